Source: an optimization exercise on an open RTL-to-GDS flow (aim: small area, a short achievable clock period and few clock cycles per item). Production flows keep margins and buffers that such runs may drop. At most, simulation tests tie the RTL to the original design; equivalence was not proved. Runs are listed by start time; runs that overlapped did not see each other's results, and the first one shown may already differ from the original design. Not every run is shown, and edits may drop behaviour that the tests do not exercise. For runs 2 to 7, 10, 20, 21, 24 and 28, only the layout was checked, not whether the RTL still works. Power figures rest on the tool's default switching activity, not on a simulated workload.

==> flow/design.v <==
package aes_pkg;
   localparam int BYTE_W = 8;
   typedef logic [BYTE_W-1:0] lane_t;
endpackage
module aes_sbox
(
   input  logic [aes_pkg::BYTE_W-1:0] din,
   input  logic              inv,
   output logic [aes_pkg::BYTE_W-1:0] dout
);
   logic [aes_pkg::BYTE_W-1:0] fwd_b, inv_b;
   always_comb begin
      case (din)
         8'h00: fwd_b = 8'h63;
         8'h01: fwd_b = 8'h7c;
         8'h02: fwd_b = 8'h77;
         8'h03: fwd_b = 8'h7b;
         8'h04: fwd_b = 8'hf2;
         8'h05: fwd_b = 8'h6b;
         8'h06: fwd_b = 8'h6f;
         8'h07: fwd_b = 8'hc5;
         8'h08: fwd_b = 8'h30;
         8'h09: fwd_b = 8'h01;
         8'h0a: fwd_b = 8'h67;
         8'h0b: fwd_b = 8'h2b;
         8'h0c: fwd_b = 8'hfe;
         8'h0d: fwd_b = 8'hd7;
         8'h0e: fwd_b = 8'hab;
         8'h0f: fwd_b = 8'h76;
         8'h10: fwd_b = 8'hca;
         8'h11: fwd_b = 8'h82;
         8'h12: fwd_b = 8'hc9;
         8'h13: fwd_b = 8'h7d;
         8'h14: fwd_b = 8'hfa;
         8'h15: fwd_b = 8'h59;
         8'h16: fwd_b = 8'h47;
         8'h17: fwd_b = 8'hf0;
         8'h18: fwd_b = 8'had;
         8'h19: fwd_b = 8'hd4;
         8'h1a: fwd_b = 8'ha2;
         8'h1b: fwd_b = 8'haf;
         8'h1c: fwd_b = 8'h9c;
         8'h1d: fwd_b = 8'ha4;
         8'h1e: fwd_b = 8'h72;
         8'h1f: fwd_b = 8'hc0;
         8'h20: fwd_b = 8'hb7;
         8'h21: fwd_b = 8'hfd;
         8'h22: fwd_b = 8'h93;
         8'h23: fwd_b = 8'h26;
         8'h24: fwd_b = 8'h36;
         8'h25: fwd_b = 8'h3f;
         8'h26: fwd_b = 8'hf7;
         8'h27: fwd_b = 8'hcc;
         8'h28: fwd_b = 8'h34;
         8'h29: fwd_b = 8'ha5;
         8'h2a: fwd_b = 8'he5;
         8'h2b: fwd_b = 8'hf1;
         8'h2c: fwd_b = 8'h71;
         8'h2d: fwd_b = 8'hd8;
         8'h2e: fwd_b = 8'h31;
         8'h2f: fwd_b = 8'h15;
         8'h30: fwd_b = 8'h04;
         8'h31: fwd_b = 8'hc7;
         8'h32: fwd_b = 8'h23;
         8'h33: fwd_b = 8'hc3;
         8'h34: fwd_b = 8'h18;
         8'h35: fwd_b = 8'h96;
         8'h36: fwd_b = 8'h05;
         8'h37: fwd_b = 8'h9a;
         8'h38: fwd_b = 8'h07;
         8'h39: fwd_b = 8'h12;
         8'h3a: fwd_b = 8'h80;
         8'h3b: fwd_b = 8'he2;
         8'h3c: fwd_b = 8'heb;
         8'h3d: fwd_b = 8'h27;
         8'h3e: fwd_b = 8'hb2;
         8'h3f: fwd_b = 8'h75;
         8'h40: fwd_b = 8'h09;
         8'h41: fwd_b = 8'h83;
         8'h42: fwd_b = 8'h2c;
         8'h43: fwd_b = 8'h1a;
         8'h44: fwd_b = 8'h1b;
         8'h45: fwd_b = 8'h6e;
         8'h46: fwd_b = 8'h5a;
         8'h47: fwd_b = 8'ha0;
         8'h48: fwd_b = 8'h52;
         8'h49: fwd_b = 8'h3b;
         8'h4a: fwd_b = 8'hd6;
         8'h4b: fwd_b = 8'hb3;
         8'h4c: fwd_b = 8'h29;
         8'h4d: fwd_b = 8'he3;
         8'h4e: fwd_b = 8'h2f;
         8'h4f: fwd_b = 8'h84;
         8'h50: fwd_b = 8'h53;
         8'h51: fwd_b = 8'hd1;
         8'h52: fwd_b = 8'h00;
         8'h53: fwd_b = 8'hed;
         8'h54: fwd_b = 8'h20;
         8'h55: fwd_b = 8'hfc;
         8'h56: fwd_b = 8'hb1;
         8'h57: fwd_b = 8'h5b;
         8'h58: fwd_b = 8'h6a;
         8'h59: fwd_b = 8'hcb;
         8'h5a: fwd_b = 8'hbe;
         8'h5b: fwd_b = 8'h39;
         8'h5c: fwd_b = 8'h4a;
         8'h5d: fwd_b = 8'h4c;
         8'h5e: fwd_b = 8'h58;
         8'h5f: fwd_b = 8'hcf;
         8'h60: fwd_b = 8'hd0;
         8'h61: fwd_b = 8'hef;
         8'h62: fwd_b = 8'haa;
         8'h63: fwd_b = 8'hfb;
         8'h64: fwd_b = 8'h43;
         8'h65: fwd_b = 8'h4d;
         8'h66: fwd_b = 8'h33;
         8'h67: fwd_b = 8'h85;
         8'h68: fwd_b = 8'h45;
         8'h69: fwd_b = 8'hf9;
         8'h6a: fwd_b = 8'h02;
         8'h6b: fwd_b = 8'h7f;
         8'h6c: fwd_b = 8'h50;
         8'h6d: fwd_b = 8'h3c;
         8'h6e: fwd_b = 8'h9f;
         8'h6f: fwd_b = 8'ha8;
         8'h70: fwd_b = 8'h51;
         8'h71: fwd_b = 8'ha3;
         8'h72: fwd_b = 8'h40;
         8'h73: fwd_b = 8'h8f;
         8'h74: fwd_b = 8'h92;
         8'h75: fwd_b = 8'h9d;
         8'h76: fwd_b = 8'h38;
         8'h77: fwd_b = 8'hf5;
         8'h78: fwd_b = 8'hbc;
         8'h79: fwd_b = 8'hb6;
         8'h7a: fwd_b = 8'hda;
         8'h7b: fwd_b = 8'h21;
         8'h7c: fwd_b = 8'h10;
         8'h7d: fwd_b = 8'hff;
         8'h7e: fwd_b = 8'hf3;
         8'h7f: fwd_b = 8'hd2;
         8'h80: fwd_b = 8'hcd;
         8'h81: fwd_b = 8'h0c;
         8'h82: fwd_b = 8'h13;
         8'h83: fwd_b = 8'hec;
         8'h84: fwd_b = 8'h5f;
         8'h85: fwd_b = 8'h97;
         8'h86: fwd_b = 8'h44;
         8'h87: fwd_b = 8'h17;
         8'h88: fwd_b = 8'hc4;
         8'h89: fwd_b = 8'ha7;
         8'h8a: fwd_b = 8'h7e;
         8'h8b: fwd_b = 8'h3d;
         8'h8c: fwd_b = 8'h64;
         8'h8d: fwd_b = 8'h5d;
         8'h8e: fwd_b = 8'h19;
         8'h8f: fwd_b = 8'h73;
         8'h90: fwd_b = 8'h60;
         8'h91: fwd_b = 8'h81;
         8'h92: fwd_b = 8'h4f;
         8'h93: fwd_b = 8'hdc;
         8'h94: fwd_b = 8'h22;
         8'h95: fwd_b = 8'h2a;
         8'h96: fwd_b = 8'h90;
         8'h97: fwd_b = 8'h88;
         8'h98: fwd_b = 8'h46;
         8'h99: fwd_b = 8'hee;
         8'h9a: fwd_b = 8'hb8;
         8'h9b: fwd_b = 8'h14;
         8'h9c: fwd_b = 8'hde;
         8'h9d: fwd_b = 8'h5e;
         8'h9e: fwd_b = 8'h0b;
         8'h9f: fwd_b = 8'hdb;
         8'ha0: fwd_b = 8'he0;
         8'ha1: fwd_b = 8'h32;
         8'ha2: fwd_b = 8'h3a;
         8'ha3: fwd_b = 8'h0a;
         8'ha4: fwd_b = 8'h49;
         8'ha5: fwd_b = 8'h06;
         8'ha6: fwd_b = 8'h24;
         8'ha7: fwd_b = 8'h5c;
         8'ha8: fwd_b = 8'hc2;
         8'ha9: fwd_b = 8'hd3;
         8'haa: fwd_b = 8'hac;
         8'hab: fwd_b = 8'h62;
         8'hac: fwd_b = 8'h91;
         8'had: fwd_b = 8'h95;
         8'hae: fwd_b = 8'he4;
         8'haf: fwd_b = 8'h79;
         8'hb0: fwd_b = 8'he7;
         8'hb1: fwd_b = 8'hc8;
         8'hb2: fwd_b = 8'h37;
         8'hb3: fwd_b = 8'h6d;
         8'hb4: fwd_b = 8'h8d;
         8'hb5: fwd_b = 8'hd5;
         8'hb6: fwd_b = 8'h4e;
         8'hb7: fwd_b = 8'ha9;
         8'hb8: fwd_b = 8'h6c;
         8'hb9: fwd_b = 8'h56;
         8'hba: fwd_b = 8'hf4;
         8'hbb: fwd_b = 8'hea;
         8'hbc: fwd_b = 8'h65;
         8'hbd: fwd_b = 8'h7a;
         8'hbe: fwd_b = 8'hae;
         8'hbf: fwd_b = 8'h08;
         8'hc0: fwd_b = 8'hba;
         8'hc1: fwd_b = 8'h78;
         8'hc2: fwd_b = 8'h25;
         8'hc3: fwd_b = 8'h2e;
         8'hc4: fwd_b = 8'h1c;
         8'hc5: fwd_b = 8'ha6;
         8'hc6: fwd_b = 8'hb4;
         8'hc7: fwd_b = 8'hc6;
         8'hc8: fwd_b = 8'he8;
         8'hc9: fwd_b = 8'hdd;
         8'hca: fwd_b = 8'h74;
         8'hcb: fwd_b = 8'h1f;
         8'hcc: fwd_b = 8'h4b;
         8'hcd: fwd_b = 8'hbd;
         8'hce: fwd_b = 8'h8b;
         8'hcf: fwd_b = 8'h8a;
         8'hd0: fwd_b = 8'h70;
         8'hd1: fwd_b = 8'h3e;
         8'hd2: fwd_b = 8'hb5;
         8'hd3: fwd_b = 8'h66;
         8'hd4: fwd_b = 8'h48;
         8'hd5: fwd_b = 8'h03;
         8'hd6: fwd_b = 8'hf6;
         8'hd7: fwd_b = 8'h0e;
         8'hd8: fwd_b = 8'h61;
         8'hd9: fwd_b = 8'h35;
         8'hda: fwd_b = 8'h57;
         8'hdb: fwd_b = 8'hb9;
         8'hdc: fwd_b = 8'h86;
         8'hdd: fwd_b = 8'hc1;
         8'hde: fwd_b = 8'h1d;
         8'hdf: fwd_b = 8'h9e;
         8'he0: fwd_b = 8'he1;
         8'he1: fwd_b = 8'hf8;
         8'he2: fwd_b = 8'h98;
         8'he3: fwd_b = 8'h11;
         8'he4: fwd_b = 8'h69;
         8'he5: fwd_b = 8'hd9;
         8'he6: fwd_b = 8'h8e;
         8'he7: fwd_b = 8'h94;
         8'he8: fwd_b = 8'h9b;
         8'he9: fwd_b = 8'h1e;
         8'hea: fwd_b = 8'h87;
         8'heb: fwd_b = 8'he9;
         8'hec: fwd_b = 8'hce;
         8'hed: fwd_b = 8'h55;
         8'hee: fwd_b = 8'h28;
         8'hef: fwd_b = 8'hdf;
         8'hf0: fwd_b = 8'h8c;
         8'hf1: fwd_b = 8'ha1;
         8'hf2: fwd_b = 8'h89;
         8'hf3: fwd_b = 8'h0d;
         8'hf4: fwd_b = 8'hbf;
         8'hf5: fwd_b = 8'he6;
         8'hf6: fwd_b = 8'h42;
         8'hf7: fwd_b = 8'h68;
         8'hf8: fwd_b = 8'h41;
         8'hf9: fwd_b = 8'h99;
         8'hfa: fwd_b = 8'h2d;
         8'hfb: fwd_b = 8'h0f;
         8'hfc: fwd_b = 8'hb0;
         8'hfd: fwd_b = 8'h54;
         8'hfe: fwd_b = 8'hbb;
         8'hff: fwd_b = 8'h16;
         default: fwd_b = 8'h00;
      endcase
   end
   always_comb begin
      case (din)
         8'h00: inv_b = 8'h52;
         8'h01: inv_b = 8'h09;
         8'h02: inv_b = 8'h6a;
         8'h03: inv_b = 8'hd5;
         8'h04: inv_b = 8'h30;
         8'h05: inv_b = 8'h36;
         8'h06: inv_b = 8'ha5;
         8'h07: inv_b = 8'h38;
         8'h08: inv_b = 8'hbf;
         8'h09: inv_b = 8'h40;
         8'h0a: inv_b = 8'ha3;
         8'h0b: inv_b = 8'h9e;
         8'h0c: inv_b = 8'h81;
         8'h0d: inv_b = 8'hf3;
         8'h0e: inv_b = 8'hd7;
         8'h0f: inv_b = 8'hfb;
         8'h10: inv_b = 8'h7c;
         8'h11: inv_b = 8'he3;
         8'h12: inv_b = 8'h39;
         8'h13: inv_b = 8'h82;
         8'h14: inv_b = 8'h9b;
         8'h15: inv_b = 8'h2f;
         8'h16: inv_b = 8'hff;
         8'h17: inv_b = 8'h87;
         8'h18: inv_b = 8'h34;
         8'h19: inv_b = 8'h8e;
         8'h1a: inv_b = 8'h43;
         8'h1b: inv_b = 8'h44;
         8'h1c: inv_b = 8'hc4;
         8'h1d: inv_b = 8'hde;
         8'h1e: inv_b = 8'he9;
         8'h1f: inv_b = 8'hcb;
         8'h20: inv_b = 8'h54;
         8'h21: inv_b = 8'h7b;
         8'h22: inv_b = 8'h94;
         8'h23: inv_b = 8'h32;
         8'h24: inv_b = 8'ha6;
         8'h25: inv_b = 8'hc2;
         8'h26: inv_b = 8'h23;
         8'h27: inv_b = 8'h3d;
         8'h28: inv_b = 8'hee;
         8'h29: inv_b = 8'h4c;
         8'h2a: inv_b = 8'h95;
         8'h2b: inv_b = 8'h0b;
         8'h2c: inv_b = 8'h42;
         8'h2d: inv_b = 8'hfa;
         8'h2e: inv_b = 8'hc3;
         8'h2f: inv_b = 8'h4e;
         8'h30: inv_b = 8'h08;
         8'h31: inv_b = 8'h2e;
         8'h32: inv_b = 8'ha1;
         8'h33: inv_b = 8'h66;
         8'h34: inv_b = 8'h28;
         8'h35: inv_b = 8'hd9;
         8'h36: inv_b = 8'h24;
         8'h37: inv_b = 8'hb2;
         8'h38: inv_b = 8'h76;
         8'h39: inv_b = 8'h5b;
         8'h3a: inv_b = 8'ha2;
         8'h3b: inv_b = 8'h49;
         8'h3c: inv_b = 8'h6d;
         8'h3d: inv_b = 8'h8b;
         8'h3e: inv_b = 8'hd1;
         8'h3f: inv_b = 8'h25;
         8'h40: inv_b = 8'h72;
         8'h41: inv_b = 8'hf8;
         8'h42: inv_b = 8'hf6;
         8'h43: inv_b = 8'h64;
         8'h44: inv_b = 8'h86;
         8'h45: inv_b = 8'h68;
         8'h46: inv_b = 8'h98;
         8'h47: inv_b = 8'h16;
         8'h48: inv_b = 8'hd4;
         8'h49: inv_b = 8'ha4;
         8'h4a: inv_b = 8'h5c;
         8'h4b: inv_b = 8'hcc;
         8'h4c: inv_b = 8'h5d;
         8'h4d: inv_b = 8'h65;
         8'h4e: inv_b = 8'hb6;
         8'h4f: inv_b = 8'h92;
         8'h50: inv_b = 8'h6c;
         8'h51: inv_b = 8'h70;
         8'h52: inv_b = 8'h48;
         8'h53: inv_b = 8'h50;
         8'h54: inv_b = 8'hfd;
         8'h55: inv_b = 8'hed;
         8'h56: inv_b = 8'hb9;
         8'h57: inv_b = 8'hda;
         8'h58: inv_b = 8'h5e;
         8'h59: inv_b = 8'h15;
         8'h5a: inv_b = 8'h46;
         8'h5b: inv_b = 8'h57;
         8'h5c: inv_b = 8'ha7;
         8'h5d: inv_b = 8'h8d;
         8'h5e: inv_b = 8'h9d;
         8'h5f: inv_b = 8'h84;
         8'h60: inv_b = 8'h90;
         8'h61: inv_b = 8'hd8;
         8'h62: inv_b = 8'hab;
         8'h63: inv_b = 8'h00;
         8'h64: inv_b = 8'h8c;
         8'h65: inv_b = 8'hbc;
         8'h66: inv_b = 8'hd3;
         8'h67: inv_b = 8'h0a;
         8'h68: inv_b = 8'hf7;
         8'h69: inv_b = 8'he4;
         8'h6a: inv_b = 8'h58;
         8'h6b: inv_b = 8'h05;
         8'h6c: inv_b = 8'hb8;
         8'h6d: inv_b = 8'hb3;
         8'h6e: inv_b = 8'h45;
         8'h6f: inv_b = 8'h06;
         8'h70: inv_b = 8'hd0;
         8'h71: inv_b = 8'h2c;
         8'h72: inv_b = 8'h1e;
         8'h73: inv_b = 8'h8f;
         8'h74: inv_b = 8'hca;
         8'h75: inv_b = 8'h3f;
         8'h76: inv_b = 8'h0f;
         8'h77: inv_b = 8'h02;
         8'h78: inv_b = 8'hc1;
         8'h79: inv_b = 8'haf;
         8'h7a: inv_b = 8'hbd;
         8'h7b: inv_b = 8'h03;
         8'h7c: inv_b = 8'h01;
         8'h7d: inv_b = 8'h13;
         8'h7e: inv_b = 8'h8a;
         8'h7f: inv_b = 8'h6b;
         8'h80: inv_b = 8'h3a;
         8'h81: inv_b = 8'h91;
         8'h82: inv_b = 8'h11;
         8'h83: inv_b = 8'h41;
         8'h84: inv_b = 8'h4f;
         8'h85: inv_b = 8'h67;
         8'h86: inv_b = 8'hdc;
         8'h87: inv_b = 8'hea;
         8'h88: inv_b = 8'h97;
         8'h89: inv_b = 8'hf2;
         8'h8a: inv_b = 8'hcf;
         8'h8b: inv_b = 8'hce;
         8'h8c: inv_b = 8'hf0;
         8'h8d: inv_b = 8'hb4;
         8'h8e: inv_b = 8'he6;
         8'h8f: inv_b = 8'h73;
         8'h90: inv_b = 8'h96;
         8'h91: inv_b = 8'hac;
         8'h92: inv_b = 8'h74;
         8'h93: inv_b = 8'h22;
         8'h94: inv_b = 8'he7;
         8'h95: inv_b = 8'had;
         8'h96: inv_b = 8'h35;
         8'h97: inv_b = 8'h85;
         8'h98: inv_b = 8'he2;
         8'h99: inv_b = 8'hf9;
         8'h9a: inv_b = 8'h37;
         8'h9b: inv_b = 8'he8;
         8'h9c: inv_b = 8'h1c;
         8'h9d: inv_b = 8'h75;
         8'h9e: inv_b = 8'hdf;
         8'h9f: inv_b = 8'h6e;
         8'ha0: inv_b = 8'h47;
         8'ha1: inv_b = 8'hf1;
         8'ha2: inv_b = 8'h1a;
         8'ha3: inv_b = 8'h71;
         8'ha4: inv_b = 8'h1d;
         8'ha5: inv_b = 8'h29;
         8'ha6: inv_b = 8'hc5;
         8'ha7: inv_b = 8'h89;
         8'ha8: inv_b = 8'h6f;
         8'ha9: inv_b = 8'hb7;
         8'haa: inv_b = 8'h62;
         8'hab: inv_b = 8'h0e;
         8'hac: inv_b = 8'haa;
         8'had: inv_b = 8'h18;
         8'hae: inv_b = 8'hbe;
         8'haf: inv_b = 8'h1b;
         8'hb0: inv_b = 8'hfc;
         8'hb1: inv_b = 8'h56;
         8'hb2: inv_b = 8'h3e;
         8'hb3: inv_b = 8'h4b;
         8'hb4: inv_b = 8'hc6;
         8'hb5: inv_b = 8'hd2;
         8'hb6: inv_b = 8'h79;
         8'hb7: inv_b = 8'h20;
         8'hb8: inv_b = 8'h9a;
         8'hb9: inv_b = 8'hdb;
         8'hba: inv_b = 8'hc0;
         8'hbb: inv_b = 8'hfe;
         8'hbc: inv_b = 8'h78;
         8'hbd: inv_b = 8'hcd;
         8'hbe: inv_b = 8'h5a;
         8'hbf: inv_b = 8'hf4;
         8'hc0: inv_b = 8'h1f;
         8'hc1: inv_b = 8'hdd;
         8'hc2: inv_b = 8'ha8;
         8'hc3: inv_b = 8'h33;
         8'hc4: inv_b = 8'h88;
         8'hc5: inv_b = 8'h07;
         8'hc6: inv_b = 8'hc7;
         8'hc7: inv_b = 8'h31;
         8'hc8: inv_b = 8'hb1;
         8'hc9: inv_b = 8'h12;
         8'hca: inv_b = 8'h10;
         8'hcb: inv_b = 8'h59;
         8'hcc: inv_b = 8'h27;
         8'hcd: inv_b = 8'h80;
         8'hce: inv_b = 8'hec;
         8'hcf: inv_b = 8'h5f;
         8'hd0: inv_b = 8'h60;
         8'hd1: inv_b = 8'h51;
         8'hd2: inv_b = 8'h7f;
         8'hd3: inv_b = 8'ha9;
         8'hd4: inv_b = 8'h19;
         8'hd5: inv_b = 8'hb5;
         8'hd6: inv_b = 8'h4a;
         8'hd7: inv_b = 8'h0d;
         8'hd8: inv_b = 8'h2d;
         8'hd9: inv_b = 8'he5;
         8'hda: inv_b = 8'h7a;
         8'hdb: inv_b = 8'h9f;
         8'hdc: inv_b = 8'h93;
         8'hdd: inv_b = 8'hc9;
         8'hde: inv_b = 8'h9c;
         8'hdf: inv_b = 8'hef;
         8'he0: inv_b = 8'ha0;
         8'he1: inv_b = 8'he0;
         8'he2: inv_b = 8'h3b;
         8'he3: inv_b = 8'h4d;
         8'he4: inv_b = 8'hae;
         8'he5: inv_b = 8'h2a;
         8'he6: inv_b = 8'hf5;
         8'he7: inv_b = 8'hb0;
         8'he8: inv_b = 8'hc8;
         8'he9: inv_b = 8'heb;
         8'hea: inv_b = 8'hbb;
         8'heb: inv_b = 8'h3c;
         8'hec: inv_b = 8'h83;
         8'hed: inv_b = 8'h53;
         8'hee: inv_b = 8'h99;
         8'hef: inv_b = 8'h61;
         8'hf0: inv_b = 8'h17;
         8'hf1: inv_b = 8'h2b;
         8'hf2: inv_b = 8'h04;
         8'hf3: inv_b = 8'h7e;
         8'hf4: inv_b = 8'hba;
         8'hf5: inv_b = 8'h77;
         8'hf6: inv_b = 8'hd6;
         8'hf7: inv_b = 8'h26;
         8'hf8: inv_b = 8'he1;
         8'hf9: inv_b = 8'h69;
         8'hfa: inv_b = 8'h14;
         8'hfb: inv_b = 8'h63;
         8'hfc: inv_b = 8'h55;
         8'hfd: inv_b = 8'h21;
         8'hfe: inv_b = 8'h0c;
         8'hff: inv_b = 8'h7d;
         default: inv_b = 8'h00;
      endcase
   end
   always_comb begin
      dout = inv ? inv_b : fwd_b;
   end
endmodule
module subbytes_stream
#(
   parameter int LANES      = 16,
   parameter int FIFO_DEPTH = 4,
   parameter int CNT_W      = 32
) (
   input  logic                    clk,
   input  logic                    rst,
   input  logic                    in_valid,
   output logic                    in_ready,
   input  logic [aes_pkg::BYTE_W*LANES-1:0] in_data,
   input  logic                    in_inv,
   input  logic                    in_last,
   output logic                    out_valid,
   input  logic                    out_ready,
   output logic [aes_pkg::BYTE_W*LANES-1:0] out_data,
   output logic                    out_last,
   output logic [CNT_W-1:0]        beat_count
);
   localparam int PTR_W = $clog2(FIFO_DEPTH);
   localparam int OCC_W = PTR_W + 2;
   typedef struct packed {
      logic [aes_pkg::BYTE_W*LANES-1:0] data;
      logic                    last;
   } beat_t;
   logic [aes_pkg::BYTE_W*LANES-1:0] sub_data;
   genvar gi;
   for (gi = 0; gi < LANES; gi++) begin : g_lane
      aes_sbox u_sbox (
         .din  (in_data[aes_pkg::BYTE_W*gi +: aes_pkg::BYTE_W]),
         .inv  (in_inv),
         .dout (sub_data[aes_pkg::BYTE_W*gi +: aes_pkg::BYTE_W])
      );
   end
   beat_t             s1_q, s1_d;
   logic              s1_valid_q, s1_valid_d;
   logic [aes_pkg::BYTE_W*LANES:0] mem_q [FIFO_DEPTH];
   logic [PTR_W-1:0]  wr_ptr_q, wr_ptr_d;
   logic [PTR_W-1:0]  rd_ptr_q, rd_ptr_d;
   logic [PTR_W:0]    count_q, count_d;
   logic [CNT_W-1:0]  beat_count_q, beat_count_d;
   logic              in_fire;
   logic              push;
   logic              pop;
   logic [OCC_W-1:0]  occupancy;
   beat_t             head;
   always_comb begin
      occupancy  = OCC_W'(count_q) + OCC_W'(s1_valid_q);
      in_ready   = occupancy < OCC_W'(FIFO_DEPTH);
      in_fire    = in_valid && in_ready;
      out_valid  = (count_q != '0);
      pop        = out_valid && out_ready;
      push       = s1_valid_q;
      head       = mem_q[rd_ptr_q];
      out_data   = out_valid ? head.data : '0;
      out_last   = out_valid ? head.last : 1'b0;
      beat_count = beat_count_q;
      s1_valid_d = in_fire;
      s1_d       = s1_q;
      if (in_fire) begin
         s1_d.data = sub_data;
         s1_d.last = in_last;
      end
      wr_ptr_d = push ? wr_ptr_q + 1'b1 : wr_ptr_q;
      rd_ptr_d = pop  ? rd_ptr_q + 1'b1 : rd_ptr_q;
      count_d = count_q;
      case ({push, pop})
         2'b10:   count_d = count_q + 1'b1;
         2'b01:   count_d = count_q - 1'b1;
         default: count_d = count_q;
      endcase
      beat_count_d = beat_count_q + CNT_W'(in_fire);
   end
   always_ff @(posedge clk or posedge rst) begin
      if (rst) begin
         s1_q         <= '0;
         s1_valid_q   <= 1'b0;
         wr_ptr_q     <= '0;
         rd_ptr_q     <= '0;
         count_q      <= '0;
         beat_count_q <= '0;
      end else begin
         s1_q         <= s1_d;
         s1_valid_q   <= s1_valid_d;
         wr_ptr_q     <= wr_ptr_d;
         rd_ptr_q     <= rd_ptr_d;
         count_q      <= count_d;
         beat_count_q <= beat_count_d;
      end
   end
   always_ff @(posedge clk) begin
      if (push) begin
         mem_q[wr_ptr_q] <= s1_q;
      end
   end
endmodule
==> flow/run.sh <==
#!/bin/bash
# synth_recipe.tcl (not shown) runs the flow's synth.tcl, then flattens the netlist and writes it again
# the make line also repeats each setting of config.mk as NAME=value (left out here)
make -C /OpenROAD-flow-scripts/flow DESIGN_CONFIG=/design/flow/config.mk WORK_HOME=/design/flow/orfs CLKGATE_MAP_FILE= SYNTH_SCRIPT=/design/flow/synth_recipe.tcl finish
==> flow/config.mk <==
export PLATFORM = sky130hd
export DESIGN_NAME = subbytes_stream
export DESIGN_NICKNAME = subbytes_stream
export VERILOG_FILES = /design/flow/design.v
export SDC_FILE = /design/flow/constraint.sdc
export NUM_CORES = 8
export LEC_CHECK = 0
export CAP_MARGIN = 20
export CORE_MARGIN = 2
export CORE_UTILIZATION = 25
export PLACE_DENSITY = 0.35
export SLEW_MARGIN = 20
==> flow/constraint.sdc <==
create_clock -name core_clock -period 5.5 [get_ports {clk}]
set_input_delay 1.1000 -clock core_clock [delete_from_list [all_inputs] [get_ports {clk}]]
set_output_delay 1.1000 -clock core_clock [all_outputs]
set_load 0.01 [all_outputs]
==> flow_metrics.tcl, run 1 <==
set metrics [dict create \
    ys_warn_count 2 \
    rsz0062_at_grt "no" \
    ff2ff_setup_slack_ns 1.91 \
    drive_gt1_share_pct 12.43 \
    drtAntennaViolNets 0 \
    fin_crit_sh_pct 83.34 \
    slew-limit-headroom_pct 11.24 \
    synth_cells 17080 \
    power.density_mw_per_mm2 258.4 \
    die-area_mm2 0.4931 \
    die_h_um 702.2 \
    whs_endpoint "beat_count_q[31]$_DFF_PP0_" \
    yosys-top-cells-area "edfxtp_1 13%, a21oi_1 6.1%, mux4_2 6.0%" \
    end_kind "primary output" \
    ios 297 \
    wirelength_mm 880.4 \
    hold_path_class "register to register" \
    crit_buf_inv 2 \
    grt_pass1_wl_mm 1223 \
    track_usage_pct 33.75 \
    syn2layout_area_growth_pct 11.52 \
    setup_tns_ns 0 \
    layout.nets 16810 \
    gp_congestion 1.041 \
    syn_area_per_cell_um2 7.134 \
    wl_per_cell_um 38.48 \
    critPathKind "register to primary output" \
    port_buffers 296 \
    ys_async_sr_fraction_pct 24.67 \
    maxCapViolations 0 \
    cts_buffer_depth 4 \
    layout.cells.non_filler 22880 \
    finalClockSkew_ns 0.07496 \
    synth_nets 17570 \
    start_util_pct 25.08 \
    synth_cell_types 99 \
    vias 160100 \
    root_buffer "clkbuf_16" \
    final-setup-viol-count 0 \
    synth.ff_latch_count 685 \
    whs_path_depth 1 \
    synth_area_mm2 0.1219 \
    status "timing/DRC/antenna clean" \
    placed_cells 22670 \
    clk_latency_ns 0.94 \
    r2r_start "s1_valid_q$_DFF_PP0_" \
    die_w_um 702.2 \
    core_mm2 0.4859 \
    timing_hold_violations_final 0 \
    hpwlAfterDp_mm 613.9 \
    synthTopCellsByCount "1491 x a21oi_1, 1443 x o21ai_0, 1393 x nand2_1" \
    antenna_found_initial 72 \
    drc 0 \
    tightest_slew_ns 1.298 \
    cts_tree "built" \
    yosys.area.top_type "edfxtp_1" \
    leakage_nw 45.81 \
    detail_route.vias_per_cell 6.996 \
    grt_max_degree 145 \
    synth_top_area_share_pct 12.71 \
    path_max_fanout 41 \
    grt_pass1_vias 149900 \
    post-synth-top-count-cell "a21oi_1" \
    max_stage_delay_ns 0.62 \
    cts_resized 0 \
    r2r_cells 9 \
    cp-start-kind "register" \
    htree_levels 3 \
    min_period_ns 4.584 \
    seq_area_frac_synth_pct 16.18 \
    cp_slowest_cell "dfrtp_4" \
    hold_start "beat_count_q[31]$_DFF_PP0_" \
    cts_inserted_buffers 104 \
    clkSinkCount 685 \
    crit_chain "buf_12, mux4_2, and2_1, clkdlybuf4s50_1" \
    grt_overflow 0 \
    clkTransAtPathRegs_ns 0.06 \
    postCtsSetupBuffers 0 \
    critPathTopFamily "buffers and inverters" \
    synth_flop_cell "edfxtp_1" \
    clock.fmax_mhz 218.2 \
    cp.arrival_ns 3.48 \
    drt_iter0_drc 29960 \
    cts_hold_buf 0 \
    ir_drop_uv 388.7 \
    synth_edf_count 516 \
    worst_ep_required_time_ns 4.40 \
    drv_slew 0 \
    rr_endpoint "s1_q[63]$_DFFE_PP0N_" \
    rows 256 \
    first_pass_iters 9 \
]
## layer usage
layer	global-route usage, %	vias up	routed length (um)
met3	8.161	3186	101900
met4	18.92	52	62540
met2	49.75	13280	365200
met5	0	-	391
li1	-	64840	-
met1	44.86	78740	350400
## sequential cells by signal, indices dropped and copies added (netlist names)
name,count
beat_count_q,32
s1_q,129
wr_ptr_q,2
rd_ptr_q,2
mem_q,516
count_q,3
s1_valid_q,1
## where the power goes
| group | internal, mW | switching, mW |
|---|---|---|
| Clock | 4.15 | 2.98 |
| Sequential | 7.30 | 1.05 |
| Combinational | 6.73 | 12.9 |
## worst max-delay path by stage
stage                     slack, ns              endpoint  cells after the start                    start
after floorplan                1.33  s1_q[12]$_DFFE_PP0N_                     14               in_data[9]
after global placement         0.30  s1_q[75]$_DFFE_PP0N_                     12              in_data[72]
after detailed placement       0.38  s1_q[75]$_DFFE_PP0N_                     12              in_data[72]
after CTS                      0.73          out_data[39]                      4  rd_ptr_q[0]$_DFFE_PP0N_
after global routing           0.76          out_data[35]                      4   count_q[0]$_DFFE_PP0P_
final                          0.92          out_data[39]                      4  rd_ptr_q[0]$_DFFE_PP0N_
## cells in the final DEF (no fill, tap or decap), types with 104 or more instances in the layout
cell             instances
and2_1                 307
inv_1                  133
o311a_1                112
edfxtp_1               516
nor3_1                 688
nand3_1                624
a31oi_1                450
clkdlybuf4s50_1        190
o22ai_1                137
a211o_1                114
mux2i_1                149
o211ai_1               380
a221oi_1               168
a211oi_1               453
a311oi_1               374
o31ai_1                200
nand2b_1               510
or2_2                  158
dfrtp_1                167
o221ai_1               167
nand2_1               1390
a2111oi_0              127
nor2_1                1250
a21oi_1               1491
o2111ai_1              117
o311ai_0               358
mux4_2                 325
ha_1                   351
or3_1                  107
nor2b_1                423
clkbuf_16              104
o21ai_0               1442
buf_4                 1037
## logic make-up (layout without fill, tap and decap cells)
logic type,after synthesis,count (layout),synth area share (%)
AOI/OAI and AO/OA,7053,7053,39.59
other,0,25,0
DFF,685,685,16.18
buffers and inverters,2437,1762,8.323
and+or+nand+nor,5957,5957,24.05
adders and majority gates,355,355,3.647
muxes,521,521,7.664
xor gates and xnor gates,75,75,0.5390
## per-stage QoR
step	cell area (um^2)	worst slack (ns)	power, mW	utilization, %	hold WS, ns
floorplan	121900	1.325	18.08	-	0.4554
global placement	132300	0.2974	27.91	27.23	0.4646
detailed placement	132300	0.3815	27.57	27.23	0.4645
CTS	135800	0.7350	34.95	27.95	0.4110
global route	135900	0.7557	36.43	27.96	0.4490
finish	135900	0.9164	35.12	27.97	0.4720
## layout make-up
| type | count | area, um^2 |
|---|---|---|
| clock buffer | 136 | 2813 |
| sequential | 685 | 19730 |
| inverter | 198 | 759.5 |
| multi-input combinational | 13960 | 92110 |
| clock inverter | 55 | 683.2 |
| timing repair buffer | 1373 | 11690 |
| antenna | 25 | 62.56 |
| fill | 53960 | 350000 |
| tap | 6450 | 8070 |
Testbench counts, summed over its fixed seeds: cycles 4,112, items 4,096.
==> run 2, diff against run 1 <==
==> flow/design.v (replaced) <==
package aes_pkg;
   localparam int BYTE_W = 8;
   typedef logic [BYTE_W-1:0] lane_t;
endpackage
module sb_xor2 (input logic a, b, output logic y); assign y = a ^ b; endmodule
module sb_xnor2 (input logic a, b, output logic y); assign y = ~(a ^ b); endmodule
module sb_nand2 (input logic a, b, output logic y); assign y = ~(a & b); endmodule
module sb_nor2 (input logic a, b, output logic y); assign y = ~(a | b); endmodule
module sb_nand2b (input logic an, b, output logic y); assign y = ~(~an & b); endmodule
module sb_nor2b (input logic a, bn, output logic y); assign y = ~(a | ~bn); endmodule
module sb_mux2i (input logic s, a0, a1, output logic y); assign y = ~(s ? a1 : a0); endmodule
module sb_mux2 (input logic s, a0, a1, output logic y); assign y = s ? a1 : a0; endmodule
module sb_inv (input logic a, output logic y); assign y = ~a; endmodule
module sbox_st0 (input logic [7:0] si, input logic inv, output logic [11:0] so);
   logic n1;
   logic n2;
   logic n3;
   logic n4;
   logic n5;
   logic n6;
   logic n7;
   logic n8;
   logic n9;
   logic n10;
   logic n11;
   logic n12;
   logic T1;
   logic T2;
   logic T3;
   logic T4;
   logic T5;
   logic T6;
   logic T7;
   logic T8;
   logic T9;
   logic T10;
   logic T11;
   logic T12;
   logic T13;
   logic T14;
   logic T15;
   logic T16;
   logic T17;
   logic T18;
   logic T19;
   logic T20;
   logic T21;
   logic T22;
   logic T23;
   logic T24;
   logic T25;
   logic T26;
   logic T27;
   logic M1;
   logic M2;
   logic M3;
   logic M4;
   logic M5;
   logic M6;
   logic M7;
   logic M8;
   logic M9;
   logic M10;
   logic M11;
   logic M12;
   logic M13;
   logic M14;
   logic M15;
   logic M16;
   logic M17;
   logic M18;
   logic M19;
   sb_xor2 g0 (.a(si[2]), .b(si[5]), .y(n1));
   sb_xnor2 g1 (.a(si[1]), .b(si[6]), .y(n2));
   sb_xor2 g2 (.a(si[0]), .b(si[3]), .y(n3));
   sb_xor2 g3 (.a(si[4]), .b(si[7]), .y(n4));
   sb_xor2 g4 (.a(si[5]), .b(n3), .y(n5));
   sb_xnor2 g5 (.a(si[1]), .b(n4), .y(n6));
   sb_xor2 g6 (.a(si[2]), .b(n4), .y(n7));
   sb_xor2 g7 (.a(si[0]), .b(n1), .y(n8));
   sb_xor2 g8 (.a(si[6]), .b(n3), .y(n9));
   sb_xnor2 g9 (.a(si[4]), .b(n2), .y(n10));
   sb_xnor2 g10 (.a(si[3]), .b(n2), .y(n11));
   sb_xnor2 g11 (.a(si[7]), .b(n1), .y(n12));
   sb_mux2i g12 (.s(inv), .a0(si[0]), .a1(n12), .y(so[0]));
   sb_mux2i g13 (.s(inv), .a0(si[1]), .a1(n9), .y(so[1]));
   sb_mux2i g14 (.s(inv), .a0(si[2]), .a1(n6), .y(so[2]));
   sb_mux2i g15 (.s(inv), .a0(si[3]), .a1(n8), .y(so[3]));
   sb_mux2i g16 (.s(inv), .a0(si[4]), .a1(n11), .y(so[4]));
   sb_mux2i g17 (.s(inv), .a0(si[5]), .a1(n7), .y(so[5]));
   sb_mux2i g18 (.s(inv), .a0(si[6]), .a1(n5), .y(so[6]));
   sb_mux2i g19 (.s(inv), .a0(si[7]), .a1(n10), .y(so[7]));
   sb_xor2 g20 (.a(so[7]), .b(so[4]), .y(T1));
   sb_xor2 g21 (.a(so[7]), .b(so[2]), .y(T2));
   sb_xor2 g22 (.a(so[7]), .b(so[1]), .y(T3));
   sb_xor2 g23 (.a(so[4]), .b(so[2]), .y(T4));
   sb_xor2 g24 (.a(so[3]), .b(so[1]), .y(T5));
   sb_xor2 g25 (.a(T1), .b(T5), .y(T6));
   sb_xnor2 g26 (.a(so[6]), .b(so[5]), .y(T7));
   sb_xnor2 g27 (.a(so[0]), .b(T6), .y(T8));
   sb_xor2 g28 (.a(so[0]), .b(T7), .y(T9));
   sb_xnor2 g29 (.a(T6), .b(T7), .y(T10));
   sb_xor2 g30 (.a(so[6]), .b(so[2]), .y(T11));
   sb_xnor2 g31 (.a(so[5]), .b(so[2]), .y(T12));
   sb_xor2 g32 (.a(T3), .b(T4), .y(T13));
   sb_xnor2 g33 (.a(T6), .b(T11), .y(T14));
   sb_xor2 g34 (.a(T5), .b(T11), .y(T15));
   sb_xnor2 g35 (.a(T5), .b(T12), .y(T16));
   sb_xor2 g36 (.a(T9), .b(T16), .y(T17));
   sb_xnor2 g37 (.a(so[4]), .b(so[0]), .y(T18));
   sb_xnor2 g38 (.a(T7), .b(T18), .y(T19));
   sb_xnor2 g39 (.a(T1), .b(T19), .y(T20));
   sb_xor2 g40 (.a(so[1]), .b(so[0]), .y(T21));
   sb_xnor2 g41 (.a(T7), .b(T21), .y(T22));
   sb_xor2 g42 (.a(T2), .b(T22), .y(T23));
   sb_xnor2 g43 (.a(T2), .b(T10), .y(T24));
   sb_xnor2 g44 (.a(T20), .b(T17), .y(T25));
   sb_xnor2 g45 (.a(T3), .b(T16), .y(T26));
   sb_xnor2 g46 (.a(T1), .b(T12), .y(T27));
   sb_nand2 g47 (.a(T13), .b(T6), .y(M1));
   sb_nand2 g48 (.a(T23), .b(T8), .y(M2));
   sb_xor2 g49 (.a(T14), .b(M1), .y(M3));
   sb_nor2 g50 (.a(T19), .b(so[0]), .y(M4));
   sb_xor2 g51 (.a(M4), .b(M1), .y(M5));
   sb_nand2 g52 (.a(T3), .b(T16), .y(M6));
   sb_nand2 g53 (.a(T22), .b(T9), .y(M7));
   sb_xor2 g54 (.a(T26), .b(M6), .y(M8));
   sb_nand2 g55 (.a(T20), .b(T17), .y(M9));
   sb_xor2 g56 (.a(M9), .b(M6), .y(M10));
   sb_nand2 g57 (.a(T1), .b(T15), .y(M11));
   sb_nand2 g58 (.a(T4), .b(T27), .y(M12));
   sb_xor2 g59 (.a(M12), .b(M11), .y(M13));
   sb_nand2 g60 (.a(T2), .b(T10), .y(M14));
   sb_xnor2 g61 (.a(M14), .b(M11), .y(M15));
   sb_xnor2 g62 (.a(M3), .b(M2), .y(M16));
   sb_xnor2 g63 (.a(M5), .b(T24), .y(M17));
   sb_xnor2 g64 (.a(M8), .b(M7), .y(M18));
   sb_xnor2 g65 (.a(M10), .b(M15), .y(M19));
   sb_xor2 g66 (.a(M16), .b(M13), .y(so[8]));
   sb_xor2 g67 (.a(M17), .b(M15), .y(so[9]));
   sb_xor2 g68 (.a(M18), .b(M13), .y(so[10]));
   sb_xnor2 g69 (.a(M19), .b(T25), .y(so[11]));
endmodule
module sbox_st1 (input logic [11:0] si, input logic inv, output logic [7:0] so);
   logic T1;
   logic T2;
   logic T3;
   logic T4;
   logic T5;
   logic T6;
   logic T7;
   logic T8;
   logic T9;
   logic T10;
   logic T11;
   logic T12;
   logic T13;
   logic T15;
   logic T16;
   logic T17;
   logic T18;
   logic T19;
   logic T20;
   logic T21;
   logic T22;
   logic T23;
   logic T27;
   logic M24;
   logic M25;
   logic M26;
   logic M27;
   logic M28;
   logic M29;
   logic M30;
   logic M31;
   logic M32;
   logic M33;
   logic M34;
   logic M35;
   logic M36;
   logic M37;
   logic M38;
   logic M39;
   logic M40;
   logic M41;
   logic M42;
   logic M43;
   logic M44;
   logic M45;
   logic M46;
   logic M47;
   logic M48;
   logic M49;
   logic M50;
   logic M51;
   logic M52;
   logic M53;
   logic M54;
   logic M55;
   logic M56;
   logic M57;
   logic M58;
   logic M59;
   logic M60;
   logic M61;
   logic M62;
   logic M63;
   logic n23;
   logic n24;
   logic n25;
   logic n26;
   logic n27;
   logic n28;
   logic n29;
   logic n30;
   logic n31;
   logic n32;
   logic n33;
   logic n34;
   logic n35;
   logic n36;
   logic n37;
   logic n38;
   logic n39;
   logic n40;
   logic n41;
   logic n42;
   logic n45;
   logic n46;
   logic n49;
   logic n50;
   logic n52;
   sb_xor2 g0 (.a(si[7]), .b(si[4]), .y(T1));
   sb_xor2 g1 (.a(si[7]), .b(si[2]), .y(T2));
   sb_xor2 g2 (.a(si[7]), .b(si[1]), .y(T3));
   sb_xor2 g3 (.a(si[4]), .b(si[2]), .y(T4));
   sb_xor2 g4 (.a(si[3]), .b(si[1]), .y(T5));
   sb_xor2 g5 (.a(T1), .b(T5), .y(T6));
   sb_xnor2 g6 (.a(si[6]), .b(si[5]), .y(T7));
   sb_xnor2 g7 (.a(si[0]), .b(T6), .y(T8));
   sb_xor2 g8 (.a(si[0]), .b(T7), .y(T9));
   sb_xnor2 g9 (.a(T6), .b(T7), .y(T10));
   sb_xnor2 g10 (.a(si[6]), .b(si[2]), .y(T11));
   sb_xnor2 g11 (.a(si[5]), .b(si[2]), .y(T12));
   sb_xor2 g12 (.a(T3), .b(T4), .y(T13));
   sb_xnor2 g13 (.a(T5), .b(T11), .y(T15));
   sb_xnor2 g14 (.a(T5), .b(T12), .y(T16));
   sb_xor2 g15 (.a(T9), .b(T16), .y(T17));
   sb_xor2 g16 (.a(si[4]), .b(si[0]), .y(T18));
   sb_xor2 g17 (.a(T7), .b(T18), .y(T19));
   sb_xnor2 g18 (.a(T1), .b(T19), .y(T20));
   sb_xor2 g19 (.a(si[1]), .b(si[0]), .y(T21));
   sb_xnor2 g20 (.a(T7), .b(T21), .y(T22));
   sb_xor2 g21 (.a(T2), .b(T22), .y(T23));
   sb_xnor2 g22 (.a(T1), .b(T12), .y(T27));
   sb_xnor2 g23 (.a(si[10]), .b(si[11]), .y(M24));
   sb_nand2 g24 (.a(si[10]), .b(si[8]), .y(M25));
   sb_xor2 g25 (.a(si[9]), .b(M25), .y(M26));
   sb_xnor2 g26 (.a(si[8]), .b(si[9]), .y(M27));
   sb_xor2 g27 (.a(si[11]), .b(M25), .y(M28));
   sb_nor2 g28 (.a(M28), .b(M27), .y(M29));
   sb_nor2 g29 (.a(M26), .b(M24), .y(M30));
   sb_nand2 g30 (.a(si[8]), .b(si[11]), .y(M31));
   sb_nor2 g31 (.a(M27), .b(M31), .y(M32));
   sb_xor2 g32 (.a(M27), .b(M25), .y(M33));
   sb_nand2 g33 (.a(si[9]), .b(si[10]), .y(M34));
   sb_nor2 g34 (.a(M24), .b(M34), .y(M35));
   sb_xor2 g35 (.a(M24), .b(M25), .y(M36));
   sb_xor2 g36 (.a(si[9]), .b(M29), .y(M37));
   sb_xor2 g37 (.a(M32), .b(M33), .y(M38));
   sb_xnor2 g38 (.a(si[11]), .b(M30), .y(M39));
   sb_xor2 g39 (.a(M35), .b(M36), .y(M40));
   sb_xor2 g40 (.a(M38), .b(M40), .y(M41));
   sb_xnor2 g41 (.a(M37), .b(M39), .y(M42));
   sb_xor2 g42 (.a(M37), .b(M38), .y(M43));
   sb_xnor2 g43 (.a(M39), .b(M40), .y(M44));
   sb_xor2 g44 (.a(M42), .b(M41), .y(M45));
   sb_nand2 g45 (.a(M44), .b(T6), .y(M46));
   sb_nand2 g46 (.a(M40), .b(T8), .y(M47));
   sb_nor2 g47 (.a(M39), .b(si[0]), .y(M48));
   sb_nand2 g48 (.a(M43), .b(T16), .y(M49));
   sb_nand2 g49 (.a(M38), .b(T9), .y(M50));
   sb_nand2 g50 (.a(M37), .b(T17), .y(M51));
   sb_nand2 g51 (.a(M42), .b(T15), .y(M52));
   sb_nand2 g52 (.a(M45), .b(T27), .y(M53));
   sb_nand2 g53 (.a(M41), .b(T10), .y(M54));
   sb_nand2 g54 (.a(M44), .b(T13), .y(M55));
   sb_nand2 g55 (.a(M40), .b(T23), .y(M56));
   sb_nor2 g56 (.a(M39), .b(T19), .y(M57));
   sb_nand2 g57 (.a(M43), .b(T3), .y(M58));
   sb_nand2 g58 (.a(M38), .b(T22), .y(M59));
   sb_nand2 g59 (.a(M37), .b(T20), .y(M60));
   sb_nand2 g60 (.a(M42), .b(T1), .y(M61));
   sb_nand2 g61 (.a(M45), .b(T4), .y(M62));
   sb_nand2 g62 (.a(M41), .b(T2), .y(M63));
   sb_xnor2 g63 (.a(M61), .b(M62), .y(n23));
   sb_xnor2 g64 (.a(M56), .b(n23), .y(n24));
   sb_xnor2 g65 (.a(M50), .b(n24), .y(n25));
   sb_xor2 g66 (.a(M49), .b(n25), .y(n26));
   sb_xnor2 g67 (.a(M47), .b(M55), .y(n27));
   sb_xnor2 g68 (.a(M46), .b(M58), .y(n28));
   sb_xor2 g69 (.a(M48), .b(n28), .y(n29));
   sb_xnor2 g70 (.a(M54), .b(n29), .y(n30));
   sb_xor2 g71 (.a(M53), .b(n26), .y(n31));
   sb_xnor2 g72 (.a(M51), .b(M59), .y(n32));
   sb_xor2 g73 (.a(n23), .b(n32), .y(n33));
   sb_xnor2 g74 (.a(M60), .b(n30), .y(n34));
   sb_xnor2 g75 (.a(M46), .b(n27), .y(n35));
   sb_xnor2 g76 (.a(M52), .b(n24), .y(n36));
   sb_xnor2 g77 (.a(M63), .b(n34), .y(n37));
   sb_xnor2 g78 (.a(M53), .b(n35), .y(n38));
   sb_xor2 g79 (.a(M50), .b(n33), .y(n39));
   sb_xnor2 g80 (.a(M54), .b(M58), .y(n40));
   sb_xnor2 g81 (.a(M48), .b(n25), .y(n41));
   sb_xnor2 g82 (.a(M51), .b(n41), .y(n42));
   sb_xnor2 g83 (.a(n26), .b(n35), .y(so[4]));
   sb_xnor2 g84 (.a(n36), .b(n38), .y(so[6]));
   sb_xor2 g85 (.a(n29), .b(n33), .y(n45));
   sb_xnor2 g86 (.a(M61), .b(n37), .y(n46));
   sb_xor2 g87 (.a(M52), .b(n46), .y(so[5]));
   sb_xor2 g88 (.a(n27), .b(n42), .y(so[3]));
   sb_xnor2 g89 (.a(n31), .b(n34), .y(n49));
   sb_xor2 g90 (.a(M53), .b(n39), .y(n50));
   sb_xor2 g91 (.a(n40), .b(n50), .y(so[1]));
   sb_xnor2 g92 (.a(M55), .b(n31), .y(n52));
   sb_xnor2 g93 (.a(M49), .b(n45), .y(so[0]));
   sb_xnor2 g94 (.a(M57), .b(n49), .y(so[2]));
   sb_xor2 g95 (.a(M52), .b(n52), .y(so[7]));
endmodule
module sbox_st2 (input logic [7:0] si, input logic inv, output logic [7:0] so);
   logic n56;
   logic n57;
   logic n58;
   logic n59;
   logic n60;
   logic n61;
   logic n62;
   logic n63;
   logic n64;
   logic n65;
   logic n66;
   logic n67;
   logic o0;
   logic o1;
   logic o2;
   logic o4;
   logic o6;
   logic o7;
   sb_xnor2 g0 (.a(si[0]), .b(si[3]), .y(n56));
   sb_xnor2 g1 (.a(si[4]), .b(si[7]), .y(n57));
   sb_xor2 g2 (.a(si[1]), .b(si[6]), .y(n58));
   sb_xnor2 g3 (.a(si[2]), .b(si[5]), .y(n59));
   sb_xor2 g4 (.a(si[4]), .b(n58), .y(n60));
   sb_xnor2 g5 (.a(si[5]), .b(n56), .y(n61));
   sb_xor2 g6 (.a(si[6]), .b(n56), .y(n62));
   sb_xnor2 g7 (.a(si[3]), .b(n58), .y(n63));
   sb_xor2 g8 (.a(si[1]), .b(n57), .y(n64));
   sb_xor2 g9 (.a(si[2]), .b(n57), .y(n65));
   sb_xnor2 g10 (.a(si[7]), .b(n59), .y(n66));
   sb_xnor2 g11 (.a(si[0]), .b(n59), .y(n67));
   sb_mux2i g12 (.s(inv), .a0(si[0]), .a1(n66), .y(o0));
   sb_mux2i g13 (.s(inv), .a0(si[1]), .a1(n62), .y(o1));
   sb_mux2i g14 (.s(inv), .a0(si[2]), .a1(n64), .y(o2));
   sb_mux2i g15 (.s(inv), .a0(si[3]), .a1(n67), .y(so[3]));
   sb_mux2i g16 (.s(inv), .a0(si[4]), .a1(n63), .y(o4));
   sb_mux2i g17 (.s(inv), .a0(si[5]), .a1(n65), .y(so[5]));
   sb_mux2i g18 (.s(inv), .a0(si[6]), .a1(n61), .y(o6));
   sb_mux2i g19 (.s(inv), .a0(si[7]), .a1(n60), .y(o7));
   sb_inv g20 (.a(o0), .y(so[0]));
   sb_inv g21 (.a(o1), .y(so[1]));
   sb_inv g22 (.a(o2), .y(so[2]));
   sb_inv g23 (.a(o4), .y(so[4]));
   sb_inv g24 (.a(o6), .y(so[6]));
   sb_inv g25 (.a(o7), .y(so[7]));
endmodule
module subbytes_stream
#(
   parameter int LANES      = 16,
   parameter int CNT_W      = 32
) (
   input  logic                    clk,
   input  logic                    rst,
   input  logic                    in_valid,
   output logic                    in_ready,
   input  logic [aes_pkg::BYTE_W*LANES-1:0] in_data,
   input  logic                    in_inv,
   input  logic                    in_last,
   output logic                    out_valid,
   input  logic                    out_ready,
   output logic [aes_pkg::BYTE_W*LANES-1:0] out_data,
   output logic                    out_last,
   output logic [CNT_W-1:0]        beat_count
);
   localparam int W1 = 12;
   localparam int W2 = 8;
   logic [W1*LANES-1:0] s1_d, s1_q;
   logic [W2*LANES-1:0] s2_d, s2_q;
   logic [2:1] inv_q, last_q, valid_q;
   logic load, in_fire;
   logic [CNT_W-1:0] cnt_q, cnt_d;
   genvar gi;
   for (gi = 0; gi < LANES; gi++) begin : g_lane
      sbox_st0 u_st0 (.si(in_data[aes_pkg::BYTE_W*gi +: aes_pkg::BYTE_W]), .inv(in_inv), .so(s1_d[W1*gi +: W1]));
      sbox_st1 u_st1 (.si(s1_q[W1*gi +: W1]), .inv(inv_q[1]), .so(s2_d[W2*gi +: W2]));
      sbox_st2 u_st2 (.si(s2_q[W2*gi +: W2]), .inv(inv_q[2]), .so(out_data[aes_pkg::BYTE_W*gi +: aes_pkg::BYTE_W]));
   end
   assign load      = ~valid_q[2] | out_ready;
   assign in_ready  = load;
   assign in_fire   = in_valid & load;
   assign out_valid = valid_q[2];
   assign out_last  = last_q[2];
   beat_count_next #(.W(CNT_W)) u_cnt (.q(cnt_q), .inc(in_fire), .d(cnt_d));
   assign beat_count = cnt_q;
   always_ff @(posedge clk or posedge rst) begin
      if (rst) begin
         valid_q <= '0;
         cnt_q   <= '0;
      end else begin
         if (load) valid_q <= {valid_q[2-1:1], in_valid};
         cnt_q <= cnt_d;
      end
   end
   always_ff @(posedge clk) begin
      if (load) begin
         s1_q <= s1_d;
         inv_q[1] <= in_inv;
         last_q[1] <= in_last;
         s2_q <= s2_d;
         inv_q[2] <= inv_q[1];
         last_q[2] <= last_q[1];
      end
   end
endmodule
module beat_count_next
#(
   parameter int W = 32
) (
   input  logic [W-1:0] q,
   input  logic         inc,
   output logic [W-1:0] d
);
   logic [W-1:0] ones, tn;
   always_comb begin
      ones[0] = 1'b1;
      for (int i = 1; i < W; i++) ones[i] = ones[i-1] & q[i-1];
   end
   sb_xor2 u_b0 (.a(q[0]), .b(inc), .y(d[0]));
   assign tn[0] = 1'b0;
   genvar gi;
   for (gi = 1; gi < W; gi++) begin : g_bit
      sb_nand2 u_t (.a(inc), .b(ones[gi]), .y(tn[gi]));
      sb_xnor2 u_d (.a(q[gi]), .b(tn[gi]), .y(d[gi]));
   end
endmodule
--- a/flow/config.mk
+++ b/flow/config.mk
@@ -7,6 +7,8 @@
 export LEC_CHECK = 0
 export CAP_MARGIN = 20
 export CORE_MARGIN = 2
-export CORE_UTILIZATION = 25
-export PLACE_DENSITY = 0.35
+export CORE_UTILIZATION = 45
+export PLACE_DENSITY = 0.6
 export SLEW_MARGIN = 20
+export SYNTH_HIERARCHICAL = 1
+export SYNTH_MINIMUM_KEEP_SIZE = 0
==> flow_metrics.tcl, run 2 <==
set metrics [dict create \
    status "timing/DRC/antenna clean" \
    gp_congestion 0.8344 \
    place_ws_ns 1.131 \
    core_mm2 0.07772 \
    ys_async_sr_fraction_pct 9.497 \
    final-setup-viol-count 0 \
    setup_tns_ns 0 \
    whs_endpoint "last_q[2]$_DFFE_PP_" \
    r2r_start "s1_q[23]$_DFFE_PP_" \
    grt_max_degree 157 \
    post-synth-top-count-cell "xnor2_1" \
    rr_endpoint "s2_q[15]$_DFFE_PP_" \
    synth.ff_latch_count 358 \
    whs_path_depth 0 \
    regMostFlops "s1_q" \
    cts_hold_buf 0 \
    tightest_slew_ns 1.041 \
    rsz0062_at_grt "no" \
    layout.cells.non_filler 5001 \
    max_stage_delay_ns 1.02 \
    htree_levels 2 \
    ff2ff_setup_slack_ns 1.54 \
    grt_pass1_vias 23270 \
    grt_overflow 0 \
    cts_tree "built" \
    cts_buffer_depth 3 \
    rows 102 \
    clkSinkCount 358 \
    wl_per_cell_um 13.77 \
    synth_comb_area_leader "XOR/XNOR gates" \
    first_pass_iters 5 \
    drc 0 \
    worst_slack_ns 1.293 \
    critPathTopFamily "buffers and inverters" \
    critPathKind "register to primary output" \
    cts_inserted_buffers 47 \
    drv_slew 0 \
    drt_iter0_drc 733 \
    synth_flop_cell "edfxtp_1" \
    min_period_ns 4.207 \
    port_buffers 296 \
    synthTopCellsByCount "1135 x xnor2_1, 1073 x xor2_1, 472 x nand2_1" \
    ys_warn_count 8 \
    drtAntennaViolNets 0 \
    r2r_cells 13 \
    slew-limit-headroom_pct 30.57 \
    synth-xor-area-share_pct 54.59 \
    synth_cells 3566 \
    start_util_pct 45.58 \
    largestRegisters "s1_q: 192 flops, s2_q: 128 flops, cnt_q: 32 flops" \
    hold_path_class "register to register" \
    clock.fmax_mhz 237.7 \
    worst_ep_required_time_ns 4.40 \
    synth_nets 3700 \
    syn2layout_area_growth_pct 16.70 \
    cts_resized 0 \
    final_cell_mix "1135 x xnor2_1, 1073 x xor2_1, 472 x nand2_1, 324 x edfxtp_1, 295 x clkdlybuf4s50_1" \
    synth_fa_ha_area_share_pct 0 \
    antenna_found_initial 0 \
    insertedDiodeCount 0 \
    yosys-top-cells-area "xnor2_1 28%, edfxtp_1 27%, xor2_1 27%" \
    finalClockSkew_ns 0.01986 \
    synth_mux_area_share_pct 7.276 \
    yosys.area.top_type "xnor2_1" \
    root_buffer "clkbuf_16" \
    layout_commonest_cell "xnor2_1" \
    synth_edf_count 324 \
    synth_top_area_share_pct 28.06 \
    maxCapViolations 0 \
    placed_cells 4916 \
    cp-start-kind "register" \
    synth_cell_types 24 \
    vias 22830 \
    grt_pass1_wl_mm 115.2 \
    track_usage_pct 17.05 \
    die-area_mm2 0.08098 \
    clkTransAtPathRegs_ns 0.06 \
    crit_buf_inv 2 \
    detail_route.vias_per_cell 4.565 \
    syn_area_per_cell_um2 9.933 \
    fin_crit_sh_pct 76.49 \
    wirelength_mm 68.86 \
    die_h_um 284.6 \
    path_max_fanout 24 \
    seq_area_frac_synth_pct 29.87 \
    synth_area_mm2 0.03542 \
    clk_latency_ns 0.59 \
    postCtsSetupBuffers 0 \
    end_kind "primary output" \
    hold_start "last_q[1]$_DFFE_PP_" \
    die_w_um 284.6 \
    hold-worst-slack_ns 0.4309 \
    drive_gt1_share_pct 2.373 \
    hpwlAfterDp_mm 55.92 \
    synthSimpleGateAreaFrac_pct 7.114 \
    fillers 7077 \
    cp.arrival_ns 3.11 \
    synth_compound_area_share_pct 0 \
    cp_slowest_cell "edfxtp_1" \
    crit_chain "buf_4, mux2i_1, clkdlybuf4s50_1" \
    largest_reg_flops 192 \
    layout.nets 4059 \
    timing_hold_violations_final 0 \
    ios 297 \
]
[run 2: cell count changes after synthesis, sizes merged, moves of 1036 or more]
cell and change:
nor2 -1143, a21oi -1491, o21ai -1444, clkbuf -1257, xor2 +1036, xnor2 +1097
[run 2: how the worst max path moves through the flow]
| stage | end | start | slack, ns | cells after the start |
|---|---|---|---|---|
| 3_3_place_gp | s1_q[143]$_DFFE_PP_ | in_data[89] | 1.15 | 11 |
| 5_1_grt | out_data[120] | inv_q[2]$_DFFE_PP_ | 1.09 | 4 |
| 2_1_floorplan | out_data[101] | inv_q[2]$_DFFE_PP_ | -0.29 | 1 |
| 3_5_place_dp | s1_q[143]$_DFFE_PP_ | in_data[89] | 1.13 | 11 |
| 6_report | out_data[123] | inv_q[2]$_DFFE_PP_ | 1.29 | 3 |
| 4_1_cts | out_data[120] | inv_q[2]$_DFFE_PP_ | 1.14 | 4 |
[run 2: cells by family after synthesis]
logic type             after synthesis
AND/OR/NAND/NOR                    635
flip-flops                         358
XOR/XNOR                          2208
buffers and inverters              108
multiplexers                       257
[run 2: final cells by class]
type                            count  area [um^2]  area share (%)
Multi-Input combinational cell   3100        24440           59.11
Sequential cell                   358        10580           25.59
Timing Repair Buffer              312         3149           7.619
Tap cell                         1040         1301           3.148
Clock buffer                       57         1214           2.936
Inverter                          106        397.9          0.9625
Clock inverter                     28        259.0          0.6266
[run 2: metrics by stage]
stage	instance area, um^2	util, %
final	41340	53.19
after detailed placement	39860	51.29
after global placement	39860	51.29
after global routing	41340	53.19
after floorplan	35420	-
after CTS	41340	53.19
[run 2: modules after synthesis, one instance, submodules excluded, excerpt]
module           flip-flops and latches  cell area, um^2
sb_mux2i                              0            10.01
sb_xnor2                              0            8.758
sb_xor2                               0            8.758
sb_inv                                0            3.754
sb_nand2                              0            3.754
subbytes_stream                     358            10630
sb_nor2                               0            3.754
[run 2: routing by layer]
layer / vias up / part of all wire [%] / GRT usage, %
met3: 78 / 2.8 / 2.006
li1: 12080 / - / -
met5: - / 0 / 0
met2: 268 / 50 / 30.82
met1: 10410 / 46 / 21.53
met4: 0 / 2.0 / 4.066
Power of run 2 is not shown: default switching activity piles up to over one toggle a cycle in this logic, so the estimate is an artifact.
==> run 3, diff against run 2 <==
--- a/flow/config.mk
+++ b/flow/config.mk
@@ -9,6 +9,7 @@
 export CORE_MARGIN = 2
 export CORE_UTILIZATION = 45
 export PLACE_DENSITY = 0.6
+export SETUP_SLACK_MARGIN = 1.5
 export SLEW_MARGIN = 20
 export SYNTH_HIERARCHICAL = 1
 export SYNTH_MINIMUM_KEEP_SIZE = 0
==> flow_metrics.tcl, run 3 <==
set metrics [dict create \
    status "timing/DRC/antenna clean" \
    grt_max_degree 123 \
    htree_levels 2 \
    ios 297 \
    grt_overflow 0 \
    cp_slowest_cell "clkdlybuf4s50_1" \
    die_h_um 284.6 \
    min_period_ns 3.825 \
    synth_cells 3566 \
    fin_crit_sh_pct 69.55 \
    cp.arrival_ns 4.16 \
    max_stage_delay_ns 0.54 \
    fillers 6939 \
    synthTopCellsByCount "1135 x xnor2_1, 1073 x xor2_1, 472 x nand2_1" \
    drc 0 \
    cts_hold_buf 0 \
    clock.fmax_mhz 261.4 \
    die-area_mm2 0.08098 \
    timing_hold_violations_final 0 \
    drtAntennaViolNets 0 \
    cp-start-kind "input port" \
    die_w_um 284.6 \
    vias 22950 \
    ys_warn_count 8 \
    synth_flop_cell "edfxtp_1" \
    start_util_pct 45.58 \
    tightest_slew_ns 0.9607 \
    root_buffer "clkbuf_16" \
    path_max_fanout 4 \
    layout_commonest_cell "xnor2_1" \
    synth_top_area_share_pct 28.06 \
    clkTransAtPathRegs_ns 0.06 \
    drv_slew 0 \
    fin_util_pct 54.64 \
    largest_reg_flops 192 \
    placed_cells 4913 \
    detail_route.vias_per_cell 4.569 \
    largestRegisters "s1_q: 192 flops, s2_q: 128 flops, cnt_q: 32 flops" \
    seq_area_frac_synth_pct 29.87 \
    gp_congestion 0.8281 \
    rsz0062_at_grt "yes" \
    drt_iter0_drc 753 \
    layout.nets 4077 \
    critPathKind "input port to register" \
    cts_inserted_buffers 46 \
    layout.area.seq_mm2 0.01058 \
    worst_ep_required_time_ns 5.83 \
    maxCapViolations 0 \
    core_mm2 0.07772 \
    cts_buffer_depth 3 \
    hold_path_class "register to register" \
    port_buffers 296 \
    synth_area_mm2 0.03542 \
    rows 102 \
    grt_pass1_vias 23310 \
    yosys-top-cells-area "xnor2_1 28%, edfxtp_1 27%, xor2_1 27%" \
    syn_area_per_cell_um2 9.933 \
    multi_input_area_mm2 0.02526 \
    yosys.area.top_type "xnor2_1" \
    crit_chain "clkdlybuf4s50_1, xor2_1, xor2_1, mux2i_1, xor2_1, xor2_1, xnor2_1, nand2_1, xnor2_1, xnor2_1, xnor2_1" \
    final-setup-viol-count 0 \
    setup_tns_ns 0 \
    grt_pass1_wl_mm 115.3 \
    syn2layout_area_growth_pct 19.89 \
    first_pass_iters 5 \
    clkSinkCount 358 \
    final_cell_mix "1083 x xnor2_1, 1018 x xor2_1, 472 x nand2_1, 324 x edfxtp_1, 295 x clkdlybuf4s50_1" \
    wl_per_cell_um 13.88 \
    wirelength_mm 69.70 \
    clk_latency_ns 0.59 \
    drive_gt1_share_pct 5.829 \
    track_usage_pct 17.02 \
    layout.cells.non_filler 5023 \
    ys_async_sr_fraction_pct 9.497 \
    synth_cell_types 24 \
    synth_nets 3700 \
    end_kind "register" \
    synth.ff_latch_count 358 \
    regMostFlops "s1_q" \
    cts_tree "built" \
    post-synth-top-count-cell "xnor2_1" \
    slew-limit-headroom_pct 35.95 \
    finalClockSkew_ns 0.02311 \
    hpwlAfterDp_mm 55.79 \
    synth_edf_count 324 \
    antenna_found_initial 7 \
]
-- run 3: worst max-delay path: cells and delay by family --
| kind | cells | cell delay [ns] |
|---|---|---|
| xor+xnor | 8 | 1.93 |
| buf+inv | 1 | 0.54 |
| mux | 1 | 0.47 |
| simple gates | 1 | 0.10 |
-- run 3: through the flow --
step	hold WS (ns)	setup slack [ns]	instance area, um^2
after global placement	0.4026	1.154	39840
after global routing	0.4257	1.426	42470
after CTS	0.4192	1.501	41520
final	0.4165	1.675	42470
after detailed placement	0.4057	1.088	39840
after floorplan	0.4003	-0.2884	35420
-- run 3: cell type report --
class,count,area share (%)
multi-input combinational,3100,59.48
sequential,358,24.91
timing repair buffer,331,7.751
tap,1040,3.064
clock buffer,47,2.719
clock inverter,38,1.123
inverter,106,0.9369
antenna,3,0.01768
-- run 3: modules after synthesis, one instance, submodules excluded, a selection --
module / cells inside / cell area (um^2) / times used / flops+latches
sb_inv: 1 / 3.754 / 96 / 0
sb_xnor2: 1 / 8.758 / 1135 / 0
subbytes_stream: 363 / 10630 / 1 / 358
sb_nand2: 1 / 3.754 / 463 / 0
sb_xor2: 1 / 8.758 / 1073 / 0
sb_nor2: 1 / 3.754 / 112 / 0
sb_mux2i: 1 / 10.01 / 256 / 0
-- run 3: worst paths after layout --
kind / start / to / slack, ns / cells past startpoint
setup / recovery: in_data[83] / s1_q[131]$_DFFE_PP_ / 1.68 / 11
hold / removal: last_q[1]$_DFFE_PP_ / last_q[2]$_DFFE_PP_ / 0.42 / 0
setup reg to reg: s1_q[11]$_DFFE_PP_ / s2_q[7]$_DFFE_PP_ / 1.71 / 13
hold reg to reg: last_q[1]$_DFFE_PP_ / last_q[2]$_DFFE_PP_ / 0.42 / 0
max in group asynchronous: rst / cnt_q[5]$_DFF_PP0_ / 4.28 / 3
min in group asynchronous: rst / valid_q[1]$_DFFE_PP0P_ / 0.90 / 3
-- run 3: repair_timing --
item,in CTS,in global routing
resized for setup,3,109
setup buffers,3,19
pin swaps,2,42
setup endpoints to repair,98,35
-- run 3: logic make-up (layout without fill, tap and decap cells) --
| logic type | count (synthesis) | count (layout) | share of synthesized area [%] |
|---|---|---|---|
| XOR/XNOR | 2208 | 2208 | 54.59 |
| flip-flops | 358 | 358 | 29.87 |
| buffers and inverters | 108 | 522 | 1.148 |
| AND/OR/NAND/NOR | 635 | 635 | 7.114 |
| other | 0 | 3 | 0 |
| multiplexers | 257 | 257 | 7.276 |
-- run 3: metal layers --
| layer | vias to the layer above | track usage (%) | share of wire, % |
|---|---|---|---|
| met5 | - | 0 | 0.052 |
| met4 | 6 | 3.987 | 1.8 |
| met3 | 72 | 2.640 | 3.4 |
| met2 | 284 | 30.82 | 50 |
| met1 | 10540 | 21.10 | 45 |
| li1 | 12050 | - | - |
Power of run 3 is left out for the same reason.
==> run 4, diff against run 3 <==
--- a/flow/config.mk
+++ b/flow/config.mk
@@ -9,7 +9,7 @@
 export CORE_MARGIN = 2
 export CORE_UTILIZATION = 45
 export PLACE_DENSITY = 0.6
-export SETUP_SLACK_MARGIN = 1.5
+export SETUP_SLACK_MARGIN = 2.5
 export SLEW_MARGIN = 20
 export SYNTH_HIERARCHICAL = 1
 export SYNTH_MINIMUM_KEEP_SIZE = 0
==> flow_metrics.tcl, run 4 <==
set metrics [dict create \
    clkTransAtPathRegs_ns 0.07 \
    cts_inserted_buffers 46 \
    synth_edf_count 324 \
    drtAntennaViolNets 0 \
    root_buffer "clkbuf_16" \
    wirelength_mm 94.09 \
    clkSinkCount 358 \
    fin_crit_sh_pct 63.54 \
    first_pass_iters 5 \
    gp_congestion 0.8189 \
    maxCapViolations 0 \
    worst_ep_required_time_ns 5.81 \
    seq_area_frac_synth_pct 29.87 \
    synth_top_area_share_pct 28.06 \
    grt_max_degree 117 \
    grt_pass1_vias 27490 \
    largestRegisters "s1_q: 192 flops, s2_q: 128 flops, cnt_q: 32 flops" \
    synth_area_mm2 0.03542 \
    grt_overflow 0 \
    synth.ff_latch_count 358 \
    end_kind "register" \
    cts_tree "built" \
    ios 297 \
    htree_levels 2 \
    cp_slowest_cell "edfxtp_1" \
    core_mm2 0.07772 \
    status "timing/DRC/antenna clean" \
    tightest_slew_ns 0.7771 \
    syn2layout_area_growth_pct 57.19 \
    vias 27260 \
    layout.nets 4928 \
    place_ws_ns 1.344 \
    syn_area_per_cell_um2 9.933 \
    hold_path_class "register to register" \
    yosys.area.top_type "xnor2_1" \
    rsz0062_at_grt "yes" \
    drive_gt1_share_pct 42.57 \
    worst_slack_ns 2.005 \
    clock.fmax_mhz 286.1 \
    regMostFlops "s1_q" \
    hpwlAfterDp_mm 56.36 \
    max_stage_delay_ns 0.49 \
    synthTopCellsByCount "1135 x xnor2_1, 1073 x xor2_1, 472 x nand2_1" \
    cp.arrival_ns 3.81 \
    slew-limit-headroom_pct 48.19 \
    synth_cells 3566 \
    min_period_ns 3.495 \
    synth_flop_cell "edfxtp_1" \
    r2r_start "s1_q[104]$_DFFE_PP_" \
    synth_nets 3700 \
    hold_start "inv_q[1]$_DFFE_PP_" \
    cp-start-kind "register" \
    crit_buf_inv 0 \
    antenna_found_initial 3 \
    die_w_um 284.6 \
    fin_util_pct 71.64 \
    post-synth-top-count-cell "xnor2_1" \
    largest_reg_flops 192 \
    wl_per_cell_um 16.04 \
    timing_hold_violations_final 0 \
    synth_cell_types 24 \
    path_max_fanout 3 \
    final_cell_mix "798 x xnor2_1, 755 x buf_4, 741 x xor2_1, 427 x nand2_1, 324 x edfxtp_1" \
    final-setup-viol-count 0 \
    detail_route.vias_per_cell 4.646 \
    grt_pass1_wl_mm 140.4 \
    rows 102 \
    ys_warn_count 8 \
    critPathKind "register to register" \
    track_usage_pct 21.20 \
    port_buffers 296 \
    insertedDiodeCount 0 \
    layout_commonest_cell "xnor2_1" \
    drt_iter0_drc 875 \
    yosys-top-cells-area "xnor2_1 28%, edfxtp_1 27%, xor2_1 27%" \
    die_h_um 284.6 \
    cts_buffer_depth 3 \
    clk_latency_ns 0.59 \
    crit_chain "xnor2_2, xor2_2, xor2_2, xor2_2, xor2_1, nand2_1, xnor2_2, xnor2_2, xnor2_2, xor2_2, xor2_2, xnor2_1, xor2_1" \
    die-area_mm2 0.08098 \
    cpMostUsedCell "xor2_2" \
    drv_slew 0 \
    ys_async_sr_fraction_pct 9.497 \
    finalClockSkew_ns 0.02833 \
    critPathTopFamily "XOR/XNOR gates" \
    cp-startpoint "s1_q[104]$_DFFE_PP_" \
    start_util_pct 45.58 \
    drc 0 \
    cts_hold_buf 0 \
]
[run 4: cell counts after synthesis]
No cell type changed its count.
[run 4: what timing repair did]
| action | in CTS | in global routing |
|---|---|---|
| resized for setup | 1011 | 775 |
| endpoints found under the setup margin | 301 | 368 |
| pin swaps | 469 | 415 |
| setup buffers | 583 | 268 |
| cloned | 14 | 7 |
[run 4: per-layer routing]
| layer | track usage, % | vias up | share of wire [%] |
|---|---|---|---|
| met4 | 4.934 | 4 | 2.4 |
| met5 | 0 | - | 0.027 |
| met1 | 25.37 | 13190 | 39 |
| li1 | - | 13550 | - |
| met2 | 40.46 | 377 | 55 |
| met3 | 2.143 | 133 | 3.1 |
[run 4: cell families after synthesis]
group         synth area share, %
xor+xnor                    54.59
simple gates                7.114
flops                       29.87
mux                         7.276
buf+inv                     1.148
[run 4: final cells by class]
cell class                 instances  area, um^2
clock inverter                    27       269.0
fill                            5550       22040
inverter                         106       397.9
tap                             1040        1301
multi-input combinational       3101       32050
clock buffer                      54        1202
sequential                       358       10580
timing repair buffer            1181        9883
[run 4: final timing paths]
| kind | endpoint | slack (ns) | depth (start not counted) |
|---|---|---|---|
| max | s2_q[71]$_DFFE_PP_ | 2.01 | 13 |
| max reg2reg | s2_q[71]$_DFFE_PP_ | 2.01 | 13 |
| min | inv_q[2]$_DFFE_PP_ | 0.41 | 0 |
| min reg2reg | inv_q[2]$_DFFE_PP_ | 0.41 | 0 |
| max in group asynchronous | cnt_q[10]$_DFF_PP0_ | 4.26 | 3 |
| min in group asynchronous | valid_q[2]$_DFFE_PP0P_ | 0.92 | 3 |
[run 4: metrics by stage]
step | setup TNS [ns] | instance area (um^2) | instances | hold WS [ns]
global route | 0 | 55680 | 5867 | 0.4208
detailed placement | 0 | 41710 | 4914 | 0.4066
finish | 0 | 55680 | 5867 | 0.4069
global placement | 0 | 41710 | 4914 | 0.4077
floorplan | -28.44 | 37280 | 3566 | 0.4003
CTS | 0 | 51330 | 5592 | 0.4024
[run 4: per-module statistics from Yosys, one instance, submodules excluded, excerpt]
module / flops+latches / cells inside / copies in the design
subbytes_stream: 358 / 363 / 1
sb_nand2: 0 / 1 / 463
sb_xor2: 0 / 1 / 1073
sb_mux2i: 0 / 1 / 256
sb_inv: 0 / 1 / 96
sb_nor2: 0 / 1 / 112
sb_xnor2: 0 / 1 / 1135
Power of run 4 is left out for the same reason.
==> run 5, diff against run 4 <==
--- a/flow/config.mk
+++ b/flow/config.mk
@@ -9,7 +9,7 @@
 export CORE_MARGIN = 2
 export CORE_UTILIZATION = 45
 export PLACE_DENSITY = 0.6
-export SETUP_SLACK_MARGIN = 2.5
+export SETUP_SLACK_MARGIN = 2.0
 export SLEW_MARGIN = 20
 export SYNTH_HIERARCHICAL = 1
 export SYNTH_MINIMUM_KEEP_SIZE = 0
==> flow_metrics.tcl, run 5 <==
set metrics [dict create \
    status "timing/DRC/antenna clean" \
    cp.arrival_ns 3.80 \
    hpwlAfterDp_mm 55.79 \
    yosys-top-cells-area "xnor2_1 28%, edfxtp_1 27%, xor2_1 27%" \
    clock.fmax_mhz 288.9 \
    final-setup-viol-count 0 \
    synth_flop_cell "edfxtp_1" \
    routed.top_layer "met5" \
    synth_cell_types 24 \
    wl_met1_mm 33.07 \
    rr_endpoint "s2_q[15]$_DFFE_PP_" \
    wirelength_mm 77.93 \
    rsz0062_at_grt "yes" \
    synth.ff_latch_count 358 \
    synthTopCellsByCount "1135 x xnor2_1, 1073 x xor2_1, 472 x nand2_1" \
    clkSinkCount 358 \
    ys_warn_count 8 \
    place_ws_ns 1.088 \
    tightest_slew_ns 0.9659 \
    synth_nets 3700 \
    hold_path_class "register to register" \
    ios 297 \
    first_pass_iters 5 \
    finalClockSkew_ns 0.02292 \
    grt_pass1_wl_mm 121.2 \
    min_period_ns 3.462 \
    synth_area_mm2 0.03542 \
    clkTransAtPathRegs_ns 0.06 \
    layout_commonest_cell "xnor2_1" \
    worst_slack_ns 2.038 \
    regMostFlops "s1_q" \
    clk_latency_ns 0.60 \
    fin_crit_sh_pct 62.94 \
    die_w_um 284.6 \
    whs_path_depth 0 \
    ys_async_sr_fraction_pct 9.497 \
    root_buffer "clkbuf_16" \
    detail_route.vias_per_cell 4.617 \
    drive_gt1_share_pct 21.20 \
    maxCapViolations 0 \
    cts_hold_buf 0 \
    hold_start "last_q[1]$_DFFE_PP_" \
    routed-wl-met3_mm 2.419 \
    rows 102 \
    r2r_cells 14 \
    syn2layout_area_growth_pct 34.96 \
    synth_top_area_share_pct 28.06 \
    port_buffers 296 \
    cts_inserted_buffers 46 \
    cts_tree "built" \
    path_max_fanout 4 \
    start_util_pct 45.58 \
    layout.cells.non_filler 5283 \
    grt_pass1_vias 24380 \
    drtAntennaViolNets 0 \
    hold-worst-slack_ns 0.4166 \
    critPathKind "input port to register" \
    syn_area_per_cell_um2 9.933 \
    die-area_mm2 0.08098 \
    die_h_um 284.6 \
    wl_per_cell_um 14.75 \
    grt_overflow 0 \
    layout.nets 4338 \
    drt_iter0_drc 863 \
    grt_max_degree 123 \
    fillers 6335 \
    timing_hold_violations_final 0 \
    seq_area_frac_synth_pct 29.87 \
    synth_cells 3566 \
    track_usage_pct 18.03 \
    antenna_found_initial 7 \
    post-synth-top-count-cell "xnor2_1" \
    core_mm2 0.07772 \
    final_cell_mix "950 x xnor2_1, 889 x xor2_1, 458 x nand2_1, 324 x edfxtp_1, 286 x clkdlybuf4s50_1" \
    worst_ep_required_time_ns 5.83 \
    drc 0 \
    wl_met2_mm 41.06 \
    r2r_start "s1_q[20]$_DFFE_PP_" \
    slew-limit-headroom_pct 35.61 \
    final_area_mm2 0.04781 \
    yosys.area.top_type "xnor2_1" \
    htree_levels 2 \
    drv_slew 0 \
    cp-start-kind "input port" \
    dpl_cell_area_mm2 0.03984 \
    cts_buffer_depth 3 \
    gp_congestion 0.8281 \
    whs_endpoint "last_q[2]$_DFFE_PP_" \
    vias 24390 \
    placed_cells 4913 \
    end_kind "register" \
    largest_reg_flops 192 \
    ff2ff_setup_slack_ns 2.08 \
    synth_edf_count 324 \
    largestRegisters "s1_q: 192 flops, s2_q: 128 flops, cnt_q: 32 flops" \
]
run 5: cells by family (layout without fill, tap and decap cells):
| logic type | Yosys count | after routing | share of synthesized area, % |
|---|---|---|---|
| DFF | 358 | 358 | 29.87 |
| buffers and inverters | 108 | 782 | 1.148 |
| and+or+nand+nor | 635 | 636 | 7.114 |
| xor gates and xnor gates | 2208 | 2208 | 54.59 |
| other | 0 | 2 | 0 |
| muxes | 257 | 257 | 7.276 |
run 5: critical path, cell delays in order:
cell and delay (ns):
clkdlybuf4s50_1 0.62, xnor2_2 0.17, xnor2_1 0.12, mux2i_2 0.35, xor2_2 0.34, xor2_2 0.30
xnor2_1 0.19, nand2_1 0.10, xnor2_1 0.25, xnor2_1 0.12, xnor2_1 0.13
run 5: cell type report:
class	count	area (um^2)	area share, %
Sequential cell	358	10580	22.13
Timing Repair Buffer	591	5403	11.30
Tap cell	1040	1301	2.722
Multi-Input combinational cell	3101	28490	59.59
Antenna cell	2	5.005	0.01047
Clock buffer	47	1155	2.416
Clock inverter	38	476.7	0.9972
Inverter	106	397.9	0.8323
run 5: worst max path at each step:
| stage | depth (start not counted) | start | to | slack (ns) |
|---|---|---|---|---|
| 4_1_cts | 10 | in_inv | s1_q[143]$_DFFE_PP_ | 1.82 |
| 6_report | 11 | in_data[89] | s1_q[143]$_DFFE_PP_ | 2.04 |
| 3_5_place_dp | 11 | in_data[102] | s1_q[155]$_DFFE_PP_ | 1.09 |
| 2_1_floorplan | 1 | inv_q[2]$_DFFE_PP_ | out_data[101] | -0.29 |
| 3_3_place_gp | 11 | in_data[102] | s1_q[155]$_DFFE_PP_ | 1.15 |
| 5_1_grt | 11 | in_data[89] | s1_q[143]$_DFFE_PP_ | 1.84 |
run 5: metrics by stage:
stage / utilization, % / setup TNS [ns]
CTS: 56.67 / 0
floorplan: - / -28.44
finish: 61.51 / 0
detailed placement: 51.26 / 0
global route: 61.51 / 0
global placement: 51.26 / 0
run 5: routing by layer:
layer	vias up	GRT usage, %
li1	12480	-
met4	6	4.184
met3	77	2.640
met1	11530	22.07
met2	306	33.16
met5	-	0
run 5: per-module statistics from Yosys, one instance, submodules excluded, excerpt:
module | flip-flops and latches | copies in the design | cells | cell area [um^2]
sb_inv | 0 | 96 | 1 | 3.754
sb_mux2i | 0 | 256 | 1 | 10.01
sb_nand2 | 0 | 463 | 1 | 3.754
sb_nor2 | 0 | 112 | 1 | 3.754
sb_xnor2 | 0 | 1135 | 1 | 8.758
sb_xor2 | 0 | 1073 | 1 | 8.758
subbytes_stream | 358 | 1 | 363 | 10630
run 5: what timing repair did:
action                     CTS  global route
pin swaps                   96           197
gates resized for setup    247           370
setup buffers              114           163
gates cloned                 3             3
setup endpoints to repair  208           152
Power of run 5 is left out for the same reason.
==> run 6, diff against run 5 <==
==> flow/design.v (replaced) <==
package aes_pkg;
   localparam int BYTE_W = 8;
   typedef logic [BYTE_W-1:0] lane_t;
endpackage
module sb_xor2 (input logic a, b, output logic y); assign y = a ^ b; endmodule
module sb_xnor2 (input logic a, b, output logic y); assign y = ~(a ^ b); endmodule
module sb_nand2 (input logic a, b, output logic y); assign y = ~(a & b); endmodule
module sb_nor2 (input logic a, b, output logic y); assign y = ~(a | b); endmodule
module sb_nand2b (input logic an, b, output logic y); assign y = ~(~an & b); endmodule
module sb_nor2b (input logic a, bn, output logic y); assign y = ~(a | ~bn); endmodule
module sb_mux2i (input logic s, a0, a1, output logic y); assign y = ~(s ? a1 : a0); endmodule
module sb_mux2 (input logic s, a0, a1, output logic y); assign y = s ? a1 : a0; endmodule
module sb_inv (input logic a, output logic y); assign y = ~a; endmodule
module sbox_st0 (input logic [7:0] si, input logic inv, output logic [11:0] so);
   logic n1;
   logic n2;
   logic n3;
   logic n4;
   logic n5;
   logic n6;
   logic n7;
   logic n8;
   logic n9;
   logic n10;
   logic n11;
   logic n12;
   logic n15;
   logic n16;
   logic n17;
   logic n18;
   logic n19;
   logic n20;
   logic n21;
   logic n22;
   logic T2;
   logic T3;
   logic T5;
   logic T6;
   logic T7;
   logic T8;
   logic T9;
   logic T11;
   logic T12;
   logic T14;
   logic T18;
   logic T20;
   logic T21;
   logic T22;
   logic T23;
   logic T24;
   logic T25;
   logic T26;
   logic T27;
   logic M1;
   logic M2;
   logic M3;
   logic M4;
   logic M5;
   logic M6;
   logic M7;
   logic M8;
   logic M9;
   logic M10;
   logic M11;
   logic M12;
   logic M13;
   logic M14;
   logic M15;
   logic M16;
   logic M17;
   logic M18;
   logic M19;
   sb_xor2 g0 (.a(si[2]), .b(si[5]), .y(n1));
   sb_xnor2 g1 (.a(si[1]), .b(si[6]), .y(n2));
   sb_xor2 g2 (.a(si[0]), .b(si[3]), .y(n3));
   sb_xor2 g3 (.a(si[4]), .b(si[7]), .y(n4));
   sb_xor2 g4 (.a(si[5]), .b(n3), .y(n5));
   sb_xnor2 g5 (.a(si[1]), .b(n4), .y(n6));
   sb_xor2 g6 (.a(si[2]), .b(n4), .y(n7));
   sb_xor2 g7 (.a(si[0]), .b(n1), .y(n8));
   sb_xor2 g8 (.a(si[6]), .b(n3), .y(n9));
   sb_xnor2 g9 (.a(si[4]), .b(n2), .y(n10));
   sb_xnor2 g10 (.a(si[3]), .b(n2), .y(n11));
   sb_xnor2 g11 (.a(si[7]), .b(n1), .y(n12));
   sb_mux2i g12 (.s(inv), .a0(si[0]), .a1(n12), .y(n15));
   sb_mux2i g13 (.s(inv), .a0(si[1]), .a1(n9), .y(n16));
   sb_mux2i g14 (.s(inv), .a0(si[2]), .a1(n6), .y(n17));
   sb_mux2i g15 (.s(inv), .a0(si[3]), .a1(n8), .y(n18));
   sb_mux2i g16 (.s(inv), .a0(si[4]), .a1(n11), .y(n19));
   sb_mux2i g17 (.s(inv), .a0(si[5]), .a1(n7), .y(n20));
   sb_mux2i g18 (.s(inv), .a0(si[6]), .a1(n5), .y(n21));
   sb_mux2i g19 (.s(inv), .a0(si[7]), .a1(n10), .y(n22));
   sb_xor2 g20 (.a(n22), .b(n19), .y(so[6]));
   sb_xor2 g21 (.a(n22), .b(n17), .y(T2));
   sb_xor2 g22 (.a(n22), .b(n16), .y(T3));
   sb_xor2 g23 (.a(n19), .b(n17), .y(so[7]));
   sb_xor2 g24 (.a(n18), .b(n16), .y(T5));
   sb_xor2 g25 (.a(so[6]), .b(T5), .y(T6));
   sb_xnor2 g26 (.a(n21), .b(n20), .y(T7));
   sb_xnor2 g27 (.a(n15), .b(T6), .y(T8));
   sb_xor2 g28 (.a(n15), .b(T7), .y(T9));
   sb_xnor2 g29 (.a(T6), .b(T7), .y(so[3]));
   sb_xor2 g30 (.a(n21), .b(n17), .y(T11));
   sb_xnor2 g31 (.a(n20), .b(n17), .y(T12));
   sb_xor2 g32 (.a(T3), .b(so[7]), .y(so[4]));
   sb_xnor2 g33 (.a(T6), .b(T11), .y(T14));
   sb_xor2 g34 (.a(T5), .b(T11), .y(so[2]));
   sb_xnor2 g35 (.a(T5), .b(T12), .y(so[0]));
   sb_xor2 g36 (.a(T9), .b(so[0]), .y(so[1]));
   sb_xnor2 g37 (.a(n19), .b(n15), .y(T18));
   sb_xor2 g38 (.a(T7), .b(T18), .y(so[5]));
   sb_xor2 g39 (.a(so[6]), .b(so[5]), .y(T20));
   sb_xor2 g40 (.a(n16), .b(n15), .y(T21));
   sb_xnor2 g41 (.a(T7), .b(T21), .y(T22));
   sb_xor2 g42 (.a(T2), .b(T22), .y(T23));
   sb_xnor2 g43 (.a(T2), .b(so[3]), .y(T24));
   sb_xnor2 g44 (.a(T20), .b(so[1]), .y(T25));
   sb_xnor2 g45 (.a(T3), .b(so[0]), .y(T26));
   sb_xnor2 g46 (.a(so[6]), .b(T12), .y(T27));
   sb_nand2 g47 (.a(so[4]), .b(T6), .y(M1));
   sb_nand2 g48 (.a(T23), .b(T8), .y(M2));
   sb_xor2 g49 (.a(T14), .b(M1), .y(M3));
   sb_nand2b g50 (.an(n15), .b(so[5]), .y(M4));
   sb_xnor2 g51 (.a(M4), .b(M1), .y(M5));
   sb_nand2 g52 (.a(T3), .b(so[0]), .y(M6));
   sb_nand2 g53 (.a(T22), .b(T9), .y(M7));
   sb_xor2 g54 (.a(T26), .b(M6), .y(M8));
   sb_nand2 g55 (.a(T20), .b(so[1]), .y(M9));
   sb_xor2 g56 (.a(M9), .b(M6), .y(M10));
   sb_nand2 g57 (.a(so[6]), .b(so[2]), .y(M11));
   sb_nand2 g58 (.a(so[7]), .b(T27), .y(M12));
   sb_xor2 g59 (.a(M12), .b(M11), .y(M13));
   sb_nand2 g60 (.a(T2), .b(so[3]), .y(M14));
   sb_xnor2 g61 (.a(M14), .b(M11), .y(M15));
   sb_xnor2 g62 (.a(M3), .b(M2), .y(M16));
   sb_xnor2 g63 (.a(M5), .b(T24), .y(M17));
   sb_xnor2 g64 (.a(M8), .b(M7), .y(M18));
   sb_xnor2 g65 (.a(M10), .b(M15), .y(M19));
   sb_xor2 g66 (.a(M16), .b(M13), .y(so[8]));
   sb_xor2 g67 (.a(M17), .b(M15), .y(so[9]));
   sb_xor2 g68 (.a(M18), .b(M13), .y(so[10]));
   sb_xnor2 g69 (.a(M19), .b(T25), .y(so[11]));
endmodule
module sbox_st1 (input logic [11:0] si, input logic inv, output logic [7:0] so);
   logic n10072;
   logic n10073;
   logic n10074;
   logic n10075;
   logic n10076;
   logic n10077;
   logic n10078;
   logic n10079;
   logic n10080;
   logic n10081;
   logic n10082;
   logic M24;
   logic M25;
   logic M26;
   logic M27;
   logic M28;
   logic M29;
   logic M30;
   logic M31;
   logic M32;
   logic M33;
   logic M34;
   logic M35;
   logic M36;
   logic M37;
   logic M38;
   logic M39;
   logic M40;
   logic M41;
   logic M42;
   logic M43;
   logic M44;
   logic M45;
   logic M46;
   logic M47;
   logic M48;
   logic M49;
   logic M50;
   logic M51;
   logic M52;
   logic M53;
   logic M54;
   logic M55;
   logic M56;
   logic M57;
   logic M58;
   logic M59;
   logic M60;
   logic M61;
   logic M62;
   logic M63;
   logic n23;
   logic n24;
   logic n25;
   logic n26;
   logic n27;
   logic n28;
   logic n29;
   logic n30;
   logic n31;
   logic n32;
   logic n33;
   logic n34;
   logic n35;
   logic n36;
   logic n37;
   logic n38;
   logic n39;
   logic n40;
   logic n41;
   logic n42;
   logic n45;
   logic n46;
   logic n49;
   logic n50;
   logic n52;
   sb_xnor2 g0 (.a(si[0]), .b(si[3]), .y(n10072));
   sb_xor2 g1 (.a(si[4]), .b(si[5]), .y(n10073));
   sb_xor2 g2 (.a(si[6]), .b(si[7]), .y(n10074));
   sb_xnor2 g3 (.a(si[2]), .b(n10072), .y(n10075));
   sb_xnor2 g4 (.a(si[1]), .b(n10072), .y(n10076));
   sb_xor2 g5 (.a(si[1]), .b(si[2]), .y(n10077));
   sb_xor2 g6 (.a(si[0]), .b(si[1]), .y(n10078));
   sb_xor2 g7 (.a(si[2]), .b(si[3]), .y(n10079));
   sb_xor2 g8 (.a(si[4]), .b(si[7]), .y(n10080));
   sb_xor2 g9 (.a(n10073), .b(n10074), .y(n10081));
   sb_xor2 g10 (.a(si[5]), .b(si[6]), .y(n10082));
   sb_xnor2 g11 (.a(si[10]), .b(si[11]), .y(M24));
   sb_nand2 g12 (.a(si[10]), .b(si[8]), .y(M25));
   sb_xor2 g13 (.a(si[9]), .b(M25), .y(M26));
   sb_xnor2 g14 (.a(si[8]), .b(si[9]), .y(M27));
   sb_xor2 g15 (.a(si[11]), .b(M25), .y(M28));
   sb_nor2 g16 (.a(M28), .b(M27), .y(M29));
   sb_nor2 g17 (.a(M26), .b(M24), .y(M30));
   sb_nand2 g18 (.a(si[8]), .b(si[11]), .y(M31));
   sb_nor2 g19 (.a(M27), .b(M31), .y(M32));
   sb_xnor2 g20 (.a(M27), .b(M25), .y(M33));
   sb_nand2 g21 (.a(si[9]), .b(si[10]), .y(M34));
   sb_nor2 g22 (.a(M24), .b(M34), .y(M35));
   sb_xor2 g23 (.a(M24), .b(M25), .y(M36));
   sb_xor2 g24 (.a(si[9]), .b(M29), .y(M37));
   sb_xnor2 g25 (.a(M32), .b(M33), .y(M38));
   sb_xor2 g26 (.a(si[11]), .b(M30), .y(M39));
   sb_xor2 g27 (.a(M35), .b(M36), .y(M40));
   sb_xor2 g28 (.a(M38), .b(M40), .y(M41));
   sb_xor2 g29 (.a(M37), .b(M39), .y(M42));
   sb_xor2 g30 (.a(M37), .b(M38), .y(M43));
   sb_xor2 g31 (.a(M39), .b(M40), .y(M44));
   sb_xor2 g32 (.a(M42), .b(M41), .y(M45));
   sb_nand2 g33 (.a(M44), .b(n10075), .y(M46));
   sb_nand2 g34 (.a(M40), .b(n10076), .y(M47));
   sb_nand2 g35 (.a(M39), .b(n10077), .y(M48));
   sb_nand2 g36 (.a(M43), .b(si[0]), .y(M49));
   sb_nand2 g37 (.a(M38), .b(n10078), .y(M50));
   sb_nand2 g38 (.a(M37), .b(si[1]), .y(M51));
   sb_nand2 g39 (.a(M42), .b(si[2]), .y(M52));
   sb_nand2 g40 (.a(M45), .b(n10079), .y(M53));
   sb_nand2 g41 (.a(M41), .b(si[3]), .y(M54));
   sb_nand2 g42 (.a(M44), .b(si[4]), .y(M55));
   sb_nand2 g43 (.a(M40), .b(n10073), .y(M56));
   sb_nand2 g44 (.a(M39), .b(si[5]), .y(M57));
   sb_nand2 g45 (.a(M43), .b(n10080), .y(M58));
   sb_nand2 g46 (.a(M38), .b(n10081), .y(M59));
   sb_nand2 g47 (.a(M37), .b(n10082), .y(M60));
   sb_nand2 g48 (.a(M42), .b(si[6]), .y(M61));
   sb_nand2 g49 (.a(M45), .b(si[7]), .y(M62));
   sb_nand2 g50 (.a(M41), .b(n10074), .y(M63));
   sb_xor2 g51 (.a(M61), .b(M62), .y(n23));
   sb_xor2 g52 (.a(M56), .b(n23), .y(n24));
   sb_xnor2 g53 (.a(M50), .b(n24), .y(n25));
   sb_xnor2 g54 (.a(M49), .b(n25), .y(n26));
   sb_xor2 g55 (.a(M47), .b(M55), .y(n27));
   sb_xor2 g56 (.a(M46), .b(M58), .y(n28));
   sb_xor2 g57 (.a(M48), .b(n28), .y(n29));
   sb_xor2 g58 (.a(M54), .b(n29), .y(n30));
   sb_xnor2 g59 (.a(M53), .b(n26), .y(n31));
   sb_xnor2 g60 (.a(M51), .b(M59), .y(n32));
   sb_xnor2 g61 (.a(n23), .b(n32), .y(n33));
   sb_xnor2 g62 (.a(M60), .b(n30), .y(n34));
   sb_xor2 g63 (.a(M46), .b(n27), .y(n35));
   sb_xnor2 g64 (.a(M52), .b(n24), .y(n36));
   sb_xor2 g65 (.a(M63), .b(n34), .y(n37));
   sb_xor2 g66 (.a(M53), .b(n35), .y(n38));
   sb_xor2 g67 (.a(M50), .b(n33), .y(n39));
   sb_xnor2 g68 (.a(M54), .b(M58), .y(n40));
   sb_xnor2 g69 (.a(M48), .b(n25), .y(n41));
   sb_xnor2 g70 (.a(M51), .b(n41), .y(n42));
   sb_xnor2 g71 (.a(n26), .b(n35), .y(so[4]));
   sb_xnor2 g72 (.a(n36), .b(n38), .y(so[6]));
   sb_xnor2 g73 (.a(n29), .b(n33), .y(n45));
   sb_xnor2 g74 (.a(M61), .b(n37), .y(n46));
   sb_xor2 g75 (.a(M52), .b(n46), .y(so[5]));
   sb_xor2 g76 (.a(n27), .b(n42), .y(so[3]));
   sb_xor2 g77 (.a(n31), .b(n34), .y(n49));
   sb_xnor2 g78 (.a(M53), .b(n39), .y(n50));
   sb_xor2 g79 (.a(n40), .b(n50), .y(so[1]));
   sb_xnor2 g80 (.a(M55), .b(n31), .y(n52));
   sb_xnor2 g81 (.a(M49), .b(n45), .y(so[0]));
   sb_xnor2 g82 (.a(M57), .b(n49), .y(so[2]));
   sb_xnor2 g83 (.a(M52), .b(n52), .y(so[7]));
endmodule
module sbox_st2 (input logic [7:0] si, input logic inv, output logic [7:0] so);
   logic n56;
   logic n57;
   logic n58;
   logic n59;
   logic n60;
   logic n61;
   logic n62;
   logic n63;
   logic n64;
   logic n65;
   logic n66;
   logic n67;
   sb_xor2 g0 (.a(si[0]), .b(si[3]), .y(n56));
   sb_xnor2 g1 (.a(si[4]), .b(si[7]), .y(n57));
   sb_xnor2 g2 (.a(si[1]), .b(si[6]), .y(n58));
   sb_xnor2 g3 (.a(si[2]), .b(si[5]), .y(n59));
   sb_xnor2 g4 (.a(si[4]), .b(n58), .y(n60));
   sb_xor2 g5 (.a(si[5]), .b(n56), .y(n61));
   sb_xor2 g6 (.a(si[6]), .b(n56), .y(n62));
   sb_xnor2 g7 (.a(si[3]), .b(n58), .y(n63));
   sb_xor2 g8 (.a(si[1]), .b(n57), .y(n64));
   sb_xnor2 g9 (.a(si[2]), .b(n57), .y(n65));
   sb_xor2 g10 (.a(si[7]), .b(n59), .y(n66));
   sb_xnor2 g11 (.a(si[0]), .b(n59), .y(n67));
   sb_mux2i g12 (.s(inv), .a0(si[0]), .a1(n66), .y(so[0]));
   sb_mux2i g13 (.s(inv), .a0(si[1]), .a1(n62), .y(so[1]));
   sb_mux2i g14 (.s(inv), .a0(si[2]), .a1(n64), .y(so[2]));
   sb_mux2i g15 (.s(inv), .a0(si[3]), .a1(n67), .y(so[3]));
   sb_mux2i g16 (.s(inv), .a0(si[4]), .a1(n63), .y(so[4]));
   sb_mux2i g17 (.s(inv), .a0(si[5]), .a1(n65), .y(so[5]));
   sb_mux2i g18 (.s(inv), .a0(si[6]), .a1(n61), .y(so[6]));
   sb_mux2i g19 (.s(inv), .a0(si[7]), .a1(n60), .y(so[7]));
endmodule
module subbytes_stream
#(
   parameter int LANES      = 16,
   parameter int CNT_W      = 32
) (
   input  logic                    clk,
   input  logic                    rst,
   input  logic                    in_valid,
   output logic                    in_ready,
   input  logic [aes_pkg::BYTE_W*LANES-1:0] in_data,
   input  logic                    in_inv,
   input  logic                    in_last,
   output logic                    out_valid,
   input  logic                    out_ready,
   output logic [aes_pkg::BYTE_W*LANES-1:0] out_data,
   output logic                    out_last,
   output logic [CNT_W-1:0]        beat_count
);
   localparam int W1 = 12;
   localparam int W2 = 8;
   logic [W1*LANES-1:0] s1_d, s1_q;
   logic [W2*LANES-1:0] s2_d, s2_q;
   logic [2:1] inv_q, last_q, valid_q;
   logic load, in_fire;
   logic [CNT_W-1:0] cnt_q, cnt_d;
   genvar gi;
   for (gi = 0; gi < LANES; gi++) begin : g_lane
      sbox_st0 u_st0 (.si(in_data[aes_pkg::BYTE_W*gi +: aes_pkg::BYTE_W]), .inv(in_inv), .so(s1_d[W1*gi +: W1]));
      sbox_st1 u_st1 (.si(s1_q[W1*gi +: W1]), .inv(inv_q[1]), .so(s2_d[W2*gi +: W2]));
      sbox_st2 u_st2 (.si(s2_q[W2*gi +: W2]), .inv(inv_q[2]), .so(out_data[aes_pkg::BYTE_W*gi +: aes_pkg::BYTE_W]));
   end
   assign load      = ~valid_q[2] | out_ready;
   assign in_ready  = load;
   assign in_fire   = in_valid & load;
   assign out_valid = valid_q[2];
   assign out_last  = last_q[2];
   beat_count_next #(.W(CNT_W)) u_cnt (.q(cnt_q), .inc(in_fire), .d(cnt_d));
   assign beat_count = cnt_q;
   always_ff @(posedge clk or posedge rst) begin
      if (rst) begin
         valid_q <= '0;
         cnt_q   <= '0;
      end else begin
         if (load) valid_q <= {valid_q[2-1:1], in_valid};
         cnt_q <= cnt_d;
      end
   end
   always_ff @(posedge clk) begin
      if (load) begin
         s1_q <= s1_d;
         inv_q[1] <= in_inv;
         last_q[1] <= in_last;
         s2_q <= s2_d;
         inv_q[2] <= inv_q[1];
         last_q[2] <= last_q[1];
      end
   end
endmodule
module beat_count_next
#(
   parameter int W = 32
) (
   input  logic [W-1:0] q,
   input  logic         inc,
   output logic [W-1:0] d
);
   logic [W-1:0] ones, tn;
   always_comb begin
      ones[0] = 1'b1;
      for (int i = 1; i < W; i++) ones[i] = ones[i-1] & q[i-1];
   end
   sb_xor2 u_b0 (.a(q[0]), .b(inc), .y(d[0]));
   assign tn[0] = 1'b0;
   genvar gi;
   for (gi = 1; gi < W; gi++) begin : g_bit
      sb_nand2 u_t (.a(inc), .b(ones[gi]), .y(tn[gi]));
      sb_xnor2 u_d (.a(q[gi]), .b(tn[gi]), .y(d[gi]));
   end
endmodule
--- a/flow/config.mk
+++ b/flow/config.mk
@@ -9,7 +9,7 @@
 export CORE_MARGIN = 2
 export CORE_UTILIZATION = 45
 export PLACE_DENSITY = 0.6
-export SETUP_SLACK_MARGIN = 2.0
+export SETUP_SLACK_MARGIN = 1.5
 export SLEW_MARGIN = 20
 export SYNTH_HIERARCHICAL = 1
 export SYNTH_MINIMUM_KEEP_SIZE = 0
==> flow_metrics.tcl, run 6 <==
set metrics [dict create \
    status "timing/DRC/antenna clean" \
    grt_max_degree 195 \
    drv_slew 0 \
    synth_cell_types 25 \
    hpwlAfterDp_mm 55.46 \
    first_pass_iters 5 \
    die_w_um 276.5 \
    critPathKind "register to register" \
    htree_levels 2 \
    critPathTopFamily "XOR/XNOR gates" \
    cts_inserted_buffers 45 \
    core_mm2 0.07321 \
    ios 297 \
    rsz0062_at_grt "yes" \
    ff2ff_setup_slack_ns 1.69 \
    fin_crit_sh_pct 69.19 \
    path_max_fanout 4 \
    tightest_slew_ns 1.003 \
    cp.arrival_ns 4.11 \
    synthTopCellsByCount "1073 x xor2_1, 943 x xnor2_1, 504 x nand2_1" \
    synth_nets 3412 \
    rr_endpoint "s2_q[98]$_DFFE_PP_" \
    grt_overflow 0 \
    synth_edf_count 324 \
    wl_per_cell_um 14.85 \
    synth_area_mm2 0.03342 \
    final-setup-viol-count 0 \
    layout_commonest_cell "xor2_1" \
    drc 0 \
    worst_ep_required_time_ns 5.80 \
    syn_area_per_cell_um2 10.20 \
    largest_reg_flops 192 \
    layout.nets 3766 \
    max_stage_delay_ns 0.50 \
    cts_hold_buf 0 \
    clk_latency_ns 0.57 \
    setup_tns_ns 0 \
    cp-startpoint "s1_q[155]$_DFFE_PP_" \
    synth_comb_area_leader "XOR/XNOR gates" \
    die-area_mm2 0.07646 \
    grt_pass1_vias 23100 \
    detail_route.vias_per_cell 4.759 \
    port_buffers 296 \
    synth-xor-area-share_pct 52.83 \
    seq_area_frac_synth_pct 31.66 \
    endpoint "s2_q[98]$_DFFE_PP_" \
    hold-worst-slack_ns 0.4184 \
    yosys.area.top_type "edfxtp_1" \
    die_h_um 276.5 \
    drive_gt1_share_pct 5.563 \
    wirelength_mm 68.72 \
    synth_compound_area_share_pct 0 \
    hold_path_class "register to register" \
    place_ws_ns 1.048 \
    fillers 6388 \
    synth_fa_ha_area_share_pct 0 \
    antenna_found_initial 4 \
    ys_async_sr_fraction_pct 9.497 \
    track_usage_pct 17.71 \
    maxCapViolations 0 \
    timing_hold_violations_final 0 \
    vias 22020 \
    rows 99 \
    synth_top_area_share_pct 29.11 \
    drt_iter0_drc 895 \
    regMostFlops "s1_q" \
    synth.ff_latch_count 358 \
    clock.fmax_mhz 262.8 \
    largestRegisters "s1_q: 192 flops, s2_q: 128 flops, cnt_q: 32 flops" \
    r2r_cells 13 \
    synth_flop_cell "edfxtp_1" \
    ys_warn_count 8 \
    root_buffer "clkbuf_16" \
    synthSimpleGateAreaFrac_pct 7.660 \
    cts_tree "built" \
    clkSinkCount 358 \
    yosys-top-cells-area "edfxtp_1 29%, xor2_1 28%, xnor2_1 25%" \
    synth_cells 3278 \
    synth_mux_area_share_pct 7.712 \
    min_period_ns 3.806 \
    gp_congestion 0.8897 \
    r2r_start "s1_q[155]$_DFFE_PP_" \
    grt_pass1_wl_mm 113.8 \
    drtAntennaViolNets 0 \
    end_kind "register" \
    crit_buf_inv 0 \
    final_cell_mix "1007 x xor2_1, 899 x xnor2_1, 504 x nand2_1, 324 x edfxtp_1, 294 x clkdlybuf4s50_1" \
    start_util_pct 45.65 \
    hold_start "inv_q[1]$_DFFE_PP_" \
    cp_slowest_cell "edfxtp_1" \
    slew-limit-headroom_pct 33.15 \
    cpMostUsedCell "xor2_1" \
    finalClockSkew_ns 0.01966 \
    clkTransAtPathRegs_ns 0.06 \
    cp.depth 13 \
    cp-start-kind "register" \
    crit_chain "xnor2_2, xor2_1, xor2_2, xor2_1, xor2_1, nand2_1, xor2_1, xor2_1, xnor2_1, xnor2_1, xnor2_1, xor2_1, xnor2_1" \
    post-synth-top-count-cell "xor2_1" \
    syn2layout_area_growth_pct 19.87 \
    cts_buffer_depth 3 \
    worst_slack_ns 1.694 \
]
-- run 6: cell types whose count changed after synthesis --
cell / before / now
nand2b_1: 0 / 16
nand2_1: 472 / 504
nor2_1: 118 / 70
xnor2_1: 1135 / 943
inv_1: 106 / 10
-- run 6: worst register-to-register path, stage by stage (launching register included) --
cell	delay (ns)
edfxtp_1	0.50
xnor2_2	0.26
xor2_1	0.26
xor2_2	0.26
xor2_1	0.27
xor2_1	0.24
nand2_1	0.09
xor2_1	0.31
xor2_1	0.31
xnor2_1	0.17
xnor2_1	0.33
xnor2_1	0.23
xor2_1	0.22
xnor2_1	0.11
-- run 6: per-stage QoR --
step | instances | util (%) | instance area [um^2]
floorplan | 3278 | - | 33420
global placement | 4541 | 51.50 | 37700
detailed placement | 4541 | 51.50 | 37700
CTS | 4623 | 53.53 | 39190
global route | 4628 | 54.72 | 40060
finish | 4628 | 54.72 | 40060
-- run 6: how the worst min path moves through the flow --
stage / end / slack (ns) / cells after the start
6_report: inv_q[2]$_DFFE_PP_ / 0.42 / 0
5_1_grt: inv_q[2]$_DFFE_PP_ / 0.43 / 0
4_1_cts: inv_q[2]$_DFFE_PP_ / 0.42 / 0
3_5_place_dp: inv_q[2]$_DFFE_PP_ / 0.41 / 0
3_3_place_gp: inv_q[2]$_DFFE_PP_ / 0.40 / 0
2_1_floorplan: inv_q[2]$_DFFE_PP_ / 0.40 / 0
-- run 6: per-layer routing --
layer	global-route usage, %	vias up	part of all wire [%]
met5	0	-	0.017
met4	4.666	2	2.2
met3	2.459	89	3.6
met1	22.10	10360	45
li1	-	11240	-
met2	31.90	329	50
-- run 6: area by class of cell --
cell class                      count  area, um^2  share of cell area, %
Antenna cell                        2       5.005                0.01249
Clock inverter                     30       287.8                 0.7183
Sequential cell                   358       10580                  26.41
Inverter                           10       37.54                0.09370
Tap cell                          959        1200                  2.995
Timing Repair Buffer              309        3117                  7.780
Clock buffer                       52        1195                  2.983
Multi-Input combinational cell   2908       23640                  59.01
-- run 6: kinds of logic (layout without fill, tap and decap cells) --
kind of cell,count (synthesis),in the layout
XOR/XNOR,2016,2016
AND/OR/NAND/NOR,635,635
flip-flops,358,358
multiplexers,257,257
buffers and inverters,12,401
other,0,2
-- run 6: per-module statistics from Yosys, one instance, submodules excluded, a selection --
module	area, um^2	flops+latches
sb_mux2i	10.01	0
sb_nand2	3.754	0
sb_nand2b	6.256	0
sb_nor2	3.754	0
sb_xnor2	8.758	0
sb_xor2	8.758	0
subbytes_stream	10630	358
-- run 6: timing repair --
item                       in CTS  in global routing
setup endpoints to repair       1                 45
setup buffers                   0                  3
hold endpoints to repair        0                  0
resized for setup               1                116
pin swaps                       0                 18
Power of run 6 is left out for the same reason.
==> run 7, diff against run 6 <==
--- a/flow/config.mk
+++ b/flow/config.mk
@@ -7,8 +7,8 @@
 export LEC_CHECK = 0
 export CAP_MARGIN = 20
 export CORE_MARGIN = 2
-export CORE_UTILIZATION = 45
-export PLACE_DENSITY = 0.6
+export CORE_UTILIZATION = 60
+export PLACE_DENSITY = 0.7
 export SETUP_SLACK_MARGIN = 1.5
 export SLEW_MARGIN = 20
 export SYNTH_HIERARCHICAL = 1
==> flow_metrics.tcl, run 7 <==
set metrics [dict create \
    min_period_ns 3.845 \
    rows 86 \
    crit_chain "buf_4, mux2i_1, clkdlybuf4s50_1" \
    yosys-top-cells-area "edfxtp_1 29%, xor2_1 28%, xnor2_1 25%" \
    grt_overflow 0 \
    r2r_cells 13 \
    synth_flop_cell "edfxtp_1" \
    grt_max_degree 82 \
    ys_async_sr_fraction_pct 9.497 \
    die_h_um 240.0 \
    synth.ff_latch_count 358 \
    synth_edf_count 324 \
    start_util_pct 60.66 \
    clk_latency_ns 0.57 \
    die-area_mm2 0.05760 \
    maxCapViolations 0 \
    synth_area_mm2 0.03342 \
    clock.fmax_mhz 260.1 \
    clkTransAtPathRegs_ns 0.05 \
    synth_cells 3278 \
    max_stage_delay_ns 0.69 \
    port_buffers 296 \
    grt_pass1_wl_mm 108.7 \
    synth_cell_types 25 \
    ff2ff_setup_slack_ns 1.69 \
    final_cell_mix "998 x xor2_1, 908 x xnor2_1, 504 x nand2_1, 324 x edfxtp_1, 295 x clkdlybuf4s50_1" \
    yosys.area.top_type "edfxtp_1" \
    synth_nets 3412 \
    drive_gt1_share_pct 5.427 \
    syn_area_per_cell_um2 10.20 \
    track_usage_pct 22.80 \
    timing_hold_violations_final 0 \
    detail_route.vias_per_cell 5.061 \
    layout.nets 3768 \
    critPathKind "register to primary output" \
    cp.arrival_ns 2.75 \
    status "timing/DRC/antenna clean" \
    drc 0 \
    rr_endpoint "s2_q[58]$_DFFE_PP_" \
    htree_levels 2 \
    ys_warn_count 8 \
    cts_inserted_buffers 42 \
    fin_crit_sh_pct 69.92 \
    clkSinkCount 358 \
    gp_congestion 0.9100 \
    cp-start-kind "register" \
    regMostFlops "s1_q" \
    die_w_um 240.0 \
    cp-startpoint "inv_q[2]$_DFFE_PP_" \
    layout_commonest_cell "xor2_1" \
    tightest_slew_ns 0.9916 \
    r2r_start "s1_q[93]$_DFFE_PP_" \
    wl_per_cell_um 15.20 \
    endpoint "out_data[28]" \
    syn2layout_area_growth_pct 18.90 \
    wirelength_mm 67.12 \
    hpwlAfterDp_mm 53.26 \
    hold_path_class "register to register" \
    cts_tree "built" \
    antenna_found_initial 2 \
    core_mm2 0.05509 \
    first_pass_iters 5 \
    cp_slowest_cell "buf_4" \
    end_kind "primary output" \
    finalClockSkew_ns 0.01661 \
    grt_pass1_vias 22770 \
    post-synth-top-count-cell "xor2_1" \
    ios 297 \
    cts_buffer_depth 3 \
    drtAntennaViolNets 0 \
    rsz0062_at_grt "yes" \
    synthTopCellsByCount "1073 x xor2_1, 943 x xnor2_1, 504 x nand2_1" \
    largestRegisters "s1_q: 192 flops, s2_q: 128 flops, cnt_q: 32 flops" \
    drv_slew 0 \
    worst_ep_required_time_ns 4.40 \
    fin_util_pct 72.13 \
    seq_area_frac_synth_pct 31.66 \
    final-setup-viol-count 0 \
    largest_reg_flops 192 \
    setup_tns_ns 0 \
    synth_top_area_share_pct 29.11 \
    slew-limit-headroom_pct 33.89 \
    vias 22360 \
    root_buffer "clkbuf_16" \
    path_max_fanout 48 \
    drt_iter0_drc 802 \
]
-- run 7: cell count changes in the layout (fill, tap and decap cells not counted), moves of 2 or more --
cell and delta:
xnor2_2 -9, buf_4 +7, clkinvlp_4 -7, clkinv_1 -5, clkbuf_1 +8, mux2i_1 +2, xnor2_1 +9, xor2_2 +9
mux2i_2 -2, xor2_1 -9, clkbuf_8 +2
-- run 7: cells by family (layout without fill, tap and decap cells) --
group / Yosys count / count (layout) / share of synthesized area (%)
simple gates: 635 / 635 / 7.660
buf+inv: 12 / 401 / 0.1385
mux: 257 / 257 / 7.712
other cells: 0 / 2 / 0
flops: 358 / 358 / 31.66
xor+xnor: 2016 / 2016 / 52.83
-- run 7: through the flow --
stage                     hold WS, ns  cell area [um^2]  std cells  setup slack [ns]
after floorplan                0.4003             33420       3278           -0.2884
after global routing           0.4270             39730       4415             1.425
final                          0.4205             39740       4417             1.655
after global placement         0.4097             37440       4332             1.185
after detailed placement       0.4110             37440       4332            0.9901
after CTS                      0.4245             38850       4409             1.521
-- run 7: area by class of cell --
| cell class | count | area [um^2] |
|---|---|---|
| diodes | 2 | 5.005 |
| clock buffers | 62 | 1241 |
| clock inverters | 15 | 168.9 |
| fillers | 4060 | 15360 |
| inverters | 10 | 37.54 |
| multi-input cells | 2908 | 23630 |
| flip-flops and latches | 358 | 10580 |
| well taps | 748 | 935.9 |
| repair buffers | 314 | 3137 |
-- run 7: metal layers --
metal | vias to the layer above | wire length (um) | track usage, %
met4 | 4 | 1768 | 7.002
li1 | 11230 | - | -
met3 | 110 | 2441 | 3.215
met5 | - | 30 | 0
met1 | 10620 | 29000 | 28.31
met2 | 391 | 33880 | 40.88
-- run 7: per-module statistics from Yosys (local to each module, per instance), a selection --
module           flip-flops and latches  area (um^2)  cells inside
sb_xnor2                              0        8.758             1
sb_nand2b                             0        6.256             1
subbytes_stream                     358        10630           363
sb_mux2i                              0        10.01             1
sb_nor2                               0        3.754             1
sb_nand2                              0        3.754             1
sb_xor2                               0        8.758             1
-- run 7: critical path, delay by kind of cell (launching register included) --
family,cells,cell delay [ns]
buf+inv,2,1.31
mux,1,0.46
flops,1,0.39
-- run 7: how the worst min path moves through the flow --
stage | start | endpoint | depth (start not counted)
2_1_floorplan | inv_q[1]$_DFFE_PP_ | inv_q[2]$_DFFE_PP_ | 0
3_3_place_gp | inv_q[1]$_DFFE_PP_ | inv_q[2]$_DFFE_PP_ | 0
3_5_place_dp | inv_q[1]$_DFFE_PP_ | inv_q[2]$_DFFE_PP_ | 0
4_1_cts | inv_q[1]$_DFFE_PP_ | inv_q[2]$_DFFE_PP_ | 0
5_1_grt | inv_q[1]$_DFFE_PP_ | inv_q[2]$_DFFE_PP_ | 0
6_report | inv_q[1]$_DFFE_PP_ | inv_q[2]$_DFFE_PP_ | 0
-- run 7: repair_timing --
action,CTS,global route
endpoints found under the setup margin,0,46
gates resized for setup,0,113
hold buffers,0,0
setup buffers,0,6
Power of run 7 is left out for the same reason.
==> run 8, diff against run 7 <==
--- a/flow/design.v
+++ b/flow/design.v
@@ -142,17 +142,17 @@
    sb_xnor2 g69 (.a(M19), .b(T25), .y(so[11]));
 endmodule
 module sbox_st1 (input logic [11:0] si, input logic inv, output logic [7:0] so);
-   logic n10072;
-   logic n10073;
-   logic n10074;
-   logic n10075;
-   logic n10076;
    logic n10077;
    logic n10078;
    logic n10079;
    logic n10080;
    logic n10081;
    logic n10082;
+   logic n10083;
+   logic n10084;
+   logic n10085;
+   logic n10086;
+   logic n10087;
    logic M24;
    logic M25;
    logic M26;
@@ -213,22 +213,27 @@
    logic n40;
    logic n41;
    logic n42;
+   logic n43;
+   logic n44;
    logic n45;
    logic n46;
+   logic n47;
+   logic n48;
    logic n49;
    logic n50;
+   logic n51;
    logic n52;
-   sb_xnor2 g0 (.a(si[0]), .b(si[3]), .y(n10072));
-   sb_xor2 g1 (.a(si[4]), .b(si[5]), .y(n10073));
-   sb_xor2 g2 (.a(si[6]), .b(si[7]), .y(n10074));
-   sb_xnor2 g3 (.a(si[2]), .b(n10072), .y(n10075));
-   sb_xnor2 g4 (.a(si[1]), .b(n10072), .y(n10076));
-   sb_xor2 g5 (.a(si[1]), .b(si[2]), .y(n10077));
-   sb_xor2 g6 (.a(si[0]), .b(si[1]), .y(n10078));
-   sb_xor2 g7 (.a(si[2]), .b(si[3]), .y(n10079));
-   sb_xor2 g8 (.a(si[4]), .b(si[7]), .y(n10080));
-   sb_xor2 g9 (.a(n10073), .b(n10074), .y(n10081));
-   sb_xor2 g10 (.a(si[5]), .b(si[6]), .y(n10082));
+   sb_xor2 g0 (.a(si[0]), .b(si[3]), .y(n10077));
+   sb_xor2 g1 (.a(si[4]), .b(si[5]), .y(n10078));
+   sb_xor2 g2 (.a(si[6]), .b(si[7]), .y(n10079));
+   sb_xor2 g3 (.a(si[2]), .b(n10077), .y(n10080));
+   sb_xor2 g4 (.a(si[1]), .b(n10077), .y(n10081));
+   sb_xor2 g5 (.a(si[1]), .b(si[2]), .y(n10082));
+   sb_xor2 g6 (.a(si[0]), .b(si[1]), .y(n10083));
+   sb_xor2 g7 (.a(si[2]), .b(si[3]), .y(n10084));
+   sb_xor2 g8 (.a(si[4]), .b(si[7]), .y(n10085));
+   sb_xor2 g9 (.a(n10078), .b(n10079), .y(n10086));
+   sb_xor2 g10 (.a(si[5]), .b(si[6]), .y(n10087));
    sb_xnor2 g11 (.a(si[10]), .b(si[11]), .y(M24));
    sb_nand2 g12 (.a(si[10]), .b(si[8]), .y(M25));
    sb_xor2 g13 (.a(si[9]), .b(M25), .y(M26));
@@ -251,64 +256,64 @@
    sb_xor2 g30 (.a(M37), .b(M38), .y(M43));
    sb_xor2 g31 (.a(M39), .b(M40), .y(M44));
    sb_xor2 g32 (.a(M42), .b(M41), .y(M45));
-   sb_nand2 g33 (.a(M44), .b(n10075), .y(M46));
-   sb_nand2 g34 (.a(M40), .b(n10076), .y(M47));
-   sb_nand2 g35 (.a(M39), .b(n10077), .y(M48));
+   sb_nand2 g33 (.a(M44), .b(n10080), .y(M46));
+   sb_nand2 g34 (.a(M40), .b(n10081), .y(M47));
+   sb_nand2 g35 (.a(M39), .b(n10082), .y(M48));
    sb_nand2 g36 (.a(M43), .b(si[0]), .y(M49));
-   sb_nand2 g37 (.a(M38), .b(n10078), .y(M50));
+   sb_nand2 g37 (.a(M38), .b(n10083), .y(M50));
    sb_nand2 g38 (.a(M37), .b(si[1]), .y(M51));
    sb_nand2 g39 (.a(M42), .b(si[2]), .y(M52));
-   sb_nand2 g40 (.a(M45), .b(n10079), .y(M53));
+   sb_nand2 g40 (.a(M45), .b(n10084), .y(M53));
    sb_nand2 g41 (.a(M41), .b(si[3]), .y(M54));
    sb_nand2 g42 (.a(M44), .b(si[4]), .y(M55));
-   sb_nand2 g43 (.a(M40), .b(n10073), .y(M56));
+   sb_nand2 g43 (.a(M40), .b(n10078), .y(M56));
    sb_nand2 g44 (.a(M39), .b(si[5]), .y(M57));
-   sb_nand2 g45 (.a(M43), .b(n10080), .y(M58));
-   sb_nand2 g46 (.a(M38), .b(n10081), .y(M59));
-   sb_nand2 g47 (.a(M37), .b(n10082), .y(M60));
+   sb_nand2 g45 (.a(M43), .b(n10085), .y(M58));
+   sb_nand2 g46 (.a(M38), .b(n10086), .y(M59));
+   sb_nand2 g47 (.a(M37), .b(n10087), .y(M60));
    sb_nand2 g48 (.a(M42), .b(si[6]), .y(M61));
    sb_nand2 g49 (.a(M45), .b(si[7]), .y(M62));
-   sb_nand2 g50 (.a(M41), .b(n10074), .y(M63));
+   sb_nand2 g50 (.a(M41), .b(n10079), .y(M63));
    sb_xor2 g51 (.a(M61), .b(M62), .y(n23));
-   sb_xor2 g52 (.a(M56), .b(n23), .y(n24));
-   sb_xnor2 g53 (.a(M50), .b(n24), .y(n25));
-   sb_xnor2 g54 (.a(M49), .b(n25), .y(n26));
-   sb_xor2 g55 (.a(M47), .b(M55), .y(n27));
-   sb_xor2 g56 (.a(M46), .b(M58), .y(n28));
-   sb_xor2 g57 (.a(M48), .b(n28), .y(n29));
-   sb_xor2 g58 (.a(M54), .b(n29), .y(n30));
-   sb_xnor2 g59 (.a(M53), .b(n26), .y(n31));
-   sb_xnor2 g60 (.a(M51), .b(M59), .y(n32));
-   sb_xnor2 g61 (.a(n23), .b(n32), .y(n33));
-   sb_xnor2 g62 (.a(M60), .b(n30), .y(n34));
-   sb_xor2 g63 (.a(M46), .b(n27), .y(n35));
-   sb_xnor2 g64 (.a(M52), .b(n24), .y(n36));
-   sb_xor2 g65 (.a(M63), .b(n34), .y(n37));
-   sb_xor2 g66 (.a(M53), .b(n35), .y(n38));
-   sb_xor2 g67 (.a(M50), .b(n33), .y(n39));
-   sb_xnor2 g68 (.a(M54), .b(M58), .y(n40));
-   sb_xnor2 g69 (.a(M48), .b(n25), .y(n41));
-   sb_xnor2 g70 (.a(M51), .b(n41), .y(n42));
-   sb_xnor2 g71 (.a(n26), .b(n35), .y(so[4]));
-   sb_xnor2 g72 (.a(n36), .b(n38), .y(so[6]));
-   sb_xnor2 g73 (.a(n29), .b(n33), .y(n45));
-   sb_xnor2 g74 (.a(M61), .b(n37), .y(n46));
-   sb_xor2 g75 (.a(M52), .b(n46), .y(so[5]));
-   sb_xor2 g76 (.a(n27), .b(n42), .y(so[3]));
-   sb_xor2 g77 (.a(n31), .b(n34), .y(n49));
-   sb_xnor2 g78 (.a(M53), .b(n39), .y(n50));
-   sb_xor2 g79 (.a(n40), .b(n50), .y(so[1]));
-   sb_xnor2 g80 (.a(M55), .b(n31), .y(n52));
-   sb_xnor2 g81 (.a(M49), .b(n45), .y(so[0]));
-   sb_xnor2 g82 (.a(M57), .b(n49), .y(so[2]));
-   sb_xnor2 g83 (.a(M52), .b(n52), .y(so[7]));
+   sb_xnor2 g52 (.a(M50), .b(M56), .y(n24));
+   sb_xor2 g53 (.a(M46), .b(M48), .y(n25));
+   sb_xor2 g54 (.a(M47), .b(M55), .y(n26));
+   sb_xnor2 g55 (.a(M54), .b(M58), .y(n27));
+   sb_xnor2 g56 (.a(M49), .b(M61), .y(n28));
+   sb_xnor2 g57 (.a(M62), .b(n28), .y(n29));
+   sb_xor2 g58 (.a(M46), .b(n26), .y(n30));
+   sb_xnor2 g59 (.a(M51), .b(M59), .y(n31));
+   sb_xor2 g60 (.a(M52), .b(M53), .y(n32));
+   sb_xor2 g61 (.a(M53), .b(n27), .y(n33));
+   sb_xor2 g62 (.a(M60), .b(n25), .y(n34));
+   sb_xor2 g63 (.a(M48), .b(M51), .y(n35));
+   sb_xnor2 g64 (.a(M50), .b(n23), .y(n36));
+   sb_xor2 g65 (.a(M52), .b(M61), .y(n37));
+   sb_xor2 g66 (.a(M55), .b(n24), .y(n38));
+   sb_xnor2 g67 (.a(M56), .b(n23), .y(n39));
+   sb_xnor2 g68 (.a(M57), .b(n24), .y(n40));
+   sb_xnor2 g69 (.a(M58), .b(n31), .y(n41));
+   sb_xnor2 g70 (.a(M63), .b(n27), .y(n42));
+   sb_xnor2 g71 (.a(n23), .b(n24), .y(n43));
+   sb_xnor2 g72 (.a(n24), .b(n30), .y(n44));
+   sb_xor2 g73 (.a(n26), .b(n35), .y(n45));
+   sb_xor2 g74 (.a(n41), .b(n25), .y(n46));
+   sb_xnor2 g75 (.a(n38), .b(n32), .y(n47));
+   sb_xnor2 g76 (.a(n29), .b(n33), .y(n48));
+   sb_xnor2 g77 (.a(n30), .b(n32), .y(n49));
+   sb_xor2 g78 (.a(n31), .b(n33), .y(n50));
+   sb_xor2 g79 (.a(n34), .b(n37), .y(n51));
+   sb_xor2 g80 (.a(n34), .b(n40), .y(n52));
+   sb_xnor2 g81 (.a(n29), .b(n47), .y(so[7]));
+   sb_xor2 g82 (.a(n39), .b(n49), .y(so[6]));
+   sb_xor2 g83 (.a(n42), .b(n51), .y(so[5]));
+   sb_xnor2 g84 (.a(n29), .b(n44), .y(so[4]));
+   sb_xnor2 g85 (.a(n43), .b(n45), .y(so[3]));
+   sb_xnor2 g86 (.a(n48), .b(n52), .y(so[2]));
+   sb_xnor2 g87 (.a(n36), .b(n50), .y(so[1]));
+   sb_xor2 g88 (.a(n29), .b(n46), .y(so[0]));
 endmodule
 module sbox_st2 (input logic [7:0] si, input logic inv, output logic [7:0] so);
-   logic n56;
-   logic n57;
-   logic n58;
-   logic n59;
-   logic n60;
    logic n61;
    logic n62;
    logic n63;
@@ -316,26 +321,31 @@
    logic n65;
    logic n66;
    logic n67;
-   sb_xor2 g0 (.a(si[0]), .b(si[3]), .y(n56));
-   sb_xnor2 g1 (.a(si[4]), .b(si[7]), .y(n57));
-   sb_xnor2 g2 (.a(si[1]), .b(si[6]), .y(n58));
-   sb_xnor2 g3 (.a(si[2]), .b(si[5]), .y(n59));
-   sb_xnor2 g4 (.a(si[4]), .b(n58), .y(n60));
-   sb_xor2 g5 (.a(si[5]), .b(n56), .y(n61));
-   sb_xor2 g6 (.a(si[6]), .b(n56), .y(n62));
-   sb_xnor2 g7 (.a(si[3]), .b(n58), .y(n63));
-   sb_xor2 g8 (.a(si[1]), .b(n57), .y(n64));
-   sb_xnor2 g9 (.a(si[2]), .b(n57), .y(n65));
-   sb_xor2 g10 (.a(si[7]), .b(n59), .y(n66));
-   sb_xnor2 g11 (.a(si[0]), .b(n59), .y(n67));
-   sb_mux2i g12 (.s(inv), .a0(si[0]), .a1(n66), .y(so[0]));
-   sb_mux2i g13 (.s(inv), .a0(si[1]), .a1(n62), .y(so[1]));
-   sb_mux2i g14 (.s(inv), .a0(si[2]), .a1(n64), .y(so[2]));
-   sb_mux2i g15 (.s(inv), .a0(si[3]), .a1(n67), .y(so[3]));
-   sb_mux2i g16 (.s(inv), .a0(si[4]), .a1(n63), .y(so[4]));
-   sb_mux2i g17 (.s(inv), .a0(si[5]), .a1(n65), .y(so[5]));
-   sb_mux2i g18 (.s(inv), .a0(si[6]), .a1(n61), .y(so[6]));
-   sb_mux2i g19 (.s(inv), .a0(si[7]), .a1(n60), .y(so[7]));
+   logic n68;
+   logic n69;
+   logic n70;
+   logic n71;
+   logic n72;
+   sb_xor2 g0 (.a(si[0]), .b(si[3]), .y(n61));
+   sb_xnor2 g1 (.a(si[4]), .b(si[7]), .y(n62));
+   sb_xnor2 g2 (.a(si[1]), .b(si[6]), .y(n63));
+   sb_xnor2 g3 (.a(si[2]), .b(si[5]), .y(n64));
+   sb_xnor2 g4 (.a(si[4]), .b(n63), .y(n65));
+   sb_xor2 g5 (.a(si[5]), .b(n61), .y(n66));
+   sb_xor2 g6 (.a(si[6]), .b(n61), .y(n67));
+   sb_xnor2 g7 (.a(si[3]), .b(n63), .y(n68));
+   sb_xor2 g8 (.a(si[1]), .b(n62), .y(n69));
+   sb_xnor2 g9 (.a(si[2]), .b(n62), .y(n70));
+   sb_xor2 g10 (.a(si[7]), .b(n64), .y(n71));
+   sb_xnor2 g11 (.a(si[0]), .b(n64), .y(n72));
+   sb_mux2i g12 (.s(inv), .a0(si[0]), .a1(n71), .y(so[0]));
+   sb_mux2i g13 (.s(inv), .a0(si[1]), .a1(n67), .y(so[1]));
+   sb_mux2i g14 (.s(inv), .a0(si[2]), .a1(n69), .y(so[2]));
+   sb_mux2i g15 (.s(inv), .a0(si[3]), .a1(n72), .y(so[3]));
+   sb_mux2i g16 (.s(inv), .a0(si[4]), .a1(n68), .y(so[4]));
+   sb_mux2i g17 (.s(inv), .a0(si[5]), .a1(n70), .y(so[5]));
+   sb_mux2i g18 (.s(inv), .a0(si[6]), .a1(n66), .y(so[6]));
+   sb_mux2i g19 (.s(inv), .a0(si[7]), .a1(n65), .y(so[7]));
 endmodule
 module subbytes_stream
 #(
--- a/flow/config.mk
+++ b/flow/config.mk
@@ -7,9 +7,9 @@
 export LEC_CHECK = 0
 export CAP_MARGIN = 20
 export CORE_MARGIN = 2
-export CORE_UTILIZATION = 60
-export PLACE_DENSITY = 0.7
-export SETUP_SLACK_MARGIN = 1.5
+export CORE_UTILIZATION = 45
+export PLACE_DENSITY = 0.6
+export SETUP_SLACK_MARGIN = 1.8
 export SLEW_MARGIN = 20
 export SYNTH_HIERARCHICAL = 1
 export SYNTH_MINIMUM_KEEP_SIZE = 0
==> flow_metrics.tcl, run 8 <==
set metrics [dict create \
    core_mm2 0.07470 \
    drive_gt1_share_pct 7.678 \
    syn_area_per_cell_um2 10.16 \
    die_w_um 279.4 \
    cp_slowest_cell "clkdlybuf4s50_1" \
    fin_crit_sh_pct 66.28 \
    synth_nets 3492 \
    r2r_start "s1_q[105]$_DFFE_PP_" \
    post-synth-top-count-cell "xor2_1" \
    seq_area_frac_synth_pct 31.01 \
    clk_latency_ns 0.57 \
    whs_path_depth 0 \
    die-area_mm2 0.07804 \
    final_cell_mix "1129 x xor2_1, 874 x xnor2_1, 504 x nand2_1, 324 x edfxtp_1, 294 x clkdlybuf4s50_1" \
    grt_overflow 0 \
    whs_endpoint "inv_q[2]$_DFFE_PP_" \
    grt_max_degree 166 \
    antenna_found_initial 0 \
    largestRegisters "s1_q: 192 flops, s2_q: 128 flops, cnt_q: 32 flops" \
    path_max_fanout 4 \
    regMostFlops "s1_q" \
    synthTopCellsByCount "1185 x xor2_1, 911 x xnor2_1, 504 x nand2_1" \
    ios 297 \
    root_buffer "clkbuf_16" \
    drv_slew 0 \
    status "timing/DRC/antenna clean" \
    cpMostUsedCell "xnor2_1" \
    hold_start "inv_q[1]$_DFFE_PP_" \
    rows 100 \
    placed_cells 4632 \
    start_util_pct 45.68 \
    grt_pass1_vias 23370 \
    slew-limit-headroom_pct 35.83 \
    wl_met1_mm 32.41 \
    htree_levels 2 \
    synth.ff_latch_count 358 \
    cts_inserted_buffers 44 \
    cp.arrival_ns 3.97 \
    gp_congestion 0.8459 \
    crit_chain "clkdlybuf4s50_1, xor2_1, xor2_1, mux2i_1, xor2_2, xor2_2, xnor2_1, nand2_1, xnor2_1, xnor2_1, xnor2_1" \
    ys_async_sr_fraction_pct 9.497 \
    clock.fmax_mhz 274.3 \
    grt_pass1_wl_mm 116.1 \
    clkSinkCount 358 \
    dpl_cell_area_mm2 0.03842 \
    hpwlAfterDp_mm 56.31 \
    ys_warn_count 8 \
    insertedDiodeCount 0 \
    port_buffers 296 \
    synth_cell_types 25 \
    rsz0062_at_grt "yes" \
    synth_area_mm2 0.03412 \
    clkTransAtPathRegs_ns 0.06 \
    end_kind "register" \
    wl_per_cell_um 14.97 \
    yosys.area.top_type "xor2_1" \
    hold-worst-slack_ns 0.4229 \
    synth_edf_count 324 \
    layout_commonest_cell "xor2_1" \
    rr_endpoint "s2_q[66]$_DFFE_PP_" \
    layout.nets 3880 \
    yosys-top-cells-area "xor2_1 30%, edfxtp_1 29%, xnor2_1 23%" \
    r2r_cells 9 \
    max_stage_delay_ns 0.53 \
    critPathTopFamily "XOR/XNOR gates" \
    cp-start-kind "input port" \
    wirelength_mm 71.03 \
    synth_flop_cell "edfxtp_1" \
    tightest_slew_ns 0.9626 \
    min_period_ns 3.645 \
    drtAntennaViolNets 0 \
    cts_buffer_depth 3 \
    die_h_um 279.4 \
    cts_tree "built" \
    detail_route.vias_per_cell 4.745 \
    layout.cells.non_filler 4746 \
    track_usage_pct 17.93 \
    synth_cells 3358 \
    hold_path_class "register to register" \
    crit_buf_inv 1 \
    final_area_mm2 0.04125 \
    critPathKind "input port to register" \
    drc 0 \
    maxCapViolations 0 \
    wl_met2_mm 34.39 \
    routed-wl-met3_mm 2.489 \
    synth_top_area_share_pct 30.42 \
    worst_ep_required_time_ns 5.82 \
    routed.top_layer "met4" \
    drt_iter0_drc 868 \
    largest_reg_flops 192 \
    syn2layout_area_growth_pct 20.89 \
    timing_hold_violations_final 0 \
    ff2ff_setup_slack_ns 2.33 \
    finalClockSkew_ns 0.01579 \
    vias 22520 \
    first_pass_iters 5 \
    final-setup-viol-count 0 \
]
-- run 8: cell types whose count changed after synthesis --
cell / delta
xnor2_1: -32
xor2_1: +112
-- run 8: cells by family (layout without fill, tap and decap cells) --
group / after synthesis / count (layout) / share of synthesized area, %
xor gates and xnor gates: 2096 / 2096 / 53.80
buffers and inverters: 12 / 431 / 0.1357
DFF: 358 / 358 / 31.01
muxes: 257 / 257 / 7.554
and+or+nand+nor: 635 / 635 / 7.502
-- run 8: metrics by stage --
step / setup WS [ns] / TNS, ns / utilization [%]
floorplan: -0.2884 / -36.91 / -
global placement: 1.088 / 0 / 51.44
detailed placement: 0.9769 / 0 / 51.44
CTS: 1.803 / 0 / 53.77
global route: 1.668 / 0 / 55.22
finish: 1.855 / 0 / 55.22
-- run 8: final cells by class --
class | instances | area, um^2
Fill cell | 6497 | 33450
Clock inverter | 15 | 108.9
Timing Repair Buffer | 344 | 3457
Clock buffer | 62 | 1220
Multi-Input combinational cell | 2988 | 24630
Inverter | 10 | 37.54
Tap cell | 969 | 1212
Sequential cell | 358 | 10580
-- run 8: worst max path at each step --
stage | end | slack, ns | depth (start not counted) | start
6_report | s1_q[47]$_DFFE_PP_ | 1.85 | 11 | in_data[27]
5_1_grt | s1_q[164]$_DFFE_PP_ | 1.67 | 10 | in_data[111]
4_1_cts | s1_q[131]$_DFFE_PP_ | 1.80 | 11 | in_data[87]
3_5_place_dp | s1_q[119]$_DFFE_PP_ | 0.98 | 11 | in_data[79]
3_3_place_gp | s1_q[167]$_DFFE_PP_ | 1.09 | 11 | in_data[108]
2_1_floorplan | out_data[0] | -0.29 | 1 | inv_q[2]$_DFFE_PP_
-- run 8: Yosys stat by module (local to each module, per instance), excerpt --
module,cell area [um^2],times used
subbytes_stream,10630,1
sb_mux2i,10.01,256
sb_xnor2,8.758,911
sb_xor2,8.758,1185
sb_nand2b,6.256,16
sb_nand2,3.754,495
sb_nor2,3.754,64
-- run 8: timing repair --
| action | CTS | global route |
|---|---|---|
| hold buffers | 0 | 0 |
| pin swaps | 0 | 27 |
| gates cloned | 2 | 0 |
| setup buffers | 2 | 33 |
| endpoints found under the setup margin | 65 | 39 |
| resized for setup | 52 | 139 |
-- run 8: layer usage --
metal | up-vias | track usage (%)
li1 | 11550 | -
met1 | 10550 | 23.37
met2 | 330 | 30.98
met3 | 95 | 2.535
met4 | 0 | 5.004
met5 | - | 0
Testbench counts for the RTL of run 8, summed over its fixed seeds: cycles 4,112, items 4,096.
Power of run 8 is left out for the same reason.
==> run 9, diff against run 8 <==
==> flow/flow/run.sh (new file) <==
#!/bin/bash
# The standard layout (standard.sh), except that the port buffers that
# buffer_ports inserts are sky130_fd_sc_hd__buf_2 cells instead of its default pick.
set -euo pipefail
export BUFFER_PORTS_ARGS="-buffer_cell sky130_fd_sc_hd__buf_2"
bash standard.sh > standard_make.log 2>&1
==> flow/standard.sh (new file) <==
#!/bin/bash
# synth_recipe.tcl (not shown) runs the flow's synth.tcl, then flattens the netlist and writes it again
# the make line also repeats each setting of config.mk as NAME=value (left out here)
make -C /OpenROAD-flow-scripts/flow DESIGN_CONFIG=/design/flow/config.mk WORK_HOME=/design/flow/orfs CLKGATE_MAP_FILE= SYNTH_SCRIPT=/design/flow/synth_recipe.tcl "${@:-finish}"
removed: flow/run.sh
==> flow_metrics.tcl, run 9 <==
set metrics [dict create \
    status "timing/DRC/antenna clean" \
    rows 100 \
    die_w_um 279.4 \
    synth_nets 3492 \
    die-area_mm2 0.07804 \
    syn_area_per_cell_um2 10.16 \
    crit_chain "buf_8, buf_12, mux2i_1, xor2_1, xor2_2, xnor2_1, nand2_1, xnor2_1, xnor2_1, xnor2_1" \
    first_pass_iters 5 \
    insertedDiodeCount 0 \
    grt_overflow 0 \
    cp-start-kind "input port" \
    cp.arrival_ns 3.86 \
    grt_pass1_vias 21600 \
    slew-limit-headroom_pct 40.40 \
    synth_top_area_share_pct 30.42 \
    cts_tree "built" \
    finalClockSkew_ns 0.01089 \
    tightest_slew_ns 0.8940 \
    htree_levels 2 \
    regMostFlops "s1_q" \
    maxCapViolations 0 \
    grt_max_degree 135 \
    synth_comb_area_leader "XOR/XNOR gates" \
    gp_congestion 0.8334 \
    timing_hold_violations_final 0 \
    worst_ep_required_time_ns 5.83 \
    drc 0 \
    synth.ff_latch_count 358 \
    drive_gt1_share_pct 11.69 \
    synth_area_mm2 0.03412 \
    final_cell_mix "1157 x xor2_1, 911 x xnor2_1, 504 x nand2_1, 324 x edfxtp_1, 295 x buf_2" \
    wl_per_cell_um 13.74 \
    synth_cell_types 25 \
    fin_crit_sh_pct 64.30 \
    ys_warn_count 8 \
    start_util_pct 45.68 \
    synth-xor-area-share_pct 53.80 \
    synth_fa_ha_area_share_pct 0 \
    synthSimpleGateAreaFrac_pct 7.502 \
    port_buffers 296 \
    core_mm2 0.07470 \
    seq_area_frac_synth_pct 31.01 \
    cts_buffer_depth 3 \
    synth_flop_cell "edfxtp_1" \
    synthTopCellsByCount "1185 x xor2_1, 911 x xnor2_1, 504 x nand2_1" \
    postCtsSetupBuffers 0 \
    syn2layout_area_growth_pct 13.79 \
    final-setup-viol-count 0 \
    synth_mux_area_share_pct 7.554 \
    clk_latency_ns 0.58 \
    ys_async_sr_fraction_pct 9.497 \
    wirelength_mm 64.80 \
    drt_iter0_drc 677 \
    synth_edf_count 324 \
    fillers 6978 \
    yosys.area.top_type "xor2_1" \
    post-synth-top-count-cell "xor2_1" \
    synth_compound_area_share_pct 0 \
    track_usage_pct 16.38 \
    synth_cells 3358 \
    hold-worst-slack_ns 0.4201 \
    max_stage_delay_ns 0.44 \
    largest_reg_flops 192 \
    critPathKind "input port to register" \
    drv_slew 0 \
    cpMostUsedCell "xnor2_1" \
    hold_path_class "register to register" \
    drtAntennaViolNets 0 \
    path_max_fanout 40 \
    grt_pass1_wl_mm 106.4 \
    crit_buf_inv 2 \
    vias 21810 \
    critPathTopFamily "XOR/XNOR gates" \
    largestRegisters "s1_q: 192 flops, s2_q: 128 flops, cnt_q: 32 flops" \
    cts_hold_buf 0 \
    clkSinkCount 358 \
    clock.fmax_mhz 282.8 \
    setup_tns_ns 0 \
    ios 297 \
    hpwlAfterDp_mm 52.52 \
    detail_route.vias_per_cell 4.624 \
    rsz0062_at_grt "yes" \
    end_kind "register" \
    antenna_found_initial 3 \
    root_buffer "clkbuf_16" \
    clkTransAtPathRegs_ns 0.05 \
    cts_inserted_buffers 47 \
    layout.nets 3849 \
    die_h_um 279.4 \
    yosys-top-cells-area "xor2_1 30%, edfxtp_1 29%, xnor2_1 23%" \
    cp_slowest_cell "mux2i_1" \
    min_period_ns 3.537 \
    layout_commonest_cell "xor2_1" \
]
-- run 9: cell counts after synthesis --
No cell type changed its count.
-- run 9: per-layer routing --
layer  GRT usage [%]  vias up  wire length (um)
met5               0        -                27
met4           4.370        4              1421
met1           21.32     9978             30110
met3           2.302       77              2074
met2           28.45      264             31160
li1                -    11490                 -
-- run 9: layout make-up --
class                   count  area, um^2  share of cell area (%)
clock buffers              52        1216                   3.132
clock inverters            30       347.8                  0.8959
inverters                  10       37.54                 0.09667
multi-input cells        2988       23790                   61.28
flip-flops and latches    358       10580                   27.25
well taps                 969        1212                   3.123
repair buffers            310        1642                   4.228
-- run 9: metrics by stage --
step	cells	setup slack, ns	cell area [um^2]	util, %
3_3_place_gp	4635	1.217	36960	49.48
6_report	4717	1.963	38830	51.98
4_1_cts	4717	1.766	38570	51.64
2_1_floorplan	3358	-0.2884	34120	-
3_5_place_dp	4635	1.141	36960	49.48
5_1_grt	4717	1.723	38830	51.98
-- run 9: worst paths after layout --
| path | endpoint | slack [ns] | start | depth (start not counted) |
|---|---|---|---|---|
| max | s1_q[11]$_DFFE_PP_ | 1.96 | in_inv | 10 |
| min | last_q[2]$_DFFE_PP_ | 0.42 | last_q[1]$_DFFE_PP_ | 0 |
| max reg2reg | s2_q[82]$_DFFE_PP_ | 2.40 | s1_q[131]$_DFFE_PP_ | 9 |
| min reg2reg | last_q[2]$_DFFE_PP_ | 0.42 | last_q[1]$_DFFE_PP_ | 0 |
| max in group asynchronous | cnt_q[1]$_DFF_PP0_ | 4.58 | rst | 3 |
| min in group asynchronous | cnt_q[6]$_DFF_PP0_ | 0.60 | rst | 3 |
-- run 9: kinds of logic after synthesis --
| logic type | Yosys count |
|---|---|
| simple gates | 635 |
| buf+inv | 12 |
| mux | 257 |
| xor+xnor | 2096 |
| flops | 358 |
-- run 9: timing repair --
item / CTS / global route
pin swaps: 0 / 0
endpoints found under the setup margin: 46 / 28
resized for setup: 7 / 47
gates cloned: 0 / 0
-- run 9: Yosys stat by module, one instance, submodules excluded, a selection --
module           cell area [um^2]  times used  cells
subbytes_stream             10630           1    363
sb_mux2i                    10.01         256      1
sb_xnor2                    8.758         911      1
sb_xor2                     8.758        1185      1
sb_nand2b                   6.256          16      1
sb_nand2                    3.754         495      1
Power of run 9 is left out for the same reason.
## Run 10: large edit since run 9, in outline
flow/design.v: 428 -> 440 lines; modules unchanged: 11
  sbox_st0: edited, 130 -> 122 lines, not shown
  sbox_st1: edited, 172 -> 192 lines, shown in part
  sbox_st2: edited, 34 -> 34 lines
==> module sbox_st1, changes in run 10, first 60 of 238 lines <==
@@ -1,8 +1,4 @@
 module sbox_st1 (input logic [11:0] si, input logic inv, output logic [7:0] so);
-   logic n10077;
-   logic n10078;
-   logic n10079;
-   logic n10080;
    logic n10081;
    logic n10082;
    logic n10083;
@@ -10,6 +6,20 @@
    logic n10085;
    logic n10086;
    logic n10087;
+   logic n10088;
+   logic n10089;
+   logic n10090;
+   logic n10091;
+   logic n10092;
+   logic n10093;
+   logic n10094;
+   logic n10095;
+   logic n10096;
+   logic n10097;
+   logic M20;
+   logic M21;
+   logic M22;
+   logic M23;
    logic M24;
    logic M25;
    logic M26;
@@ -50,10 +60,6 @@
    logic M61;
    logic M62;
    logic M63;
-   logic n23;
-   logic n24;
-   logic n25;
-   logic n26;
    logic n27;
    logic n28;
    logic n29;
@@ -80,93 +86,107 @@
    logic n50;
    logic n51;
    logic n52;
-   sb_xor2 g0 (.a(si[0]), .b(si[3]), .y(n10077));
-   sb_xor2 g1 (.a(si[4]), .b(si[5]), .y(n10078));
-   sb_xor2 g2 (.a(si[6]), .b(si[7]), .y(n10079));
-   sb_xor2 g3 (.a(si[2]), .b(n10077), .y(n10080));
-   sb_xor2 g4 (.a(si[1]), .b(n10077), .y(n10081));
-   sb_xor2 g5 (.a(si[1]), .b(si[2]), .y(n10082));
-   sb_xor2 g6 (.a(si[0]), .b(si[1]), .y(n10083));
-   sb_xor2 g7 (.a(si[2]), .b(si[3]), .y(n10084));
-   sb_xor2 g8 (.a(si[4]), .b(si[7]), .y(n10085));
-   sb_xor2 g9 (.a(n10078), .b(n10079), .y(n10086));
-   sb_xor2 g10 (.a(si[5]), .b(si[6]), .y(n10087));
-   sb_xnor2 g11 (.a(si[10]), .b(si[11]), .y(M24));
-   sb_nand2 g12 (.a(si[10]), .b(si[8]), .y(M25));
-   sb_xor2 g13 (.a(si[9]), .b(M25), .y(M26));
-   sb_xnor2 g14 (.a(si[8]), .b(si[9]), .y(M27));
==> module sbox_st2 as of run 10 <==
module sbox_st2 (input logic [7:0] si, input logic inv, output logic [7:0] so);
   logic n65;
   logic n66;
   logic n67;
   logic n68;
   logic n69;
   logic n70;
   logic n71;
   logic n72;
   logic n73;
   logic n74;
   logic n75;
   logic n76;
   sb_xor2 g0 (.a(si[0]), .b(si[3]), .y(n65));
   sb_xnor2 g1 (.a(si[4]), .b(si[7]), .y(n66));
   sb_xnor2 g2 (.a(si[1]), .b(si[6]), .y(n67));
   sb_xnor2 g3 (.a(si[2]), .b(si[5]), .y(n68));
   sb_xnor2 g4 (.a(si[4]), .b(n67), .y(n69));
   sb_xor2 g5 (.a(si[5]), .b(n65), .y(n70));
   sb_xor2 g6 (.a(si[6]), .b(n65), .y(n71));
   sb_xnor2 g7 (.a(si[3]), .b(n67), .y(n72));
   sb_xor2 g8 (.a(si[1]), .b(n66), .y(n73));
   sb_xnor2 g9 (.a(si[2]), .b(n66), .y(n74));
   sb_xor2 g10 (.a(si[7]), .b(n68), .y(n75));
   sb_xnor2 g11 (.a(si[0]), .b(n68), .y(n76));
   sb_mux2i g12 (.s(inv), .a0(si[0]), .a1(n75), .y(so[0]));
   sb_mux2i g13 (.s(inv), .a0(si[1]), .a1(n71), .y(so[1]));
   sb_mux2i g14 (.s(inv), .a0(si[2]), .a1(n73), .y(so[2]));
   sb_mux2i g15 (.s(inv), .a0(si[3]), .a1(n76), .y(so[3]));
   sb_mux2i g16 (.s(inv), .a0(si[4]), .a1(n72), .y(so[4]));
   sb_mux2i g17 (.s(inv), .a0(si[5]), .a1(n74), .y(so[5]));
   sb_mux2i g18 (.s(inv), .a0(si[6]), .a1(n70), .y(so[6]));
   sb_mux2i g19 (.s(inv), .a0(si[7]), .a1(n69), .y(so[7]));
endmodule
--- a/flow/config.mk
+++ b/flow/config.mk
@@ -9,7 +9,7 @@
 export CORE_MARGIN = 2
 export CORE_UTILIZATION = 45
 export PLACE_DENSITY = 0.6
-export SETUP_SLACK_MARGIN = 1.8
+export SETUP_SLACK_MARGIN = 2.0
 export SLEW_MARGIN = 20
 export SYNTH_HIERARCHICAL = 1
 export SYNTH_MINIMUM_KEEP_SIZE = 0
==> flow_metrics.tcl, run 10 <==
set metrics [dict create \
    regMostFlops "s1_q" \
    cp.arrival_ns 3.75 \
    final_cell_mix "1153 x xor2_1, 924 x xnor2_1, 504 x nand2_1, 324 x edfxtp_1, 295 x buf_2" \
    cp_slowest_cell "mux2i_1" \
    ys_async_sr_fraction_pct 9.497 \
    track_usage_pct 16.44 \
    path_max_fanout 49 \
    yosys-top-cells-area "xor2_1 31%, edfxtp_1 28%, xnor2_1 24%" \
    timing_hold_violations_final 0 \
    cpMostUsedCell "xor2_1" \
    cts_inserted_buffers 46 \
    grt_overflow 0 \
    clkSinkCount 358 \
    htree_levels 2 \
    wl_per_cell_um 13.74 \
    r2r_start "s1_q[87]$_DFFE_PP_" \
    layout.nets 3943 \
    syn2layout_area_growth_pct 15.62 \
    drc 0 \
    antenna_found_initial 6 \
    cts_hold_buf 0 \
    clock.fmax_mhz 291.4 \
    grt_pass1_vias 22060 \
    dpl_cell_area_mm2 0.03784 \
    crit_buf_inv 2 \
    detail_route.vias_per_cell 4.551 \
    final_area_mm2 0.04038 \
    fin_crit_sh_pct 62.40 \
    core_mm2 0.07708 \
    placed_cells 4797 \
    gp_congestion 0.8520 \
    port_buffers 296 \
    synth_area_mm2 0.03492 \
    synth_nets 3588 \
    max_stage_delay_ns 0.43 \
    r2r_cells 11 \
    drive_gt1_share_pct 13.36 \
    crit_chain "clkbuf_16, buf_12, mux2i_1, xor2_1, xor2_1, xnor2_1, nand2_1, xor2_1, xnor2_1" \
    synth_flop_cell "edfxtp_1" \
    rr_endpoint "s2_q[58]$_DFFE_PP_" \
    tightest_slew_ns 0.8080 \
    post-synth-top-count-cell "xor2_1" \
    layout_commonest_cell "xor2_1" \
    hpwlAfterDp_mm 53.42 \
    ys_warn_count 8 \
    worst_ep_required_time_ns 5.82 \
    critPathTopFamily "XOR/XNOR gates" \
    die-area_mm2 0.07985 \
    endpoint "s1_q[21]$_DFFE_PP_" \
    largestRegisters "s1_q: 192 flops, s2_q: 128 flops, cnt_q: 32 flops" \
    cts_buffer_depth 3 \
    synth_edf_count 324 \
    vias 22250 \
    cts_tree "built" \
    grt_max_degree 138 \
    ios 297 \
    synth_top_area_share_pct 30.92 \
    finalClockSkew_ns 0.01876 \
    rsz0062_at_grt "yes" \
    die_h_um 282.6 \
    syn_area_per_cell_um2 10.11 \
    layout.cells.non_filler 4889 \
    clk_latency_ns 0.58 \
    synth_cell_types 24 \
    yosys.area.top_type "xor2_1" \
    setup_tns_ns 0 \
    drv_slew 0 \
    cp-start-kind "input port" \
    maxCapViolations 0 \
    largest_reg_flops 192 \
    grt_pass1_wl_mm 108.6 \
    wirelength_mm 67.19 \
    root_buffer "clkbuf_16" \
    start_util_pct 45.30 \
    rows 102 \
    slew-limit-headroom_pct 46.13 \
    ff2ff_setup_slack_ns 2.21 \
    cp.depth 9 \
    synth_cells 3454 \
    drt_iter0_drc 620 \
    cp-startpoint "in_inv" \
    min_period_ns 3.432 \
    critPathKind "input port to register" \
    first_pass_iters 5 \
    clkTransAtPathRegs_ns 0.06 \
    status "timing/DRC/antenna clean" \
    end_kind "register" \
    final-setup-viol-count 0 \
    die_w_um 282.6 \
    drtAntennaViolNets 0 \
    fillers 7085 \
    seq_area_frac_synth_pct 30.30 \
    hold_path_class "register to register" \
    synthTopCellsByCount "1233 x xor2_1, 959 x xnor2_1, 504 x nand2_1" \
    synth.ff_latch_count 358 \
]
## run 10: per-module statistics from Yosys (local to each module, per instance), a selection
module           cell area [um^2]  flops+latches  cells
sb_mux2i                    10.01              0      1
sb_xor2                     8.758              0      1
sb_nor2                     3.754              0      1
subbytes_stream             10630            358    363
sb_nand2                    3.754              0      1
sb_xnor2                    8.758              0      1
## run 10: layer usage
layer	routed length (um)	up-vias	track usage [%]	share of wire, %
li1	-	11750	-	-
met1	29910	10150	20.60	45
met2	33750	263	29.68	50
met3	2264	87	2.503	3.4
met4	1223	6	3.568	1.8
met5	40	-	0	0.060
## run 10: how the worst min path moves through the flow
stage,end,slack (ns),cells past startpoint,startpoint
finish,inv_q[2]$_DFFE_PP_,0.42,0,inv_q[1]$_DFFE_PP_
CTS,last_q[2]$_DFFE_PP_,0.42,0,last_q[1]$_DFFE_PP_
global placement,last_q[2]$_DFFE_PP_,0.40,0,last_q[1]$_DFFE_PP_
global route,last_q[2]$_DFFE_PP_,0.42,0,last_q[1]$_DFFE_PP_
detailed placement,inv_q[2]$_DFFE_PP_,0.41,0,inv_q[1]$_DFFE_PP_
floorplan,inv_q[2]$_DFFE_PP_,0.40,0,inv_q[1]$_DFFE_PP_
## run 10: logic make-up after synthesis
group / Yosys count / share of synthesized area (%)
flip-flops: 358 / 30.30
AND/OR/NAND/NOR: 635 / 7.216
buffers and inverters: 12 / 0.1326
XOR/XNOR: 2192 / 54.97
multiplexers: 257 / 7.381
## run 10: cell type report
type | count | area, um^2 | area share [%]
Multi-Input combinational cell | 3084 | 25190 | 62.38
Antenna cell | 2 | 5.005 | 0.01240
Tap cell | 1040 | 1301 | 3.223
Sequential cell | 358 | 10580 | 26.20
Inverter | 10 | 37.54 | 0.09296
Timing Repair Buffer | 309 | 1690 | 4.186
Clock inverter | 30 | 344.1 | 0.8522
Clock buffer | 56 | 1230 | 3.046
## run 10: what timing repair did
action | in CTS | in global routing
pin swaps | 0 | 3
setup buffers | 2 | 1
setup endpoints to repair | 71 | 119
gates resized for setup | 2 | 123
cloned | 1 | 0
## run 10: stage by stage
stage	setup slack [ns]	hold WS, ns	utilization [%]
3_5_place_dp	1.230	0.4052	49.08
2_1_floorplan	-0.2884	0.4003	-
6_report	2.068	0.4166	52.38
3_3_place_gp	1.319	0.4007	49.08
4_1_cts	2.006	0.4175	51.21
5_1_grt	1.917	0.4180	52.38
Power of run 10 is left out for the same reason.
==> run 11, diff against run 10 <==
==> flow/design.v: back to that of run 8 <==
--- a/flow/config.mk
+++ b/flow/config.mk
@@ -9,7 +9,7 @@
 export CORE_MARGIN = 2
 export CORE_UTILIZATION = 45
 export PLACE_DENSITY = 0.6
-export SETUP_SLACK_MARGIN = 2.0
+export SETUP_SLACK_MARGIN = 2.3
 export SLEW_MARGIN = 20
 export SYNTH_HIERARCHICAL = 1
 export SYNTH_MINIMUM_KEEP_SIZE = 0
==> flow_metrics.tcl, run 11 <==
set metrics [dict create \
    grt_pass1_wl_mm 110.8 \
    cp_slowest_cell "mux2i_2" \
    ios 297 \
    layout_commonest_cell "xor2_1" \
    cts_tree "built" \
    dpl_cell_area_mm2 0.03804 \
    seq_area_frac_synth_pct 31.01 \
    crit_chain "buf_16, buf_12, mux2i_2, xor2_2, xor2_2, xnor2_2, nand2_1, xnor2_2, xnor2_1, xnor2_1" \
    wl_per_cell_um 14.31 \
    die_w_um 279.4 \
    rows 100 \
    min_period_ns 3.199 \
    tightest_slew_ns 0.9566 \
    rsz0062_at_grt "yes" \
    yosys.area.top_type "xor2_1" \
    grt_pass1_vias 22410 \
    rr_endpoint "s2_q[18]$_DFFE_PP_" \
    synth_top_area_share_pct 30.42 \
    fin_util_pct 54.79 \
    drc 0 \
    fin_crit_sh_pct 58.17 \
    cp-start-kind "input port" \
    yosys-top-cells-area "xor2_1 30%, edfxtp_1 29%, xnor2_1 23%" \
    r2r_start "s1_q[35]$_DFFE_PP_" \
    synth_flop_cell "edfxtp_1" \
    cp-startpoint "in_inv" \
    critPathKind "input port to register" \
    regMostFlops "s1_q" \
    endpoint "s1_q[131]$_DFFE_PP_" \
    final_area_mm2 0.04092 \
    synth_edf_count 324 \
    fillers 6781 \
    layout.nets 3888 \
    timing_hold_violations_final 0 \
    synthTopCellsByCount "1185 x xor2_1, 911 x xnor2_1, 504 x nand2_1" \
    hold_path_class "register to register" \
    first_pass_iters 5 \
    finalClockSkew_ns 0.01868 \
    clkSinkCount 358 \
    ys_async_sr_fraction_pct 9.497 \
    final-setup-viol-count 0 \
    grt_max_degree 175 \
    final_cell_mix "1119 x xor2_1, 815 x xnor2_1, 504 x nand2_1, 324 x edfxtp_1, 295 x buf_2" \
    track_usage_pct 17.19 \
    synth_area_mm2 0.03412 \
    start_util_pct 45.68 \
    r2r_cells 9 \
    slew-limit-headroom_pct 36.22 \
    vias 22240 \
    die_h_um 279.4 \
    max_stage_delay_ns 0.39 \
    drt_iter0_drc 735 \
    root_buffer "clkbuf_16" \
    ys_warn_count 8 \
    clk_latency_ns 0.57 \
    hpwlAfterDp_mm 53.25 \
    gp_congestion 0.8205 \
    ff2ff_setup_slack_ns 2.50 \
    cts_hold_buf 0 \
    syn2layout_area_growth_pct 19.93 \
    detail_route.vias_per_cell 4.671 \
    largestRegisters "s1_q: 192 flops, s2_q: 128 flops, cnt_q: 32 flops" \
    post-synth-top-count-cell "xor2_1" \
    grt_overflow 0 \
    syn_area_per_cell_um2 10.16 \
    clock.fmax_mhz 312.6 \
    cts_inserted_buffers 46 \
    clkTransAtPathRegs_ns 0.05 \
    largest_reg_flops 192 \
    antenna_found_initial 9 \
    cts_buffer_depth 3 \
    worst_ep_required_time_ns 5.81 \
    drv_slew 0 \
    drtAntennaViolNets 0 \
    cp.arrival_ns 3.51 \
    synth_cell_types 25 \
    die-area_mm2 0.07804 \
    htree_levels 2 \
    end_kind "register" \
    wirelength_mm 68.14 \
    port_buffers 296 \
    synth.ff_latch_count 358 \
    maxCapViolations 0 \
    drive_gt1_share_pct 18.39 \
    synth_cells 3358 \
    synth_nets 3492 \
    status "timing/DRC/antenna clean" \
    path_max_fanout 30 \
    core_mm2 0.07470 \
]
run 11: cell types whose count changed after synthesis:
cell      delta
nor2_1      -16
nand2b_1    +16
xnor2_1     -48
xor2_1      -48
run 11: worst max-delay path: cells and delay by family:
kind,cells,cell delay [ns]
and+or+nand+nor,1,0.12
muxes,1,0.39
buffers and inverters,2,0.55
xor gates and xnor gates,6,1.27
run 11: kinds of logic after synthesis:
group,share of synthesized area (%)
xor+xnor,53.80
flops,31.01
buf+inv,0.1357
mux,7.554
simple gates,7.502
run 11: per-layer routing:
layer	vias to the layer above	share of wire, %	track usage (%)
li1	11570	-	-
met1	10310	44	21.31
met2	281	51	30.87
met3	76	3.9	3.128
met4	8	1.7	4.012
met5	-	0.065	0
run 11: worst min path at each step:
stage	start	end	depth (start not counted)	slack, ns
after floorplan	inv_q[1]$_DFFE_PP_	inv_q[2]$_DFFE_PP_	0	0.40
after global placement	inv_q[1]$_DFFE_PP_	inv_q[2]$_DFFE_PP_	0	0.40
after detailed placement	last_q[1]$_DFFE_PP_	last_q[2]$_DFFE_PP_	0	0.41
after CTS	last_q[1]$_DFFE_PP_	last_q[2]$_DFFE_PP_	0	0.43
after global routing	last_q[1]$_DFFE_PP_	last_q[2]$_DFFE_PP_	0	0.44
final	last_q[1]$_DFFE_PP_	last_q[2]$_DFFE_PP_	0	0.42
run 11: Yosys stat by module, one instance, submodules excluded, a selection:
module / cells / flops+latches
sb_nand2b: 1 / 0
sb_xor2: 1 / 0
sb_nand2: 1 / 0
sb_xnor2: 1 / 0
sb_mux2i: 1 / 0
sb_nor2: 1 / 0
run 11: area by class of cell:
type	instances	area [um^2]	area share, %
multi-input cells	2988	25400	62.06
flip-flops and latches	358	10580	25.85
repair buffers	350	2133	5.213
clock buffers	64	1344	3.284
well taps	969	1212	2.963
clock inverters	21	217.7	0.5320
inverters	10	37.54	0.09172
diodes	1	2.502	0.006115
run 11: repair_timing:
action / in CTS / in global routing
pin swaps: 0 / 16
gates resized for setup: 19 / 122
endpoints found under the setup margin: 123 / 120
gates cloned: 3 / 2
setup buffers: 2 / 35
run 11: through the flow:
| stage | setup TNS, ns | std cells | worst slack [ns] | hold slack, ns |
|---|---|---|---|---|
| 2_1_floorplan | -36.91 | 3358 | -0.2884 | 0.4003 |
| 3_3_place_gp | 0 | 4633 | 1.366 | 0.4009 |
| 3_5_place_dp | 0 | 4633 | 1.350 | 0.4124 |
| 4_1_cts | 0 | 4723 | 2.254 | 0.4264 |
| 5_1_grt | 0 | 4761 | 2.188 | 0.4361 |
| 6_report | 0 | 4761 | 2.301 | 0.4227 |
Testbench counts for the RTL of run 11, summed over its fixed seeds: cycles 4,112, items 4,096.
Power of run 11 is left out for the same reason.
==> run 12, diff against run 11 <==
--- a/flow/config.mk
+++ b/flow/config.mk
@@ -9,7 +9,7 @@
 export CORE_MARGIN = 2
 export CORE_UTILIZATION = 45
 export PLACE_DENSITY = 0.6
-export SETUP_SLACK_MARGIN = 2.3
+export SETUP_SLACK_MARGIN = 2.5
 export SLEW_MARGIN = 20
 export SYNTH_HIERARCHICAL = 1
 export SYNTH_MINIMUM_KEEP_SIZE = 0
==> flow_metrics.tcl, run 12 <==
set metrics [dict create \
    largestRegisters "s1_q: 192 flops, s2_q: 128 flops, cnt_q: 32 flops" \
    hold_path_class "register to register" \
    synth.ff_latch_count 358 \
    max_stage_delay_ns 0.42 \
    ys_async_sr_fraction_pct 9.497 \
    drt_iter0_drc 639 \
    seq_area_frac_synth_pct 31.01 \
    synth_cells 3358 \
    cts_tree "built" \
    cts_hold_buf 0 \
    path_max_fanout 4 \
    wl_per_cell_um 15.15 \
    hpwlAfterDp_mm 54.75 \
    cp.arrival_ns 3.34 \
    syn2layout_area_growth_pct 32.65 \
    wirelength_mm 74.32 \
    detail_route.vias_per_cell 4.694 \
    gp_congestion 0.8351 \
    drc 0 \
    antenna_found_initial 1 \
    final_cell_mix "960 x xor2_1, 736 x xnor2_1, 501 x nand2_1, 324 x edfxtp_1, 286 x buf_2" \
    cts_buffer_depth 3 \
    maxCapViolations 0 \
    htree_levels 2 \
    synth_top_area_share_pct 30.42 \
    rsz0062_at_grt "yes" \
    yosys-top-cells-area "xor2_1 30%, edfxtp_1 29%, xnor2_1 23%" \
    ys_warn_count 8 \
    ios 297 \
    root_buffer "clkbuf_16" \
    core_mm2 0.07470 \
    timing_hold_violations_final 0 \
    insertedDiodeCount 0 \
    grt_overflow 0 \
    finalClockSkew_ns 0.02902 \
    critPathTopFamily "XOR/XNOR gates" \
    fin_crit_sh_pct 55.01 \
    whs_path_depth 0 \
    synth_flop_cell "edfxtp_1" \
    synth_nets 3492 \
    r2r_cells 9 \
    critPathKind "input port to register" \
    cp_slowest_cell "mux2i_2" \
    cpMostUsedCell "xnor2_1" \
    regMostFlops "s1_q" \
    drtAntennaViolNets 0 \
    vias 23030 \
    slew-limit-headroom_pct 24.67 \
    largest_reg_flops 192 \
    first_pass_iters 5 \
    worst_slack_ns 2.474 \
    cp.depth 11 \
    clock.fmax_mhz 330.5 \
    ff2ff_setup_slack_ns 2.62 \
    cts_inserted_buffers 45 \
    final-setup-viol-count 0 \
    track_usage_pct 18.04 \
    port_buffers 296 \
    layout_commonest_cell "xor2_1" \
    grt_pass1_wl_mm 115.6 \
    cp-start-kind "input port" \
    drv_slew 0 \
    yosys.area.top_type "xor2_1" \
    die-area_mm2 0.07804 \
    place_ws_ns 1.330 \
    rows 100 \
    drive_gt1_share_pct 28.68 \
    end_kind "register" \
    clk_latency_ns 0.58 \
    die_w_um 279.4 \
    layout.nets 4034 \
    syn_area_per_cell_um2 10.16 \
    crit_buf_inv 1 \
    synth_cell_types 25 \
    tightest_slew_ns 1.130 \
    grt_pass1_vias 22850 \
    start_util_pct 45.68 \
    clkTransAtPathRegs_ns 0.06 \
    min_period_ns 3.026 \
    crit_chain "buf_2, xnor2_4, xnor2_1, mux2i_2, xor2_2, xor2_2, xnor2_2, nand2_1, xnor2_2, xnor2_1, xnor2_1" \
    synth_area_mm2 0.03412 \
    status "timing/DRC/antenna clean" \
    dpl_cell_area_mm2 0.03861 \
    die_h_um 279.4 \
    worst_ep_required_time_ns 5.82 \
    clkSinkCount 358 \
    final_area_mm2 0.04526 \
    post-synth-top-count-cell "xor2_1" \
    fin_util_pct 60.59 \
    synthTopCellsByCount "1185 x xor2_1, 911 x xnor2_1, 504 x nand2_1" \
    grt_max_degree 160 \
    synth_edf_count 324 \
]
## run 12: cell counts after synthesis
No cell type changed its count.
## run 12: cells by family after synthesis
group | count (synthesis) | share of synthesized area (%)
XOR/XNOR | 2096 | 53.80
buffers and inverters | 12 | 0.1357
flip-flops | 358 | 31.01
AND/OR/NAND/NOR | 635 | 7.502
multiplexers | 257 | 7.554
## run 12: metal layers
metal,track usage [%],vias to the layer above,wire length [um]
li1,-,11750,-
met1,22.87,10900,31870
met2,32.27,292,38290
met3,2.394,89,2385
met4,4.618,0,1775
met5,0,-,0
## run 12: area by class of cell
type	instances	area, um^2
Clock buffer	58	1247
Clock inverter	26	257.7
Fill cell	6218	29440
Inverter	10	37.54
Multi-Input combinational cell	2988	28420
Sequential cell	358	10580
Tap cell	969	1212
Timing Repair Buffer	497	3503
## run 12: worst paths after layout
kind | end | from
setup / recovery | s1_q[71]$_DFFE_PP_ | in_data[41]
hold / removal | inv_q[2]$_DFFE_PP_ | inv_q[1]$_DFFE_PP_
setup reg to reg | s2_q[22]$_DFFE_PP_ | s1_q[35]$_DFFE_PP_
hold reg to reg | inv_q[2]$_DFFE_PP_ | inv_q[1]$_DFFE_PP_
max in group asynchronous | cnt_q[18]$_DFF_PP0_ | rst
min in group asynchronous | valid_q[2]$_DFFE_PP0P_ | rst
## run 12: repair_timing
item                       CTS  global route
hold endpoints to repair     0             0
setup endpoints to repair  205           236
gates resized for setup    132           365
gates cloned                10             2
pin swaps                   13            98
setup buffers               43           133
## run 12: per-module statistics from Yosys, one instance, submodules excluded, a selection
module | flops+latches | copies in the design | cells inside | cell area [um^2]
sb_xor2 | 0 | 1185 | 1 | 8.758
sb_xnor2 | 0 | 911 | 1 | 8.758
sb_nand2 | 0 | 495 | 1 | 3.754
sb_nand2b | 0 | 16 | 1 | 6.256
sb_mux2i | 0 | 256 | 1 | 10.01
sb_nor2 | 0 | 64 | 1 | 3.754
subbytes_stream | 358 | 1 | 363 | 10630
## run 12: through the flow
| stage | hold WS [ns] | std cells | setup TNS (ns) |
|---|---|---|---|
| CTS | 0.4192 | 4771 | 0 |
| floorplan | 0.4003 | 3358 | -36.91 |
| detailed placement | 0.4080 | 4634 | 0 |
| finish | 0.4168 | 4906 | 0 |
| global placement | 0.4022 | 4634 | 0 |
| global route | 0.4232 | 4906 | 0 |
Power of run 12 is left out for the same reason.
==> run 13, diff against run 12 <==
--- a/flow/config.mk
+++ b/flow/config.mk
@@ -9,7 +9,7 @@
 export CORE_MARGIN = 2
 export CORE_UTILIZATION = 45
 export PLACE_DENSITY = 0.6
-export SETUP_SLACK_MARGIN = 2.5
+export SETUP_SLACK_MARGIN = 2.1
 export SLEW_MARGIN = 20
 export SYNTH_HIERARCHICAL = 1
 export SYNTH_MINIMUM_KEEP_SIZE = 0
==> flow_metrics.tcl, run 13 <==
set metrics [dict create \
    grt_max_degree 170 \
    path_max_fanout 52 \
    rows 100 \
    core_mm2 0.07470 \
    wirelength_mm 64.50 \
    cts_hold_buf 0 \
    clkSinkCount 358 \
    fillers 6780 \
    synth_area_mm2 0.03412 \
    slew-limit-headroom_pct 40.44 \
    endpoint "s1_q[155]$_DFFE_PP_" \
    synth_top_area_share_pct 30.42 \
    htree_levels 2 \
    detail_route.vias_per_cell 4.624 \
    regMostFlops "s1_q" \
    root_buffer "clkbuf_16" \
    finalClockSkew_ns 0.02577 \
    layout_commonest_cell "xor2_1" \
    die_w_um 279.4 \
    r2r_cells 9 \
    r2r_start "s1_q[107]$_DFFE_PP_" \
    cts_buffer_depth 3 \
    port_buffers 296 \
    final-setup-viol-count 0 \
    syn_area_per_cell_um2 10.16 \
    dpl_cell_area_mm2 0.03736 \
    use_met1_pct 20.74 \
    cts_tree "built" \
    antenna_found_initial 15 \
    die_h_um 279.4 \
    synth_flop_cell "edfxtp_1" \
    ys_warn_count 8 \
    rsz0062_at_grt "yes" \
    post-synth-top-count-cell "xor2_1" \
    syn2layout_area_growth_pct 15.72 \
    cp-startpoint "in_inv" \
    hold_path_class "register to register" \
    clock.fmax_mhz 301.8 \
    rr_endpoint "s2_q[66]$_DFFE_PP_" \
    busiest_layer "met2" \
    tightest_slew_ns 0.8934 \
    synth_cell_types 25 \
    grt_pass1_vias 21960 \
    cts_inserted_buffers 45 \
    synthTopCellsByCount "1185 x xor2_1, 911 x xnor2_1, 504 x nand2_1" \
    synth_cells 3358 \
    first_pass_iters 7 \
    status "timing/DRC/antenna clean" \
    drv_slew 0 \
    cp-start-kind "input port" \
    vias 21960 \
    ios 297 \
    start_util_pct 45.68 \
    maxCapViolations 0 \
    ff2ff_setup_slack_ns 2.42 \
    fin_util_pct 52.86 \
    setup_tns_ns 0 \
    largestRegisters "s1_q: 192 flops, s2_q: 128 flops, cnt_q: 32 flops" \
    synth_nets 3492 \
    largest_reg_flops 192 \
    drc 0 \
    layout.cells.non_filler 4748 \
    worst_ep_required_time_ns 5.80 \
    hpwlAfterDp_mm 52.24 \
    synth_edf_count 324 \
    drive_gt1_share_pct 13.53 \
    layout.nets 3870 \
    end_kind "register" \
    timing_hold_violations_final 0 \
    ys_async_sr_fraction_pct 9.497 \
    seq_area_frac_synth_pct 31.01 \
    min_period_ns 3.313 \
    clkTransAtPathRegs_ns 0.05 \
    met2_usage_pct 28.65 \
    critPathKind "input port to register" \
    placed_cells 4636 \
    yosys.area.top_type "xor2_1" \
    yosys-top-cells-area "xor2_1 30%, edfxtp_1 29%, xnor2_1 23%" \
    synth.ff_latch_count 358 \
    gp_congestion 0.8389 \
    drtAntennaViolNets 0 \
    track_usage_pct 16.38 \
    use_met3_pct 2.794 \
    grt_overflow 0 \
    fin_crit_sh_pct 60.24 \
    drt_iter0_drc 618 \
    final_cell_mix "1137 x xor2_1, 907 x xnor2_1, 504 x nand2_1, 324 x edfxtp_1, 295 x buf_2" \
    grt_pass1_wl_mm 106.7 \
    die-area_mm2 0.07804 \
    final_area_mm2 0.03949 \
    clk_latency_ns 0.58 \
    cp.arrival_ns 3.62 \
    wl_per_cell_um 13.58 \
]
==> run 13: routing by layer <==
layer | vias to the layer above | share of wire [%]
met5 | - | 0.11
met4 | 12 | 2.6
met3 | 96 | 3.8
met2 | 289 | 48
met1 | 10030 | 45
li1 | 11530 | -
==> run 13: stage by stage <==
| stage | setup WS [ns] | hold WS [ns] |
|---|---|---|
| 6_report | 2.187 | 0.4247 |
| 5_1_grt | 2.016 | 0.4393 |
| 4_1_cts | 2.112 | 0.4244 |
| 2_1_floorplan | -0.2884 | 0.4003 |
| 3_5_place_dp | 1.226 | 0.4082 |
| 3_3_place_gp | 1.339 | 0.4021 |
==> run 13: logic make-up after synthesis <==
| logic type | share of synthesized area (%) |
|---|---|
| DFF | 31.01 |
| muxes | 7.554 |
| and+or+nand+nor | 7.502 |
| xor gates and xnor gates | 53.80 |
| buffers and inverters | 0.1357 |
==> run 13: worst max-delay path: stages <==
cell       delay [ns]
clkbuf_16        0.29
buf_16           0.32
mux2i_2          0.41
xnor2_1          0.18
xnor2_1          0.39
xor2_1           0.31
nand2_1          0.10
xor2_1           0.17
xnor2_1          0.14
xnor2_1          0.13
==> run 13: layout make-up <==
type                       count  area (um^2)  share of cell area (%)
multi-input combinational   2988        24220                   61.34
sequential                   358        10580                   26.79
timing repair buffer         333         1872                   4.740
tap                          969         1212                   3.070
clock buffer                  51         1149                   2.909
clock inverter                30        394.1                  0.9981
inverter                      10        37.54                 0.09506
antenna                        9        22.52                 0.05704
==> run 13: how the worst min path moves through the flow <==
stage,cells after the start,slack (ns),startpoint,end
after CTS,0,0.42,inv_q[1]$_DFFE_PP_,inv_q[2]$_DFFE_PP_
after floorplan,0,0.40,inv_q[1]$_DFFE_PP_,inv_q[2]$_DFFE_PP_
after detailed placement,0,0.41,last_q[1]$_DFFE_PP_,last_q[2]$_DFFE_PP_
after global placement,0,0.40,inv_q[1]$_DFFE_PP_,inv_q[2]$_DFFE_PP_
final,0,0.42,inv_q[1]$_DFFE_PP_,inv_q[2]$_DFFE_PP_
after global routing,0,0.44,inv_q[1]$_DFFE_PP_,inv_q[2]$_DFFE_PP_
==> run 13: Yosys stat by module, one instance, submodules excluded, a selection <==
module	flops+latches	cells	copies in the design
sb_nor2	0	1	64
sb_xor2	0	1	1185
sb_mux2i	0	1	256
sb_nand2b	0	1	16
subbytes_stream	358	363	1
sb_nand2	0	1	495
sb_xnor2	0	1	911
==> run 13: what timing repair did <==
| action | CTS | global route |
|---|---|---|
| setup endpoints to repair | 48 | 27 |
| setup buffers | 1 | 21 |
| cloned | 0 | 0 |
| hold endpoints to repair | 0 | 0 |
| pin swaps | 0 | 8 |
| gates resized for setup | 7 | 68 |
Power of run 13 is left out for the same reason.
==> run 14, diff against run 13 <==
--- a/flow/config.mk
+++ b/flow/config.mk
@@ -8,8 +8,9 @@
 export CAP_MARGIN = 20
 export CORE_MARGIN = 2
 export CORE_UTILIZATION = 45
+export CTS_BUF_LIST = sky130_fd_sc_hd__clkbuf_4 sky130_fd_sc_hd__clkbuf_8
 export PLACE_DENSITY = 0.6
-export SETUP_SLACK_MARGIN = 2.1
+export SETUP_SLACK_MARGIN = 2.2
 export SLEW_MARGIN = 20
 export SYNTH_HIERARCHICAL = 1
 export SYNTH_MINIMUM_KEEP_SIZE = 0
==> flow_metrics.tcl, run 14 <==
set metrics [dict create \
    status "timing/DRC/antenna clean" \
    tightest_slew_ns 0.9472 \
    largest_reg_flops 192 \
    fin_crit_sh_pct 59.40 \
    port_buffers 296 \
    clkTransAtPathRegs_ns 0.06 \
    final-setup-viol-count 0 \
    syn2layout_area_growth_pct 15.87 \
    fin_util_pct 52.93 \
    synth_flop_cell "edfxtp_1" \
    maxCapViolations 0 \
    syn_area_per_cell_um2 10.16 \
    wirelength_mm 67.06 \
    first_pass_iters 5 \
    ys_warn_count 8 \
    dpl_cell_area_mm2 0.03779 \
    drive_gt1_share_pct 16.01 \
    grt_max_degree 152 \
    hold_path_class "register to register" \
    cp-start-kind "register" \
    drc 0 \
    ys_async_sr_fraction_pct 9.497 \
    synth_top_area_share_pct 30.42 \
    clock.fmax_mhz 306.1 \
    min_period_ns 3.267 \
    cts_inserted_buffers 71 \
    detail_route.vias_per_cell 4.653 \
    vias 22210 \
    post-synth-top-count-cell "xor2_1" \
    clkSinkCount 358 \
    hold-worst-slack_ns 0.4191 \
    cp.arrival_ns 2.17 \
    antenna_found_initial 2 \
    die_w_um 279.4 \
    synth_edf_count 324 \
    timing_hold_violations_final 0 \
    wl_per_cell_um 14.05 \
    layout_commonest_cell "xor2_1" \
    yosys.area.top_type "xor2_1" \
    drt_iter0_drc 647 \
    regMostFlops "s1_q" \
    drv_slew 0 \
    core_mm2 0.07470 \
    cts_buffer_depth 3 \
    track_usage_pct 16.89 \
    grt_overflow 0 \
    ios 297 \
    synthTopCellsByCount "1185 x xor2_1, 911 x xnor2_1, 504 x nand2_1" \
    finalClockSkew_ns 0.02960 \
    synth_cell_types 25 \
    gp_congestion 0.8702 \
    cts_tree "built" \
    largestRegisters "s1_q: 192 flops, s2_q: 128 flops, cnt_q: 32 flops" \
    final_cell_mix "1137 x xor2_1, 867 x xnor2_1, 504 x nand2_1, 324 x edfxtp_1, 295 x buf_2" \
    cts_hold_buf 0 \
    grt_pass1_wl_mm 109.0 \
    rows 100 \
    die-area_mm2 0.07804 \
    clk_latency_ns 0.65 \
    synth_cells 3358 \
    worst_slack_ns 2.233 \
    htree_levels 3 \
    rsz0062_at_grt "yes" \
    synth_nets 3492 \
    grt_pass1_vias 22450 \
    yosys-top-cells-area "xor2_1 30%, edfxtp_1 29%, xnor2_1 23%" \
    path_max_fanout 48 \
    worst_ep_required_time_ns 4.40 \
    seq_area_frac_synth_pct 31.01 \
    final_area_mm2 0.03954 \
    die_h_um 279.4 \
    synth_area_mm2 0.03412 \
    layout.nets 3884 \
    synth.ff_latch_count 358 \
    start_util_pct 45.68 \
    drtAntennaViolNets 0 \
    slew-limit-headroom_pct 36.85 \
    place_ws_ns 1.252 \
    critPathKind "register to primary output" \
    hpwlAfterDp_mm 53.06 \
    end_kind "primary output" \
    root_buffer "clkbuf_8" \
]
-- run 14: cell counts after synthesis --
No cell type changed its count.
-- run 14: critical path: stages (launching register included) --
cell,delay [ns]
edfxtp_1,0.43
buf_12,0.15
buf_12,0.32
mux2i_2,0.41
buf_2,0.21
-- run 14: kinds of logic after synthesis --
kind of cell	after synthesis	synth area share, %
and+or+nand+nor	635	7.502
DFF	358	31.01
buffers and inverters	12	0.1357
xor gates and xnor gates	2096	53.80
muxes	257	7.554
-- run 14: metal layers --
metal	global-route usage (%)	up-vias	share of wire, %
met3	2.444	97	3.5
li1	-	11560	-
met4	5.666	0	2.4
met5	0	-	0
met2	29.90	304	49
met1	21.04	10250	45
-- run 14: timing repair --
item / 4_1_cts / 5_1_grt
setup endpoints to repair: 67 / 39
pin swaps: 0 / 4
gates resized for setup: 13 / 22
cloned: 0 / 2
setup buffers: 0 / 12
-- run 14: metrics by stage --
stage               instances  TNS [ns]
global route             4773         0
global placement         4632         0
floorplan                3358    -36.91
finish                   4773         0
CTS                      4758         0
detailed placement       4632         0
-- run 14: path summary, 6_finish.rpt --
check	slack, ns	from	cells past startpoint	to
setup / recovery	2.23	inv_q[2]$_DFFE_PP_	4	out_data[66]
hold / removal	0.42	last_q[1]$_DFFE_PP_	0	last_q[2]$_DFFE_PP_
setup reg to reg	2.46	s1_q[71]$_DFFE_PP_	9	s2_q[46]$_DFFE_PP_
hold reg to reg	0.42	last_q[1]$_DFFE_PP_	0	last_q[2]$_DFFE_PP_
max in group asynchronous	4.64	rst	3	cnt_q[26]$_DFF_PP0_
min in group asynchronous	0.55	rst	3	cnt_q[20]$_DFF_PP0_
-- run 14: modules after synthesis (local to each module, per instance), excerpt --
module	cells	cell area [um^2]
sb_mux2i	1	10.01
sb_nand2	1	3.754
sb_nand2b	1	6.256
sb_nor2	1	3.754
sb_xnor2	1	8.758
sb_xor2	1	8.758
subbytes_stream	363	10630
-- run 14: area by class of cell --
cell class / count / area [um^2]
sequential: 358 / 10580
timing repair buffer: 321 / 1788
inverter: 10 / 37.54
tap: 969 / 1212
clock inverter: 36 / 290.3
multi-input combinational: 2988 / 24490
clock buffer: 90 / 1132
antenna: 1 / 2.502
fill: 6788 / 35160
Power of run 14 is left out for the same reason.
==> run 15, diff against run 14 <==
--- a/flow/design.v
+++ b/flow/design.v
@@ -142,6 +142,8 @@
    sb_xnor2 g69 (.a(M19), .b(T25), .y(so[11]));
 endmodule
 module sbox_st1 (input logic [11:0] si, input logic inv, output logic [7:0] so);
+   logic n10075;
+   logic n10076;
    logic n10077;
    logic n10078;
    logic n10079;
@@ -151,8 +153,6 @@
    logic n10083;
    logic n10084;
    logic n10085;
-   logic n10086;
-   logic n10087;
    logic M24;
    logic M25;
    logic M26;
@@ -216,24 +216,22 @@
    logic n43;
    logic n44;
    logic n45;
-   logic n46;
-   logic n47;
    logic n48;
-   logic n49;
    logic n50;
    logic n51;
    logic n52;
-   sb_xor2 g0 (.a(si[0]), .b(si[3]), .y(n10077));
-   sb_xor2 g1 (.a(si[4]), .b(si[5]), .y(n10078));
-   sb_xor2 g2 (.a(si[6]), .b(si[7]), .y(n10079));
-   sb_xor2 g3 (.a(si[2]), .b(n10077), .y(n10080));
-   sb_xor2 g4 (.a(si[1]), .b(n10077), .y(n10081));
-   sb_xor2 g5 (.a(si[1]), .b(si[2]), .y(n10082));
-   sb_xor2 g6 (.a(si[0]), .b(si[1]), .y(n10083));
-   sb_xor2 g7 (.a(si[2]), .b(si[3]), .y(n10084));
-   sb_xor2 g8 (.a(si[4]), .b(si[7]), .y(n10085));
-   sb_xor2 g9 (.a(n10078), .b(n10079), .y(n10086));
-   sb_xor2 g10 (.a(si[5]), .b(si[6]), .y(n10087));
+   logic n55;
+   sb_xnor2 g0 (.a(si[0]), .b(si[3]), .y(n10075));
+   sb_xor2 g1 (.a(si[4]), .b(si[5]), .y(n10076));
+   sb_xor2 g2 (.a(si[6]), .b(si[7]), .y(n10077));
+   sb_xnor2 g3 (.a(si[2]), .b(n10075), .y(n10078));
+   sb_xnor2 g4 (.a(si[1]), .b(n10075), .y(n10079));
+   sb_xor2 g5 (.a(si[1]), .b(si[2]), .y(n10080));
+   sb_xor2 g6 (.a(si[0]), .b(si[1]), .y(n10081));
+   sb_xor2 g7 (.a(si[2]), .b(si[3]), .y(n10082));
+   sb_xor2 g8 (.a(si[4]), .b(si[7]), .y(n10083));
+   sb_xor2 g9 (.a(n10076), .b(n10077), .y(n10084));
+   sb_xor2 g10 (.a(si[5]), .b(si[6]), .y(n10085));
    sb_xnor2 g11 (.a(si[10]), .b(si[11]), .y(M24));
    sb_nand2 g12 (.a(si[10]), .b(si[8]), .y(M25));
    sb_xor2 g13 (.a(si[9]), .b(M25), .y(M26));
@@ -243,77 +241,77 @@
    sb_nor2 g17 (.a(M26), .b(M24), .y(M30));
    sb_nand2 g18 (.a(si[8]), .b(si[11]), .y(M31));
    sb_nor2 g19 (.a(M27), .b(M31), .y(M32));
-   sb_xnor2 g20 (.a(M27), .b(M25), .y(M33));
+   sb_xor2 g20 (.a(M27), .b(M25), .y(M33));
    sb_nand2 g21 (.a(si[9]), .b(si[10]), .y(M34));
    sb_nor2 g22 (.a(M24), .b(M34), .y(M35));
-   sb_xor2 g23 (.a(M24), .b(M25), .y(M36));
+   sb_xnor2 g23 (.a(M24), .b(M25), .y(M36));
    sb_xor2 g24 (.a(si[9]), .b(M29), .y(M37));
-   sb_xnor2 g25 (.a(M32), .b(M33), .y(M38));
+   sb_xor2 g25 (.a(M32), .b(M33), .y(M38));
    sb_xor2 g26 (.a(si[11]), .b(M30), .y(M39));
-   sb_xor2 g27 (.a(M35), .b(M36), .y(M40));
+   sb_xnor2 g27 (.a(M35), .b(M36), .y(M40));
    sb_xor2 g28 (.a(M38), .b(M40), .y(M41));
    sb_xor2 g29 (.a(M37), .b(M39), .y(M42));
    sb_xor2 g30 (.a(M37), .b(M38), .y(M43));
    sb_xor2 g31 (.a(M39), .b(M40), .y(M44));
    sb_xor2 g32 (.a(M42), .b(M41), .y(M45));
-   sb_nand2 g33 (.a(M44), .b(n10080), .y(M46));
-   sb_nand2 g34 (.a(M40), .b(n10081), .y(M47));
-   sb_nand2 g35 (.a(M39), .b(n10082), .y(M48));
+   sb_nand2 g33 (.a(M44), .b(n10078), .y(M46));
+   sb_nand2 g34 (.a(M40), .b(n10079), .y(M47));
+   sb_nand2 g35 (.a(M39), .b(n10080), .y(M48));
    sb_nand2 g36 (.a(M43), .b(si[0]), .y(M49));
-   sb_nand2 g37 (.a(M38), .b(n10083), .y(M50));
+   sb_nand2 g37 (.a(M38), .b(n10081), .y(M50));
    sb_nand2 g38 (.a(M37), .b(si[1]), .y(M51));
    sb_nand2 g39 (.a(M42), .b(si[2]), .y(M52));
-   sb_nand2 g40 (.a(M45), .b(n10084), .y(M53));
+   sb_nand2 g40 (.a(M45), .b(n10082), .y(M53));
    sb_nand2 g41 (.a(M41), .b(si[3]), .y(M54));
    sb_nand2 g42 (.a(M44), .b(si[4]), .y(M55));
-   sb_nand2 g43 (.a(M40), .b(n10078), .y(M56));
+   sb_nand2 g43 (.a(M40), .b(n10076), .y(M56));
    sb_nand2 g44 (.a(M39), .b(si[5]), .y(M57));
-   sb_nand2 g45 (.a(M43), .b(n10085), .y(M58));
-   sb_nand2 g46 (.a(M38), .b(n10086), .y(M59));
-   sb_nand2 g47 (.a(M37), .b(n10087), .y(M60));
+   sb_nand2 g45 (.a(M43), .b(n10083), .y(M58));
+   sb_nand2 g46 (.a(M38), .b(n10084), .y(M59));
+   sb_nand2 g47 (.a(M37), .b(n10085), .y(M60));
    sb_nand2 g48 (.a(M42), .b(si[6]), .y(M61));
    sb_nand2 g49 (.a(M45), .b(si[7]), .y(M62));
-   sb_nand2 g50 (.a(M41), .b(n10079), .y(M63));
-   sb_xor2 g51 (.a(M61), .b(M62), .y(n23));
-   sb_xnor2 g52 (.a(M50), .b(M56), .y(n24));
-   sb_xor2 g53 (.a(M46), .b(M48), .y(n25));
-   sb_xor2 g54 (.a(M47), .b(M55), .y(n26));
-   sb_xnor2 g55 (.a(M54), .b(M58), .y(n27));
-   sb_xnor2 g56 (.a(M49), .b(M61), .y(n28));
-   sb_xnor2 g57 (.a(M62), .b(n28), .y(n29));
-   sb_xor2 g58 (.a(M46), .b(n26), .y(n30));
-   sb_xnor2 g59 (.a(M51), .b(M59), .y(n31));
-   sb_xor2 g60 (.a(M52), .b(M53), .y(n32));
-   sb_xor2 g61 (.a(M53), .b(n27), .y(n33));
-   sb_xor2 g62 (.a(M60), .b(n25), .y(n34));
-   sb_xor2 g63 (.a(M48), .b(M51), .y(n35));
-   sb_xnor2 g64 (.a(M50), .b(n23), .y(n36));
-   sb_xor2 g65 (.a(M52), .b(M61), .y(n37));
-   sb_xor2 g66 (.a(M55), .b(n24), .y(n38));
-   sb_xnor2 g67 (.a(M56), .b(n23), .y(n39));
-   sb_xnor2 g68 (.a(M57), .b(n24), .y(n40));
-   sb_xnor2 g69 (.a(M58), .b(n31), .y(n41));
-   sb_xnor2 g70 (.a(M63), .b(n27), .y(n42));
-   sb_xnor2 g71 (.a(n23), .b(n24), .y(n43));
-   sb_xnor2 g72 (.a(n24), .b(n30), .y(n44));
-   sb_xor2 g73 (.a(n26), .b(n35), .y(n45));
-   sb_xor2 g74 (.a(n41), .b(n25), .y(n46));
-   sb_xnor2 g75 (.a(n38), .b(n32), .y(n47));
-   sb_xnor2 g76 (.a(n29), .b(n33), .y(n48));
-   sb_xnor2 g77 (.a(n30), .b(n32), .y(n49));
-   sb_xor2 g78 (.a(n31), .b(n33), .y(n50));
-   sb_xor2 g79 (.a(n34), .b(n37), .y(n51));
-   sb_xor2 g80 (.a(n34), .b(n40), .y(n52));
-   sb_xnor2 g81 (.a(n29), .b(n47), .y(so[7]));
-   sb_xor2 g82 (.a(n39), .b(n49), .y(so[6]));
-   sb_xor2 g83 (.a(n42), .b(n51), .y(so[5]));
-   sb_xnor2 g84 (.a(n29), .b(n44), .y(so[4]));
-   sb_xnor2 g85 (.a(n43), .b(n45), .y(so[3]));
-   sb_xnor2 g86 (.a(n48), .b(n52), .y(so[2]));
-   sb_xnor2 g87 (.a(n36), .b(n50), .y(so[1]));
-   sb_xor2 g88 (.a(n29), .b(n46), .y(so[0]));
+   sb_nand2 g50 (.a(M41), .b(n10077), .y(M63));
+   sb_xnor2 g51 (.a(M61), .b(M62), .y(n23));
+   sb_xnor2 g52 (.a(M55), .b(n23), .y(n24));
+   sb_xor2 g53 (.a(M50), .b(M56), .y(n25));
+   sb_xnor2 g54 (.a(M51), .b(M59), .y(n26));
+   sb_xnor2 g55 (.a(M49), .b(n25), .y(n27));
+   sb_xnor2 g56 (.a(M54), .b(M58), .y(n28));
+   sb_xor2 g57 (.a(M46), .b(M48), .y(n29));
+   sb_xor2 g58 (.a(M53), .b(n28), .y(n30));
+   sb_xor2 g59 (.a(n23), .b(n26), .y(n31));
+   sb_xor2 g60 (.a(M60), .b(n29), .y(n32));
+   sb_xnor2 g61 (.a(M46), .b(M47), .y(n33));
+   sb_xor2 g62 (.a(M52), .b(M53), .y(n34));
+   sb_xnor2 g63 (.a(M51), .b(n25), .y(n35));
+   sb_xor2 g64 (.a(M50), .b(n30), .y(n36));
+   sb_xor2 g65 (.a(M52), .b(n32), .y(n37));
+   sb_xor2 g66 (.a(M61), .b(M63), .y(n38));
+   sb_xor2 g67 (.a(M49), .b(M58), .y(n39));
+   sb_xor2 g68 (.a(n23), .b(n32), .y(n40));
+   sb_xnor2 g69 (.a(n29), .b(n39), .y(n41));
+   sb_xor2 g70 (.a(M56), .b(n33), .y(n42));
+   sb_xor2 g71 (.a(n27), .b(n34), .y(n43));
+   sb_xor2 g72 (.a(M48), .b(n35), .y(n44));
+   sb_xnor2 g73 (.a(M47), .b(n44), .y(n45));
+   sb_xnor2 g74 (.a(n31), .b(n36), .y(so[1]));
+   sb_xor2 g75 (.a(n24), .b(n43), .y(so[7]));
+   sb_xor2 g76 (.a(M57), .b(n27), .y(n48));
+   sb_xnor2 g77 (.a(n31), .b(n41), .y(so[0]));
+   sb_xnor2 g78 (.a(n30), .b(n48), .y(n50));
+   sb_xnor2 g79 (.a(n34), .b(n42), .y(n51));
+   sb_xor2 g80 (.a(n27), .b(n33), .y(n52));
+   sb_xor2 g81 (.a(n24), .b(n51), .y(so[6]));
+   sb_xnor2 g82 (.a(n40), .b(n50), .y(so[2]));
+   sb_xnor2 g83 (.a(n28), .b(n38), .y(n55));
+   sb_xor2 g84 (.a(n37), .b(n55), .y(so[5]));
+   sb_xnor2 g85 (.a(n24), .b(n45), .y(so[3]));
+   sb_xnor2 g86 (.a(n24), .b(n52), .y(so[4]));
 endmodule
 module sbox_st2 (input logic [7:0] si, input logic inv, output logic [7:0] so);
+   logic n59;
+   logic n60;
    logic n61;
    logic n62;
    logic n63;
@@ -324,28 +322,26 @@
    logic n68;
    logic n69;
    logic n70;
-   logic n71;
-   logic n72;
-   sb_xor2 g0 (.a(si[0]), .b(si[3]), .y(n61));
-   sb_xnor2 g1 (.a(si[4]), .b(si[7]), .y(n62));
-   sb_xnor2 g2 (.a(si[1]), .b(si[6]), .y(n63));
-   sb_xnor2 g3 (.a(si[2]), .b(si[5]), .y(n64));
-   sb_xnor2 g4 (.a(si[4]), .b(n63), .y(n65));
-   sb_xor2 g5 (.a(si[5]), .b(n61), .y(n66));
-   sb_xor2 g6 (.a(si[6]), .b(n61), .y(n67));
-   sb_xnor2 g7 (.a(si[3]), .b(n63), .y(n68));
-   sb_xor2 g8 (.a(si[1]), .b(n62), .y(n69));
-   sb_xnor2 g9 (.a(si[2]), .b(n62), .y(n70));
-   sb_xor2 g10 (.a(si[7]), .b(n64), .y(n71));
-   sb_xnor2 g11 (.a(si[0]), .b(n64), .y(n72));
-   sb_mux2i g12 (.s(inv), .a0(si[0]), .a1(n71), .y(so[0]));
-   sb_mux2i g13 (.s(inv), .a0(si[1]), .a1(n67), .y(so[1]));
-   sb_mux2i g14 (.s(inv), .a0(si[2]), .a1(n69), .y(so[2]));
-   sb_mux2i g15 (.s(inv), .a0(si[3]), .a1(n72), .y(so[3]));
-   sb_mux2i g16 (.s(inv), .a0(si[4]), .a1(n68), .y(so[4]));
-   sb_mux2i g17 (.s(inv), .a0(si[5]), .a1(n70), .y(so[5]));
-   sb_mux2i g18 (.s(inv), .a0(si[6]), .a1(n66), .y(so[6]));
-   sb_mux2i g19 (.s(inv), .a0(si[7]), .a1(n65), .y(so[7]));
+   sb_xor2 g0 (.a(si[0]), .b(si[3]), .y(n59));
+   sb_xnor2 g1 (.a(si[4]), .b(si[7]), .y(n60));
+   sb_xnor2 g2 (.a(si[1]), .b(si[6]), .y(n61));
+   sb_xnor2 g3 (.a(si[2]), .b(si[5]), .y(n62));
+   sb_xnor2 g4 (.a(si[4]), .b(n61), .y(n63));
+   sb_xor2 g5 (.a(si[5]), .b(n59), .y(n64));
+   sb_xor2 g6 (.a(si[6]), .b(n59), .y(n65));
+   sb_xnor2 g7 (.a(si[3]), .b(n61), .y(n66));
+   sb_xor2 g8 (.a(si[1]), .b(n60), .y(n67));
+   sb_xnor2 g9 (.a(si[2]), .b(n60), .y(n68));
+   sb_xor2 g10 (.a(si[7]), .b(n62), .y(n69));
+   sb_xnor2 g11 (.a(si[0]), .b(n62), .y(n70));
+   sb_mux2i g12 (.s(inv), .a0(si[0]), .a1(n69), .y(so[0]));
+   sb_mux2i g13 (.s(inv), .a0(si[1]), .a1(n65), .y(so[1]));
+   sb_mux2i g14 (.s(inv), .a0(si[2]), .a1(n67), .y(so[2]));
+   sb_mux2i g15 (.s(inv), .a0(si[3]), .a1(n70), .y(so[3]));
+   sb_mux2i g16 (.s(inv), .a0(si[4]), .a1(n66), .y(so[4]));
+   sb_mux2i g17 (.s(inv), .a0(si[5]), .a1(n68), .y(so[5]));
+   sb_mux2i g18 (.s(inv), .a0(si[6]), .a1(n64), .y(so[6]));
+   sb_mux2i g19 (.s(inv), .a0(si[7]), .a1(n63), .y(so[7]));
 endmodule
 module subbytes_stream
 #(
--- a/flow/config.mk
+++ b/flow/config.mk
@@ -8,7 +8,7 @@
 export CAP_MARGIN = 20
 export CORE_MARGIN = 2
 export CORE_UTILIZATION = 45
-export CTS_BUF_LIST = sky130_fd_sc_hd__clkbuf_4 sky130_fd_sc_hd__clkbuf_8
+export CTS_BUF_LIST = sky130_fd_sc_hd__clkbuf_4
 export PLACE_DENSITY = 0.6
 export SETUP_SLACK_MARGIN = 2.2
 export SLEW_MARGIN = 20
==> flow_metrics.tcl, run 15 <==
set metrics [dict create \
    synth_cells 3326 \
    maxCapViolations 0 \
    min_period_ns 3.233 \
    slew-limit-headroom_pct 32.75 \
    vias 22280 \
    path_max_fanout 6 \
    status "timing/DRC/antenna clean" \
    largest_reg_flops 192 \
    cts_hold_buf 0 \
    gp_congestion 0.8358 \
    wirelength_mm 69.71 \
    synth.ff_latch_count 358 \
    drtAntennaViolNets 0 \
    clkTransAtPathRegs_ns 0.07 \
    finalClockSkew_ns 0.07587 \
    track_usage_pct 17.69 \
    synth_nets 3460 \
    rsz0062_at_grt "yes" \
    die_w_um 278.2 \
    die-area_mm2 0.07741 \
    crit_buf_inv 3 \
    synth_cell_types 25 \
    antenna_found_initial 19 \
    critPathTopFamily "buffers and inverters" \
    fillers 6898 \
    synthTopCellsByCount "1153 x xor2_1, 911 x xnor2_1, 504 x nand2_1" \
    grt_pass1_wl_mm 112.4 \
    routed-wl-met3_mm 3.717 \
    clock.fmax_mhz 309.3 \
    crit_chain "buf_6, buf_16, mux2i_2, buf_2" \
    regMostFlops "s1_q" \
    layout.cells.non_filler 4806 \
    grt_max_degree 155 \
    hpwlAfterDp_mm 51.39 \
    synth_edf_count 324 \
    yosys-top-cells-area "xor2_1 30%, edfxtp_1 29%, xnor2_1 24%" \
    cts_inserted_buffers 102 \
    drt_iter0_drc 747 \
    first_pass_iters 5 \
    yosys.area.top_type "xor2_1" \
    placed_cells 4600 \
    seq_area_frac_synth_pct 31.26 \
    critPathKind "register to primary output" \
    final-setup-viol-count 0 \
    htree_levels 3 \
    post-synth-top-count-cell "xor2_1" \
    detail_route.vias_per_cell 4.636 \
    cp-start-kind "register" \
    end_kind "primary output" \
    cts_buffer_depth 3 \
    tightest_slew_ns 1.009 \
    rows 100 \
    ys_async_sr_fraction_pct 9.497 \
    root_buffer "clkbuf_4" \
    largestRegisters "s1_q: 192 flops, s2_q: 128 flops, cnt_q: 32 flops" \
    drv_slew 0 \
    multi_input_area_mm2 0.02441 \
    cp_slowest_cell "edfxtp_1" \
    worst_ep_required_time_ns 4.40 \
    timing_hold_violations_final 0 \
    synth_flop_cell "edfxtp_1" \
    core_mm2 0.07445 \
    drc 0 \
    fin_crit_sh_pct 58.78 \
    fin_util_pct 53.16 \
    cts_tree "built" \
    synth_area_mm2 0.03384 \
    wl_met1_mm 31.57 \
    final_cell_mix "1097 x xor2_1, 846 x xnor2_1, 504 x nand2_1, 324 x edfxtp_1, 294 x buf_2" \
    layout_commonest_cell "xor2_1" \
    max_stage_delay_ns 0.40 \
    grt_pass1_vias 22610 \
    hold_path_class "input port to asynchronous set/reset pin" \
    layout.nets 3889 \
    ios 297 \
    wl_per_cell_um 14.50 \
    clk_latency_ns 0.83 \
    ys_warn_count 8 \
    die_h_um 278.2 \
    start_util_pct 45.46 \
    drive_gt1_share_pct 17.79 \
    layout.area.seq_mm2 0.01058 \
    syn_area_per_cell_um2 10.17 \
    clkSinkCount 358 \
    syn2layout_area_growth_pct 16.95 \
    synth_top_area_share_pct 29.84 \
    wl_met2_mm 32.64 \
    port_buffers 296 \
    grt_overflow 0 \
    cp.arrival_ns 2.13 \
    routed.top_layer "met5" \
]
[run 15: cell count changes in the layout (fill, tap and decap cells not counted), sizes merged]
cell,change
clkinvlp,-3
clkinv,+14
diode,+7
bufinv,-1
buf,+2
inv,-1
clkbuf,+47
xor2,-32
[run 15: what timing repair did]
| action | in CTS | in global routing |
|---|---|---|
| cloned | 5 | 7 |
| endpoints found under the setup margin | 128 | 172 |
| gates resized for setup | 16 | 53 |
| pin swaps | 1 | 0 |
| setup buffers | 5 | 3 |
[run 15: through the flow]
step           setup WS, ns  setup TNS [ns]  hold slack [ns]  instance area [um^2]
6_report              2.267               0           0.3838                 39580
3_3_place_gp          1.316               0           0.4034                 37520
5_1_grt               2.103               0           0.3183                 39570
2_1_floorplan       -0.2884          -36.91           0.4003                 34680
4_1_cts               2.105               0           0.2628                 39040
3_5_place_dp          1.284               0           0.4089                 37520
[run 15: logic make-up (layout without fill, tap and decap cells)]
family	count (synthesis)	after routing	synth area share, %
XOR/XNOR	2064	2064	53.42
multiplexers	257	257	7.616
buffers and inverters	12	515	0.1368
other	0	8	0
flip-flops	358	358	31.26
AND/OR/NAND/NOR	635	635	7.565
[run 15: final cells by class]
cell class | count | area share [%]
multi-input cells | 2956 | 61.68
clock inverters | 45 | 0.6766
flip-flops and latches | 358 | 26.73
diodes | 8 | 0.05058
inverters | 10 | 0.09484
well taps | 969 | 3.063
clock buffers | 133 | 2.523
repair buffers | 327 | 5.182
[run 15: worst paths after layout]
kind,startpoint,to,slack (ns),cells after the start
hold reg to reg,inv_q[1]$_DFFE_PP_,inv_q[2]$_DFFE_PP_,0.42,0
hold / removal,rst,cnt_q[14]$_DFF_PP0_,0.38,3
min in group core_clock,inv_q[1]$_DFFE_PP_,inv_q[2]$_DFFE_PP_,0.42,0
setup reg to reg,s1_q[69]$_DFFE_PP_,s2_q[47]$_DFFE_PP_,2.42,9
max in group asynchronous,rst,valid_q[1]$_DFFE_PP0P_,4.74,3
setup / recovery,inv_q[2]$_DFFE_PP_,out_data[76],2.27,4
[run 15: worst min-delay path, delay by kind of cell]
family | cells | cell delay [ns]
buf+inv | 3 | 0.54
[run 15: per-module statistics from Yosys (local to each module, per instance), a selection]
module / copies in the design / cell area (um^2)
subbytes_stream: 1 / 10630
sb_mux2i: 256 / 10.01
sb_xor2: 1153 / 8.758
sb_nand2b: 16 / 6.256
sb_nor2: 64 / 3.754
sb_xnor2: 911 / 8.758
sb_nand2: 495 / 3.754
[run 15: layer usage]
layer  vias up  GRT usage (%)
li1      11600              -
met1     10180          22.56
met2       361          29.63
met3       120          3.996
met4        18          5.835
met5         -              0
Testbench counts for the RTL of run 15, summed over its fixed seeds: cycles 4,112, items 4,096.
Power of run 15 is left out for the same reason.
==> run 16, diff against run 15 <==
==> flow/flow/run.sh (replaced) <==
#!/bin/bash
# The standard layout (standard.sh), except that the port buffers that
# buffer_ports inserts are sky130_fd_sc_hd__buf_1 cells instead of its default pick.
set -euo pipefail
export BUFFER_PORTS_ARGS="-buffer_cell sky130_fd_sc_hd__buf_1"
bash standard.sh > standard_make.log 2>&1
--- a/flow/config.mk
+++ b/flow/config.mk
@@ -8,9 +8,9 @@
 export CAP_MARGIN = 20
 export CORE_MARGIN = 2
 export CORE_UTILIZATION = 45
-export CTS_BUF_LIST = sky130_fd_sc_hd__clkbuf_4
+export CTS_BUF_LIST = sky130_fd_sc_hd__clkbuf_4 sky130_fd_sc_hd__clkbuf_8
 export PLACE_DENSITY = 0.6
-export SETUP_SLACK_MARGIN = 2.2
+export SETUP_SLACK_MARGIN = 2.3
 export SLEW_MARGIN = 20
 export SYNTH_HIERARCHICAL = 1
 export SYNTH_MINIMUM_KEEP_SIZE = 0
==> flow_metrics.tcl, run 16 <==
set metrics [dict create \
    drt_iter0_drc 757 \
    die_w_um 278.2 \
    die-area_mm2 0.07741 \
    layout.area.seq_mm2 0.01058 \
    synth_cell_types 25 \
    ys_warn_count 8 \
    grt_overflow 0 \
    fin_crit_sh_pct 58.61 \
    cts_tree "built" \
    final-setup-viol-count 0 \
    synth_edf_count 324 \
    tightest_slew_ns 0.8253 \
    slew-limit-headroom_pct 44.98 \
    timing_hold_violations_final 0 \
    vias 22050 \
    gp_congestion 0.8309 \
    largest_reg_flops 192 \
    yosys-top-cells-area "xor2_1 30%, edfxtp_1 29%, xnor2_1 24%" \
    synth_area_mm2 0.03384 \
    regMostFlops "s1_q" \
    whs_path_depth 0 \
    grt_pass1_wl_mm 109.6 \
    synth_nets 3460 \
    whs_endpoint "inv_q[2]$_DFFE_PP_" \
    path_max_fanout 4 \
    first_pass_iters 5 \
    grt_max_degree 136 \
    detail_route.vias_per_cell 4.630 \
    synth_flop_cell "edfxtp_1" \
    seq_area_frac_synth_pct 31.26 \
    synth_top_area_share_pct 29.84 \
    clkSinkCount 358 \
    ys_async_sr_fraction_pct 9.497 \
    clk_latency_ns 0.63 \
    ios 297 \
    rsz0062_at_grt "yes" \
    worst_ep_required_time_ns 5.83 \
    synth.ff_latch_count 358 \
    r2r_cells 9 \
    finalClockSkew_ns 0.04053 \
    drtAntennaViolNets 0 \
    port_buffers 296 \
    rows 100 \
    antenna_found_initial 3 \
    layout_commonest_cell "xor2_1" \
    hold_path_class "register to register" \
    clock.fmax_mhz 310.2 \
    status "timing/DRC/antenna clean" \
    syn_area_per_cell_um2 10.17 \
    core_mm2 0.07445 \
    drive_gt1_share_pct 12.87 \
    drc 0 \
    hpwlAfterDp_mm 52.48 \
    maxCapViolations 0 \
    min_period_ns 3.224 \
    multi_input_area_mm2 0.02555 \
    cts_buffer_depth 3 \
    critPathKind "input port to register" \
    layout.nets 3878 \
    root_buffer "clkbuf_8" \
    synth_cells 3326 \
    largestRegisters "s1_q: 192 flops, s2_q: 128 flops, cnt_q: 32 flops" \
    place_ws_ns 1.254 \
    track_usage_pct 17.15 \
    fillers 6734 \
    final_cell_mix "1074 x xor2_1, 787 x xnor2_1, 504 x nand2_1, 324 x edfxtp_1, 289 x buf_1" \
    rr_endpoint "s2_q[41]$_DFFE_PP_" \
    fin_util_pct 54.38 \
    cts_inserted_buffers 67 \
    r2r_start "s1_q[69]$_DFFE_PP_" \
    cp.arrival_ns 3.56 \
    start_util_pct 45.46 \
    htree_levels 3 \
    cp-start-kind "input port" \
    die_h_um 278.2 \
    worst_slack_ns 2.276 \
    synthTopCellsByCount "1153 x xor2_1, 911 x xnor2_1, 504 x nand2_1" \
    drv_slew 0 \
    grt_pass1_vias 21990 \
    yosys.area.top_type "xor2_1" \
    end_kind "register" \
    wl_per_cell_um 14.29 \
    post-synth-top-count-cell "xor2_1" \
    wirelength_mm 68.09 \
    syn2layout_area_growth_pct 19.62 \
    hold_start "inv_q[1]$_DFFE_PP_" \
    clkTransAtPathRegs_ns 0.06 \
    ff2ff_setup_slack_ns 2.45 \
]
run 16: cell counts after synthesis:
Identical to the previous run, type by type.
run 16: area by class of cell:
cell class | instances | area share [%]
clock inverters | 30 | 0.6553
repair buffers | 351 | 4.321
multi-input cells | 2956 | 63.12
inverters | 10 | 0.09272
well taps | 969 | 2.995
diodes | 3 | 0.01854
clock buffers | 86 | 2.661
flip-flops and latches | 358 | 26.14
run 16: timing repair:
item / 4_1_cts / 5_1_grt
cloned: 2 / 2
hold buffers: 0 / 0
pin swaps: 5 / 25
gates resized for setup: 25 / 171
setup buffers: 9 / 29
setup endpoints to repair: 155 / 147
run 16: worst max-delay path, stage by stage:
cell and delay [ns]:
buf_1 0.30, xor2_1 0.29, xor2_1 0.21, mux2i_2 0.13
xnor2_2 0.48, xor2_2 0.24, xor2_1 0.27, nand2_1 0.10
xor2_1 0.16, xnor2_1 0.13, xnor2_1 0.14
run 16: kinds of logic after synthesis:
group                     Yosys count  share of synthesized area (%)
xor gates and xnor gates         2064                          53.42
buffers and inverters              12                         0.1368
DFF                               358                          31.26
muxes                             257                          7.616
and+or+nand+nor                   635                          7.565
run 16: modules after synthesis, one instance, submodules excluded, a selection:
module           area [um^2]  copies in the design  cells  flip-flops and latches
sb_xnor2               8.758                   911      1                       0
sb_mux2i               10.01                   256      1                       0
sb_nand2b              6.256                    16      1                       0
sb_xor2                8.758                  1153      1                       0
sb_nand2               3.754                   495      1                       0
subbytes_stream        10630                     1    363                     358
run 16: worst max path at each step:
stage                             from                  end  slack, ns
global placement                in_inv  s1_q[143]$_DFFE_PP_       1.31
global route               in_data[39]   s1_q[59]$_DFFE_PP_       2.12
CTS                             in_inv  s1_q[131]$_DFFE_PP_       2.28
detailed placement              in_inv  s1_q[143]$_DFFE_PP_       1.25
floorplan           inv_q[2]$_DFFE_PP_          out_data[0]      -0.29
finish                     in_data[39]   s1_q[59]$_DFFE_PP_       2.28
run 16: metrics by stage:
stage | cell area, um^2 | hold slack, ns | setup TNS, ns | instances
CTS | 39030 | 0.3712 | 0 | 4729
global route | 40480 | 0.3900 | 0 | 4763
global placement | 37410 | 0.4012 | 0 | 4602
detailed placement | 37410 | 0.4066 | 0 | 4602
finish | 40480 | 0.3884 | 0 | 4763
floorplan | 34920 | 0.4003 | -36.91 | 3326
run 16: per-layer routing:
metal / vias up / track usage, % / share of wire [%]
met1: 10150 / 22.43 / 46
met3: 93 / 2.199 / 3.1
met2: 295 / 29.62 / 49
met4: 0 / 4.976 / 2.0
met5: - / 0 / 0
li1: 11510 / - / -
Power of run 16 is left out for the same reason.
==> run 17, diff against run 16 <==
==> flow/flow/run.sh (replaced) <==
#!/bin/bash
# The standard layout (standard.sh), except that the port buffers that
# buffer_ports inserts are sky130_fd_sc_hd__buf_2 cells instead of its default pick.
set -euo pipefail
export BUFFER_PORTS_ARGS="-buffer_cell sky130_fd_sc_hd__buf_2"
bash standard.sh > standard_make.log 2>&1
--- a/flow/config.mk
+++ b/flow/config.mk
@@ -10,7 +10,7 @@
 export CORE_UTILIZATION = 45
 export CTS_BUF_LIST = sky130_fd_sc_hd__clkbuf_4 sky130_fd_sc_hd__clkbuf_8
 export PLACE_DENSITY = 0.6
-export SETUP_SLACK_MARGIN = 2.3
+export SETUP_SLACK_MARGIN = 2.45
 export SLEW_MARGIN = 20
 export SYNTH_HIERARCHICAL = 1
 export SYNTH_MINIMUM_KEEP_SIZE = 0
==> flow_metrics.tcl, run 17 <==
set metrics [dict create \
    htree_levels 3 \
    antenna_found_initial 16 \
    post-synth-top-count-cell "xor2_1" \
    path_max_fanout 18 \
    placed_cells 4600 \
    synth_cell_types 25 \
    layout.cells.non_filler 4823 \
    port_buffers 296 \
    rows 100 \
    clk_latency_ns 0.63 \
    ys_warn_count 8 \
    wirelength_mm 75.40 \
    cp-start-kind "input port" \
    end_kind "register" \
    root_buffer "clkbuf_8" \
    synth_area_mm2 0.03384 \
    layout.nets 3924 \
    syn2layout_area_growth_pct 28.03 \
    yosys-top-cells-area "xor2_1 30%, edfxtp_1 29%, xnor2_1 24%" \
    clkSinkCount 358 \
    crit_chain "buf_16, buf_16, mux2i_2, xor2_4, xor2_2, buf_4, xnor2_1, xor2_1, xnor2_1, xor2_1" \
    critPathKind "input port to register" \
    first_pass_iters 5 \
    largestRegisters "s1_q: 192 flops, s2_q: 128 flops, cnt_q: 32 flops" \
    clkTransAtPathRegs_ns 0.05 \
    seq_area_frac_synth_pct 31.26 \
    drc 0 \
    maxCapViolations 0 \
    grt_overflow 0 \
    die_h_um 278.2 \
    drt_iter0_drc 773 \
    layout_commonest_cell "xor2_1" \
    cts_hold_buf 0 \
    cts_tree "built" \
    drv_slew 0 \
    final-setup-viol-count 0 \
    synth_cells 3326 \
    critPathTopFamily "XOR/XNOR gates" \
    detail_route.vias_per_cell 4.763 \
    ys_async_sr_fraction_pct 9.497 \
    gp_congestion 0.8839 \
    cts_buffer_depth 3 \
    wl_per_cell_um 15.63 \
    ff2ff_setup_slack_ns 2.57 \
    finalClockSkew_ns 0.02149 \
    yosys.area.top_type "xor2_1" \
    synth.ff_latch_count 358 \
    track_usage_pct 18.75 \
    clock.fmax_mhz 333.7 \
    final_cell_mix "988 x xor2_1, 736 x xnor2_1, 504 x nand2_1, 324 x edfxtp_1, 295 x buf_2" \
    fin_util_pct 58.20 \
    grt_max_degree 171 \
    ios 297 \
    syn_area_per_cell_um2 10.17 \
    synthTopCellsByCount "1153 x xor2_1, 911 x xnor2_1, 504 x nand2_1" \
    synth_nets 3460 \
    core_mm2 0.07445 \
    largest_reg_flops 192 \
    cp_slowest_cell "mux2i_2" \
    status "timing/DRC/antenna clean" \
    vias 22970 \
    min_period_ns 2.997 \
    drive_gt1_share_pct 25.38 \
    hold_path_class "register to register" \
    fin_crit_sh_pct 54.49 \
    timing_hold_violations_final 0 \
    worst_ep_required_time_ns 5.86 \
    slew-limit-headroom_pct 25.84 \
    synth_edf_count 324 \
    tightest_slew_ns 1.112 \
    cp.arrival_ns 3.35 \
    grt_pass1_vias 23890 \
    regMostFlops "s1_q" \
    grt_pass1_wl_mm 119.2 \
    drtAntennaViolNets 0 \
    start_util_pct 45.46 \
    hpwlAfterDp_mm 55.58 \
    synth_flop_cell "edfxtp_1" \
    cts_inserted_buffers 70 \
    rsz0062_at_grt "yes" \
    synth_top_area_share_pct 29.84 \
    die-area_mm2 0.07741 \
    crit_buf_inv 3 \
    die_w_um 278.2 \
    max_stage_delay_ns 0.40 \
]
-- run 17: cell counts after synthesis --
No cell type changed its count.
-- run 17: final timing paths --
kind / depth (start not counted) / startpoint / endpoint
max: 10 / in_inv / s1_q[8]$_DFFE_PP_
min: 0 / last_q[1]$_DFFE_PP_ / last_q[2]$_DFFE_PP_
max reg2reg: 9 / s1_q[93]$_DFFE_PP_ / s2_q[56]$_DFFE_PP_
min reg2reg: 0 / last_q[1]$_DFFE_PP_ / last_q[2]$_DFFE_PP_
max in group asynchronous: 3 / rst / cnt_q[15]$_DFF_PP0_
min in group asynchronous: 3 / rst / cnt_q[19]$_DFF_PP0_
-- run 17: layer usage --
metal / global-route usage [%] / up-vias / wire length, um
li1: - / 11540 / -
met1: 22.85 / 10930 / 31950
met2: 33.22 / 360 / 38340
met3: 3.240 / 136 / 2907
met4: 6.611 / 12 / 2112
met5: 0 / - / 82
-- run 17: through the flow --
step	TNS, ns	instance area [um^2]	hold slack (ns)	setup WS, ns
finish	0	43330	0.4185	2.503
global route	0	43320	0.4283	2.398
global placement	0	38340	0.4007	1.453
CTS	0	40670	0.4186	2.383
detailed placement	0	38340	0.4054	1.373
floorplan	-36.91	35520	0.4003	-0.2884
-- run 17: cell families (layout without fill, tap and decap cells) --
group	Yosys count	after routing	share of synthesized area [%]
xor+xnor	2064	2064	53.42
simple gates	635	637	7.565
other cells	0	9	0
buf+inv	12	529	0.1368
flops	358	358	31.26
mux	257	257	7.616
-- run 17: final cells by class --
class / instances / area, um^2
fillers: 6307 / 31120
clock inverters: 32 / 332.8
diodes: 9 / 22.52
flip-flops and latches: 358 / 10580
repair buffers: 392 / 2507
clock buffers: 95 / 1189
inverters: 10 / 37.54
multi-input cells: 2958 / 27440
well taps: 969 / 1212
-- run 17: modules after synthesis, one instance, submodules excluded, a selection --
module	cell area [um^2]	cells	flip-flops and latches	copies in the design
subbytes_stream	10630	363	358	1
sb_xor2	8.758	1	0	1153
sb_nand2	3.754	1	0	495
sb_nor2	3.754	1	0	64
sb_xnor2	8.758	1	0	911
sb_nand2b	6.256	1	0	16
sb_mux2i	10.01	1	0	256
-- run 17: timing repair --
action                     CTS  global route
pin swaps                   10            59
gates resized for setup     77           284
cloned                       9             1
setup buffers               11            66
setup endpoints to repair  254           208
Power of run 17 is left out for the same reason.
==> run 18, diff against run 17 <==
--- a/flow/config.mk
+++ b/flow/config.mk
@@ -7,10 +7,10 @@
 export LEC_CHECK = 0
 export CAP_MARGIN = 20
 export CORE_MARGIN = 2
-export CORE_UTILIZATION = 45
+export CORE_UTILIZATION = 55
 export CTS_BUF_LIST = sky130_fd_sc_hd__clkbuf_4 sky130_fd_sc_hd__clkbuf_8
-export PLACE_DENSITY = 0.6
-export SETUP_SLACK_MARGIN = 2.45
+export PLACE_DENSITY = 0.7
+export SETUP_SLACK_MARGIN = 2.25
 export SLEW_MARGIN = 20
 export SYNTH_HIERARCHICAL = 1
 export SYNTH_MINIMUM_KEEP_SIZE = 0
==> flow_metrics.tcl, run 18 <==
set metrics [dict create \
    routed-wl-met3_mm 2.593 \
    gp_congestion 0.8970 \
    drc 0 \
    clock.fmax_mhz 307.6 \
    grt_pass1_wl_mm 111.2 \
    maxCapViolations 0 \
    yosys.area.top_type "xor2_1" \
    post-synth-top-count-cell "xor2_1" \
    largest_reg_flops 192 \
    antenna_found_initial 8 \
    first_pass_iters 5 \
    grt_max_degree 122 \
    synth_cells 3326 \
    die_w_um 252.1 \
    finalClockSkew_ns 0.02101 \
    routed.top_layer "met5" \
    synth_edf_count 324 \
    cts_buffer_depth 3 \
    clk_latency_ns 0.68 \
    cts_inserted_buffers 61 \
    timing_hold_violations_final 0 \
    seq_area_frac_synth_pct 31.26 \
    ys_async_sr_fraction_pct 9.497 \
    drv_slew 0 \
    track_usage_pct 20.94 \
    yosys-top-cells-area "xor2_1 30%, edfxtp_1 29%, xnor2_1 24%" \
    drive_gt1_share_pct 17.34 \
    die-area_mm2 0.06353 \
    fillers 4861 \
    hold_path_class "register to register" \
    wl_met1_mm 28.74 \
    whs_endpoint "inv_q[2]$_DFFE_PP_" \
    hold-worst-slack_ns 0.4245 \
    fin_crit_sh_pct 59.11 \
    rr_endpoint "s2_q[25]$_DFFE_PP_" \
    slew-limit-headroom_pct 39.50 \
    syn2layout_area_growth_pct 16.50 \
    detail_route.vias_per_cell 4.975 \
    hpwlAfterDp_mm 54.15 \
    tightest_slew_ns 0.9075 \
    path_max_fanout 45 \
    cts_tree "built" \
    synth.ff_latch_count 358 \
    htree_levels 2 \
    rsz0062_at_grt "yes" \
    wirelength_mm 67.30 \
    rows 90 \
    critPathKind "input port to register" \
    wl_met2_mm 33.83 \
    regMostFlops "s1_q" \
    root_buffer "clkbuf_8" \
    layout_commonest_cell "xor2_1" \
    synth_nets 3460 \
    synthTopCellsByCount "1153 x xor2_1, 911 x xnor2_1, 504 x nand2_1" \
    synth_top_area_share_pct 29.84 \
    drtAntennaViolNets 0 \
    wl_per_cell_um 14.77 \
    layout.nets 3853 \
    synth_cell_types 25 \
    r2r_cells 9 \
    clkTransAtPathRegs_ns 0.06 \
    port_buffers 296 \
    status "timing/DRC/antenna clean" \
    end_kind "register" \
    final-setup-viol-count 0 \
    setup_tns_ns 0 \
    largestRegisters "s1_q: 192 flops, s2_q: 128 flops, cnt_q: 32 flops" \
    worst_ep_required_time_ns 5.90 \
    hold_start "inv_q[1]$_DFFE_PP_" \
    cp.arrival_ns 3.65 \
    grt_pass1_vias 23690 \
    synth_area_mm2 0.03384 \
    clkSinkCount 358 \
    r2r_start "s1_q[45]$_DFFE_PP_" \
    syn_area_per_cell_um2 10.17 \
    drt_iter0_drc 922 \
    start_util_pct 55.86 \
    final_cell_mix "1091 x xor2_1, 827 x xnor2_1, 504 x nand2_1, 324 x edfxtp_1, 295 x buf_2" \
    whs_path_depth 0 \
    min_period_ns 3.251 \
    ys_warn_count 8 \
    core_mm2 0.06058 \
    ios 297 \
    vias 22660 \
    cp-start-kind "input port" \
    grt_overflow 0 \
    synth_flop_cell "edfxtp_1" \
    die_h_um 252.1 \
    ff2ff_setup_slack_ns 2.45 \
]
==> run 18: kinds of logic (layout without fill, tap and decap cells) <==
family,after synthesis,after routing,share of synthesized area (%)
flip-flops,358,358,31.26
AND/OR/NAND/NOR,635,635,7.565
multiplexers,257,257,7.616
buffers and inverters,12,451,0.1368
other,0,8,0
XOR/XNOR,2064,2064,53.42
==> run 18: per-layer routing <==
metal,up-vias,track usage [%]
met5,-,0
met4,2,7.033
met3,126,3.363
met2,366,37.88
met1,10710,25.22
li1,11460,-
==> run 18: worst max-delay path, cell delays in order <==
cell and delay, ns:
clkbuf_16 0.28, buf_6 0.29, mux2i_2 0.39, xor2_2 0.32
xor2_2 0.30, xnor2_1 0.24, nand2_1 0.15, xnor2_2 0.17
xnor2_1 0.20, xnor2_1 0.09
==> run 18: worst max-delay path by stage <==
| stage | to | cells after the start | startpoint |
|---|---|---|---|
| 2_1_floorplan | out_data[0] | 1 | inv_q[2]$_DFFE_PP_ |
| 3_3_place_gp | s1_q[155]$_DFFE_PP_ | 10 | in_inv |
| 3_5_place_dp | s1_q[191]$_DFFE_PP_ | 10 | in_inv |
| 4_1_cts | out_data[83] | 3 | inv_q[2]$_DFFE_PP_ |
| 5_1_grt | s1_q[191]$_DFFE_PP_ | 10 | in_inv |
| 6_report | s1_q[191]$_DFFE_PP_ | 10 | in_inv |
==> run 18: repair_timing <==
item | in CTS | in global routing
setup buffers | 0 | 23
pin swaps | 0 | 10
hold buffers | 0 | 0
cloned | 0 | 1
setup endpoints to repair | 126 | 172
gates resized for setup | 8 | 95
==> run 18: area by class of cell <==
| class | count | area [um^2] | share of cell area (%) |
|---|---|---|---|
| sequential | 358 | 10580 | 26.84 |
| antenna | 8 | 20.02 | 0.05078 |
| clock buffer | 82 | 1010 | 2.561 |
| tap | 782 | 978.4 | 2.482 |
| timing repair buffer | 332 | 1866 | 4.732 |
| inverter | 10 | 37.54 | 0.09521 |
| multi-input combinational | 2956 | 24710 | 62.67 |
| clock inverter | 27 | 224.0 | 0.5681 |
==> run 18: metrics by stage <==
step	util, %	instance area, um^2	worst slack, ns	std cells
after global routing	65.07	39420	2.105	4553
after global placement	61.52	37270	1.396	4414
after detailed placement	61.52	37270	1.276	4414
after floorplan	-	34680	-0.2884	3326
final	65.07	39420	2.249	4555
after CTS	63.62	38540	2.133	4523
==> run 18: Yosys stat by module, one instance, submodules excluded, a selection <==
module / copies in the design / flip-flops and latches
subbytes_stream: 1 / 358
sb_nand2: 495 / 0
sb_xor2: 1153 / 0
sb_xnor2: 911 / 0
sb_nor2: 64 / 0
sb_mux2i: 256 / 0
sb_nand2b: 16 / 0
Power of run 18 is left out for the same reason.
==> run 19, diff against run 18 <==
--- a/flow/config.mk
+++ b/flow/config.mk
@@ -7,9 +7,9 @@
 export LEC_CHECK = 0
 export CAP_MARGIN = 20
 export CORE_MARGIN = 2
-export CORE_UTILIZATION = 55
+export CORE_UTILIZATION = 35
 export CTS_BUF_LIST = sky130_fd_sc_hd__clkbuf_4 sky130_fd_sc_hd__clkbuf_8
-export PLACE_DENSITY = 0.7
+export PLACE_DENSITY = 0.5
 export SETUP_SLACK_MARGIN = 2.25
 export SLEW_MARGIN = 20
 export SYNTH_HIERARCHICAL = 1
==> flow_metrics.tcl, run 19 <==
set metrics [dict create \
    status "timing/DRC/antenna clean" \
    grt_pass1_vias 22160 \
    fin_crit_sh_pct 58.48 \
    synth_flop_cell "edfxtp_1" \
    drc 0 \
    wl_per_cell_um 13.90 \
    track_usage_pct 14.01 \
    cts_tree "built" \
    synth_cell_types 25 \
    cts_buffer_depth 3 \
    syn2layout_area_growth_pct 19.60 \
    port_buffers 296 \
    seq_area_frac_synth_pct 31.26 \
    drive_gt1_share_pct 18.13 \
    synth.ff_latch_count 358 \
    start_util_pct 35.15 \
    maxCapViolations 0 \
    clock.fmax_mhz 310.9 \
    slew-limit-headroom_pct 37.18 \
    detail_route.vias_per_cell 4.322 \
    finalClockSkew_ns 0.02213 \
    root_buffer "clkbuf_8" \
    largest_reg_flops 192 \
    final-setup-viol-count 0 \
    hold-worst-slack_ns 0.4125 \
    synth_edf_count 324 \
    clkTransAtPathRegs_ns 0.06 \
    tightest_slew_ns 0.9423 \
    cp.arrival_ns 3.62 \
    antenna_found_initial 15 \
    die-area_mm2 0.09919 \
    cts_inserted_buffers 71 \
    vias 21900 \
    path_max_fanout 38 \
    rsz0062_at_grt "yes" \
    regMostFlops "s1_q" \
    die_w_um 315.0 \
    timing_hold_violations_final 0 \
    die_h_um 315.0 \
    layout_commonest_cell "xor2_1" \
    critPathKind "input port to register" \
    synth_nets 3460 \
    end_kind "register" \
    htree_levels 3 \
    gp_congestion 0.8019 \
    first_pass_iters 6 \
    wirelength_mm 70.45 \
    grt_max_degree 156 \
    final_cell_mix "1092 x xor2_1, 825 x xnor2_1, 504 x nand2_1, 324 x edfxtp_1, 295 x buf_2" \
    min_period_ns 3.216 \
    worst_ep_required_time_ns 5.91 \
    synth_top_area_share_pct 29.84 \
    clkSinkCount 358 \
    yosys.area.top_type "xor2_1" \
    drv_slew 0 \
    fillers 9471 \
    clk_latency_ns 0.68 \
    syn_area_per_cell_um2 10.17 \
    layout.nets 3865 \
    ys_warn_count 8 \
    grt_overflow 0 \
    hold_path_class "register to register" \
    drt_iter0_drc 645 \
    rows 114 \
    cp-start-kind "input port" \
    core_mm2 0.09628 \
    grt_pass1_wl_mm 113.2 \
    ios 297 \
    yosys-top-cells-area "xor2_1 30%, edfxtp_1 29%, xnor2_1 24%" \
    post-synth-top-count-cell "xor2_1" \
    synth_cells 3326 \
    drtAntennaViolNets 0 \
    largestRegisters "s1_q: 192 flops, s2_q: 128 flops, cnt_q: 32 flops" \
    ys_async_sr_fraction_pct 9.497 \
    hpwlAfterDp_mm 55.42 \
    synth_area_mm2 0.03384 \
    cts_hold_buf 0 \
    synthTopCellsByCount "1153 x xor2_1, 911 x xnor2_1, 504 x nand2_1" \
]
==> run 19: cells by family after synthesis <==
kind of cell / synth area share (%)
DFF: 31.26
and+or+nand+nor: 7.565
buffers and inverters: 0.1368
xor gates and xnor gates: 53.42
muxes: 7.616
==> run 19: worst paths after layout <==
kind	to	slack, ns	start	depth (start not counted)
min in group asynchronous	cnt_q[12]$_DFF_PP0_	0.52	rst	3
max in group asynchronous	cnt_q[2]$_DFF_PP0_	4.65	rst	3
worst min register to register	last_q[2]$_DFFE_PP_	0.41	last_q[1]$_DFFE_PP_	0
worst max register to register	s2_q[23]$_DFFE_PP_	2.47	s1_q[33]$_DFFE_PP_	9
worst max-delay path	s1_q[11]$_DFFE_PP_	2.28	in_inv	10
worst min-delay path	last_q[2]$_DFFE_PP_	0.41	last_q[1]$_DFFE_PP_	0
==> run 19: metrics by stage <==
step                instance area, um^2  setup TNS, ns  util (%)  setup slack [ns]  std cells
floorplan                         34680         -36.91         -           -0.2884       3326
global placement                  37900              0     39.36             1.457       4906
detailed placement                37900              0     39.36             1.428       4906
CTS                               39600              0     41.13             2.244       5036
global route                      40470              0     42.04             2.193       5068
finish                            40470              0     42.04             2.284       5068
==> run 19: layout make-up <==
cell class	count	area (um^2)	share of cell area (%)
sequential	358	10580	26.14
tap	1276	1597	3.945
clock buffer	88	1136	2.807
antenna	9	22.52	0.05564
clock inverter	37	307.8	0.7605
timing repair buffer	334	1937	4.785
inverter	10	37.54	0.09274
multi-input combinational	2956	24860	61.41
==> run 19: per-module statistics from Yosys, one instance, submodules excluded, a selection <==
module           cell area (um^2)  times used
subbytes_stream             10630           1
sb_mux2i                    10.01         256
sb_xnor2                    8.758         911
sb_xor2                     8.758        1153
sb_nand2b                   6.256          16
sb_nand2                    3.754         495
sb_nor2                     3.754          64
==> run 19: critical path, cell delays in order <==
cell and delay (ns):
buf_12 0.29, buf_12 0.33, mux2i_2 0.41, xor2_2 0.31, xor2_2 0.28, xnor2_1 0.22
nand2_1 0.14, xnor2_2 0.17, xnor2_1 0.14, xnor2_1 0.12
==> run 19: what timing repair did <==
| item | 4_1_cts | 5_1_grt |
|---|---|---|
| pin swaps | 0 | 7 |
| cloned | 1 | 1 |
| endpoints found under the setup margin | 133 | 97 |
| setup buffers | 4 | 22 |
| gates resized for setup | 31 | 92 |
==> run 19: layer usage <==
layer	up-vias	share of wire [%]	GRT usage, %
met5	-	0.081	0
met2	276	49	23.98
met1	10020	45	17.26
met4	10	2.3	5.216
li1	11500	-	-
met3	92	3.7	2.934
Power of run 19 is left out for the same reason.
==> run 20: too many edits to list; what changed since run 19 <==
flow/design.v: 424 -> 426 lines; modules unchanged: 11
  sbox_st0: edited, 130 -> 132 lines, not shown
  sbox_st1: edited, 168 -> 168 lines, shown in part
  sbox_st2: edited, 34 -> 34 lines
==> module sbox_st1, changes in run 20, first 55 of 172 lines <==
@@ -1,7 +1,4 @@
 module sbox_st1 (input logic [11:0] si, input logic inv, output logic [7:0] so);
-   logic n10075;
-   logic n10076;
-   logic n10077;
    logic n10078;
    logic n10079;
    logic n10080;
@@ -10,6 +7,9 @@
    logic n10083;
    logic n10084;
    logic n10085;
+   logic n10086;
+   logic n10087;
+   logic n10088;
    logic M24;
    logic M25;
    logic M26;
@@ -50,9 +50,6 @@
    logic M61;
    logic M62;
    logic M63;
-   logic n23;
-   logic n24;
-   logic n25;
    logic n26;
    logic n27;
    logic n28;
@@ -73,22 +70,25 @@
    logic n43;
    logic n44;
    logic n45;
+   logic n46;
+   logic n47;
    logic n48;
-   logic n50;
    logic n51;
-   logic n52;
+   logic n53;
+   logic n54;
    logic n55;
-   sb_xnor2 g0 (.a(si[0]), .b(si[3]), .y(n10075));
-   sb_xor2 g1 (.a(si[4]), .b(si[5]), .y(n10076));
-   sb_xor2 g2 (.a(si[6]), .b(si[7]), .y(n10077));
-   sb_xnor2 g3 (.a(si[2]), .b(n10075), .y(n10078));
-   sb_xnor2 g4 (.a(si[1]), .b(n10075), .y(n10079));
-   sb_xor2 g5 (.a(si[1]), .b(si[2]), .y(n10080));
-   sb_xor2 g6 (.a(si[0]), .b(si[1]), .y(n10081));
-   sb_xor2 g7 (.a(si[2]), .b(si[3]), .y(n10082));
-   sb_xor2 g8 (.a(si[4]), .b(si[7]), .y(n10083));
-   sb_xor2 g9 (.a(n10076), .b(n10077), .y(n10084));
-   sb_xor2 g10 (.a(si[5]), .b(si[6]), .y(n10085));
+   logic n58;
+   sb_xnor2 g0 (.a(si[0]), .b(si[3]), .y(n10078));
+   sb_xor2 g1 (.a(si[4]), .b(si[5]), .y(n10079));
==> module sbox_st2 as of run 20 <==
module sbox_st2 (input logic [7:0] si, input logic inv, output logic [7:0] so);
   logic n62;
   logic n63;
   logic n64;
   logic n65;
   logic n66;
   logic n67;
   logic n68;
   logic n69;
   logic n70;
   logic n71;
   logic n72;
   logic n73;
   sb_xor2 g0 (.a(si[0]), .b(si[3]), .y(n62));
   sb_xnor2 g1 (.a(si[4]), .b(si[7]), .y(n63));
   sb_xnor2 g2 (.a(si[1]), .b(si[6]), .y(n64));
   sb_xnor2 g3 (.a(si[2]), .b(si[5]), .y(n65));
   sb_xnor2 g4 (.a(si[4]), .b(n64), .y(n66));
   sb_xor2 g5 (.a(si[5]), .b(n62), .y(n67));
   sb_xor2 g6 (.a(si[6]), .b(n62), .y(n68));
   sb_xnor2 g7 (.a(si[3]), .b(n64), .y(n69));
   sb_xor2 g8 (.a(si[1]), .b(n63), .y(n70));
   sb_xnor2 g9 (.a(si[2]), .b(n63), .y(n71));
   sb_xor2 g10 (.a(si[7]), .b(n65), .y(n72));
   sb_xnor2 g11 (.a(si[0]), .b(n65), .y(n73));
   sb_mux2i g12 (.s(inv), .a0(si[0]), .a1(n72), .y(so[0]));
   sb_mux2i g13 (.s(inv), .a0(si[1]), .a1(n68), .y(so[1]));
   sb_mux2i g14 (.s(inv), .a0(si[2]), .a1(n70), .y(so[2]));
   sb_mux2i g15 (.s(inv), .a0(si[3]), .a1(n73), .y(so[3]));
   sb_mux2i g16 (.s(inv), .a0(si[4]), .a1(n69), .y(so[4]));
   sb_mux2i g17 (.s(inv), .a0(si[5]), .a1(n71), .y(so[5]));
   sb_mux2i g18 (.s(inv), .a0(si[6]), .a1(n67), .y(so[6]));
   sb_mux2i g19 (.s(inv), .a0(si[7]), .a1(n66), .y(so[7]));
endmodule
--- a/flow/config.mk
+++ b/flow/config.mk
@@ -7,10 +7,10 @@
 export LEC_CHECK = 0
 export CAP_MARGIN = 20
 export CORE_MARGIN = 2
-export CORE_UTILIZATION = 35
+export CORE_UTILIZATION = 45
 export CTS_BUF_LIST = sky130_fd_sc_hd__clkbuf_4 sky130_fd_sc_hd__clkbuf_8
-export PLACE_DENSITY = 0.5
-export SETUP_SLACK_MARGIN = 2.25
+export PLACE_DENSITY = 0.6
+export SETUP_SLACK_MARGIN = 2.2
 export SLEW_MARGIN = 20
 export SYNTH_HIERARCHICAL = 1
 export SYNTH_MINIMUM_KEEP_SIZE = 0
==> flow_metrics.tcl, run 20 <==
set metrics [dict create \
    final-setup-viol-count 0 \
    clk_latency_ns 0.63 \
    fin_crit_sh_pct 59.89 \
    crit_buf_inv 2 \
    cts_buffer_depth 3 \
    grt_pass1_vias 21870 \
    status "timing/DRC/antenna clean" \
    gp_congestion 0.8474 \
    layout.cells.non_filler 4746 \
    ys_async_sr_fraction_pct 9.497 \
    layout.nets 3856 \
    htree_levels 3 \
    layout_commonest_cell "xor2_1" \
    final_cell_mix "1140 x xor2_1, 850 x xnor2_1, 504 x nand2_1, 324 x edfxtp_1, 295 x buf_2" \
    synth_nets 3476 \
    synthTopCellsByCount "1201 x xor2_1, 879 x xnor2_1, 504 x nand2_1" \
    syn_area_per_cell_um2 10.17 \
    drc 0 \
    maxCapViolations 0 \
    start_util_pct 45.57 \
    ios 297 \
    hpwlAfterDp_mm 51.58 \
    placed_cells 4616 \
    yosys-top-cells-area "xor2_1 31%, edfxtp_1 29%, xnor2_1 23%" \
    layout.area.seq_mm2 0.01058 \
    wirelength_mm 65.55 \
    largestRegisters "s1_q: 192 flops, s2_q: 128 flops, cnt_q: 32 flops" \
    synth_edf_count 324 \
    largest_reg_flops 192 \
    yosys.area.top_type "xor2_1" \
    worst_ep_required_time_ns 5.85 \
    drv_slew 0 \
    synth_flop_cell "edfxtp_1" \
    syn2layout_area_growth_pct 15.24 \
    clock.fmax_mhz 303.6 \
    synth_cell_types 25 \
    hold_path_class "register to register" \
    synth.ff_latch_count 358 \
    cp-start-kind "input port" \
    grt_pass1_wl_mm 107.9 \
    cpMostUsedCell "xor2_1" \
    setup_tns_ns 0 \
    post-synth-top-count-cell "xor2_1" \
    drive_gt1_share_pct 15.16 \
    rsz0062_at_grt "yes" \
    rows 100 \
    synth_top_area_share_pct 30.95 \
    max_stage_delay_ns 0.45 \
    critPathTopFamily "XOR/XNOR gates" \
    regMostFlops "s1_q" \
    clkSinkCount 358 \
    timing_hold_violations_final 0 \
    end_kind "register" \
    vias 22010 \
    finalClockSkew_ns 0.02948 \
    grt_overflow 0 \
    slew-limit-headroom_pct 40.70 \
    ys_warn_count 8 \
    grt_max_degree 156 \
    synth_area_mm2 0.03398 \
    clkTransAtPathRegs_ns 0.06 \
    detail_route.vias_per_cell 4.637 \
    antenna_found_initial 4 \
    seq_area_frac_synth_pct 31.14 \
    critPathKind "input port to register" \
    synth_cells 3342 \
    tightest_slew_ns 0.8894 \
    die_w_um 278.8 \
    cp_slowest_cell "xor2_1" \
    multi_input_area_mm2 0.02424 \
    drtAntennaViolNets 0 \
    cts_tree "built" \
    die_h_um 278.8 \
    root_buffer "clkbuf_8" \
    min_period_ns 3.294 \
    path_max_fanout 48 \
    drt_iter0_drc 857 \
    track_usage_pct 16.69 \
    crit_chain "buf_12, buf_16, mux2i_1, xor2_1, xor2_1, xor2_1, xor2_1, xor2_1, xnor2_1" \
    first_pass_iters 4 \
    fillers 6918 \
    cp.arrival_ns 3.65 \
    die-area_mm2 0.07773 \
    wl_per_cell_um 13.81 \
    core_mm2 0.07457 \
    port_buffers 296 \
    cts_inserted_buffers 70 \
    cts_hold_buf 0 \
]
run 20: cell type report:
cell class	count	share of cell area, %
antenna	3	0.01917
clock buffer	95	3.019
clock inverter	29	0.4984
inverter	10	0.09585
multi-input combinational	2972	61.90
sequential	358	27.02
tap	969	3.096
timing repair buffer	310	4.349
run 20: what timing repair did:
action / in CTS / in global routing
setup buffers: 2 / 0
gates resized for setup: 31 / 73
pin swaps: 0 / 2
cloned: 1 / 0
setup endpoints to repair: 162 / 113
run 20: routing by layer:
layer	up-vias	part of all wire (%)	global-route usage, %
li1	11480	-	-
met1	10130	47	21.91
met2	322	48	28.58
met3	81	3.6	2.293
met4	2	2.0	4.921
met5	-	0.020	0
run 20: worst paths after layout:
path	from	endpoint	slack, ns	cells after the start
max	in_inv	s1_q[59]$_DFFE_PP_	2.21	9
min	inv_q[1]$_DFFE_PP_	inv_q[2]$_DFFE_PP_	0.42	0
max reg2reg	s1_q[141]$_DFFE_PP_	s2_q[95]$_DFFE_PP_	2.39	9
min reg2reg	inv_q[1]$_DFFE_PP_	inv_q[2]$_DFFE_PP_	0.42	0
max in group asynchronous	rst	cnt_q[29]$_DFF_PP0_	4.59	3
min in group asynchronous	rst	valid_q[1]$_DFFE_PP0P_	0.59	3
run 20: through the flow:
step,hold WS [ns],area [um^2],setup slack (ns),util [%]
floorplan,0.4003,34340,-0.2884,-
global placement,0.4030,37150,1.301,49.82
detailed placement,0.4061,37150,1.246,49.82
CTS,0.4285,38710,2.153,51.92
global route,0.4306,39160,2.083,52.51
finish,0.4242,39160,2.206,52.51
run 20: logic make-up (layout without fill, tap and decap cells):
family / Yosys count / count (layout) / synth area share [%]
xor+xnor: 2080 / 2080 / 53.61
simple gates: 635 / 635 / 7.533
flops: 358 / 358 / 31.14
mux: 257 / 257 / 7.585
buf+inv: 12 / 444 / 0.1362
other cells: 0 / 3 / 0
run 20: modules after synthesis (local to each module, per instance), a selection:
module	area [um^2]	cells inside
sb_mux2i	10.01	1
sb_nand2	3.754	1
sb_nor2	3.754	1
sb_xnor2	8.758	1
subbytes_stream	10630	363
sb_nand2b	6.256	1
sb_xor2	8.758	1
Power of run 20 is left out for the same reason.
==> run 21, diff against run 20 <==
--- a/flow/config.mk
+++ b/flow/config.mk
@@ -10,7 +10,7 @@
 export CORE_UTILIZATION = 45
 export CTS_BUF_LIST = sky130_fd_sc_hd__clkbuf_4 sky130_fd_sc_hd__clkbuf_8
 export PLACE_DENSITY = 0.6
-export SETUP_SLACK_MARGIN = 2.2
+export SETUP_SLACK_MARGIN = 2.4
 export SLEW_MARGIN = 20
 export SYNTH_HIERARCHICAL = 1
 export SYNTH_MINIMUM_KEEP_SIZE = 0
==> flow_metrics.tcl, run 21 <==
set metrics [dict create \
    synth_edf_count 324 \
    yosys-top-cells-area "xor2_1 31%, edfxtp_1 29%, xnor2_1 23%" \
    hold-worst-slack_ns 0.4276 \
    grt_pass1_vias 22130 \
    final_cell_mix "1076 x xor2_1, 777 x xnor2_1, 504 x nand2_1, 324 x edfxtp_1, 295 x buf_2" \
    synth_nets 3476 \
    whs_endpoint "last_q[2]$_DFFE_PP_" \
    start_util_pct 45.57 \
    placed_cells 4619 \
    place_ws_ns 1.252 \
    status "timing/DRC/antenna clean" \
    wl_met1_mm 31.89 \
    synth_flop_cell "edfxtp_1" \
    slew-limit-headroom_pct 47.17 \
    fin_crit_sh_pct 56.61 \
    ff2ff_setup_slack_ns 2.52 \
    final-setup-viol-count 0 \
    multi_input_area_mm2 0.02599 \
    routed.top_layer "met5" \
    wl_per_cell_um 14.40 \
    regMostFlops "s1_q" \
    root_buffer "clkbuf_8" \
    clock.fmax_mhz 321.2 \
    rsz0062_at_grt "yes" \
    syn_area_per_cell_um2 10.17 \
    layout.area.seq_mm2 0.01058 \
    drv_slew 0 \
    finalClockSkew_ns 0.02586 \
    layout_commonest_cell "xor2_1" \
    r2r_cells 9 \
    cts_buffer_depth 3 \
    die-area_mm2 0.07773 \
    vias 22030 \
    core_mm2 0.07457 \
    min_period_ns 3.114 \
    detail_route.vias_per_cell 4.622 \
    tightest_slew_ns 0.7925 \
    worst_slack_ns 2.386 \
    synth_cells 3342 \
    layout.nets 3887 \
    layout.cells.non_filler 4767 \
    hold_path_class "register to register" \
    grt_max_degree 120 \
    gp_congestion 0.8410 \
    synth_area_mm2 0.03398 \
    ios 297 \
    drive_gt1_share_pct 21.26 \
    grt_overflow 0 \
    drt_iter0_drc 611 \
    wl_met2_mm 31.99 \
    post-synth-top-count-cell "xor2_1" \
    htree_levels 3 \
    synthTopCellsByCount "1201 x xor2_1, 879 x xnor2_1, 504 x nand2_1" \
    whs_path_depth 0 \
    rr_endpoint "s2_q[113]$_DFFE_PP_" \
    r2r_start "s1_q[177]$_DFFE_PP_" \
    fin_util_pct 55.31 \
    yosys.area.top_type "xor2_1" \
    drtAntennaViolNets 0 \
    cts_inserted_buffers 66 \
    clkTransAtPathRegs_ns 0.05 \
    cp.arrival_ns 3.47 \
    die_h_um 278.8 \
    ys_warn_count 8 \
    hpwlAfterDp_mm 52.52 \
    routed-wl-met3_mm 2.927 \
    critPathKind "input port to register" \
    cts_tree "built" \
    drc 0 \
    first_pass_iters 5 \
    track_usage_pct 17.12 \
    grt_pass1_wl_mm 109.6 \
    largest_reg_flops 192 \
    fillers 6688 \
    synth.ff_latch_count 358 \
    cts_hold_buf 0 \
    seq_area_frac_synth_pct 31.14 \
    synth_cell_types 25 \
    port_buffers 296 \
    antenna_found_initial 4 \
    wirelength_mm 68.62 \
    cp-start-kind "input port" \
    end_kind "register" \
    clk_latency_ns 0.61 \
    clkSinkCount 358 \
    rows 100 \
    largestRegisters "s1_q: 192 flops, s2_q: 128 flops, cnt_q: 32 flops" \
    timing_hold_violations_final 0 \
    worst_ep_required_time_ns 5.86 \
    synth_top_area_share_pct 30.95 \
    maxCapViolations 0 \
    hold_start "last_q[1]$_DFFE_PP_" \
    die_w_um 278.8 \
    path_max_fanout 24 \
    syn2layout_area_growth_pct 21.38 \
    ys_async_sr_fraction_pct 9.497 \
]
[run 21: changes by cell type in the layout (fill, tap and decap cells not counted), sizes merged]
cell    delta
bufinv     +2
buf       +32
clkbuf     -5
inv        -2
diode      -1
clkinv     -5
[run 21: final cells by class]
cell class,instances,area share (%)
diodes,2,0.01213
multi-input cells,2972,63.01
clock buffers,87,2.676
flip-flops and latches,358,25.65
inverters,10,0.09101
clock inverters,24,0.5491
well taps,969,2.939
repair buffers,345,5.069
[run 21: critical path: stages]
cell and delay, ns:
buf_16 0.24, buf_12 0.27, mux2i_2 0.39, xor2_2 0.33, xor2_2 0.28, xor2_1 0.30, nand2_1 0.15, xor2_1 0.17
xnor2_1 0.13
[run 21: repair_timing]
item	in CTS	in global routing
resized for setup	27	158
cloned	2	4
endpoints found under the setup margin	194	206
setup buffers	4	25
pin swaps	3	14
[run 21: modules after synthesis, one instance, submodules excluded, excerpt]
module | copies in the design | flip-flops and latches | area [um^2]
sb_nand2b | 16 | 0 | 6.256
subbytes_stream | 1 | 358 | 10630
sb_xnor2 | 879 | 0 | 8.758
sb_nand2 | 495 | 0 | 3.754
sb_mux2i | 256 | 0 | 10.01
sb_xor2 | 1201 | 0 | 8.758
[run 21: worst max path at each step]
stage / start / end / slack [ns] / cells after the start
floorplan: inv_q[2]$_DFFE_PP_ / out_data[0] / -0.29 / 1
global placement: in_inv / s1_q[35]$_DFFE_PP_ / 1.38 / 9
detailed placement: in_inv / s1_q[33]$_DFFE_PP_ / 1.25 / 9
CTS: inv_q[2]$_DFFE_PP_ / out_data[121] / 2.31 / 4
global route: in_inv / s1_q[155]$_DFFE_PP_ / 2.28 / 9
finish: in_inv / s1_q[11]$_DFFE_PP_ / 2.39 / 9
[run 21: kinds of logic after synthesis]
logic type	synth area share, %
xor gates and xnor gates	53.61
muxes	7.585
and+or+nand+nor	7.533
buffers and inverters	0.1362
DFF	31.14
[run 21: layer usage]
layer	global-route usage, %	vias to the layer above
met5	0	-
met4	5.431	2
met3	3.146	106
met2	28.67	338
met1	22.39	10080
li1	-	11510
[run 21: metrics by stage]
stage	TNS [ns]	cell area (um^2)
final	0	41250
after global routing	0	41250
after CTS	0	39820
after detailed placement	0	38230
after global placement	0	38230
after floorplan	-36.91	35360
Power of run 21 is left out for the same reason.
==> run 22, diff against run 21 <==
==> flow/design.v: back to that of run 15 <==
--- a/flow/config.mk
+++ b/flow/config.mk
@@ -10,7 +10,7 @@
 export CORE_UTILIZATION = 45
 export CTS_BUF_LIST = sky130_fd_sc_hd__clkbuf_4 sky130_fd_sc_hd__clkbuf_8
 export PLACE_DENSITY = 0.6
-export SETUP_SLACK_MARGIN = 2.4
+export SETUP_SLACK_MARGIN = 2.2
 export SLEW_MARGIN = 20
 export SYNTH_HIERARCHICAL = 1
 export SYNTH_MINIMUM_KEEP_SIZE = 0
==> flow_metrics.tcl, run 22 <==
set metrics [dict create \
    cp-start-kind "register" \
    synth_top_area_share_pct 29.84 \
    fillers 6812 \
    synth_flop_cell "edfxtp_1" \
    grt_max_degree 155 \
    path_max_fanout 32 \
    layout.nets 3854 \
    worst_ep_required_time_ns 4.40 \
    final-setup-viol-count 0 \
    critPathKind "register to primary output" \
    rows 100 \
    drv_slew 0 \
    grt_pass1_wl_mm 108.3 \
    end_kind "primary output" \
    synth_cell_types 25 \
    wirelength_mm 66.17 \
    syn_area_per_cell_um2 10.17 \
    track_usage_pct 16.79 \
    grt_pass1_vias 22130 \
    maxCapViolations 0 \
    seq_area_frac_synth_pct 31.26 \
    drc 0 \
    hold_start "last_q[1]$_DFFE_PP_" \
    layout.area.seq_mm2 0.01058 \
    ff2ff_setup_slack_ns 2.42 \
    r2r_start "s1_q[105]$_DFFE_PP_" \
    hold_path_class "register to register" \
    ys_async_sr_fraction_pct 9.497 \
    r2r_cells 9 \
    gp_congestion 0.8358 \
    largestRegisters "s1_q: 192 flops, s2_q: 128 flops, cnt_q: 32 flops" \
    core_mm2 0.07445 \
    die-area_mm2 0.07741 \
    yosys-top-cells-area "xor2_1 30%, edfxtp_1 29%, xnor2_1 24%" \
    antenna_found_initial 19 \
    clk_latency_ns 0.64 \
    whs_endpoint "last_q[2]$_DFFE_PP_" \
    cts_buffer_depth 3 \
    fin_crit_sh_pct 57.98 \
    worst_slack_ns 2.311 \
    cts_hold_buf 0 \
    synthTopCellsByCount "1153 x xor2_1, 911 x xnor2_1, 504 x nand2_1" \
    port_buffers 296 \
    first_pass_iters 4 \
    rr_endpoint "s2_q[70]$_DFFE_PP_" \
    drt_iter0_drc 648 \
    die_h_um 278.2 \
    multi_input_area_mm2 0.02442 \
    cp.arrival_ns 2.09 \
    timing_hold_violations_final 0 \
    cts_inserted_buffers 69 \
    tightest_slew_ns 0.8632 \
    clkTransAtPathRegs_ns 0.06 \
    synth_nets 3460 \
    whs_path_depth 0 \
    yosys.area.top_type "xor2_1" \
    ys_warn_count 8 \
    clkSinkCount 358 \
    detail_route.vias_per_cell 4.614 \
    grt_overflow 0 \
    htree_levels 3 \
    final_cell_mix "1101 x xor2_1, 848 x xnor2_1, 504 x nand2_1, 324 x edfxtp_1, 295 x buf_2" \
    root_buffer "clkbuf_8" \
    vias 21900 \
    status "timing/DRC/antenna clean" \
    synth_area_mm2 0.03384 \
    final_area_mm2 0.03948 \
    wl_per_cell_um 13.94 \
    finalClockSkew_ns 0.03293 \
    synth.ff_latch_count 358 \
    rsz0062_at_grt "yes" \
    setup_tns_ns 0 \
    synth_edf_count 324 \
    die_w_um 278.2 \
    dpl_cell_area_mm2 0.03752 \
    layout_commonest_cell "xor2_1" \
    start_util_pct 45.46 \
    place_ws_ns 1.284 \
    post-synth-top-count-cell "xor2_1" \
    cts_tree "built" \
    hpwlAfterDp_mm 51.39 \
    ios 297 \
    syn2layout_area_growth_pct 16.65 \
    synth_cells 3326 \
    slew-limit-headroom_pct 42.45 \
    largest_reg_flops 192 \
    min_period_ns 3.189 \
    regMostFlops "s1_q" \
    clock.fmax_mhz 313.6 \
    drive_gt1_share_pct 16.53 \
    drtAntennaViolNets 0 \
]
[run 22: final cells by class]
type                    instances  area share (%)
diodes                          7         0.04437
clock inverters                36          0.7195
well taps                     969           3.071
inverters                      10         0.09508
multi-input cells            2956           61.87
clock buffers                  85           2.757
repair buffers                325           4.646
flip-flops and latches        358           26.80
[run 22: cell families after synthesis]
family,synth area share [%]
xor+xnor,53.42
flops,31.26
simple gates,7.565
mux,7.616
buf+inv,0.1368
[run 22: worst max path at each step]
stage	startpoint	to	slack [ns]	cells after the start
floorplan	inv_q[2]$_DFFE_PP_	out_data[0]	-0.29	1
global placement	in_inv	s1_q[23]$_DFFE_PP_	1.32	10
detailed placement	in_inv	s1_q[59]$_DFFE_PP_	1.28	10
CTS	inv_q[2]$_DFFE_PP_	out_data[76]	2.12	3
global route	inv_q[2]$_DFFE_PP_	out_data[76]	2.15	3
finish	inv_q[2]$_DFFE_PP_	out_data[105]	2.31	3
[run 22: routing by layer]
metal	wire (um)	GRT usage, %	up-vias
li1	-	-	11470
met1	30360	21.59	10010
met2	31190	28.18	298
met3	3096	3.585	103
met4	1414	5.253	18
met5	115	0	-
[run 22: through the flow]
stage	utilization, %	hold slack, ns	cells
after detailed placement	50.40	0.4089	4600
after CTS	52.27	0.4309	4721
after global routing	53.02	0.4452	4743
after floorplan	-	0.4003	3326
after global placement	50.40	0.4034	4600
final	53.03	0.4292	4746
[run 22: modules after synthesis (local to each module, per instance), excerpt]
module	times used	cells inside	flops+latches	cell area (um^2)
sb_xnor2	911	1	0	8.758
sb_nor2	64	1	0	3.754
sb_mux2i	256	1	0	10.01
sb_nand2b	16	1	0	6.256
sb_xor2	1153	1	0	8.758
subbytes_stream	1	363	358	10630
sb_nand2	495	1	0	3.754
[run 22: critical path, cell delays in order (launching register included)]
cell and delay, ns:
edfxtp_1 0.49, buf_6 0.38, mux2i_1 0.36, buf_2 0.20
[run 22: repair_timing]
action / CTS / global route
endpoints found under the setup margin: 30 / 111
pin swaps: 0 / 4
setup buffers: 0 / 16
gates resized for setup: 3 / 58
gates cloned: 0 / 2
Testbench counts for the RTL of run 22, summed over its fixed seeds: cycles 4,112, items 4,096.
Power of run 22 is left out for the same reason.
==> run 23, diff against run 22 <==
--- a/flow/flow/run.sh
+++ b/flow/flow/run.sh
@@ -3,4 +3,5 @@
 # buffer_ports inserts are sky130_fd_sc_hd__buf_2 cells instead of its default pick.
 set -euo pipefail
 export BUFFER_PORTS_ARGS="-buffer_cell sky130_fd_sc_hd__buf_2"
+export RECOVER_POWER=100
 bash standard.sh > standard_make.log 2>&1
==> flow_metrics.tcl, run 23 <==
set metrics [dict create \
    synth_mux_area_share_pct 7.616 \
    yosys.area.top_type "xor2_1" \
    tightest_slew_ns 2.088 \
    syn_area_per_cell_um2 10.17 \
    synth_compound_area_share_pct 0 \
    critPathKind "input port to register" \
    so_faults "capacitance limit, slew limit" \
    grt_max_degree 155 \
    rsz0062_at_grt "yes" \
    ys_warn_count 8 \
    hold_path_class "register to register" \
    fin_util_pct 51.72 \
    grt_pass1_wl_mm 108.3 \
    regMostFlops "s1_q" \
    htree_levels 3 \
    hold-worst-slack_ns 0.4294 \
    synth_area_mm2 0.03384 \
    setup_tns_ns 0 \
    ys_async_sr_fraction_pct 9.497 \
    worst_slack_ns 1.303 \
    clkTransAtPathRegs_ns 0.06 \
    layout.area.seq_mm2 0.01058 \
    path_max_fanout 22 \
    fin_crit_sh_pct 76.31 \
    port_buffers 296 \
    final-setup-viol-count 0 \
    synth_cells 3326 \
    cp.arrival_ns 4.55 \
    largestRegisters "s1_q: 192 flops, s2_q: 128 flops, cnt_q: 32 flops" \
    yosys-top-cells-area "xor2_1 30%, edfxtp_1 29%, xnor2_1 24%" \
    clock.fmax_mhz 238.3 \
    clkSinkCount 358 \
    synthSimpleGateAreaFrac_pct 7.565 \
    end_kind "register" \
    wirelength_mm 66.69 \
    r2r_cells 2 \
    layout_commonest_cell "xor2_1" \
    die_h_um 278.2 \
    antenna_found_initial 18 \
    track_usage_pct 16.79 \
    synth_edf_count 324 \
    seq_area_frac_synth_pct 31.26 \
    die_w_um 278.2 \
    core_mm2 0.07445 \
    drtAntennaViolNets 0 \
    start_util_pct 45.46 \
    synth_cell_types 25 \
    synthTopCellsByCount "1153 x xor2_1, 911 x xnor2_1, 504 x nand2_1" \
    min_period_ns 4.197 \
    maxCapViolations 6 \
    rows 100 \
    drt_iter0_drc 640 \
    status "finished with violations" \
    gp_congestion 0.8358 \
    post-synth-top-count-cell "xor2_1" \
    synth_fa_ha_area_share_pct 0 \
    die-area_mm2 0.07741 \
    synth_top_area_share_pct 29.84 \
    grt_pass1_vias 22130 \
    synth_flop_cell "edfxtp_1" \
    synth-xor-area-share_pct 53.42 \
    synth_nets 3460 \
    grt_overflow 0 \
    finalClockSkew_ns 0.03145 \
    syn2layout_area_growth_pct 13.77 \
    synth_comb_area_leader "XOR/XNOR gates" \
    drv_slew 444 \
    whs_path_depth 0 \
    root_buffer "clkbuf_8" \
    drive_gt1_share_pct 9.151 \
    timing_hold_violations_final 0 \
    hpwlAfterDp_mm 51.39 \
    drc 0 \
    place_ws_ns 1.284 \
    final_cell_mix "1133 x xor2_1, 891 x xnor2_1, 504 x nand2_1, 324 x edfxtp_1, 214 x mux2i_1" \
    largest_reg_flops 192 \
    ios 297 \
    layout.nets 3854 \
    detail_route.vias_per_cell 4.618 \
    cp-start-kind "input port" \
    cts_inserted_buffers 69 \
    synth.ff_latch_count 358 \
    cts_buffer_depth 3 \
    worst_ep_required_time_ns 5.85 \
    fillers 7009 \
    wl_per_cell_um 14.05 \
    cts_tree "built" \
    clk_latency_ns 0.64 \
    multi_input_area_mm2 0.02372 \
    vias 21930 \
    slew-limit-headroom_pct -39.19 \
    first_pass_iters 4 \
]
## run 23: cell counts after synthesis
No cell type changed its count.
## run 23: Yosys stat by module, one instance, submodules excluded, excerpt
module	cells inside	area, um^2	flip-flops and latches
sb_mux2i	1	10.01	0
sb_nand2	1	3.754	0
sb_nand2b	1	6.256	0
sb_nor2	1	3.754	0
sb_xnor2	1	8.758	0
sb_xor2	1	8.758	0
subbytes_stream	363	10630	358
## run 23: kinds of logic after synthesis
logic type             count (synthesis)
buffers and inverters                 12
AND/OR/NAND/NOR                      635
XOR/XNOR                            2064
flip-flops                           358
multiplexers                         257
## run 23: stage by stage
step,instance area [um^2],cells
2_1_floorplan,34680,3326
3_3_place_gp,37520,4600
3_5_place_dp,37520,4600
4_1_cts,38910,4721
5_1_grt,38490,4743
6_report,38500,4748
## run 23: repair_timing
item	in CTS	in global routing
hold endpoints to repair	0	0
hold buffers	0	0
pin swaps	0	4
endpoints found under the setup margin	30	111
resized for setup	3	58
setup buffers	0	16
gates cloned	0	2
## run 23: final timing paths
kind                                         from                endpoint  slack [ns]
max in group asynchronous                     rst     cnt_q[22]$_DFF_PP0_        3.24
setup reg to reg           valid_q[2]$_DFFE_PP0P_     s1_q[171]$_DFFE_PP_        1.82
min in group asynchronous                     rst  valid_q[2]$_DFFE_PP0P_        1.16
setup / recovery                           in_inv     s1_q[155]$_DFFE_PP_        1.30
hold reg to reg               last_q[1]$_DFFE_PP_     last_q[2]$_DFFE_PP_        0.43
hold / removal                last_q[1]$_DFFE_PP_     last_q[2]$_DFFE_PP_        0.43
## run 23: cell type report
| cell class | instances | share of cell area [%] |
|---|---|---|
| inverters | 10 | 0.09749 |
| clock inverters | 36 | 0.7377 |
| flip-flops and latches | 358 | 27.48 |
| clock buffers | 85 | 2.827 |
| repair buffers | 325 | 4.039 |
| diodes | 9 | 0.05849 |
| well taps | 969 | 3.149 |
| multi-input cells | 2956 | 61.61 |
## run 23: layer usage
metal  share of wire, %  vias to the layer above  track usage (%)
met1                 46                    10000            21.59
met5               0.15                        -                0
li1                   -                    11510                -
met4                2.1                       16            5.253
met3                4.7                      101            3.585
met2                 47                      296            28.18
## run 23: worst max-delay path, cell delays in order
cell      delay [ns]
buf_16          0.20
clkbuf_1        1.13
mux2i_1         0.50
xor2_1          0.45
xor2_2          0.30
xnor2_1         0.23
nand2_1         0.14
xnor2_2         0.17
xnor2_1         0.14
xnor2_1         0.12
Power of run 23 is left out for the same reason.
==> run 24, diff against run 23 <==
==> flow/design.v (replaced) <==
package aes_pkg;
   localparam int BYTE_W = 8;
   typedef logic [BYTE_W-1:0] lane_t;
endpackage
module sb_gf16inv_0 (input logic [3:0] d, output logic [3:0] y);
   localparam logic [15:0] T0 = 16'h54cd;
   localparam logic [15:0] T1 = 16'h8d9c;
   localparam logic [15:0] T2 = 16'h3f09;
   localparam logic [15:0] T3 = 16'hf506;
   assign y[0] = T0[d];
   assign y[1] = T1[d];
   assign y[2] = T2[d];
   assign y[3] = T3[d];
endmodule
module sb_xor2 (input logic a, b, output logic y); assign y = a ^ b; endmodule
module sb_xnor2 (input logic a, b, output logic y); assign y = ~(a ^ b); endmodule
module sb_nand2 (input logic a, b, output logic y); assign y = ~(a & b); endmodule
module sb_nor2 (input logic a, b, output logic y); assign y = ~(a | b); endmodule
module sb_nand2b (input logic an, b, output logic y); assign y = ~(~an & b); endmodule
module sb_nor2b (input logic a, bn, output logic y); assign y = ~(a | ~bn); endmodule
module sb_mux2i (input logic s, a0, a1, output logic y); assign y = ~(s ? a1 : a0); endmodule
module sb_mux2 (input logic s, a0, a1, output logic y); assign y = s ? a1 : a0; endmodule
module sb_inv (input logic a, output logic y); assign y = ~a; endmodule
module sbox_st0 (input logic [7:0] si, input logic inv, output logic [11:0] so);
   logic n1;
   logic n2;
   logic n3;
   logic n4;
   logic n5;
   logic n6;
   logic n7;
   logic n8;
   logic n9;
   logic n10;
   logic n11;
   logic n12;
   logic n15;
   logic n16;
   logic n17;
   logic n18;
   logic n19;
   logic n20;
   logic n21;
   logic n22;
   logic T2;
   logic T3;
   logic T5;
   logic T6;
   logic T7;
   logic T8;
   logic T9;
   logic T11;
   logic T12;
   logic T14;
   logic T18;
   logic T20;
   logic T21;
   logic T22;
   logic T23;
   logic T24;
   logic T25;
   logic T26;
   logic T27;
   logic M1;
   logic M2;
   logic M3;
   logic M4;
   logic M5;
   logic M6;
   logic M7;
   logic M8;
   logic M9;
   logic M11;
   logic M12;
   logic M13;
   logic M14;
   logic M15;
   logic M16;
   logic M17;
   logic M18;
   logic n23;
   logic n24;
   logic n25;
   sb_xnor2 g0 (.a(si[2]), .b(si[5]), .y(n1));
   sb_xnor2 g1 (.a(si[1]), .b(si[6]), .y(n2));
   sb_xor2 g2 (.a(si[0]), .b(si[3]), .y(n3));
   sb_xor2 g3 (.a(si[4]), .b(si[7]), .y(n4));
   sb_xor2 g4 (.a(si[5]), .b(n3), .y(n5));
   sb_xnor2 g5 (.a(si[1]), .b(n4), .y(n6));
   sb_xor2 g6 (.a(si[2]), .b(n4), .y(n7));
   sb_xnor2 g7 (.a(si[0]), .b(n1), .y(n8));
   sb_xor2 g8 (.a(si[6]), .b(n3), .y(n9));
   sb_xnor2 g9 (.a(si[4]), .b(n2), .y(n10));
   sb_xnor2 g10 (.a(si[3]), .b(n2), .y(n11));
   sb_xor2 g11 (.a(si[7]), .b(n1), .y(n12));
   sb_mux2i g12 (.s(inv), .a0(si[0]), .a1(n12), .y(n15));
   sb_mux2i g13 (.s(inv), .a0(si[1]), .a1(n9), .y(n16));
   sb_mux2i g14 (.s(inv), .a0(si[2]), .a1(n6), .y(n17));
   sb_mux2i g15 (.s(inv), .a0(si[3]), .a1(n8), .y(n18));
   sb_mux2i g16 (.s(inv), .a0(si[4]), .a1(n11), .y(n19));
   sb_mux2i g17 (.s(inv), .a0(si[5]), .a1(n7), .y(n20));
   sb_mux2i g18 (.s(inv), .a0(si[6]), .a1(n5), .y(n21));
   sb_mux2i g19 (.s(inv), .a0(si[7]), .a1(n10), .y(n22));
   sb_xor2 g20 (.a(n22), .b(n19), .y(so[6]));
   sb_xor2 g21 (.a(n22), .b(n17), .y(T2));
   sb_xor2 g22 (.a(n22), .b(n16), .y(T3));
   sb_xor2 g23 (.a(n19), .b(n17), .y(so[7]));
   sb_xor2 g24 (.a(n18), .b(n16), .y(T5));
   sb_xor2 g25 (.a(so[6]), .b(T5), .y(T6));
   sb_xor2 g26 (.a(n21), .b(n20), .y(T7));
   sb_xnor2 g27 (.a(n15), .b(T6), .y(T8));
   sb_xnor2 g28 (.a(n15), .b(T7), .y(T9));
   sb_xor2 g29 (.a(T6), .b(T7), .y(so[3]));
   sb_xor2 g30 (.a(n21), .b(n17), .y(T11));
   sb_xnor2 g31 (.a(n20), .b(n17), .y(T12));
   sb_xor2 g32 (.a(T3), .b(so[7]), .y(so[4]));
   sb_xor2 g33 (.a(T6), .b(T11), .y(T14));
   sb_xor2 g34 (.a(T5), .b(T11), .y(so[2]));
   sb_xnor2 g35 (.a(T5), .b(T12), .y(so[0]));
   sb_xor2 g36 (.a(T9), .b(so[0]), .y(so[1]));
   sb_xor2 g37 (.a(n19), .b(n15), .y(T18));
   sb_xor2 g38 (.a(T7), .b(T18), .y(so[5]));
   sb_xor2 g39 (.a(so[6]), .b(so[5]), .y(T20));
   sb_xor2 g40 (.a(n16), .b(n15), .y(T21));
   sb_xor2 g41 (.a(T7), .b(T21), .y(T22));
   sb_xor2 g42 (.a(T2), .b(T22), .y(T23));
   sb_xor2 g43 (.a(T2), .b(so[3]), .y(T24));
   sb_xor2 g44 (.a(T20), .b(so[1]), .y(T25));
   sb_xor2 g45 (.a(T3), .b(so[0]), .y(T26));
   sb_xnor2 g46 (.a(so[6]), .b(T12), .y(T27));
   sb_nand2 g47 (.a(so[4]), .b(T6), .y(M1));
   sb_nand2 g48 (.a(T23), .b(T8), .y(M2));
   sb_xnor2 g49 (.a(T14), .b(M1), .y(M3));
   sb_nand2b g50 (.an(n15), .b(so[5]), .y(M4));
   sb_xnor2 g51 (.a(M4), .b(M1), .y(M5));
   sb_nand2 g52 (.a(T3), .b(so[0]), .y(M6));
   sb_nand2 g53 (.a(T22), .b(T9), .y(M7));
   sb_xnor2 g54 (.a(T26), .b(M6), .y(M8));
   sb_nand2 g55 (.a(T20), .b(so[1]), .y(M9));
   sb_nand2 g56 (.a(so[6]), .b(so[2]), .y(M11));
   sb_nand2 g57 (.a(so[7]), .b(T27), .y(M12));
   sb_xnor2 g58 (.a(M12), .b(M11), .y(M13));
   sb_nand2 g59 (.a(T2), .b(so[3]), .y(M14));
   sb_xnor2 g60 (.a(M14), .b(M11), .y(M15));
   sb_xor2 g61 (.a(M3), .b(M2), .y(M16));
   sb_xnor2 g62 (.a(M5), .b(T24), .y(M17));
   sb_xnor2 g63 (.a(M8), .b(M7), .y(M18));
   sb_xnor2 g64 (.a(M16), .b(M13), .y(so[8]));
   sb_xnor2 g65 (.a(M17), .b(M15), .y(so[9]));
   sb_xor2 g66 (.a(M18), .b(M13), .y(so[10]));
   sb_xnor2 g67 (.a(M6), .b(M11), .y(n23));
   sb_xor2 g68 (.a(n23), .b(M9), .y(n24));
   sb_xor2 g69 (.a(M14), .b(T25), .y(n25));
   sb_xnor2 g70 (.a(n24), .b(n25), .y(so[11]));
endmodule
module sbox_st1 (input logic [11:0] si, input logic inv, output logic [7:0] so);
   logic n10078;
   logic n10079;
   logic n10080;
   logic n10081;
   logic n10082;
   logic n10083;
   logic n10084;
   logic n10085;
   logic n10086;
   logic n10087;
   logic n10088;
   logic M37;
   logic M38;
   logic M39;
   logic M40;
   logic M41;
   logic M42;
   logic M43;
   logic M44;
   logic M45;
   logic M46;
   logic M47;
   logic M48;
   logic M49;
   logic M50;
   logic M51;
   logic M52;
   logic M53;
   logic M54;
   logic M55;
   logic M56;
   logic M57;
   logic M58;
   logic M59;
   logic M60;
   logic M61;
   logic M62;
   logic M63;
   logic n26;
   logic n27;
   logic n28;
   logic n29;
   logic n30;
   logic n31;
   logic n32;
   logic n33;
   logic n34;
   logic n35;
   logic n36;
   logic n37;
   logic n38;
   logic n39;
   logic n40;
   logic n41;
   logic n42;
   logic n43;
   logic n44;
   logic n45;
   logic n46;
   logic n47;
   logic n48;
   logic n51;
   logic n53;
   logic n54;
   logic n55;
   logic n58;
   sb_xnor2 g0 (.a(si[0]), .b(si[3]), .y(n10078));
   sb_xor2 g1 (.a(si[4]), .b(si[5]), .y(n10079));
   sb_xor2 g2 (.a(si[6]), .b(si[7]), .y(n10080));
   sb_xnor2 g3 (.a(si[2]), .b(n10078), .y(n10081));
   sb_xnor2 g4 (.a(si[1]), .b(n10078), .y(n10082));
   sb_xor2 g5 (.a(si[1]), .b(si[2]), .y(n10083));
   sb_xor2 g6 (.a(si[0]), .b(si[1]), .y(n10084));
   sb_xor2 g7 (.a(si[2]), .b(si[3]), .y(n10085));
   sb_xor2 g8 (.a(si[4]), .b(si[7]), .y(n10086));
   sb_xor2 g9 (.a(n10079), .b(n10080), .y(n10087));
   sb_xor2 g10 (.a(si[5]), .b(si[6]), .y(n10088));
   sb_gf16inv_0 g11 (.d({si[11], si[10], si[9], si[8]}), .y({M40, M39, M38, M37}));
   sb_xor2 g12 (.a(M38), .b(M40), .y(M41));
   sb_xor2 g13 (.a(M37), .b(M39), .y(M42));
   sb_xor2 g14 (.a(M37), .b(M38), .y(M43));
   sb_xor2 g15 (.a(M39), .b(M40), .y(M44));
   sb_xor2 g16 (.a(M42), .b(M41), .y(M45));
   sb_nand2 g17 (.a(M44), .b(n10081), .y(M46));
   sb_nand2 g18 (.a(M40), .b(n10082), .y(M47));
   sb_nand2 g19 (.a(M39), .b(n10083), .y(M48));
   sb_nand2 g20 (.a(M43), .b(si[0]), .y(M49));
   sb_nand2 g21 (.a(M38), .b(n10084), .y(M50));
   sb_nand2 g22 (.a(M37), .b(si[1]), .y(M51));
   sb_nand2 g23 (.a(M42), .b(si[2]), .y(M52));
   sb_nand2 g24 (.a(M45), .b(n10085), .y(M53));
   sb_nand2 g25 (.a(M41), .b(si[3]), .y(M54));
   sb_nand2 g26 (.a(M44), .b(si[4]), .y(M55));
   sb_nand2 g27 (.a(M40), .b(n10079), .y(M56));
   sb_nand2 g28 (.a(M39), .b(si[5]), .y(M57));
   sb_nand2 g29 (.a(M43), .b(n10086), .y(M58));
   sb_nand2 g30 (.a(M38), .b(n10087), .y(M59));
   sb_nand2 g31 (.a(M37), .b(n10088), .y(M60));
   sb_nand2 g32 (.a(M42), .b(si[6]), .y(M61));
   sb_nand2 g33 (.a(M45), .b(si[7]), .y(M62));
   sb_nand2 g34 (.a(M41), .b(n10080), .y(M63));
   sb_xnor2 g35 (.a(M61), .b(M62), .y(n26));
   sb_xor2 g36 (.a(M55), .b(n26), .y(n27));
   sb_xnor2 g37 (.a(M50), .b(M56), .y(n28));
   sb_xor2 g38 (.a(M51), .b(M59), .y(n29));
   sb_xor2 g39 (.a(M49), .b(n28), .y(n30));
   sb_xor2 g40 (.a(M54), .b(M58), .y(n31));
   sb_xor2 g41 (.a(M46), .b(M48), .y(n32));
   sb_xnor2 g42 (.a(M53), .b(n31), .y(n33));
   sb_xnor2 g43 (.a(n26), .b(n29), .y(n34));
   sb_xor2 g44 (.a(M60), .b(n32), .y(n35));
   sb_xnor2 g45 (.a(M46), .b(M47), .y(n36));
   sb_xnor2 g46 (.a(M52), .b(M53), .y(n37));
   sb_xor2 g47 (.a(M51), .b(n28), .y(n38));
   sb_xor2 g48 (.a(M50), .b(n33), .y(n39));
   sb_xor2 g49 (.a(M52), .b(n35), .y(n40));
   sb_xor2 g50 (.a(M61), .b(M63), .y(n41));
   sb_xor2 g51 (.a(M49), .b(M58), .y(n42));
   sb_xnor2 g52 (.a(n26), .b(n35), .y(n43));
   sb_xnor2 g53 (.a(n32), .b(n42), .y(n44));
   sb_xor2 g54 (.a(M56), .b(n36), .y(n45));
   sb_xor2 g55 (.a(n30), .b(n37), .y(n46));
   sb_xnor2 g56 (.a(M48), .b(n38), .y(n47));
   sb_xor2 g57 (.a(M47), .b(n47), .y(n48));
   sb_xnor2 g58 (.a(n34), .b(n39), .y(so[1]));
   sb_xor2 g59 (.a(n27), .b(n46), .y(so[7]));
   sb_xor2 g60 (.a(M57), .b(n30), .y(n51));
   sb_xnor2 g61 (.a(n34), .b(n44), .y(so[0]));
   sb_xnor2 g62 (.a(n33), .b(n51), .y(n53));
   sb_xor2 g63 (.a(n37), .b(n45), .y(n54));
   sb_xnor2 g64 (.a(n30), .b(n36), .y(n55));
   sb_xnor2 g65 (.a(n27), .b(n54), .y(so[6]));
   sb_xor2 g66 (.a(n43), .b(n53), .y(so[2]));
   sb_xnor2 g67 (.a(n31), .b(n41), .y(n58));
   sb_xnor2 g68 (.a(n40), .b(n58), .y(so[5]));
   sb_xor2 g69 (.a(n27), .b(n48), .y(so[3]));
   sb_xnor2 g70 (.a(n27), .b(n55), .y(so[4]));
endmodule
module sbox_st2 (input logic [7:0] si, input logic inv, output logic [7:0] so);
   logic n62;
   logic n63;
   logic n64;
   logic n65;
   logic n66;
   logic n67;
   logic n68;
   logic n69;
   logic n70;
   logic n71;
   logic n72;
   logic n73;
   sb_xor2 g0 (.a(si[0]), .b(si[3]), .y(n62));
   sb_xnor2 g1 (.a(si[4]), .b(si[7]), .y(n63));
   sb_xnor2 g2 (.a(si[1]), .b(si[6]), .y(n64));
   sb_xnor2 g3 (.a(si[2]), .b(si[5]), .y(n65));
   sb_xnor2 g4 (.a(si[4]), .b(n64), .y(n66));
   sb_xor2 g5 (.a(si[5]), .b(n62), .y(n67));
   sb_xor2 g6 (.a(si[6]), .b(n62), .y(n68));
   sb_xnor2 g7 (.a(si[3]), .b(n64), .y(n69));
   sb_xor2 g8 (.a(si[1]), .b(n63), .y(n70));
   sb_xnor2 g9 (.a(si[2]), .b(n63), .y(n71));
   sb_xor2 g10 (.a(si[7]), .b(n65), .y(n72));
   sb_xnor2 g11 (.a(si[0]), .b(n65), .y(n73));
   sb_mux2i g12 (.s(inv), .a0(si[0]), .a1(n72), .y(so[0]));
   sb_mux2i g13 (.s(inv), .a0(si[1]), .a1(n68), .y(so[1]));
   sb_mux2i g14 (.s(inv), .a0(si[2]), .a1(n70), .y(so[2]));
   sb_mux2i g15 (.s(inv), .a0(si[3]), .a1(n73), .y(so[3]));
   sb_mux2i g16 (.s(inv), .a0(si[4]), .a1(n69), .y(so[4]));
   sb_mux2i g17 (.s(inv), .a0(si[5]), .a1(n71), .y(so[5]));
   sb_mux2i g18 (.s(inv), .a0(si[6]), .a1(n67), .y(so[6]));
   sb_mux2i g19 (.s(inv), .a0(si[7]), .a1(n66), .y(so[7]));
endmodule
module subbytes_stream
#(
   parameter int LANES      = 16,
   parameter int CNT_W      = 32
) (
   input  logic                    clk,
   input  logic                    rst,
   input  logic                    in_valid,
   output logic                    in_ready,
   input  logic [aes_pkg::BYTE_W*LANES-1:0] in_data,
   input  logic                    in_inv,
   input  logic                    in_last,
   output logic                    out_valid,
   input  logic                    out_ready,
   output logic [aes_pkg::BYTE_W*LANES-1:0] out_data,
   output logic                    out_last,
   output logic [CNT_W-1:0]        beat_count
);
   localparam int W1 = 12;
   localparam int W2 = 8;
   logic [W1*LANES-1:0] s1_d, s1_q;
   logic [W2*LANES-1:0] s2_d, s2_q;
   logic [2:1] inv_q, last_q, valid_q;
   logic load, in_fire;
   logic [CNT_W-1:0] cnt_q, cnt_d;
   genvar gi;
   for (gi = 0; gi < LANES; gi++) begin : g_lane
      sbox_st0 u_st0 (.si(in_data[aes_pkg::BYTE_W*gi +: aes_pkg::BYTE_W]), .inv(in_inv), .so(s1_d[W1*gi +: W1]));
      sbox_st1 u_st1 (.si(s1_q[W1*gi +: W1]), .inv(inv_q[1]), .so(s2_d[W2*gi +: W2]));
      sbox_st2 u_st2 (.si(s2_q[W2*gi +: W2]), .inv(inv_q[2]), .so(out_data[aes_pkg::BYTE_W*gi +: aes_pkg::BYTE_W]));
   end
   assign load      = ~valid_q[2] | out_ready;
   assign in_ready  = load;
   assign in_fire   = in_valid & load;
   assign out_valid = valid_q[2];
   assign out_last  = last_q[2];
   beat_count_next #(.W(CNT_W)) u_cnt (.q(cnt_q), .inc(in_fire), .d(cnt_d));
   assign beat_count = cnt_q;
   always_ff @(posedge clk or posedge rst) begin
      if (rst) begin
         valid_q <= '0;
         cnt_q   <= '0;
      end else begin
         if (load) valid_q <= {valid_q[2-1:1], in_valid};
         cnt_q <= cnt_d;
      end
   end
   always_ff @(posedge clk) begin
      if (load) begin
         s1_q <= s1_d;
         inv_q[1] <= in_inv;
         last_q[1] <= in_last;
         s2_q <= s2_d;
         inv_q[2] <= inv_q[1];
         last_q[2] <= last_q[1];
      end
   end
endmodule
module beat_count_next
#(
   parameter int W = 32
) (
   input  logic [W-1:0] q,
   input  logic         inc,
   output logic [W-1:0] d
);
   logic [W-1:0] ones, tn;
   always_comb begin
      ones[0] = 1'b1;
      for (int i = 1; i < W; i++) ones[i] = ones[i-1] & q[i-1];
   end
   sb_xor2 u_b0 (.a(q[0]), .b(inc), .y(d[0]));
   assign tn[0] = 1'b0;
   genvar gi;
   for (gi = 1; gi < W; gi++) begin : g_bit
      sb_nand2 u_t (.a(inc), .b(ones[gi]), .y(tn[gi]));
      sb_xnor2 u_d (.a(q[gi]), .b(tn[gi]), .y(d[gi]));
   end
endmodule
==> flow/flow/run.sh (replaced) <==
#!/bin/bash
# The standard layout (standard.sh), except that the port buffers that
# buffer_ports inserts are sky130_fd_sc_hd__buf_2 cells instead of its default pick.
set -euo pipefail
export BUFFER_PORTS_ARGS="-buffer_cell sky130_fd_sc_hd__buf_2"
bash standard.sh > standard_make.log 2>&1
--- a/flow/config.mk
+++ b/flow/config.mk
@@ -10,7 +10,7 @@
 export CORE_UTILIZATION = 45
 export CTS_BUF_LIST = sky130_fd_sc_hd__clkbuf_4 sky130_fd_sc_hd__clkbuf_8
 export PLACE_DENSITY = 0.6
-export SETUP_SLACK_MARGIN = 2.2
+export SETUP_SLACK_MARGIN = 2.3
 export SLEW_MARGIN = 20
 export SYNTH_HIERARCHICAL = 1
 export SYNTH_MINIMUM_KEEP_SIZE = 0
==> flow_metrics.tcl, run 24 <==
set metrics [dict create \
    root_buffer "clkbuf_8" \
    clk_latency_ns 0.64 \
    clkSinkCount 358 \
    synth_area_mm2 0.03462 \
    hold-worst-slack_ns 0.4166 \
    clock.fmax_mhz 317.1 \
    cts_hold_buf 0 \
    core_mm2 0.07608 \
    final_cell_mix "1015 x xor2_1, 775 x xnor2_1, 456 x nand2_1, 324 x edfxtp_1, 295 x buf_2" \
    port_buffers 296 \
    end_kind "register" \
    worst_ep_required_time_ns 5.89 \
    wl_per_cell_um 14.37 \
    maxCapViolations 0 \
    synth_edf_count 324 \
    r2r_start "s1_q[105]$_DFFE_PP_" \
    seq_area_frac_synth_pct 30.56 \
    fillers 6989 \
    die-area_mm2 0.07917 \
    regMostFlops "s1_q" \
    vias 22760 \
    synth_cell_types 33 \
    clkTransAtPathRegs_ns 0.05 \
    rows 101 \
    grt_overflow 0 \
    tightest_slew_ns 1.081 \
    track_usage_pct 17.05 \
    final-setup-viol-count 0 \
    synth_top_area_share_pct 28.10 \
    largest_reg_flops 192 \
    drtAntennaViolNets 0 \
    yosys.area.top_type "edfxtp_1" \
    ys_warn_count 8 \
    drive_gt1_share_pct 18.41 \
    cts_inserted_buffers 71 \
    timing_hold_violations_final 0 \
    synth_cells 3358 \
    syn2layout_area_growth_pct 17.74 \
    ios 297 \
    layout_commonest_cell "xor2_1" \
    synth_nets 3540 \
    htree_levels 3 \
    critPathKind "input port to register" \
    cp-startpoint "in_inv" \
    rsz0062_at_grt "yes" \
    hold_start "inv_q[1]$_DFFE_PP_" \
    layout.nets 3925 \
    die_h_um 281.4 \
    drv_slew 0 \
    cts_tree "built" \
    path_max_fanout 31 \
    finalClockSkew_ns 0.02057 \
    synth_flop_cell "edfxtp_1" \
    yosys-top-cells-area "edfxtp_1 28%, xor2_1 28%, xnor2_1 21%" \
    antenna_found_initial 8 \
    syn_area_per_cell_um2 10.31 \
    detail_route.vias_per_cell 4.708 \
    drt_iter0_drc 882 \
    grt_pass1_vias 22510 \
    ys_async_sr_fraction_pct 9.497 \
    fin_crit_sh_pct 57.35 \
    min_period_ns 3.154 \
    hpwlAfterDp_mm 54.00 \
    drc 0 \
    grt_pass1_wl_mm 111.3 \
    hold_path_class "register to register" \
    synth.ff_latch_count 358 \
    cp.arrival_ns 3.54 \
    gp_congestion 0.8293 \
    grt_max_degree 178 \
    slew-limit-headroom_pct 27.96 \
    first_pass_iters 5 \
    cts_buffer_depth 3 \
    cp-start-kind "input port" \
    status "timing/DRC/antenna clean" \
    post-synth-top-count-cell "xor2_1" \
    synthTopCellsByCount "1105 x xor2_1, 815 x xnor2_1, 456 x nand2_1" \
    die_w_um 281.4 \
    wirelength_mm 69.48 \
    start_util_pct 45.51 \
    fin_util_pct 53.58 \
    largestRegisters "s1_q: 192 flops, s2_q: 128 flops, cnt_q: 32 flops" \
]
## run 24: changes by cell type in the layout (fill, tap and decap cells not counted), sizes merged, moves of 32 or more
cell / before / now
buf: 148 / 328
clkbuf: 262 / 94
ha: 0 / 48
inv: 11 / 59
nand2: 504 / 456
nor2: 70 / 6
o31ai: 0 / 32
or3b: 0 / 32
xnor2: 911 / 815
xor2: 1153 / 1105
## run 24: final timing paths
path                                           to  slack, ns  cells past startpoint
setup / recovery              s1_q[155]$_DFFE_PP_       2.35                      9
hold / removal                 inv_q[2]$_DFFE_PP_       0.42                      0
setup reg to reg               s2_q[71]$_DFFE_PP_       2.46                     10
hold reg to reg                inv_q[2]$_DFFE_PP_       0.42                      0
max in group asynchronous  valid_q[2]$_DFFE_PP0P_       4.63                      3
min in group asynchronous     cnt_q[16]$_DFF_PP0_       0.57                      3
## run 24: metrics by stage
step	setup slack [ns]	instance area (um^2)	setup TNS (ns)	instances
2_1_floorplan	-0.2884	35460	-36.91	3358
3_3_place_gp	1.402	38200	0	4677
3_5_place_dp	1.335	38200	0	4677
4_1_cts	2.300	40000	0	4809
5_1_grt	2.243	40760	0	4832
6_report	2.346	40760	0	4834
## run 24: critical path: stages
cell	delay (ns)
buf_16	0.24
buf_12	0.30
mux2i_2	0.42
xnor2_1	0.18
xnor2_1	0.39
xor2_1	0.33
xor2_1	0.21
xor2_1	0.18
xnor2_1	0.09
## run 24: kinds of logic (layout without fill, tap and decap cells)
family,after synthesis,after routing,synth area share [%]
xor+xnor,1920,1920,48.57
simple gates,587,587,7.567
flops,358,358,30.56
mux,273,273,8.138
compound gates,96,96,2.255
buf+inv,76,515,1.174
fa+ha+maj,48,48,1.735
other cells,0,7,0
## run 24: Yosys stat by module, one instance, submodules excluded, excerpt
module           flip-flops and latches  copies in the design  cells  area (um^2)
sb_xor2                               0                  1105      1        8.758
sb_nand2                              0                   447      1        3.754
sb_nand2b                             0                    16      1        6.256
subbytes_stream                     358                     1    363        10630
sb_gf16inv_0                          0                    16     18        153.9
sb_mux2i                              0                   256      1        10.01
sb_xnor2                              0                   815      1        8.758
## run 24: final cells by class
cell class | count | area (um^2) | share of cell area [%]
Antenna cell | 7 | 17.52 | 0.04297
Clock buffer | 93 | 1174 | 2.879
Clock inverter | 34 | 315.3 | 0.7735
Inverter | 58 | 217.7 | 0.5341
Multi-Input combinational cell | 2924 | 25280 | 62.02
Sequential cell | 358 | 10580 | 25.96
Tap cell | 1030 | 1289 | 3.162
Timing Repair Buffer | 330 | 1888 | 4.632
## run 24: repair_timing
item / CTS / global route
pin swaps: 3 / 39
gates cloned: 1 / 1
setup endpoints to repair: 149 / 146
setup buffers: 4 / 17
resized for setup: 39 / 82
## run 24: per-layer routing
layer | GRT usage [%] | part of all wire, % | up-vias
met5 | 0 | 0.039 | -
met4 | 3.901 | 1.5 | 4
met3 | 3.049 | 4.5 | 81
met2 | 29.59 | 48 | 333
met1 | 22.07 | 46 | 10590
li1 | - | - | 11750
Power of run 24 is left out for the same reason.
==> run 25, diff against run 24 <==
==> flow/design.v: back to that of run 15 <==
--- a/flow/config.mk
+++ b/flow/config.mk
@@ -9,8 +9,10 @@
 export CORE_MARGIN = 2
 export CORE_UTILIZATION = 45
 export CTS_BUF_LIST = sky130_fd_sc_hd__clkbuf_4 sky130_fd_sc_hd__clkbuf_8
+export CTS_CLUSTER_DIAMETER = 60
+export CTS_CLUSTER_SIZE = 30
 export PLACE_DENSITY = 0.6
-export SETUP_SLACK_MARGIN = 2.3
+export SETUP_SLACK_MARGIN = 2.2
 export SLEW_MARGIN = 20
 export SYNTH_HIERARCHICAL = 1
 export SYNTH_MINIMUM_KEEP_SIZE = 0
==> flow_metrics.tcl, run 25 <==
set metrics [dict create \
    grt_max_degree 155 \
    wirelength_mm 65.65 \
    largestRegisters "s1_q: 192 flops, s2_q: 128 flops, cnt_q: 32 flops" \
    status "timing/DRC/antenna clean" \
    vias 21810 \
    synth_nets 3460 \
    die-area_mm2 0.07741 \
    hold_start "inv_q[1]$_DFFE_PP_" \
    htree_levels 2 \
    r2r_cells 9 \
    seq_area_frac_synth_pct 31.26 \
    clk_latency_ns 0.63 \
    place_ws_ns 1.284 \
    synth_top_area_share_pct 29.84 \
    clkTransAtPathRegs_ns 0.09 \
    cp.arrival_ns 3.59 \
    synth_cell_types 25 \
    cts_tree "built" \
    ff2ff_setup_slack_ns 2.40 \
    whs_path_depth 0 \
    layout.nets 3831 \
    final_cell_mix "1100 x xor2_1, 851 x xnor2_1, 504 x nand2_1, 324 x edfxtp_1, 295 x buf_2" \
    rsz0062_at_grt "yes" \
    maxCapViolations 0 \
    rows 100 \
    r2r_start "s1_q[69]$_DFFE_PP_" \
    end_kind "register" \
    path_max_fanout 44 \
    cts_buffer_depth 3 \
    drtAntennaViolNets 0 \
    detail_route.vias_per_cell 4.637 \
    largest_reg_flops 192 \
    worst_ep_required_time_ns 5.84 \
    layout.cells.non_filler 4704 \
    drive_gt1_share_pct 15.86 \
    whs_endpoint "inv_q[2]$_DFFE_PP_" \
    cp-start-kind "input port" \
    first_pass_iters 5 \
    wl_per_cell_um 13.96 \
    core_mm2 0.07445 \
    clkSinkCount 358 \
    die_h_um 278.2 \
    grt_pass1_wl_mm 107.7 \
    yosys-top-cells-area "xor2_1 30%, edfxtp_1 29%, xnor2_1 24%" \
    cts_hold_buf 0 \
    ys_warn_count 8 \
    min_period_ns 3.258 \
    antenna_found_initial 19 \
    synth_cells 3326 \
    final-setup-viol-count 0 \
    syn2layout_area_growth_pct 15.73 \
    rr_endpoint "s2_q[47]$_DFFE_PP_" \
    drc 0 \
    port_buffers 296 \
    post-synth-top-count-cell "xor2_1" \
    cts_inserted_buffers 41 \
    synth_flop_cell "edfxtp_1" \
    slew-limit-headroom_pct 33.47 \
    drt_iter0_drc 638 \
    synth_area_mm2 0.03384 \
    synth_edf_count 324 \
    start_util_pct 45.46 \
    worst_slack_ns 2.242 \
    gp_congestion 0.8358 \
    layout_commonest_cell "xor2_1" \
    grt_pass1_vias 21910 \
    finalClockSkew_ns 0.04663 \
    ys_async_sr_fraction_pct 9.497 \
    grt_overflow 0 \
    placed_cells 4600 \
    setup_tns_ns 0 \
    hpwlAfterDp_mm 51.39 \
    drv_slew 0 \
    yosys.area.top_type "xor2_1" \
    ios 297 \
    syn_area_per_cell_um2 10.17 \
    synth.ff_latch_count 358 \
    critPathKind "input port to register" \
    fin_crit_sh_pct 59.23 \
    timing_hold_violations_final 0 \
    hold_path_class "register to register" \
    clock.fmax_mhz 306.9 \
    fin_util_pct 52.61 \
    root_buffer "clkbuf_8" \
    track_usage_pct 16.61 \
    die_w_um 278.2 \
    synthTopCellsByCount "1153 x xor2_1, 911 x xnor2_1, 504 x nand2_1" \
    tightest_slew_ns 0.9980 \
    regMostFlops "s1_q" \
]
## run 25: cell types whose count changed in the layout (fill, tap and decap cells not counted), moves of 28 or more
cell and change:
or3b_1 -32, inv_1 -48, xor2_1 +85, ha_1 -48, xnor2_1 +76, xor2_2 -29
xnor2_2 +28, nand2_1 +48, nor2_1 +64, clkbuf_8 -33
## run 25: cell type report
type	count	area, um^2
Timing Repair Buffer	330	1872
Inverter	10	37.54
Clock inverter	27	424.2
Tap cell	969	1212
Fill cell	6854	35280
Multi-Input combinational cell	2956	24410
Antenna cell	8	20.02
Clock buffer	46	608.1
Sequential cell	358	10580
## run 25: critical path: stages
cell	delay, ns
buf_16	0.30
buf_8	0.31
mux2i_2	0.41
xnor2_1	0.19
xnor2_1	0.39
xor2_1	0.31
nand2_1	0.10
xor2_1	0.17
xnor2_1	0.14
xnor2_1	0.12
## run 25: logic make-up (layout without fill, tap and decap cells)
logic type | after synthesis | after routing | share of synthesized area, %
XOR/XNOR | 2064 | 2064 | 53.42
other | 0 | 8 | 0
buffers and inverters | 12 | 413 | 0.1368
flip-flops | 358 | 358 | 31.26
multiplexers | 257 | 257 | 7.616
AND/OR/NAND/NOR | 635 | 635 | 7.565
## run 25: Yosys stat by module (local to each module, per instance), a selection
module	cell area, um^2	cells	flip-flops and latches
sb_nand2	3.754	1	0
sb_xor2	8.758	1	0
sb_nand2b	6.256	1	0
sb_mux2i	10.01	1	0
sb_xnor2	8.758	1	0
sb_nor2	3.754	1	0
subbytes_stream	10630	363	358
## run 25: worst max path at each step
| stage | from | end | depth (start not counted) |
|---|---|---|---|
| floorplan | inv_q[2]$_DFFE_PP_ | out_data[0] | 1 |
| global placement | in_inv | s1_q[23]$_DFFE_PP_ | 10 |
| detailed placement | in_inv | s1_q[59]$_DFFE_PP_ | 10 |
| CTS | inv_q[2]$_DFFE_PP_ | out_data[76] | 3 |
| global route | inv_q[2]$_DFFE_PP_ | out_data[118] | 4 |
| finish | in_inv | s1_q[23]$_DFFE_PP_ | 10 |
## run 25: routing by layer
layer,share of wire [%],GRT usage (%)
met5,0.17,0
met4,1.9,3.798
met3,4.7,3.593
met2,47,28.28
met1,46,21.55
## run 25: per-stage QoR
stage               instance area [um^2]  hold slack, ns
finish                             39160          0.4374
global placement                   37520          0.4034
CTS                                38580          0.4410
global route                       39150          0.4563
floorplan                          34680          0.4003
detailed placement                 37520          0.4089
## run 25: repair_timing
item / in CTS / in global routing
endpoints found under the setup margin: 27 / 127
pin swaps: 1 / 6
resized for setup: 3 / 58
setup buffers: 1 / 20
cloned: 0 / 2
Testbench counts for the RTL of run 25, summed over its fixed seeds: cycles 4,112, items 4,096.
Power of run 25 is left out for the same reason.
==> run 26: too many edits to list; what changed since run 25 <==
flow/design.v: 424 -> 431 lines; modules unchanged: 11
  sb_c_a21oi: new, 1 line
  sb_c_a311o: new, 1 line
  sb_c_and3: new, 1 line
  sb_c_inv: new, 1 line
  sb_c_nor2: new, 1 line
  sb_c_o21ai: new, 1 line
  sb_c_o2bb2ai: new, 1 line
  sb_c_o32a: new, 1 line
  sb_c_xnor2: new, 1 line
  sbox_st0: edited, 130 -> 132 lines, not shown
  sbox_st1: edited, 168 -> 164 lines, shown in part
  sbox_st2: edited, 34 -> 34 lines, not shown
==> module sb_c_a21oi as of run 26 <==
module sb_c_a21oi (input logic a1, a2, b1, output logic y); assign y = ~((a1 & a2) | b1); endmodule
==> module sb_c_a311o as of run 26 <==
module sb_c_a311o (input logic a1, a2, a3, b1, c1, output logic y); assign y = (a1 & a2 & a3) | b1 | c1; endmodule
==> module sb_c_and3 as of run 26 <==
module sb_c_and3 (input logic a, b, c, output logic y); assign y = a & b & c; endmodule
==> module sb_c_inv as of run 26 <==
module sb_c_inv (input logic a, output logic y); assign y = ~a; endmodule
==> module sb_c_nor2 as of run 26 <==
module sb_c_nor2 (input logic a, b, output logic y); assign y = ~(a | b); endmodule
==> module sb_c_o21ai as of run 26 <==
module sb_c_o21ai (input logic a1, a2, b1, output logic y); assign y = ~((a1 | a2) & b1); endmodule
==> module sb_c_o2bb2ai as of run 26 <==
module sb_c_o2bb2ai (input logic a1_n, a2_n, b1, b2, output logic y); assign y = ~((~a1_n | ~a2_n) & (b1 | b2)); endmodule
==> module sb_c_o32a as of run 26 <==
module sb_c_o32a (input logic a1, a2, a3, b1, b2, output logic y); assign y = (a1 | a2 | a3) & (b1 | b2); endmodule
==> module sb_c_xnor2 as of run 26 <==
module sb_c_xnor2 (input logic a, b, output logic y); assign y = ~(a ^ b); endmodule
==> module sbox_st1, changes in run 26, first 75 of 243 lines <==
@@ -1,7 +1,4 @@
 module sbox_st1 (input logic [11:0] si, input logic inv, output logic [7:0] so);
-   logic n10075;
-   logic n10076;
-   logic n10077;
    logic n10078;
    logic n10079;
    logic n10080;
@@ -10,23 +7,24 @@
    logic n10083;
    logic n10084;
    logic n10085;
-   logic M24;
-   logic M25;
-   logic M26;
-   logic M27;
-   logic M28;
-   logic M29;
-   logic M30;
-   logic M31;
-   logic M32;
-   logic M33;
-   logic M34;
-   logic M35;
-   logic M36;
+   logic n10086;
+   logic n10087;
+   logic n10088;
    logic M37;
    logic M38;
    logic M39;
    logic M40;
+   logic g11_w8;
+   logic g11_w9;
+   logic g11_w10;
+   logic g11_w11;
+   logic g11_w12;
+   logic g11_w13;
+   logic g11_w14;
+   logic g11_w15;
+   logic g11_w16;
+   logic g11_w17;
+   logic g11_w18;
    logic M41;
    logic M42;
    logic M43;
@@ -50,9 +48,6 @@
    logic M61;
    logic M62;
    logic M63;
-   logic n23;
-   logic n24;
-   logic n25;
    logic n26;
    logic n27;
    logic n28;
@@ -73,96 +68,97 @@
    logic n43;
    logic n44;
    logic n45;
+   logic n46;
+   logic n47;
    logic n48;
-   logic n50;
    logic n51;
-   logic n52;
+   logic n53;
+   logic n54;
    logic n55;
-   sb_xnor2 g0 (.a(si[0]), .b(si[3]), .y(n10075));
-   sb_xor2 g1 (.a(si[4]), .b(si[5]), .y(n10076));
-   sb_xor2 g2 (.a(si[6]), .b(si[7]), .y(n10077));
-   sb_xnor2 g3 (.a(si[2]), .b(n10075), .y(n10078));
-   sb_xnor2 g4 (.a(si[1]), .b(n10075), .y(n10079));
-   sb_xor2 g5 (.a(si[1]), .b(si[2]), .y(n10080));
--- a/flow/config.mk
+++ b/flow/config.mk
@@ -9,10 +9,8 @@
 export CORE_MARGIN = 2
 export CORE_UTILIZATION = 45
 export CTS_BUF_LIST = sky130_fd_sc_hd__clkbuf_4 sky130_fd_sc_hd__clkbuf_8
-export CTS_CLUSTER_DIAMETER = 60
-export CTS_CLUSTER_SIZE = 30
 export PLACE_DENSITY = 0.6
-export SETUP_SLACK_MARGIN = 2.2
+export SETUP_SLACK_MARGIN = 2.3
 export SLEW_MARGIN = 20
 export SYNTH_HIERARCHICAL = 1
 export SYNTH_MINIMUM_KEEP_SIZE = 0
==> flow_metrics.tcl, run 26 <==
set metrics [dict create \
    cts_tree "built" \
    synth_area_mm2 0.03398 \
    grt_overflow 0 \
    min_period_ns 3.074 \
    clk_latency_ns 0.64 \
    wl_per_cell_um 14.50 \
    grt_pass1_wl_mm 110.8 \
    cts_hold_buf 0 \
    cp-start-kind "register" \
    final_cell_mix "1024 x xor2_1, 819 x xnor2_1, 456 x nand2_1, 324 x edfxtp_1, 295 x buf_2" \
    fillers 6842 \
    clkSinkCount 358 \
    status "timing/DRC/antenna clean" \
    die_w_um 278.8 \
    largest_reg_flops 192 \
    timing_hold_violations_final 0 \
    drtAntennaViolNets 0 \
    grt_max_degree 124 \
    core_mm2 0.07457 \
    hold_path_class "register to register" \
    start_util_pct 45.57 \
    port_buffers 296 \
    fin_crit_sh_pct 55.90 \
    post-synth-top-count-cell "xor2_1" \
    layout.cells.non_filler 4729 \
    synth_cells 3310 \
    synth_edf_count 324 \
    layout_commonest_cell "xor2_1" \
    wirelength_mm 68.55 \
    cts_buffer_depth 3 \
    root_buffer "clkbuf_8" \
    largestRegisters "s1_q: 192 flops, s2_q: 128 flops, cnt_q: 32 flops" \
    drt_iter0_drc 668 \
    seq_area_frac_synth_pct 31.14 \
    rsz0062_at_grt "no" \
    layout.nets 3837 \
    antenna_found_initial 8 \
    critPathKind "register to primary output" \
    track_usage_pct 17.23 \
    ys_async_sr_fraction_pct 9.497 \
    end_kind "primary output" \
    final-setup-viol-count 0 \
    cts_inserted_buffers 71 \
    synth.ff_latch_count 358 \
    synth_nets 3444 \
    detail_route.vias_per_cell 4.707 \
    slew-limit-headroom_pct 46.40 \
    worst_ep_required_time_ns 4.40 \
    gp_congestion 0.8459 \
    synthTopCellsByCount "1089 x xor2_1, 847 x xnor2_1, 456 x nand2_1" \
    grt_pass1_vias 22360 \
    yosys-top-cells-area "edfxtp_1 29%, xor2_1 28%, xnor2_1 22%" \
    regMostFlops "s1_q" \
    synth_top_area_share_pct 28.63 \
    clock.fmax_mhz 325.3 \
    syn_area_per_cell_um2 10.27 \
    synth_flop_cell "edfxtp_1" \
    hpwlAfterDp_mm 52.41 \
    drive_gt1_share_pct 19.48 \
    finalClockSkew_ns 0.02007 \
    drv_slew 0 \
    ios 297 \
    first_pass_iters 4 \
    placed_cells 4584 \
    rows 100 \
    clkTransAtPathRegs_ns 0.05 \
    synth_cell_types 30 \
    dpl_cell_area_mm2 0.03765 \
    yosys.area.top_type "edfxtp_1" \
    htree_levels 3 \
    multi_input_area_mm2 0.02431 \
    setup_tns_ns 0 \
    drc 0 \
    syn2layout_area_growth_pct 16.54 \
    final_area_mm2 0.03960 \
    maxCapViolations 0 \
    layout.area.seq_mm2 0.01058 \
    die-area_mm2 0.07773 \
    tightest_slew_ns 0.8041 \
    vias 22260 \
    cp.arrival_ns 1.97 \
    die_h_um 278.8 \
    ys_warn_count 8 \
    path_max_fanout 3 \
]
[run 26: layout make-up]
class,instances,area share [%]
well taps,969,3.062
repair buffers,322,4.708
flip-flops and latches,358,26.72
diodes,3,0.01896
multi-input cells,2892,61.38
clock inverters,26,0.4992
inverters,58,0.5498
clock buffers,101,3.068
[run 26: final timing paths]
path / slack (ns) / end / start / depth (start not counted)
max in group asynchronous: 4.62 / cnt_q[13]$_DFF_PP0_ / rst / 3
setup reg to reg: 2.61 / s2_q[54]$_DFFE_PP_ / s1_q[80]$_DFFE_PP_ / 8
setup / recovery: 2.43 / out_data[108] / s2_q[110]$_DFFE_PP_ / 4
hold reg to reg: 0.42 / last_q[2]$_DFFE_PP_ / last_q[1]$_DFFE_PP_ / 0
min in group asynchronous: 0.56 / valid_q[1]$_DFFE_PP0P_ / rst / 3
hold / removal: 0.42 / last_q[2]$_DFFE_PP_ / last_q[1]$_DFFE_PP_ / 0
[run 26: metal layers]
layer	GRT usage, %	share of wire [%]
met5	0	0.090
met2	29.43	48
met1	22.23	46
met3	3.397	4.4
met4	4.577	1.6
[run 26: stage by stage]
step	worst slack, ns	hold slack, ns	util [%]
2_1_floorplan	-0.2884	0.4003	-
3_3_place_gp	1.445	0.4046	50.49
3_5_place_dp	1.401	0.4074	50.49
4_1_cts	2.251	0.4191	52.63
5_1_grt	2.303	0.4277	53.10
6_report	2.426	0.4250	53.10
[run 26: cell families after synthesis]
| group | after synthesis | synth area share (%) |
|---|---|---|
| flip-flops | 358 | 31.14 |
| multiplexers | 257 | 7.585 |
| buffers and inverters | 60 | 0.6664 |
| XOR/XNOR | 1936 | 49.90 |
| AO/OA/AOI/OAI | 144 | 3.947 |
| AND/OR/NAND/NOR | 555 | 6.768 |
[run 26: repair_timing]
item	in CTS	in global routing
setup buffers	3	7
gates cloned	2	3
endpoints found under the setup margin	141	58
pin swaps	0	4
resized for setup	23	36
[run 26: per-module statistics from Yosys (local to each module, per instance), a selection]
module      copies in the design  cells  area [um^2]  flops+latches
sb_c_a311o                    16      1        10.01              0
sb_c_xnor2                    16      1        8.758              0
sb_c_nor2                     16      1        3.754              0
sb_c_o21ai                    16      1        5.005              0
sb_nand2                     447      1        3.754              0
sb_c_inv                      48      1        3.754              0
[run 26: worst max-delay path, cell delays in order, from the launching register on]
cell and delay [ns]:
edfxtp_1 0.43, xnor2_1 0.31, xnor2_1 0.14, mux2i_2 0.27
buf_2 0.20
Testbench counts for the RTL of run 26, summed over its fixed seeds: cycles 4,112, items 4,096.
Power of run 26 is left out for the same reason.
==> run 27, diff against run 26 <==
--- a/flow/config.mk
+++ b/flow/config.mk
@@ -10,7 +10,7 @@
 export CORE_UTILIZATION = 45
 export CTS_BUF_LIST = sky130_fd_sc_hd__clkbuf_4 sky130_fd_sc_hd__clkbuf_8
 export PLACE_DENSITY = 0.6
-export SETUP_SLACK_MARGIN = 2.3
+export SETUP_SLACK_MARGIN = 2.45
 export SLEW_MARGIN = 20
 export SYNTH_HIERARCHICAL = 1
 export SYNTH_MINIMUM_KEEP_SIZE = 0
==> flow_metrics.tcl, run 27 <==
set metrics [dict create \
    drtAntennaViolNets 0 \
    slew-limit-headroom_pct 32.74 \
    clkTransAtPathRegs_ns 0.07 \
    finalClockSkew_ns 0.03123 \
    cts_inserted_buffers 69 \
    drt_iter0_drc 719 \
    first_pass_iters 4 \
    fillers 6644 \
    synth_cells 3310 \
    wirelength_mm 72.94 \
    syn2layout_area_growth_pct 22.21 \
    drv_slew 0 \
    synth_flop_cell "edfxtp_1" \
    final_cell_mix "990 x xor2_1, 783 x xnor2_1, 456 x nand2_1, 324 x edfxtp_1, 290 x buf_2" \
    grt_max_degree 165 \
    grt_overflow 0 \
    timing_hold_violations_final 0 \
    critPathKind "register to primary output" \
    placed_cells 4587 \
    core_mm2 0.07457 \
    path_max_fanout 14 \
    clock.fmax_mhz 327.3 \
    layout.nets 3882 \
    root_buffer "clkbuf_8" \
    synth.ff_latch_count 358 \
    status "timing/DRC/antenna clean" \
    die_h_um 278.8 \
    layout_commonest_cell "xor2_1" \
    hpwlAfterDp_mm 53.44 \
    synth_top_area_share_pct 28.63 \
    rsz0062_at_grt "yes" \
    die_w_um 278.8 \
    ys_async_sr_fraction_pct 9.497 \
    detail_route.vias_per_cell 4.772 \
    yosys.area.top_type "edfxtp_1" \
    syn_area_per_cell_um2 10.27 \
    fin_crit_sh_pct 55.54 \
    rows 100 \
    regMostFlops "s1_q" \
    maxCapViolations 0 \
    port_buffers 296 \
    cts_tree "built" \
    cts_buffer_depth 3 \
    yosys-top-cells-area "edfxtp_1 29%, xor2_1 28%, xnor2_1 22%" \
    clk_latency_ns 0.62 \
    antenna_found_initial 7 \
    worst_ep_required_time_ns 4.40 \
    ys_warn_count 8 \
    fin_util_pct 55.69 \
    drc 0 \
    start_util_pct 45.57 \
    cp-start-kind "register" \
    final-setup-viol-count 0 \
    layout.cells.non_filler 4769 \
    end_kind "primary output" \
    hold-worst-slack_ns 0.4205 \
    tightest_slew_ns 1.009 \
    cp.arrival_ns 1.95 \
    hold_path_class "register to register" \
    track_usage_pct 17.93 \
    largest_reg_flops 192 \
    largestRegisters "s1_q: 192 flops, s2_q: 128 flops, cnt_q: 32 flops" \
    synth_edf_count 324 \
    htree_levels 3 \
    synth_cell_types 30 \
    min_period_ns 3.055 \
    die-area_mm2 0.07773 \
    wl_per_cell_um 15.29 \
    grt_pass1_vias 22810 \
    grt_pass1_wl_mm 114.6 \
    seq_area_frac_synth_pct 31.14 \
    drive_gt1_share_pct 23.18 \
    synth_area_mm2 0.03398 \
    post-synth-top-count-cell "xor2_1" \
    gp_congestion 0.8185 \
    synthTopCellsByCount "1089 x xor2_1, 847 x xnor2_1, 456 x nand2_1" \
    cts_hold_buf 0 \
    vias 22760 \
    synth_nets 3444 \
    ios 297 \
    clkSinkCount 358 \
]
==> run 27: kinds of logic after synthesis <==
logic type | synth area share, %
buffers and inverters | 0.6664
multiplexers | 7.585
AND/OR/NAND/NOR | 6.768
XOR/XNOR | 49.90
flip-flops | 31.14
AO/OA/AOI/OAI | 3.947
==> run 27: final timing paths <==
| check | startpoint | endpoint | slack (ns) | cells past startpoint |
|---|---|---|---|---|
| max | inv_q[2]$_DFFE_PP_ | out_data[65] | 2.45 | 4 |
| min | last_q[1]$_DFFE_PP_ | last_q[2]$_DFFE_PP_ | 0.42 | 0 |
| max reg2reg | s1_q[142]$_DFFE_PP_ | s2_q[94]$_DFFE_PP_ | 2.60 | 9 |
| min reg2reg | last_q[1]$_DFFE_PP_ | last_q[2]$_DFFE_PP_ | 0.42 | 0 |
| max in group asynchronous | rst | cnt_q[25]$_DFF_PP0_ | 4.60 | 3 |
| min in group asynchronous | rst | cnt_q[13]$_DFF_PP0_ | 0.57 | 3 |
==> run 27: worst max-delay path: stages, from the launching register on <==
cell and delay, ns:
edfxtp_1 0.44, buf_12 0.21, clkbuf_16 0.23, mux2i_1 0.26
buf_2 0.17
==> run 27: layout make-up <==
class	instances	area, um^2	area share (%)
sequential	358	10580	25.48
clock inverter	33	309.0	0.7442
multi-input combinational	2893	25670	61.81
clock buffer	87	1116	2.687
inverter	58	217.7	0.5242
timing repair buffer	368	2415	5.815
antenna	3	7.507	0.01808
tap	969	1212	2.919
==> run 27: per-stage QoR <==
stage	TNS, ns	setup WS, ns	instance area [um^2]
detailed placement	0	1.365	38200
global placement	0	1.417	38200
floorplan	-36.91	-0.2884	35360
global route	0	2.355	41530
CTS	0	2.329	39830
finish	0	2.445	41530
==> run 27: timing repair <==
item	CTS	global route
setup buffers	5	42
resized for setup	13	169
endpoints found under the setup margin	175	156
cloned	4	8
pin swaps	3	24
==> run 27: modules after synthesis, one instance, submodules excluded, excerpt <==
| module | cell area [um^2] | cells inside | times used |
|---|---|---|---|
| sb_c_a311o | 10.01 | 1 | 16 |
| sb_c_xnor2 | 8.758 | 1 | 16 |
| sb_xnor2 | 8.758 | 1 | 831 |
| sb_c_inv | 3.754 | 1 | 48 |
| sb_c_and3 | 6.256 | 1 | 16 |
| sb_c_a21oi | 8.758 | 1 | 80 |
| sb_mux2i | 10.01 | 1 | 256 |
| sb_c_o21ai | 5.005 | 1 | 16 |
| subbytes_stream | 10630 | 363 | 1 |
| sb_c_o32a | 10.01 | 1 | 16 |
==> run 27: routing by layer <==
layer	part of all wire, %	vias up	track usage (%)
li1	-	11690	-
met1	47	10640	23.61
met2	48	310	30.35
met3	3.2	110	2.627
met4	2.5	6	5.624
met5	0.052	-	0
Power of run 27 is left out for the same reason.
==> run 28, diff against run 27 <==
--- a/flow/design.v
+++ b/flow/design.v
@@ -3,14 +3,12 @@
    typedef logic [BYTE_W-1:0] lane_t;
 endpackage
 module sb_c_a21oi (input logic a1, a2, b1, output logic y); assign y = ~((a1 & a2) | b1); endmodule
-module sb_c_a311o (input logic a1, a2, a3, b1, c1, output logic y); assign y = (a1 & a2 & a3) | b1 | c1; endmodule
-module sb_c_and3 (input logic a, b, c, output logic y); assign y = a & b & c; endmodule
 module sb_c_inv (input logic a, output logic y); assign y = ~a; endmodule
+module sb_c_nand2 (input logic a, b, output logic y); assign y = ~(a & b); endmodule
+module sb_c_nand3 (input logic a, b, c, output logic y); assign y = ~(a & b & c); endmodule
+module sb_c_nand4 (input logic a, b, c, d, output logic y); assign y = ~(a & b & c & d); endmodule
 module sb_c_nor2 (input logic a, b, output logic y); assign y = ~(a | b); endmodule
 module sb_c_o21ai (input logic a1, a2, b1, output logic y); assign y = ~((a1 | a2) & b1); endmodule
-module sb_c_o2bb2ai (input logic a1_n, a2_n, b1, b2, output logic y); assign y = ~((~a1_n | ~a2_n) & (b1 | b2)); endmodule
-module sb_c_o32a (input logic a1, a2, a3, b1, b2, output logic y); assign y = (a1 | a2 | a3) & (b1 | b2); endmodule
-module sb_c_xnor2 (input logic a, b, output logic y); assign y = ~(a ^ b); endmodule
 module sb_xor2 (input logic a, b, output logic y); assign y = a ^ b; endmodule
 module sb_xnor2 (input logic a, b, output logic y); assign y = ~(a ^ b); endmodule
 module sb_nand2 (input logic a, b, output logic y); assign y = ~(a & b); endmodule
@@ -179,6 +177,14 @@
    logic g11_w16;
    logic g11_w17;
    logic g11_w18;
+   logic g11_w19;
+   logic g11_w20;
+   logic g11_w21;
+   logic g11_w22;
+   logic g11_w23;
+   logic g11_w24;
+   logic g11_w25;
+   logic g11_w26;
    logic M41;
    logic M42;
    logic M43;
@@ -242,20 +248,28 @@
    sb_xor2 g9 (.a(n10079), .b(n10080), .y(n10087));
    sb_xor2 g10 (.a(si[5]), .b(si[6]), .y(n10088));
    sb_c_inv g11_0 (.a(si[9]), .y(g11_w8));
-   sb_c_inv g11_1 (.a(si[11]), .y(g11_w9));
-   sb_c_o21ai g11_2 (.a1(g11_w8), .a2(si[8]), .b1(g11_w9), .y(g11_w10));
-   sb_c_a21oi g11_3 (.a1(si[8]), .a2(si[10]), .b1(si[11]), .y(g11_w11));
-   sb_c_o2bb2ai g11_4 (.a1_n(si[10]), .a2_n(g11_w10), .b1(g11_w11), .b2(si[9]), .y(M39));
-   sb_c_inv g11_5 (.a(si[10]), .y(g11_w12));
-   sb_c_nor2 g11_6 (.a(si[9]), .b(si[11]), .y(g11_w13));
-   sb_c_and3 g11_7 (.a(si[8]), .b(si[10]), .c(si[11]), .y(g11_w14));
-   sb_c_a21oi g11_8 (.a1(si[8]), .a2(g11_w12), .b1(g11_w8), .y(g11_w15));
-   sb_c_a311o g11_9 (.a1(si[8]), .a2(g11_w12), .a3(g11_w13), .b1(g11_w14), .c1(g11_w15), .y(M38));
-   sb_c_xnor2 g11_10 (.a(si[10]), .b(si[11]), .y(g11_w16));
-   sb_c_a21oi g11_11 (.a1(si[9]), .a2(g11_w9), .b1(si[8]), .y(g11_w17));
-   sb_c_a21oi g11_12 (.a1(g11_w8), .a2(g11_w16), .b1(g11_w17), .y(M37));
-   sb_c_a21oi g11_13 (.a1(g11_w8), .a2(si[8]), .b1(g11_w12), .y(g11_w18));
-   sb_c_o32a g11_14 (.a1(si[8]), .a2(g11_w12), .a3(g11_w13), .b1(g11_w18), .b2(si[11]), .y(M40));
+   sb_c_nand2 g11_1 (.a(g11_w8), .b(si[8]), .y(g11_w9));
+   sb_c_inv g11_2 (.a(si[8]), .y(g11_w10));
+   sb_c_nand2 g11_3 (.a(g11_w10), .b(si[9]), .y(g11_w11));
+   sb_c_inv g11_4 (.a(si[11]), .y(g11_w12));
+   sb_c_nand3 g11_5 (.a(g11_w9), .b(g11_w11), .c(g11_w12), .y(g11_w13));
+   sb_c_inv g11_6 (.a(si[10]), .y(g11_w14));
+   sb_c_o21ai g11_7 (.a1(si[9]), .a2(g11_w12), .b1(g11_w14), .y(g11_w15));
+   sb_c_nand2 g11_8 (.a(g11_w13), .b(g11_w15), .y(g11_w16));
+   sb_c_inv g11_9 (.a(g11_w16), .y(M39));
+   sb_c_nand4 g11_10 (.a(g11_w8), .b(g11_w14), .c(g11_w12), .d(si[8]), .y(g11_w17));
+   sb_c_nand2 g11_11 (.a(si[8]), .b(si[11]), .y(g11_w18));
+   sb_c_nand2 g11_12 (.a(g11_w18), .b(g11_w8), .y(g11_w19));
+   sb_c_o21ai g11_13 (.a1(g11_w10), .a2(si[10]), .b1(g11_w19), .y(g11_w20));
+   sb_c_nand2 g11_14 (.a(g11_w17), .b(g11_w20), .y(M38));
+   sb_c_a21oi g11_15 (.a1(si[8]), .a2(si[10]), .b1(si[9]), .y(g11_w21));
+   sb_c_nand2 g11_16 (.a(g11_w8), .b(si[10]), .y(g11_w22));
+   sb_c_nand3 g11_17 (.a(g11_w22), .b(si[8]), .c(si[11]), .y(g11_w23));
+   sb_c_o21ai g11_18 (.a1(si[11]), .a2(g11_w21), .b1(g11_w23), .y(M37));
+   sb_c_nor2 g11_19 (.a(si[11]), .b(g11_w14), .y(g11_w24));
+   sb_c_nand3 g11_20 (.a(g11_w24), .b(g11_w9), .c(g11_w11), .y(g11_w25));
+   sb_c_o21ai g11_21 (.a1(si[8]), .a2(g11_w14), .b1(si[11]), .y(g11_w26));
+   sb_c_nand2 g11_22 (.a(g11_w25), .b(g11_w26), .y(M40));
    sb_xor2 g12 (.a(M38), .b(M40), .y(M41));
    sb_xor2 g13 (.a(M37), .b(M39), .y(M42));
    sb_xor2 g14 (.a(M37), .b(M38), .y(M43));
--- a/flow/config.mk
+++ b/flow/config.mk
@@ -10,7 +10,7 @@
 export CORE_UTILIZATION = 45
 export CTS_BUF_LIST = sky130_fd_sc_hd__clkbuf_4 sky130_fd_sc_hd__clkbuf_8
 export PLACE_DENSITY = 0.6
-export SETUP_SLACK_MARGIN = 2.45
+export SETUP_SLACK_MARGIN = 2.3
 export SLEW_MARGIN = 20
 export SYNTH_HIERARCHICAL = 1
 export SYNTH_MINIMUM_KEEP_SIZE = 0
==> flow_metrics.tcl, run 28 <==
set metrics [dict create \
    status "timing/DRC/antenna clean" \
    fin_crit_sh_pct 57.04 \
    detail_route.vias_per_cell 4.695 \
    tightest_slew_ns 0.8076 \
    grt_pass1_vias 22690 \
    cts_hold_buf 0 \
    ios 297 \
    ys_warn_count 8 \
    maxCapViolations 0 \
    rsz0062_at_grt "yes" \
    layout.area.seq_mm2 0.01058 \
    r2r_start "s1_q[104]$_DFFE_PP_" \
    multi_input_area_mm2 0.02401 \
    min_period_ns 3.137 \
    layout_commonest_cell "xor2_1" \
    hold-worst-slack_ns 0.4281 \
    grt_pass1_wl_mm 110.8 \
    use_met1_pct 20.84 \
    drive_gt1_share_pct 16.63 \
    end_kind "primary output" \
    seq_area_frac_synth_pct 31.30 \
    r2r_cells 10 \
    hpwlAfterDp_mm 53.05 \
    synthTopCellsByCount "1089 x xor2_1, 831 x xnor2_1, 584 x nand2_1" \
    drv_slew 0 \
    slew-limit-headroom_pct 46.16 \
    busiest_layer "met2" \
    track_usage_pct 17.28 \
    timing_hold_violations_final 0 \
    synth_area_mm2 0.03380 \
    clk_latency_ns 0.65 \
    fin_util_pct 53.10 \
    cts_tree "built" \
    post-synth-top-count-cell "xor2_1" \
    core_mm2 0.07445 \
    layout.cells.non_filler 4854 \
    clkTransAtPathRegs_ns 0.06 \
    largest_reg_flops 192 \
    cpMostUsedCell "xnor2_1" \
    critPathTopFamily "flip-flops" \
    crit_buf_inv 1 \
    die_w_um 278.1 \
    syn_area_per_cell_um2 9.832 \
    rows 100 \
    cts_buffer_depth 3 \
    ff2ff_setup_slack_ns 2.78 \
    whs_path_depth 0 \
    use_met3_pct 3.249 \
    synth_cell_types 27 \
    wirelength_mm 67.32 \
    htree_levels 3 \
    largestRegisters "s1_q: 192 flops, s2_q: 128 flops, cnt_q: 32 flops" \
    whs_endpoint "inv_q[2]$_DFFE_PP_" \
    root_buffer "clkbuf_8" \
    path_max_fanout 3 \
    wl_per_cell_um 13.87 \
    drt_iter0_drc 802 \
    clkSinkCount 358 \
    die-area_mm2 0.07732 \
    hold_start "inv_q[1]$_DFFE_PP_" \
    final-setup-viol-count 0 \
    layout.nets 3962 \
    worst_ep_required_time_ns 4.40 \
    synth_edf_count 324 \
    yosys.area.top_type "edfxtp_1" \
    synth_top_area_share_pct 28.78 \
    die_h_um 278.1 \
    drc 0 \
    clock.fmax_mhz 318.7 \
    port_buffers 296 \
    yosys-top-cells-area "edfxtp_1 29%, xor2_1 28%, xnor2_1 22%" \
    critPathKind "register to primary output" \
    grt_overflow 0 \
    cp_slowest_cell "edfxtp_1" \
    grt_max_degree 132 \
    placed_cells 4714 \
    cp-startpoint "s2_q[39]$_DFFE_PP_" \
    ys_async_sr_fraction_pct 9.497 \
    synth_cells 3438 \
    dpl_cell_area_mm2 0.03748 \
    drtAntennaViolNets 0 \
    synth.ff_latch_count 358 \
    final_area_mm2 0.03953 \
    synth_flop_cell "edfxtp_1" \
    cp.arrival_ns 2.04 \
    gp_congestion 0.8502 \
    met2_usage_pct 30.99 \
    antenna_found_initial 11 \
    crit_chain "xnor2_1, xnor2_1, mux2i_1, buf_2" \
    vias 22790 \
    final_cell_mix "1025 x xor2_1, 802 x xnor2_1, 584 x nand2_1, 324 x edfxtp_1, 295 x buf_2" \
    syn2layout_area_growth_pct 16.95 \
    cts_inserted_buffers 70 \
    max_stage_delay_ns 0.44 \
    first_pass_iters 5 \
    finalClockSkew_ns 0.03171 \
    fillers 6759 \
    synth_nets 3572 \
    rr_endpoint "s2_q[70]$_DFFE_PP_" \
    start_util_pct 45.40 \
    hold_path_class "register to register" \
    cp-start-kind "register" \
    regMostFlops "s1_q" \
]
[run 28: timing repair]
item                       in CTS  in global routing
setup buffers                   5                  3
setup endpoints to repair      65                 64
gates resized for setup        21                 37
gates cloned                    2                  1
pin swaps                       2                  4
[run 28: cell families after synthesis]
kind of cell / share of synthesized area, %
AO/OA/AOI/OAI: 1.362
XOR/XNOR: 49.75
buffers and inverters: 1.025
flip-flops: 31.30
multiplexers: 7.625
AND/OR/NAND/NOR: 8.936
[run 28: per-layer routing]
metal	routed length (um)	vias up	share of wire, %
li1	-	11890	-
met1	29230	10490	43
met2	33660	283	50
met3	2463	118	3.7
met4	1902	12	2.8
met5	72	-	0.11
[run 28: area by class of cell]
type                            count  share of cell area (%)
Tap cell                          969                   3.067
Antenna cell                        7                 0.04431
Sequential cell                   358                   26.76
Inverter                           90                  0.8546
Clock buffer                       86                   2.804
Multi-Input combinational cell   2988                   60.73
Clock inverter                     36                   1.149
Timing Repair Buffer              320                   4.586
[run 28: worst max-delay path by stage]
stage	to	slack, ns	cells after the start
2_1_floorplan	out_data[0]	-0.29	1
3_3_place_gp	s1_q[179]$_DFFE_PP_	1.35	9
4_1_cts	out_data[38]	2.29	4
6_report	out_data[37]	2.36	4
5_1_grt	out_data[37]	2.26	4
3_5_place_dp	s1_q[131]$_DFFE_PP_	1.32	9
[run 28: modules after synthesis, one instance, submodules excluded, a selection]
module           cells inside  flip-flops and latches  copies in the design  cell area [um^2]
subbytes_stream           363                     358                     1             10630
sb_mux2i                    1                       0                   256             10.01
sb_c_a21oi                  1                       0                    16             8.758
sb_c_nand4                  1                       0                    16             6.256
sb_nand2b                   1                       0                    16             6.256
sb_c_nand3                  1                       0                    48             5.005
sb_c_inv                    1                       0                    80             3.754
sb_c_nor2                   1                       0                    16             3.754
sb_nand2                    1                       0                   447             3.754
sb_c_nand2                  1                       0                   128             3.754
[run 28: through the flow]
| step | TNS (ns) | setup slack (ns) |
|---|---|---|
| after floorplan | -36.91 | -0.2884 |
| after global placement | 0 | 1.347 |
| after detailed placement | 0 | 1.320 |
| after CTS | 0 | 2.293 |
| after global routing | 0 | 2.257 |
| final | 0 | 2.363 |
Power of run 28 is left out for the same reason.
==> run 29, diff against run 28 <==
==> flow/design.v: back to that of run 26 <==
--- a/flow/config.mk
+++ b/flow/config.mk
@@ -9,6 +9,7 @@
 export CORE_MARGIN = 2
 export CORE_UTILIZATION = 45
 export CTS_BUF_LIST = sky130_fd_sc_hd__clkbuf_4 sky130_fd_sc_hd__clkbuf_8
+export GPL_ROUTABILITY_DRIVEN = 0
 export PLACE_DENSITY = 0.6
 export SETUP_SLACK_MARGIN = 2.3
 export SLEW_MARGIN = 20
==> flow_metrics.tcl, run 29 <==
set metrics [dict create \
    status "timing/DRC/antenna clean" \
    hold-worst-slack_ns 0.4250 \
    hold_path_class "register to register" \
    layout.nets 3837 \
    drtAntennaViolNets 0 \
    end_kind "primary output" \
    r2r_cells 8 \
    critPathKind "register to primary output" \
    cts_buffer_depth 3 \
    min_period_ns 3.074 \
    core_mm2 0.07457 \
    grt_pass1_wl_mm 110.8 \
    synth_comb_area_leader "XOR/XNOR gates" \
    synth_area_mm2 0.03398 \
    timing_hold_violations_final 0 \
    layout_commonest_cell "xor2_1" \
    synth_edf_count 324 \
    clkTransAtPathRegs_ns 0.05 \
    grt_overflow 0 \
    post-synth-top-count-cell "xor2_1" \
    drive_gt1_share_pct 19.48 \
    clock.fmax_mhz 325.3 \
    port_buffers 296 \
    finalClockSkew_ns 0.02007 \
    rsz0062_at_grt "no" \
    synth-xor-area-share_pct 49.90 \
    die-area_mm2 0.07773 \
    drt_iter0_drc 668 \
    start_util_pct 45.57 \
    slew-limit-headroom_pct 46.40 \
    yosys.area.top_type "edfxtp_1" \
    synth_compound_area_share_pct 3.947 \
    cp.arrival_ns 1.97 \
    synth.ff_latch_count 358 \
    synth_top_area_share_pct 28.63 \
    synth_cells 3310 \
    cpMostUsedCell "xnor2_1" \
    path_max_fanout 3 \
    clkSinkCount 358 \
    synth_nets 3444 \
    grt_pass1_vias 22360 \
    max_stage_delay_ns 0.43 \
    synthTopCellsByCount "1089 x xor2_1, 847 x xnor2_1, 456 x nand2_1" \
    ios 297 \
    antenna_found_initial 8 \
    root_buffer "clkbuf_8" \
    worst_ep_required_time_ns 4.40 \
    synth_fa_ha_area_share_pct 0 \
    die_h_um 278.8 \
    clk_latency_ns 0.64 \
    drc 0 \
    vias 22260 \
    detail_route.vias_per_cell 4.707 \
    synth_flop_cell "edfxtp_1" \
    largest_reg_flops 192 \
    die_w_um 278.8 \
    whs_path_depth 0 \
    cts_tree "built" \
    synth_mux_area_share_pct 7.585 \
    tightest_slew_ns 0.8041 \
    track_usage_pct 17.23 \
    largestRegisters "s1_q: 192 flops, s2_q: 128 flops, cnt_q: 32 flops" \
    seq_area_frac_synth_pct 31.14 \
    yosys-top-cells-area "edfxtp_1 29%, xor2_1 28%, xnor2_1 22%" \
    cp-start-kind "register" \
    synthSimpleGateAreaFrac_pct 6.768 \
    htree_levels 3 \
    first_pass_iters 4 \
    syn_area_per_cell_um2 10.27 \
    cts_hold_buf 0 \
    fin_crit_sh_pct 55.90 \
    ys_warn_count 8 \
    syn2layout_area_growth_pct 16.54 \
    final-setup-viol-count 0 \
    crit_chain "xnor2_1, xnor2_1, mux2i_2, buf_2" \
    ys_async_sr_fraction_pct 9.497 \
    cp_slowest_cell "edfxtp_1" \
    synth_cell_types 30 \
    rows 100 \
    final_cell_mix "1024 x xor2_1, 819 x xnor2_1, 456 x nand2_1, 324 x edfxtp_1, 295 x buf_2" \
    maxCapViolations 0 \
    regMostFlops "s1_q" \
    drv_slew 0 \
    hpwlAfterDp_mm 52.41 \
    wirelength_mm 68.55 \
    wl_per_cell_um 14.50 \
    grt_max_degree 124 \
    cts_inserted_buffers 71 \
]
-- run 29: final cells by class --
type,instances,area [um^2]
clock inverters,26,197.7
clock buffers,101,1215
multi-input cells,2892,24310
diodes,3,7.507
repair buffers,322,1864
flip-flops and latches,358,10580
well taps,969,1212
inverters,58,217.7
fillers,6842,34970
-- run 29: metal layers --
| metal | vias to the layer above | routed length, um | global-route usage (%) |
|---|---|---|---|
| met5 | - | 62 | 0 |
| met3 | 83 | 3041 | 3.397 |
| li1 | 11610 | - | - |
| met2 | 315 | 32710 | 29.43 |
| met4 | 10 | 1118 | 4.577 |
| met1 | 10240 | 31620 | 22.23 |
-- run 29: worst paths after layout --
kind / to / slack (ns) / start
max in group asynchronous: cnt_q[13]$_DFF_PP0_ / 4.62 / rst
min in group asynchronous: valid_q[1]$_DFFE_PP0P_ / 0.56 / rst
setup reg to reg: s2_q[54]$_DFFE_PP_ / 2.61 / s1_q[80]$_DFFE_PP_
setup / recovery: out_data[108] / 2.43 / s2_q[110]$_DFFE_PP_
hold reg to reg: last_q[2]$_DFFE_PP_ / 0.42 / last_q[1]$_DFFE_PP_
hold / removal: last_q[2]$_DFFE_PP_ / 0.42 / last_q[1]$_DFFE_PP_
-- run 29: cells by family after synthesis --
group,after synthesis
DFF,358
muxes,257
AOI/OAI and AO/OA,144
buffers and inverters,60
and+or+nand+nor,555
xor gates and xnor gates,1936
-- run 29: through the flow --
step	TNS (ns)	instance area, um^2	cells	utilization (%)	setup slack (ns)
2_1_floorplan	-36.91	34820	3310	-	-0.2884
3_3_place_gp	0	37650	4584	50.49	1.445
3_5_place_dp	0	37650	4584	50.49	1.401
4_1_cts	0	39250	4716	52.63	2.251
5_1_grt	0	39600	4729	53.10	2.303
6_report	0	39600	4729	53.10	2.426
-- run 29: worst max-delay path: cells and delay by family (launching register included) --
kind      cells  cell delay, ns
flops         1            0.43
buf+inv       1            0.20
xor+xnor      2            0.45
mux           1            0.27
-- run 29: repair_timing --
action                                  CTS  global route
resized for setup                        23            36
setup buffers                             3             7
pin swaps                                 0             4
cloned                                    2             3
endpoints found under the setup margin  141            58
hold endpoints to repair                  0             0
-- run 29: per-module statistics from Yosys, one instance, submodules excluded, excerpt --
| module | cell area, um^2 | flip-flops and latches | times used | cells |
|---|---|---|---|---|
| sb_c_a21oi | 8.758 | 0 | 80 | 1 |
| sb_c_and3 | 6.256 | 0 | 16 | 1 |
| sb_c_inv | 3.754 | 0 | 48 | 1 |
| sb_c_nor2 | 3.754 | 0 | 16 | 1 |
| sb_c_o21ai | 5.005 | 0 | 16 | 1 |
| sb_c_o32a | 10.01 | 0 | 16 | 1 |
| sb_c_xnor2 | 8.758 | 0 | 16 | 1 |
| sb_mux2i | 10.01 | 0 | 256 | 1 |
| sb_nand2 | 3.754 | 0 | 447 | 1 |
| sb_nand2b | 6.256 | 0 | 16 | 1 |
| sb_xor2 | 8.758 | 0 | 1089 | 1 |
| subbytes_stream | 10630 | 358 | 1 | 363 |
Testbench counts for the RTL of run 29, summed over its fixed seeds: cycles 4,112, items 4,096.
Power of run 29 is left out for the same reason.
==> run 30, diff against run 29 <==
--- a/flow/config.mk
+++ b/flow/config.mk
@@ -7,10 +7,9 @@
 export LEC_CHECK = 0
 export CAP_MARGIN = 20
 export CORE_MARGIN = 2
-export CORE_UTILIZATION = 45
+export CORE_UTILIZATION = 50
 export CTS_BUF_LIST = sky130_fd_sc_hd__clkbuf_4 sky130_fd_sc_hd__clkbuf_8
-export GPL_ROUTABILITY_DRIVEN = 0
-export PLACE_DENSITY = 0.6
+export PLACE_DENSITY = 0.65
 export SETUP_SLACK_MARGIN = 2.3
 export SLEW_MARGIN = 20
 export SYNTH_HIERARCHICAL = 1
==> flow_metrics.tcl, run 30 <==
set metrics [dict create \
    synth_fa_ha_area_share_pct 0 \
    grt_pass1_wl_mm 116.9 \
    ys_warn_count 8 \
    worst_ep_required_time_ns 5.85 \
    layout.nets 3837 \
    tightest_slew_ns 0.8247 \
    drive_gt1_share_pct 18.93 \
    start_util_pct 50.51 \
    end_kind "register" \
    clk_latency_ns 0.62 \
    grt_overflow 0 \
    synth_edf_count 324 \
    ios 297 \
    fin_crit_sh_pct 56.84 \
    first_pass_iters 5 \
    largest_reg_flops 192 \
    yosys.area.top_type "edfxtp_1" \
    slew-limit-headroom_pct 45.02 \
    synth.ff_latch_count 358 \
    dpl_cell_area_mm2 0.03753 \
    cp.arrival_ns 3.48 \
    path_max_fanout 34 \
    htree_levels 3 \
    synth-xor-area-share_pct 49.90 \
    maxCapViolations 0 \
    final_cell_mix "1025 x xor2_1, 821 x xnor2_1, 456 x nand2_1, 324 x edfxtp_1, 295 x buf_2" \
    final_area_mm2 0.03937 \
    hpwlAfterDp_mm 55.82 \
    hold_start "inv_q[1]$_DFFE_PP_" \
    timing_hold_violations_final 0 \
    yosys-top-cells-area "edfxtp_1 29%, xor2_1 28%, xnor2_1 22%" \
    synth_flop_cell "edfxtp_1" \
    die-area_mm2 0.07006 \
    cts_inserted_buffers 69 \
    cp-startpoint "in_inv" \
    layout_commonest_cell "xor2_1" \
    root_buffer "clkbuf_8" \
    cp-start-kind "input port" \
    finalClockSkew_ns 0.02390 \
    cts_hold_buf 0 \
    drc 0 \
    post-synth-top-count-cell "xor2_1" \
    syn_area_per_cell_um2 10.27 \
    synth_mux_area_share_pct 7.585 \
    rows 95 \
    syn2layout_area_growth_pct 15.87 \
    grt_pass1_vias 24070 \
    cts_tree "built" \
    synthTopCellsByCount "1089 x xor2_1, 847 x xnor2_1, 456 x nand2_1" \
    core_mm2 0.06728 \
    clkSinkCount 358 \
    status "timing/DRC/antenna clean" \
    cts_buffer_depth 3 \
    antenna_found_initial 8 \
    synth_top_area_share_pct 28.63 \
    port_buffers 296 \
    vias 23040 \
    regMostFlops "s1_q" \
    drtAntennaViolNets 0 \
    wl_per_cell_um 15.40 \
    clock.fmax_mhz 319.9 \
    ys_async_sr_fraction_pct 9.497 \
    synthSimpleGateAreaFrac_pct 6.768 \
    grt_max_degree 151 \
    synth_compound_area_share_pct 3.947 \
    synth_nets 3444 \
    drt_iter0_drc 1020 \
    track_usage_pct 20.06 \
    critPathKind "input port to register" \
    clkTransAtPathRegs_ns 0.05 \
    seq_area_frac_synth_pct 31.14 \
    fin_util_pct 58.53 \
    die_h_um 264.7 \
    gp_congestion 0.8875 \
    final-setup-viol-count 0 \
    rsz0062_at_grt "yes" \
    synth_cells 3310 \
    r2r_start "s1_q[118]$_DFFE_PP_" \
    min_period_ns 3.126 \
    detail_route.vias_per_cell 4.977 \
    hold-worst-slack_ns 0.4182 \
    wirelength_mm 71.27 \
    synth_cell_types 30 \
    largestRegisters "s1_q: 192 flops, s2_q: 128 flops, cnt_q: 32 flops" \
    synth_area_mm2 0.03398 \
    drv_slew 0 \
    synth_comb_area_leader "XOR/XNOR gates" \
    die_w_um 264.7 \
    hold_path_class "register to register" \
]
run 30: worst paths after layout:
| kind | end | slack (ns) | depth (start not counted) |
|---|---|---|---|
| max | s1_q[93]$_DFFE_PP_ | 2.37 | 9 |
| min | inv_q[2]$_DFFE_PP_ | 0.42 | 0 |
| max reg2reg | s2_q[76]$_DFFE_PP_ | 2.58 | 9 |
| min reg2reg | inv_q[2]$_DFFE_PP_ | 0.42 | 0 |
| max in group asynchronous | cnt_q[11]$_DFF_PP0_ | 4.30 | 3 |
| min in group asynchronous | cnt_q[16]$_DFF_PP0_ | 0.48 | 2 |
run 30: logic make-up after synthesis:
group	Yosys count
muxes	257
AOI/OAI and AO/OA	144
DFF	358
xor gates and xnor gates	1936
buffers and inverters	60
and+or+nand+nor	555
run 30: layer usage:
| layer | track usage, % | wire length, um | up-vias |
|---|---|---|---|
| li1 | - | - | 11600 |
| met2 | 35.03 | 34610 | 408 |
| met4 | 6.627 | 1645 | 4 |
| met3 | 3.400 | 3154 | 94 |
| met5 | 0 | 23 | - |
| met1 | 25.18 | 31840 | 10930 |
run 30: per-module statistics from Yosys, one instance, submodules excluded, a selection:
| module | cell area (um^2) | copies in the design |
|---|---|---|
| sb_c_o2bb2ai | 15.01 | 16 |
| subbytes_stream | 10630 | 1 |
| sb_c_a21oi | 8.758 | 80 |
| sb_c_xnor2 | 8.758 | 16 |
| sb_c_a311o | 10.01 | 16 |
| sb_c_and3 | 6.256 | 16 |
| sb_xor2 | 8.758 | 1089 |
run 30: critical path, stage by stage:
cell	delay, ns
buf_16	0.25
buf_16	0.27
mux2i_2	0.38
xor2_2	0.37
xor2_2	0.30
xor2_1	0.29
xor2_1	0.22
xnor2_1	0.16
xnor2_1	0.08
run 30: final cells by class:
type	count	area, um^2
diodes	6	15.01
clock buffers	88	1111
clock inverters	30	287.8
fillers	5816	27900
inverters	58	217.7
multi-input cells	2893	24210
flip-flops and latches	358	10580
well taps	873	1092
repair buffers	323	1856
run 30: per-stage QoR:
step | TNS [ns] | cells | setup slack [ns]
4_1_cts | 0 | 4611 | 2.300
3_3_place_gp | 0 | 4487 | 1.364
3_5_place_dp | 0 | 4487 | 1.251
5_1_grt | 0 | 4625 | 2.232
2_1_floorplan | -36.91 | 3310 | -0.2884
6_report | 0 | 4629 | 2.374
run 30: repair_timing:
item | in CTS | in global routing
setup endpoints to repair | 175 | 39
pin swaps | 1 | 5
cloned | 3 | 1
resized for setup | 6 | 32
setup buffers | 3 | 11
Power of run 30 is left out for the same reason.
==> run 31, diff against run 30 <==
--- a/flow/config.mk
+++ b/flow/config.mk
@@ -7,10 +7,11 @@
 export LEC_CHECK = 0
 export CAP_MARGIN = 20
 export CORE_MARGIN = 2
-export CORE_UTILIZATION = 50
+export CORE_UTILIZATION = 45
 export CTS_BUF_LIST = sky130_fd_sc_hd__clkbuf_4 sky130_fd_sc_hd__clkbuf_8
-export PLACE_DENSITY = 0.65
+export PLACE_DENSITY = 0.6
 export SETUP_SLACK_MARGIN = 2.3
 export SLEW_MARGIN = 20
 export SYNTH_HIERARCHICAL = 1
 export SYNTH_MINIMUM_KEEP_SIZE = 0
+export TNS_END_PERCENT = 20
==> flow_metrics.tcl, run 31 <==
set metrics [dict create \
    final_cell_mix "1032 x xor2_1, 838 x xnor2_1, 456 x nand2_1, 324 x edfxtp_1, 295 x buf_2" \
    clkTransAtPathRegs_ns 0.06 \
    rsz0062_at_grt "yes" \
    seq_area_frac_synth_pct 31.14 \
    rows 100 \
    syn_area_per_cell_um2 10.27 \
    hold-worst-slack_ns 0.4069 \
    fin_crit_sh_pct 58.65 \
    ys_async_sr_fraction_pct 9.497 \
    hpwlAfterDp_mm 53.21 \
    end_kind "register" \
    drt_iter0_drc 793 \
    synth_compound_area_share_pct 3.947 \
    drive_gt1_share_pct 18.42 \
    synth_cell_types 30 \
    finalClockSkew_ns 0.03289 \
    drv_slew 0 \
    first_pass_iters 5 \
    synth_edf_count 324 \
    die-area_mm2 0.07773 \
    root_buffer "clkbuf_8" \
    yosys-top-cells-area "edfxtp_1 29%, xor2_1 28%, xnor2_1 22%" \
    antenna_found_initial 10 \
    die_h_um 278.8 \
    slew-limit-headroom_pct 43.31 \
    cp-start-kind "input port" \
    synthTopCellsByCount "1089 x xor2_1, 847 x xnor2_1, 456 x nand2_1" \
    cp-startpoint "in_inv" \
    vias 22400 \
    synth_comb_area_leader "XOR/XNOR gates" \
    synth_mux_area_share_pct 7.585 \
    grt_pass1_wl_mm 110.5 \
    wirelength_mm 67.83 \
    r2r_cells 8 \
    drtAntennaViolNets 0 \
    layout.nets 3847 \
    synth_area_mm2 0.03398 \
    clock.fmax_mhz 310.0 \
    ios 297 \
    whs_endpoint "last_q[2]$_DFFE_PP_" \
    htree_levels 3 \
    synth_fa_ha_area_share_pct 0 \
    synth_flop_cell "edfxtp_1" \
    largestRegisters "s1_q: 192 flops, s2_q: 128 flops, cnt_q: 32 flops" \
    layout_commonest_cell "xor2_1" \
    gp_congestion 0.8385 \
    syn2layout_area_growth_pct 15.85 \
    ff2ff_setup_slack_ns 2.59 \
    grt_pass1_vias 22280 \
    regMostFlops "s1_q" \
    r2r_start "s1_q[32]$_DFFE_PP_" \
    synth_cells 3310 \
    ys_warn_count 8 \
    clk_latency_ns 0.62 \
    synth_nets 3444 \
    grt_overflow 0 \
    core_mm2 0.07457 \
    maxCapViolations 0 \
    cts_hold_buf 0 \
    start_util_pct 45.57 \
    wl_per_cell_um 14.32 \
    timing_hold_violations_final 0 \
    largest_reg_flops 192 \
    synth_top_area_share_pct 28.63 \
    whs_path_depth 0 \
    tightest_slew_ns 0.8503 \
    post-synth-top-count-cell "xor2_1" \
    synth-xor-area-share_pct 49.90 \
    fillers 6848 \
    clkSinkCount 358 \
    hold_path_class "register to register" \
    port_buffers 296 \
    synth.ff_latch_count 358 \
    critPathKind "input port to register" \
    synthSimpleGateAreaFrac_pct 6.768 \
    cp.arrival_ns 3.59 \
    hold_start "last_q[1]$_DFFE_PP_" \
    cts_inserted_buffers 69 \
    die_w_um 278.8 \
    yosys.area.top_type "edfxtp_1" \
    worst_ep_required_time_ns 5.87 \
    dpl_cell_area_mm2 0.03684 \
    min_period_ns 3.226 \
    setup_tns_ns 0 \
    track_usage_pct 17.13 \
    final-setup-viol-count 0 \
    path_max_fanout 44 \
    final_area_mm2 0.03937 \
    rr_endpoint "s2_q[22]$_DFFE_PP_" \
    cts_buffer_depth 3 \
    detail_route.vias_per_cell 4.730 \
    cts_tree "built" \
    drc 0 \
    grt_max_degree 138 \
    status "timing/DRC/antenna clean" \
]
[run 31: cell type report]
cell class                      count  area [um^2]  share of cell area (%)
Sequential cell                   358        10580                   26.87
Clock buffer                       97         1204                   3.057
Multi-Input combinational cell   2892        24040                   61.06
Clock inverter                     23        224.0                  0.5689
Inverter                           58        217.7                  0.5530
Tap cell                          969         1212                   3.080
Antenna cell                        5        12.51                 0.03178
Timing Repair Buffer              334         1882                   4.780
[run 31: Yosys stat by module, one instance, submodules excluded, a selection]
module | cell area [um^2] | cells | flops+latches | times used
sb_c_a311o | 10.01 | 1 | 0 | 16
sb_c_inv | 3.754 | 1 | 0 | 48
sb_c_o32a | 10.01 | 1 | 0 | 16
subbytes_stream | 10630 | 363 | 358 | 1
sb_c_o21ai | 5.005 | 1 | 0 | 16
sb_nand2 | 3.754 | 1 | 0 | 447
sb_xor2 | 8.758 | 1 | 0 | 1089
sb_c_and3 | 6.256 | 1 | 0 | 16
sb_xnor2 | 8.758 | 1 | 0 | 831
sb_c_nor2 | 3.754 | 1 | 0 | 16
sb_mux2i | 10.01 | 1 | 0 | 256
[run 31: metrics by stage]
stage,instances,util [%],setup slack [ns]
2_1_floorplan,3310,-,-0.2884
3_3_place_gp,4586,49.40,1.242
3_5_place_dp,4586,49.40,1.212
4_1_cts,4710,51.68,2.255
5_1_grt,4734,52.79,2.185
6_report,4736,52.79,2.274
[run 31: what timing repair did]
| action | in CTS | in global routing |
|---|---|---|
| cloned | 1 | 0 |
| endpoints found under the setup margin | 64 | 67 |
| pin swaps | 0 | 11 |
| resized for setup | 36 | 116 |
| setup buffers | 3 | 21 |
| hold endpoints to repair | 0 | 0 |
[run 31: kinds of logic after synthesis]
group                  count (synthesis)
XOR/XNOR                            1936
AND/OR/NAND/NOR                      555
flip-flops                           358
multiplexers                         257
AO/OA/AOI/OAI                        144
buffers and inverters                 60
[run 31: worst max path at each step]
stage	cells after the start	to	slack, ns
final	9	s1_q[11]$_DFFE_PP_	2.27
after global routing	9	s1_q[191]$_DFFE_PP_	2.19
after CTS	9	s1_q[131]$_DFFE_PP_	2.26
after detailed placement	9	s1_q[33]$_DFFE_PP_	1.21
after global placement	9	s1_q[11]$_DFFE_PP_	1.24
after floorplan	1	out_data[0]	-0.29
[run 31: per-layer routing]
| metal | share of wire [%] | GRT usage, % | wire length [um] | vias up |
|---|---|---|---|---|
| met5 | 0.10 | 0 | 68 | - |
| met4 | 1.8 | 4.687 | 1226 | 10 |
| met3 | 4.2 | 3.046 | 2838 | 90 |
| met2 | 48 | 29.17 | 32570 | 328 |
| met1 | 46 | 22.32 | 31130 | 10340 |
| li1 | - | - | - | 11630 |
[run 31: worst max-delay path, cell delays in order]
cell	delay [ns]
clkbuf_16	0.27
buf_8	0.32
mux2i_1	0.59
xor2_1	0.22
xor2_1	0.30
xor2_1	0.24
xor2_1	0.19
xor2_1	0.18
xnor2_1	0.09
Power of run 31 is left out for the same reason.
==> run 32, diff against run 31 <==
--- a/flow/config.mk
+++ b/flow/config.mk
@@ -14,4 +14,4 @@
 export SLEW_MARGIN = 20
 export SYNTH_HIERARCHICAL = 1
 export SYNTH_MINIMUM_KEEP_SIZE = 0
-export TNS_END_PERCENT = 20
+export TNS_END_PERCENT = 50
==> flow_metrics.tcl, run 32 <==
set metrics [dict create \
    status "timing/DRC/antenna clean" \
    htree_levels 3 \
    clk_latency_ns 0.63 \
    clock.fmax_mhz 313.4 \
    seq_area_frac_synth_pct 31.14 \
    grt_overflow 0 \
    first_pass_iters 5 \
    final_area_mm2 0.03918 \
    antenna_found_initial 2 \
    cp.arrival_ns 3.57 \
    hold_path_class "register to register" \
    cts_hold_buf 0 \
    fillers 6836 \
    synth_cells 3310 \
    root_buffer "clkbuf_8" \
    ys_warn_count 8 \
    track_usage_pct 17.23 \
    wirelength_mm 68.10 \
    crit_chain "clkbuf_16, buf_12, mux2i_1, xor2_1, xor2_1, xor2_1, xor2_1, xor2_1, xnor2_1" \
    fin_crit_sh_pct 58.01 \
    die_h_um 278.8 \
    post-synth-top-count-cell "xor2_1" \
    endpoint "s1_q[23]$_DFFE_PP_" \
    grt_pass1_wl_mm 110.9 \
    hpwlAfterDp_mm 52.58 \
    maxCapViolations 0 \
    layout_commonest_cell "xor2_1" \
    wl_per_cell_um 14.42 \
    drc 0 \
    ys_async_sr_fraction_pct 9.497 \
    drt_iter0_drc 825 \
    die-area_mm2 0.07773 \
    busiest_layer "met2" \
    finalClockSkew_ns 0.04455 \
    r2r_start "s1_q[154]$_DFFE_PP_" \
    whs_path_depth 0 \
    drv_slew 0 \
    synth_nets 3444 \
    synth_flop_cell "edfxtp_1" \
    final-setup-viol-count 0 \
    rsz0062_at_grt "yes" \
    syn2layout_area_growth_pct 15.30 \
    grt_pass1_vias 22110 \
    clkTransAtPathRegs_ns 0.06 \
    cp_slowest_cell "xor2_1" \
    min_period_ns 3.190 \
    timing_hold_violations_final 0 \
    hold-worst-slack_ns 0.4097 \
    synth.ff_latch_count 358 \
    cts_tree "built" \
    synth_area_mm2 0.03398 \
    clkSinkCount 358 \
    yosys-top-cells-area "edfxtp_1 29%, xor2_1 28%, xnor2_1 22%" \
    rows 100 \
    vias 22330 \
    cts_buffer_depth 3 \
    cp-startpoint "in_inv" \
    max_stage_delay_ns 0.45 \
    synth_cell_types 30 \
    synth_edf_count 324 \
    ios 297 \
    r2r_cells 9 \
    gp_congestion 0.8493 \
    syn_area_per_cell_um2 10.27 \
    core_mm2 0.07457 \
    final_cell_mix "1037 x xor2_1, 838 x xnor2_1, 456 x nand2_1, 324 x edfxtp_1, 295 x buf_2" \
    grt_max_degree 121 \
    use_met1_pct 22.86 \
    path_max_fanout 35 \
    end_kind "register" \
    die_w_um 278.8 \
    cp-start-kind "input port" \
    critPathKind "input port to register" \
    layout.nets 3838 \
    drtAntennaViolNets 0 \
    use_met3_pct 2.678 \
    worst_ep_required_time_ns 5.88 \
    largestRegisters "s1_q: 192 flops, s2_q: 128 flops, cnt_q: 32 flops" \
    port_buffers 296 \
    tightest_slew_ns 0.7052 \
    start_util_pct 45.57 \
    synth_top_area_share_pct 28.63 \
    largest_reg_flops 192 \
    cpMostUsedCell "xor2_1" \
    rr_endpoint "s2_q[102]$_DFFE_PP_" \
    met2_usage_pct 28.88 \
    drive_gt1_share_pct 17.43 \
    detail_route.vias_per_cell 4.728 \
    cts_inserted_buffers 69 \
    slew-limit-headroom_pct 52.98 \
    dpl_cell_area_mm2 0.03684 \
    regMostFlops "s1_q" \
    synthTopCellsByCount "1089 x xor2_1, 847 x xnor2_1, 456 x nand2_1" \
    ff2ff_setup_slack_ns 2.58 \
    yosys.area.top_type "edfxtp_1" \
]
## run 32: cell counts after synthesis
Identical to the previous run, type by type.
## run 32: per-layer routing
layer / wire (um) / share of wire, %
met1: 31790 / 47
met2: 32120 / 47
met3: 2780 / 4.1
met4: 1411 / 2.1
met5: 0 / 0
## run 32: how the worst min path moves through the flow
stage                        startpoint                  end  slack, ns
finish               inv_q[1]$_DFFE_PP_   inv_q[2]$_DFFE_PP_       0.41
floorplan            inv_q[1]$_DFFE_PP_   inv_q[2]$_DFFE_PP_       0.40
global placement    last_q[1]$_DFFE_PP_  last_q[2]$_DFFE_PP_       0.40
CTS                  inv_q[1]$_DFFE_PP_   inv_q[2]$_DFFE_PP_       0.41
detailed placement   inv_q[1]$_DFFE_PP_   inv_q[2]$_DFFE_PP_       0.41
global route         inv_q[1]$_DFFE_PP_   inv_q[2]$_DFFE_PP_       0.42
## run 32: layout make-up
type                            count  area, um^2  share of cell area [%]
Clock inverter                     30       326.6                  0.8335
Clock buffer                       89        1131                   2.887
Multi-Input combinational cell   2892       23880                   60.96
Inverter                           58       217.7                  0.5556
Antenna cell                        2       5.005                 0.01277
Sequential cell                   358       10580                   27.00
Timing Repair Buffer              325        1824                   4.656
Tap cell                          969        1212                   3.094
## run 32: metrics by stage
step	utilization (%)	setup WS, ns	TNS (ns)	cells
floorplan	-	-0.2884	-36.91	3310
global placement	49.40	1.168	0	4586
detailed placement	49.40	1.109	0	4586
CTS	51.65	2.297	0	4709
global route	52.54	2.174	0	4723
finish	52.54	2.310	0	4723
## run 32: what timing repair did
item / in CTS / in global routing
cloned: 2 / 0
pin swaps: 1 / 5
endpoints found under the setup margin: 102 / 57
resized for setup: 30 / 96
setup buffers: 2 / 12
## run 32: Yosys stat by module (local to each module, per instance), excerpt
module / area (um^2) / times used / cells
sb_xnor2: 8.758 / 831 / 1
sb_c_and3: 6.256 / 16 / 1
sb_c_xnor2: 8.758 / 16 / 1
sb_mux2i: 10.01 / 256 / 1
sb_c_o2bb2ai: 15.01 / 16 / 1
sb_c_inv: 3.754 / 48 / 1
sb_c_a21oi: 8.758 / 80 / 1
## run 32: cell families after synthesis
group                  Yosys count  share of synthesized area, %
multiplexers                   257                         7.585
AND/OR/NAND/NOR                555                         6.768
AO/OA/AOI/OAI                  144                         3.947
buffers and inverters           60                        0.6664
XOR/XNOR                      1936                         49.90
flip-flops                     358                         31.14
## run 32: worst max-delay path, delay by kind of cell
kind	cells	cell delay, ns
buf+inv	2	0.55
mux	1	0.32
xor+xnor	6	1.51
Power of run 32 is left out for the same reason.
==> run 33, diff against run 32 <==
--- a/flow/config.mk
+++ b/flow/config.mk
@@ -5,6 +5,7 @@
 export SDC_FILE = /design/flow/constraint.sdc
 export NUM_CORES = 8
 export LEC_CHECK = 0
+export ABC_CLOCK_PERIOD_IN_PS = 100000
 export CAP_MARGIN = 20
 export CORE_MARGIN = 2
 export CORE_UTILIZATION = 45
@@ -14,4 +15,3 @@
 export SLEW_MARGIN = 20
 export SYNTH_HIERARCHICAL = 1
 export SYNTH_MINIMUM_KEEP_SIZE = 0
-export TNS_END_PERCENT = 50
==> flow_metrics.tcl, run 33 <==
set metrics [dict create \
    yosys.area.top_type "edfxtp_1" \
    tightest_slew_ns 0.8041 \
    grt_max_degree 124 \
    largestRegisters "s1_q: 192 flops, s2_q: 128 flops, cnt_q: 32 flops" \
    first_pass_iters 4 \
    synth_cell_types 30 \
    clock.fmax_mhz 325.3 \
    post-synth-top-count-cell "xor2_1" \
    grt_overflow 0 \
    synth_edf_count 324 \
    core_mm2 0.07457 \
    root_buffer "clkbuf_8" \
    grt_pass1_wl_mm 110.8 \
    cp-start-kind "register" \
    track_usage_pct 17.23 \
    final-setup-viol-count 0 \
    synth_flop_cell "edfxtp_1" \
    rows 100 \
    final_cell_mix "1024 x xor2_1, 819 x xnor2_1, 456 x nand2_1, 324 x edfxtp_1, 295 x buf_2" \
    yosys-top-cells-area "edfxtp_1 29%, xor2_1 28%, xnor2_1 22%" \
    die_h_um 278.8 \
    end_kind "primary output" \
    grt_pass1_vias 22360 \
    whs_path_depth 0 \
    wl_per_cell_um 14.50 \
    drc 0 \
    largest_reg_flops 192 \
    die-area_mm2 0.07773 \
    min_period_ns 3.074 \
    die_w_um 278.8 \
    maxCapViolations 0 \
    hold-worst-slack_ns 0.4250 \
    ys_warn_count 8 \
    critPathKind "register to primary output" \
    worst_ep_required_time_ns 4.40 \
    wirelength_mm 68.55 \
    cts_inserted_buffers 71 \
    r2r_cells 8 \
    seq_area_frac_synth_pct 31.14 \
    ys_async_sr_fraction_pct 9.497 \
    setup_tns_ns 0 \
    drive_gt1_share_pct 19.48 \
    regMostFlops "s1_q" \
    synth_comb_area_leader "XOR/XNOR gates" \
    start_util_pct 45.57 \
    drv_slew 0 \
    synth.ff_latch_count 358 \
    htree_levels 3 \
    detail_route.vias_per_cell 4.707 \
    synth_area_mm2 0.03398 \
    slew-limit-headroom_pct 46.40 \
    hpwlAfterDp_mm 52.41 \
    placed_cells 4584 \
    cp.arrival_ns 1.97 \
    synth_compound_area_share_pct 3.947 \
    gp_congestion 0.8459 \
    port_buffers 296 \
    synth_mux_area_share_pct 7.585 \
    layout_commonest_cell "xor2_1" \
    cts_tree "built" \
    synth-xor-area-share_pct 49.90 \
    timing_hold_violations_final 0 \
    synth_top_area_share_pct 28.63 \
    status "timing/DRC/antenna clean" \
    synth_nets 3444 \
    clkSinkCount 358 \
    finalClockSkew_ns 0.02007 \
    fin_util_pct 53.10 \
    antenna_found_initial 8 \
    synthTopCellsByCount "1089 x xor2_1, 847 x xnor2_1, 456 x nand2_1" \
    syn2layout_area_growth_pct 16.54 \
    path_max_fanout 3 \
    synth_cells 3310 \
    drt_iter0_drc 668 \
    layout.nets 3837 \
    clk_latency_ns 0.64 \
    fillers 6842 \
    vias 22260 \
    ios 297 \
    hold_path_class "register to register" \
    synth_fa_ha_area_share_pct 0 \
    cts_buffer_depth 3 \
    fin_crit_sh_pct 55.90 \
    rsz0062_at_grt "no" \
    layout.cells.non_filler 4729 \
    synthSimpleGateAreaFrac_pct 6.768 \
    syn_area_per_cell_um2 10.27 \
    clkTransAtPathRegs_ns 0.05 \
    drtAntennaViolNets 0 \
]
[run 33: modules after synthesis, one instance, submodules excluded, a selection]
module	cells inside	copies in the design
sb_c_o32a	1	16
sb_c_inv	1	48
sb_c_o21ai	1	16
sb_mux2i	1	256
sb_c_xnor2	1	16
sb_xnor2	1	831
sb_nand2b	1	16
sb_c_and3	1	16
sb_c_o2bb2ai	1	16
sb_nand2	1	447
sb_c_nor2	1	16
sb_xor2	1	1089
subbytes_stream	363	1
sb_c_a311o	1	16
[run 33: per-stage QoR]
stage	area (um^2)	setup slack (ns)
finish	39600	2.426
detailed placement	37650	1.401
CTS	39250	2.251
global route	39600	2.303
floorplan	34820	-0.2884
global placement	37650	1.445
[run 33: final timing paths]
check | startpoint | slack, ns | end
min in group asynchronous | rst | 0.56 | valid_q[1]$_DFFE_PP0P_
worst min register to register | last_q[1]$_DFFE_PP_ | 0.42 | last_q[2]$_DFFE_PP_
worst max register to register | s1_q[80]$_DFFE_PP_ | 2.61 | s2_q[54]$_DFFE_PP_
max in group asynchronous | rst | 4.62 | cnt_q[13]$_DFF_PP0_
worst max-delay path | s2_q[110]$_DFFE_PP_ | 2.43 | out_data[108]
worst min-delay path | last_q[1]$_DFFE_PP_ | 0.42 | last_q[2]$_DFFE_PP_
[run 33: timing repair]
action / in CTS / in global routing
setup buffers: 3 / 7
resized for setup: 23 / 36
hold buffers: 0 / 0
gates cloned: 2 / 3
setup endpoints to repair: 141 / 58
pin swaps: 0 / 4
[run 33: logic make-up after synthesis]
| logic type | after synthesis |
|---|---|
| AO/OA/AOI/OAI | 144 |
| XOR/XNOR | 1936 |
| buffers and inverters | 60 |
| flip-flops | 358 |
| multiplexers | 257 |
| AND/OR/NAND/NOR | 555 |
[run 33: final cells by class]
class,instances,area (um^2),area share (%)
multi-input combinational,2892,24310,61.38
antenna,3,7.507,0.01896
sequential,358,10580,26.72
tap,969,1212,3.062
clock inverter,26,197.7,0.4992
clock buffer,101,1215,3.068
inverter,58,217.7,0.5498
timing repair buffer,322,1864,4.708
[run 33: routing by layer]
metal	GRT usage (%)	vias to the layer above	part of all wire, %
met5	0	-	0.090
met3	3.397	83	4.4
li1	-	11610	-
met2	29.43	315	48
met4	4.577	10	1.6
met1	22.23	10240	46
[run 33: worst max-delay path, cell delays in order, from the launching register on]
cell and delay, ns:
edfxtp_1 0.43, xnor2_1 0.31, xnor2_1 0.14, mux2i_2 0.27, buf_2 0.20
Power of run 33 is left out for the same reason.
==> run 34, diff against run 33 <==
--- a/flow/config.mk
+++ b/flow/config.mk
@@ -5,11 +5,12 @@
 export SDC_FILE = /design/flow/constraint.sdc
 export NUM_CORES = 8
 export LEC_CHECK = 0
-export ABC_CLOCK_PERIOD_IN_PS = 100000
 export CAP_MARGIN = 20
 export CORE_MARGIN = 2
 export CORE_UTILIZATION = 45
 export CTS_BUF_LIST = sky130_fd_sc_hd__clkbuf_4 sky130_fd_sc_hd__clkbuf_8
+export CTS_CLUSTER_DIAMETER = 80
+export CTS_CLUSTER_SIZE = 16
 export PLACE_DENSITY = 0.6
 export SETUP_SLACK_MARGIN = 2.3
 export SLEW_MARGIN = 20
==> flow_metrics.tcl, run 34 <==
set metrics [dict create \
    status "timing/DRC/antenna clean" \
    busiest_layer "met2" \
    synth_top_area_share_pct 28.63 \
    grt_max_degree 124 \
    cts_tree "built" \
    synth_edf_count 324 \
    clkSinkCount 358 \
    vias 21970 \
    die_h_um 278.8 \
    final-setup-viol-count 0 \
    rsz0062_at_grt "yes" \
    cts_inserted_buffers 31 \
    ys_async_sr_fraction_pct 9.497 \
    setup_tns_ns 0 \
    wl_per_cell_um 14.70 \
    root_buffer "clkbuf_8" \
    htree_levels 1 \
    yosys-top-cells-area "edfxtp_1 29%, xor2_1 28%, xnor2_1 22%" \
    synth.ff_latch_count 358 \
    final_cell_mix "1024 x xor2_1, 814 x xnor2_1, 456 x nand2_1, 324 x edfxtp_1, 295 x buf_2" \
    hold_path_class "register to register" \
    worst_slack_ns 2.403 \
    cp-start-kind "register" \
    die-area_mm2 0.07773 \
    antenna_found_initial 8 \
    yosys.area.top_type "edfxtp_1" \
    largest_reg_flops 192 \
    cts_hold_buf 0 \
    detail_route.vias_per_cell 4.712 \
    placed_cells 4584 \
    synth_nets 3444 \
    ios 297 \
    synth_area_mm2 0.03398 \
    drive_gt1_share_pct 18.27 \
    slew-limit-headroom_pct 46.32 \
    first_pass_iters 5 \
    use_met1_pct 22.54 \
    clock.fmax_mhz 322.9 \
    worst_ep_required_time_ns 4.40 \
    start_util_pct 45.57 \
    drtAntennaViolNets 0 \
    finalClockSkew_ns 0.01776 \
    met2_usage_pct 29.41 \
    drt_iter0_drc 727 \
    hpwlAfterDp_mm 52.41 \
    whs_path_depth 0 \
    fillers 6864 \
    synthTopCellsByCount "1089 x xor2_1, 847 x xnor2_1, 456 x nand2_1" \
    layout.nets 3803 \
    grt_pass1_vias 21880 \
    largestRegisters "s1_q: 192 flops, s2_q: 128 flops, cnt_q: 32 flops" \
    grt_overflow 0 \
    layout.cells.non_filler 4662 \
    regMostFlops "s1_q" \
    r2r_cells 9 \
    rows 100 \
    die_w_um 278.8 \
    port_buffers 296 \
    synth_cell_types 30 \
    gp_congestion 0.8459 \
    tightest_slew_ns 0.8052 \
    track_usage_pct 16.90 \
    end_kind "primary output" \
    syn2layout_area_growth_pct 14.97 \
    clk_latency_ns 0.68 \
    multi_input_area_mm2 0.02439 \
    path_max_fanout 6 \
    maxCapViolations 0 \
    critPathKind "register to primary output" \
    drc 0 \
    drv_slew 0 \
    use_met3_pct 2.502 \
    min_period_ns 3.097 \
    layout.area.seq_mm2 0.01058 \
    cts_buffer_depth 3 \
    wirelength_mm 68.55 \
    layout_commonest_cell "xor2_1" \
    cp.arrival_ns 2.00 \
    clkTransAtPathRegs_ns 0.11 \
    post-synth-top-count-cell "xor2_1" \
    fin_crit_sh_pct 56.31 \
    ys_warn_count 8 \
    syn_area_per_cell_um2 10.27 \
    seq_area_frac_synth_pct 31.14 \
    grt_pass1_wl_mm 109.7 \
    core_mm2 0.07457 \
    place_ws_ns 1.401 \
    timing_hold_violations_final 0 \
    synth_cells 3310 \
    synth_flop_cell "edfxtp_1" \
]
## run 34: per-module statistics from Yosys, one instance, submodules excluded, excerpt
module / area, um^2 / cells / times used / flops+latches
sb_xnor2: 8.758 / 1 / 831 / 0
sb_nand2b: 6.256 / 1 / 16 / 0
sb_c_nor2: 3.754 / 1 / 16 / 0
sb_c_a311o: 10.01 / 1 / 16 / 0
sb_c_inv: 3.754 / 1 / 48 / 0
sb_c_o2bb2ai: 15.01 / 1 / 16 / 0
sb_c_and3: 6.256 / 1 / 16 / 0
sb_c_o21ai: 5.005 / 1 / 16 / 0
sb_c_xnor2: 8.758 / 1 / 16 / 0
sb_xor2: 8.758 / 1 / 1089 / 0
sb_nand2: 3.754 / 1 / 447 / 0
sb_mux2i: 10.01 / 1 / 256 / 0
sb_c_a21oi: 8.758 / 1 / 80 / 0
subbytes_stream: 10630 / 363 / 1 / 358
sb_c_o32a: 10.01 / 1 / 16 / 0
## run 34: cells by family (layout without fill, tap and decap cells)
logic type      count (synthesis)  count (layout)  synth area share, %
buf+inv                        60             440               0.6664
other cells                     0               3                    0
flops                         358             358                31.14
compound gates                144             144                3.947
xor+xnor                     1936            1936                49.90
mux                           257             257                7.585
simple gates                  555             555                6.768
## run 34: cell type report
| class | count | area share, % |
|---|---|---|
| Inverter | 58 | 0.5573 |
| Sequential cell | 358 | 27.08 |
| Tap cell | 969 | 3.103 |
| Multi-Input combinational cell | 2892 | 62.42 |
| Clock inverter | 15 | 0.5028 |
| Antenna cell | 3 | 0.01922 |
| Timing Repair Buffer | 328 | 5.070 |
| Clock buffer | 39 | 1.246 |
## run 34: metal layers
| metal | vias to the layer above | routed length (um) |
|---|---|---|
| met2 | 254 | 32810 |
| met3 | 56 | 2497 |
| li1 | 11510 | - |
| met4 | 10 | 1087 |
| met1 | 10130 | 32100 |
| met5 | - | 61 |
## run 34: final timing paths
path,from,end,slack [ns]
worst max-delay path,inv_q[2]$_DFFE_PP_,out_data[106],2.40
worst min-delay path,last_q[1]$_DFFE_PP_,last_q[2]$_DFFE_PP_,0.43
worst max register to register,s1_q[46]$_DFFE_PP_,s2_q[28]$_DFFE_PP_,2.60
worst min register to register,last_q[1]$_DFFE_PP_,last_q[2]$_DFFE_PP_,0.43
max in group asynchronous,rst,cnt_q[11]$_DFF_PP0_,4.67
min in group asynchronous,rst,valid_q[1]$_DFFE_PP0P_,0.50
## run 34: critical path, cell delays in order (launching register included)
cell	delay, ns
edfxtp_1	0.40
buf_6	0.22
clkbuf_16	0.22
mux2i_4	0.29
buf_2	0.18
## run 34: repair_timing
item                       4_1_cts  5_1_grt
setup buffers                    3        9
gates resized for setup         29       43
gates cloned                     3        6
setup endpoints to repair      128       90
pin swaps                        0        7
## run 34: metrics by stage
stage | cell area, um^2 | hold slack (ns) | utilization (%)
final | 39070 | 0.4340 | 52.39
after global placement | 37650 | 0.4046 | 50.49
after detailed placement | 37650 | 0.4074 | 50.49
after CTS | 38580 | 0.4315 | 51.74
after global routing | 39070 | 0.4410 | 52.39
after floorplan | 34820 | 0.4003 | -
Power of run 34 is left out for the same reason.
==> run 35, diff against run 34 <==
--- a/flow/config.mk
+++ b/flow/config.mk
@@ -8,9 +8,9 @@
 export CAP_MARGIN = 20
 export CORE_MARGIN = 2
 export CORE_UTILIZATION = 45
-export CTS_BUF_LIST = sky130_fd_sc_hd__clkbuf_4 sky130_fd_sc_hd__clkbuf_8
-export CTS_CLUSTER_DIAMETER = 80
-export CTS_CLUSTER_SIZE = 16
+export CTS_BUF_LIST = sky130_fd_sc_hd__clkbuf_8 sky130_fd_sc_hd__clkbuf_16
+export CTS_CLUSTER_DIAMETER = 100
+export CTS_CLUSTER_SIZE = 20
 export PLACE_DENSITY = 0.6
 export SETUP_SLACK_MARGIN = 2.3
 export SLEW_MARGIN = 20
==> flow_metrics.tcl, run 35 <==
set metrics [dict create \
    status "timing/DRC/antenna clean" \
    synthTopCellsByCount "1089 x xor2_1, 847 x xnor2_1, 456 x nand2_1" \
    critPathKind "register to primary output" \
    max_stage_delay_ns 0.38 \
    cp.arrival_ns 2.01 \
    synth_flop_cell "edfxtp_1" \
    synth_edf_count 324 \
    die-area_mm2 0.07773 \
    synth_cell_types 30 \
    wl_met2_mm 31.91 \
    drive_gt1_share_pct 17.98 \
    synth_compound_area_share_pct 3.947 \
    grt_pass1_wl_mm 108.9 \
    r2r_start "s1_q[80]$_DFFE_PP_" \
    hpwlAfterDp_mm 52.41 \
    synth_top_area_share_pct 28.63 \
    yosys.area.top_type "edfxtp_1" \
    crit_chain "buf_4, buf_16, mux2i_2, buf_2" \
    fillers 6834 \
    synth_fa_ha_area_share_pct 0 \
    timing_hold_violations_final 0 \
    cp_slowest_cell "edfxtp_1" \
    hold-worst-slack_ns 0.4255 \
    drv_slew 0 \
    crit_buf_inv 3 \
    antenna_found_initial 7 \
    hold_start "last_q[1]$_DFFE_PP_" \
    post-synth-top-count-cell "xor2_1" \
    drc 0 \
    layout.cells.non_filler 4653 \
    start_util_pct 45.57 \
    first_pass_iters 4 \
    syn2layout_area_growth_pct 15.04 \
    cp.depth 4 \
    clk_latency_ns 0.59 \
    gp_congestion 0.8459 \
    routed.top_layer "met5" \
    ys_warn_count 8 \
    routed-wl-met3_mm 2.363 \
    detail_route.vias_per_cell 4.720 \
    cts_tree "built" \
    clkSinkCount 358 \
    layout.nets 3797 \
    cp-start-kind "register" \
    synth.ff_latch_count 358 \
    final-setup-viol-count 0 \
    die_w_um 278.8 \
    grt_overflow 0 \
    synth_cells 3310 \
    yosys-top-cells-area "edfxtp_1 29%, xor2_1 28%, xnor2_1 22%" \
    vias 21960 \
    htree_levels 1 \
    synth_area_mm2 0.03398 \
    wl_met1_mm 31.85 \
    min_period_ns 3.108 \
    synth_nets 3444 \
    r2r_cells 8 \
    syn_area_per_cell_um2 10.27 \
    cp-startpoint "inv_q[2]$_DFFE_PP_" \
    rows 100 \
    finalClockSkew_ns 0.02539 \
    fin_crit_sh_pct 56.52 \
    worst_slack_ns 2.392 \
    cts_inserted_buffers 26 \
    drt_iter0_drc 694 \
    synth-xor-area-share_pct 49.90 \
    drtAntennaViolNets 0 \
    cts_hold_buf 0 \
    regMostFlops "s1_q" \
    end_kind "primary output" \
    worst_ep_required_time_ns 4.40 \
    largest_reg_flops 192 \
    rsz0062_at_grt "yes" \
    placed_cells 4584 \
    critPathTopFamily "buffers and inverters" \
    synth_comb_area_leader "XOR/XNOR gates" \
    slew-limit-headroom_pct 45.75 \
    track_usage_pct 16.68 \
    tightest_slew_ns 0.8137 \
    maxCapViolations 0 \
    grt_max_degree 124 \
    ios 297 \
    core_mm2 0.07457 \
    grt_pass1_vias 21870 \
    cts_buffer_depth 3 \
    root_buffer "clkbuf_16" \
    port_buffers 296 \
    largestRegisters "s1_q: 192 flops, s2_q: 128 flops, cnt_q: 32 flops" \
    place_ws_ns 1.401 \
    clkTransAtPathRegs_ns 0.08 \
    final_cell_mix "1025 x xor2_1, 819 x xnor2_1, 456 x nand2_1, 324 x edfxtp_1, 295 x buf_2" \
    synthSimpleGateAreaFrac_pct 6.768 \
    whs_path_depth 0 \
    layout_commonest_cell "xor2_1" \
    die_h_um 278.8 \
    wl_per_cell_um 14.39 \
    wirelength_mm 66.94 \
    ys_async_sr_fraction_pct 9.497 \
    seq_area_frac_synth_pct 31.14 \
    setup_tns_ns 0 \
    hold_path_class "register to register" \
    synth_mux_area_share_pct 7.585 \
    path_max_fanout 26 \
    clock.fmax_mhz 321.7 \
]
==> run 35: cell types whose count changed in the layout (fill, tap and decap cells not counted), moves of 6 or more <==
cell,previous run,this run
clkbuf_4,8,0
mux2i_1,165,158
mux2i_2,77,90
clkbuf_16,5,31
clkbuf_8,31,0
mux2i_4,14,8
==> run 35: kinds of logic after synthesis <==
logic type,Yosys count
mux,257
simple gates,555
xor+xnor,1936
buf+inv,60
flops,358
compound gates,144
==> run 35: what timing repair did <==
action	in CTS	in global routing
gates cloned	1	2
pin swaps	4	6
resized for setup	19	44
setup buffers	5	12
setup endpoints to repair	140	57
==> run 35: area by class of cell <==
class	instances	area (um^2)	share of cell area (%)
multi-input combinational	2892	24310	62.20
sequential	358	10580	27.06
timing repair buffer	327	1872	4.788
tap	969	1212	3.101
clock buffer	29	725.7	1.856
inverter	58	217.7	0.5569
clock inverter	18	165.2	0.4225
antenna	2	5.005	0.01280
==> run 35: path summary, 6_finish.rpt <==
path,endpoint,slack [ns]
max reg2reg,s2_q[54]$_DFFE_PP_,2.61
max,out_data[108],2.39
min reg2reg,last_q[2]$_DFFE_PP_,0.43
max in group asynchronous,cnt_q[12]$_DFF_PP0_,4.58
min in group asynchronous,cnt_q[1]$_DFF_PP0_,0.59
min,last_q[2]$_DFFE_PP_,0.43
==> run 35: worst register-to-register path, stage by stage (launching register included) <==
cell	delay (ns)
edfxtp_1	0.55
and3_1	0.24
a311o_1	0.34
xor2_1	0.30
xor2_1	0.22
nand2_1	0.09
xnor2_1	0.42
xnor2_1	0.27
xor2_1	0.20
==> run 35: metrics by stage <==
stage	instance area, um^2	utilization (%)
after floorplan	34820	-
after global placement	37650	50.49
after detailed placement	37650	50.49
after CTS	38690	51.88
after global routing	39090	52.42
final	39090	52.42
==> run 35: per-module statistics from Yosys, one instance, submodules excluded, excerpt <==
module	cell area [um^2]	times used	flip-flops and latches	cells
subbytes_stream	10630	1	358	363
sb_c_o2bb2ai	15.01	16	0	1
sb_c_a311o	10.01	16	0	1
sb_c_o32a	10.01	16	0	1
sb_mux2i	10.01	256	0	1
sb_c_a21oi	8.758	80	0	1
sb_c_xnor2	8.758	16	0	1
sb_xnor2	8.758	831	0	1
sb_xor2	8.758	1089	0	1
sb_c_and3	6.256	16	0	1
sb_nand2b	6.256	16	0	1
sb_c_o21ai	5.005	16	0	1
sb_c_inv	3.754	48	0	1
sb_c_nor2	3.754	16	0	1
sb_nand2	3.754	447	0	1
==> run 35: per-layer routing <==
metal | track usage [%] | vias up
met4 | 2.647 | 10
met5 | 0 | -
met3 | 2.242 | 50
met1 | 22.51 | 10150
li1 | - | 11500
met2 | 28.93 | 260
Power of run 35 is left out for the same reason.
==> run 36, diff against run 35 <==
--- a/flow/config.mk
+++ b/flow/config.mk
@@ -9,8 +9,8 @@
 export CORE_MARGIN = 2
 export CORE_UTILIZATION = 45
 export CTS_BUF_LIST = sky130_fd_sc_hd__clkbuf_8 sky130_fd_sc_hd__clkbuf_16
-export CTS_CLUSTER_DIAMETER = 100
-export CTS_CLUSTER_SIZE = 20
+export CTS_CLUSTER_DIAMETER = 120
+export CTS_CLUSTER_SIZE = 24
 export PLACE_DENSITY = 0.6
 export SETUP_SLACK_MARGIN = 2.3
 export SLEW_MARGIN = 20
==> flow_metrics.tcl, run 36 <==
set metrics [dict create \
    placed_cells 4584 \
    wl_per_cell_um 14.33 \
    ios 297 \
    critPathKind "input port to register" \
    critPathTopFamily "XOR/XNOR gates" \
    seq_area_frac_synth_pct 31.14 \
    crit_buf_inv 2 \
    synth_nets 3444 \
    grt_pass1_vias 21820 \
    cp-start-kind "input port" \
    synth_cell_types 30 \
    hold_path_class "register to register" \
    finalClockSkew_ns 0.01448 \
    worst_ep_required_time_ns 5.80 \
    largestRegisters "s1_q: 192 flops, s2_q: 128 flops, cnt_q: 32 flops" \
    drv_slew 0 \
    ys_warn_count 8 \
    die_h_um 278.8 \
    drive_gt1_share_pct 17.72 \
    layout.nets 3794 \
    ff2ff_setup_slack_ns 2.62 \
    die_w_um 278.8 \
    cpMostUsedCell "xor2_1" \
    grt_overflow 0 \
    synth_top_area_share_pct 28.63 \
    crit_chain "buf_16, buf_12, mux2i_1, xor2_2, xor2_1, xor2_1, xor2_1, xor2_1, xnor2_1" \
    cp.arrival_ns 3.42 \
    grt_pass1_wl_mm 108.9 \
    synth_flop_cell "edfxtp_1" \
    core_mm2 0.07457 \
    synth_cells 3310 \
    cts_tree "built" \
    antenna_found_initial 8 \
    fin_crit_sh_pct 56.78 \
    fillers 6864 \
    clkSinkCount 358 \
    maxCapViolations 0 \
    detail_route.vias_per_cell 4.723 \
    cts_inserted_buffers 19 \
    root_buffer "clkbuf_16" \
    layout.area.seq_mm2 0.01058 \
    start_util_pct 45.57 \
    drc 0 \
    vias 21910 \
    cp_slowest_cell "mux2i_1" \
    tightest_slew_ns 0.8011 \
    die-area_mm2 0.07773 \
    hpwlAfterDp_mm 52.41 \
    wirelength_mm 66.47 \
    clk_latency_ns 0.55 \
    regMostFlops "s1_q" \
    final-setup-viol-count 0 \
    post-synth-top-count-cell "xor2_1" \
    drtAntennaViolNets 0 \
    timing_hold_violations_final 0 \
    track_usage_pct 16.74 \
    synthTopCellsByCount "1089 x xor2_1, 847 x xnor2_1, 456 x nand2_1" \
    yosys-top-cells-area "edfxtp_1 29%, xor2_1 28%, xnor2_1 22%" \
    clock.fmax_mhz 320.2 \
    syn_area_per_cell_um2 10.27 \
    layout_commonest_cell "xor2_1" \
    end_kind "register" \
    max_stage_delay_ns 0.41 \
    synth_area_mm2 0.03398 \
    port_buffers 296 \
    synth.ff_latch_count 358 \
    grt_max_degree 124 \
    rsz0062_at_grt "yes" \
    path_max_fanout 30 \
    syn2layout_area_growth_pct 14.32 \
    first_pass_iters 4 \
    synth_edf_count 324 \
    clkTransAtPathRegs_ns 0.10 \
    min_period_ns 3.123 \
    htree_levels 1 \
    drt_iter0_drc 733 \
    multi_input_area_mm2 0.02439 \
    layout.cells.non_filler 4640 \
    gp_congestion 0.8459 \
    ys_async_sr_fraction_pct 9.497 \
    rows 100 \
    final_cell_mix "1023 x xor2_1, 818 x xnor2_1, 456 x nand2_1, 324 x edfxtp_1, 295 x buf_2" \
    largest_reg_flops 192 \
    status "timing/DRC/antenna clean" \
    yosys.area.top_type "edfxtp_1" \
    cts_buffer_depth 3 \
    slew-limit-headroom_pct 46.59 \
]
==> run 36: changes by cell type in the layout (fill, tap and decap cells not counted), moves of 3 or more <==
| cell | delta |
|---|---|
| inv_6 | -3 |
| clkinv_4 | -3 |
| mux2i_4 | +3 |
| buf_4 | +4 |
| clkbuf_16 | -11 |
| inv_1 | +3 |
==> run 36: cell type report <==
type	count	share of cell area (%)
multi-input cells	2892	62.78
flip-flops and latches	358	27.24
repair buffers	331	4.896
well taps	969	3.121
clock buffers	19	1.224
inverters	58	0.5604
clock inverters	10	0.1610
diodes	3	0.01932
==> run 36: layer usage <==
metal / wire, um / GRT usage (%) / vias up
met4: 618 / 2.219 / 10
met5: 59 / 0 / -
met3: 2476 / 2.318 / 43
met2: 32010 / 29.27 / 243
met1: 31300 / 22.52 / 10140
li1: - / - / 11480
==> run 36: kinds of logic after synthesis <==
kind of cell,count (synthesis),share of synthesized area (%)
xor+xnor,1936,49.90
buf+inv,60,0.6664
flops,358,31.14
compound gates,144,3.947
simple gates,555,6.768
mux,257,7.585
==> run 36: final timing paths <==
check / cells past startpoint / start / to
min reg2reg: 0 / last_q[1]$_DFFE_PP_ / last_q[2]$_DFFE_PP_
min: 0 / last_q[1]$_DFFE_PP_ / last_q[2]$_DFFE_PP_
max: 9 / in_inv / s1_q[71]$_DFFE_PP_
max reg2reg: 9 / s1_q[46]$_DFFE_PP_ / s2_q[28]$_DFFE_PP_
min in group asynchronous: 3 / rst / valid_q[2]$_DFFE_PP0P_
max in group asynchronous: 3 / rst / cnt_q[5]$_DFF_PP0_
==> run 36: stage by stage <==
stage	TNS [ns]	util, %	instance area, um^2	setup WS (ns)	hold slack [ns]
after detailed placement	0	50.49	37650	1.401	0.4074
after CTS	0	51.45	38370	2.291	0.4316
after global routing	0	52.09	38840	2.234	0.4407
after global placement	0	50.49	37650	1.445	0.4046
final	0	52.09	38850	2.377	0.4302
after floorplan	-36.91	-	34820	-0.2884	0.4003
==> run 36: modules after synthesis (local to each module, per instance), a selection <==
module,times used,flops+latches
sb_c_o32a,16,0
sb_c_and3,16,0
sb_c_a311o,16,0
sb_xor2,1089,0
sb_mux2i,256,0
sb_nand2,447,0
sb_c_o2bb2ai,16,0
sb_xnor2,831,0
subbytes_stream,1,358
sb_c_inv,48,0
sb_c_a21oi,80,0
sb_nand2b,16,0
==> run 36: timing repair <==
item | in CTS | in global routing
endpoints found under the hold margin | 0 | 0
setup buffers | 5 | 16
gates resized for setup | 15 | 56
cloned | 2 | 1
setup endpoints to repair | 80 | 60
hold buffers | 0 | 0
pin swaps | 3 | 9
Power of run 36 is left out for the same reason.
==> run 37, diff against run 36 <==
--- a/flow/config.mk
+++ b/flow/config.mk
@@ -9,8 +9,8 @@
 export CORE_MARGIN = 2
 export CORE_UTILIZATION = 45
 export CTS_BUF_LIST = sky130_fd_sc_hd__clkbuf_8 sky130_fd_sc_hd__clkbuf_16
-export CTS_CLUSTER_DIAMETER = 120
-export CTS_CLUSTER_SIZE = 24
+export CTS_CLUSTER_DIAMETER = 100
+export CTS_CLUSTER_SIZE = 30
 export PLACE_DENSITY = 0.6
 export SETUP_SLACK_MARGIN = 2.3
 export SLEW_MARGIN = 20
==> flow_metrics.tcl, run 37 <==
set metrics [dict create \
    grt_pass1_wl_mm 108.6 \
    synth_area_mm2 0.03398 \
    drv_slew 0 \
    whs_path_depth 0 \
    fin_util_pct 52.51 \
    syn_area_per_cell_um2 10.27 \
    largest_reg_flops 192 \
    layout.nets 3796 \
    hold_path_class "register to register" \
    fin_crit_sh_pct 56.20 \
    slew-limit-headroom_pct 46.44 \
    worst_slack_ns 2.409 \
    cp.arrival_ns 1.99 \
    clk_latency_ns 0.59 \
    layout.cells.non_filler 4651 \
    drive_gt1_share_pct 18.26 \
    final-setup-viol-count 0 \
    synthTopCellsByCount "1089 x xor2_1, 847 x xnor2_1, 456 x nand2_1" \
    synth_flop_cell "edfxtp_1" \
    synth.ff_latch_count 358 \
    cts_buffer_depth 3 \
    final_cell_mix "1025 x xor2_1, 818 x xnor2_1, 456 x nand2_1, 324 x edfxtp_1, 295 x buf_2" \
    hpwlAfterDp_mm 52.41 \
    core_mm2 0.07457 \
    start_util_pct 45.57 \
    largestRegisters "s1_q: 192 flops, s2_q: 128 flops, cnt_q: 32 flops" \
    synth_nets 3444 \
    ys_async_sr_fraction_pct 9.497 \
    layout_commonest_cell "xor2_1" \
    synth_edf_count 324 \
    track_usage_pct 16.62 \
    grt_max_degree 124 \
    wirelength_mm 66.83 \
    r2r_cells 9 \
    maxCapViolations 0 \
    tightest_slew_ns 0.8033 \
    root_buffer "clkbuf_16" \
    port_buffers 296 \
    seq_area_frac_synth_pct 31.14 \
    clkTransAtPathRegs_ns 0.10 \
    htree_levels 1 \
    finalClockSkew_ns 0.02833 \
    die_h_um 278.8 \
    crit_chain "buf_4, buf_16, mux2i_2, buf_2" \
    post-synth-top-count-cell "xor2_1" \
    vias 21980 \
    gp_congestion 0.8459 \
    worst_ep_required_time_ns 4.40 \
    critPathKind "register to primary output" \
    yosys.area.top_type "edfxtp_1" \
    grt_pass1_vias 21870 \
    rsz0062_at_grt "yes" \
    die-area_mm2 0.07773 \
    ys_warn_count 8 \
    antenna_found_initial 7 \
    yosys-top-cells-area "edfxtp_1 29%, xor2_1 28%, xnor2_1 22%" \
    end_kind "primary output" \
    cp-start-kind "register" \
    drc 0 \
    die_w_um 278.8 \
    synth_cells 3310 \
    timing_hold_violations_final 0 \
    rows 100 \
    clock.fmax_mhz 323.5 \
    detail_route.vias_per_cell 4.726 \
    synth_cell_types 30 \
    drtAntennaViolNets 0 \
    drt_iter0_drc 739 \
    status "timing/DRC/antenna clean" \
    fillers 6812 \
    ios 297 \
    max_stage_delay_ns 0.37 \
    min_period_ns 3.091 \
    regMostFlops "s1_q" \
    syn2layout_area_growth_pct 15.24 \
    first_pass_iters 5 \
    cts_inserted_buffers 24 \
    place_ws_ns 1.401 \
    cp_slowest_cell "edfxtp_1" \
    path_max_fanout 26 \
    grt_overflow 0 \
    placed_cells 4584 \
    clkSinkCount 358 \
    cts_tree "built" \
    wl_per_cell_um 14.37 \
    synth_top_area_share_pct 28.63 \
]
==> run 37: changes by cell type in the layout (fill, tap and decap cells not counted), moves of 2 or more <==
| cell | change |
|---|---|
| inv_8 | +3 |
| buf_4 | -3 |
| mux2i_2 | +6 |
| mux2i_1 | -4 |
| inv_1 | -7 |
| xor2_1 | +2 |
| bufinv_16 | +2 |
| xor2_4 | -2 |
| inv_12 | +4 |
| mux2i_4 | -2 |
| clkbuf_16 | +7 |
| clkinv_8 | +2 |
==> run 37: final timing paths <==
kind                                      from                  end  slack (ns)
min reg2reg                last_q[1]$_DFFE_PP_  last_q[2]$_DFFE_PP_        0.43
min in group asynchronous                  rst   cnt_q[1]$_DFF_PP0_        0.59
max in group asynchronous                  rst  cnt_q[12]$_DFF_PP0_        4.58
max                         inv_q[2]$_DFFE_PP_        out_data[107]        2.41
max reg2reg                s1_q[166]$_DFFE_PP_  s2_q[110]$_DFFE_PP_        2.62
min                        last_q[1]$_DFFE_PP_  last_q[2]$_DFFE_PP_        0.43
==> run 37: timing repair <==
action	in CTS	in global routing
pin swaps	6	5
gates resized for setup	12	58
hold buffers	0	0
endpoints found under the setup margin	142	58
setup buffers	8	10
hold endpoints to repair	0	0
cloned	1	2
==> run 37: critical path: cells and delay by family, from the launching register on <==
| family | cells | cell delay, ns |
|---|---|---|
| muxes | 1 | 0.37 |
| DFF | 1 | 0.37 |
| buffers and inverters | 3 | 0.62 |
==> run 37: metal layers <==
| layer | part of all wire [%] | track usage, % | vias to the layer above |
|---|---|---|---|
| met1 | 47 | 22.30 | 10190 |
| met5 | 0.093 | 0 | - |
| met2 | 48 | 29.04 | 241 |
| met3 | 3.4 | 2.259 | 56 |
| met4 | 1.1 | 2.537 | 10 |
| li1 | - | - | 11480 |
==> run 37: Yosys stat by module, one instance, submodules excluded, a selection <==
module / cells inside / times used / cell area (um^2) / flops+latches
sb_c_o32a: 1 / 16 / 10.01 / 0
sb_nand2: 1 / 447 / 3.754 / 0
sb_c_xnor2: 1 / 16 / 8.758 / 0
sb_c_a311o: 1 / 16 / 10.01 / 0
sb_mux2i: 1 / 256 / 10.01 / 0
sb_xnor2: 1 / 831 / 8.758 / 0
sb_c_nor2: 1 / 16 / 3.754 / 0
subbytes_stream: 363 / 1 / 10630 / 358
sb_c_a21oi: 1 / 80 / 8.758 / 0
sb_c_and3: 1 / 16 / 6.256 / 0
sb_xor2: 1 / 1089 / 8.758 / 0
==> run 37: cell families (layout without fill, tap and decap cells) <==
family / after synthesis / in the layout / synth area share [%]
DFF: 358 / 358 / 31.14
xor gates and xnor gates: 1936 / 1936 / 49.90
and+or+nand+nor: 555 / 555 / 6.768
muxes: 257 / 257 / 7.585
other: 0 / 2 / 0
AOI/OAI and AO/OA: 144 / 144 / 3.947
buffers and inverters: 60 / 430 / 0.6664
==> run 37: cell type report <==
| cell class | instances | area, um^2 | share of cell area (%) |
|---|---|---|---|
| antenna | 2 | 5.005 | 0.01278 |
| clock buffer | 25 | 625.6 | 1.598 |
| multi-input combinational | 2892 | 24350 | 62.18 |
| inverter | 58 | 217.7 | 0.5560 |
| timing repair buffer | 328 | 1879 | 4.799 |
| tap | 969 | 1212 | 3.096 |
| sequential | 358 | 10580 | 27.02 |
| clock inverter | 19 | 289.0 | 0.7381 |
==> run 37: metrics by stage <==
step / setup TNS, ns / hold WS [ns] / area (um^2)
after detailed placement: 0 / 0.4074 / 37650
final: 0 / 0.4322 / 39160
after global placement: 0 / 0.4046 / 37650
after CTS: 0 / 0.4293 / 38710
after global routing: 0 / 0.4386 / 39160
after floorplan: -36.91 / 0.4003 / 34820
Power of run 37 is left out for the same reason.
==> run 38, diff against run 37 <==
--- a/flow/config.mk
+++ b/flow/config.mk
@@ -8,9 +8,9 @@
 export CAP_MARGIN = 20
 export CORE_MARGIN = 2
 export CORE_UTILIZATION = 45
-export CTS_BUF_LIST = sky130_fd_sc_hd__clkbuf_8 sky130_fd_sc_hd__clkbuf_16
-export CTS_CLUSTER_DIAMETER = 100
-export CTS_CLUSTER_SIZE = 30
+export CTS_BUF_LIST = sky130_fd_sc_hd__clkbuf_4 sky130_fd_sc_hd__clkbuf_8
+export CTS_CLUSTER_DIAMETER = 80
+export CTS_CLUSTER_SIZE = 20
 export PLACE_DENSITY = 0.6
 export SETUP_SLACK_MARGIN = 2.3
 export SLEW_MARGIN = 20
==> flow_metrics.tcl, run 38 <==
set metrics [dict create \
    yosys.area.top_type "edfxtp_1" \
    drc 0 \
    drt_iter0_drc 735 \
    synth_fa_ha_area_share_pct 0 \
    worst_slack_ns 2.375 \
    maxCapViolations 0 \
    die_h_um 278.8 \
    cts_buffer_depth 3 \
    die-area_mm2 0.07773 \
    detail_route.vias_per_cell 4.711 \
    synth_nets 3444 \
    synth_area_mm2 0.03398 \
    layout.cells.non_filler 4668 \
    synth_edf_count 324 \
    whs_endpoint "last_q[2]$_DFFE_PP_" \
    slew-limit-headroom_pct 46.99 \
    final_area_mm2 0.03911 \
    ff2ff_setup_slack_ns 2.62 \
    grt_pass1_vias 21880 \
    hpwlAfterDp_mm 52.41 \
    root_buffer "clkbuf_8" \
    synth_flop_cell "edfxtp_1" \
    htree_levels 1 \
    drtAntennaViolNets 0 \
    whs_path_depth 0 \
    cts_hold_buf 0 \
    synth_top_area_share_pct 28.63 \
    antenna_found_initial 9 \
    rr_endpoint "s2_q[70]$_DFFE_PP_" \
    wl_per_cell_um 14.56 \
    ys_async_sr_fraction_pct 9.497 \
    setup_tns_ns 0 \
    clk_latency_ns 0.69 \
    r2r_cells 8 \
    ys_warn_count 8 \
    regMostFlops "s1_q" \
    drv_slew 0 \
    track_usage_pct 16.98 \
    synthSimpleGateAreaFrac_pct 6.768 \
    clock.fmax_mhz 320.0 \
    die_w_um 278.8 \
    grt_pass1_wl_mm 110.3 \
    synth_cells 3310 \
    critPathKind "register to primary output" \
    min_period_ns 3.125 \
    seq_area_frac_synth_pct 31.14 \
    rows 100 \
    core_mm2 0.07457 \
    r2r_start "s1_q[104]$_DFFE_PP_" \
    gp_congestion 0.8459 \
    ios 297 \
    cp-start-kind "register" \
    end_kind "primary output" \
    synthTopCellsByCount "1089 x xor2_1, 847 x xnor2_1, 456 x nand2_1" \
    yosys-top-cells-area "edfxtp_1 29%, xor2_1 28%, xnor2_1 22%" \
    clkSinkCount 358 \
    fin_crit_sh_pct 56.82 \
    post-synth-top-count-cell "xor2_1" \
    rsz0062_at_grt "yes" \
    placed_cells 4584 \
    layout_commonest_cell "xor2_1" \
    status "timing/DRC/antenna clean" \
    cts_inserted_buffers 31 \
    clkTransAtPathRegs_ns 0.11 \
    final_cell_mix "1024 x xor2_1, 815 x xnor2_1, 456 x nand2_1, 324 x edfxtp_1, 295 x buf_2" \
    vias 21990 \
    layout.area.seq_mm2 0.01058 \
    worst_ep_required_time_ns 4.40 \
    place_ws_ns 1.401 \
    tightest_slew_ns 0.7952 \
    hold_path_class "register to register" \
    port_buffers 296 \
    cts_tree "built" \
    grt_overflow 0 \
    final-setup-viol-count 0 \
    dpl_cell_area_mm2 0.03765 \
    synth_cell_types 30 \
    layout.nets 3805 \
    multi_input_area_mm2 0.02435 \
    timing_hold_violations_final 0 \
    cp.arrival_ns 2.02 \
    synth_mux_area_share_pct 7.585 \
    path_max_fanout 13 \
    syn2layout_area_growth_pct 15.09 \
    largest_reg_flops 192 \
    synth_compound_area_share_pct 3.947 \
    largestRegisters "s1_q: 192 flops, s2_q: 128 flops, cnt_q: 32 flops" \
    first_pass_iters 4 \
    start_util_pct 45.57 \
    wirelength_mm 67.96 \
    fillers 6870 \
    syn_area_per_cell_um2 10.27 \
    synth.ff_latch_count 358 \
    drive_gt1_share_pct 18.29 \
    finalClockSkew_ns 0.02518 \
    grt_max_degree 124 \
    hold_start "last_q[1]$_DFFE_PP_" \
    synth_comb_area_leader "XOR/XNOR gates" \
    synth-xor-area-share_pct 49.90 \
]
run 38: logic make-up after synthesis:
kind of cell	count (synthesis)
compound gates	144
mux	257
xor+xnor	1936
flops	358
buf+inv	60
simple gates	555
run 38: stage by stage:
step | hold WS, ns | utilization, %
3_3_place_gp | 0.4046 | 50.49
3_5_place_dp | 0.4074 | 50.49
5_1_grt | 0.4436 | 52.44
2_1_floorplan | 0.4003 | -
4_1_cts | 0.4340 | 51.99
6_report | 0.4366 | 52.44
run 38: worst max-delay path by stage:
stage	slack [ns]	startpoint	endpoint	cells past startpoint
after global placement	1.44	in_inv	s1_q[47]$_DFFE_PP_	9
after global routing	2.25	inv_q[2]$_DFFE_PP_	out_data[22]	4
after floorplan	-0.29	inv_q[2]$_DFFE_PP_	out_data[0]	1
final	2.38	inv_q[2]$_DFFE_PP_	out_data[60]	4
after CTS	2.20	s2_q[109]$_DFFE_PP_	out_data[104]	4
after detailed placement	1.40	in_inv	s1_q[23]$_DFFE_PP_	9
run 38: timing repair:
action,in CTS,in global routing
setup buffers,4,11
pin swaps,0,3
resized for setup,41,27
setup endpoints to repair,127,61
gates cloned,5,3
run 38: worst max-delay path, cell delays in order, from the launching register on:
cell,delay [ns]
edfxtp_1,0.41
buf_4,0.25
clkbuf_16,0.27
mux2i_1,0.22
buf_2,0.15
run 38: layout make-up:
type	instances	share of cell area, %
well taps	969	3.100
inverters	58	0.5567
diodes	3	0.01920
repair buffers	330	5.129
multi-input cells	2892	62.27
clock inverters	20	0.5823
clock buffers	38	1.289
flip-flops and latches	358	27.05
run 38: layer usage:
layer	part of all wire (%)	wire length [um]	up-vias	track usage, %
li1	-	-	11510	-
met1	47	31960	10160	22.77
met2	48	32690	257	29.58
met3	3.5	2374	51	2.301
met4	1.3	874	10	2.840
met5	0.091	62	-	0
run 38: Yosys stat by module (local to each module, per instance), excerpt:
| module | cell area (um^2) | flip-flops and latches | times used | cells |
|---|---|---|---|---|
| sb_c_and3 | 6.256 | 0 | 16 | 1 |
| sb_c_a311o | 10.01 | 0 | 16 | 1 |
| sb_mux2i | 10.01 | 0 | 256 | 1 |
| sb_c_o2bb2ai | 15.01 | 0 | 16 | 1 |
| sb_c_xnor2 | 8.758 | 0 | 16 | 1 |
| subbytes_stream | 10630 | 358 | 1 | 363 |
| sb_c_o32a | 10.01 | 0 | 16 | 1 |
Power of run 38 is left out for the same reason.
==> run 39, diff against run 38 <==
--- a/flow/config.mk
+++ b/flow/config.mk
@@ -12,7 +12,7 @@
 export CTS_CLUSTER_DIAMETER = 80
 export CTS_CLUSTER_SIZE = 20
 export PLACE_DENSITY = 0.6
-export SETUP_SLACK_MARGIN = 2.3
+export SETUP_SLACK_MARGIN = 2.2
 export SLEW_MARGIN = 20
 export SYNTH_HIERARCHICAL = 1
 export SYNTH_MINIMUM_KEEP_SIZE = 0
==> flow_metrics.tcl, run 39 <==
set metrics [dict create \
    status "timing/DRC/antenna clean" \
    synth.ff_latch_count 358 \
    synthTopCellsByCount "1089 x xor2_1, 847 x xnor2_1, 456 x nand2_1" \
    syn2layout_area_growth_pct 12.59 \
    worst_ep_required_time_ns 5.94 \
    cp.arrival_ns 3.63 \
    track_usage_pct 16.37 \
    hold_start "inv_q[1]$_DFFE_PP_" \
    cts_inserted_buffers 31 \
    core_mm2 0.07457 \
    cp-start-kind "input port" \
    fin_crit_sh_pct 58.13 \
    start_util_pct 45.57 \
    post-synth-top-count-cell "xor2_1" \
    whs_path_depth 0 \
    maxCapViolations 0 \
    ff2ff_setup_slack_ns 2.60 \
    layout.area.seq_mm2 0.01058 \
    ys_async_sr_fraction_pct 9.497 \
    first_pass_iters 5 \
    die_h_um 278.8 \
    synth_area_mm2 0.03398 \
    vias 21830 \
    ys_warn_count 8 \
    wl_per_cell_um 13.78 \
    timing_hold_violations_final 0 \
    syn_area_per_cell_um2 10.27 \
    grt_pass1_vias 21970 \
    drt_iter0_drc 814 \
    largest_reg_flops 192 \
    grt_max_degree 178 \
    synth_cells 3310 \
    r2r_start "s1_q[10]$_DFFE_PP_" \
    layout.cells.non_filler 4657 \
    multi_input_area_mm2 0.02374 \
    clk_latency_ns 0.67 \
    final-setup-viol-count 0 \
    placed_cells 4585 \
    grt_pass1_wl_mm 107.4 \
    cts_buffer_depth 3 \
    synth_flop_cell "edfxtp_1" \
    seq_area_frac_synth_pct 31.14 \
    regMostFlops "s1_q" \
    clock.fmax_mhz 312.8 \
    synth_edf_count 324 \
    yosys-top-cells-area "edfxtp_1 29%, xor2_1 28%, xnor2_1 22%" \
    htree_levels 1 \
    drc 0 \
    largestRegisters "s1_q: 192 flops, s2_q: 128 flops, cnt_q: 32 flops" \
    rsz0062_at_grt "yes" \
    grt_overflow 0 \
    synth_cell_types 30 \
    whs_endpoint "inv_q[2]$_DFFE_PP_" \
    cp_slowest_cell "mux2i_2" \
    drtAntennaViolNets 0 \
    die_w_um 278.8 \
    clkSinkCount 358 \
    crit_chain "buf_12, buf_6, mux2i_2, xor2_2, xor2_2, xor2_1, nand2_1, xor2_1, xnor2_1" \
    cts_hold_buf 0 \
    hold_path_class "register to register" \
    rows 100 \
    gp_congestion 0.8549 \
    synth_nets 3444 \
    detail_route.vias_per_cell 4.687 \
    rr_endpoint "s2_q[6]$_DFFE_PP_" \
    final_cell_mix "1037 x xor2_1, 845 x xnor2_1, 456 x nand2_1, 324 x edfxtp_1, 295 x buf_2" \
    hpwlAfterDp_mm 51.43 \
    synth_top_area_share_pct 28.63 \
    slew-limit-headroom_pct 26.01 \
    tightest_slew_ns 1.110 \
    max_stage_delay_ns 0.40 \
    drv_slew 0 \
    root_buffer "clkbuf_8" \
    min_period_ns 3.197 \
    fillers 6919 \
    layout.nets 3790 \
    r2r_cells 9 \
    layout_commonest_cell "xor2_1" \
    port_buffers 296 \
    die-area_mm2 0.07773 \
    critPathKind "input port to register" \
    clkTransAtPathRegs_ns 0.11 \
    drive_gt1_share_pct 15.38 \
    path_max_fanout 61 \
    end_kind "register" \
    cts_tree "built" \
    ios 297 \
    wirelength_mm 64.16 \
    yosys.area.top_type "edfxtp_1" \
    finalClockSkew_ns 0.02733 \
    antenna_found_initial 18 \
]
[run 39: cell count changes in the layout (fill, tap and decap cells not counted), sizes merged]
| cell | delta |
|---|---|
| buf | -11 |
| clkbuf | -5 |
| diode | +4 |
| inv | +2 |
| bufbuf | -1 |
| bufinv | +1 |
| clkinv | -1 |
[run 39: kinds of logic after synthesis]
| kind of cell | share of synthesized area (%) |
|---|---|
| AND/OR/NAND/NOR | 6.768 |
| AO/OA/AOI/OAI | 3.947 |
| buffers and inverters | 0.6664 |
| multiplexers | 7.585 |
| flip-flops | 31.14 |
| XOR/XNOR | 49.90 |
[run 39: worst max-delay path by stage]
| stage | start | endpoint | slack, ns |
|---|---|---|---|
| floorplan | inv_q[2]$_DFFE_PP_ | out_data[0] | -0.29 |
| global placement | in_inv | s1_q[35]$_DFFE_PP_ | 1.20 |
| detailed placement | in_inv | s1_q[11]$_DFFE_PP_ | 1.17 |
| CTS | s2_q[77]$_DFFE_PP_ | out_data[75] | 2.19 |
| global route | in_inv | s1_q[23]$_DFFE_PP_ | 2.15 |
| finish | in_inv | s1_q[11]$_DFFE_PP_ | 2.30 |
[run 39: critical path: cells and delay by family]
kind,cells,cell delay (ns)
xor+xnor,5,1.23
buf+inv,2,0.61
mux,1,0.40
simple gates,1,0.15
[run 39: per-layer routing]
metal	track usage, %	up-vias	wire length [um]
met3	2.627	70	2481
met2	28.95	242	31300
met4	2.895	18	929
met5	0	-	111
met1	21.25	9987	29340
li1	-	11510	-
[run 39: through the flow]
step | cell area [um^2] | hold slack (ns) | worst slack (ns) | TNS [ns] | utilization (%)
floorplan | 34340 | 0.4003 | -0.2884 | -36.91 | -
global placement | 37170 | 0.4028 | 1.197 | 0 | 49.85
detailed placement | 37170 | 0.4045 | 1.174 | 0 | 49.85
CTS | 38030 | 0.4293 | 2.186 | 0 | 50.99
global route | 38260 | 0.4491 | 2.147 | 0 | 51.31
finish | 38260 | 0.4308 | 2.303 | 0 | 51.31
[run 39: area by class of cell]
type / instances / area share [%]
Sequential cell: 358 / 27.65
Antenna cell: 7 / 0.04578
Timing Repair Buffer: 315 / 4.529
Clock buffer: 36 / 1.246
Clock inverter: 22 / 0.7260
Inverter: 58 / 0.5690
Multi-Input combinational cell: 2892 / 62.06
Tap cell: 969 / 3.169
[run 39: repair_timing]
item,CTS,global route
gates cloned,1,0
setup endpoints to repair,152,39
pin swaps,0,2
gates resized for setup,10,44
setup buffers,3,3
[run 39: Yosys stat by module (local to each module, per instance), a selection]
module / cells inside / times used
sb_xnor2: 1 / 831
sb_c_o2bb2ai: 1 / 16
sb_xor2: 1 / 1089
sb_c_xnor2: 1 / 16
sb_nand2b: 1 / 16
sb_c_nor2: 1 / 16
sb_c_and3: 1 / 16
sb_c_o21ai: 1 / 16
sb_c_o32a: 1 / 16
sb_mux2i: 1 / 256
sb_c_inv: 1 / 48
Power of run 39 is left out for the same reason.
==> run 40, diff against run 39 <==
--- a/flow/config.mk
+++ b/flow/config.mk
@@ -12,7 +12,7 @@
 export CTS_CLUSTER_DIAMETER = 80
 export CTS_CLUSTER_SIZE = 20
 export PLACE_DENSITY = 0.6
-export SETUP_SLACK_MARGIN = 2.2
+export SETUP_SLACK_MARGIN = 2.4
 export SLEW_MARGIN = 20
 export SYNTH_HIERARCHICAL = 1
 export SYNTH_MINIMUM_KEEP_SIZE = 0
==> flow_metrics.tcl, run 40 <==
set metrics [dict create \
    status "timing/DRC/antenna clean" \
    synth_compound_area_share_pct 3.947 \
    cts_inserted_buffers 31 \
    use_met3_pct 2.351 \
    critPathKind "register to primary output" \
    busiest_layer "met2" \
    synth_mux_area_share_pct 7.585 \
    cp.arrival_ns 1.96 \
    ys_async_sr_fraction_pct 9.497 \
    cp-start-kind "register" \
    synth.ff_latch_count 358 \
    finalClockSkew_ns 0.01861 \
    grt_overflow 0 \
    timing_hold_violations_final 0 \
    clk_latency_ns 0.68 \
    synth-xor-area-share_pct 49.90 \
    antenna_found_initial 12 \
    drc 0 \
    synth_nets 3444 \
    grt_max_degree 162 \
    worst_slack_ns 2.444 \
    cts_buffer_depth 3 \
    path_max_fanout 2 \
    seq_area_frac_synth_pct 31.14 \
    die_h_um 278.8 \
    wirelength_mm 68.07 \
    root_buffer "clkbuf_8" \
    hpwlAfterDp_mm 53.39 \
    maxCapViolations 0 \
    synth_comb_area_leader "XOR/XNOR gates" \
    die_w_um 278.8 \
    synth_cells 3310 \
    met2_usage_pct 29.99 \
    grt_pass1_vias 22190 \
    drtAntennaViolNets 0 \
    synth_fa_ha_area_share_pct 0 \
    fin_crit_sh_pct 55.56 \
    place_ws_ns 1.487 \
    post-synth-top-count-cell "xor2_1" \
    gp_congestion 0.8425 \
    detail_route.vias_per_cell 4.730 \
    final_cell_mix "1004 x xor2_1, 781 x xnor2_1, 456 x nand2_1, 324 x edfxtp_1, 295 x buf_2" \
    cts_hold_buf 0 \
    clkTransAtPathRegs_ns 0.12 \
    synth_area_mm2 0.03398 \
    core_mm2 0.07457 \
    min_period_ns 3.056 \
    synth_top_area_share_pct 28.63 \
    layout.nets 3839 \
    final-setup-viol-count 0 \
    port_buffers 296 \
    start_util_pct 45.57 \
    first_pass_iters 5 \
    synth_flop_cell "edfxtp_1" \
    worst_ep_required_time_ns 4.40 \
    hold_path_class "input port to asynchronous set/reset pin" \
    track_usage_pct 16.90 \
    wl_per_cell_um 14.47 \
    htree_levels 1 \
    ys_warn_count 8 \
    drv_slew 0 \
    synthTopCellsByCount "1089 x xor2_1, 847 x xnor2_1, 456 x nand2_1" \
    end_kind "primary output" \
    synth_edf_count 324 \
    regMostFlops "s1_q" \
    yosys-top-cells-area "edfxtp_1 29%, xor2_1 28%, xnor2_1 22%" \
    largest_reg_flops 192 \
    drive_gt1_share_pct 21.02 \
    syn2layout_area_growth_pct 18.16 \
    die-area_mm2 0.07773 \
    yosys.area.top_type "edfxtp_1" \
    clkSinkCount 358 \
    clock.fmax_mhz 327.3 \
    drt_iter0_drc 747 \
    rsz0062_at_grt "yes" \
    ios 297 \
    grt_pass1_wl_mm 110.2 \
    slew-limit-headroom_pct 29.14 \
    syn_area_per_cell_um2 10.27 \
    tightest_slew_ns 1.063 \
    use_met1_pct 22.08 \
    rows 100 \
    synthSimpleGateAreaFrac_pct 6.768 \
    synth_cell_types 30 \
    layout_commonest_cell "xor2_1" \
    vias 22240 \
    largestRegisters "s1_q: 192 flops, s2_q: 128 flops, cnt_q: 32 flops" \
    cts_tree "built" \
]
[run 40: path summary, 6_finish.rpt]
check | depth (start not counted) | start | slack [ns] | endpoint
worst min register to register | 0 | inv_q[1]$_DFFE_PP_ | 0.43 | inv_q[2]$_DFFE_PP_
worst max-delay path | 4 | s2_q[37]$_DFFE_PP_ | 2.44 | out_data[32]
min in group core_clock | 0 | inv_q[1]$_DFFE_PP_ | 0.43 | inv_q[2]$_DFFE_PP_
worst min-delay path | 2 | rst | 0.41 | cnt_q[31]$_DFF_PP0_
max in group asynchronous | 3 | rst | 4.39 | cnt_q[18]$_DFF_PP0_
worst max register to register | 9 | s1_q[118]$_DFFE_PP_ | 2.62 | s2_q[76]$_DFFE_PP_
[run 40: logic make-up after synthesis]
| kind of cell | count (synthesis) |
|---|---|
| AO/OA/AOI/OAI | 144 |
| XOR/XNOR | 1936 |
| buffers and inverters | 60 |
| flip-flops | 358 |
| multiplexers | 257 |
| AND/OR/NAND/NOR | 555 |
[run 40: stage by stage]
step                      instances  utilization (%)  hold WS [ns]  area (um^2)  setup TNS (ns)
after floorplan                3310                -        0.4003        35360          -36.91
after global placement         4584            51.23        0.4010        38200               0
after detailed placement       4584            51.23        0.4054        38200               0
after CTS                      4653            52.56        0.3682        39200               0
after global routing           4701            53.84        0.4054        40150               0
final                          4703            53.84        0.4079        40150               0
[run 40: per-module statistics from Yosys, one instance, submodules excluded, a selection]
| module | cells | copies in the design | area (um^2) | flops+latches |
|---|---|---|---|---|
| sb_nand2 | 1 | 447 | 3.754 | 0 |
| sb_mux2i | 1 | 256 | 10.01 | 0 |
| sb_c_o2bb2ai | 1 | 16 | 15.01 | 0 |
| sb_xnor2 | 1 | 831 | 8.758 | 0 |
| sb_c_a21oi | 1 | 80 | 8.758 | 0 |
| sb_c_nor2 | 1 | 16 | 3.754 | 0 |
| sb_c_inv | 1 | 48 | 3.754 | 0 |
| sb_c_o32a | 1 | 16 | 10.01 | 0 |
| sb_c_a311o | 1 | 16 | 10.01 | 0 |
| sb_c_xnor2 | 1 | 16 | 8.758 | 0 |
[run 40: area by class of cell]
| type | instances | area, um^2 |
|---|---|---|
| tap | 969 | 1212 |
| sequential | 358 | 10580 |
| multi-input combinational | 2892 | 25130 |
| fill | 6783 | 34420 |
| timing repair buffer | 364 | 2282 |
| antenna | 5 | 12.51 |
| clock inverter | 25 | 281.5 |
| inverter | 58 | 217.7 |
| clock buffer | 32 | 434.2 |
[run 40: timing repair]
item                       4_1_cts  5_1_grt
gates resized for setup         30       72
setup buffers                   11       41
setup endpoints to repair      160      120
gates cloned                     1        4
pin swaps                        4       19
[run 40: worst max-delay path, stage by stage (launching register included)]
cell,delay (ns)
edfxtp_1,0.45
xnor2_2,0.19
xor2_1,0.16
mux2i_2,0.29
buf_2,0.20
[run 40: routing by layer]
layer,vias up,wire [um]
met3,63,2596
met1,10290,31290
met2,283,33160
li1,11600,-
met5,-,80
met4,12,935
Power of run 40 is left out for the same reason.
==> run 41, diff against run 40 <==
--- a/flow/config.mk
+++ b/flow/config.mk
@@ -7,12 +7,12 @@
 export LEC_CHECK = 0
 export CAP_MARGIN = 20
 export CORE_MARGIN = 2
-export CORE_UTILIZATION = 45
+export CORE_UTILIZATION = 55
 export CTS_BUF_LIST = sky130_fd_sc_hd__clkbuf_4 sky130_fd_sc_hd__clkbuf_8
 export CTS_CLUSTER_DIAMETER = 80
 export CTS_CLUSTER_SIZE = 20
-export PLACE_DENSITY = 0.6
-export SETUP_SLACK_MARGIN = 2.4
+export PLACE_DENSITY = 0.7
+export SETUP_SLACK_MARGIN = 2.3
 export SLEW_MARGIN = 20
 export SYNTH_HIERARCHICAL = 1
 export SYNTH_MINIMUM_KEEP_SIZE = 0
==> flow_metrics.tcl, run 41 <==
set metrics [dict create \
    post-synth-top-count-cell "xor2_1" \
    cts_inserted_buffers 26 \
    cts_tree "built" \
    worst_ep_required_time_ns 4.40 \
    die-area_mm2 0.06379 \
    cts_buffer_depth 3 \
    wirelength_mm 69.23 \
    rows 91 \
    grt_pass1_wl_mm 112.2 \
    wl_per_cell_um 15.43 \
    ios 297 \
    ys_async_sr_fraction_pct 9.497 \
    die_h_um 252.6 \
    place_ws_ns 1.297 \
    synth_edf_count 324 \
    htree_levels 1 \
    syn_area_per_cell_um2 10.27 \
    detail_route.vias_per_cell 5.107 \
    ys_warn_count 8 \
    fin_util_pct 62.99 \
    syn2layout_area_growth_pct 13.75 \
    layout_commonest_cell "xor2_1" \
    cp.arrival_ns 2.03 \
    timing_hold_violations_final 0 \
    clkTransAtPathRegs_ns 0.11 \
    worst_slack_ns 2.367 \
    fin_crit_sh_pct 56.96 \
    core_mm2 0.06137 \
    min_period_ns 3.133 \
    status "timing/DRC/antenna clean" \
    drtAntennaViolNets 0 \
    port_buffers 296 \
    vias 22920 \
    critPathKind "register to primary output" \
    layout.nets 3809 \
    clkSinkCount 358 \
    grt_overflow 0 \
    hold_path_class "register to register" \
    drive_gt1_share_pct 18.06 \
    synth.ff_latch_count 358 \
    finalClockSkew_ns 0.02705 \
    cp-start-kind "register" \
    end_kind "primary output" \
    tightest_slew_ns 0.9034 \
    track_usage_pct 20.95 \
    slew-limit-headroom_pct 39.78 \
    largest_reg_flops 192 \
    synth_flop_cell "edfxtp_1" \
    die_w_um 252.6 \
    drc 0 \
    gp_congestion 0.8647 \
    drt_iter0_drc 845 \
    yosys-top-cells-area "edfxtp_1 29%, xor2_1 28%, xnor2_1 22%" \
    clk_latency_ns 0.64 \
    regMostFlops "s1_q" \
    cts_hold_buf 0 \
    synth_cells 3310 \
    clock.fmax_mhz 319.2 \
    rsz0062_at_grt "yes" \
    antenna_found_initial 4 \
    synth_top_area_share_pct 28.63 \
    maxCapViolations 0 \
    synth_area_mm2 0.03398 \
    seq_area_frac_synth_pct 31.14 \
    hpwlAfterDp_mm 53.75 \
    first_pass_iters 5 \
    grt_max_degree 180 \
    start_util_pct 55.37 \
    final-setup-viol-count 0 \
    synth_cell_types 30 \
    root_buffer "clkbuf_8" \
    drv_slew 0 \
    synth_nets 3444 \
    yosys.area.top_type "edfxtp_1" \
    path_max_fanout 17 \
    final_cell_mix "1025 x xor2_1, 822 x xnor2_1, 456 x nand2_1, 324 x edfxtp_1, 295 x buf_2" \
    synthTopCellsByCount "1089 x xor2_1, 847 x xnor2_1, 456 x nand2_1" \
    hold-worst-slack_ns 0.4337 \
    grt_pass1_vias 23410 \
    largestRegisters "s1_q: 192 flops, s2_q: 128 flops, cnt_q: 32 flops" \
]
run 41: cell families (layout without fill, tap and decap cells):
group / count (synthesis) / after routing / share of synthesized area [%]
other: 0 / 4 / 0
XOR/XNOR: 1936 / 1936 / 49.90
AND/OR/NAND/NOR: 555 / 556 / 6.768
AO/OA/AOI/OAI: 144 / 144 / 3.947
flip-flops: 358 / 358 / 31.14
multiplexers: 257 / 257 / 7.585
buffers and inverters: 60 / 442 / 0.6664
run 41: metal layers:
metal	global-route usage, %	part of all wire (%)	wire length, um
met2	38.45	50	34850
met5	0	0.017	12
met3	2.111	3.9	2678
met1	26.29	44	30190
met4	5.106	2.2	1500
run 41: Yosys stat by module, one instance, submodules excluded, excerpt:
| module | cell area (um^2) | flops+latches | cells |
|---|---|---|---|
| sb_c_a21oi | 8.758 | 0 | 1 |
| subbytes_stream | 10630 | 358 | 363 |
| sb_mux2i | 10.01 | 0 | 1 |
| sb_nand2b | 6.256 | 0 | 1 |
| sb_xnor2 | 8.758 | 0 | 1 |
| sb_c_and3 | 6.256 | 0 | 1 |
| sb_c_o2bb2ai | 15.01 | 0 | 1 |
| sb_c_a311o | 10.01 | 0 | 1 |
| sb_c_xnor2 | 8.758 | 0 | 1 |
| sb_c_nor2 | 3.754 | 0 | 1 |
| sb_nand2 | 3.754 | 0 | 1 |
| sb_c_inv | 3.754 | 0 | 1 |
| sb_c_o32a | 10.01 | 0 | 1 |
| sb_xor2 | 8.758 | 0 | 1 |
| sb_c_o21ai | 5.005 | 0 | 1 |
run 41: timing repair:
action | CTS | global route
setup buffers | 4 | 23
cloned | 4 | 2
resized for setup | 19 | 45
pin swaps | 3 | 11
setup endpoints to repair | 143 | 64
run 41: layout make-up:
class / count / area (um^2)
Multi-Input combinational cell: 2893 / 24270
Clock inverter: 11 / 130.1
Antenna cell: 4 / 10.01
Fill cell: 5015 / 22720
Clock buffer: 35 / 437.9
Tap cell: 790 / 988.4
Sequential cell: 358 / 10580
Timing Repair Buffer: 338 / 2019
Inverter: 58 / 217.7
run 41: worst max-delay path: stages, from the launching register on:
cell and delay (ns):
edfxtp_1 0.45, buf_4 0.17, buf_12 0.14, buf_16 0.16, mux2i_1 0.26, buf_2 0.19
run 41: per-stage QoR:
step           TNS (ns)  cells  instance area [um^2]
2_1_floorplan    -36.91   3310                 34820
3_3_place_gp          0   4404                 37400
3_5_place_dp          0   4404                 37400
4_1_cts               0   4458                 38210
5_1_grt               0   4485                 38650
6_report              0   4487                 38650
run 41: final timing paths:
check	start	to	slack [ns]	depth (start not counted)
max in group asynchronous	rst	cnt_q[9]$_DFF_PP0_	4.62	3
setup / recovery	inv_q[2]$_DFFE_PP_	out_data[56]	2.37	5
hold / removal	inv_q[1]$_DFFE_PP_	inv_q[2]$_DFFE_PP_	0.43	0
hold reg to reg	inv_q[1]$_DFFE_PP_	inv_q[2]$_DFFE_PP_	0.43	0
min in group asynchronous	rst	cnt_q[24]$_DFF_PP0_	0.56	3
setup reg to reg	s1_q[118]$_DFFE_PP_	s2_q[75]$_DFFE_PP_	2.52	9
Power of run 41 is left out for the same reason.
==> run 42, diff against run 41 <==
--- a/flow/config.mk
+++ b/flow/config.mk
@@ -7,11 +7,11 @@
 export LEC_CHECK = 0
 export CAP_MARGIN = 20
 export CORE_MARGIN = 2
-export CORE_UTILIZATION = 55
+export CORE_UTILIZATION = 40
 export CTS_BUF_LIST = sky130_fd_sc_hd__clkbuf_4 sky130_fd_sc_hd__clkbuf_8
 export CTS_CLUSTER_DIAMETER = 80
 export CTS_CLUSTER_SIZE = 20
-export PLACE_DENSITY = 0.7
+export PLACE_DENSITY = 0.55
 export SETUP_SLACK_MARGIN = 2.3
 export SLEW_MARGIN = 20
 export SYNTH_HIERARCHICAL = 1
==> flow_metrics.tcl, run 42 <==
set metrics [dict create \
    ys_async_sr_fraction_pct 9.497 \
    rsz0062_at_grt "yes" \
    track_usage_pct 15.43 \
    largest_reg_flops 192 \
    ys_warn_count 8 \
    drc 0 \
    cts_inserted_buffers 29 \
    clkSinkCount 358 \
    tightest_slew_ns 0.9479 \
    synth_compound_area_share_pct 3.947 \
    hold_path_class "register to register" \
    worst_ep_required_time_ns 4.40 \
    cp-start-kind "register" \
    final-setup-viol-count 0 \
    synth-xor-area-share_pct 49.90 \
    clkTransAtPathRegs_ns 0.12 \
    synth_mux_area_share_pct 7.585 \
    synth_cell_types 30 \
    r2r_start "s1_q[188]$_DFFE_PP_" \
    rows 106 \
    maxCapViolations 0 \
    drv_slew 0 \
    layout.cells.non_filler 4840 \
    synthTopCellsByCount "1089 x xor2_1, 847 x xnor2_1, 456 x nand2_1" \
    first_pass_iters 7 \
    wl_per_cell_um 14.35 \
    path_max_fanout 3 \
    start_util_pct 40.54 \
    detail_route.vias_per_cell 4.553 \
    fillers 8094 \
    rr_endpoint "s2_q[124]$_DFFE_PP_" \
    finalClockSkew_ns 0.02665 \
    layout_commonest_cell "xor2_1" \
    gp_congestion 0.8136 \
    fin_crit_sh_pct 56.36 \
    cts_hold_buf 0 \
    die_w_um 295.5 \
    final_cell_mix "1023 x xor2_1, 817 x xnor2_1, 456 x nand2_1, 324 x edfxtp_1, 295 x buf_2" \
    r2r_cells 8 \
    yosys.area.top_type "edfxtp_1" \
    seq_area_frac_synth_pct 31.14 \
    hpwlAfterDp_mm 54.33 \
    ff2ff_setup_slack_ns 2.59 \
    syn2layout_area_growth_pct 15.73 \
    die_h_um 295.5 \
    timing_hold_violations_final 0 \
    synth_fa_ha_area_share_pct 0 \
    synth_area_mm2 0.03398 \
    wirelength_mm 69.46 \
    antenna_found_initial 3 \
    synth_comb_area_leader "XOR/XNOR gates" \
    core_mm2 0.08382 \
    port_buffers 296 \
    vias 22040 \
    clock.fmax_mhz 322.6 \
    root_buffer "clkbuf_8" \
    drive_gt1_share_pct 18.72 \
    htree_levels 1 \
    cp.arrival_ns 2.00 \
    post-synth-top-count-cell "xor2_1" \
    regMostFlops "s1_q" \
    whs_endpoint "inv_q[2]$_DFFE_PP_" \
    grt_overflow 0 \
    cts_buffer_depth 3 \
    grt_pass1_vias 22070 \
    critPathKind "register to primary output" \
    synth.ff_latch_count 358 \
    whs_path_depth 0 \
    cts_tree "built" \
    layout.nets 3814 \
    die-area_mm2 0.08730 \
    drtAntennaViolNets 0 \
    synthSimpleGateAreaFrac_pct 6.768 \
    largestRegisters "s1_q: 192 flops, s2_q: 128 flops, cnt_q: 32 flops" \
    synth_edf_count 324 \
    synth_nets 3444 \
    ios 297 \
    end_kind "primary output" \
    grt_max_degree 159 \
    hold_start "inv_q[1]$_DFFE_PP_" \
    grt_pass1_wl_mm 111.5 \
    syn_area_per_cell_um2 10.27 \
    synth_top_area_share_pct 28.63 \
    slew-limit-headroom_pct 36.81 \
    yosys-top-cells-area "edfxtp_1 29%, xor2_1 28%, xnor2_1 22%" \
    synth_cells 3310 \
    status "timing/DRC/antenna clean" \
    drt_iter0_drc 697 \
    min_period_ns 3.100 \
    clk_latency_ns 0.67 \
    synth_flop_cell "edfxtp_1" \
    placed_cells 4751 \
]
-- run 42: cell counts after synthesis --
No cell type changed its count.
-- run 42: worst max-delay path by stage --
stage	endpoint	cells after the start	slack, ns	start
5_1_grt	out_data[100]	5	2.25	inv_q[2]$_DFFE_PP_
6_report	out_data[33]	4	2.40	s2_q[32]$_DFFE_PP_
3_3_place_gp	s1_q[179]$_DFFE_PP_	9	1.37	in_inv
3_5_place_dp	s1_q[179]$_DFFE_PP_	9	1.33	in_inv
2_1_floorplan	out_data[0]	1	-0.29	inv_q[2]$_DFFE_PP_
4_1_cts	out_data[103]	5	2.28	inv_q[2]$_DFFE_PP_
-- run 42: cell type report --
type	count	area [um^2]	share of cell area (%)
Multi-Input combinational cell	2892	24360	61.95
Sequential cell	358	10580	26.90
Timing Repair Buffer	341	2123	5.399
Tap cell	1134	1419	3.608
Clock buffer	31	414.1	1.053
Inverter	58	217.7	0.5536
Clock inverter	22	201.4	0.5122
Antenna cell	4	10.01	0.02545
-- run 42: per-layer routing --
metal	vias to the layer above	share of wire [%]	wire length (um)	track usage (%)
li1	11530	-	-	-
met1	10200	47	32320	20.33
met2	247	49	33910	27.65
met3	57	2.9	2035	1.255
met4	0	1.7	1194	3.033
met5	-	0	0	0
-- run 42: metrics by stage --
step | worst slack, ns | instance area [um^2] | TNS, ns | hold slack [ns] | util, %
finish | 2.400 | 39330 | 0 | 0.4357 | 46.92
global route | 2.248 | 39330 | 0 | 0.4409 | 46.92
CTS | 2.277 | 38910 | 0 | 0.4354 | 46.42
detailed placement | 1.332 | 37870 | 0 | 0.4052 | 45.18
global placement | 1.372 | 37870 | 0 | 0.4007 | 45.18
floorplan | -0.2884 | 34820 | -36.91 | 0.4003 | -
-- run 42: logic make-up (layout without fill, tap and decap cells) --
| logic type | after synthesis | after routing |
|---|---|---|
| buffers and inverters | 60 | 452 |
| AND/OR/NAND/NOR | 555 | 555 |
| other | 0 | 4 |
| AO/OA/AOI/OAI | 144 | 144 |
| flip-flops | 358 | 358 |
| multiplexers | 257 | 257 |
| XOR/XNOR | 1936 | 1936 |
-- run 42: what timing repair did --
item	CTS	global route
hold endpoints to repair	0	0
resized for setup	44	39
endpoints found under the setup margin	161	93
pin swaps	0	7
cloned	3	4
setup buffers	13	12
-- run 42: worst max-delay path, stage by stage (launching register included) --
cell and delay (ns):
edfxtp_1 0.51, xor2_2 0.21, xor2_1 0.18, mux2i_2 0.24, buf_2 0.19
-- run 42: per-module statistics from Yosys (local to each module, per instance), excerpt --
module	times used	cells inside	cell area (um^2)	flops+latches
subbytes_stream	1	363	10630	358
sb_c_o2bb2ai	16	1	15.01	0
sb_c_a311o	16	1	10.01	0
sb_c_o32a	16	1	10.01	0
sb_xnor2	831	1	8.758	0
sb_c_xnor2	16	1	8.758	0
sb_xor2	1089	1	8.758	0
sb_c_a21oi	80	1	8.758	0
sb_nand2b	16	1	6.256	0
sb_c_o21ai	16	1	5.005	0
sb_nand2	447	1	3.754	0
Power of run 42 is left out for the same reason.

port drivers added, routing unchanged:
How much do the figures lean on ideal ports? The routed layouts below were timed once more, with nothing changed but the port constraints.
Step 1 (the two cells are an assumption about what drives the block):
set clk [get_ports {clk}]
set_driving_cell -lib_cell sky130_fd_sc_hd__clkbuf_16 $clk
set_driving_cell -lib_cell sky130_fd_sc_hd__buf_2 [delete_from_list [all_inputs] $clk]
Step 2 times the ports against the registers' clock, not the clock port: input delays grow and output delays shrink by t, the midpoint of the rising clock arrivals with the driver on.
Three values: no drivers, after step 1, after step 2; two values: the first two.
run | t (ns) | setup slack, ns | worst setup path at the end
run 1 | 0.999 | 0.916 / 0.822 / 0.030 | input to register
run 2 | 0.645 | 1.293 / 1.229 / 1.102 | input to register
run 3 | 0.641 | 1.675 / 1.708 / 1.066 | input to register
run 4 | 0.637 | 2.005 / 2.005 / 1.766 | input to register
run 5 | 0.649 | 2.038 / 2.023 / 1.427 | input to register
run 6 | 0.627 | 1.694 / 1.664 / 1.103 | input to register
run 7 | 0.618 | 1.655 / 1.598 / 1.088 | input to register
run 8 | 0.621 | 1.855 / 1.858 / 1.267 | input to register
run 9 | 0.631 | 1.963 / 1.957 / 1.326 | input to register
run 10 | 0.636 | 2.068 / 2.079 / 1.443 | input to register
run 11 | 0.623 | 2.301 / 2.186 / 1.562 | input to register
run 12 | 0.621 | 2.474 / 2.350 / 1.728 | input to register
run 13 | 0.619 | 2.187 / 2.190 / 1.570 | input to register
run 14 | 0.690 | 2.233 / 2.176 / 1.540 | input to register
run 15 | 0.850 | 2.267 / 2.211 / 1.481 | input to register
run 16 | 0.661 | 2.276 / 2.295 / 1.633 | input to register
run 17 | 0.683 | 2.503 / 2.308 / 1.624 | input to register
run 18 | 0.712 | 2.249 / 2.247 / 1.535 | input to register
run 19 | 0.735 | 2.284 / 2.288 / 1.553 | input to register
run 20 | 0.669 | 2.206 / 2.200 / 1.532 | input to register
run 21 | 0.659 | 2.386 / 2.229 / 1.570 | input to register
run 22 | 0.674 | 2.311 / 2.252 / 1.619 | input to register
run 23 | 0.675 | 1.303 / 1.167 / 0.492 | input to register
run 24 | 0.692 | 2.346 / 2.219 / 1.527 | input to register
run 25 | 0.659 | 2.242 / 2.209 / 1.550 | input to register
run 26 | 0.686 | 2.426 / 2.214 / 1.528 | input to register
run 27 | 0.663 | 2.445 / 2.308 / 1.645 | input to register
run 28 | 0.692 | 2.363 / 2.240 / 1.548 | input to register
run 29 | 0.686 | 2.426 / 2.214 / 1.528 | input to register
run 30 | 0.665 | 2.374 / 2.202 / 1.538 | input to register
run 31 | 0.662 | 2.274 / 2.268 / 1.606 | input to register
run 32 | 0.664 | 2.310 / 2.195 / 1.531 | input to register
run 33 | 0.686 | 2.426 / 2.214 / 1.528 | input to register
run 34 | 0.724 | 2.403 / 2.249 / 1.525 | input to register
run 35 | 0.641 | 2.392 / 2.169 / 1.528 | input to register
run 36 | 0.598 | 2.377 / 2.148 / 1.550 | input to register
run 37 | 0.635 | 2.409 / 2.185 / 1.550 | input to register
run 38 | 0.736 | 2.375 / 2.269 / 1.533 | input to register
run 39 | 0.716 | 2.303 / 2.284 / 1.578 | input to register
run 40 | 0.726 | 2.444 / 2.384 / 1.658 | input to register
run 41 | 0.681 | 2.367 / 2.309 / 1.633 | input to register
run 42 | 0.714 | 2.400 / 2.307 / 1.593 | input to register
